This design comes from an exercise in tuning for small area, a short achievable clock period and few clock cycles per item on the open sky130 flow, not from production work.
RTL that was checked went through simulation tests only; none was proved equivalent to the original.
The runs stand in the order in which they began. Some may have run side by side, so a run need not build on the results above it, and the first need not be the original design.
The series may have gaps, and a smaller design here may also do less where the tests do not look.
Function not checked in runs 3 to 7, 15, 20, 21 and 32: the RTL went through the layout flow alone.
Power is estimated from default activity; no workload was simulated.

## config.mk

```make
export PLATFORM = sky130hd
export DESIGN_NAME = adc_scan_scale_smooth
export DESIGN_NICKNAME = adc_scan_scale_smooth
export VERILOG_FILES = /design/flow/design.v
export SDC_FILE = /design/flow/constraint.sdc
export NUM_CORES = 4
export LEC_CHECK = 0
export CAP_MARGIN = 20
export CORE_MARGIN = 2
export CORE_UTILIZATION = 40
export SLEW_MARGIN = 20
```

## run.sh

```bash
#!/bin/bash
# synth_recipe.tcl (not shown) runs the flow's synth.tcl, then flattens the netlist and writes it again
# the make line also repeats each setting of config.mk as NAME=value (left out here)
make -C /OpenROAD-flow-scripts/flow DESIGN_CONFIG=/design/flow/config.mk WORK_HOME=/design/flow/orfs CLKGATE_MAP_FILE= SYNTH_SCRIPT=/design/flow/synth_recipe.tcl finish
```

## constraint.sdc

```tcl
create_clock -name core_clock -period 9.5 [get_ports {clock}]
set_input_delay 1.9000 -clock core_clock [delete_from_list [all_inputs] [get_ports {clock}]]
set_output_delay 1.9000 -clock core_clock [all_outputs]
set_load 0.01 [all_outputs]
```

## design.v

```verilog
`timescale 1ns / 1ps
package adcsss_pkg;
   localparam logic [1:0] CH_TEMP = 2'd0;
   localparam logic [1:0] CH_VOLT = 2'd1;
   localparam logic [1:0] CH_CURR = 2'd2;
   localparam logic [7:0] MUX_TEMP = 8'h42;
   localparam logic [7:0] MUX_VOLT = 8'h03;
   localparam logic [7:0] MUX_CURR = 8'h04;
   localparam logic [13:0]        MV_PER_LSB_Q16 = 14'd10000;
   localparam logic [31:0]        TEMP_ROUND     = 32'h0000_0800;
   localparam logic signed [32:0] KELVIN_Q16     = 33'sd17901158;
   localparam logic signed [51:0] GAIN_ROUND     = 52'sd128;
   localparam logic signed [51:0] SMOOTH_ROUND   = 52'sd32768;
   localparam logic [16:0]        ALPHA_ONE      = 17'd65536;
   localparam logic [15:0]        VOLTAGE_GAIN_RST   = 16'd768;
   localparam logic [15:0]        CURRENT_GAIN_RST   = 16'd128;
   localparam logic signed [23:0] VOLTAGE_BIAS_RST   = 24'sd0;
   localparam logic signed [23:0] CURRENT_BIAS_RST   = 24'sd0;
   localparam logic [16:0]        TEMP_ALPHA_RST     = 17'd13107;
   localparam logic [16:0]        VOLTAGE_ALPHA_RST  = 17'd13107;
   localparam logic [16:0]        CURRENT_ALPHA_RST  = 17'd655;
   localparam logic [31:0]        TEMP_CAL_RST       = 32'd0;
   typedef enum logic [2:0] {
      REG_VOLTAGE_GAIN  = 3'd0,
      REG_CURRENT_GAIN  = 3'd1,
      REG_VOLTAGE_BIAS  = 3'd2,
      REG_CURRENT_BIAS  = 3'd3,
      REG_TEMP_ALPHA    = 3'd4,
      REG_VOLTAGE_ALPHA = 3'd5,
      REG_CURRENT_ALPHA = 3'd6,
      REG_TEMP_CAL      = 3'd7
   } reg_index_type;
   typedef struct packed {
      logic [15:0]        voltage_gain;
      logic [15:0]        current_gain;
      logic signed [23:0] voltage_bias;
      logic signed [23:0] current_bias;
      logic [16:0]        temp_alpha;
      logic [16:0]        voltage_alpha;
      logic [16:0]        current_alpha;
      logic [31:0]        temp_calibration;
   } cfg_type;
   typedef enum logic [2:0] {
      ST_IDLE,
      ST_SCALE,
      ST_VALUE,
      ST_SMOOTH,
      ST_UPDATE
   } state_type;
   typedef struct packed {
      logic load;
      logic scale;
      logic value;
      logic smooth;
      logic commit;
   } cmd_type;
endpackage
`timescale 1ns / 1ps
module adcsss_csr (
   input  logic                clock,
   input  logic                reset,
   input  logic                csr_we,
   input  logic [2:0]          csr_index,
   input  logic [31:0]         csr_wdata,
   output adcsss_pkg::cfg_type cfg
);
   adcsss_pkg::cfg_type cfg_ff;
   adcsss_pkg::cfg_type cfg_in;
   always_comb begin
      cfg_in = cfg_ff;
      if (csr_we) begin
         unique case (csr_index)
            adcsss_pkg::REG_VOLTAGE_GAIN:  cfg_in.voltage_gain     = csr_wdata[15:0];
            adcsss_pkg::REG_CURRENT_GAIN:  cfg_in.current_gain     = csr_wdata[15:0];
            adcsss_pkg::REG_VOLTAGE_BIAS:  cfg_in.voltage_bias     = csr_wdata[23:0];
            adcsss_pkg::REG_CURRENT_BIAS:  cfg_in.current_bias     = csr_wdata[23:0];
            adcsss_pkg::REG_TEMP_ALPHA:    cfg_in.temp_alpha       = csr_wdata[16:0];
            adcsss_pkg::REG_VOLTAGE_ALPHA: cfg_in.voltage_alpha    = csr_wdata[16:0];
            adcsss_pkg::REG_CURRENT_ALPHA: cfg_in.current_alpha    = csr_wdata[16:0];
            adcsss_pkg::REG_TEMP_CAL:      cfg_in.temp_calibration = csr_wdata;
            default: cfg_in = cfg_ff;
         endcase
      end
   end
   always_ff @(posedge clock) begin
      if (reset) begin
         cfg_ff.voltage_gain     <= adcsss_pkg::VOLTAGE_GAIN_RST;
         cfg_ff.current_gain     <= adcsss_pkg::CURRENT_GAIN_RST;
         cfg_ff.voltage_bias     <= adcsss_pkg::VOLTAGE_BIAS_RST;
         cfg_ff.current_bias     <= adcsss_pkg::CURRENT_BIAS_RST;
         cfg_ff.temp_alpha       <= adcsss_pkg::TEMP_ALPHA_RST;
         cfg_ff.voltage_alpha    <= adcsss_pkg::VOLTAGE_ALPHA_RST;
         cfg_ff.current_alpha    <= adcsss_pkg::CURRENT_ALPHA_RST;
         cfg_ff.temp_calibration <= adcsss_pkg::TEMP_CAL_RST;
      end else begin
         cfg_ff <= cfg_in;
      end
   end
   assign cfg = cfg_ff;
endmodule
`timescale 1ns / 1ps
module adcsss_ctrl (
   input  logic                clock,
   input  logic                reset,
   input  logic                req_valid,
   output logic                req_ready,
   output logic                rsp_valid,
   input  logic                rsp_ready,
   output adcsss_pkg::cmd_type cmd
);
   adcsss_pkg::state_type state_ff;
   adcsss_pkg::state_type state_in;
   logic                  rsp_valid_ff;
   logic                  rsp_valid_in;
   always_ff @(posedge clock) begin
      if (reset) begin
         state_ff     <= adcsss_pkg::ST_IDLE;
         rsp_valid_ff <= 1'b0;
      end else begin
         state_ff     <= state_in;
         rsp_valid_ff <= rsp_valid_in;
      end
   end
   always_comb begin
      state_in     = state_ff;
      cmd          = '0;
      req_ready    = 1'b0;
      rsp_valid_in = rsp_valid_ff && !rsp_ready;
      unique case (state_ff)
         adcsss_pkg::ST_IDLE: begin
            req_ready = 1'b1;
            if (req_valid) begin
               cmd.load = 1'b1;
               state_in = adcsss_pkg::ST_SCALE;
            end
         end
         adcsss_pkg::ST_SCALE: begin
            cmd.scale = 1'b1;
            state_in  = adcsss_pkg::ST_VALUE;
         end
         adcsss_pkg::ST_VALUE: begin
            cmd.value = 1'b1;
            state_in  = adcsss_pkg::ST_SMOOTH;
         end
         adcsss_pkg::ST_SMOOTH: begin
            cmd.smooth = 1'b1;
            state_in   = adcsss_pkg::ST_UPDATE;
         end
         adcsss_pkg::ST_UPDATE: begin
            if (!rsp_valid_ff || rsp_ready) begin
               cmd.commit   = 1'b1;
               rsp_valid_in = 1'b1;
               state_in     = adcsss_pkg::ST_IDLE;
            end
         end
         default: begin
            state_in = adcsss_pkg::ST_IDLE;
         end
      endcase
   end
   assign rsp_valid = rsp_valid_ff;
endmodule
`timescale 1ns / 1ps
module adcsss_dp (
   input  logic                clock,
   input  logic                reset,
   input  adcsss_pkg::cmd_type cmd,
   input  adcsss_pkg::cfg_type cfg,
   input  logic [13:0]         req_sample,
   output logic [1:0]          rsp_channel,
   output logic signed [31:0]  rsp_smoothed_value,
   output logic [7:0]          rsp_next_mux
);
   function automatic logic signed [31:0] sat32(input logic signed [51:0] x);
      logic signed [31:0] r;
      if (x[51:31] == {21{x[51]}}) begin
         r = x[31:0];
      end else if (x[51]) begin
         r = {1'b1, 31'd0};
      end else begin
         r = {1'b0, {31{1'b1}}};
      end
      sat32 = r;
   endfunction
   logic [1:0]         ch_ff;
   logic [1:0]         ch_in;
   logic [1:0]         chn;
   logic               is_temp;
   logic signed [31:0] avg_ff [0:2];
   logic signed [31:0] avg_cur;
   logic signed [33:0] opa_ff;
   logic signed [33:0] opa_in;
   logic signed [51:0] prod_ff;
   logic signed [33:0] mul_a;
   logic signed [17:0] mul_b;
   logic signed [51:0] mul_p;
   logic [27:0]        mv;
   logic signed [33:0] vsum;
   logic [31:0]        tdiff;
   logic [31:0]        tround;
   logic signed [32:0] tval;
   logic signed [51:0] gval;
   logic signed [31:0] value;
   logic signed [32:0] diff;
   logic [16:0]        alpha_raw;
   logic [16:0]        alpha;
   logic [15:0]        gain;
   logic signed [23:0] bias;
   logic signed [51:0] acc;
   logic signed [31:0] avg_new;
   logic [7:0]         mux_next;
   logic [1:0]         rsp_channel_ff;
   logic signed [31:0] rsp_value_ff;
   logic [7:0]         rsp_mux_ff;
   assign chn     = (ch_ff == 2'd3) ? adcsss_pkg::CH_TEMP : ch_ff;
   assign is_temp = (chn == adcsss_pkg::CH_TEMP);
   assign avg_cur = avg_ff[chn];
   always_comb begin
      unique case (chn)
         adcsss_pkg::CH_VOLT: begin
            gain      = cfg.voltage_gain;
            bias      = cfg.voltage_bias;
            alpha_raw = cfg.voltage_alpha;
            ch_in     = adcsss_pkg::CH_CURR;
            mux_next  = adcsss_pkg::MUX_CURR;
         end
         adcsss_pkg::CH_CURR: begin
            gain      = cfg.current_gain;
            bias      = cfg.current_bias;
            alpha_raw = cfg.current_alpha;
            ch_in     = adcsss_pkg::CH_TEMP;
            mux_next  = adcsss_pkg::MUX_TEMP;
         end
         default: begin
            gain      = cfg.voltage_gain;
            bias      = cfg.voltage_bias;
            alpha_raw = cfg.temp_alpha;
            ch_in     = adcsss_pkg::CH_VOLT;
            mux_next  = adcsss_pkg::MUX_VOLT;
         end
      endcase
   end
   assign alpha = alpha_raw[16] ? adcsss_pkg::ALPHA_ONE : alpha_raw;
   assign mv    = 28'(req_sample) * 28'(adcsss_pkg::MV_PER_LSB_Q16);
   assign vsum  = $signed({6'd0, mv}) + $signed({{2{bias[23]}}, bias, 8'd0});
   assign tdiff = {16'd0, cfg.temp_calibration[31:16]} - {20'd0, req_sample[13:2]};
   assign mul_a = opa_ff;
   always_comb begin
      if (cmd.smooth) begin
         mul_b = $signed({1'b0, alpha});
      end else if (is_temp) begin
         mul_b = $signed({2'd0, cfg.temp_calibration[15:0]});
      end else begin
         mul_b = $signed({2'd0, gain});
      end
   end
   assign mul_p = mul_a * mul_b;
   assign tround = prod_ff[31:0] + adcsss_pkg::TEMP_ROUND;
   assign tval   = $signed({1'b0, tround[27:12], 16'd0}) - adcsss_pkg::KELVIN_Q16;
   assign gval   = (prod_ff + adcsss_pkg::GAIN_ROUND) >>> 8;
   assign value  = is_temp ? sat32({{19{tval[32]}}, tval}) : sat32(gval);
   assign diff   = {value[31], value} - {avg_cur[31], avg_cur};
   always_comb begin
      if (cmd.load) begin
         opa_in = is_temp ? $signed({2'd0, tdiff}) : vsum;
      end else if (cmd.value) begin
         opa_in = {diff[32], diff};
      end else begin
         opa_in = opa_ff;
      end
   end
   assign acc     = $signed({{4{avg_cur[31]}}, avg_cur, 16'd0}) + prod_ff
                    + adcsss_pkg::SMOOTH_ROUND;
   assign avg_new = sat32(acc >>> 16);
   always_ff @(posedge clock) begin
      if (reset) begin
         ch_ff     <= adcsss_pkg::CH_TEMP;
         avg_ff[0] <= '0;
         avg_ff[1] <= '0;
         avg_ff[2] <= '0;
      end else if (cmd.commit) begin
         ch_ff       <= ch_in;
         avg_ff[chn] <= avg_new;
      end
   end
   always_ff @(posedge clock) begin
      opa_ff <= opa_in;
      if (cmd.scale || cmd.smooth) begin
         prod_ff <= mul_p;
      end
      if (cmd.commit) begin
         rsp_channel_ff <= chn;
         rsp_value_ff   <= avg_new;
         rsp_mux_ff     <= mux_next;
      end
   end
   assign rsp_channel        = rsp_channel_ff;
   assign rsp_smoothed_value = rsp_value_ff;
   assign rsp_next_mux       = rsp_mux_ff;
endmodule
`timescale 1ns / 1ps
module adc_scan_scale_smooth (
   input  logic                clock,
   input  logic                reset,
   input  logic                req_valid,
   output logic                req_ready,
   input  logic [13:0]         req_sample,
   output logic                rsp_valid,
   input  logic                rsp_ready,
   output logic [1:0]          rsp_channel,
   output logic signed [31:0]  rsp_smoothed_value,
   output logic [7:0]          rsp_next_mux,
   input  logic                csr_we,
   input  logic [2:0]          csr_index,
   input  logic [31:0]         csr_wdata
);
   adcsss_pkg::cfg_type cfg;
   adcsss_pkg::cmd_type cmd;
   adcsss_csr u_csr (
      .clock     (clock),
      .reset     (reset),
      .csr_we    (csr_we),
      .csr_index (csr_index),
      .csr_wdata (csr_wdata),
      .cfg       (cfg)
   );
   adcsss_ctrl u_ctrl (
      .clock     (clock),
      .reset     (reset),
      .req_valid (req_valid),
      .req_ready (req_ready),
      .rsp_valid (rsp_valid),
      .rsp_ready (rsp_ready),
      .cmd       (cmd)
   );
   adcsss_dp u_dp (
      .clock              (clock),
      .reset              (reset),
      .cmd                (cmd),
      .cfg                (cfg),
      .req_sample         (req_sample),
      .rsp_channel        (rsp_channel),
      .rsp_smoothed_value (rsp_smoothed_value),
      .rsp_next_mux       (rsp_next_mux)
   );
endmodule
```

==> results of run 1 <==
-- where the power goes --
group | internal (µW) | switching (µW)
clock | 1170 | 780
combinational | 2010 | 3140
sequential | 2230 | 435
-- critical path: cells and delay by family (launching register included) --
family / cells / cell delay, ns
adders and majority gates: 2 / 0.85
xor gates and xnor gates: 1 / 0.53
AOI/OAI and AO/OA: 13 / 4.35
and+or+nand+nor: 8 / 2.45
DFF: 1 / 0.50
-- worst min-delay path by stage --
| stage | endpoint | cells past startpoint |
|---|---|---|
| final | u_csr.cfg_ff[140] | 2 |
| after global routing | u_csr.cfg_ff[121] | 2 |
| after CTS | u_csr.cfg_ff[100] | 2 |
| after detailed placement | u_csr.cfg_ff[100] | 2 |
| after global placement | u_csr.cfg_ff[134] | 2 |
| after floorplan | u_csr.cfg_ff[100] | 2 |
-- through the flow --
| stage | power (µW) | setup WS [ns] |
|---|---|---|
| floorplan | 6173 | 0.5835 |
| global route | 10480 | 0.05124 |
| finish | 9768 | 0.5977 |
| detailed placement | 7801 | 0.5960 |
| global placement | 7766 | 0.6512 |
| CTS | 9799 | 0.7018 |
-- cell type report --
type,instances,area (µm²)
multi-input combinational,3490,30440
fill,10747,61380
timing repair buffer,186,1652
sequential,413,10710
clock buffer,59,1329
tap,1488,1862
inverter,787,2954
clock inverter,28,347.8
-- logic make-up (layout without fill, tap and decap cells) --
logic type	count (synthesis)	count (layout)	synth area share (%)
AO/OA/AOI/OAI	699	699	9.703
XOR/XNOR	204	204	4.000
adder cells (fa/ha/maj)	862	862	33.74
buffers and inverters	1022	1060	8.722
flip-flops	413	413	23.98
multiplexers	99	99	3.218
other	1	4	0.008395
AND/OR/NAND/NOR	1622	1622	16.63
-- cells in the final DEF (no fill, tap or decap), types with 37 or more instances in the layout --
cell,synthesis,routed
sky130_fd_sc_hd__o21ai_0,114,114
sky130_fd_sc_hd__nand3_1,44,43
sky130_fd_sc_hd__ha_1,291,288
sky130_fd_sc_hd__a21oi_1,311,311
sky130_fd_sc_hd__a21o_1,57,56
sky130_fd_sc_hd__fa_1,571,571
sky130_fd_sc_hd__xor2_1,65,65
sky130_fd_sc_hd__buf_4,4,92
sky130_fd_sc_hd__and2_1,239,240
sky130_fd_sc_hd__mux2_2,37,37
sky130_fd_sc_hd__nor2b_1,40,39
sky130_fd_sc_hd__clkdlybuf4s50_1,0,92
sky130_fd_sc_hd__nor2_1,289,286
sky130_fd_sc_hd__nor3_1,42,40
sky130_fd_sc_hd__dfxtp_1,169,169
sky130_fd_sc_hd__clkbuf_16,0,50
sky130_fd_sc_hd__edfxtp_1,244,244
sky130_fd_sc_hd__nand2_1,794,793
sky130_fd_sc_hd__inv_1,786,786
sky130_fd_sc_hd__xnor2_1,139,139
-- registers in the layout (all words and copies together) (netlist names) --
| register | count |
|---|---|
| u_dp.rsp_value_ff | 32 |
| u_dp.avg_ff | 128 |
| u_ctrl.state_ff | 3 |
| u_dp.rsp_mux_ff | 4 |
| u_dp.ch_ff | 2 |
| u_dp.opa_ff | 33 |
| u_dp.prod_ff | 45 |
| u_dp.rsp_channel_ff | 2 |
| u_ctrl.rsp_valid_ff | 1 |
| u_csr.cfg_ff | 163 |
-- routing by layer --
layer / routed length [µm] / vias up / GRT usage (%)
li1: - / 15788 / -
met1: 52830 / 16781 / 28.88
met2: 58450 / 928 / 35.58
met3: 7666 / 192 / 3.381
met4: 4199 / 0 / 7.264
met5: 0 / - / 0
==> run notes, run 1 <==
----------------------------------------------------
[Status]
  Outcome ... finished clean

[Logic synthesis]
  Post-synthesis instance area ... about 45000 µm²
  Share of flip-flops with an asynchronous set or reset after synthesis ... 0%
  Synth Flop Type ... sky130_fd_sc_hd__edfxtp_1
  Synthesis warning total ... 3
  Area share of the largest cell type after synthesis ... between 20% and 30%
  Post-synth EDFFs ... between 200 and 250
  Part of the Yosys area used for sequential elements ... roughly a quarter
  Post-Syn Instances ... between 4000 and 5000
  Count of cell types in the netlist ... 92
  Most used standard cell by instance count after synthesis ... sky130_fd_sc_hd__nand2_1
  Commonest cells post-synth ... sky130_fd_sc_hd__nand2_1 (794), sky130_fd_sc_hd__inv_1 (786), sky130_fd_sc_hd__fa_1 (571), sky130_fd_sc_hd__a21oi_1 (311), sky130_fd_sc_hd__ha_1 (291)
  Synth area leader ... sky130_fd_sc_hd__fa_1
  Average footprint of a synthesized cell ... around 9 µm²
  Count of state elements after synthesis ... 413
  Leading cell types by total area after synthesis ... sky130_fd_sc_hd__fa_1 (26%), sky130_fd_sc_hd__edfxtp_1 (16%), sky130_fd_sc_hd__ha_1 (8.2%)

[Die]
  Number of primary I/O pins ... 98
  Area enclosed by the die boundary ... roughly 110000 µm²
  Initial cell density of the core ... between 40% and 50%
  Die width ... roughly 340 µm
  Vertical die dimension ... around 340 µm
  Total number of placement rows ... approximately 120
  Core Region ... between 100000 and 150000 µm²

[Finish]
  Non-Filler Instances ... around 6500
  Fin area ... a little under 50000 µm²
  Area growth from synthesis to layout ... 10.34%
  Fraction of layout cells with a size suffix above 1 ... 6.226%
  Diodes inserted ... 0
  Final Core Density ... between 40% and 50%
  Layout net count ... between 5000 and 6000

[Timing]
  Transition time at the pin with the least slew margin ... 1.079 ns
  Hold slack final ... approximately 0.45 ns
  Endpoints failing setup ... 0
  Worst-case clock skew ... roughly 0.029 ns
  Maximum clock rate ... roughly 110 MHz
  Max Transition Viols Final ... 0
  Unrepaired setup endpoints after global routing ... false
  Tightest slew margin relative to the limit ... between 20 and 30%
  Ratio of final minimum period to clock period ... 93.71%
  Aggregate negative setup slack ... 0 ns
  Shortest period the worst path allows ... 8.902 ns
  Number of hold violations in the final report ... 0

[Critical path]
  Crit end category ... flip-flop
  Worst R2R End ... u_dp.opa_ff[32]
  Worst endpoint data arrival time ... ~9.3 ns
  Critical-path top delay cell ... sky130_fd_sc_hd__a2111oi_0
  Worst Reg-to-Reg Cells ... 24
  Crit path capture ... u_dp.opa_ff[32]
  Worst reg2reg startpoint ... u_dp.prod_ff[11]
  Sequence of cells on the critical path ... ha_1 -> nand3_1 -> nor4_2 -> nand4_1 -> nor2_1 -> xor2_1 -> o21ai_0 -> a22o_1 -> nor3_2 -> nor3_2 -> a21oi_1 -> o21ai_0 -> ha_1 -> nor2b_1 -> o21ai_1 -> a21o_1 -> a32oi_1 -> a2111oi_0 -> o31ai_1 -> a221oi_1 -> o21ai_1 -> a2111oi_0 -> nor3_1 -> o31ai_1
  Crit. Startpoint ... u_dp.prod_ff[11]
  Setup Crit Path Kind ... flip-flop to flip-flop
  Required time at the worst-slack endpoint ... a little under 10 ns
  Largest stage delay, worst path ... about 0.84 ns
  Register-to-Register Setup Slack ... 0.60 ns
  Maximum fanout along the worst path ... 16
  CP Launch Type ... flip-flop

[Detailed routing]
  Total via count in the routed design ... 33689
  Final antenna-violating net count ... 0
  TritonRoute pass-1 iters ... 6
  Routed length per placed instance ... around 19 µm
  Routed wire length ... roughly 120000 µm
  Via-to-Cell Ratio ... 5.222
  Count of unresolved DRC violations after routing ... 0
  Iter 0 DRT Violations ... between 2000 and 2500

[Global route]
  Antenna violations before repair ... 1
  GRT Total Usage ... ~22%
  Wire length of the first global-routing pass ... around 190000 µm
  GRT Residual Overflow ... 0
  Maximum number of pins on one net before global-route repair ... 92
  Vias in the first global route ... 34161

[Clock tree]
  Clock net sink count ... a little over 400
  TritonCTS clock tree ... built
  Insertion delay of the later-clocked pin in the worst-skew pair ... 0.60 ns
  Number of H-tree levels ... 2
  Number of cells upsized or downsized after cts ... 0
  Root cell of the clock tree ... sky130_fd_sc_hd__clkbuf_16
  CTS Buf Count ... 47
  Clock transition time at the flip-flop clock pins of the worst setup and hold paths ... roughly 0.060 ns
  Largest buffer count on any clock path ... 3
  CTS Hold Bufs ... 0
  Number of buffers inserted by post-CTS setup repair ... 0

[Worst hold path]
  Worst min-delay path category ... flip-flop to flip-flop
  Hold Crit Start ... u_csr.cfg_ff[140]

[Placed design]
  Placed cell areas ... between 40000 and 50000 µm²
  Placer's final routability congestion estimate ... a little over 0.9
  PortBufs ... 93
  HPWL after detailed placement ... 94680 µm
  Post-placement cell count ... ~6400

[Run]
  Count of maximum capacitance violations ... 0

[Pwr]
  Static leakage power ... about 0.022 µW
  Worst VDD drop ... 0.0001579 V
  Cell area power density ... roughly 200 nW/µm²

----------------------------------------------------
Testbench counts, summed over its fixed seeds: cycles 24,008, samples 4,800.
==> inputs of run 2 (changes only) <==
==> design.v (replaced) <==
`timescale 1ns / 1ps
package adcsss_pkg;
   localparam logic [1:0] CH_TEMP = 2'd0;
   localparam logic [1:0] CH_VOLT = 2'd1;
   localparam logic [1:0] CH_CURR = 2'd2;
   localparam logic [7:0] MUX_TEMP = 8'h42;
   localparam logic [7:0] MUX_VOLT = 8'h03;
   localparam logic [7:0] MUX_CURR = 8'h04;
   localparam logic [13:0]        MV_PER_LSB_Q16 = 14'd10000;
   localparam logic [31:0]        TEMP_ROUND     = 32'h0000_0800;
   localparam logic signed [32:0] KELVIN_Q16     = 33'sd17901158;
   localparam logic signed [51:0] GAIN_ROUND     = 52'sd128;
   localparam logic signed [51:0] SMOOTH_ROUND   = 52'sd32768;
   localparam logic [16:0]        ALPHA_ONE      = 17'd65536;
   localparam logic [15:0]        VOLTAGE_GAIN_RST   = 16'd768;
   localparam logic [15:0]        CURRENT_GAIN_RST   = 16'd128;
   localparam logic signed [23:0] VOLTAGE_BIAS_RST   = 24'sd0;
   localparam logic signed [23:0] CURRENT_BIAS_RST   = 24'sd0;
   localparam logic [16:0]        TEMP_ALPHA_RST     = 17'd13107;
   localparam logic [16:0]        VOLTAGE_ALPHA_RST  = 17'd13107;
   localparam logic [16:0]        CURRENT_ALPHA_RST  = 17'd655;
   localparam logic [31:0]        TEMP_CAL_RST       = 32'd0;
   typedef enum logic [2:0] {
      REG_VOLTAGE_GAIN  = 3'd0,
      REG_CURRENT_GAIN  = 3'd1,
      REG_VOLTAGE_BIAS  = 3'd2,
      REG_CURRENT_BIAS  = 3'd3,
      REG_TEMP_ALPHA    = 3'd4,
      REG_VOLTAGE_ALPHA = 3'd5,
      REG_CURRENT_ALPHA = 3'd6,
      REG_TEMP_CAL      = 3'd7
   } reg_index_type;
   typedef struct packed {
      logic [15:0]        voltage_gain;
      logic [15:0]        current_gain;
      logic signed [23:0] voltage_bias;
      logic signed [23:0] current_bias;
      logic [16:0]        temp_alpha;
      logic [16:0]        voltage_alpha;
      logic [16:0]        current_alpha;
      logic [31:0]        temp_calibration;
   } cfg_type;
   typedef enum logic [2:0] {
      ST_IDLE,
      ST_SCALE,
      ST_VALUE,
      ST_SMOOTH,
      ST_UPDATE
   } state_type;
   typedef struct packed {
      logic load;
      logic scale;
      logic value;
      logic smooth;
      logic commit;
   } cmd_type;
endpackage
`timescale 1ns / 1ps
module adcsss_csr (
   input  logic                clock,
   input  logic                reset,
   input  logic                csr_we,
   input  logic [2:0]          csr_index,
   input  logic [31:0]         csr_wdata,
   output adcsss_pkg::cfg_type cfg
);
   adcsss_pkg::cfg_type cfg_ff;
   logic [16:0]         alpha_w;
   assign alpha_w = csr_wdata[16] ? adcsss_pkg::ALPHA_ONE : csr_wdata[16:0];
   always_ff @(posedge clock) begin
      if (reset) begin
         cfg_ff.voltage_gain     <= adcsss_pkg::VOLTAGE_GAIN_RST;
         cfg_ff.current_gain     <= adcsss_pkg::CURRENT_GAIN_RST;
         cfg_ff.voltage_bias     <= adcsss_pkg::VOLTAGE_BIAS_RST;
         cfg_ff.current_bias     <= adcsss_pkg::CURRENT_BIAS_RST;
         cfg_ff.temp_alpha       <= adcsss_pkg::TEMP_ALPHA_RST;
         cfg_ff.voltage_alpha    <= adcsss_pkg::VOLTAGE_ALPHA_RST;
         cfg_ff.current_alpha    <= adcsss_pkg::CURRENT_ALPHA_RST;
         cfg_ff.temp_calibration <= adcsss_pkg::TEMP_CAL_RST;
      end else if (csr_we) begin
         case (csr_index)
            adcsss_pkg::REG_VOLTAGE_GAIN:  cfg_ff.voltage_gain     <= csr_wdata[15:0];
            adcsss_pkg::REG_CURRENT_GAIN:  cfg_ff.current_gain     <= csr_wdata[15:0];
            adcsss_pkg::REG_VOLTAGE_BIAS:  cfg_ff.voltage_bias     <= csr_wdata[23:0];
            adcsss_pkg::REG_CURRENT_BIAS:  cfg_ff.current_bias     <= csr_wdata[23:0];
            adcsss_pkg::REG_TEMP_ALPHA:    cfg_ff.temp_alpha       <= alpha_w;
            adcsss_pkg::REG_VOLTAGE_ALPHA: cfg_ff.voltage_alpha    <= alpha_w;
            adcsss_pkg::REG_CURRENT_ALPHA: cfg_ff.current_alpha    <= alpha_w;
            default:                       cfg_ff.temp_calibration <= csr_wdata;
         endcase
      end
   end
   assign cfg = cfg_ff;
endmodule
`timescale 1ns / 1ps
module adcsss_ctrl (
   input  logic               clock,
   input  logic               reset,
   input  logic               res_valid,    
   input  logic [1:0]         res_channel,
   input  logic signed [31:0] res_value,
   output logic               go,           
   output logic               rsp_valid,
   input  logic               rsp_ready,
   output logic [1:0]         rsp_channel,
   output logic signed [31:0] rsp_smoothed_value,
   output logic [7:0]         rsp_next_mux
);
   logic               out_v_ff;
   logic [1:0]         out_ch_ff;
   logic signed [31:0] out_val_ff;
   logic               sk_v_ff;
   logic [1:0]         sk_ch_ff;
   logic signed [31:0] sk_val_ff;
   logic               out_free;
   logic               res_in;
   assign go       = !sk_v_ff;
   assign out_free = !out_v_ff || rsp_ready;
   assign res_in   = go && res_valid;
   always_ff @(posedge clock) begin
      if (reset) begin
         out_v_ff <= 1'b0;
         sk_v_ff  <= 1'b0;
      end else begin
         if (sk_v_ff) begin
            if (rsp_ready) sk_v_ff <= 1'b0;
         end else begin
            sk_v_ff <= res_in && !out_free;
         end
         if (out_free) out_v_ff <= sk_v_ff || res_in;
      end
   end
   always_ff @(posedge clock) begin
      if (out_free) begin
         out_ch_ff  <= sk_v_ff ? sk_ch_ff  : res_channel;
         out_val_ff <= sk_v_ff ? sk_val_ff : res_value;
      end
      if (go) begin
         sk_ch_ff  <= res_channel;
         sk_val_ff <= res_value;
      end
   end
   assign rsp_valid          = out_v_ff;
   assign rsp_channel        = out_ch_ff;
   assign rsp_smoothed_value = out_val_ff;
   always_comb begin
      unique case (out_ch_ff)
         adcsss_pkg::CH_TEMP: rsp_next_mux = adcsss_pkg::MUX_VOLT;
         adcsss_pkg::CH_VOLT: rsp_next_mux = adcsss_pkg::MUX_CURR;
         default:             rsp_next_mux = adcsss_pkg::MUX_TEMP;
      endcase
   end
endmodule
`timescale 1ns / 1ps
module adcsss_dp (
   input  logic                clock,
   input  logic                reset,
   input  logic                go,
   input  logic                accept,
   input  adcsss_pkg::cfg_type cfg,
   input  logic [13:0]         req_sample,
   output logic                res_valid,
   output logic [1:0]          res_channel,
   output logic signed [31:0]  res_value
);
   logic [1:0]         ptr_ff;
   logic               v0_ff, v1_ff, v2_ff, v3_ff;
   logic [1:0]         ch0_ff, ch1_ff, ch2_ff, ch3_ff;
   logic [13:0]        s_ff;
   logic signed [28:0] opa_ff;
   logic [40:0]        p_ff;         
   logic signed [32:0] diff_ff;
   logic signed [31:0] avg_ff [0:2];
   logic signed [23:0] bias1;
   logic signed [28:0] vsum;
   logic signed [16:0] tdiff;
   logic signed [28:0] opa_in;
   assign bias1  = (ch0_ff == adcsss_pkg::CH_VOLT) ? cfg.voltage_bias : cfg.current_bias;
   assign vsum   = $signed({5'd0, 24'(s_ff) * 24'd625}) + $signed({{1{bias1[23]}}, bias1, 4'd0});
   assign tdiff  = $signed({1'b0, cfg.temp_calibration[31:16]}) - $signed({5'd0, s_ff[13:2]});
   assign opa_in = (ch0_ff == adcsss_pkg::CH_TEMP) ? {{12{tdiff[16]}}, tdiff} : vsum;
   logic [15:0]        opb;
   logic signed [44:0] prod1;
   always_comb begin
      unique case (ch1_ff)
         adcsss_pkg::CH_TEMP: opb = cfg.temp_calibration[15:0];
         adcsss_pkg::CH_VOLT: opb = cfg.voltage_gain;
         default:             opb = cfg.current_gain;
      endcase
   end
   assign prod1 = opa_ff * $signed({1'b0, opb})
                  + ((ch1_ff == adcsss_pkg::CH_TEMP) ? 45'sd2048 : 45'sd8);
   logic [15:0]        k;
   logic signed [16:0] khi;
   logic signed [31:0] tval;
   logic signed [31:0] gval;
   logic signed [31:0] value;
   logic signed [31:0] avg3;
   assign k    = p_ff[23:8];                       
   assign khi  = $signed({1'b0, k}) - 17'sd274;
   assign tval = (khi > 17'sd32767) ? 32'sh7fff_ffff : {khi[15:0], 16'd55706};
   assign gval = (p_ff[40:31] == {10{p_ff[31]}}) ? p_ff[31:0]
               : (p_ff[40] ? 32'sh8000_0000 : 32'sh7fff_ffff);
   assign value = (ch2_ff == adcsss_pkg::CH_TEMP) ? tval : gval;
   assign avg3  = avg_ff[ch2_ff];
   logic [16:0]        alpha;
   logic signed [31:0] avg4;
   logic signed [49:0] acc;
   always_comb begin
      unique case (ch3_ff)
         adcsss_pkg::CH_TEMP: alpha = cfg.temp_alpha;
         adcsss_pkg::CH_VOLT: alpha = cfg.voltage_alpha;
         default:             alpha = cfg.current_alpha;
      endcase
   end
   assign avg4 = avg_ff[ch3_ff];
   assign acc  = diff_ff * $signed({1'b0, alpha}) + $signed({{2{avg4[31]}}, avg4, 16'h8000});
   assign res_valid   = v3_ff;
   assign res_channel = ch3_ff;
   assign res_value   = acc[47:16];
   always_ff @(posedge clock) begin
      if (reset) begin
         ptr_ff    <= adcsss_pkg::CH_TEMP;
         v0_ff     <= 1'b0;
         v1_ff     <= 1'b0;
         v2_ff     <= 1'b0;
         v3_ff     <= 1'b0;
         avg_ff[0] <= '0;
         avg_ff[1] <= '0;
         avg_ff[2] <= '0;
      end else if (go) begin
         if (accept) ptr_ff <= (ptr_ff == adcsss_pkg::CH_CURR) ? adcsss_pkg::CH_TEMP : ptr_ff + 2'd1;
         v0_ff <= accept;
         v1_ff <= v0_ff;
         v2_ff <= v1_ff;
         v3_ff <= v2_ff;
         if (v3_ff) avg_ff[ch3_ff] <= res_value;
      end
   end
   always_ff @(posedge clock) begin
      if (go) begin
         s_ff    <= req_sample;
         ch0_ff  <= ptr_ff;
         ch1_ff  <= ch0_ff;
         ch2_ff  <= ch1_ff;
         ch3_ff  <= ch2_ff;
         opa_ff  <= opa_in;
         p_ff    <= prod1[44:4];
         diff_ff <= $signed({value[31], value}) - $signed({avg3[31], avg3});
      end
   end
endmodule
`timescale 1ns / 1ps
module adc_scan_scale_smooth (
   input  logic                clock,
   input  logic                reset,
   input  logic                req_valid,
   output logic                req_ready,
   input  logic [13:0]         req_sample,
   output logic                rsp_valid,
   input  logic                rsp_ready,
   output logic [1:0]          rsp_channel,
   output logic signed [31:0]  rsp_smoothed_value,
   output logic [7:0]          rsp_next_mux,
   input  logic                csr_we,
   input  logic [2:0]          csr_index,
   input  logic [31:0]         csr_wdata
);
   adcsss_pkg::cfg_type cfg;
   logic                go;
   logic                res_valid;
   logic [1:0]          res_channel;
   logic signed [31:0]  res_value;
   assign req_ready = go;
   adcsss_csr u_csr (
      .clock     (clock),
      .reset     (reset),
      .csr_we    (csr_we),
      .csr_index (csr_index),
      .csr_wdata (csr_wdata),
      .cfg       (cfg)
   );
   adcsss_dp u_dp (
      .clock       (clock),
      .reset       (reset),
      .go          (go),
      .accept      (req_valid && go),
      .cfg         (cfg),
      .req_sample  (req_sample),
      .res_valid   (res_valid),
      .res_channel (res_channel),
      .res_value   (res_value)
   );
   adcsss_ctrl u_ctrl (
      .clock              (clock),
      .reset              (reset),
      .res_valid          (res_valid),
      .res_channel        (res_channel),
      .res_value          (res_value),
      .go                 (go),
      .rsp_valid          (rsp_valid),
      .rsp_ready          (rsp_ready),
      .rsp_channel        (rsp_channel),
      .rsp_smoothed_value (rsp_smoothed_value),
      .rsp_next_mux       (rsp_next_mux)
   );
endmodule
==> run 2 against run 1 <==
Compared with the run above:
- cell count is 32% higher
- non-clock buffer count is 14 lower
- synthesized area is 38% higher
- critical path depth is 1 higher
- flip-flop and latch count is 83 higher
- clock skew is 0.016 ns higher
- still clean on timing, DRC and antenna
- via count is 29% higher
- utilization is 0.99 points lower
- critical endpoint is now u_ctrl.out_val_ff[30]
- register-to-register slack better by 0.67 ns
- wire length is 32% higher
- fmax is 8.2% higher
- highest routed layer is now met5
==> run notes, run 2 <==
----------------------------------------------------
[Logic synthesis]
  Synthesis warning total ... 3
  Most used standard cell by instance count after synthesis ... sky130_fd_sc_hd__inv_1
  Arithmetic-cell share of the synthesized area counting full adders, half adders and majority gates ... between 40% and 50%
  Synth area leader ... sky130_fd_sc_hd__fa_1
  Largest family of logic cells by synthesized area ... adder cells
  Area share of xor/xnor cells in the synthesized design ... 2.265%
  Post-synthesis instance area ... ~60000 µm²
  Commonest cells post-synth ... sky130_fd_sc_hd__inv_1 (1280), sky130_fd_sc_hd__fa_1 (1021), sky130_fd_sc_hd__nand2_1 (884), sky130_fd_sc_hd__nor2b_1 (427), sky130_fd_sc_hd__ha_1 (381)
  Share of synthesized area spent on multiplexers ... 3.163%
  Average footprint of a synthesized cell ... approximately 9.5 µm²
  Count of state elements after synthesis ... 496
  Leading cell types by total area after synthesis ... sky130_fd_sc_hd__fa_1 (33%), sky130_fd_sc_hd__edfxtp_1 (14%), sky130_fd_sc_hd__inv_1 (7.8%)
  Post-synth EDFFs ... 287
  Area fraction in compound gates after synthesis ... around 7.5%
  Simple-gate share of the synthesized area ... ~16%
  Part of the Yosys area used for sequential elements ... 20.75%
  Synth Flop Type ... sky130_fd_sc_hd__edfxtp_1
  Count of cell types in the netlist ... between 90 and 100
  Area share of the largest cell type after synthesis ... 33.12%
  Post-Syn Instances ... 6505
  Share of flip-flops with an asynchronous set or reset after synthesis ... 0%

[Finish]
  Area growth from synthesis to layout ... 8.451%
  Multi-input combinational cell area ... about 43000 µm²
  Register with the highest flop count ... u_csr.cfg_ff
  Most common cell after layout, fill and taps aside ... sky130_fd_sc_hd__inv_1
  Number of flip-flops under the largest register name ... about 160
  Layout net count ... 7909
  Leading cell types in the layout, fill and taps excluded ... sky130_fd_sc_hd__inv_1 (1279), sky130_fd_sc_hd__fa_1 (1021), sky130_fd_sc_hd__nand2_1 (884)
  Non-Filler Instances ... about 8500
  Fraction of layout cells with a size suffix above 1 ... 5.000%
  Final Core Density ... 43.55%
  Fill cell total of the finished layout ... roughly 15000
  Diodes inserted ... 0
  Largest registers ... u_csr.cfg_ff (163), u_dp.avg_ff (128), u_dp.p_ff (41)
  Sequential cell area ... between 10000 and 15000 µm²

[Global route]
  GRT Residual Overflow ... 0
  Maximum number of pins on one net before global-route repair ... around 100
  Vias in the first global route ... roughly 47000
  Antenna violations before repair ... 4
  GRT Total Usage ... around a fifth
  Wire length of the first global-routing pass ... approximately 260000 µm

[Placed design]
  Post-placement cell count ... ~8400
  Placer's final routability congestion estimate ... roughly 0.91
  PortBufs ... 93
  HPWL after detailed placement ... between 100000 and 150000 µm

[Clock tree]
  TritonCTS clock tree ... built
  Number of buffers inserted by post-CTS setup repair ... 0
  Number of H-tree levels ... 2
  CTS Buf Count ... 55
  Clock net sink count ... around 500
  Number of cells upsized or downsized after cts ... 0
  Clock transition time at the flip-flop clock pins of the worst setup and hold paths ... ~0.07 ns
  Largest buffer count on any clock path ... 3
  Root cell of the clock tree ... sky130_fd_sc_hd__clkbuf_16
  Insertion delay of the later-clocked pin in the worst-skew pair ... 0.67 ns
  CTS Hold Bufs ... 0

[Worst hold path]
  Worst min-delay path category ... flip-flop to flip-flop

[Timing]
  Shortest period the worst path allows ... ~8 ns
  Transition time at the pin with the least slew margin ... ~1.1 ns
  Tightest slew margin relative to the limit ... about 25%
  Worst-case clock skew ... approximately 0.046 ns
  Max Transition Viols Final ... 0
  Number of hold violations in the final report ... 0
  Maximum clock rate ... 121.5 MHz
  Unrepaired setup endpoints after global routing ... false
  Aggregate negative setup slack ... 0 ns
  Endpoints failing setup ... 0
  Ratio of final minimum period to clock period ... between 80% and 90%

[Die]
  Vertical die dimension ... 396.8 µm
  Number of primary I/O pins ... 98
  Core Region ... 153700 µm²
  Die width ... roughly 400 µm
  Total number of placement rows ... 144
  Initial cell density of the core ... about two fifths
  Area enclosed by the die boundary ... between 150000 and 200000 µm²

[Detailed routing]
  Routed wire length ... 162600 µm
  Final antenna-violating net count ... 0
  Via-to-Cell Ratio ... ~5.1
  Total via count in the routed design ... 43612
  TritonRoute pass-1 iters ... 6
  Count of unresolved DRC violations after routing ... 0
  Routed length per placed instance ... 19.03 µm
  Iter 0 DRT Violations ... slightly below 3000

[Critical path]
  Setup Crit Path Kind ... flip-flop to flip-flop
  CP Launch Type ... flip-flop
  Crit end category ... flip-flop
  Required time at the worst-slack endpoint ... around 10 ns
  Maximum fanout along the worst path ... 32
  Worst endpoint data arrival time ... 8.61 ns

[Status]
  Outcome ... finished clean

[Run]
  Count of maximum capacitance violations ... 0

----------------------------------------------------
-- run 2: cell count changes after synthesis, sizes merged, moves of 40 or more --
| cell | change |
|---|---|
| ha | +90 |
| fa | +450 |
| edfxtp | +43 |
| nand2b | +46 |
| dfxtp | +40 |
| nand2 | +90 |
| inv | +494 |
| clkbuf | +64 |
| nor2b | +386 |
-- run 2: path summary, 6_finish.rpt --
check,depth (start not counted),slack [ns],from,to
max,25,1.27,u_dp.ch3_ff[0],u_ctrl.out_val_ff[30]
min,2,0.45,u_ctrl.sk_val_ff[26],u_ctrl.sk_val_ff[26]
max reg2reg,25,1.27,u_dp.ch3_ff[0],u_ctrl.out_val_ff[30]
min reg2reg,2,0.45,u_ctrl.sk_val_ff[26],u_ctrl.sk_val_ff[26]
-- run 2: worst max-delay path, stage by stage, from the launching register on --
cell                       delay, ns
sky130_fd_sc_hd__edfxtp_1       0.64
sky130_fd_sc_hd__buf_4          0.33
sky130_fd_sc_hd__mux2i_1        0.22
sky130_fd_sc_hd__nor2_1         0.07
sky130_fd_sc_hd__a21oi_2        0.10
sky130_fd_sc_hd__buf_4          0.43
sky130_fd_sc_hd__nand2b_1       0.22
sky130_fd_sc_hd__fa_1           0.51
sky130_fd_sc_hd__fa_1           0.86
sky130_fd_sc_hd__inv_1          0.15
sky130_fd_sc_hd__fa_1           0.53
sky130_fd_sc_hd__fa_1           0.45
sky130_fd_sc_hd__fa_1           0.55
sky130_fd_sc_hd__inv_1          0.05
sky130_fd_sc_hd__fa_1           0.49
sky130_fd_sc_hd__inv_1          0.05
sky130_fd_sc_hd__ha_1           0.37
sky130_fd_sc_hd__a21o_1         0.22
sky130_fd_sc_hd__a21oi_1        0.15
sky130_fd_sc_hd__o21bai_1       0.12
sky130_fd_sc_hd__a31oi_1        0.22
sky130_fd_sc_hd__o21ai_1        0.14
sky130_fd_sc_hd__or3_1          0.41
sky130_fd_sc_hd__o21a_1         0.17
sky130_fd_sc_hd__a21oi_1        0.34
sky130_fd_sc_hd__o31ai_1        0.13
-- run 2: cell type report --
type,count,share of cell area [%]
Tap cell,2044,3.821
Sequential cell,496,19.14
Multi-Input combinational cell,4448,64.73
Clock inverter,30,0.4749
Clock buffer,74,2.331
Timing Repair Buffer,172,2.316
Inverter,1280,7.187
-- run 2: routing by layer --
layer | wire, µm | GRT usage (%) | vias to the layer above
li1 | - | - | 20063
met1 | 70990 | 28.52 | 22173
met2 | 78390 | 36.50 | 1126
met3 | 9159 | 2.747 | 248
met4 | 4017 | 5.153 | 2
met5 | 7 | 0 | -
-- run 2: through the flow --
| stage | area [µm²] | setup slack (ns) | hold WS (ns) |
|---|---|---|---|
| after floorplan | 61720 | 2.207 | 0.4195 |
| after CTS | 66920 | 1.301 | 0.4556 |
| after detailed placement | 65040 | 1.316 | 0.4389 |
| after global routing | 66930 | 0.8719 | 0.4686 |
| final | 66930 | 1.271 | 0.4543 |
| after global placement | 65040 | 1.426 | 0.4276 |
-- run 2: cells by family after synthesis --
kind of cell | Yosys count
compound gates | 742
mux | 114
other cells | 1
simple gates | 2029
buf+inv | 1564
flops | 496
fa+ha+maj | 1402
xor+xnor | 157
Testbench counts for the RTL of run 2, summed over its fixed seeds: cycles 4,840, samples 4,800.
Power of run 2 is left out: the tool's default activity adds up to more than one toggle a clock period on the data nets, which glitch-free logic cannot reach.
==> inputs of run 3 (changes only) <==
--- a/design.v
+++ b/design.v
@@ -153,4 +153,127 @@
 endmodule
 `timescale 1ns / 1ps
+module adcsss_csa_tree #(
+   parameter int N = 3,
+   parameter int W = 8
+) (
+   input  logic [N*W-1:0] rows,
+   output logic [W-1:0]   sum,
+   output logic [W-1:0]   carry
+);
+   function automatic integer count_at(input integer level);
+      integer n, i;
+      begin
+         n = N;
+         for (i = 0; i < level; i = i + 1) n = 2 * (n / 3) + n % 3;
+         count_at = n;
+      end
+   endfunction
+   function automatic integer depth(input integer dummy);
+      integer n, i, l;
+      begin
+         n = N;
+         l = 0;
+         for (i = 0; i < 64; i = i + 1) begin
+            if (n > 2) begin
+               n = 2 * (n / 3) + n % 3;
+               l = l + 1;
+            end
+         end
+         depth = l;
+      end
+   endfunction
+   localparam integer L = depth(0);
+   for (genvar l = 0; l <= L; l++) begin : lv
+      localparam integer NL = count_at(l);
+      logic [NL*W-1:0] v;
+      if (l == 0) begin : g_in
+         assign v = rows;
+      end else begin : g_red
+         localparam integer NP = count_at(l - 1);
+         for (genvar g = 0; g < NP / 3; g++) begin : g_fa
+            logic [W-1:0] a, b, c;
+            assign a = lv[l-1].v[(3*g)*W +: W];
+            assign b = lv[l-1].v[(3*g+1)*W +: W];
+            assign c = lv[l-1].v[(3*g+2)*W +: W];
+            assign v[(2*g)*W +: W]   = a ^ b ^ c;
+            assign v[(2*g+1)*W +: W] = {((a[W-2:0] & b[W-2:0]) | (a[W-2:0] & c[W-2:0])
+                                        | (b[W-2:0] & c[W-2:0])), 1'b0};
+         end
+         for (genvar r = 0; r < NP % 3; r++) begin : g_pass
+            assign v[(2*(NP/3)+r)*W +: W] = lv[l-1].v[(3*(NP/3)+r)*W +: W];
+         end
+      end
+   end
+   if (N == 1) begin : g_one
+      assign sum   = lv[L].v[W-1:0];
+      assign carry = '0;
+   end else begin : g_two
+      assign sum   = lv[L].v[W-1:0];
+      assign carry = lv[L].v[2*W-1:W];
+   end
+endmodule
+module adcsss_booth_enc #(
+   parameter int D = 9
+) (
+   input  logic [2*D-1:0] y,       
+   output logic [D-1:0]   one,
+   output logic [D-1:0]   two,
+   output logic [D-1:0]   neg
+);
+   logic [2*D:0] yy;
+   assign yy = {y, 1'b0};
+   for (genvar i = 0; i < D; i++) begin : g_d
+      logic lo, mid, hi;
+      assign lo     = yy[2*i];
+      assign mid    = yy[2*i+1];
+      assign hi     = yy[2*i+2];
+      assign one[i] = mid ^ lo;
+      assign two[i] = (hi & !mid & !lo) | (!hi & mid & lo);
+      assign neg[i] = hi;
+   end
+endmodule
+module adcsss_booth_rows #(
+   parameter int WX = 29,
+   parameter int D  = 9,
+   parameter int W  = 45
+) (
+   input  logic signed [WX-1:0] x,
+   input  logic [D-1:0]         one,
+   input  logic [D-1:0]         two,
+   input  logic [D-1:0]         neg,
+   input  logic [W-1:0]         extra,    
+   output logic [(D+1)*W-1:0]   rows
+);
+   function automatic [W-1:0] kconst(input integer dummy);
+      reg [W-1:0] k, one;
+      integer i;
+      begin
+         k = {W{1'b0}};
+         one = {{(W-1){1'b0}}, 1'b1};
+         for (i = 0; i < D; i = i + 1) k = k - (one << (WX + 2*i));
+         kconst = k;
+      end
+   endfunction
+   localparam [W-1:0] K = kconst(0);
+   logic [WX:0]  xe;       
+   logic [WX+1:0] x2;      
+   assign xe = {x[WX-1], x};
+   assign x2 = {xe, 1'b0};
+   logic [W-1:0] negrow;
+   for (genvar i = 0; i < D; i++) begin : g_r
+      logic [WX:0] mag, r;
+      assign mag = ({(WX+1){one[i]}} & xe) | ({(WX+1){two[i]}} & x2[WX:0]);
+      assign r   = mag ^ {(WX+1){neg[i]}};
+      assign rows[i*W +: W] = {{(W-WX-1){1'b0}}, !r[WX], r[WX-1:0]} << (2*i);
+   end
+   for (genvar i = 0; i < W; i++) begin : g_n
+      if (i % 2 == 0 && i / 2 < D) begin : g_neg
+         assign negrow[i] = neg[i/2] | K[i] | extra[i];
+      end else begin : g_k
+         assign negrow[i] = K[i] | extra[i];
+      end
+   end
+   assign rows[D*W +: W] = negrow;
+endmodule
 module adcsss_dp (
    input  logic                clock,
@@ -164,24 +287,41 @@
    output logic signed [31:0]  res_value
 );
+   localparam int W1 = 45;    
+   localparam int W2 = 48;    
    logic [1:0]         ptr_ff;
-   logic               v0_ff, v1_ff, v2_ff, v3_ff;
-   logic [1:0]         ch0_ff, ch1_ff, ch2_ff, ch3_ff;
+   logic               v0_ff, v1_ff, v2_ff, v3_ff, v4_ff;
+   logic [1:0]         ch0_ff, ch1_ff, ch2_ff, ch3_ff, ch4_ff;
    logic [13:0]        s_ff;
-   logic signed [28:0] opa_ff;
-   logic [40:0]        p_ff;         
+   logic signed [28:0] x_ff;
+   logic [8:0]         g_one_ff, g_two_ff, g_neg_ff;
+   logic [W1-1:0]      ps_ff, pc_ff;
+   logic signed [31:0] val_ff;
+   logic [1:0]         ch25_ff;
+   logic               v25_ff;
    logic signed [32:0] diff_ff;
+   logic [8:0]         a_one_ff, a_two_ff, a_neg_ff;
+   logic [W2-1:0]      qs_ff, qc_ff;
    logic signed [31:0] avg_ff [0:2];
    logic signed [23:0] bias1;
    logic signed [28:0] vsum;
    logic signed [16:0] tdiff;
-   logic signed [28:0] opa_in;
-   assign bias1  = (ch0_ff == adcsss_pkg::CH_VOLT) ? cfg.voltage_bias : cfg.current_bias;
-   assign vsum   = $signed({5'd0, 24'(s_ff) * 24'd625}) + $signed({{1{bias1[23]}}, bias1, 4'd0});
-   assign tdiff  = $signed({1'b0, cfg.temp_calibration[31:16]}) - $signed({5'd0, s_ff[13:2]});
-   assign opa_in = (ch0_ff == adcsss_pkg::CH_TEMP) ? {{12{tdiff[16]}}, tdiff} : vsum;
+   logic signed [28:0] x_in;
    logic [15:0]        opb;
-   logic signed [44:0] prod1;
+   logic [8:0]         g_one, g_two, g_neg;
+   assign bias1 = (ch0_ff == adcsss_pkg::CH_VOLT) ? cfg.voltage_bias : cfg.current_bias;
+   logic [5*29-1:0] vrows;
+   logic [28:0]     vs, vc;
+   assign vrows = {{15'd0, s_ff} << 9, {15'd0, s_ff} << 7, {15'd0, s_ff}, ~({15'd0, s_ff} << 4),
+                   {bias1[23], bias1, 4'd1}};
+   adcsss_csa_tree #(.N(5), .W(29)) u_tree0 (
+      .rows  (vrows),
+      .sum   (vs),
+      .carry (vc)
+   );
+   assign vsum  = vs + vc;
+   assign tdiff = $signed({1'b0, cfg.temp_calibration[31:16]}) - $signed({5'd0, s_ff[13:2]});
+   assign x_in  = (ch0_ff == adcsss_pkg::CH_TEMP) ? {{12{tdiff[16]}}, tdiff} : vsum;
    always_comb begin
-      unique case (ch1_ff)
+      unique case (ch0_ff)
          adcsss_pkg::CH_TEMP: opb = cfg.temp_calibration[15:0];
          adcsss_pkg::CH_VOLT: opb = cfg.voltage_gain;
@@ -189,6 +329,28 @@
       endcase
    end
-   assign prod1 = opa_ff * $signed({1'b0, opb})
-                  + ((ch1_ff == adcsss_pkg::CH_TEMP) ? 45'sd2048 : 45'sd8);
+   adcsss_booth_enc #(.D(9)) u_genc (
+      .y   ({2'b00, opb}),
+      .one (g_one),
+      .two (g_two),
+      .neg (g_neg)
+   );
+   logic [10*W1-1:0] rows1;
+   logic [W1-1:0]    extra1;
+   logic [W1-1:0]    ps_in, pc_in;
+   assign extra1 = (ch1_ff == adcsss_pkg::CH_TEMP) ? 45'd2048 : 45'd8;
+   adcsss_booth_rows #(.WX(29), .D(9), .W(W1)) u_rows1 (
+      .x     (x_ff),
+      .one   (g_one_ff),
+      .two   (g_two_ff),
+      .neg   (g_neg_ff),
+      .extra (extra1),
+      .rows  (rows1)
+   );
+   adcsss_csa_tree #(.N(10), .W(W1)) u_tree1 (
+      .rows  (rows1),
+      .sum   (ps_in),
+      .carry (pc_in)
+   );
+   logic [W1-1:0]      p;
    logic [15:0]        k;
    logic signed [16:0] khi;
@@ -197,16 +359,16 @@
    logic signed [31:0] value;
    logic signed [31:0] avg3;
-   assign k    = p_ff[23:8];                       
+   logic [16:0]        alpha;
+   logic [8:0]         a_one, a_two, a_neg;
+   assign p    = ps_ff + pc_ff;
+   assign k    = p[27:12];
    assign khi  = $signed({1'b0, k}) - 17'sd274;
    assign tval = (khi > 17'sd32767) ? 32'sh7fff_ffff : {khi[15:0], 16'd55706};
-   assign gval = (p_ff[40:31] == {10{p_ff[31]}}) ? p_ff[31:0]
-               : (p_ff[40] ? 32'sh8000_0000 : 32'sh7fff_ffff);
+   assign gval = (p[44:35] == {10{p[35]}}) ? p[35:4]
+               : (p[44] ? 32'sh8000_0000 : 32'sh7fff_ffff);
    assign value = (ch2_ff == adcsss_pkg::CH_TEMP) ? tval : gval;
-   assign avg3  = avg_ff[ch2_ff];
-   logic [16:0]        alpha;
-   logic signed [31:0] avg4;
-   logic signed [49:0] acc;
+   assign avg3  = avg_ff[ch25_ff];
    always_comb begin
-      unique case (ch3_ff)
+      unique case (ch25_ff)
          adcsss_pkg::CH_TEMP: alpha = cfg.temp_alpha;
          adcsss_pkg::CH_VOLT: alpha = cfg.voltage_alpha;
@@ -214,8 +376,31 @@
       endcase
    end
-   assign avg4 = avg_ff[ch3_ff];
-   assign acc  = diff_ff * $signed({1'b0, alpha}) + $signed({{2{avg4[31]}}, avg4, 16'h8000});
-   assign res_valid   = v3_ff;
-   assign res_channel = ch3_ff;
+   adcsss_booth_enc #(.D(9)) u_aenc (
+      .y   ({1'b0, alpha}),
+      .one (a_one),
+      .two (a_two),
+      .neg (a_neg)
+   );
+   logic [10*W2-1:0] rows2;
+   logic [W2-1:0]    qs_in, qc_in;
+   adcsss_booth_rows #(.WX(33), .D(9), .W(W2)) u_rows2 (
+      .x     (diff_ff),
+      .one   (a_one_ff),
+      .two   (a_two_ff),
+      .neg   (a_neg_ff),
+      .extra (48'd32768),
+      .rows  (rows2)
+   );
+   adcsss_csa_tree #(.N(10), .W(W2)) u_tree2 (
+      .rows  (rows2),
+      .sum   (qs_in),
+      .carry (qc_in)
+   );
+   logic signed [31:0] avg5;
+   logic [W2-1:0]      acc;
+   assign avg5 = avg_ff[ch4_ff];
+   assign acc  = qs_ff + qc_ff + {avg5, 16'd0};
+   assign res_valid   = v4_ff;
+   assign res_channel = ch4_ff;
    assign res_value   = acc[47:16];
    always_ff @(posedge clock) begin
@@ -226,4 +411,6 @@
          v2_ff     <= 1'b0;
          v3_ff     <= 1'b0;
+         v25_ff    <= 1'b0;
+         v4_ff     <= 1'b0;
          avg_ff[0] <= '0;
          avg_ff[1] <= '0;
@@ -234,18 +421,32 @@
          v1_ff <= v0_ff;
          v2_ff <= v1_ff;
-         v3_ff <= v2_ff;
-         if (v3_ff) avg_ff[ch3_ff] <= res_value;
+         v25_ff <= v2_ff;
+         v3_ff <= v25_ff;
+         v4_ff <= v3_ff;
+         if (v4_ff) avg_ff[ch4_ff] <= res_value;
       end
    end
    always_ff @(posedge clock) begin
       if (go) begin
-         s_ff    <= req_sample;
-         ch0_ff  <= ptr_ff;
-         ch1_ff  <= ch0_ff;
-         ch2_ff  <= ch1_ff;
-         ch3_ff  <= ch2_ff;
-         opa_ff  <= opa_in;
-         p_ff    <= prod1[44:4];
-         diff_ff <= $signed({value[31], value}) - $signed({avg3[31], avg3});
+         s_ff     <= req_sample;
+         ch0_ff   <= ptr_ff;
+         ch1_ff   <= ch0_ff;
+         ch2_ff   <= ch1_ff;
+         ch25_ff  <= ch2_ff;
+         ch3_ff   <= ch25_ff;
+         ch4_ff   <= ch3_ff;
+         x_ff     <= x_in;
+         g_one_ff <= g_one;
+         g_two_ff <= g_two;
+         g_neg_ff <= g_neg;
+         ps_ff    <= ps_in;
+         pc_ff    <= pc_in;
+         val_ff   <= value;
+         diff_ff  <= $signed({val_ff[31], val_ff}) - $signed({avg3[31], avg3});
+         a_one_ff <= a_one;
+         a_two_ff <= a_two;
+         a_neg_ff <= a_neg;
+         qs_ff    <= qs_in;
+         qc_ff    <= qc_in;
       end
    end
--- a/config.mk
+++ b/config.mk
@@ -9,3 +9,4 @@
 export CORE_MARGIN = 2
 export CORE_UTILIZATION = 40
+export SETUP_SLACK_MARGIN = 5
 export SLEW_MARGIN = 20
==> run 3 against run 2 <==
Compared with the run above:
- still clean
- global-route usage fell by 0.055 points
- cell count shrank 11%
- wire length fell by 2.0%
- first-iteration DRC count increased by 19%
- worst setup slack gained 3.0 ns
- via count decreased by 4.7%
- clock skew decreased by 0.0059 ns
- fmax up 59%
- largest cell class unchanged
- highest routed layer is now met4
==> run notes, run 3 <==
----------------------------------------------------
[Die]
  Total number of placement rows ... 139
  Number of primary I/O pins ... between 90 and 100
  Die width ... 385.0 µm
  Area enclosed by the die boundary ... 148200 µm²
  Vertical die dimension ... 385.0 µm
  Initial cell density of the core ... about two fifths
  Core Region ... about 140000 µm²

[Finish]
  Register with the highest flop count ... u_csr.cfg_ff
  Largest registers ... u_csr.cfg_ff (163), u_dp.avg_ff (128), u_dp.qs_ff (47)
  Layout net count ... around 6500
  Area growth from synthesis to layout ... 11.53%
  Number of flip-flops under the largest register name ... 163
  Fill cell total of the finished layout ... between 10000 and 15000
  Leading cell types in the layout, fill and taps excluded ... sky130_fd_sc_hd__inv_1 (779), sky130_fd_sc_hd__xnor2_1 (540), sky130_fd_sc_hd__a22oi_1 (518)
  Fraction of layout cells with a size suffix above 1 ... 9.147%
  Most common cell after layout, fill and taps aside ... sky130_fd_sc_hd__inv_1

[Critical path]
  Setup Crit Path Kind ... flip-flop to flip-flop
  Worst R2R End ... u_dp.x_ff[27]
  Crit end category ... flip-flop
  Worst Reg-to-Reg Cells ... 19
  Worst reg2reg startpoint ... u_dp.ch0_ff[0]
  Crit. Startpoint ... u_dp.ch0_ff[0]
  Required time at the worst-slack endpoint ... roughly 10 ns
  Crit path capture ... u_dp.x_ff[27]
  Register-to-Register Setup Slack ... about 4.3 ns
  Worst endpoint data arrival time ... roughly 5.6 ns
  CP Launch Type ... flip-flop
  Maximum fanout along the worst path ... 8

[Timing]
  Unrepaired setup endpoints after global routing ... true
  Max Transition Viols Final ... 0
  Tightest slew margin relative to the limit ... between 20% and 30%
  Hold slack final ... between 0.4 and 0.5 ns
  Maximum clock rate ... ~190 MHz
  Worst-case clock skew ... 0.03990 ns
  Aggregate negative setup slack ... 0 ns
  Transition time at the pin with the least slew margin ... 1.082 ns
  Worst Setup Slack, final ... between 4 and 5 ns
  Number of hold violations in the final report ... 0
  Shortest period the worst path allows ... a little over 5 ns
  Endpoints failing setup ... 0
  Ratio of final minimum period to clock period ... between 50% and 60%

[Logic synthesis]
  Simple-gate share of the synthesized area ... 7.450%
  Post-synth EDFFs ... about 510
  Synth area leader ... sky130_fd_sc_hd__edfxtp_1
  Most used standard cell by instance count after synthesis ... sky130_fd_sc_hd__inv_1
  Count of state elements after synthesis ... 720
  Largest family of logic cells by synthesized area ... adder cells
  Area share of xor/xnor cells in the synthesized design ... 10.02%
  Part of the Yosys area used for sequential elements ... roughly a third
  Post-Syn Instances ... ~5700
  Area share of the largest cell type after synthesis ... roughly a quarter
  Synth Flop Type ... sky130_fd_sc_hd__edfxtp_1
  Count of cell types in the netlist ... 79
  Post-synthesis instance area ... 58060 µm²
  Area fraction in compound gates after synthesis ... a little over an eighth
  Average footprint of a synthesized cell ... ~10 µm²
  Commonest cells post-synth ... sky130_fd_sc_hd__inv_1 (783), sky130_fd_sc_hd__xnor2_1 (551), sky130_fd_sc_hd__a22oi_1 (522), sky130_fd_sc_hd__edfxtp_1 (509), sky130_fd_sc_hd__nand2_1 (483)
  Arithmetic-cell share of the synthesized area counting full adders, half adders and majority gates ... about a quarter
  Share of synthesized area spent on multiplexers ... under 10%
  Leading cell types by total area after synthesis ... sky130_fd_sc_hd__edfxtp_1 (26%), sky130_fd_sc_hd__fa_1 (16%), sky130_fd_sc_hd__xnor2_1 (8.3%)
  Synthesis warning total ... 3
  Share of flip-flops with an asynchronous set or reset after synthesis ... 0%

[Global route]
  GRT Total Usage ... about a fifth
  Maximum number of pins on one net before global-route repair ... approximately 140
  Fraction of met3 tracks used by global routing ... between 3 and 4%
  Vias in the first global route ... 42140
  Wire length of the first global-routing pass ... around 250000 µm
  Most Crowded Layer GR ... met2
  Met2 capacity usage during global routing ... a little over a third
  M1 GR Usage ... a little over a quarter
  Antenna violations before repair ... 1
  GRT Residual Overflow ... 0

[Clock tree]
  CTS Hold Bufs ... 0
  Clock transition time at the flip-flop clock pins of the worst setup and hold paths ... 0.06 ns
  Number of H-tree levels ... 3
  Root cell of the clock tree ... sky130_fd_sc_hd__clkbuf_16
  CTS Buf Count ... slightly above 80
  Clock net sink count ... slightly above 700
  Insertion delay of the later-clocked pin in the worst-skew pair ... ~0.71 ns
  Largest buffer count on any clock path ... 3
  TritonCTS clock tree ... built

[Detailed routing]
  Total via count in the routed design ... around 42000
  Via-to-Cell Ratio ... 5.486
  Routed wire length ... roughly 160000 µm
  Count of unresolved DRC violations after routing ... 0
  TritonRoute pass-1 iters ... 5
  Final antenna-violating net count ... 0
  Routed length per placed instance ... about 21 µm
  Iter 0 DRT Violations ... 3461

[Worst hold path]
  Worst min-delay path category ... flip-flop to flip-flop

[Placed design]
  HPWL after detailed placement ... ~110000 µm
  Placer's final routability congestion estimate ... just under 0.9
  Setup slack after placement ... around 3.7 ns
  PortBufs ... a little over 90

[Run]
  Count of maximum capacitance violations ... 0

[Status]
  Outcome ... finished clean

----------------------------------------------------
run 3: cell types whose count changed after synthesis, moves of 72 or more:
cell,delta
sky130_fd_sc_hd__and2_1,-169
sky130_fd_sc_hd__nand2_1,-401
sky130_fd_sc_hd__a22oi_1,+521
sky130_fd_sc_hd__fa_1,-543
sky130_fd_sc_hd__edfxtp_1,+222
sky130_fd_sc_hd__xnor2_1,+438
sky130_fd_sc_hd__xor2_1,+72
sky130_fd_sc_hd__inv_1,-497
sky130_fd_sc_hd__nor2b_1,-388
sky130_fd_sc_hd__clkbuf_1,+107
run 3: logic make-up after synthesis:
group | count (synthesis)
adder cells (fa/ha/maj) | 828
buffers and inverters | 1214
AO/OA/AOI/OAI | 1154
XOR/XNOR | 664
other | 1
multiplexers | 135
AND/OR/NAND/NOR | 986
flip-flops | 720
run 3: what timing repair did:
item	4_1_cts	5_1_grt
resized for setup	65	112
setup buffers	23	35
endpoints found under the setup margin	170	111
cloned	4	2
pin swaps	27	42
run 3: worst min-delay path by stage:
| stage | end | startpoint | cells past startpoint | slack, ns |
|---|---|---|---|---|
| floorplan | u_dp.ch2_ff[0] | u_dp.ch1_ff[0] | 0 | 0.42 |
| global placement | u_csr.cfg_ff[123] | u_csr.cfg_ff[123] | 2 | 0.44 |
| CTS | u_dp.ch2_ff[0] | u_dp.ch1_ff[0] | 0 | 0.44 |
| global route | u_dp.ch4_ff[0] | u_dp.ch3_ff[0] | 0 | 0.47 |
| detailed placement | u_dp.ch4_ff[0] | u_dp.ch3_ff[0] | 0 | 0.43 |
| finish | u_dp.ch2_ff[0] | u_dp.ch1_ff[0] | 0 | 0.45 |
run 3: layout make-up:
| cell class | count | area (µm²) | area share (%) |
|---|---|---|---|
| diodes | 2 | 5.005 | 0.007730 |
| flip-flops and latches | 720 | 19520 | 30.14 |
| multi-input cells | 3772 | 34820 | 53.78 |
| clock inverters | 42 | 441.7 | 0.6821 |
| well taps | 1903 | 2381 | 3.677 |
| clock buffers | 110 | 2278 | 3.519 |
| inverters | 789 | 2974 | 4.593 |
| repair buffers | 241 | 2327 | 3.594 |
run 3: per-layer routing:
metal / share of wire [%] / routed length [µm] / up-vias
li1: - / - / 18967
met1: 41 / 65680 / 20925
met2: 49 / 78600 / 1386
met3: 6.0 / 9619 / 301
met4: 3.4 / 5462 / 0
met5: 0 / 0 / -
run 3: through the flow:
stage | utilization [%] | instance area (µm²) | std cells
floorplan | - | 58180 | 5705
finish | 45.02 | 64750 | 7579
global route | 45.02 | 64750 | 7578
detailed placement | 42.06 | 60500 | 7360
global placement | 42.06 | 60490 | 7360
CTS | 44.38 | 63830 | 7539
run 3: critical path: stages (launching register included):
cell and delay (ns):
sky130_fd_sc_hd__edfxtp_1 0.44, sky130_fd_sc_hd__buf_12 0.16, sky130_fd_sc_hd__nor2b_4 0.13, sky130_fd_sc_hd__buf_12 0.13, sky130_fd_sc_hd__mux2_4 0.30, sky130_fd_sc_hd__fa_1 0.50, sky130_fd_sc_hd__fa_1 0.42, sky130_fd_sc_hd__fa_1 0.54
sky130_fd_sc_hd__ha_4 0.22, sky130_fd_sc_hd__a211oi_2 0.22, sky130_fd_sc_hd__o211ai_1 0.16, sky130_fd_sc_hd__a31oi_2 0.22, sky130_fd_sc_hd__o21ai_2 0.10, sky130_fd_sc_hd__a41oi_2 0.21, sky130_fd_sc_hd__a21oi_2 0.10, sky130_fd_sc_hd__a41o_1 0.20
sky130_fd_sc_hd__or4_1 0.42, sky130_fd_sc_hd__a31oi_2 0.20, sky130_fd_sc_hd__xor2_1 0.19, sky130_fd_sc_hd__o21ai_1 0.07
Power of run 3 is left out for the same reason.
==> inputs of run 4 (changes only) <==
--- a/config.mk
+++ b/config.mk
@@ -9,4 +9,3 @@
 export CORE_MARGIN = 2
 export CORE_UTILIZATION = 40
-export SETUP_SLACK_MARGIN = 5
 export SLEW_MARGIN = 20
==> run 4 against run 3 <==
Compared with the run above:
- highest routed layer unchanged
- still clean
- clock skew grew 0.027 ns
- fmax down 15%
- worst hold slack got worse by 0.016 ns
- critical path type unchanged
==> run notes, run 4 <==
----------------------------------------------------
[Clock tree]
  Clock transition time at the flip-flop clock pins of the worst setup and hold paths ... ~0.060 ns
  Insertion delay of the later-clocked pin in the worst-skew pair ... ~0.71 ns
  Root cell of the clock tree ... sky130_fd_sc_hd__clkbuf_16
  Number of buffers inserted by post-CTS setup repair ... 0
  CTS Hold Bufs ... 0
  TritonCTS clock tree ... built
  CTS Buf Count ... 82
  Clock net sink count ... roughly 700
  Number of cells upsized or downsized after cts ... 0
  Largest buffer count on any clock path ... 3
  Number of H-tree levels ... 3

[Logic synthesis]
  Synth Flop Type ... sky130_fd_sc_hd__edfxtp_1
  Count of cell types in the netlist ... 79
  Post-synth EDFFs ... around 510
  Most used standard cell by instance count after synthesis ... sky130_fd_sc_hd__inv_1
  Area share of the largest cell type after synthesis ... 26.33%
  Post-Syn Instances ... about 5700
  Average footprint of a synthesized cell ... around 10 µm²
  Synthesis warning total ... 3
  Share of flip-flops with an asynchronous set or reset after synthesis ... 0%
  Commonest cells post-synth ... sky130_fd_sc_hd__inv_1 (783), sky130_fd_sc_hd__xnor2_1 (551), sky130_fd_sc_hd__a22oi_1 (522), sky130_fd_sc_hd__edfxtp_1 (509), sky130_fd_sc_hd__nand2_1 (483)
  Count of state elements after synthesis ... 720
  Post-synthesis instance area ... ~58000 µm²
  Leading cell types by total area after synthesis ... sky130_fd_sc_hd__edfxtp_1 (26%), sky130_fd_sc_hd__fa_1 (16%), sky130_fd_sc_hd__xnor2_1 (8.3%)
  Part of the Yosys area used for sequential elements ... roughly a third
  Synth area leader ... sky130_fd_sc_hd__edfxtp_1

[Die]
  Core Region ... around 140000 µm²
  Vertical die dimension ... roughly 380 µm
  Die width ... 385.0 µm
  Total number of placement rows ... about 140
  Area enclosed by the die boundary ... approximately 150000 µm²
  Initial cell density of the core ... approximately two fifths
  Number of primary I/O pins ... just under 100

[Finish]
  Most common cell after layout, fill and taps aside ... sky130_fd_sc_hd__inv_1
  Final Core Density ... about 44%
  Fraction of layout cells with a size suffix above 1 ... between 6 and 7%
  Leading cell types in the layout, fill and taps excluded ... sky130_fd_sc_hd__inv_1 (782), sky130_fd_sc_hd__xnor2_1 (551), sky130_fd_sc_hd__a22oi_1 (521)
  Layout net count ... roughly 6400
  Fill cell total of the finished layout ... roughly 14000
  Number of flip-flops under the largest register name ... about 160
  Largest registers ... u_csr.cfg_ff (163), u_dp.avg_ff (128), u_dp.qs_ff (47)
  Area growth from synthesis to layout ... 9.116%
  Register with the highest flop count ... u_csr.cfg_ff

[Timing]
  Shortest period the worst path allows ... 6.080 ns
  Worst-case clock skew ... 0.06682 ns
  Ratio of final minimum period to clock period ... a little under two thirds
  Max Transition Viols Final ... 0
  Maximum clock rate ... between 150 and 200 MHz
  Tightest slew margin relative to the limit ... between 20% and 30%
  Transition time at the pin with the least slew margin ... around 1.2 ns
  Worst Setup Slack, final ... ~3.4 ns
  Endpoints failing setup ... 0
  Aggregate negative setup slack ... 0 ns
  Unrepaired setup endpoints after global routing ... false
  Number of hold violations in the final report ... 0

[Detailed routing]
  Routed wl met3 ... around 8800 µm
  Final antenna-violating net count ... 0
  Iter 0 DRT Violations ... 2950
  Routed wire length ... ~160000 µm
  Uppermost layer routed ... met4
  Met1 WL ... roughly 65000 µm
  Routed length per placed instance ... roughly 21 µm
  Met2 wire length ... 76390 µm
  Count of unresolved DRC violations after routing ... 0
  TritonRoute pass-1 iters ... 6
  Via-to-Cell Ratio ... 5.497
  Total via count in the routed design ... approximately 41000

[Global route]
  GRT Total Usage ... 20.90%
  Wire length of the first global-routing pass ... approximately 240000 µm
  Antenna violations before repair ... 0
  GRT Residual Overflow ... 0
  Maximum number of pins on one net before global-route repair ... 132
  Vias in the first global route ... approximately 42000

[Critical path]
  Setup Crit Path Kind ... flip-flop to flip-flop
  Required time at the worst-slack endpoint ... between 9 and 10 ns
  Crit end category ... flip-flop
  Worst Reg-to-Reg Cells ... 19
  CP Launch Type ... flip-flop
  Register-to-Register Setup Slack ... 3.42 ns
  Crit path capture ... u_dp.x_ff[27]
  Worst endpoint data arrival time ... approximately 6.5 ns
  Worst reg2reg startpoint ... u_dp.ch0_ff[0]
  Crit. Startpoint ... u_dp.ch0_ff[0]
  Worst R2R End ... u_dp.x_ff[27]
  Maximum fanout along the worst path ... 24

[Worst hold path]
  Worst min-delay path category ... flip-flop to flip-flop

[Status]
  Outcome ... finished clean

[Placed design]
  HPWL after detailed placement ... 109200 µm
  PortBufs ... between 90 and 100
  Placer's final routability congestion estimate ... just under 0.9
  Setup slack after placement ... ~3.4 ns

[Run]
  Count of maximum capacitance violations ... 0

----------------------------------------------------
[run 4: cell counts after synthesis]
No cell type changed its count.
[run 4: metrics by stage]
| step | cells | hold slack, ns | area [µm²] |
|---|---|---|---|
| finish | 7514 | 0.4327 | 63350 |
| global route | 7512 | 0.4322 | 63340 |
| CTS | 7512 | 0.4299 | 63340 |
| detailed placement | 7360 | 0.4345 | 60440 |
| global placement | 7360 | 0.4317 | 60430 |
| floorplan | 5705 | 0.4174 | 58070 |
[run 4: final cells by class]
class                   count  area (µm²)  share of cell area [%]
diodes                      2       5.005                0.007900
clock inverters            43       595.6                  0.9402
inverters                 789        2969                   4.687
repair buffers            177        1575                   2.487
multi-input cells        3771       34000                   53.67
clock buffers             109        2306                   3.640
well taps                1903        2381                   3.759
flip-flops and latches    720       19520                   30.81
[run 4: kinds of logic (layout without fill, tap and decap cells)]
logic type	Yosys count	after routing	share of synthesized area (%)
compound gates	1154	1154	13.25
xor+xnor	664	664	10.02
fa+ha+maj	828	828	24.03
buf+inv	1214	1118	7.894
flops	720	720	33.60
mux	135	135	3.754
other cells	1	6	0.006459
simple gates	986	986	7.450
[run 4: worst min path at each step]
stage | start | endpoint | slack [ns] | depth (start not counted)
after floorplan | u_dp.ch1_ff[0] | u_dp.ch2_ff[0] | 0.42 | 0
after global placement | u_dp.ch3_ff[0] | u_dp.ch4_ff[0] | 0.43 | 0
after detailed placement | u_dp.ch3_ff[0] | u_dp.ch4_ff[0] | 0.43 | 0
after CTS | u_dp.ch3_ff[0] | u_dp.ch4_ff[0] | 0.43 | 0
after global routing | u_dp.ch3_ff[0] | u_dp.ch4_ff[0] | 0.43 | 0
final | u_dp.ch3_ff[0] | u_dp.ch4_ff[0] | 0.43 | 0
[run 4: critical path, stage by stage (launching register included)]
cell and delay [ns]:
sky130_fd_sc_hd__edfxtp_1 0.33, sky130_fd_sc_hd__buf_4 0.31, sky130_fd_sc_hd__nor2b_2 0.20, sky130_fd_sc_hd__buf_4 0.36
sky130_fd_sc_hd__mux2_2 0.39, sky130_fd_sc_hd__fa_1 0.45, sky130_fd_sc_hd__fa_1 0.50, sky130_fd_sc_hd__fa_1 0.41
sky130_fd_sc_hd__ha_1 0.37, sky130_fd_sc_hd__a211oi_1 0.28, sky130_fd_sc_hd__o211ai_1 0.17, sky130_fd_sc_hd__a31oi_1 0.25
sky130_fd_sc_hd__o21ai_0 0.17, sky130_fd_sc_hd__a41oi_1 0.30, sky130_fd_sc_hd__a21oi_1 0.19, sky130_fd_sc_hd__a41o_1 0.28
sky130_fd_sc_hd__or4_1 0.40, sky130_fd_sc_hd__a31oi_1 0.21, sky130_fd_sc_hd__xor2_1 0.15, sky130_fd_sc_hd__o21ai_0 0.08
[run 4: routing by layer]
metal,GRT usage [%],vias to the layer above
met2,35.14,1347
met3,3.309,325
met4,8.001,0
met5,0,-
met1,27.01,20771
li1,-,18861
Power of run 4 is left out for the same reason.
==> inputs of run 5 (changes only) <==
--- a/design.v
+++ b/design.v
@@ -289,29 +289,37 @@
    localparam int W1 = 45;    
    localparam int W2 = 48;    
+   function automatic [W1-1:0] kconst1(input integer dummy);
+      reg [W1-1:0] k, one;
+      integer i;
+      begin
+         k = {W1{1'b0}};
+         one = {{(W1-1){1'b0}}, 1'b1};
+         for (i = 0; i < 9; i = i + 1) k = k - (one << (29 + 2*i));
+         kconst1 = k;
+      end
+   endfunction
+   localparam [W1-1:0] K1      = kconst1(0);
+   localparam [W1-1:0] K1_TEMP = K1 + 45'd2048 - (45'd274 << 12);
+   localparam [W1-1:0] K1_GAIN = K1 + 45'd8;
    logic [1:0]         ptr_ff;
-   logic               v0_ff, v1_ff, v2_ff, v3_ff, v4_ff;
-   logic [1:0]         ch0_ff, ch1_ff, ch2_ff, ch3_ff, ch4_ff;
-   logic [13:0]        s_ff;
+   logic               v1_ff, v2_ff, v3_ff, v4_ff, v5_ff, v6_ff;
+   logic [1:0]         ch1_ff, ch2_ff, ch3_ff, ch4_ff, ch5_ff, ch6_ff;
+   logic [28:0]        xs_ff, xc_ff;
    logic signed [28:0] x_ff;
    logic [8:0]         g_one_ff, g_two_ff, g_neg_ff;
    logic [W1-1:0]      ps_ff, pc_ff;
    logic signed [31:0] val_ff;
-   logic [1:0]         ch25_ff;
-   logic               v25_ff;
    logic signed [32:0] diff_ff;
    logic [8:0]         a_one_ff, a_two_ff, a_neg_ff;
    logic [W2-1:0]      qs_ff, qc_ff;
    logic signed [31:0] avg_ff [0:2];
-   logic signed [23:0] bias1;
-   logic signed [28:0] vsum;
-   logic signed [16:0] tdiff;
-   logic signed [28:0] x_in;
-   logic [15:0]        opb;
-   logic [8:0]         g_one, g_two, g_neg;
-   assign bias1 = (ch0_ff == adcsss_pkg::CH_VOLT) ? cfg.voltage_bias : cfg.current_bias;
-   logic [5*29-1:0] vrows;
-   logic [28:0]     vs, vc;
-   assign vrows = {{15'd0, s_ff} << 9, {15'd0, s_ff} << 7, {15'd0, s_ff}, ~({15'd0, s_ff} << 4),
-                   {bias1[23], bias1, 4'd1}};
+   logic signed [23:0] bias0;
+   logic [28:0]        s29;
+   logic [5*29-1:0]    vrows;
+   logic [28:0]        vs, vc;
+   logic [28:0]        xs_in, xc_in;
+   assign bias0 = (ptr_ff == adcsss_pkg::CH_VOLT) ? cfg.voltage_bias : cfg.current_bias;
+   assign s29   = {15'd0, req_sample};
+   assign vrows = {s29 << 9, s29 << 7, s29, ~(s29 << 4), {bias0[23], bias0, 4'd0}};
    adcsss_csa_tree #(.N(5), .W(29)) u_tree0 (
       .rows  (vrows),
@@ -319,9 +327,10 @@
       .carry (vc)
    );
-   assign vsum  = vs + vc;
-   assign tdiff = $signed({1'b0, cfg.temp_calibration[31:16]}) - $signed({5'd0, s_ff[13:2]});
-   assign x_in  = (ch0_ff == adcsss_pkg::CH_TEMP) ? {{12{tdiff[16]}}, tdiff} : vsum;
+   assign xs_in = (ptr_ff == adcsss_pkg::CH_TEMP) ? {13'd0, cfg.temp_calibration[31:16]} : vs;
+   assign xc_in = (ptr_ff == adcsss_pkg::CH_TEMP) ? ~{17'd0, req_sample[13:2]} : vc;
+   logic [15:0]        opb;
+   logic [8:0]         g_one, g_two, g_neg;
    always_comb begin
-      unique case (ch0_ff)
+      unique case (ch1_ff)
          adcsss_pkg::CH_TEMP: opb = cfg.temp_calibration[15:0];
          adcsss_pkg::CH_VOLT: opb = cfg.voltage_gain;
@@ -336,7 +345,6 @@
    );
    logic [10*W1-1:0] rows1;
-   logic [W1-1:0]    extra1;
+   logic [11*W1-1:0] rows1k;
    logic [W1-1:0]    ps_in, pc_in;
-   assign extra1 = (ch1_ff == adcsss_pkg::CH_TEMP) ? 45'd2048 : 45'd8;
    adcsss_booth_rows #(.WX(29), .D(9), .W(W1)) u_rows1 (
       .x     (x_ff),
@@ -344,31 +352,32 @@
       .two   (g_two_ff),
       .neg   (g_neg_ff),
-      .extra (extra1),
+      .extra ('0),
       .rows  (rows1)
    );
-   adcsss_csa_tree #(.N(10), .W(W1)) u_tree1 (
-      .rows  (rows1),
+   assign rows1k = {(ch2_ff == adcsss_pkg::CH_TEMP) ? K1_TEMP - K1 : K1_GAIN - K1, rows1};
+   adcsss_csa_tree #(.N(11), .W(W1)) u_tree1 (
+      .rows  (rows1k),
       .sum   (ps_in),
       .carry (pc_in)
    );
    logic [W1-1:0]      p;
-   logic [15:0]        k;
-   logic signed [16:0] khi;
+   logic [15:0]        kk;
+   logic               tsat;
    logic signed [31:0] tval;
    logic signed [31:0] gval;
    logic signed [31:0] value;
-   logic signed [31:0] avg3;
-   logic [16:0]        alpha;
-   logic [8:0]         a_one, a_two, a_neg;
    assign p    = ps_ff + pc_ff;
-   assign k    = p[27:12];
-   assign khi  = $signed({1'b0, k}) - 17'sd274;
-   assign tval = (khi > 17'sd32767) ? 32'sh7fff_ffff : {khi[15:0], 16'd55706};
+   assign kk   = p[27:12];
+   assign tsat = kk[15] && (kk <= 16'd65261);
+   assign tval = tsat ? 32'sh7fff_ffff : {kk, 16'd55706};
    assign gval = (p[44:35] == {10{p[35]}}) ? p[35:4]
                : (p[44] ? 32'sh8000_0000 : 32'sh7fff_ffff);
-   assign value = (ch2_ff == adcsss_pkg::CH_TEMP) ? tval : gval;
-   assign avg3  = avg_ff[ch25_ff];
+   assign value = (ch3_ff == adcsss_pkg::CH_TEMP) ? tval : gval;
+   logic signed [31:0] avg4;
+   logic [16:0]        alpha;
+   logic [8:0]         a_one, a_two, a_neg;
+   assign avg4 = avg_ff[ch4_ff];
    always_comb begin
-      unique case (ch25_ff)
+      unique case (ch4_ff)
          adcsss_pkg::CH_TEMP: alpha = cfg.temp_alpha;
          adcsss_pkg::CH_VOLT: alpha = cfg.voltage_alpha;
@@ -382,6 +391,9 @@
       .neg (a_neg)
    );
-   logic [10*W2-1:0] rows2;
-   logic [W2-1:0]    qs_in, qc_in;
+   logic signed [31:0] avg5;
+   logic [10*W2-1:0]   rows2;
+   logic [11*W2-1:0]   rows2a;
+   logic [W2-1:0]      qs_in, qc_in;
+   assign avg5 = avg_ff[ch5_ff];
    adcsss_booth_rows #(.WX(33), .D(9), .W(W2)) u_rows2 (
       .x     (diff_ff),
@@ -392,25 +404,24 @@
       .rows  (rows2)
    );
-   adcsss_csa_tree #(.N(10), .W(W2)) u_tree2 (
-      .rows  (rows2),
+   assign rows2a = {avg5, 16'd0, rows2};
+   adcsss_csa_tree #(.N(11), .W(W2)) u_tree2 (
+      .rows  (rows2a),
       .sum   (qs_in),
       .carry (qc_in)
    );
-   logic signed [31:0] avg5;
-   logic [W2-1:0]      acc;
-   assign avg5 = avg_ff[ch4_ff];
-   assign acc  = qs_ff + qc_ff + {avg5, 16'd0};
-   assign res_valid   = v4_ff;
-   assign res_channel = ch4_ff;
+   logic [W2-1:0] acc;
+   assign acc         = qs_ff + qc_ff;
+   assign res_valid   = v6_ff;
+   assign res_channel = ch6_ff;
    assign res_value   = acc[47:16];
    always_ff @(posedge clock) begin
       if (reset) begin
          ptr_ff    <= adcsss_pkg::CH_TEMP;
-         v0_ff     <= 1'b0;
          v1_ff     <= 1'b0;
          v2_ff     <= 1'b0;
          v3_ff     <= 1'b0;
-         v25_ff    <= 1'b0;
          v4_ff     <= 1'b0;
+         v5_ff     <= 1'b0;
+         v6_ff     <= 1'b0;
          avg_ff[0] <= '0;
          avg_ff[1] <= '0;
@@ -418,23 +429,24 @@
       end else if (go) begin
          if (accept) ptr_ff <= (ptr_ff == adcsss_pkg::CH_CURR) ? adcsss_pkg::CH_TEMP : ptr_ff + 2'd1;
-         v0_ff <= accept;
-         v1_ff <= v0_ff;
+         v1_ff <= accept;
          v2_ff <= v1_ff;
-         v25_ff <= v2_ff;
-         v3_ff <= v25_ff;
+         v3_ff <= v2_ff;
          v4_ff <= v3_ff;
-         if (v4_ff) avg_ff[ch4_ff] <= res_value;
+         v5_ff <= v4_ff;
+         v6_ff <= v5_ff;
+         if (v6_ff) avg_ff[ch6_ff] <= res_value;
       end
    end
    always_ff @(posedge clock) begin
       if (go) begin
-         s_ff     <= req_sample;
-         ch0_ff   <= ptr_ff;
-         ch1_ff   <= ch0_ff;
+         ch1_ff   <= ptr_ff;
          ch2_ff   <= ch1_ff;
-         ch25_ff  <= ch2_ff;
-         ch3_ff   <= ch25_ff;
+         ch3_ff   <= ch2_ff;
          ch4_ff   <= ch3_ff;
-         x_ff     <= x_in;
+         ch5_ff   <= ch4_ff;
+         ch6_ff   <= ch5_ff;
+         xs_ff    <= xs_in;
+         xc_ff    <= xc_in;
+         x_ff     <= xs_ff + xc_ff + 29'd1;
          g_one_ff <= g_one;
          g_two_ff <= g_two;
@@ -443,5 +455,5 @@
          pc_ff    <= pc_in;
          val_ff   <= value;
-         diff_ff  <= $signed({val_ff[31], val_ff}) - $signed({avg3[31], avg3});
+         diff_ff  <= $signed({val_ff[31], val_ff}) - $signed({avg4[31], avg4});
          a_one_ff <= a_one;
          a_two_ff <= a_two;
--- a/config.mk
+++ b/config.mk
@@ -9,3 +9,4 @@
 export CORE_MARGIN = 2
 export CORE_UTILIZATION = 40
+export SETUP_SLACK_MARGIN = 5
 export SLEW_MARGIN = 20
==> run 5 against run 4 <==
Compared with the run above:
- design area increased by 3.2%
- cell count increased by 0.39%
- clock-buffer cell count increased by 10
- sequential share of layout area increased by 0.96 points
- critical path type unchanged
- highest routed layer is now met5
- synthesized area increased by 3.0%
- global-route usage decreased by 0.78 points
- die area increased by 3.0%
- worst setup slack improved by 1.7 ns
- utilization increased by 0.080 points
==> run notes, run 5 <==
----------------------------------------------------
[Critical path]
  Setup Crit Path Kind ... flip-flop to flip-flop
  Crit end category ... flip-flop
  Largest stage delay, worst path ... roughly 1.0 ns
  Worst endpoint data arrival time ... 4.80 ns
  Maximum fanout along the worst path ... 17
  Critical-path top delay cell ... sky130_fd_sc_hd__edfxtp_1
  Cell mode on critical path ... sky130_fd_sc_hd__fa_1
  CP Launch Type ... flip-flop
  Required time at the worst-slack endpoint ... roughly 9.9 ns
  Sequence of cells on the critical path ... a22oi_1 -> xor2_1 -> fa_1 -> fa_1 -> fa_1 -> fa_1 -> inv_1 -> fa_1

[Clock tree]
  Number of H-tree levels ... 3
  Clock net sink count ... around 760
  Largest buffer count on any clock path ... 3
  Clock transition time at the flip-flop clock pins of the worst setup and hold paths ... about 0.060 ns
  CTS Buf Count ... 86
  TritonCTS clock tree ... built
  Root cell of the clock tree ... sky130_fd_sc_hd__clkbuf_16
  Insertion delay of the later-clocked pin in the worst-skew pair ... 0.72 ns

[Timing]
  Unrepaired setup endpoints after global routing ... false
  Number of hold violations in the final report ... 0
  Worst-case clock skew ... a little over 0.06 ns
  Maximum clock rate ... 228.2 MHz
  Ratio of final minimum period to clock period ... between 40% and 50%
  Endpoints failing setup ... 0
  Aggregate negative setup slack ... 0 ns
  Shortest period the worst path allows ... about 4.4 ns
  Tightest slew margin relative to the limit ... approximately a quarter
  Transition time at the pin with the least slew margin ... ~1.1 ns
  Max Transition Viols Final ... 0

[Global route]
  Met2 capacity usage during global routing ... roughly 32%
  GRT Total Usage ... approximately 20%
  Vias in the first global route ... about 42000
  M1 GR Usage ... a little over a quarter
  Most Crowded Layer GR ... met2
  Maximum number of pins on one net before global-route repair ... between 150 and 200
  Wire length of the first global-routing pass ... ~240000 µm
  Antenna violations before repair ... 3
  Fraction of met3 tracks used by global routing ... 3.607%
  GRT Residual Overflow ... 0

[Status]
  Outcome ... finished clean

[Logic synthesis]
  Most used standard cell by instance count after synthesis ... sky130_fd_sc_hd__inv_1
  Count of state elements after synthesis ... 762
  Leading cell types by total area after synthesis ... sky130_fd_sc_hd__edfxtp_1 (28%), sky130_fd_sc_hd__fa_1 (17%), sky130_fd_sc_hd__ha_1 (7.1%)
  Share of flip-flops with an asynchronous set or reset after synthesis ... 0%
  Post-synth EDFFs ... between 500 and 600
  Synth area leader ... sky130_fd_sc_hd__edfxtp_1
  Average footprint of a synthesized cell ... 10.49 µm²
  Post-synthesis instance area ... between 50000 and 60000 µm²
  Part of the Yosys area used for sequential elements ... 34.72%
  Count of cell types in the netlist ... 95
  Synthesis warning total ... 3
  Post-Syn Instances ... 5701
  Area share of the largest cell type after synthesis ... between 20% and 30%
  Commonest cells post-synth ... sky130_fd_sc_hd__inv_1 (656), sky130_fd_sc_hd__edfxtp_1 (551), sky130_fd_sc_hd__fa_1 (504), sky130_fd_sc_hd__nand2_1 (501), sky130_fd_sc_hd__a22oi_1 (489)
  Synth Flop Type ... sky130_fd_sc_hd__edfxtp_1

[Finish]
  Layout net count ... between 6000 and 7000
  Largest registers ... u_csr.cfg_ff (163), u_dp.avg_ff (128), u_dp.qs_ff (46)
  Register with the highest flop count ... u_csr.cfg_ff
  Leading cell types in the layout, fill and taps excluded ... sky130_fd_sc_hd__inv_1 (655), sky130_fd_sc_hd__edfxtp_1 (551), sky130_fd_sc_hd__fa_1 (504)
  Number of flip-flops under the largest register name ... about 160
  Fraction of layout cells with a size suffix above 1 ... approximately 7%
  Area growth from synthesis to layout ... 9.301%
  Most common cell after layout, fill and taps aside ... sky130_fd_sc_hd__inv_1

[Placed design]
  Placer's final routability congestion estimate ... 0.8627
  PortBufs ... 93
  HPWL after detailed placement ... about 110000 µm

[Detailed routing]
  Iter 0 DRT Violations ... about 3600
  Total via count in the routed design ... ~42000
  Routed wire length ... 153800 µm
  Count of unresolved DRC violations after routing ... 0
  TritonRoute pass-1 iters ... 6
  Final antenna-violating net count ... 0
  Via-to-Cell Ratio ... roughly 5.5
  Routed length per placed instance ... 20.39 µm

[Die]
  Number of primary I/O pins ... approximately 100
  Initial cell density of the core ... around 40%
  Die width ... 390.7 µm
  Vertical die dimension ... between 300 and 400 µm
  Total number of placement rows ... 141
  Area enclosed by the die boundary ... 152700 µm²
  Core Region ... approximately 150000 µm²

[Worst hold path]
  Worst min-delay path category ... flip-flop to flip-flop

[Run]
  Count of maximum capacitance violations ... 0

----------------------------------------------------
==> run 5: layout make-up <==
cell class                 count  area (µm²)
antenna                        1       2.502
clock buffer                 119        2481
clock inverter                42       569.3
fill                       14003       82800
inverter                     659        2477
multi-input combinational   3845       34980
sequential                   762       20770
tap                         1930        2415
timing repair buffer         185        1694
==> run 5: critical path, delay by kind of cell (launching register included) <==
family                     cells  cell delay (ns)
adders and majority gates      5             2.52
buffers and inverters          1             0.05
xor gates and xnor gates       1             0.22
AOI/OAI and AO/OA              1             0.25
DFF                            1             1.03
==> run 5: path summary, 6_finish.rpt <==
check | startpoint | to | slack (ns) | depth (start not counted)
max reg2reg | u_dp.x_ff[2] | u_dp.ps_ff[16] | 5.12 | 8
min | u_dp.ch5_ff[1] | u_dp.ch6_ff[1] | 0.45 | 0
min reg2reg | u_dp.ch5_ff[1] | u_dp.ch6_ff[1] | 0.45 | 0
max | u_dp.x_ff[2] | u_dp.ps_ff[16] | 5.12 | 8
==> run 5: logic make-up (layout without fill, tap and decap cells) <==
family,Yosys count,in the layout,synth area share [%]
DFF,762,762,34.72
AOI/OAI and AO/OA,1182,1182,13.61
adders and majority gates,843,843,23.96
buffers and inverters,1098,1005,7.006
and+or+nand+nor,1039,1039,7.636
muxes,137,138,3.716
xor gates and xnor gates,639,639,9.355
other,1,5,0.006268
==> run 5: through the flow <==
step           hold WS, ns  cells  util, %  setup WS (ns)  instance area (µm²)
4_1_cts             0.4475   7532    44.00          5.001                65200
6_report            0.4514   7543    44.12          5.117                65390
3_5_place_dp        0.4326   7371    41.93          4.804                62130
2_1_floorplan       0.4204   5704        -          2.622                59870
5_1_grt             0.4491   7543    44.12          5.002                65390
3_3_place_gp        0.4279   7371    41.93          4.819                62130
==> run 5: timing repair <==
action | in CTS | in global routing
hold buffers | 0 | 0
setup endpoints to repair | 6 | 63
resized for setup | 4 | 9
cloned | 0 | 2
setup buffers | 0 | 8
pin swaps | 0 | 1
==> run 5: per-layer routing <==
layer / part of all wire, % / vias to the layer above
met5: 0.021 / -
met1: 43 / 20869
met4: 3.4 / 4
met2: 47 / 1372
li1: - / 19130
met3: 6.6 / 249
Power of run 5 is not shown: the default activity estimate is doubtful for this run.
==> inputs of run 6 (changes only) <==
--- a/config.mk
+++ b/config.mk
@@ -9,4 +9,4 @@
 export CORE_MARGIN = 2
 export CORE_UTILIZATION = 40
-export SETUP_SLACK_MARGIN = 5
+export SETUP_SLACK_MARGIN = 0
 export SLEW_MARGIN = 20
==> run 6 against run 5 <==
Compared with the run above:
- still clean
- first-iteration DRC count fell by 4.7%
- register-to-register slack lost 0.40 ns
- critical path depth rose by 6
- synthesized area unchanged
- non-clock buffer count is 9 lower
- clock-buffer cell count rose by 7
- clock skew down 0.018 ns
- utilization is 0.27 points lower
- flip-flop and latch count unchanged
==> run notes, run 6 <==
----------------------------------------------------
[Status]
  Outcome ... finished clean

[Placed design]
  HPWL after detailed placement ... approximately 110000 µm
  Post-placement cell count ... 7369
  PortBufs ... 93
  Placer's final routability congestion estimate ... roughly 0.86
  Placed cell areas ... 62110 µm²

[Timing]
  Maximum clock rate ... ~210 MHz
  Endpoints failing setup ... 0
  Max Transition Viols Final ... 0
  Ratio of final minimum period to clock period ... about 50%
  Worst-case clock skew ... 0.04319 ns
  Unrepaired setup endpoints after global routing ... false
  Number of hold violations in the final report ... 0
  Transition time at the pin with the least slew margin ... 1.168 ns
  Aggregate negative setup slack ... 0 ns
  Shortest period the worst path allows ... roughly 4.8 ns
  Tightest slew margin relative to the limit ... between 20 and 25%

[Logic synthesis]
  Synth Flop Type ... sky130_fd_sc_hd__edfxtp_1
  Synth area leader ... sky130_fd_sc_hd__edfxtp_1
  Post-synthesis instance area ... 59820 µm²
  Count of state elements after synthesis ... between 700 and 800
  Post-Syn Instances ... ~5700
  Area share of the largest cell type after synthesis ... roughly 28%
  Post-synth EDFFs ... between 500 and 600
  Part of the Yosys area used for sequential elements ... 34.72%
  Share of flip-flops with an asynchronous set or reset after synthesis ... 0%
  Commonest cells post-synth ... sky130_fd_sc_hd__inv_1 (656), sky130_fd_sc_hd__edfxtp_1 (551), sky130_fd_sc_hd__fa_1 (504), sky130_fd_sc_hd__nand2_1 (501), sky130_fd_sc_hd__a22oi_1 (489)
  Average footprint of a synthesized cell ... about 10 µm²
  Leading cell types by total area after synthesis ... sky130_fd_sc_hd__edfxtp_1 (28%), sky130_fd_sc_hd__fa_1 (17%), sky130_fd_sc_hd__ha_1 (7.1%)
  Most used standard cell by instance count after synthesis ... sky130_fd_sc_hd__inv_1
  Count of cell types in the netlist ... 95
  Synthesis warning total ... 3

[Critical path]
  Required time at the worst-slack endpoint ... 10.00 ns
  Kind of cell adding the most delay to the critical path ... compound AO/OA/AOI/OAI gates
  Largest stage delay, worst path ... approximately 0.67 ns
  Worst endpoint data arrival time ... 5.28 ns
  Critical-path top delay cell ... sky130_fd_sc_hd__mux4_2
  CP Launch Type ... flip-flop
  Sequence of cells on the critical path ... buf_4 -> mux4_2 -> inv_1 -> ha_1 -> nor2b_1 -> o31a_1 -> a21oi_1 -> a21oi_1 -> o31ai_1 -> a211oi_1 -> o41ai_1 -> a21o_1 -> or4b_1 -> o311ai_0
  Maximum fanout along the worst path ... 32
  Cell mode on critical path ... sky130_fd_sc_hd__a21oi_1
  Setup Crit Path Kind ... flip-flop to flip-flop
  Crit end category ... flip-flop
  Buffer and inverter count on the worst path ... 2

[Clock tree]
  TritonCTS clock tree ... built
  Clock net sink count ... 762
  Clock transition time at the flip-flop clock pins of the worst setup and hold paths ... ~0.060 ns
  CTS Buf Count ... 86
  Number of buffers inserted by post-CTS setup repair ... 0
  Largest buffer count on any clock path ... 3
  Number of cells upsized or downsized after cts ... 0
  Insertion delay of the later-clocked pin in the worst-skew pair ... slightly above 0.7 ns
  Root cell of the clock tree ... sky130_fd_sc_hd__clkbuf_16
  Number of H-tree levels ... 3
  CTS Hold Bufs ... 0

[Die]
  Total number of placement rows ... between 100 and 150
  Vertical die dimension ... between 300 and 400 µm
  Die width ... about 390 µm
  Core Region ... around 150000 µm²
  Area enclosed by the die boundary ... roughly 150000 µm²
  Number of primary I/O pins ... 98
  Initial cell density of the core ... 40.37%

[Detailed routing]
  Routed wire length ... 153200 µm
  Count of unresolved DRC violations after routing ... 0
  Final antenna-violating net count ... 0
  Via-to-Cell Ratio ... approximately 5.5
  TritonRoute pass-1 iters ... 6
  Iter 0 DRT Violations ... around 3500
  Total via count in the routed design ... 41423
  Routed length per placed instance ... ~20 µm

[Finish]
  Largest registers ... u_csr.cfg_ff (163), u_dp.avg_ff (128), u_dp.qs_ff (46)
  Fin area ... roughly 65000 µm²
  Layout net count ... 6426
  Register with the highest flop count ... u_csr.cfg_ff
  Area growth from synthesis to layout ... 8.636%
  Number of flip-flops under the largest register name ... between 150 and 200
  Leading cell types in the layout, fill and taps excluded ... sky130_fd_sc_hd__inv_1 (655), sky130_fd_sc_hd__edfxtp_1 (551), sky130_fd_sc_hd__fa_1 (504)
  Fill cell total of the finished layout ... between 10000 and 15000
  Multi-input combinational cell area ... about 35000 µm²
  Fraction of layout cells with a size suffix above 1 ... 6.377%
  Sequential cell area ... 20770 µm²
  Non-Filler Instances ... 7531
  Most common cell after layout, fill and taps aside ... sky130_fd_sc_hd__inv_1
  Final Core Density ... approximately 44%

[Global route]
  GRT Residual Overflow ... 0
  Wire length of the first global-routing pass ... 244600 µm
  Maximum number of pins on one net before global-route repair ... approximately 170
  GRT Total Usage ... 20.23%
  Vias in the first global route ... 42245
  Antenna violations before repair ... 2

[Worst hold path]
  Worst min-delay path category ... flip-flop to flip-flop

[Run]
  Count of maximum capacitance violations ... 0

----------------------------------------------------
## run 6: cell counts after synthesis
No cell type changed its count.
## run 6: layer usage
| layer | vias up | GRT usage [%] | wire length (µm) |
|---|---|---|---|
| met5 | - | 0 | 13 |
| li1 | 19128 | - | - |
| met1 | 20657 | 27.50 | 65590 |
| met2 | 1413 | 33.52 | 73890 |
| met4 | 2 | 5.707 | 4043 |
| met3 | 223 | 3.001 | 9668 |
## run 6: logic make-up (layout without fill, tap and decap cells)
group / count (synthesis) / in the layout / synth area share (%)
XOR/XNOR: 639 / 639 / 9.355
multiplexers: 137 / 137 / 3.716
AO/OA/AOI/OAI: 1182 / 1182 / 13.61
buffers and inverters: 1098 / 992 / 7.006
other: 1 / 7 / 0.006268
flip-flops: 762 / 762 / 34.72
adder cells (fa/ha/maj): 843 / 843 / 23.96
AND/OR/NAND/NOR: 1039 / 1039 / 7.636
## run 6: path summary, 6_finish.rpt
path / start / end / slack, ns / cells after the start
hold / removal: u_dp.ch5_ff[1] / u_dp.ch6_ff[1] / 0.45 / 0
setup reg to reg: flip-flop / u_dp.diff_ff[29] / 4.72 / 14
hold reg to reg: u_dp.ch5_ff[1] / u_dp.ch6_ff[1] / 0.45 / 0
setup / recovery: flip-flop / u_dp.diff_ff[29] / 4.72 / 14
## run 6: layout make-up
type / instances / area share, %
Multi-Input combinational cell: 3844 / 53.72
Sequential cell: 762 / 31.96
Inverter: 659 / 3.812
Clock buffer: 126 / 3.775
Tap cell: 1930 / 3.716
Timing Repair Buffer: 176 / 2.430
Clock inverter: 31 / 0.5756
Antenna cell: 3 / 0.01155
## run 6: stage by stage
stage	setup WS [ns]	hold WS, ns
after floorplan	2.213	0.4204
after global placement	4.856	0.4267
after detailed placement	4.752	0.4292
after CTS	4.697	0.4461
after global routing	4.318	0.4486
final	4.718	0.4471
Power of run 6 is not shown: the default activity estimate is doubtful for this run.
==> inputs of run 7 (changes only) <==
--- a/config.mk
+++ b/config.mk
@@ -9,4 +9,4 @@
 export CORE_MARGIN = 2
 export CORE_UTILIZATION = 40
-export SETUP_SLACK_MARGIN = 0
+export SETUP_SLACK_MARGIN = 4
 export SLEW_MARGIN = 20
==> run 7 against run 6 <==
Compared with the run above:
- critical path depth did not move
- fmax fell by 0.16%
- wire length barely moved
- clock-buffer cell count fell by 7
- largest cell class unchanged
- design area rose by 0.34%
- clock skew rose by 0.015 ns
- cell count barely moved
- sequential share of layout area fell by 0.11 points
- synthesized area did not move
==> run notes, run 7 <==
----------------------------------------------------
[Status]
  Outcome ... finished clean

[Critical path]
  Setup Crit Path Kind ... flip-flop to flip-flop
  Critical-path top delay cell ... sky130_fd_sc_hd__mux4_2
  Register-to-Register Setup Slack ... between 4 and 5 ns
  Worst Reg-to-Reg Cells ... 14
  Sequence of cells on the critical path ... buf_4 -> mux4_2 -> inv_1 -> ha_1 -> nor2b_1 -> o31a_1 -> a21oi_1 -> a21oi_1 -> o31ai_1 -> a211oi_1 -> o41ai_1 -> a21o_1 -> or4b_1 -> o311ai_0
  Maximum fanout along the worst path ... 32
  Crit path capture ... u_dp.diff_ff[29]
  Required time at the worst-slack endpoint ... approximately 10 ns
  Worst endpoint data arrival time ... around 5.3 ns
  Crit end category ... flip-flop
  Largest stage delay, worst path ... around 0.67 ns
  CP Launch Type ... flip-flop
  Worst R2R End ... u_dp.diff_ff[29]
  Cell mode on critical path ... sky130_fd_sc_hd__a21oi_1

[Die]
  Core Region ... 148200 µm²
  Number of primary I/O pins ... approximately 100
  Vertical die dimension ... ~390 µm
  Die width ... ~400 µm
  Initial cell density of the core ... 40.37%
  Total number of placement rows ... roughly 140
  Area enclosed by the die boundary ... 152700 µm²

[Timing]
  Transition time at the pin with the least slew margin ... 1.131 ns
  Worst-case clock skew ... a little under 0.06 ns
  Number of hold violations in the final report ... 0
  Unrepaired setup endpoints after global routing ... false
  Ratio of final minimum period to clock period ... 50.42%
  Maximum clock rate ... between 200 and 250 MHz
  Endpoints failing setup ... 0
  Aggregate negative setup slack ... 0 ns
  Hold slack final ... between 0.4 and 0.5 ns
  Tightest slew margin relative to the limit ... between 20 and 25%
  Max Transition Viols Final ... 0
  Shortest period the worst path allows ... around 4.8 ns

[Clock tree]
  TritonCTS clock tree ... built
  Clock transition time at the flip-flop clock pins of the worst setup and hold paths ... approximately 0.06 ns
  CTS Hold Bufs ... 0
  Clock net sink count ... between 700 and 800
  Insertion delay of the later-clocked pin in the worst-skew pair ... about 0.7 ns
  Root cell of the clock tree ... sky130_fd_sc_hd__clkbuf_16
  Number of buffers inserted by post-CTS setup repair ... 0
  CTS Buf Count ... 86
  Number of cells upsized or downsized after cts ... 0
  Number of H-tree levels ... 3
  Largest buffer count on any clock path ... 3

[Global route]
  Wire length of the first global-routing pass ... between 200000 and 250000 µm
  Vias in the first global route ... roughly 42000
  Maximum number of pins on one net before global-route repair ... ~170
  Antenna violations before repair ... 3
  GRT Total Usage ... about 20%
  GRT Residual Overflow ... 0

[Logic synthesis]
  Synthesis warning total ... 3
  Post-synthesis instance area ... 59820 µm²
  Post-Syn Instances ... between 5000 and 6000
  Count of cell types in the netlist ... 95
  Most used standard cell by instance count after synthesis ... sky130_fd_sc_hd__inv_1
  Synth Flop Type ... sky130_fd_sc_hd__edfxtp_1
  Area share of the largest cell type after synthesis ... between 20 and 30%
  Leading cell types by total area after synthesis ... sky130_fd_sc_hd__edfxtp_1 (28%), sky130_fd_sc_hd__fa_1 (17%), sky130_fd_sc_hd__ha_1 (7.1%)
  Average footprint of a synthesized cell ... about 10 µm²
  Post-synth EDFFs ... 551
  Synth area leader ... sky130_fd_sc_hd__edfxtp_1
  Share of flip-flops with an asynchronous set or reset after synthesis ... 0%
  Count of state elements after synthesis ... between 700 and 800
  Commonest cells post-synth ... sky130_fd_sc_hd__inv_1 (656), sky130_fd_sc_hd__edfxtp_1 (551), sky130_fd_sc_hd__fa_1 (504), sky130_fd_sc_hd__nand2_1 (501), sky130_fd_sc_hd__a22oi_1 (489)
  Part of the Yosys area used for sequential elements ... roughly a third

[Finish]
  Non-Filler Instances ... 7533
  Layout net count ... roughly 6400
  Register with the highest flop count ... u_csr.cfg_ff
  Fraction of layout cells with a size suffix above 1 ... about 6.7%
  Number of flip-flops under the largest register name ... 163
  Leading cell types in the layout, fill and taps excluded ... sky130_fd_sc_hd__inv_1 (655), sky130_fd_sc_hd__edfxtp_1 (551), sky130_fd_sc_hd__fa_1 (504)
  Largest registers ... u_csr.cfg_ff (163), u_dp.avg_ff (128), u_dp.qs_ff (46)
  Most common cell after layout, fill and taps aside ... sky130_fd_sc_hd__inv_1
  Area growth from synthesis to layout ... 9.004%

[Detailed routing]
  Final antenna-violating net count ... 0
  Count of unresolved DRC violations after routing ... 0
  Iter 0 DRT Violations ... between 3000 and 4000
  TritonRoute pass-1 iters ... 7
  Total via count in the routed design ... 41500
  Routed length per placed instance ... between 20 and 25 µm
  Via-to-Cell Ratio ... 5.509
  Routed wire length ... around 150000 µm

[Placed design]
  Post-placement cell count ... 7371
  Placer's final routability congestion estimate ... roughly 0.86
  HPWL after detailed placement ... 110100 µm
  PortBufs ... 93

[Run]
  Count of maximum capacitance violations ... 0

[Worst hold path]
  Worst min-delay path category ... flip-flop to flip-flop

----------------------------------------------------
-- run 7: cell count changes in the layout (fill, tap and decap cells not counted), sizes merged --
| cell | delta |
|---|---|
| bufinv | +4 |
| clkbuf | -7 |
| diode | -2 |
| clkinvlp | +6 |
| inv | +1 |
-- run 7: area by class of cell --
class                           count  area (µm²)
Antenna cell                        1       2.502
Inverter                          659        2477
Timing Repair Buffer              176        1577
Tap cell                         1930        2415
Clock buffer                      119        2481
Multi-Input combinational cell   3844       34920
Sequential cell                   762       20770
Clock inverter                     42       569.3
Fill cell                       14015       82980
-- run 7: how the worst min path moves through the flow --
stage	from	endpoint	slack, ns	depth (start not counted)
2_1_floorplan	u_dp.ch5_ff[0]	u_dp.ch6_ff[0]	0.42	0
3_3_place_gp	u_dp.ch5_ff[1]	u_dp.ch6_ff[1]	0.43	0
3_5_place_dp	u_dp.ch5_ff[1]	u_dp.ch6_ff[1]	0.43	0
4_1_cts	u_dp.ch5_ff[1]	u_dp.ch6_ff[1]	0.45	0
5_1_grt	u_dp.ch5_ff[1]	u_dp.ch6_ff[1]	0.45	0
6_report	u_dp.ch5_ff[1]	u_dp.ch6_ff[1]	0.45	0
-- run 7: kinds of logic (layout without fill, tap and decap cells) --
| kind of cell | count (synthesis) | in the layout | synth area share, % |
|---|---|---|---|
| DFF | 762 | 762 | 34.72 |
| xor gates and xnor gates | 639 | 639 | 9.355 |
| and+or+nand+nor | 1039 | 1039 | 7.636 |
| other | 1 | 5 | 0.006268 |
| AOI/OAI and AO/OA | 1182 | 1182 | 13.61 |
| adders and majority gates | 843 | 843 | 23.96 |
| buffers and inverters | 1098 | 996 | 7.006 |
| muxes | 137 | 137 | 3.716 |
-- run 7: through the flow --
| stage | setup WS, ns | util [%] | instance area (µm²) |
|---|---|---|---|
| 5_1_grt | 4.349 | 44.00 | 65210 |
| 3_5_place_dp | 4.804 | 41.93 | 62130 |
| 6_report | 4.710 | 44.00 | 65210 |
| 3_3_place_gp | 4.819 | 41.93 | 62130 |
| 4_1_cts | 4.726 | 43.98 | 65180 |
| 2_1_floorplan | 2.622 | - | 59870 |
-- run 7: critical path, delay by kind of cell, from the launching register on --
kind	cells	cell delay, ns
AOI/OAI and AO/OA	8	2.11
adders and majority gates	1	0.21
buffers and inverters	2	0.60
DFF	1	0.31
muxes	1	0.67
and+or+nand+nor	2	0.59
-- run 7: per-layer routing --
| metal | up-vias | global-route usage, % | routed length (µm) |
|---|---|---|---|
| met4 | 4 | 7.188 | 5067 |
| met2 | 1353 | 32.38 | 72280 |
| met1 | 20795 | 27.15 | 65710 |
| met5 | - | 0 | 33 |
| li1 | 19114 | - | - |
| met3 | 234 | 3.624 | 10090 |
Power of run 7 is not shown: the default activity estimate is doubtful for this run.
==> inputs of run 8 (changes only) <==
--- a/design.v
+++ b/design.v
@@ -313,5 +313,5 @@
    logic [8:0]         a_one_ff, a_two_ff, a_neg_ff;
    logic [W2-1:0]      qs_ff, qc_ff;
-   logic signed [31:0] avg_ff [0:2];
+   logic signed [31:0] avg0_ff, avg1_ff, avg2_ff;
    logic signed [23:0] bias0;
    logic [28:0]        s29;
@@ -377,5 +377,11 @@
    logic [16:0]        alpha;
    logic [8:0]         a_one, a_two, a_neg;
-   assign avg4 = avg_ff[ch4_ff];
+   always_comb begin
+      unique case (ch4_ff)
+         adcsss_pkg::CH_TEMP: avg4 = avg0_ff;
+         adcsss_pkg::CH_VOLT: avg4 = avg1_ff;
+         default:             avg4 = avg2_ff;
+      endcase
+   end
    always_comb begin
       unique case (ch4_ff)
@@ -395,5 +401,11 @@
    logic [11*W2-1:0]   rows2a;
    logic [W2-1:0]      qs_in, qc_in;
-   assign avg5 = avg_ff[ch5_ff];
+   always_comb begin
+      unique case (ch5_ff)
+         adcsss_pkg::CH_TEMP: avg5 = avg0_ff;
+         adcsss_pkg::CH_VOLT: avg5 = avg1_ff;
+         default:             avg5 = avg2_ff;
+      endcase
+   end
    adcsss_booth_rows #(.WX(33), .D(9), .W(W2)) u_rows2 (
       .x     (diff_ff),
@@ -424,7 +436,7 @@
          v5_ff     <= 1'b0;
          v6_ff     <= 1'b0;
-         avg_ff[0] <= '0;
-         avg_ff[1] <= '0;
-         avg_ff[2] <= '0;
+         avg0_ff   <= '0;
+         avg1_ff   <= '0;
+         avg2_ff   <= '0;
       end else if (go) begin
          if (accept) ptr_ff <= (ptr_ff == adcsss_pkg::CH_CURR) ? adcsss_pkg::CH_TEMP : ptr_ff + 2'd1;
@@ -435,5 +447,7 @@
          v5_ff <= v4_ff;
          v6_ff <= v5_ff;
-         if (v6_ff) avg_ff[ch6_ff] <= res_value;
+         if (v6_ff && ch6_ff == adcsss_pkg::CH_TEMP) avg0_ff <= res_value;
+         if (v6_ff && ch6_ff == adcsss_pkg::CH_VOLT) avg1_ff <= res_value;
+         if (v6_ff && ch6_ff == adcsss_pkg::CH_CURR) avg2_ff <= res_value;
       end
    end
--- a/config.mk
+++ b/config.mk
@@ -9,4 +9,4 @@
 export CORE_MARGIN = 2
 export CORE_UTILIZATION = 40
-export SETUP_SLACK_MARGIN = 4
+export SETUP_SLACK_MARGIN = 5
 export SLEW_MARGIN = 20
==> run 8 against run 7 <==
Compared with the run above:
- via count shrank 0.46%
- critical path type unchanged
- worst hold slack lost 0.012 ns
- synthesized cell count up 1.5%
==> run notes, run 8 <==
----------------------------------------------------
[Status]
  Outcome ... finished clean

[Clock tree]
  Root cell of the clock tree ... sky130_fd_sc_hd__clkbuf_16
  CTS Hold Bufs ... 0
  Insertion delay of the later-clocked pin in the worst-skew pair ... approximately 0.70 ns
  CTS Buf Count ... 82
  Number of H-tree levels ... 3
  Clock transition time at the flip-flop clock pins of the worst setup and hold paths ... 0.06 ns
  Clock net sink count ... about 730
  Largest buffer count on any clock path ... 3
  TritonCTS clock tree ... built

[Critical path]
  Maximum fanout along the worst path ... 18
  Largest stage delay, worst path ... roughly 1.0 ns
  Critical-path top delay cell ... sky130_fd_sc_hd__edfxtp_1
  Setup Crit Path Kind ... flip-flop to flip-flop
  Buffer and inverter count on the worst path ... 2
  CP Launch Type ... flip-flop
  Required time at the worst-slack endpoint ... 9.94 ns
  Cell mode on critical path ... sky130_fd_sc_hd__fa_1
  Worst reg2reg startpoint ... u_dp.diff_ff[23]
  Crit end category ... flip-flop
  Kind of cell adding the most delay to the critical path ... adder cells
  Sequence of cells on the critical path ... a22oi_1 -> xnor2_1 -> fa_1 -> inv_1 -> fa_1 -> fa_1 -> inv_1 -> fa_1 -> fa_1
  Worst endpoint data arrival time ... 4.85 ns
  Crit. Startpoint ... u_dp.diff_ff[23]

[Logic synthesis]
  Count of cell types in the netlist ... 83
  Area share of the largest cell type after synthesis ... between 20 and 25%
  Synthesis warning total ... 3
  Average footprint of a synthesized cell ... approximately 9.9 µm²
  Share of flip-flops with an asynchronous set or reset after synthesis ... 0%
  Post-synth EDFFs ... approximately 420
  Synth area leader ... sky130_fd_sc_hd__edfxtp_1
  Most used standard cell by instance count after synthesis ... sky130_fd_sc_hd__nand2_1
  Count of state elements after synthesis ... about 730
  Leading cell types by total area after synthesis ... sky130_fd_sc_hd__edfxtp_1 (22%), sky130_fd_sc_hd__fa_1 (18%), sky130_fd_sc_hd__dfxtp_1 (11%)
  Post-Syn Instances ... between 5000 and 6000
  Commonest cells post-synth ... sky130_fd_sc_hd__nand2_1 (682), sky130_fd_sc_hd__inv_1 (599), sky130_fd_sc_hd__fa_1 (504), sky130_fd_sc_hd__a22oi_1 (483), sky130_fd_sc_hd__xnor2_1 (476)
  Post-synthesis instance area ... 57350 µm²
  Part of the Yosys area used for sequential elements ... between 30% and 40%
  Synth Flop Type ... sky130_fd_sc_hd__edfxtp_1

[Finish]
  Most common cell after layout, fill and taps aside ... sky130_fd_sc_hd__nand2_1
  Layout net count ... 6509
  Largest registers ... u_csr.cfg_ff (163), u_dp.qs_ff (46), u_dp.qc_ff (44)
  Leading cell types in the layout, fill and taps excluded ... sky130_fd_sc_hd__nand2_1 (682), sky130_fd_sc_hd__inv_1 (599), sky130_fd_sc_hd__fa_1 (504)
  Fraction of layout cells with a size suffix above 1 ... between 5 and 6%
  Final Core Density ... between 40 and 50%
  Area growth from synthesis to layout ... 9.548%
  Number of flip-flops under the largest register name ... 163
  Register with the highest flop count ... u_csr.cfg_ff

[Timing]
  Tightest slew margin relative to the limit ... roughly a quarter
  Unrepaired setup endpoints after global routing ... true
  Shortest period the worst path allows ... between 4 and 5 ns
  Worst Setup Slack, final ... between 5 and 6 ns
  Endpoints failing setup ... 0
  Maximum clock rate ... 226.8 MHz
  Transition time at the pin with the least slew margin ... around 1.1 ns
  Ratio of final minimum period to clock period ... 46.42%
  Number of hold violations in the final report ... 0
  Aggregate negative setup slack ... 0 ns
  Max Transition Viols Final ... 0
  Worst-case clock skew ... 0.05346 ns

[Detailed routing]
  Routed wire length ... between 150000 and 200000 µm
  Via-to-Cell Ratio ... roughly 5.5
  Routed length per placed instance ... 20.34 µm
  Iter 0 DRT Violations ... approximately 2900
  TritonRoute pass-1 iters ... 6
  Total via count in the routed design ... 41311
  Count of unresolved DRC violations after routing ... 0
  Final antenna-violating net count ... 0

[Placed design]
  Placer's final routability congestion estimate ... around 0.86
  PortBufs ... just over 90
  HPWL after detailed placement ... 107800 µm
  Setup slack after placement ... ~4.7 ns

[Worst hold path]
  Worst min-delay path category ... flip-flop to flip-flop
  Hold Crit Start ... u_ctrl.sk_val_ff[7]

[Global route]
  Wire length of the first global-routing pass ... about 240000 µm
  GRT Total Usage ... between 20% and 30%
  GRT Residual Overflow ... 0
  Vias in the first global route ... roughly 42000
  Antenna violations before repair ... 2
  Maximum number of pins on one net before global-route repair ... roughly 160

[Die]
  Initial cell density of the core ... roughly two fifths
  Number of primary I/O pins ... 98
  Vertical die dimension ... roughly 380 µm
  Die width ... roughly 380 µm
  Area enclosed by the die boundary ... between 100000 and 150000 µm²
  Total number of placement rows ... between 100 and 150
  Core Region ... 141900 µm²

[Run]
  Count of maximum capacitance violations ... 0

----------------------------------------------------
-- run 8: what timing repair did --
item / in CTS / in global routing
setup endpoints to repair: 25 / 42
setup buffers: 2 / 14
cloned: 0 / 0
pin swaps: 1 / 5
gates resized for setup: 5 / 21
-- run 8: cells by family after synthesis --
kind of cell             count (synthesis)  synth area share [%]
AND/OR/NAND/NOR                       1099                 8.057
flip-flops                             726                 32.73
buffers and inverters                 1056                 6.973
AO/OA/AOI/OAI                         1257                 14.57
XOR/XNOR                               661                 10.10
other                                    1              0.006539
multiplexers                           144                 2.579
adder cells (fa/ha/maj)                843                 24.99
-- run 8: area by class of cell --
type	instances	area (µm²)
diodes	1	2.502
clock buffers	117	2400
clock inverters	37	525.5
fillers	13497	79110
inverters	603	2273
multi-input cells	4008	34720
flip-flops and latches	726	18770
well taps	1890	2365
repair buffers	191	1764
-- run 8: path summary, 6_finish.rpt --
check        slack [ns]  cells after the start                   to
max                5.09                      9       u_dp.qs_ff[28]
min                0.44                      2  u_ctrl.sk_val_ff[7]
max reg2reg        5.09                      9       u_dp.qs_ff[28]
min reg2reg        0.44                      2  u_ctrl.sk_val_ff[7]
-- run 8: layer usage --
metal	routed length (µm)	up-vias	global-route usage, %	share of wire, %
met2	73200	1490	34.74	48
met4	7202	4	9.580	4.7
met5	27	-	0	0.018
li1	-	19100	-	-
met3	10390	320	3.823	6.7
met1	63240	20397	26.33	41
-- run 8: worst min-delay path, delay by kind of cell (launching register included) --
family,cells,cell delay [ns]
DFF,1,0.30
and+or+nand+nor,2,0.10
-- run 8: through the flow --
stage | cells | area (µm²) | hold slack [ns]
after floorplan | 5790 | 57370 | 0.4117
after global placement | 7396 | 59530 | 0.4229
after detailed placement | 7397 | 59550 | 0.4296
after CTS | 7553 | 62520 | 0.4449
after global routing | 7572 | 62820 | 0.4658
final | 7573 | 62820 | 0.4397
Testbench counts for the RTL of run 8, summed over its fixed seeds: cycles 4,856, samples 4,800.
Power of run 8 is not shown: the default activity estimate is doubtful for this run.
==> inputs of run 9 (changes only) <==
==> flow/run.sh (new file) <==
#!/bin/bash
# The standard layout, with three changes to how it is made:
#  - Yosys synth without its early "abc -fast" pass (-noabc), so that
#    extract_fa finds the carry-save adders without inverted polarities;
#  - port buffers of a plain buffer cell instead of the default delay cell;
#  - timing repair aimed 5 ns below the clock period.
# The clock period, SDC and everything else are the standard flow's. Each tool's output is
# in orfs/logs/ (ORFS) and in standard.log.
set -euo pipefail
bash standard.sh SYNTH_ARGS=-noabc SETUP_SLACK_MARGIN=5 \
  "BUFFER_PORTS_ARGS=-buffer_cell sky130_fd_sc_hd__buf_2" finish > standard.log 2>&1
==> standard.sh (new file) <==
#!/bin/bash
# synth_recipe.tcl (not shown) runs the flow's synth.tcl, then flattens the netlist and writes it again
# the make line also repeats each setting of config.mk as NAME=value (left out here)
make -C /OpenROAD-flow-scripts/flow DESIGN_CONFIG=/design/flow/config.mk WORK_HOME=/design/flow/orfs CLKGATE_MAP_FILE= SYNTH_SCRIPT=/design/flow/synth_recipe.tcl "${@:-finish}"
--- a/config.mk
+++ b/config.mk
@@ -9,4 +9,3 @@
 export CORE_MARGIN = 2
 export CORE_UTILIZATION = 40
-export SETUP_SLACK_MARGIN = 5
 export SLEW_MARGIN = 20
removed: run.sh
==> run 9 against run 8 <==
Compared with the run above:
- synthesized cell count down 7.2%
- fmax rose by 0.54%
- largest cell class unchanged
- highest routed layer is now met4
- via count fell by 3.6%
==> run notes, run 9 <==
----------------------------------------------------
[Status]
  Outcome ... finished clean

[Detailed routing]
  Routed wire length ... 149200 µm
  Total via count in the routed design ... about 40000
  Iter 0 DRT Violations ... roughly 3100
  Count of unresolved DRC violations after routing ... 0
  Via-to-Cell Ratio ... between 5 and 6
  Final antenna-violating net count ... 0
  Routed length per placed instance ... around 21 µm
  TritonRoute pass-1 iters ... 7

[Die]
  Total number of placement rows ... 137
  Initial cell density of the core ... 40.30%
  Number of primary I/O pins ... ~100
  Area enclosed by the die boundary ... approximately 140000 µm²
  Die width ... 378.7 µm
  Vertical die dimension ... about 380 µm
  Core Region ... 139400 µm²

[Critical path]
  Buffer and inverter count on the worst path ... 0
  CP Launch Type ... flip-flop
  Sequence of cells on the critical path ... a22oi_1 -> xnor2_1 -> fa_1 -> fa_1 -> fa_1 -> fa_1 -> fa_1
  Worst endpoint data arrival time ... about 4.8 ns
  Setup Crit Path Kind ... flip-flop to flip-flop
  Maximum fanout along the worst path ... 18
  Cell mode on critical path ... sky130_fd_sc_hd__fa_1
  Largest stage delay, worst path ... 0.96 ns
  Critical-path top delay cell ... sky130_fd_sc_hd__edfxtp_1
  Required time at the worst-slack endpoint ... approximately 9.9 ns
  Kind of cell adding the most delay to the critical path ... adder cells
  Crit end category ... flip-flop
  Register-to-Register Setup Slack ... between 5 and 6 ns

[Logic synthesis]
  Count of cell types in the netlist ... between 70 and 80
  Area fraction in compound gates after synthesis ... between 10% and 20%
  Synth Flop Type ... sky130_fd_sc_hd__edfxtp_1
  Count of state elements after synthesis ... just over 700
  Commonest cells post-synth ... sky130_fd_sc_hd__xnor2_1 (593), sky130_fd_sc_hd__nand2_1 (563), sky130_fd_sc_hd__fa_1 (504), sky130_fd_sc_hd__a22oi_1 (482), sky130_fd_sc_hd__edfxtp_1 (423)
  Most used standard cell by instance count after synthesis ... sky130_fd_sc_hd__xnor2_1
  Leading cell types by total area after synthesis ... sky130_fd_sc_hd__edfxtp_1 (23%), sky130_fd_sc_hd__fa_1 (18%), sky130_fd_sc_hd__dfxtp_1 (11%)
  Share of synthesized area spent on multiplexers ... about 3.0%
  Simple-gate share of the synthesized area ... approximately 8.5%
  Part of the Yosys area used for sequential elements ... between 30% and 40%
  Largest family of logic cells by synthesized area ... adder cells
  Post-Syn Instances ... 5369
  Arithmetic-cell share of the synthesized area counting full adders, half adders and majority gates ... between 20% and 30%
  Area share of the largest cell type after synthesis ... 22.61%
  Post-synth EDFFs ... between 400 and 500
  Area share of xor/xnor cells in the synthesized design ... 10.14%
  Post-synthesis instance area ... ~56000 µm²
  Share of flip-flops with an asynchronous set or reset after synthesis ... 0%
  Synth area leader ... sky130_fd_sc_hd__edfxtp_1
  Average footprint of a synthesized cell ... 10.46 µm²
  Synthesis warning total ... 3

[Finish]
  Fin area ... approximately 60000 µm²
  Most common cell after layout, fill and taps aside ... sky130_fd_sc_hd__xnor2_1
  Register with the highest flop count ... u_csr.cfg_ff
  Final Core Density ... 43.82%
  Number of flip-flops under the largest register name ... around 160
  Area growth from synthesis to layout ... 8.710%
  Fill cell total of the finished layout ... approximately 13000
  Leading cell types in the layout, fill and taps excluded ... sky130_fd_sc_hd__xnor2_1 (593), sky130_fd_sc_hd__nand2_1 (563), sky130_fd_sc_hd__fa_1 (504)
  Layout net count ... roughly 6100
  Fraction of layout cells with a size suffix above 1 ... 8.033%
  Multi-input combinational cell area ... 35160 µm²
  Largest registers ... u_csr.cfg_ff (163), u_dp.qs_ff (46), u_dp.qc_ff (44)
  Sequential cell area ... 18770 µm²

[Timing]
  Endpoints failing setup ... 0
  Unrepaired setup endpoints after global routing ... true
  Maximum clock rate ... approximately 230 MHz
  Hold slack final ... between 0.4 and 0.5 ns
  Worst-case clock skew ... 0.03469 ns
  Number of hold violations in the final report ... 0
  Tightest slew margin relative to the limit ... between 20% and 30%
  Ratio of final minimum period to clock period ... a little under half
  Max Transition Viols Final ... 0
  Transition time at the pin with the least slew margin ... between 1 and 1.5 ns
  Aggregate negative setup slack ... 0 ns
  Shortest period the worst path allows ... approximately 4.4 ns

[Clock tree]
  CTS Hold Bufs ... 0
  Largest buffer count on any clock path ... 3
  TritonCTS clock tree ... built
  Root cell of the clock tree ... sky130_fd_sc_hd__clkbuf_16
  Clock net sink count ... 726
  Insertion delay of the later-clocked pin in the worst-skew pair ... roughly 0.70 ns
  Number of H-tree levels ... 3
  CTS Buf Count ... 83
  Clock transition time at the flip-flop clock pins of the worst setup and hold paths ... about 0.06 ns

[Global route]
  Wire length of the first global-routing pass ... ~230000 µm
  GRT Total Usage ... 20.79%
  Met2 capacity usage during global routing ... between 30% and 40%
  Most Crowded Layer GR ... met2
  GRT Residual Overflow ... 0
  Maximum number of pins on one net before global-route repair ... around 140
  Vias in the first global route ... 40686
  Fraction of met3 tracks used by global routing ... between 4 and 5%
  M1 GR Usage ... 27.31%
  Antenna violations before repair ... 3

[Placed design]
  Placed cell areas ... 57950 µm²
  Placer's final routability congestion estimate ... roughly 0.86
  HPWL after detailed placement ... roughly 110000 µm
  PortBufs ... a little over 90

[Run]
  Count of maximum capacitance violations ... 0

[Worst hold path]
  Worst min-delay path category ... flip-flop to flip-flop

----------------------------------------------------
## run 9: changes by cell type in the layout (fill, tap and decap cells not counted), sizes merged, moves of 13 or more
cell	change
a21oi	-13
and2	+17
buf	+88
clkdlybuf4s50	-92
inv	-422
nand2	-119
nand3b	+25
nor2	+15
nor2b	+16
o21ai	+20
or2	+21
xnor2	+117
xor2	-128
## run 9: tightest hold or removal path, cell delays in order (launching register included)
cell	delay (ns)
sky130_fd_sc_hd__dfxtp_1	0.31
sky130_fd_sc_hd__nand2_1	0.05
sky130_fd_sc_hd__nand2_1	0.06
## run 9: through the flow
stage | worst slack, ns | instances
finish | 5.114 | 7143
global route | 4.971 | 7142
CTS | 5.057 | 7129
detailed placement | 4.343 | 6975
global placement | 4.218 | 6975
floorplan | 5.056 | 5372
## run 9: cell type report
type                            count  share of cell area [%]
Clock buffer                      112                   3.899
Multi-Input combinational cell   4022                   57.58
Tap cell                         1876                   3.844
Timing Repair Buffer              188                   2.115
Clock inverter                     42                  0.7254
Inverter                          176                   1.094
Sequential cell                   726                   30.74
Antenna cell                        1                0.004098
## run 9: per-layer routing
layer	wire (µm)	vias to the layer above
met5	0	-
met4	4126	0
met3	11720	288
met2	69470	1418
met1	63880	19741
li1	-	18364
## run 9: cell families after synthesis
family	after synthesis
other cells	1
simple gates	1074
flops	726
compound gates	1280
fa+ha+maj	850
mux	164
xor+xnor	650
buf+inv	624
## run 9: path summary, 6_finish.rpt
kind / startpoint / end / cells past startpoint
worst max-delay path: u_dp.diff_ff[16] / u_dp.qs_ff[17] / 7
worst min-delay path: u_ctrl.sk_val_ff[10] / u_ctrl.sk_val_ff[10] / 2
worst max register to register: u_dp.diff_ff[16] / u_dp.qs_ff[17] / 7
worst min register to register: u_ctrl.sk_val_ff[10] / u_ctrl.sk_val_ff[10] / 2
## run 9: what timing repair did
action	in CTS	in global routing
pin swaps	0	1
setup endpoints to repair	35	40
gates resized for setup	12	15
setup buffers	0	8
cloned	0	1
Power of run 9 is not shown: the default activity estimate is doubtful for this run.
==> inputs of run 10 (changes only) <==
==> run.sh (new file) <==
#!/bin/bash
# synth_recipe.tcl (not shown) runs the flow's synth.tcl, then flattens the netlist and writes it again
# the make line also repeats each setting of config.mk as NAME=value (left out here)
make -C /OpenROAD-flow-scripts/flow DESIGN_CONFIG=/design/flow/config.mk WORK_HOME=/design/flow/orfs CLKGATE_MAP_FILE= SYNTH_SCRIPT=/design/flow/synth_recipe.tcl finish
--- a/config.mk
+++ b/config.mk
@@ -8,4 +8,5 @@
 export CAP_MARGIN = 20
 export CORE_MARGIN = 2
-export CORE_UTILIZATION = 40
+export CORE_UTILIZATION = 60
+export SETUP_SLACK_MARGIN = 5
 export SLEW_MARGIN = 20
removed: flow/run.sh
removed: standard.sh
==> run 10 against run 9 <==
Compared with the run above:
- non-clock buffer count is 5 higher
- global-route usage is 11 points higher
- via count is 4.1% higher
- still clean on timing, DRC and antenna
- cell count is 2.7% lower
- sequential share of layout area is 0.46 points lower
- design area is 1.5% higher
==> run notes, run 10 <==
----------------------------------------------------
[Finish]
  Fill cell total of the finished layout ... 7793
  Number of flip-flops under the largest register name ... roughly 160
  Register with the highest flop count ... u_csr.cfg_ff
  Area growth from synthesis to layout ... 8.079%
  Largest registers ... u_csr.cfg_ff (163), u_dp.qs_ff (46), u_dp.qc_ff (44)
  Most common cell after layout, fill and taps aside ... sky130_fd_sc_hd__nand2_1
  Fraction of layout cells with a size suffix above 1 ... around 5.7%
  Diodes inserted ... 0
  Leading cell types in the layout, fill and taps excluded ... sky130_fd_sc_hd__nand2_1 (682), sky130_fd_sc_hd__inv_1 (599), sky130_fd_sc_hd__fa_1 (504)
  Layout net count ... about 6500

[Timing]
  Tightest slew margin relative to the limit ... 14.23%
  Max Transition Viols Final ... 0
  Transition time at the pin with the least slew margin ... about 1.3 ns
  Number of hold violations in the final report ... 0
  Aggregate negative setup slack ... 0 ns
  Worst-case clock skew ... 0.04593 ns
  Shortest period the worst path allows ... 4.459 ns
  Ratio of final minimum period to clock period ... between 40% and 50%
  Endpoints failing setup ... 0
  Unrepaired setup endpoints after global routing ... true
  Maximum clock rate ... about 220 MHz

[Clock tree]
  Root cell of the clock tree ... sky130_fd_sc_hd__clkbuf_16
  TritonCTS clock tree ... built
  CTS Buf Count ... 83
  Number of H-tree levels ... 3
  Clock net sink count ... 726
  Insertion delay of the later-clocked pin in the worst-skew pair ... about 0.68 ns
  Clock transition time at the flip-flop clock pins of the worst setup and hold paths ... 0.06 ns
  Largest buffer count on any clock path ... 3

[Detailed routing]
  Iter 0 DRT Violations ... slightly below 4000
  Routed wire length ... ~160000 µm
  TritonRoute pass-1 iters ... 6
  Routed length per placed instance ... 22.54 µm
  Via-to-Cell Ratio ... about 6
  Total via count in the routed design ... 41444
  Final antenna-violating net count ... 0
  Count of unresolved DRC violations after routing ... 0

[Logic synthesis]
  Leading cell types by total area after synthesis ... sky130_fd_sc_hd__edfxtp_1 (22%), sky130_fd_sc_hd__fa_1 (18%), sky130_fd_sc_hd__dfxtp_1 (11%)
  Part of the Yosys area used for sequential elements ... 32.73%
  Synth area leader ... sky130_fd_sc_hd__edfxtp_1
  Post-Syn Instances ... 5787
  Share of flip-flops with an asynchronous set or reset after synthesis ... 0%
  Post-synth EDFFs ... ~420
  Average footprint of a synthesized cell ... a little under 10 µm²
  Count of cell types in the netlist ... 83
  Post-synthesis instance area ... between 50000 and 60000 µm²
  Most used standard cell by instance count after synthesis ... sky130_fd_sc_hd__nand2_1
  Synth Flop Type ... sky130_fd_sc_hd__edfxtp_1
  Commonest cells post-synth ... sky130_fd_sc_hd__nand2_1 (682), sky130_fd_sc_hd__inv_1 (599), sky130_fd_sc_hd__fa_1 (504), sky130_fd_sc_hd__a22oi_1 (483), sky130_fd_sc_hd__xnor2_1 (476)
  Count of state elements after synthesis ... 726
  Area share of the largest cell type after synthesis ... around 22%
  Synthesis warning total ... 3

[Worst hold path]
  Hold path endpoint ... u_ctrl.sk_val_ff[26]
  Hold Path Depth ... 2
  Hold Crit Start ... u_ctrl.sk_val_ff[26]
  Worst min-delay path category ... flip-flop to flip-flop

[Die]
  Area enclosed by the die boundary ... a little under 100000 µm²
  Die width ... 313.2 µm
  Number of primary I/O pins ... 98
  Core Region ... about 95000 µm²
  Initial cell density of the core ... roughly three fifths
  Total number of placement rows ... approximately 110
  Vertical die dimension ... around 310 µm

[Global route]
  Most Crowded Layer GR ... met2
  Wire length of the first global-routing pass ... 244700 µm
  Maximum number of pins on one net before global-route repair ... just over 100
  GRT Total Usage ... around 32%
  Vias in the first global route ... between 40000 and 50000
  GRT Residual Overflow ... 0
  Met2 capacity usage during global routing ... around 54%
  Antenna violations before repair ... 1
  M1 GR Usage ... 40.47%
  Fraction of met3 tracks used by global routing ... under 10%

[Status]
  Outcome ... finished clean

[Placed design]
  Placer's final routability congestion estimate ... slightly above 0.9
  HPWL after detailed placement ... 111300 µm
  PortBufs ... 93

[Critical path]
  Worst Reg-to-Reg Cells ... 8
  Worst reg2reg startpoint ... u_dp.ch5_ff[0]
  Largest stage delay, worst path ... 1.05 ns
  Crit end category ... flip-flop
  CP Launch Type ... flip-flop
  Worst R2R End ... u_dp.qs_ff[16]
  Required time at the worst-slack endpoint ... between 9 and 10 ns
  Setup Crit Path Kind ... flip-flop to flip-flop
  Register-to-Register Setup Slack ... a little over 5 ns
  Worst endpoint data arrival time ... around 4.9 ns
  Critical-path top delay cell ... sky130_fd_sc_hd__edfxtp_1
  Sequence of cells on the critical path ... buf_4 -> mux2i_1 -> o21ai_0 -> ha_1 -> fa_1 -> inv_1 -> fa_1 -> inv_1
  Maximum fanout along the worst path ... 18

[Run]
  Count of maximum capacitance violations ... 0

----------------------------------------------------
## run 10: cell count changes after synthesis, sizes merged, moves of 21 or more
| cell | previous run | this run |
|---|---|---|
| inv | 176 | 602 |
| nand2 | 563 | 682 |
| nand3b | 35 | 10 |
| or2 | 26 | 5 |
| xnor2 | 593 | 476 |
| xor2 | 57 | 185 |
## run 10: cell type report
cell class	instances	area, µm²	area share (%)
well taps	1265	1583	2.554
flip-flops and latches	726	18770	30.28
clock buffers	110	2310	3.727
inverters	603	2271	3.664
clock inverters	44	570.5	0.9205
multi-input cells	4008	34750	56.06
repair buffers	193	1729	2.790
## run 10: repair_timing
action / in CTS / in global routing
setup endpoints to repair: 30 / 46
pin swaps: 1 / 3
setup buffers: 4 / 11
hold buffers: 0 / 0
gates resized for setup: 9 / 21
## run 10: metrics by stage
step                worst slack [ns]  util [%]  hold WS [ns]  std cells  area, µm²
floorplan                      5.044         -        0.4117       5790      57370
detailed placement             4.696     61.99        0.4321       6779      58810
global route                   4.963     65.33        0.4691       6949      61980
finish                         5.041     65.33        0.4448       6949      61980
CTS                            4.981     65.12        0.4477       6937      61780
global placement               4.879     61.99        0.4250       6779      58810
## run 10: worst max-delay path, delay by kind of cell, from the launching register on
| family | cells | cell delay (ns) |
|---|---|---|
| AO/OA/AOI/OAI | 1 | 0.99 |
| adder cells (fa/ha/maj) | 3 | 1.45 |
| buffers and inverters | 3 | 0.59 |
| flip-flops | 1 | 1.05 |
| multiplexers | 1 | 0.12 |
## run 10: cells by family after synthesis
| group | after synthesis | synth area share [%] |
|---|---|---|
| compound gates | 1257 | 14.57 |
| simple gates | 1099 | 8.057 |
| buf+inv | 1056 | 6.973 |
| fa+ha+maj | 843 | 24.99 |
| flops | 726 | 32.73 |
| xor+xnor | 661 | 10.10 |
| mux | 144 | 2.579 |
| other cells | 1 | 0.006539 |
## run 10: worst max path at each step
stage / startpoint / to / cells past startpoint
after floorplan: u_dp.ch4_ff[0] / u_dp.diff_ff[30] / 21
after global placement: u_dp.ch4_ff[0] / u_dp.diff_ff[30] / 19
after detailed placement: u_dp.ps_ff[4] / u_dp.val_ff[20] / 14
after CTS: u_dp.ps_ff[4] / u_dp.val_ff[10] / 14
after global routing: u_dp.pc_ff[4] / u_dp.val_ff[25] / 15
final: u_dp.ch5_ff[0] / u_dp.qs_ff[16] / 8
## run 10: metal layers
layer / vias up / part of all wire [%]
met5: - / 0
li1: 19115 / -
met3: 362 / 6.5
met2: 1573 / 48
met1: 20394 / 39
met4: 0 / 5.9
Power of run 10 is not shown: the default activity estimate is doubtful for this run.
==> inputs of run 11 (changes only) <==
--- a/config.mk
+++ b/config.mk
@@ -8,5 +8,7 @@
 export CAP_MARGIN = 20
 export CORE_MARGIN = 2
-export CORE_UTILIZATION = 60
+export CORE_UTILIZATION = 40
+export CTS_BUF_LIST = sky130_fd_sc_hd__clkbuf_8
+export CTS_CLUSTER_SIZE = 20
 export SETUP_SLACK_MARGIN = 5
 export SLEW_MARGIN = 20
==> run 11 against run 10 <==
Compared with the run above:
- critical path type unchanged
- clock-buffer cell count increased by 41
- worst setup slack better by 0.036 ns
- design area grew 0.93%
- synthesized area did not move
- still clean
- utilization decreased by 21 points
==> run notes, run 11 <==
----------------------------------------------------
[Status]
  Outcome ... finished clean

[Timing]
  Endpoints failing setup ... 0
  Aggregate negative setup slack ... 0 ns
  Shortest period the worst path allows ... around 4.4 ns
  Ratio of final minimum period to clock period ... between 40 and 50%
  Transition time at the pin with the least slew margin ... 1.097 ns
  Max Transition Viols Final ... 0
  Maximum clock rate ... between 200 and 250 MHz
  Worst-case clock skew ... 0.09598 ns
  Unrepaired setup endpoints after global routing ... true
  Number of hold violations in the final report ... 0
  Tightest slew margin relative to the limit ... 26.89%

[Die]
  Number of primary I/O pins ... slightly below 100
  Area enclosed by the die boundary ... approximately 150000 µm²
  Initial cell density of the core ... between 40% and 50%
  Total number of placement rows ... about 140
  Core Region ... about 140000 µm²
  Die width ... between 300 and 400 µm
  Vertical die dimension ... ~380 µm

[Critical path]
  Worst R2R End ... u_dp.qs_ff[28]
  Crit end category ... flip-flop
  Worst Reg-to-Reg Cells ... 9
  Register-to-Register Setup Slack ... between 5 and 6 ns
  Worst reg2reg startpoint ... u_dp.diff_ff[18]
  CP Launch Type ... flip-flop
  Maximum fanout along the worst path ... 18
  Required time at the worst-slack endpoint ... a little over 10 ns
  Worst endpoint data arrival time ... 5.03 ns
  Setup Crit Path Kind ... flip-flop to flip-flop

[Placed design]
  PortBufs ... slightly above 90
  Placer's final routability congestion estimate ... about 0.86
  HPWL after detailed placement ... roughly 110000 µm

[Logic synthesis]
  Synthesis warning total ... 3
  Synth area leader ... sky130_fd_sc_hd__edfxtp_1
  Leading cell types by total area after synthesis ... sky130_fd_sc_hd__edfxtp_1 (22%), sky130_fd_sc_hd__fa_1 (18%), sky130_fd_sc_hd__dfxtp_1 (11%)
  Share of flip-flops with an asynchronous set or reset after synthesis ... 0%
  Area share of the largest cell type after synthesis ... between 20 and 25%
  Post-synthesis instance area ... between 50000 and 60000 µm²
  Average footprint of a synthesized cell ... 9.910 µm²
  Post-Syn Instances ... about 5800
  Synth Flop Type ... sky130_fd_sc_hd__edfxtp_1
  Count of state elements after synthesis ... just over 700
  Count of cell types in the netlist ... 83
  Part of the Yosys area used for sequential elements ... approximately a third
  Commonest cells post-synth ... sky130_fd_sc_hd__nand2_1 (682), sky130_fd_sc_hd__inv_1 (599), sky130_fd_sc_hd__fa_1 (504), sky130_fd_sc_hd__a22oi_1 (483), sky130_fd_sc_hd__xnor2_1 (476)
  Post-synth EDFFs ... approximately 420
  Most used standard cell by instance count after synthesis ... sky130_fd_sc_hd__nand2_1

[Detailed routing]
  Iter 0 DRT Violations ... ~3000
  Count of unresolved DRC violations after routing ... 0
  TritonRoute pass-1 iters ... 6
  Final antenna-violating net count ... 0
  Routed wire length ... 155100 µm
  Total via count in the routed design ... 41577
  Via-to-Cell Ratio ... 5.427
  Routed length per placed instance ... approximately 20 µm

[Finish]
  Fraction of layout cells with a size suffix above 1 ... between 6 and 7%
  Number of flip-flops under the largest register name ... 163
  Leading cell types in the layout, fill and taps excluded ... sky130_fd_sc_hd__nand2_1 (682), sky130_fd_sc_hd__inv_1 (645), sky130_fd_sc_hd__fa_1 (504)
  Largest registers ... u_csr.cfg_ff (163), u_dp.qs_ff (46), u_dp.qc_ff (44)
  Register with the highest flop count ... u_csr.cfg_ff
  Layout net count ... approximately 6600
  Most common cell after layout, fill and taps aside ... sky130_fd_sc_hd__nand2_1
  Area growth from synthesis to layout ... 9.085%

[Global route]
  Fraction of met3 tracks used by global routing ... between 4 and 5%
  Vias in the first global route ... between 40000 and 50000
  GRT Residual Overflow ... 0
  GRT Total Usage ... a little over a fifth
  Most Crowded Layer GR ... met2
  M1 GR Usage ... approximately a quarter
  Wire length of the first global-routing pass ... 243700 µm
  Met2 capacity usage during global routing ... roughly a third
  Maximum number of pins on one net before global-route repair ... roughly 160
  Antenna violations before repair ... 4

[Clock tree]
  Insertion delay of the later-clocked pin in the worst-skew pair ... between 0.9 and 1 ns
  Clock net sink count ... between 700 and 800
  Root cell of the clock tree ... sky130_fd_sc_hd__clkbuf_8
  Largest buffer count on any clock path ... 3
  Number of H-tree levels ... 4
  CTS Buf Count ... roughly 130
  Clock transition time at the flip-flop clock pins of the worst setup and hold paths ... approximately 0.060 ns
  TritonCTS clock tree ... built

[Worst hold path]
  Hold path endpoint ... u_ctrl.sk_val_ff[25]
  Worst min-delay path category ... flip-flop to flip-flop
  Hold Crit Start ... u_ctrl.sk_val_ff[25]
  Hold Path Depth ... 2

[Run]
  Count of maximum capacitance violations ... 0

----------------------------------------------------
[run 11: cell types whose count changed in the layout (fill, tap and decap cells not counted), moves of 7 or more]
cell / delta
sky130_fd_sc_hd__clkbuf_8: +140
sky130_fd_sc_hd__clkbuf_16: -84
sky130_fd_sc_hd__inv_1: +46
sky130_fd_sc_hd__clkbuf_1: -15
sky130_fd_sc_hd__buf_4: -8
sky130_fd_sc_hd__bufinv_16: -7
sky130_fd_sc_hd__diode_2: +7
[run 11: final cells by class]
class                           count  area, µm²
Fill cell                       13601      79370
Multi-Input combinational cell   4008      34710
Sequential cell                   726      18770
Tap cell                         1890       2365
Inverter                          603       2273
Clock buffer                      151       2078
Timing Repair Buffer              195       1841
Clock inverter                     81      499.2
Antenna cell                        7      17.52
[run 11: stage by stage]
step,util (%),instances,hold WS (ns),setup slack [ns],cell area (µm²)
4_1_cts,43.81,7631,0.4447,4.995,62180
2_1_floorplan,-,5790,0.4117,5.044,57370
3_3_place_gp,41.94,7396,0.4229,4.781,59530
5_1_grt,44.07,7655,0.4650,4.964,62540
6_report,44.08,7661,0.4390,5.077,62560
3_5_place_dp,41.95,7397,0.4296,4.679,59550
[run 11: logic make-up (layout without fill, tap and decap cells)]
group,Yosys count,after routing,synth area share (%)
compound gates,1257,1257,14.57
simple gates,1099,1099,8.057
buf+inv,1056,1030,6.973
fa+ha+maj,843,843,24.99
flops,726,726,32.73
xor+xnor,661,661,10.10
mux,144,144,2.579
other cells,1,11,0.006539
[run 11: repair_timing]
item / 4_1_cts / 5_1_grt
setup buffers: 2 / 19
resized for setup: 6 / 23
hold buffers: 0 / 0
endpoints found under the setup margin: 28 / 46
pin swaps: 1 / 6
[run 11: how the worst max path moves through the flow]
stage / start / end / slack, ns / depth (start not counted)
after detailed placement: u_dp.ps_ff[4] / u_dp.val_ff[16] / 4.68 / 14
after global placement: u_dp.pc_ff[4] / u_dp.val_ff[17] / 4.78 / 14
after CTS: u_dp.pc_ff[17] / u_dp.val_ff[16] / 5.00 / 15
final: u_dp.diff_ff[18] / u_dp.qs_ff[28] / 5.08 / 9
after global routing: u_dp.ch4_ff[0] / u_dp.diff_ff[31] / 4.96 / 18
after floorplan: u_dp.ch4_ff[0] / u_dp.diff_ff[30] / 5.04 / 21
[run 11: layer usage]
layer	up-vias	share of wire [%]
li1	19239	-
met1	20517	41
met2	1476	48
met3	341	6.9
met4	4	4.5
met5	-	0.017
[run 11: worst max-delay path, stage by stage (launching register included)]
cell	delay, ns
sky130_fd_sc_hd__edfxtp_1	1.01
sky130_fd_sc_hd__a22oi_1	0.24
sky130_fd_sc_hd__xnor2_1	0.21
sky130_fd_sc_hd__fa_1	0.56
sky130_fd_sc_hd__inv_1	0.06
sky130_fd_sc_hd__fa_1	0.49
sky130_fd_sc_hd__fa_1	0.60
sky130_fd_sc_hd__inv_1	0.08
sky130_fd_sc_hd__fa_1	0.51
sky130_fd_sc_hd__fa_1	0.41
Power of run 11 is not shown: the default activity estimate is doubtful for this run.
==> inputs of run 12 (changes only) <==
==> flow/run.sh (new file) <==
#!/bin/bash
# The standard layout, with three changes to how it is made:
#  - Yosys synth without its early "abc -fast" pass (-noabc), so that
#    extract_fa finds the carry-save adders without inverted polarities;
#  - port buffers of a plain buffer cell instead of the default delay cell;
#  - timing repair aimed 5 ns below the clock period.
# The clock period, SDC and everything else are the standard flow's. Each tool's output is
# in orfs/logs/ (ORFS) and in standard.log.
set -euo pipefail
bash standard.sh SYNTH_ARGS=-noabc SETUP_SLACK_MARGIN=5.5 \
  "BUFFER_PORTS_ARGS=-buffer_cell sky130_fd_sc_hd__buf_2" finish > standard.log 2>&1
==> standard.sh (new file) <==
#!/bin/bash
# synth_recipe.tcl (not shown) runs the flow's synth.tcl, then flattens the netlist and writes it again
# the make line also repeats each setting of config.mk as NAME=value (left out here)
make -C /OpenROAD-flow-scripts/flow DESIGN_CONFIG=/design/flow/config.mk WORK_HOME=/design/flow/orfs CLKGATE_MAP_FILE= SYNTH_SCRIPT=/design/flow/synth_recipe.tcl "${@:-finish}"
--- a/config.mk
+++ b/config.mk
@@ -11,4 +11,3 @@
 export CTS_BUF_LIST = sky130_fd_sc_hd__clkbuf_8
 export CTS_CLUSTER_SIZE = 20
-export SETUP_SLACK_MARGIN = 5
 export SLEW_MARGIN = 20
removed: run.sh
==> run 12 against run 11 <==
Compared with the run above:
- first-iteration DRC count rose by 15%
- synthesized cell count fell by 7.2%
- flip-flop and latch count did not move
- wire length rose by 1.2%
- non-clock buffer count rose by 209
- design area rose by 3.1%
- critical path depth did not move
- worst setup slack improved by 0.39 ns
- synthesized area fell by 2.1%
- sequential share of layout area fell by 0.90 points
- global-route usage rose by 0.65 points
==> run notes, run 12 <==
----------------------------------------------------
[Status]
  Outcome ... finished clean

[Timing]
  Endpoints failing setup ... 0
  Unrepaired setup endpoints after global routing ... true
  Ratio of final minimum period to clock period ... between 40% and 50%
  Shortest period the worst path allows ... ~4.0 ns
  Tightest slew margin relative to the limit ... 26.43%
  Maximum clock rate ... around 250 MHz
  Number of hold violations in the final report ... 0
  Max Transition Viols Final ... 0
  Worst-case clock skew ... between 0.05 and 0.06 ns
  Hold slack final ... roughly 0.44 ns
  Aggregate negative setup slack ... 0 ns
  Worst Setup Slack, final ... around 5.5 ns
  Transition time at the pin with the least slew margin ... 1.100 ns

[Finish]
  Layout net count ... between 6000 and 7000
  Area growth from synthesis to layout ... 14.80%
  Most common cell after layout, fill and taps aside ... sky130_fd_sc_hd__xnor2_1
  Register with the highest flop count ... u_csr.cfg_ff
  Leading cell types in the layout, fill and taps excluded ... sky130_fd_sc_hd__xnor2_1 (586), sky130_fd_sc_hd__nand2_1 (561), sky130_fd_sc_hd__fa_1 (490)
  Number of flip-flops under the largest register name ... ~160
  Final Core Density ... 46.27%
  Fraction of layout cells with a size suffix above 1 ... between 10% and 20%
  Largest registers ... u_csr.cfg_ff (163), u_dp.qs_ff (46), u_dp.qc_ff (44)

[Critical path]
  Sequence of cells on the critical path ... buf_12 -> buf_4 -> a22oi_1 -> xnor2_1 -> fa_1 -> fa_2 -> fa_1 -> fa_1 -> fa_1
  Maximum fanout along the worst path ... 8
  Largest stage delay, worst path ... between 0.5 and 0.6 ns
  Critical-path top delay cell ... sky130_fd_sc_hd__fa_1
  Setup Crit Path Kind ... flip-flop to flip-flop
  WP depth ... 9
  Worst Reg-to-Reg Cells ... 9
  Buffer and inverter count on the worst path ... 2
  Worst endpoint data arrival time ... between 4 and 5 ns
  Crit end category ... flip-flop
  Required time at the worst-slack endpoint ... about 10 ns
  Kind of cell adding the most delay to the critical path ... adder cells
  Cell mode on critical path ... sky130_fd_sc_hd__fa_1
  CP Launch Type ... flip-flop

[Global route]
  Vias in the first global route ... approximately 42000
  Antenna violations before repair ... 5
  Fraction of met3 tracks used by global routing ... under 10%
  M1 GR Usage ... roughly 29%
  Wire length of the first global-routing pass ... 243200 µm
  Met2 capacity usage during global routing ... between 30% and 40%
  Most Crowded Layer GR ... met2
  GRT Residual Overflow ... 0
  Maximum number of pins on one net before global-route repair ... roughly 150
  GRT Total Usage ... ~22%

[Logic synthesis]
  Most used standard cell by instance count after synthesis ... sky130_fd_sc_hd__xnor2_1
  Count of state elements after synthesis ... 726
  Area share of the largest cell type after synthesis ... between 20% and 30%
  Post-Syn Instances ... 5369
  Synth Flop Type ... sky130_fd_sc_hd__edfxtp_1
  Synth area leader ... sky130_fd_sc_hd__edfxtp_1
  Count of cell types in the netlist ... between 70 and 80
  Share of flip-flops with an asynchronous set or reset after synthesis ... 0%
  Synthesis warning total ... 3
  Part of the Yosys area used for sequential elements ... between 30% and 40%
  Post-synth EDFFs ... about 420
  Average footprint of a synthesized cell ... approximately 10 µm²
  Commonest cells post-synth ... sky130_fd_sc_hd__xnor2_1 (593), sky130_fd_sc_hd__nand2_1 (563), sky130_fd_sc_hd__fa_1 (504), sky130_fd_sc_hd__a22oi_1 (482), sky130_fd_sc_hd__edfxtp_1 (423)
  Leading cell types by total area after synthesis ... sky130_fd_sc_hd__edfxtp_1 (23%), sky130_fd_sc_hd__fa_1 (18%), sky130_fd_sc_hd__dfxtp_1 (11%)
  Post-synthesis instance area ... ~56000 µm²

[Die]
  Core Region ... ~140000 µm²
  Area enclosed by the die boundary ... around 140000 µm²
  Vertical die dimension ... ~380 µm
  Number of primary I/O pins ... roughly 100
  Initial cell density of the core ... 40.30%
  Die width ... ~380 µm
  Total number of placement rows ... ~140

[Clock tree]
  Number of H-tree levels ... 4
  Root cell of the clock tree ... sky130_fd_sc_hd__clkbuf_8
  TritonCTS clock tree ... built
  Clock net sink count ... 726
  Insertion delay of the later-clocked pin in the worst-skew pair ... between 0.8 and 0.9 ns
  CTS Buf Count ... about 130
  Largest buffer count on any clock path ... 3
  Clock transition time at the flip-flop clock pins of the worst setup and hold paths ... 0.06 ns

[Placed design]
  Placer's final routability congestion estimate ... 0.8929
  PortBufs ... 93
  Setup slack after placement ... between 4 and 5 ns
  HPWL after detailed placement ... 107100 µm

[Detailed routing]
  Total via count in the routed design ... ~42000
  Via-to-Cell Ratio ... roughly 5.6
  Routed wire length ... around 160000 µm
  Count of unresolved DRC violations after routing ... 0
  Iter 0 DRT Violations ... between 3000 and 4000
  Routed length per placed instance ... 21.06 µm
  TritonRoute pass-1 iters ... 6
  Final antenna-violating net count ... 0

[Worst hold path]
  Worst min-delay path category ... flip-flop to flip-flop
  Hold Path Depth ... 2

[Run]
  Count of maximum capacitance violations ... 0

----------------------------------------------------
[run 12: cell types whose count changed after synthesis, moves of 18 or more]
cell	delta
sky130_fd_sc_hd__xnor2_1	+117
sky130_fd_sc_hd__o21ai_0	+23
sky130_fd_sc_hd__clkbuf_1	-18
sky130_fd_sc_hd__xor2_1	-128
sky130_fd_sc_hd__inv_1	-423
sky130_fd_sc_hd__or2_2	+21
sky130_fd_sc_hd__nand3b_1	+25
sky130_fd_sc_hd__nand2_1	-119
[run 12: final timing paths]
path	from	to	slack [ns]
min	u_ctrl.sk_val_ff[0]	u_ctrl.sk_val_ff[0]	0.44
max reg2reg	u_dp.diff_ff[14]	u_dp.qs_ff[21]	5.47
max	u_dp.diff_ff[14]	u_dp.qs_ff[21]	5.47
min reg2reg	u_ctrl.sk_val_ff[0]	u_ctrl.sk_val_ff[0]	0.44
[run 12: kinds of logic (layout without fill, tap and decap cells)]
kind of cell,count (synthesis),after routing,synth area share [%]
compound gates,1280,1280,15.04
simple gates,1074,1074,8.487
fa+ha+maj,850,850,25.67
flops,726,726,33.41
xor+xnor,650,650,10.14
buf+inv,624,825,4.237
mux,164,164,3.012
other cells,1,6,0.006676
[run 12: what timing repair did]
item / CTS / global route
setup endpoints to repair: 216 / 127
hold buffers: 0 / 0
resized for setup: 62 / 160
setup buffers: 189 / 30
pin swaps: 9 / 106
cloned: 4 / 3
endpoints found under the hold margin: 0 / 0
[run 12: routing by layer]
| metal | routed length, µm | vias to the layer above |
|---|---|---|
| li1 | - | 18944 |
| met1 | 66690 | 20725 |
| met2 | 74470 | 1549 |
| met3 | 11470 | 286 |
| met4 | 4269 | 2 |
| met5 | 13 | - |
[run 12: per-stage QoR]
stage                     std cells  cell area, µm²
final                          7451           64480
after global routing           7451           64480
after CTS                      7415           63390
after detailed placement       6977           58010
after global placement         6974           57970
after floorplan                5372           56250
[run 12: layout make-up]
type	instances	area, µm²
well taps	1876	2347
multi-input cells	4022	35790
flip-flops and latches	726	18770
clock buffers	152	2092
repair buffers	404	4071
clock inverters	93	738.2
inverters	176	668.1
diodes	2	5.005
fillers	12950	74880
[run 12: worst min-delay path: cells and delay by family (launching register included)]
family | cells | cell delay, ns
DFF | 1 | 0.31
and+or+nand+nor | 2 | 0.10
Power of run 12 is not shown: the default activity estimate is doubtful for this run.
==> inputs of run 13 (changes only) <==
--- a/flow/run.sh
+++ b/flow/run.sh
@@ -8,4 +8,4 @@
 # in orfs/logs/ (ORFS) and in standard.log.
 set -euo pipefail
-bash standard.sh SYNTH_ARGS=-noabc SETUP_SLACK_MARGIN=5.5 \
+bash standard.sh SYNTH_ARGS=-noabc SETUP_SLACK_MARGIN=6.5 \
   "BUFFER_PORTS_ARGS=-buffer_cell sky130_fd_sc_hd__buf_2" finish > standard.log 2>&1
==> run 13 against run 12 <==
Compared with the run above:
- still clean
- synthesized cell count unchanged
- fmax up 2.4%
- cell count up 4.6%
- non-clock buffer count grew 345
- clock-buffer cell count unchanged
- worst setup slack improved by 0.095 ns
==> run notes, run 13 <==
----------------------------------------------------
[Logic synthesis]
  Leading cell types by total area after synthesis ... sky130_fd_sc_hd__edfxtp_1 (23%), sky130_fd_sc_hd__fa_1 (18%), sky130_fd_sc_hd__dfxtp_1 (11%)
  Most used standard cell by instance count after synthesis ... sky130_fd_sc_hd__xnor2_1
  Part of the Yosys area used for sequential elements ... approximately 33%
  Count of state elements after synthesis ... around 730
  Synth area leader ... sky130_fd_sc_hd__edfxtp_1
  Post-synth EDFFs ... 423
  Share of flip-flops with an asynchronous set or reset after synthesis ... 0%
  Post-synthesis instance area ... about 56000 µm²
  Post-Syn Instances ... 5369
  Commonest cells post-synth ... sky130_fd_sc_hd__xnor2_1 (593), sky130_fd_sc_hd__nand2_1 (563), sky130_fd_sc_hd__fa_1 (504), sky130_fd_sc_hd__a22oi_1 (482), sky130_fd_sc_hd__edfxtp_1 (423)
  Synthesis warning total ... 3
  Area share of the largest cell type after synthesis ... between 20% and 30%
  Average footprint of a synthesized cell ... between 10 and 15 µm²
  Count of cell types in the netlist ... 77
  Synth Flop Type ... sky130_fd_sc_hd__edfxtp_1

[Critical path]
  Largest stage delay, worst path ... ~0.62 ns
  Worst reg2reg startpoint ... u_dp.a_one_ff[1]
  Buffer and inverter count on the worst path ... 2
  Crit end category ... flip-flop
  Critical-path top delay cell ... sky130_fd_sc_hd__fa_1
  Worst Reg-to-Reg Cells ... 9
  Crit. Startpoint ... u_dp.a_one_ff[1]
  WP depth ... 9
  Register-to-Register Setup Slack ... approximately 5.6 ns
  Kind of cell adding the most delay to the critical path ... adder cells
  Required time at the worst-slack endpoint ... between 10 and 15 ns
  Setup Crit Path Kind ... flip-flop to flip-flop
  Maximum fanout along the worst path ... 8
  Cell mode on critical path ... sky130_fd_sc_hd__fa_2
  Worst R2R End ... u_dp.qs_ff[29]
  Sequence of cells on the critical path ... buf_8 -> buf_12 -> a22oi_2 -> xnor2_1 -> fa_1 -> fa_1 -> fa_2 -> fa_2 -> fa_2
  Worst endpoint data arrival time ... approximately 4.6 ns
  CP Launch Type ... flip-flop

[Detailed routing]
  Routed length per placed instance ... roughly 22 µm
  Final antenna-violating net count ... 0
  Iter 0 DRT Violations ... about 3400
  Total via count in the routed design ... ~44000
  Count of unresolved DRC violations after routing ... 0
  TritonRoute pass-1 iters ... 6
  Routed wire length ... roughly 170000 µm
  Via-to-Cell Ratio ... between 5 and 6

[Clock tree]
  Insertion delay of the later-clocked pin in the worst-skew pair ... 0.88 ns
  Root cell of the clock tree ... sky130_fd_sc_hd__clkbuf_8
  CTS Buf Count ... ~130
  Clock transition time at the flip-flop clock pins of the worst setup and hold paths ... ~0.06 ns
  TritonCTS clock tree ... built
  Number of H-tree levels ... 4
  CTS Hold Bufs ... 0
  Largest buffer count on any clock path ... 3
  Clock net sink count ... 726

[Timing]
  Unrepaired setup endpoints after global routing ... true
  Ratio of final minimum period to clock period ... between 40% and 50%
  Shortest period the worst path allows ... about 3.9 ns
  Number of hold violations in the final report ... 0
  Worst-case clock skew ... slightly above 0.04 ns
  Tightest slew margin relative to the limit ... 15.95%
  Aggregate negative setup slack ... 0 ns
  Hold slack final ... 0.4448 ns
  Transition time at the pin with the least slew margin ... between 1 and 1.5 ns
  Max Transition Viols Final ... 0
  Maximum clock rate ... approximately 250 MHz
  Endpoints failing setup ... 0

[Global route]
  Met2 capacity usage during global routing ... between 30% and 40%
  Vias in the first global route ... 44451
  Wire length of the first global-routing pass ... 260100 µm
  GRT Residual Overflow ... 0
  GRT Total Usage ... a little under a quarter
  Fraction of met3 tracks used by global routing ... 4.173%
  Antenna violations before repair ... 1
  Maximum number of pins on one net before global-route repair ... 132
  Most Crowded Layer GR ... met2
  M1 GR Usage ... between 30% and 40%

[Worst hold path]
  Hold Crit Start ... u_ctrl.sk_val_ff[10]
  Hold path endpoint ... u_ctrl.sk_val_ff[10]
  Hold Path Depth ... 2
  Worst min-delay path category ... flip-flop to flip-flop

[Status]
  Outcome ... finished clean

[Placed design]
  Post-placement cell count ... roughly 7000
  HPWL after detailed placement ... between 100000 and 150000 µm
  Placer's final routability congestion estimate ... roughly 0.87
  PortBufs ... just over 90

[Die]
  Number of primary I/O pins ... 98
  Area enclosed by the die boundary ... roughly 140000 µm²
  Initial cell density of the core ... 40.30%
  Total number of placement rows ... 137
  Core Region ... 139400 µm²
  Vertical die dimension ... between 300 and 400 µm
  Die width ... 378.7 µm

[Finish]
  Layout net count ... 6717
  Register with the highest flop count ... u_csr.cfg_ff
  Fraction of layout cells with a size suffix above 1 ... 34.37%
  Leading cell types in the layout, fill and taps excluded ... sky130_fd_sc_hd__nand2_1 (531), sky130_fd_sc_hd__xnor2_1 (484), sky130_fd_sc_hd__edfxtp_1 (423)
  Multi-input combinational cell area ... 41010 µm²
  Fill cell total of the finished layout ... between 10000 and 15000
  Non-Filler Instances ... just under 8000
  Largest registers ... u_csr.cfg_ff (163), u_dp.qs_ff (46), u_dp.qc_ff (44)
  Number of flip-flops under the largest register name ... about 160
  Sequential cell area ... 18780 µm²
  Most common cell after layout, fill and taps aside ... sky130_fd_sc_hd__nand2_1
  Area growth from synthesis to layout ... 31.09%

[Run]
  Count of maximum capacitance violations ... 0

----------------------------------------------------
run 13: cell count changes in the layout (fill, tap and decap cells not counted), sizes merged:
cell,change
buf,+343
clkinv,-16
inv,+8
clkbuf,+5
bufbuf,-3
o21ba,+3
clkinvlp,+2
bufinv,-1
diode,-1
nand2,+1
run 13: through the flow:
step,utilization [%],setup WS [ns],area (µm²)
2_1_floorplan,-,5.541,57740
3_5_place_dp,42.04,4.655,58590
5_1_grt,52.84,5.398,73630
3_3_place_gp,41.95,4.723,58470
6_report,52.84,5.565,73630
4_1_cts,49.93,5.643,69580
run 13: area by class of cell:
cell class	count	share of cell area (%)
clock inverter	84	0.9193
sequential	726	25.50
inverter	176	0.9737
clock buffer	152	2.841
timing repair inverter	2	0.02379
antenna	1	0.003398
multi-input combinational	4026	55.69
tap	1876	3.188
timing repair buffer	749	10.85
run 13: what timing repair did:
item	4_1_cts	5_1_grt
setup buffers	420	130
resized for setup	825	603
cloned	19	12
setup endpoints to repair	504	557
pin swaps	508	417
hold endpoints to repair	0	0
run 13: worst max path at each step:
stage	end	slack, ns
6_report	u_dp.qs_ff[29]	5.56
5_1_grt	u_dp.diff_ff[32]	5.40
4_1_cts	u_dp.qs_ff[22]	5.64
3_5_place_dp	u_dp.diff_ff[31]	4.65
3_3_place_gp	u_dp.diff_ff[31]	4.72
2_1_floorplan	u_dp.xs_ff[11]	5.54
run 13: routing by layer:
metal  vias up  part of all wire (%)
met1     22096                    41
met4         0                   4.2
met5         -                     0
met2      1666                    48
met3       427                   6.7
li1      19661                     -
run 13: cells by family after synthesis:
| family | synth area share (%) |
|---|---|
| buf+inv | 4.237 |
| other cells | 0.006676 |
| flops | 33.41 |
| xor+xnor | 10.14 |
| simple gates | 8.487 |
| mux | 3.012 |
| compound gates | 15.04 |
| fa+ha+maj | 25.67 |
run 13: worst reg2reg max path, stage by stage, from the launching register on:
cell and delay [ns]:
sky130_fd_sc_hd__edfxtp_1 0.43, sky130_fd_sc_hd__buf_8 0.17, sky130_fd_sc_hd__buf_12 0.15, sky130_fd_sc_hd__a22oi_2 0.20, sky130_fd_sc_hd__xnor2_1 0.16, sky130_fd_sc_hd__fa_1 0.47
sky130_fd_sc_hd__fa_1 0.62, sky130_fd_sc_hd__fa_2 0.49, sky130_fd_sc_hd__fa_2 0.56, sky130_fd_sc_hd__fa_2 0.44
Power of run 13 is not shown: the default activity estimate is doubtful for this run.
==> inputs of run 14 (changes only) <==
--- a/design.v
+++ b/design.v
@@ -110,33 +110,16 @@
    logic [1:0]         out_ch_ff;
    logic signed [31:0] out_val_ff;
-   logic               sk_v_ff;
-   logic [1:0]         sk_ch_ff;
-   logic signed [31:0] sk_val_ff;
-   logic               out_free;
-   logic               res_in;
-   assign go       = !sk_v_ff;
-   assign out_free = !out_v_ff || rsp_ready;
-   assign res_in   = go && res_valid;
+   assign go = !out_v_ff || rsp_ready;
    always_ff @(posedge clock) begin
       if (reset) begin
          out_v_ff <= 1'b0;
-         sk_v_ff  <= 1'b0;
-      end else begin
-         if (sk_v_ff) begin
-            if (rsp_ready) sk_v_ff <= 1'b0;
-         end else begin
-            sk_v_ff <= res_in && !out_free;
-         end
-         if (out_free) out_v_ff <= sk_v_ff || res_in;
+      end else if (go) begin
+         out_v_ff <= res_valid;
       end
    end
    always_ff @(posedge clock) begin
-      if (out_free) begin
-         out_ch_ff  <= sk_v_ff ? sk_ch_ff  : res_channel;
-         out_val_ff <= sk_v_ff ? sk_val_ff : res_value;
-      end
       if (go) begin
-         sk_ch_ff  <= res_channel;
-         sk_val_ff <= res_value;
+         out_ch_ff  <= res_channel;
+         out_val_ff <= res_value;
       end
    end
@@ -242,37 +225,41 @@
    input  logic [D-1:0]         two,
    input  logic [D-1:0]         neg,
-   input  logic [W-1:0]         extra,    
-   output logic [(D+1)*W-1:0]   rows
+   input  logic [W-1:0]         extra,
+   output logic [D*W-1:0]       rows
 );
-   function automatic [W-1:0] kconst(input integer dummy);
-      reg [W-1:0] k, one;
-      integer i;
-      begin
-         k = {W{1'b0}};
-         one = {{(W-1){1'b0}}, 1'b1};
-         for (i = 0; i < D; i = i + 1) k = k - (one << (WX + 2*i));
-         kconst = k;
-      end
-   endfunction
-   localparam [W-1:0] K = kconst(0);
-   logic [WX:0]  xe;       
-   logic [WX+1:0] x2;      
+   logic [WX:0]   xe;       
+   logic [WX+1:0] x2;       
    assign xe = {x[WX-1], x};
    assign x2 = {xe, 1'b0};
-   logic [W-1:0] negrow;
    for (genvar i = 0; i < D; i++) begin : g_r
-      logic [WX:0] mag, r;
+      logic [WX:0]  mag, r;
+      logic [W-1:0] row;
       assign mag = ({(WX+1){one[i]}} & xe) | ({(WX+1){two[i]}} & x2[WX:0]);
       assign r   = mag ^ {(WX+1){neg[i]}};
-      assign rows[i*W +: W] = {{(W-WX-1){1'b0}}, !r[WX], r[WX-1:0]} << (2*i);
-   end
-   for (genvar i = 0; i < W; i++) begin : g_n
-      if (i % 2 == 0 && i / 2 < D) begin : g_neg
-         assign negrow[i] = neg[i/2] | K[i] | extra[i];
-      end else begin : g_k
-         assign negrow[i] = K[i] | extra[i];
+      for (genvar j = 0; j < W; j++) begin : g_b
+         if (j < 2*i) begin : g_lo
+            if (i > 0 && j == 2*i - 2) begin : g_neg
+               assign row[j] = neg[i-1];
+            end else if (i == D - 1) begin : g_extra
+               assign row[j] = extra[j];
+            end else begin : g_zero
+               assign row[j] = 1'b0;
+            end
+         end else if (j < 2*i + WX) begin : g_pp
+            assign row[j] = r[j-2*i];
+         end else if (i == 0) begin : g_first
+            if (j == WX)          assign row[j] = r[WX];
+            else if (j == WX + 1) assign row[j] = r[WX];
+            else if (j == WX + 2) assign row[j] = !r[WX];
+            else                  assign row[j] = 1'b0;
+         end else begin : g_rest
+            if (j == 2*i + WX)          assign row[j] = !r[WX];
+            else if (j == 2*i + WX + 1) assign row[j] = 1'b1;
+            else if (i == D - 1)        assign row[j] = 1'b1;
+            else                        assign row[j] = 1'b0;
+         end
       end
+      assign rows[i*W +: W] = row;
    end
-   assign rows[D*W +: W] = negrow;
 endmodule
 module adcsss_dp (
@@ -280,5 +267,6 @@
    input  logic                reset,
    input  logic                go,
-   input  logic                accept,
+   input  logic                req_valid,
+   output logic                req_ready,
    input  adcsss_pkg::cfg_type cfg,
    input  logic [13:0]         req_sample,
@@ -289,18 +277,13 @@
    localparam int W1 = 45;    
    localparam int W2 = 48;    
-   function automatic [W1-1:0] kconst1(input integer dummy);
-      reg [W1-1:0] k, one;
-      integer i;
-      begin
-         k = {W1{1'b0}};
-         one = {{(W1-1){1'b0}}, 1'b1};
-         for (i = 0; i < 9; i = i + 1) k = k - (one << (29 + 2*i));
-         kconst1 = k;
-      end
-   endfunction
-   localparam [W1-1:0] K1      = kconst1(0);
-   localparam [W1-1:0] K1_TEMP = K1 + 45'd2048 - (45'd274 << 12);
-   localparam [W1-1:0] K1_GAIN = K1 + 45'd8;
+   localparam [W1-1:0] T1 = 45'd2048 - (45'd274 << 12);
    logic [1:0]         ptr_ff;
+   logic               isk_v_ff;
+   logic [1:0]         isk_ch_ff;
+   logic [13:0]        isk_s_ff;
+   logic               accept;
+   logic               v0;
+   logic [1:0]         ch0;
+   logic [13:0]        s0;
    logic               v1_ff, v2_ff, v3_ff, v4_ff, v5_ff, v6_ff;
    logic [1:0]         ch1_ff, ch2_ff, ch3_ff, ch4_ff, ch5_ff, ch6_ff;
@@ -314,4 +297,9 @@
    logic [W2-1:0]      qs_ff, qc_ff;
    logic signed [31:0] avg0_ff, avg1_ff, avg2_ff;
+   assign req_ready = !isk_v_ff;
+   assign accept    = req_valid && !isk_v_ff;
+   assign v0  = isk_v_ff || accept;
+   assign ch0 = isk_v_ff ? isk_ch_ff : ptr_ff;
+   assign s0  = isk_v_ff ? isk_s_ff : req_sample;
    logic signed [23:0] bias0;
    logic [28:0]        s29;
@@ -319,6 +307,6 @@
    logic [28:0]        vs, vc;
    logic [28:0]        xs_in, xc_in;
-   assign bias0 = (ptr_ff == adcsss_pkg::CH_VOLT) ? cfg.voltage_bias : cfg.current_bias;
-   assign s29   = {15'd0, req_sample};
+   assign bias0 = (ch0 == adcsss_pkg::CH_VOLT) ? cfg.voltage_bias : cfg.current_bias;
+   assign s29   = {15'd0, s0};
    assign vrows = {s29 << 9, s29 << 7, s29, ~(s29 << 4), {bias0[23], bias0, 4'd0}};
    adcsss_csa_tree #(.N(5), .W(29)) u_tree0 (
@@ -327,6 +315,6 @@
       .carry (vc)
    );
-   assign xs_in = (ptr_ff == adcsss_pkg::CH_TEMP) ? {13'd0, cfg.temp_calibration[31:16]} : vs;
-   assign xc_in = (ptr_ff == adcsss_pkg::CH_TEMP) ? ~{17'd0, req_sample[13:2]} : vc;
+   assign xs_in = (ch0 == adcsss_pkg::CH_TEMP) ? {13'd0, cfg.temp_calibration[31:16]} : vs;
+   assign xc_in = (ch0 == adcsss_pkg::CH_TEMP) ? ~{17'd0, s0[13:2]} : vc;
    logic [15:0]        opb;
    logic [8:0]         g_one, g_two, g_neg;
@@ -344,6 +332,6 @@
       .neg (g_neg)
    );
-   logic [10*W1-1:0] rows1;
-   logic [11*W1-1:0] rows1k;
+   logic [9*W1-1:0]  rows1;
+   logic [10*W1-1:0] rows1k;
    logic [W1-1:0]    ps_in, pc_in;
    adcsss_booth_rows #(.WX(29), .D(9), .W(W1)) u_rows1 (
@@ -352,9 +340,9 @@
       .two   (g_two_ff),
       .neg   (g_neg_ff),
-      .extra ('0),
+      .extra ((ch2_ff == adcsss_pkg::CH_TEMP) ? 45'd0 : 45'd8),
       .rows  (rows1)
    );
-   assign rows1k = {(ch2_ff == adcsss_pkg::CH_TEMP) ? K1_TEMP - K1 : K1_GAIN - K1, rows1};
-   adcsss_csa_tree #(.N(11), .W(W1)) u_tree1 (
+   assign rows1k = {(ch2_ff == adcsss_pkg::CH_TEMP) ? T1 : 45'd0, rows1};
+   adcsss_csa_tree #(.N(10), .W(W1)) u_tree1 (
       .rows  (rows1k),
       .sum   (ps_in),
@@ -398,6 +386,6 @@
    );
    logic signed [31:0] avg5;
-   logic [10*W2-1:0]   rows2;
-   logic [11*W2-1:0]   rows2a;
+   logic [9*W2-1:0]    rows2;
+   logic [10*W2-1:0]   rows2a;
    logic [W2-1:0]      qs_in, qc_in;
    always_comb begin
@@ -417,5 +405,5 @@
    );
    assign rows2a = {avg5, 16'd0, rows2};
-   adcsss_csa_tree #(.N(11), .W(W2)) u_tree2 (
+   adcsss_csa_tree #(.N(10), .W(W2)) u_tree2 (
       .rows  (rows2a),
       .sum   (qs_in),
@@ -430,4 +418,19 @@
       if (reset) begin
          ptr_ff    <= adcsss_pkg::CH_TEMP;
+         isk_v_ff  <= 1'b0;
+      end else begin
+         if (accept) ptr_ff <= (ptr_ff == adcsss_pkg::CH_CURR) ? adcsss_pkg::CH_TEMP : ptr_ff + 2'd1;
+         if (go) isk_v_ff <= 1'b0;
+         else if (accept) isk_v_ff <= 1'b1;
+      end
+   end
+   always_ff @(posedge clock) begin
+      if (!isk_v_ff) begin
+         isk_ch_ff <= ptr_ff;
+         isk_s_ff  <= req_sample;
+      end
+   end
+   always_ff @(posedge clock) begin
+      if (reset) begin
          v1_ff     <= 1'b0;
          v2_ff     <= 1'b0;
@@ -440,6 +443,5 @@
          avg2_ff   <= '0;
       end else if (go) begin
-         if (accept) ptr_ff <= (ptr_ff == adcsss_pkg::CH_CURR) ? adcsss_pkg::CH_TEMP : ptr_ff + 2'd1;
-         v1_ff <= accept;
+         v1_ff <= v0;
          v2_ff <= v1_ff;
          v3_ff <= v2_ff;
@@ -454,5 +456,5 @@
    always_ff @(posedge clock) begin
       if (go) begin
-         ch1_ff   <= ptr_ff;
+         ch1_ff   <= ch0;
          ch2_ff   <= ch1_ff;
          ch3_ff   <= ch2_ff;
@@ -499,5 +501,4 @@
    logic [1:0]          res_channel;
    logic signed [31:0]  res_value;
-   assign req_ready = go;
    adcsss_csr u_csr (
       .clock     (clock),
@@ -512,5 +513,6 @@
       .reset       (reset),
       .go          (go),
-      .accept      (req_valid && go),
+      .req_valid   (req_valid),
+      .req_ready   (req_ready),
       .cfg         (cfg),
       .req_sample  (req_sample),
--- a/flow/run.sh
+++ b/flow/run.sh
@@ -8,4 +8,4 @@
 # in orfs/logs/ (ORFS) and in standard.log.
 set -euo pipefail
-bash standard.sh SYNTH_ARGS=-noabc SETUP_SLACK_MARGIN=6.5 \
+bash standard.sh SYNTH_ARGS=-noabc SETUP_SLACK_MARGIN=5.5 \
   "BUFFER_PORTS_ARGS=-buffer_cell sky130_fd_sc_hd__buf_2" finish > standard.log 2>&1
==> run 14 against run 13 <==
Compared with the run above:
- design area fell by 13%
- wire length shrank 8.0%
- register-to-register slack got worse by 0.10 ns
- cell count is 4.7% lower
- critical path depth is 3 higher
- non-clock buffer count decreased by 332
- sequential share of layout area up 2.7 points
- worst hold slack got worse by 0.0017 ns
- critical path type unchanged
==> run notes, run 14 <==
----------------------------------------------------
[Detailed routing]
  Iter 0 DRT Violations ... about 3700
  Met1 WL ... 67060 µm
  Total via count in the routed design ... 41828
  Count of unresolved DRC violations after routing ... 0
  Routed length per placed instance ... 21.59 µm
  Routed wl met3 ... 12230 µm
  Final antenna-violating net count ... 0
  Uppermost layer routed ... met4
  TritonRoute pass-1 iters ... 7
  Via-to-Cell Ratio ... approximately 5.6
  Routed wire length ... between 150000 and 200000 µm
  Met2 wire length ... 75250 µm

[Die]
  Area enclosed by the die boundary ... around 140000 µm²
  Number of primary I/O pins ... 98
  Core Region ... 137500 µm²
  Vertical die dimension ... 376.2 µm
  Die width ... about 380 µm
  Total number of placement rows ... 136
  Initial cell density of the core ... between 40% and 50%

[Logic synthesis]
  Part of the Yosys area used for sequential elements ... between 30% and 40%
  Average footprint of a synthesized cell ... 10.21 µm²
  Synth Flop Type ... sky130_fd_sc_hd__edfxtp_1
  Commonest cells post-synth ... sky130_fd_sc_hd__nand2_1 (585), sky130_fd_sc_hd__xnor2_1 (572), sky130_fd_sc_hd__fa_1 (522), sky130_fd_sc_hd__a22oi_1 (484), sky130_fd_sc_hd__edfxtp_1 (414)
  Most used standard cell by instance count after synthesis ... sky130_fd_sc_hd__nand2_1
  Post-synthesis instance area ... approximately 55000 µm²
  Leading cell types by total area after synthesis ... sky130_fd_sc_hd__edfxtp_1 (22%), sky130_fd_sc_hd__fa_1 (19%), sky130_fd_sc_hd__dfxtp_1 (10%)
  Area share of the largest cell type after synthesis ... ~22%
  Post-synth EDFFs ... 414
  Post-Syn Instances ... ~5400
  Share of flip-flops with an asynchronous set or reset after synthesis ... 0%
  Count of cell types in the netlist ... a little over 80
  Count of state elements after synthesis ... roughly 700
  Synthesis warning total ... 3
  Synth area leader ... sky130_fd_sc_hd__edfxtp_1

[Timing]
  Shortest period the worst path allows ... between 4 and 5 ns
  Maximum clock rate ... 247.6 MHz
  Tightest slew margin relative to the limit ... 25.24%
  Worst-case clock skew ... between 0.06 and 0.07 ns
  Endpoints failing setup ... 0
  Unrepaired setup endpoints after global routing ... true
  Ratio of final minimum period to clock period ... 42.52%
  Transition time at the pin with the least slew margin ... between 1 and 1.5 ns
  Aggregate negative setup slack ... 0 ns
  Number of hold violations in the final report ... 0
  Max Transition Viols Final ... 0

[Placed design]
  Placer's final routability congestion estimate ... 0.8473
  PortBufs ... just over 90
  HPWL after detailed placement ... about 100000 µm

[Clock tree]
  Insertion delay of the later-clocked pin in the worst-skew pair ... about 0.85 ns
  CTS Buf Count ... about 120
  TritonCTS clock tree ... built
  CTS Hold Bufs ... 0
  Clock transition time at the flip-flop clock pins of the worst setup and hold paths ... around 0.06 ns
  Largest buffer count on any clock path ... 3
  Number of H-tree levels ... 3
  Clock net sink count ... around 700
  Root cell of the clock tree ... sky130_fd_sc_hd__clkbuf_8

[Finish]
  Layout net count ... ~6400
  Fraction of layout cells with a size suffix above 1 ... between 15 and 20%
  Most common cell after layout, fill and taps aside ... sky130_fd_sc_hd__nand2_1
  Largest registers ... u_csr.cfg_ff (163), u_dp.qs_ff (43), u_dp.qc_ff (42)
  Area growth from synthesis to layout ... 15.95%
  Leading cell types in the layout, fill and taps excluded ... sky130_fd_sc_hd__nand2_1 (584), sky130_fd_sc_hd__xnor2_1 (532), sky130_fd_sc_hd__fa_1 (460)
  Number of flip-flops under the largest register name ... ~160
  Register with the highest flop count ... u_csr.cfg_ff

[Global route]
  Wire length of the first global-routing pass ... about 250000 µm
  GRT Residual Overflow ... 0
  GRT Total Usage ... 22.25%
  Vias in the first global route ... around 42000
  Maximum number of pins on one net before global-route repair ... about 190
  Antenna violations before repair ... 4

[Run]
  Count of maximum capacitance violations ... 0

[Critical path]
  Required time at the worst-slack endpoint ... 10.09 ns
  Setup Crit Path Kind ... flip-flop to flip-flop
  CP Launch Type ... flip-flop
  Maximum fanout along the worst path ... 13
  Worst endpoint data arrival time ... approximately 4.6 ns
  Crit end category ... flip-flop

[Status]
  Outcome ... finished clean

[Worst hold path]
  Worst min-delay path category ... flip-flop to flip-flop

----------------------------------------------------
## run 14: changes by cell type in the layout (fill, tap and decap cells not counted), moves of 56 or more
cell	before	now
sky130_fd_sc_hd__buf_4	376	184
sky130_fd_sc_hd__a22oi_1	187	365
sky130_fd_sc_hd__a22oi_2	295	119
sky130_fd_sc_hd__inv_1	196	346
sky130_fd_sc_hd__fa_1	330	460
sky130_fd_sc_hd__buf_6	143	31
sky130_fd_sc_hd__fa_2	174	62
sky130_fd_sc_hd__a21oi_1	299	374
sky130_fd_sc_hd__ha_4	66	0
sky130_fd_sc_hd__xnor2_2	102	39
sky130_fd_sc_hd__o21ai_0	87	148
sky130_fd_sc_hd__a21oi_2	61	5
## run 14: repair_timing
item / in CTS / in global routing
setup endpoints to repair: 200 / 149
pin swaps: 141 / 234
setup buffers: 203 / 32
gates cloned: 10 / 4
resized for setup: 203 / 228
## run 14: cell families after synthesis
logic type      share of synthesized area [%]
other cells                          0.006766
flops                                   32.73
simple gates                            8.588
fa+ha+maj                               25.02
buf+inv                                 5.181
mux                                     2.838
compound gates                          15.61
xor+xnor                                10.03
## run 14: final timing paths
| path | slack (ns) | from | to | depth (start not counted) |
|---|---|---|---|---|
| hold reg to reg | 0.44 | u_dp.v4_ff | u_dp.v5_ff | 2 |
| setup reg to reg | 5.46 | u_dp.g_one_ff[4] | u_dp.ps_ff[11] | 12 |
| hold / removal | 0.44 | u_dp.v4_ff | u_dp.v5_ff | 2 |
| setup / recovery | 5.46 | u_dp.g_one_ff[4] | u_dp.ps_ff[11] | 12 |
## run 14: critical path, cell delays in order, from the launching register on
cell                        delay (ns)
sky130_fd_sc_hd__edfxtp_1         0.45
sky130_fd_sc_hd__buf_6            0.17
sky130_fd_sc_hd__clkbuf_16        0.18
sky130_fd_sc_hd__buf_4            0.16
sky130_fd_sc_hd__a22oi_1          0.20
sky130_fd_sc_hd__xnor2_1          0.12
sky130_fd_sc_hd__fa_1             0.55
sky130_fd_sc_hd__fa_2             0.45
sky130_fd_sc_hd__fa_2             0.40
sky130_fd_sc_hd__fa_1             0.48
sky130_fd_sc_hd__inv_1            0.05
sky130_fd_sc_hd__fa_1             0.53
sky130_fd_sc_hd__inv_1            0.04
## run 14: metal layers
layer  GRT usage (%)  up-vias
li1                -    18935
met1           29.00    20777
met2           36.31     1735
met3           4.482      381
met4           8.687        0
met5               0        -
## run 14: final cells by class
cell class	count	area, µm²
flip-flops and latches	699	18140
fillers	12644	73230
well taps	1794	2245
diodes	3	7.507
multi-input cells	3984	35980
clock buffers	136	1872
inverters	303	1147
clock inverters	91	489.2
repair buffers	417	4380
## run 14: per-stage QoR
| step | setup WS, ns | area [µm²] | cells | util [%] | hold slack (ns) |
|---|---|---|---|---|---|
| floorplan | 5.249 | 55580 | 5432 | - | 0.4174 |
| global placement | 4.258 | 57100 | 6945 | 41.53 | 0.4280 |
| detailed placement | 4.357 | 57140 | 6947 | 41.56 | 0.4329 |
| CTS | 5.426 | 62910 | 7387 | 45.75 | 0.4374 |
| global route | 5.294 | 64260 | 7426 | 46.73 | 0.4723 |
| finish | 5.461 | 64260 | 7427 | 46.74 | 0.4431 |
Testbench counts for the RTL of run 14, summed over its fixed seeds: cycles 4,856, samples 4,800.
Power of run 14 is not shown: the default activity estimate is doubtful for this run.
==> inputs of run 15 (changes only) <==
--- a/design.v
+++ b/design.v
@@ -333,5 +333,4 @@
    );
    logic [9*W1-1:0]  rows1;
-   logic [10*W1-1:0] rows1k;
    logic [W1-1:0]    ps_in, pc_in;
    adcsss_booth_rows #(.WX(29), .D(9), .W(W1)) u_rows1 (
@@ -343,7 +342,6 @@
       .rows  (rows1)
    );
-   assign rows1k = {(ch2_ff == adcsss_pkg::CH_TEMP) ? T1 : 45'd0, rows1};
-   adcsss_csa_tree #(.N(10), .W(W1)) u_tree1 (
-      .rows  (rows1k),
+   adcsss_csa_tree #(.N(9), .W(W1)) u_tree1 (
+      .rows  (rows1),
       .sum   (ps_in),
       .carry (pc_in)
@@ -355,5 +353,11 @@
    logic signed [31:0] gval;
    logic signed [31:0] value;
-   assign p    = ps_ff + pc_ff;
+   logic [W1-1:0] p3s, p3c;
+   adcsss_csa_tree #(.N(3), .W(W1)) u_tree3 (
+      .rows  ({(ch3_ff == adcsss_pkg::CH_TEMP) ? T1 : 45'd0, pc_ff, ps_ff}),
+      .sum   (p3s),
+      .carry (p3c)
+   );
+   assign p    = p3s + p3c;
    assign kk   = p[27:12];
    assign tsat = kk[15] && (kk <= 16'd65261);
@@ -387,8 +391,7 @@
    logic signed [31:0] avg5;
    logic [9*W2-1:0]    rows2;
-   logic [10*W2-1:0]   rows2a;
    logic [W2-1:0]      qs_in, qc_in;
    always_comb begin
-      unique case (ch5_ff)
+      unique case (ch6_ff)
          adcsss_pkg::CH_TEMP: avg5 = avg0_ff;
          adcsss_pkg::CH_VOLT: avg5 = avg1_ff;
@@ -404,12 +407,17 @@
       .rows  (rows2)
    );
-   assign rows2a = {avg5, 16'd0, rows2};
-   adcsss_csa_tree #(.N(10), .W(W2)) u_tree2 (
-      .rows  (rows2a),
+   adcsss_csa_tree #(.N(9), .W(W2)) u_tree2 (
+      .rows  (rows2),
       .sum   (qs_in),
       .carry (qc_in)
    );
    logic [W2-1:0] acc;
-   assign acc         = qs_ff + qc_ff;
+   logic [W2-1:0] a3s, a3c;
+   adcsss_csa_tree #(.N(3), .W(W2)) u_tree4 (
+      .rows  ({avg5, 16'd0, qc_ff, qs_ff}),
+      .sum   (a3s),
+      .carry (a3c)
+   );
+   assign acc         = a3s + a3c;
    assign res_valid   = v6_ff;
    assign res_channel = ch6_ff;
==> run 15 against run 14 <==
Compared with the run above:
- clock-buffer cell count is the same
- largest cell class unchanged
- utilization is 1.3 points lower
- flip-flop and latch count rose by 3
- still clean on timing, DRC and antenna
- cell count is 2.0% lower
- critical path depth is 4 higher
- die area is essentially flat
- non-clock buffer count decreased by 141
- synthesized cell count about the same
- synthesized area is essentially flat
==> run notes, run 15 <==
----------------------------------------------------
[Clock tree]
  CTS Buf Count ... roughly 120
  CTS Hold Bufs ... 0
  Clock transition time at the flip-flop clock pins of the worst setup and hold paths ... roughly 0.06 ns
  Largest buffer count on any clock path ... 3
  Insertion delay of the later-clocked pin in the worst-skew pair ... 0.90 ns
  Clock net sink count ... roughly 700
  Root cell of the clock tree ... sky130_fd_sc_hd__clkbuf_8
  Number of H-tree levels ... 3
  TritonCTS clock tree ... built

[Die]
  Number of primary I/O pins ... 98
  Core Region ... 137500 µm²
  Total number of placement rows ... ~140
  Vertical die dimension ... approximately 380 µm
  Die width ... 376.2 µm
  Initial cell density of the core ... between 40 and 50%
  Area enclosed by the die boundary ... about 140000 µm²

[Finish]
  Layout net count ... 6227
  Most common cell after layout, fill and taps aside ... sky130_fd_sc_hd__nand2_1
  Largest registers ... u_csr.cfg_ff (163), u_dp.qs_ff (44), u_dp.qc_ff (43)
  Number of flip-flops under the largest register name ... 163
  Register with the highest flop count ... u_csr.cfg_ff
  Non-Filler Instances ... approximately 7300
  Fill cell total of the finished layout ... 12872
  Leading cell types in the layout, fill and taps excluded ... sky130_fd_sc_hd__nand2_1 (599), sky130_fd_sc_hd__xnor2_1 (553), sky130_fd_sc_hd__fa_1 (518)
  Area growth from synthesis to layout ... 12.64%
  Fraction of layout cells with a size suffix above 1 ... between 10 and 15%
  Sequential cell area ... around 18000 µm²
  Multi-input combinational cell area ... ~36000 µm²

[Timing]
  Number of hold violations in the final report ... 0
  Shortest period the worst path allows ... around 4.8 ns
  Worst-case clock skew ... a little over 0.09 ns
  Aggregate negative setup slack ... 0 ns
  Tightest slew margin relative to the limit ... about a quarter
  Max Transition Viols Final ... 0
  Maximum clock rate ... around 210 MHz
  Endpoints failing setup ... 0
  Unrepaired setup endpoints after global routing ... true
  Ratio of final minimum period to clock period ... between 50% and 60%
  Transition time at the pin with the least slew margin ... between 1 and 1.5 ns

[Placed design]
  HPWL after detailed placement ... approximately 100000 µm
  Placer's final routability congestion estimate ... 0.8523
  Post-placement cell count ... 6941
  PortBufs ... a little over 90

[Critical path]
  Required time at the worst-slack endpoint ... approximately 10 ns
  Worst endpoint data arrival time ... 5.40 ns
  CP Launch Type ... flip-flop
  Setup Crit Path Kind ... flip-flop to flip-flop
  Maximum fanout along the worst path ... 8
  Worst Reg-to-Reg Cells ... 16
  Crit end category ... flip-flop

[Logic synthesis]
  Synth Flop Type ... sky130_fd_sc_hd__edfxtp_1
  Count of cell types in the netlist ... between 70 and 80
  Synthesis warning total ... 3
  Area share of the largest cell type after synthesis ... around 23%
  Average footprint of a synthesized cell ... between 10 and 15 µm²
  Post-synthesis instance area ... approximately 55000 µm²
  Post-synth EDFFs ... 417
  Commonest cells post-synth ... sky130_fd_sc_hd__nand2_1 (613), sky130_fd_sc_hd__xnor2_1 (565), sky130_fd_sc_hd__fa_1 (522), sky130_fd_sc_hd__a22oi_1 (493), sky130_fd_sc_hd__edfxtp_1 (417)
  Part of the Yosys area used for sequential elements ... around 33%
  Post-Syn Instances ... approximately 5400
  Count of state elements after synthesis ... 702
  Share of flip-flops with an asynchronous set or reset after synthesis ... 0%
  Synth area leader ... sky130_fd_sc_hd__edfxtp_1
  Leading cell types by total area after synthesis ... sky130_fd_sc_hd__edfxtp_1 (23%), sky130_fd_sc_hd__fa_1 (19%), sky130_fd_sc_hd__dfxtp_1 (10%)
  Most used standard cell by instance count after synthesis ... sky130_fd_sc_hd__nand2_1

[Detailed routing]
  Iter 0 DRT Violations ... 3409
  Count of unresolved DRC violations after routing ... 0
  Final antenna-violating net count ... 0
  Via-to-Cell Ratio ... 5.681
  Total via count in the routed design ... 41338
  TritonRoute pass-1 iters ... 6
  Routed length per placed instance ... 21.65 µm
  Routed wire length ... roughly 160000 µm

[Global route]
  Vias in the first global route ... between 40000 and 50000
  Antenna violations before repair ... 2
  GRT Total Usage ... 21.96%
  Maximum number of pins on one net before global-route repair ... ~130
  Wire length of the first global-routing pass ... around 250000 µm
  GRT Residual Overflow ... 0

[Worst hold path]
  Worst min-delay path category ... flip-flop to flip-flop
  Hold Path Depth ... 0

[Status]
  Outcome ... finished clean

[Run]
  Count of maximum capacitance violations ... 0

----------------------------------------------------
-- run 15: critical path, stage by stage, from the launching register on --
cell                       delay [ns]
sky130_fd_sc_hd__edfxtp_1        0.46
sky130_fd_sc_hd__or2_4           0.34
sky130_fd_sc_hd__fa_1            0.51
sky130_fd_sc_hd__inv_2           0.05
sky130_fd_sc_hd__ha_4            0.25
sky130_fd_sc_hd__nand2_1         0.05
sky130_fd_sc_hd__or3_4           0.37
sky130_fd_sc_hd__or4b_4          0.52
sky130_fd_sc_hd__a21oi_4         0.22
sky130_fd_sc_hd__or2_4           0.16
sky130_fd_sc_hd__a22o_1          0.15
sky130_fd_sc_hd__mux2i_1         0.23
sky130_fd_sc_hd__or4b_4          0.53
sky130_fd_sc_hd__o22ai_4         0.16
sky130_fd_sc_hd__buf_12          0.15
sky130_fd_sc_hd__a31o_4          0.27
sky130_fd_sc_hd__a22oi_2         0.07
-- run 15: area by class of cell --
| type | instances | share of cell area [%] |
|---|---|---|
| multi-input cells | 3991 | 57.87 |
| clock inverters | 85 | 0.8040 |
| well taps | 1794 | 3.597 |
| inverters | 288 | 1.778 |
| clock buffers | 136 | 2.999 |
| diodes | 4 | 0.01604 |
| repair buffers | 276 | 3.723 |
| flip-flops and latches | 702 | 29.21 |
-- run 15: metal layers --
metal	global-route usage (%)	vias to the layer above	share of wire (%)
met1	27.97	20842	41
met4	8.158	2	3.1
met3	3.952	312	6.6
met5	0.2058	-	0.026
li1	-	18631	-
met2	37.13	1551	49
-- run 15: metrics by stage --
step | hold WS [ns] | worst slack [ns] | utilization [%] | area (µm²)
6_report | 0.4203 | 4.702 | 45.39 | 62400
5_1_grt | 0.4459 | 4.584 | 45.39 | 62400
4_1_cts | 0.4215 | 4.709 | 44.43 | 61090
3_5_place_dp | 0.4045 | 3.656 | 41.59 | 57180
3_3_place_gp | 0.4065 | 3.742 | 41.59 | 57180
2_1_floorplan | 0.4003 | 4.903 | - | 55650
-- run 15: cell families after synthesis --
family	synth area share [%]
AOI/OAI and AO/OA	15.16
and+or+nand+nor	8.963
adders and majority gates	25.03
buffers and inverters	5.097
DFF	32.90
xor gates and xnor gates	10.02
muxes	2.823
other	0.006769
-- run 15: timing repair --
action,CTS,global route
pin swaps,50,89
setup endpoints to repair,272,145
resized for setup,167,213
setup buffers,57,36
endpoints found under the hold margin,0,0
cloned,13,3
-- run 15: final timing paths --
check	from	to	slack [ns]
hold reg to reg	u_dp.ch5_ff[0]	u_dp.ch6_ff[0]	0.42
setup reg to reg	u_dp.ch3_ff[0]	u_dp.val_ff[22]	4.70
setup / recovery	u_dp.ch3_ff[0]	u_dp.val_ff[22]	4.70
hold / removal	u_dp.ch5_ff[0]	u_dp.ch6_ff[0]	0.42
Power of run 15 is not shown: the default activity estimate is doubtful for this run.
==> inputs of run 16 (changes only) <==
--- a/design.v
+++ b/design.v
@@ -333,4 +333,5 @@
    );
    logic [9*W1-1:0]  rows1;
+   logic [10*W1-1:0] rows1k;
    logic [W1-1:0]    ps_in, pc_in;
    adcsss_booth_rows #(.WX(29), .D(9), .W(W1)) u_rows1 (
@@ -342,6 +343,7 @@
       .rows  (rows1)
    );
-   adcsss_csa_tree #(.N(9), .W(W1)) u_tree1 (
-      .rows  (rows1),
+   assign rows1k = {(ch2_ff == adcsss_pkg::CH_TEMP) ? T1 : 45'd0, rows1};
+   adcsss_csa_tree #(.N(10), .W(W1)) u_tree1 (
+      .rows  (rows1k),
       .sum   (ps_in),
       .carry (pc_in)
@@ -353,11 +355,5 @@
    logic signed [31:0] gval;
    logic signed [31:0] value;
-   logic [W1-1:0] p3s, p3c;
-   adcsss_csa_tree #(.N(3), .W(W1)) u_tree3 (
-      .rows  ({(ch3_ff == adcsss_pkg::CH_TEMP) ? T1 : 45'd0, pc_ff, ps_ff}),
-      .sum   (p3s),
-      .carry (p3c)
-   );
-   assign p    = p3s + p3c;
+   assign p    = ps_ff + pc_ff;
    assign kk   = p[27:12];
    assign tsat = kk[15] && (kk <= 16'd65261);
@@ -391,7 +387,8 @@
    logic signed [31:0] avg5;
    logic [9*W2-1:0]    rows2;
+   logic [10*W2-1:0]   rows2a;
    logic [W2-1:0]      qs_in, qc_in;
    always_comb begin
-      unique case (ch6_ff)
+      unique case (ch5_ff)
          adcsss_pkg::CH_TEMP: avg5 = avg0_ff;
          adcsss_pkg::CH_VOLT: avg5 = avg1_ff;
@@ -407,17 +404,12 @@
       .rows  (rows2)
    );
-   adcsss_csa_tree #(.N(9), .W(W2)) u_tree2 (
-      .rows  (rows2),
+   assign rows2a = {avg5, 16'd0, rows2};
+   adcsss_csa_tree #(.N(10), .W(W2)) u_tree2 (
+      .rows  (rows2a),
       .sum   (qs_in),
       .carry (qc_in)
    );
    logic [W2-1:0] acc;
-   logic [W2-1:0] a3s, a3c;
-   adcsss_csa_tree #(.N(3), .W(W2)) u_tree4 (
-      .rows  ({avg5, 16'd0, qc_ff, qs_ff}),
-      .sum   (a3s),
-      .carry (a3c)
-   );
-   assign acc         = a3s + a3c;
+   assign acc         = qs_ff + qc_ff;
    assign res_valid   = v6_ff;
    assign res_channel = ch6_ff;
--- a/flow/run.sh
+++ b/flow/run.sh
@@ -4,5 +4,5 @@
 #    extract_fa finds the carry-save adders without inverted polarities;
 #  - port buffers of a plain buffer cell instead of the default delay cell;
-#  - timing repair aimed 5 ns below the clock period.
+#  - timing repair aimed 5.5 ns below the clock period.
 # The clock period, SDC and everything else are the standard flow's. Each tool's output is
 # in orfs/logs/ (ORFS) and in standard.log.
==> run 16 against run 15 <==
Compared with the run above:
- synthesized area about the same
- critical endpoint is now u_dp.ps_ff[11]
- non-clock buffer count rose by 141
- critical path depth is 4 lower
- design area increased by 3.0%
==> run notes, run 16 <==
----------------------------------------------------
[Timing]
  Number of hold violations in the final report ... 0
  Unrepaired setup endpoints after global routing ... true
  Shortest period the worst path allows ... just over 4 ns
  Tightest slew margin relative to the limit ... between 20 and 30%
  Ratio of final minimum period to clock period ... 42.52%
  Worst-case clock skew ... ~0.068 ns
  Hold slack final ... 0.4431 ns
  Endpoints failing setup ... 0
  Aggregate negative setup slack ... 0 ns
  Transition time at the pin with the least slew margin ... between 1 and 1.5 ns
  Maximum clock rate ... 247.6 MHz
  Max Transition Viols Final ... 0

[Detailed routing]
  Met2 wire length ... 75250 µm
  Uppermost layer routed ... met4
  Routed wl met3 ... approximately 12000 µm
  Met1 WL ... between 60000 and 70000 µm
  Routed length per placed instance ... 21.59 µm
  Count of unresolved DRC violations after routing ... 0
  Routed wire length ... 160400 µm
  Final antenna-violating net count ... 0
  Total via count in the routed design ... around 42000
  TritonRoute pass-1 iters ... 7
  Iter 0 DRT Violations ... approximately 3700
  Via-to-Cell Ratio ... ~5.6

[Critical path]
  WP depth ... 12
  Required time at the worst-slack endpoint ... between 10 and 15 ns
  CP Launch Type ... flip-flop
  Maximum fanout along the worst path ... 13
  Crit. Startpoint ... u_dp.g_one_ff[4]
  Sequence of cells on the critical path ... buf_6 -> clkbuf_16 -> buf_4 -> a22oi_1 -> xnor2_1 -> fa_1 -> fa_2 -> fa_2 -> fa_1 -> inv_1 -> fa_1 -> inv_1
  Worst R2R End ... u_dp.ps_ff[11]
  Worst Reg-to-Reg Cells ... 12
  Crit end category ... flip-flop
  Buffer and inverter count on the worst path ... 5
  Setup Crit Path Kind ... flip-flop to flip-flop
  Register-to-Register Setup Slack ... 5.46 ns
  Worst reg2reg startpoint ... u_dp.g_one_ff[4]
  Critical-path top delay cell ... sky130_fd_sc_hd__fa_1
  Largest stage delay, worst path ... between 0.5 and 0.6 ns
  Kind of cell adding the most delay to the critical path ... adder cells
  Cell mode on critical path ... sky130_fd_sc_hd__fa_1
  Worst endpoint data arrival time ... approximately 4.6 ns

[Logic synthesis]
  Simple-gate share of the synthesized area ... 8.588%
  Synth area leader ... sky130_fd_sc_hd__edfxtp_1
  Leading cell types by total area after synthesis ... sky130_fd_sc_hd__edfxtp_1 (22%), sky130_fd_sc_hd__fa_1 (19%), sky130_fd_sc_hd__dfxtp_1 (10%)
  Area fraction in compound gates after synthesis ... 15.61%
  Synthesis warning total ... 3
  Area share of xor/xnor cells in the synthesized design ... between 10% and 20%
  Average footprint of a synthesized cell ... between 10 and 15 µm²
  Area share of the largest cell type after synthesis ... around 22%
  Commonest cells post-synth ... sky130_fd_sc_hd__nand2_1 (585), sky130_fd_sc_hd__xnor2_1 (572), sky130_fd_sc_hd__fa_1 (522), sky130_fd_sc_hd__a22oi_1 (484), sky130_fd_sc_hd__edfxtp_1 (414)
  Post-synth EDFFs ... 414
  Share of flip-flops with an asynchronous set or reset after synthesis ... 0%
  Synth Flop Type ... sky130_fd_sc_hd__edfxtp_1
  Part of the Yosys area used for sequential elements ... between 30% and 40%
  Count of cell types in the netlist ... just over 80
  Post-synthesis instance area ... 55420 µm²
  Count of state elements after synthesis ... 699
  Share of synthesized area spent on multiplexers ... approximately 2.8%
  Arithmetic-cell share of the synthesized area counting full adders, half adders and majority gates ... between 20% and 30%
  Most used standard cell by instance count after synthesis ... sky130_fd_sc_hd__nand2_1
  Largest family of logic cells by synthesized area ... adder cells
  Post-Syn Instances ... 5429

[Global route]
  GRT Residual Overflow ... 0
  Antenna violations before repair ... 4
  Maximum number of pins on one net before global-route repair ... between 150 and 200
  GRT Total Usage ... around 22%
  Wire length of the first global-routing pass ... 246600 µm
  Vias in the first global route ... ~42000

[Worst hold path]
  Hold path endpoint ... u_dp.v5_ff
  Hold Crit Start ... u_dp.v4_ff
  Hold Path Depth ... 2
  Worst min-delay path category ... flip-flop to flip-flop

[Placed design]
  HPWL after detailed placement ... a little over 100000 µm
  PortBufs ... 93
  Placer's final routability congestion estimate ... roughly 0.85

[Die]
  Area enclosed by the die boundary ... between 100000 and 150000 µm²
  Die width ... approximately 380 µm
  Core Region ... about 140000 µm²
  Number of primary I/O pins ... 98
  Total number of placement rows ... around 140
  Vertical die dimension ... approximately 380 µm
  Initial cell density of the core ... 40.31%

[Finish]
  Layout net count ... approximately 6400
  Area growth from synthesis to layout ... 15.95%
  Leading cell types in the layout, fill and taps excluded ... sky130_fd_sc_hd__nand2_1 (584), sky130_fd_sc_hd__xnor2_1 (532), sky130_fd_sc_hd__fa_1 (460)
  Most common cell after layout, fill and taps aside ... sky130_fd_sc_hd__nand2_1
  Fill cell total of the finished layout ... 12644
  Register with the highest flop count ... u_csr.cfg_ff
  Number of flip-flops under the largest register name ... approximately 160
  Largest registers ... u_csr.cfg_ff (163), u_dp.qs_ff (43), u_dp.qc_ff (42)
  Fraction of layout cells with a size suffix above 1 ... around 17%

[Clock tree]
  Insertion delay of the later-clocked pin in the worst-skew pair ... approximately 0.85 ns
  Clock net sink count ... ~700
  TritonCTS clock tree ... built
  CTS Buf Count ... approximately 120
  Root cell of the clock tree ... sky130_fd_sc_hd__clkbuf_8
  Largest buffer count on any clock path ... 3
  Number of H-tree levels ... 3
  CTS Hold Bufs ... 0
  Clock transition time at the flip-flop clock pins of the worst setup and hold paths ... roughly 0.06 ns

[Status]
  Outcome ... finished clean

[Run]
  Count of maximum capacitance violations ... 0

----------------------------------------------------
run 16: cell types whose count changed in the layout (fill, tap and decap cells not counted), moves of 36 or more:
cell / before / now
sky130_fd_sc_hd__a22oi_2: 4 / 119
sky130_fd_sc_hd__o21ai_0: 94 / 148
sky130_fd_sc_hd__a22oi_1: 489 / 365
sky130_fd_sc_hd__buf_4: 147 / 184
sky130_fd_sc_hd__buf_12: 16 / 77
sky130_fd_sc_hd__fa_1: 518 / 460
sky130_fd_sc_hd__ha_1: 235 / 271
sky130_fd_sc_hd__nor2_1: 179 / 217
sky130_fd_sc_hd__a21oi_1: 321 / 374
sky130_fd_sc_hd__a21oi_2: 51 / 5
sky130_fd_sc_hd__fa_2: 4 / 62
run 16: repair_timing:
item                                    in CTS  in global routing
resized for setup                          203                228
pin swaps                                  141                234
endpoints found under the setup margin     200                149
gates cloned                                10                  4
setup buffers                              203                 32
run 16: per-layer routing:
| metal | up-vias | global-route usage (%) |
|---|---|---|
| met5 | - | 0 |
| met3 | 381 | 4.482 |
| met2 | 1735 | 36.31 |
| li1 | 18935 | - |
| met1 | 20777 | 29.00 |
| met4 | 0 | 8.687 |
run 16: through the flow:
step           setup WS (ns)  util, %  cells  instance area [µm²]
2_1_floorplan          5.249        -   5432                55580
3_3_place_gp           4.258    41.53   6945                57100
3_5_place_dp           4.357    41.56   6947                57140
4_1_cts                5.426    45.75   7387                62910
5_1_grt                5.294    46.73   7426                64260
6_report               5.461    46.74   7427                64260
run 16: how the worst max path moves through the flow:
| stage | slack [ns] | end |
|---|---|---|
| CTS | 5.43 | u_dp.qs_ff[22] |
| global placement | 4.26 | u_dp.diff_ff[30] |
| detailed placement | 4.36 | u_dp.diff_ff[30] |
| finish | 5.46 | u_dp.ps_ff[11] |
| floorplan | 5.25 | u_dp.avg1_ff[25] |
| global route | 5.29 | u_dp.ps_ff[32] |
run 16: cell type report:
type,instances,area (µm²),area share [%]
timing repair buffer,417,4380,6.817
sequential,699,18140,28.23
clock inverter,91,489.2,0.7613
clock buffer,136,1872,2.913
inverter,303,1147,1.786
multi-input combinational,3984,35980,55.99
tap,1794,2245,3.493
antenna,3,7.507,0.01168
run 16: cells by family (layout without fill, tap and decap cells):
group | Yosys count | after routing
AND/OR/NAND/NOR | 1079 | 1079
buffers and inverters | 753 | 947
AO/OA/AOI/OAI | 1314 | 1318
XOR/XNOR | 635 | 635
multiplexers | 153 | 153
adder cells (fa/ha/maj) | 795 | 795
flip-flops | 699 | 699
other | 1 | 7
run 16: worst min-delay path, stage by stage, from the launching register on:
cell and delay (ns):
sky130_fd_sc_hd__dfxtp_1 0.31, sky130_fd_sc_hd__nand2_1 0.05, sky130_fd_sc_hd__a21oi_1 0.06
Testbench counts for the RTL of run 16, summed over its fixed seeds: cycles 4,856, samples 4,800.
Power of run 16 is not shown: the default activity estimate is doubtful for this run.
==> inputs of run 17 (changes only) <==
--- a/flow/run.sh
+++ b/flow/run.sh
@@ -8,4 +8,4 @@
 # in orfs/logs/ (ORFS) and in standard.log.
 set -euo pipefail
-bash standard.sh SYNTH_ARGS=-noabc SETUP_SLACK_MARGIN=5.5 \
+bash standard.sh SYNTH_ARGS=-noabc SETUP_SLACK_MARGIN=5.75 \
   "BUFFER_PORTS_ARGS=-buffer_cell sky130_fd_sc_hd__buf_2" finish > standard.log 2>&1
==> run 17 against run 16 <==
Compared with the run above:
- design area up 4.8%
- critical path depth unchanged
- worst setup slack worse by 0.054 ns
- clock-buffer cell count down 1
- worst hold slack better by 0.0086 ns
- synthesized area unchanged
- register-to-register slack worse by 0.05 ns
- sequential share of layout area down 1.3 points
- highest routed layer unchanged
==> run notes, run 17 <==
----------------------------------------------------
[Critical path]
  Register-to-Register Setup Slack ... between 5 and 6 ns
  Kind of cell adding the most delay to the critical path ... adder cells
  Required time at the worst-slack endpoint ... between 10 and 15 ns
  Buffer and inverter count on the worst path ... 5
  Crit end category ... flip-flop
  Worst Reg-to-Reg Cells ... 12
  Sequence of cells on the critical path ... buf_6 -> clkbuf_16 -> buf_4 -> a22oi_2 -> xnor2_1 -> fa_1 -> fa_2 -> fa_1 -> fa_1 -> inv_1 -> fa_1 -> inv_1
  Worst reg2reg startpoint ... u_dp.g_two_ff[0]
  Largest stage delay, worst path ... between 0.6 and 0.7 ns
  Critical-path top delay cell ... sky130_fd_sc_hd__fa_2
  Worst endpoint data arrival time ... approximately 4.7 ns
  Maximum fanout along the worst path ... 5
  Worst R2R End ... u_dp.ps_ff[15]
  Cell mode on critical path ... sky130_fd_sc_hd__fa_1
  Setup Crit Path Kind ... flip-flop to flip-flop
  CP Launch Type ... flip-flop

[Timing]
  Shortest period the worst path allows ... approximately 4.1 ns
  Endpoints failing setup ... 0
  Unrepaired setup endpoints after global routing ... true
  Hold slack final ... 0.4517 ns
  Max Transition Viols Final ... 0
  Maximum clock rate ... between 200 and 250 MHz
  Ratio of final minimum period to clock period ... approximately 43%
  Worst-case clock skew ... 0.06001 ns
  Worst Setup Slack, final ... between 5 and 6 ns
  Aggregate negative setup slack ... 0 ns
  Transition time at the pin with the least slew margin ... between 1 and 1.5 ns
  Tightest slew margin relative to the limit ... between 20% and 30%
  Number of hold violations in the final report ... 0

[Logic synthesis]
  Share of flip-flops with an asynchronous set or reset after synthesis ... 0%
  Commonest cells post-synth ... sky130_fd_sc_hd__nand2_1 (585), sky130_fd_sc_hd__xnor2_1 (572), sky130_fd_sc_hd__fa_1 (522), sky130_fd_sc_hd__a22oi_1 (484), sky130_fd_sc_hd__edfxtp_1 (414)
  Average footprint of a synthesized cell ... approximately 10 µm²
  Synth Flop Type ... sky130_fd_sc_hd__edfxtp_1
  Post-Syn Instances ... 5429
  Count of cell types in the netlist ... 82
  Post-synthesis instance area ... about 55000 µm²
  Leading cell types by total area after synthesis ... sky130_fd_sc_hd__edfxtp_1 (22%), sky130_fd_sc_hd__fa_1 (19%), sky130_fd_sc_hd__dfxtp_1 (10%)
  Most used standard cell by instance count after synthesis ... sky130_fd_sc_hd__nand2_1
  Part of the Yosys area used for sequential elements ... 32.73%
  Post-synth EDFFs ... roughly 410
  Area share of the largest cell type after synthesis ... between 20% and 30%
  Synthesis warning total ... 3
  Count of state elements after synthesis ... 699
  Synth area leader ... sky130_fd_sc_hd__edfxtp_1

[Detailed routing]
  Via-to-Cell Ratio ... roughly 5.7
  Final antenna-violating net count ... 0
  Total via count in the routed design ... between 40000 and 50000
  Routed wire length ... 168000 µm
  Routed length per placed instance ... approximately 22 µm
  TritonRoute pass-1 iters ... 6
  Count of unresolved DRC violations after routing ... 0
  Iter 0 DRT Violations ... 3443

[Die]
  Initial cell density of the core ... between 40 and 50%
  Area enclosed by the die boundary ... between 100000 and 150000 µm²
  Core Region ... about 140000 µm²
  Number of primary I/O pins ... approximately 100
  Total number of placement rows ... approximately 140
  Die width ... 376.2 µm
  Vertical die dimension ... about 380 µm

[Finish]
  Fraction of layout cells with a size suffix above 1 ... a little under a quarter
  Register with the highest flop count ... u_csr.cfg_ff
  Non-Filler Instances ... around 7500
  Number of flip-flops under the largest register name ... 163
  Layout net count ... 6461
  Largest registers ... u_csr.cfg_ff (163), u_dp.qs_ff (43), u_dp.qc_ff (42)
  Area growth from synthesis to layout ... 21.53%
  Leading cell types in the layout, fill and taps excluded ... sky130_fd_sc_hd__nand2_1 (583), sky130_fd_sc_hd__xnor2_1 (486), sky130_fd_sc_hd__edfxtp_1 (414)
  Most common cell after layout, fill and taps aside ... sky130_fd_sc_hd__nand2_1

[Clock tree]
  Clock net sink count ... roughly 700
  Root cell of the clock tree ... sky130_fd_sc_hd__clkbuf_8
  CTS Hold Bufs ... 0
  Largest buffer count on any clock path ... 3
  TritonCTS clock tree ... built
  Number of H-tree levels ... 3
  Clock transition time at the flip-flop clock pins of the worst setup and hold paths ... approximately 0.07 ns
  Insertion delay of the later-clocked pin in the worst-skew pair ... 0.88 ns
  CTS Buf Count ... between 100 and 150

[Run]
  Count of maximum capacitance violations ... 0

[Placed design]
  HPWL after detailed placement ... between 100000 and 150000 µm
  Post-placement cell count ... about 7000
  PortBufs ... 93
  Setup slack after placement ... 4.561 ns
  Placer's final routability congestion estimate ... about 0.9

[Global route]
  Antenna violations before repair ... 3
  Vias in the first global route ... 43849
  Wire length of the first global-routing pass ... approximately 260000 µm
  GRT Total Usage ... 23.21%
  Maximum number of pins on one net before global-route repair ... about 170
  GRT Residual Overflow ... 0

[Worst hold path]
  Hold Path Depth ... 0
  Worst min-delay path category ... flip-flop to flip-flop
  Hold Crit Start ... u_dp.ch5_ff[0]
  Hold path endpoint ... u_dp.ch6_ff[0]

[Status]
  Outcome ... finished clean

----------------------------------------------------
[run 17: stage by stage]
step | utilization (%) | cell area (µm²)
global route | 48.98 | 67350
floorplan | - | 56920
CTS | 47.33 | 65070
global placement | 41.94 | 57660
finish | 48.99 | 67350
detailed placement | 41.94 | 57670
[run 17: how the worst max path moves through the flow]
| stage | startpoint | to | slack (ns) | depth (start not counted) |
|---|---|---|---|---|
| finish | u_dp.g_two_ff[0] | u_dp.ps_ff[15] | 5.41 | 12 |
| CTS | u_dp.g_one_ff[3] | u_dp.ps_ff[33] | 5.46 | 13 |
| global route | u_dp.g_two_ff[0] | u_dp.ps_ff[23] | 5.32 | 12 |
| detailed placement | u_dp.ch4_ff[0] | u_dp.diff_ff[30] | 4.56 | 18 |
| global placement | u_dp.ch4_ff[0] | u_dp.diff_ff[29] | 4.61 | 16 |
| floorplan | rsp_ready | u_dp.avg1_ff[25] | 5.25 | 6 |
[run 17: what timing repair did]
action                     in CTS  in global routing
setup endpoints to repair     268                213
pin swaps                     316                387
setup buffers                 240                 62
gates resized for setup       419                331
cloned                         20                  6
[run 17: layout make-up]
type / instances / area [µm²]
Clock buffer: 135 / 1858
Sequential cell: 699 / 18140
Timing Repair Buffer: 502 / 5419
Multi-Input combinational cell: 3985 / 37810
Clock inverter: 97 / 725.7
Tap cell: 1794 / 2245
Inverter: 303 / 1145
Antenna cell: 4 / 10.01
Fill cell: 12292 / 70140
[run 17: routing by layer]
metal / up-vias / global-route usage [%] / part of all wire (%)
met5: - / 0 / 0
met1: 21197 / 29.20 / 40
met3: 434 / 5.070 / 7.9
met4: 0 / 9.977 / 4.1
li1: 19130 / - / -
met2: 1771 / 38.42 / 48
[run 17: cells by family (layout without fill, tap and decap cells)]
group | after synthesis | count (layout) | synth area share (%)
AOI/OAI and AO/OA | 1314 | 1319 | 15.61
and+or+nand+nor | 1079 | 1079 | 8.588
adders and majority gates | 795 | 795 | 25.02
buffers and inverters | 753 | 1037 | 5.181
DFF | 699 | 699 | 32.73
xor gates and xnor gates | 635 | 635 | 10.03
muxes | 153 | 153 | 2.838
other | 1 | 8 | 0.006766
Power of run 17 is not shown: the default activity estimate is doubtful for this run.
==> inputs of run 18 (changes only) <==
--- a/flow/run.sh
+++ b/flow/run.sh
@@ -8,4 +8,4 @@
 # in orfs/logs/ (ORFS) and in standard.log.
 set -euo pipefail
-bash standard.sh SYNTH_ARGS=-noabc SETUP_SLACK_MARGIN=5.75 \
+bash standard.sh SYNTH_ARGS=-noabc SETUP_SLACK_MARGIN=5.5 \
   "BUFFER_PORTS_ARGS=-buffer_cell sky130_fd_sc_hd__buf_2" finish > standard.log 2>&1
--- a/config.mk
+++ b/config.mk
@@ -6,4 +6,5 @@
 export NUM_CORES = 4
 export LEC_CHECK = 0
+export ABC_AREA = 1
 export CAP_MARGIN = 20
 export CORE_MARGIN = 2
==> run 18 against run 17 <==
Compared with the run above:
- synthesized cell count up 14%
- fmax down 5.4%
- wire length up 11%
- still clean
- synthesized area up 1.8%
==> run notes, run 18 <==
----------------------------------------------------
[Finish]
  Register with the highest flop count ... u_csr.cfg_ff
  Area growth from synthesis to layout ... 16.36%
  Fraction of layout cells with a size suffix above 1 ... 14.79%
  Leading cell types in the layout, fill and taps excluded ... sky130_fd_sc_hd__inv_1 (770), sky130_fd_sc_hd__nand2_1 (767), sky130_fd_sc_hd__xor2_1 (543)
  Layout net count ... slightly above 7000
  Most common cell after layout, fill and taps aside ... sky130_fd_sc_hd__inv_1
  Number of flip-flops under the largest register name ... between 150 and 200
  Largest registers ... u_csr.cfg_ff (163), u_dp.qs_ff (43), u_dp.qc_ff (42)

[Detailed routing]
  Routed wire length ... around 190000 µm
  TritonRoute pass-1 iters ... 5
  Routed length per placed instance ... between 20 and 25 µm
  Count of unresolved DRC violations after routing ... 0
  Final antenna-violating net count ... 0
  Iter 0 DRT Violations ... around 4900
  Via-to-Cell Ratio ... ~5.6
  Total via count in the routed design ... between 40000 and 50000

[Die]
  Vertical die dimension ... about 380 µm
  Total number of placement rows ... about 140
  Area enclosed by the die boundary ... roughly 140000 µm²
  Die width ... about 380 µm
  Initial cell density of the core ... 40.38%
  Core Region ... 139700 µm²
  Number of primary I/O pins ... 98

[Run]
  Count of maximum capacitance violations ... 0

[Logic synthesis]
  Most used standard cell by instance count after synthesis ... sky130_fd_sc_hd__inv_1
  Commonest cells post-synth ... sky130_fd_sc_hd__inv_1 (797), sky130_fd_sc_hd__nand2_1 (767), sky130_fd_sc_hd__xor2_1 (577), sky130_fd_sc_hd__o22ai_1 (545), sky130_fd_sc_hd__fa_1 (522)
  Synth area leader ... sky130_fd_sc_hd__edfxtp_1
  Share of flip-flops with an asynchronous set or reset after synthesis ... 0%
  Post-Syn Instances ... about 6200
  Post-synth EDFFs ... 414
  Area share of the largest cell type after synthesis ... approximately 22%
  Synth Flop Type ... sky130_fd_sc_hd__edfxtp_1
  Count of cell types in the netlist ... 53
  Count of state elements after synthesis ... 699
  Leading cell types by total area after synthesis ... sky130_fd_sc_hd__edfxtp_1 (22%), sky130_fd_sc_hd__fa_1 (19%), sky130_fd_sc_hd__dfxtp_1 (10%)
  Post-synthesis instance area ... approximately 56000 µm²
  Part of the Yosys area used for sequential elements ... between 30% and 40%
  Average footprint of a synthesized cell ... about 9.1 µm²
  Synthesis warning total ... 3

[Global route]
  Wire length of the first global-routing pass ... approximately 270000 µm
  Antenna violations before repair ... 5
  Vias in the first global route ... 45717
  GRT Residual Overflow ... 0
  GRT Total Usage ... 24.30%
  Maximum number of pins on one net before global-route repair ... around 170

[Critical path]
  CP Launch Type ... flip-flop
  Crit end category ... flip-flop
  Cell mode on critical path ... sky130_fd_sc_hd__buf_6
  Register-to-Register Setup Slack ... approximately 5.2 ns
  Largest stage delay, worst path ... ~0.56 ns
  Required time at the worst-slack endpoint ... about 10 ns
  Setup Crit Path Kind ... flip-flop to flip-flop
  Worst endpoint data arrival time ... about 4.9 ns
  Critical-path top delay cell ... sky130_fd_sc_hd__fa_1
  Maximum fanout along the worst path ... 4
  Sequence of cells on the critical path ... buf_6 -> clkinvlp_4 -> buf_6 -> buf_6 -> buf_6 -> o22ai_2 -> xor2_1 -> fa_2 -> fa_1 -> fa_2 -> fa_1 -> inv_1 -> fa_1 -> inv_1

[Timing]
  Max Transition Viols Final ... 0
  Maximum clock rate ... around 230 MHz
  Number of hold violations in the final report ... 0
  Worst-case clock skew ... approximately 0.063 ns
  Endpoints failing setup ... 0
  Shortest period the worst path allows ... 4.329 ns
  Transition time at the pin with the least slew margin ... 1.054 ns
  Ratio of final minimum period to clock period ... between 40% and 50%
  Unrepaired setup endpoints after global routing ... true
  Tightest slew margin relative to the limit ... 29.70%
  Aggregate negative setup slack ... 0 ns

[Clock tree]
  Number of H-tree levels ... 3
  TritonCTS clock tree ... built
  CTS Hold Bufs ... 0
  Clock net sink count ... about 700
  Largest buffer count on any clock path ... 3
  Root cell of the clock tree ... sky130_fd_sc_hd__clkbuf_8
  Insertion delay of the later-clocked pin in the worst-skew pair ... roughly 0.85 ns
  CTS Buf Count ... approximately 120
  Clock transition time at the flip-flop clock pins of the worst setup and hold paths ... around 0.06 ns

[Worst hold path]
  Worst min-delay path category ... flip-flop to flip-flop

[Placed design]
  Placer's final routability congestion estimate ... 0.9350
  PortBufs ... 93
  HPWL after detailed placement ... approximately 130000 µm

[Status]
  Outcome ... finished clean

----------------------------------------------------
==> run 18: changes by cell type in the layout (fill, tap and decap cells not counted), moves of 96 or more <==
cell and change:
sky130_fd_sc_hd__xnor2_1 -427, sky130_fd_sc_hd__o21ai_0 +250, sky130_fd_sc_hd__nand2_1 +184, sky130_fd_sc_hd__nor2_1 +122, sky130_fd_sc_hd__mux2i_1 -96, sky130_fd_sc_hd__inv_1 +452
sky130_fd_sc_hd__xor2_1 +481, sky130_fd_sc_hd__a22oi_2 -239, sky130_fd_sc_hd__a22oi_1 -240, sky130_fd_sc_hd__o22ai_1 +442
==> run 18: layout make-up <==
cell class	instances	area (µm²)
clock inverter	94	711.9
multi-input combinational	4304	35120
tap	1876	2347
timing repair buffer	364	3571
timing repair inverter	21	151.4
inverter	861	3756
clock buffer	133	1831
antenna	5	12.51
fill	13065	74060
sequential	699	18140
==> run 18: logic make-up (layout without fill, tap and decap cells) <==
| logic type | Yosys count | after routing | synth area share, % |
|---|---|---|---|
| other cells | 1 | 9 | 0.006648 |
| xor+xnor | 638 | 638 | 9.906 |
| compound gates | 1483 | 1483 | 14.94 |
| fa+ha+maj | 795 | 795 | 24.58 |
| simple gates | 1366 | 1367 | 9.994 |
| flops | 699 | 699 | 32.15 |
| buf+inv | 1205 | 1473 | 8.105 |
| mux | 17 | 17 | 0.3127 |
==> run 18: worst paths after layout <==
check / from / end / depth (start not counted)
worst min register to register: u_dp.ch3_ff[1] / u_dp.ch4_ff[1] / 0
worst max register to register: u_dp.x_ff[14] / u_dp.ps_ff[21] / 14
worst min-delay path: u_dp.ch3_ff[1] / u_dp.ch4_ff[1] / 0
worst max-delay path: u_dp.x_ff[14] / u_dp.ps_ff[21] / 14
==> run 18: per-stage QoR <==
stage,utilization (%),area [µm²],hold WS (ns),std cells,setup slack (ns)
3_5_place_dp,41.85,58460,0.4412,7890,4.797
2_1_floorplan,-,56570,0.4244,6207,0.8702
5_1_grt,46.98,65640,0.4325,8357,5.205
3_3_place_gp,41.85,58460,0.4319,7890,4.813
4_1_cts,45.01,62870,0.4185,8217,5.402
6_report,46.98,65640,0.4321,8357,5.171
==> run 18: repair_timing <==
item | 4_1_cts | 5_1_grt
setup buffers | 91 | 106
pin swaps | 101 | 175
cloned | 9 | 29
gates resized for setup | 250 | 293
endpoints found under the setup margin | 153 | 158
==> run 18: critical path: cells and delay by family, from the launching register on <==
family | cells | cell delay (ns)
DFF | 1 | 0.41
buffers and inverters | 7 | 0.78
adders and majority gates | 5 | 2.55
AOI/OAI and AO/OA | 1 | 0.11
xor gates and xnor gates | 1 | 0.25
==> run 18: metal layers <==
| layer | global-route usage (%) | part of all wire (%) | up-vias | wire length, µm |
|---|---|---|---|---|
| met5 | 0 | 0 | - | 0 |
| met4 | 9.591 | 5.4 | 0 | 10080 |
| met3 | 4.989 | 8.9 | 587 | 16540 |
| met2 | 39.11 | 46 | 2398 | 85760 |
| met1 | 32.02 | 40 | 22970 | 74380 |
| li1 | - | - | 21049 | - |
Power of run 18 is left out: the tool's default activity adds up to more than one toggle a clock period on the data nets, which glitch-free logic cannot reach.
==> inputs of run 19 (changes only) <==
--- a/config.mk
+++ b/config.mk
@@ -6,5 +6,4 @@
 export NUM_CORES = 4
 export LEC_CHECK = 0
-export ABC_AREA = 1
 export CAP_MARGIN = 20
 export CORE_MARGIN = 2
@@ -13,2 +12,3 @@
 export CTS_CLUSTER_SIZE = 20
 export SLEW_MARGIN = 20
+export TNS_END_PERCENT = 5
==> run 19 against run 18 <==
Compared with the run above:
- clock skew fell by 0.00080 ns
- utilization fell by 1.6 points
- largest cell class unchanged
- via count fell by 12%
- critical endpoint is now u_dp.qc_ff[19]
- global-route usage fell by 2.6 points
- fmax rose by 3.2%
- worst hold slack improved by 0.020 ns
- first-iteration DRC count fell by 26%
- sequential share of layout area rose by 1.5 points
- die area fell by 1.7%
- flip-flop and latch count did not move
==> run notes, run 19 <==
----------------------------------------------------
[Critical path]
  Worst Reg-to-Reg Cells ... 7
  Required time at the worst-slack endpoint ... approximately 10 ns
  Setup Crit Path Kind ... flip-flop to flip-flop
  Register-to-Register Setup Slack ... 5.31 ns
  Maximum fanout along the worst path ... 18
  Worst reg2reg startpoint ... u_dp.diff_ff[12]
  Worst endpoint data arrival time ... between 4 and 5 ns
  Crit end category ... flip-flop
  Worst R2R End ... u_dp.qc_ff[19]
  CP Launch Type ... flip-flop

[Placed design]
  Placer's final routability congestion estimate ... ~0.86
  HPWL after detailed placement ... ~100000 µm
  PortBufs ... 93

[Logic synthesis]
  Count of cell types in the netlist ... approximately 80
  Count of state elements after synthesis ... 699
  Leading cell types by total area after synthesis ... sky130_fd_sc_hd__edfxtp_1 (22%), sky130_fd_sc_hd__fa_1 (19%), sky130_fd_sc_hd__dfxtp_1 (10%)
  Post-synth EDFFs ... about 410
  Part of the Yosys area used for sequential elements ... 32.73%
  Synth Flop Type ... sky130_fd_sc_hd__edfxtp_1
  Post-Syn Instances ... ~5400
  Synth area leader ... sky130_fd_sc_hd__edfxtp_1
  Commonest cells post-synth ... sky130_fd_sc_hd__nand2_1 (585), sky130_fd_sc_hd__xnor2_1 (572), sky130_fd_sc_hd__fa_1 (522), sky130_fd_sc_hd__a22oi_1 (484), sky130_fd_sc_hd__edfxtp_1 (414)
  Most used standard cell by instance count after synthesis ... sky130_fd_sc_hd__nand2_1
  Post-synthesis instance area ... 55420 µm²
  Synthesis warning total ... 3
  Average footprint of a synthesized cell ... just over 10 µm²
  Area share of the largest cell type after synthesis ... about 22%
  Share of flip-flops with an asynchronous set or reset after synthesis ... 0%

[Die]
  Area enclosed by the die boundary ... about 140000 µm²
  Total number of placement rows ... between 100 and 150
  Die width ... about 380 µm
  Core Region ... between 100000 and 150000 µm²
  Initial cell density of the core ... 40.31%
  Vertical die dimension ... about 380 µm
  Number of primary I/O pins ... roughly 100

[Finish]
  Area growth from synthesis to layout ... 12.53%
  Largest registers ... u_csr.cfg_ff (163), u_dp.qs_ff (43), u_dp.qc_ff (42)
  Register with the highest flop count ... u_csr.cfg_ff
  Layout net count ... 6316
  Fraction of layout cells with a size suffix above 1 ... between 10% and 20%
  Sequential cell area ... approximately 18000 µm²
  Fill cell total of the finished layout ... about 13000
  Number of flip-flops under the largest register name ... about 160
  Leading cell types in the layout, fill and taps excluded ... sky130_fd_sc_hd__nand2_1 (585), sky130_fd_sc_hd__xnor2_1 (564), sky130_fd_sc_hd__fa_1 (511)
  Multi-input combinational cell area ... approximately 35000 µm²
  Most common cell after layout, fill and taps aside ... sky130_fd_sc_hd__nand2_1
  Final Core Density ... between 40% and 50%

[Timing]
  Worst-case clock skew ... roughly 0.062 ns
  Ratio of final minimum period to clock period ... between 40 and 50%
  Shortest period the worst path allows ... about 4.2 ns
  Tightest slew margin relative to the limit ... a little over a fifth
  Unrepaired setup endpoints after global routing ... true
  Maximum clock rate ... roughly 240 MHz
  Number of hold violations in the final report ... 0
  Max Transition Viols Final ... 0
  Aggregate negative setup slack ... 0 ns
  Transition time at the pin with the least slew margin ... approximately 1.2 ns
  Endpoints failing setup ... 0

[Global route]
  GRT Residual Overflow ... 0
  GRT Total Usage ... around 22%
  Vias in the first global route ... about 42000
  Antenna violations before repair ... 3
  Maximum number of pins on one net before global-route repair ... 180
  Wire length of the first global-routing pass ... about 240000 µm

[Detailed routing]
  Iter 0 DRT Violations ... around 3600
  Total via count in the routed design ... ~42000
  Routed length per placed instance ... roughly 21 µm
  Via-to-Cell Ratio ... about 5.6
  Count of unresolved DRC violations after routing ... 0
  TritonRoute pass-1 iters ... 6
  Final antenna-violating net count ... 0
  Routed wire length ... between 150000 and 200000 µm

[Status]
  Outcome ... finished clean

[Worst hold path]
  Hold path endpoint ... u_dp.v5_ff
  Worst min-delay path category ... flip-flop to flip-flop
  Hold Path Depth ... 2
  Hold Crit Start ... u_dp.v5_ff

[Clock tree]
  Clock net sink count ... approximately 700
  Root cell of the clock tree ... sky130_fd_sc_hd__clkbuf_8
  Number of H-tree levels ... 3
  CTS Hold Bufs ... 0
  Largest buffer count on any clock path ... 3
  CTS Buf Count ... 120
  Clock transition time at the flip-flop clock pins of the worst setup and hold paths ... approximately 0.060 ns
  Insertion delay of the later-clocked pin in the worst-skew pair ... between 0.8 and 0.9 ns
  TritonCTS clock tree ... built

[Run]
  Count of maximum capacitance violations ... 0

----------------------------------------------------
run 19: changes by cell type after synthesis, sizes merged, moves of 41 or more:
cell    before  now
a21o         9   55
a22oi        5  484
and2         2   45
clkbuf     248  383
inv        826  303
mux2i       12  120
nand2      776  585
nand3      114   30
nor2       353  219
o211ai      51   10
o21ai      405  180
o22ai      545    6
xnor2       61  572
xor2       577   63
run 19: how the worst max path moves through the flow:
stage | startpoint | end | slack (ns)
after global placement | u_dp.ch4_ff[1] | u_dp.diff_ff[30] | 4.68
after detailed placement | u_dp.ch4_ff[1] | u_dp.diff_ff[30] | 4.79
after CTS | u_dp.g_one_ff[3] | u_dp.ps_ff[22] | 5.38
after floorplan | rsp_ready | u_dp.avg1_ff[25] | 5.25
after global routing | u_dp.g_one_ff[3] | u_dp.ps_ff[24] | 5.22
final | u_dp.diff_ff[12] | u_dp.qc_ff[19] | 5.31
run 19: timing repair:
| action | 4_1_cts | 5_1_grt |
|---|---|---|
| resized for setup | 89 | 41 |
| endpoints found under the setup margin | 168 | 161 |
| gates cloned | 5 | 3 |
| pin swaps | 91 | 18 |
| setup buffers | 169 | 14 |
run 19: cells by family (layout without fill, tap and decap cells):
kind of cell | count (synthesis) | count (layout) | share of synthesized area (%)
other | 1 | 6 | 0.006766
flip-flops | 699 | 699 | 32.73
AO/OA/AOI/OAI | 1314 | 1317 | 15.61
buffers and inverters | 753 | 891 | 5.181
adder cells (fa/ha/maj) | 795 | 795 | 25.02
XOR/XNOR | 635 | 635 | 10.03
AND/OR/NAND/NOR | 1079 | 1079 | 8.588
multiplexers | 153 | 153 | 2.838
run 19: metrics by stage:
stage | area, µm² | setup WS, ns | cells | hold WS, ns
after floorplan | 55490 | 5.249 | 5432 | 0.4174
after global routing | 62360 | 5.222 | 7369 | 0.4694
after global placement | 57070 | 4.675 | 6948 | 0.4388
final | 62360 | 5.306 | 7369 | 0.4517
after CTS | 61980 | 5.384 | 7350 | 0.4540
after detailed placement | 57080 | 4.790 | 6948 | 0.4420
run 19: cell type report:
cell class | instances | area share (%)
Multi-Input combinational cell | 3983 | 55.98
Sequential cell | 699 | 29.08
Timing Repair Buffer | 360 | 5.507
Tap cell | 1794 | 3.599
Clock buffer | 135 | 2.979
Inverter | 303 | 1.836
Clock inverter | 93 | 1.003
Antenna cell | 2 | 0.008025
run 19: worst max-delay path, cell delays in order, from the launching register on:
cell and delay (ns):
sky130_fd_sc_hd__edfxtp_1 0.81, sky130_fd_sc_hd__a22oi_1 0.22, sky130_fd_sc_hd__xnor2_1 0.21, sky130_fd_sc_hd__fa_1 0.59, sky130_fd_sc_hd__fa_1 0.47, sky130_fd_sc_hd__fa_1 0.62, sky130_fd_sc_hd__fa_1 0.47, sky130_fd_sc_hd__fa_1 0.52
run 19: metal layers:
| layer | vias to the layer above | part of all wire [%] | GRT usage, % |
|---|---|---|---|
| met1 | 20622 | 42 | 28.70 |
| met5 | - | 0.013 | 0 |
| met2 | 1765 | 47 | 35.07 |
| met3 | 372 | 7.9 | 4.559 |
| li1 | 18788 | - | - |
| met4 | 2 | 3.2 | 7.547 |
Power of run 19 is not shown: the default activity estimate is doubtful for this run.
==> inputs of run 20 (changes only) <==
--- a/design.v
+++ b/design.v
@@ -277,5 +277,4 @@
    localparam int W1 = 45;    
    localparam int W2 = 48;    
-   localparam [W1-1:0] T1 = 45'd2048 - (45'd274 << 12);
    logic [1:0]         ptr_ff;
    logic               isk_v_ff;
@@ -333,5 +332,4 @@
    );
    logic [9*W1-1:0]  rows1;
-   logic [10*W1-1:0] rows1k;
    logic [W1-1:0]    ps_in, pc_in;
    adcsss_booth_rows #(.WX(29), .D(9), .W(W1)) u_rows1 (
@@ -340,10 +338,9 @@
       .two   (g_two_ff),
       .neg   (g_neg_ff),
-      .extra ((ch2_ff == adcsss_pkg::CH_TEMP) ? 45'd0 : 45'd8),
+      .extra ((ch2_ff == adcsss_pkg::CH_TEMP) ? 45'd2048 : 45'd8),
       .rows  (rows1)
    );
-   assign rows1k = {(ch2_ff == adcsss_pkg::CH_TEMP) ? T1 : 45'd0, rows1};
-   adcsss_csa_tree #(.N(10), .W(W1)) u_tree1 (
-      .rows  (rows1k),
+   adcsss_csa_tree #(.N(9), .W(W1)) u_tree1 (
+      .rows  (rows1),
       .sum   (ps_in),
       .carry (pc_in)
@@ -356,5 +353,13 @@
    logic signed [31:0] value;
    assign p    = ps_ff + pc_ff;
-   assign kk   = p[27:12];
+   logic [12:0] lo12;
+   logic [15:0] ks, kc;
+   adcsss_csa_tree #(.N(3), .W(16)) u_tree_k (
+      .rows  ({16'd65262, pc_ff[27:12], ps_ff[27:12]}),
+      .sum   (ks),
+      .carry (kc)
+   );
+   assign lo12 = {1'b0, ps_ff[11:0]} + {1'b0, pc_ff[11:0]};
+   assign kk   = ks + kc + {15'd0, lo12[12]};
    assign tsat = kk[15] && (kk <= 16'd65261);
    assign tval = tsat ? 32'sh7fff_ffff : {kk, 16'd55706};
--- a/config.mk
+++ b/config.mk
@@ -12,3 +12,2 @@
 export CTS_CLUSTER_SIZE = 20
 export SLEW_MARGIN = 20
-export TNS_END_PERCENT = 5
==> run 20 against run 19 <==
Compared with the run above:
- still clean on timing, DRC and antenna
- utilization grew 0.48 points
- sequential share of layout area shrank 0.22 points
- clock skew shrank 0.016 ns
- die area shrank 0.18%
- global-route usage grew 0.80 points
- first-iteration DRC count grew 3.1%
- worst hold slack gained 0.0015 ns
- design area grew 0.93%
- flip-flop and latch count grew 1
- non-clock buffer count shrank 12
- critical path type unchanged
- critical endpoint is now u_dp.val_ff[16]
- largest cell class unchanged
- highest routed layer is now met4
==> run notes, run 20 <==
----------------------------------------------------
[Timing]
  Worst-case clock skew ... 0.04661 ns
  Hold slack final ... about 0.45 ns
  Number of hold violations in the final report ... 0
  Max Transition Viols Final ... 0
  Unrepaired setup endpoints after global routing ... true
  Shortest period the worst path allows ... roughly 4.5 ns
  Ratio of final minimum period to clock period ... 47.33%
  Aggregate negative setup slack ... 0 ns
  Endpoints failing setup ... 0
  Tightest slew margin relative to the limit ... 24.44%
  Worst Setup Slack, final ... 5.004 ns
  Maximum clock rate ... about 220 MHz
  Transition time at the pin with the least slew margin ... 1.127 ns

[Logic synthesis]
  Post-synthesis instance area ... ~55000 µm²
  Leading cell types by total area after synthesis ... sky130_fd_sc_hd__edfxtp_1 (23%), sky130_fd_sc_hd__fa_1 (18%), sky130_fd_sc_hd__dfxtp_1 (10%)
  Share of flip-flops with an asynchronous set or reset after synthesis ... 0%
  Part of the Yosys area used for sequential elements ... around a third
  Post-Syn Instances ... roughly 5400
  Area share of the largest cell type after synthesis ... approximately 23%
  Average footprint of a synthesized cell ... around 10 µm²
  Post-synth EDFFs ... about 420
  Synthesis warning total ... 3
  Synth area leader ... sky130_fd_sc_hd__edfxtp_1
  Count of cell types in the netlist ... 81
  Commonest cells post-synth ... sky130_fd_sc_hd__nand2_1 (642), sky130_fd_sc_hd__xnor2_1 (582), sky130_fd_sc_hd__fa_1 (497), sky130_fd_sc_hd__a22oi_1 (492), sky130_fd_sc_hd__edfxtp_1 (415)
  Count of state elements after synthesis ... 700
  Most used standard cell by instance count after synthesis ... sky130_fd_sc_hd__nand2_1
  Synth Flop Type ... sky130_fd_sc_hd__edfxtp_1

[Detailed routing]
  Total via count in the routed design ... 41900
  Routed length per placed instance ... 21.98 µm
  TritonRoute pass-1 iters ... 7
  Via-to-Cell Ratio ... 5.703
  Final antenna-violating net count ... 0
  Iter 0 DRT Violations ... between 3000 and 4000
  Routed wire length ... roughly 160000 µm
  Count of unresolved DRC violations after routing ... 0

[Global route]
  Maximum number of pins on one net before global-route repair ... between 100 and 150
  GRT Residual Overflow ... 0
  Antenna violations before repair ... 3
  Vias in the first global route ... 42185
  Wire length of the first global-routing pass ... roughly 250000 µm
  GRT Total Usage ... 22.46%

[Placed design]
  Post-placement cell count ... a little under 7000
  HPWL after detailed placement ... 109000 µm
  PortBufs ... 93
  Setup slack after placement ... around 4.6 ns
  Placer's final routability congestion estimate ... ~0.89

[Critical path]
  Largest stage delay, worst path ... approximately 0.54 ns
  Cell mode on critical path ... sky130_fd_sc_hd__a21oi_2
  Register-to-Register Setup Slack ... approximately 5 ns
  Setup Crit Path Kind ... flip-flop to flip-flop
  Sequence of cells on the critical path ... ha_4 -> fa_2 -> a211oi_2 -> o211a_1 -> nor2_1 -> ha_2 -> a21o_1 -> a21oi_2 -> o21ai_2 -> a211o_1 -> a21oi_2 -> xor2_1 -> or4_4 -> a2111oi_4 -> a21oi_4 -> a311oi_4 -> buf_12 -> o221ai_2
  CP Launch Type ... flip-flop
  Worst endpoint data arrival time ... roughly 5.1 ns
  Crit end category ... flip-flop
  Critical-path top delay cell ... sky130_fd_sc_hd__or4_4
  Required time at the worst-slack endpoint ... 10.08 ns
  Maximum fanout along the worst path ... 8

[Finish]
  Sequential cell area ... about 18000 µm²
  Fraction of layout cells with a size suffix above 1 ... roughly 15%
  Non-Filler Instances ... roughly 7300
  Largest registers ... u_csr.cfg_ff (163), u_dp.qs_ff (43), u_dp.qc_ff (42)
  Fill cell total of the finished layout ... about 13000
  Multi-input combinational cell area ... around 36000 µm²
  Area growth from synthesis to layout ... 13.77%
  Layout net count ... around 6300
  Register with the highest flop count ... u_csr.cfg_ff
  Number of flip-flops under the largest register name ... roughly 160
  Leading cell types in the layout, fill and taps excluded ... sky130_fd_sc_hd__nand2_1 (642), sky130_fd_sc_hd__xnor2_1 (560), sky130_fd_sc_hd__fa_1 (460)
  Most common cell after layout, fill and taps aside ... sky130_fd_sc_hd__nand2_1

[Clock tree]
  TritonCTS clock tree ... built
  Root cell of the clock tree ... sky130_fd_sc_hd__clkbuf_8
  Clock transition time at the flip-flop clock pins of the worst setup and hold paths ... approximately 0.070 ns
  Insertion delay of the later-clocked pin in the worst-skew pair ... 0.88 ns
  Number of H-tree levels ... 3
  Largest buffer count on any clock path ... 3
  Clock net sink count ... 700
  CTS Hold Bufs ... 0
  CTS Buf Count ... ~120

[Worst hold path]
  Worst min-delay path category ... flip-flop to flip-flop

[Die]
  Initial cell density of the core ... about two fifths
  Area enclosed by the die boundary ... ~140000 µm²
  Total number of placement rows ... about 140
  Die width ... approximately 380 µm
  Number of primary I/O pins ... 98
  Core Region ... about 140000 µm²
  Vertical die dimension ... between 300 and 400 µm

[Status]
  Outcome ... finished clean

[Run]
  Count of maximum capacitance violations ... 0

----------------------------------------------------
## run 20: worst max-delay path: cells and delay by family (launching register included)
kind / cells / cell delay, ns
XOR/XNOR: 1 / 0.11
AND/OR/NAND/NOR: 2 / 0.59
adder cells (fa/ha/maj): 3 / 0.73
flip-flops: 1 / 0.41
AO/OA/AOI/OAI: 11 / 2.21
buffers and inverters: 1 / 0.18
## run 20: stage by stage
stage	instance area (µm²)	util [%]
floorplan	55510	-
global placement	57070	41.56
detailed placement	57080	41.57
CTS	61600	44.86
global route	62940	45.84
finish	62940	45.84
## run 20: timing repair
action,4_1_cts,5_1_grt
gates cloned,5,3
pin swaps,75,132
gates resized for setup,138,185
endpoints found under the setup margin,199,202
setup buffers,120,48
## run 20: kinds of logic (layout without fill, tap and decap cells)
family,Yosys count,after routing,share of synthesized area [%]
and+or+nand+nor,1125,1126,8.879
buffers and inverters,670,790,4.600
AOI/OAI and AO/OA,1338,1339,15.97
adders and majority gates,788,788,24.57
DFF,700,700,32.84
xor gates and xnor gates,649,649,10.27
muxes,154,154,2.870
other,1,7,0.006778
## run 20: routing by layer
metal / vias up / wire length, µm / track usage (%)
met2: 1605 / 77660 / 37.38
met4: 0 / 5275 / 7.684
li1: 18925 / - / -
met1: 21042 / 67640 / 29.63
met3: 328 / 10890 / 3.656
met5: - / 0 / 0
## run 20: final timing paths
check,startpoint,end,depth (start not counted)
worst max-delay path,u_dp.pc_ff[4],u_dp.val_ff[16],18
worst min-delay path,u_csr.cfg_ff[118],u_csr.cfg_ff[118],2
worst max register to register,u_dp.pc_ff[4],u_dp.val_ff[16],18
worst min register to register,u_csr.cfg_ff[118],u_csr.cfg_ff[118],2
## run 20: layout make-up
type	count	area share, %
Multi-Input combinational cell	4060	57.16
Clock inverter	89	0.8866
Sequential cell	700	28.86
Clock buffer	135	2.952
Timing Repair Buffer	348	5.246
Antenna cell	3	0.01193
Tap cell	1794	3.566
Inverter	218	1.316
Power of run 20 is not shown: the default activity estimate is doubtful for this run.
==> inputs of run 21 (changes only) <==
--- a/flow/run.sh
+++ b/flow/run.sh
@@ -8,4 +8,4 @@
 # in orfs/logs/ (ORFS) and in standard.log.
 set -euo pipefail
-bash standard.sh SYNTH_ARGS=-noabc SETUP_SLACK_MARGIN=5.5 \
+bash standard.sh SYNTH_ARGS=-noabc SETUP_SLACK_MARGIN=5.75 \
   "BUFFER_PORTS_ARGS=-buffer_cell sky130_fd_sc_hd__buf_2" finish > standard.log 2>&1
==> run 21 against run 20 <==
Compared with the run above:
- die area did not move
- worst hold slack barely moved
- fmax rose by 1.9%
- first-iteration DRC count fell by 12%
- worst setup slack improved by 0.083 ns
- synthesized cell count did not move
- clock-buffer cell count did not move
- via count rose by 1.4%
- wire length rose by 0.99%
==> run notes, run 21 <==
----------------------------------------------------
[Logic synthesis]
  Post-Syn Instances ... ~5400
  Area share of the largest cell type after synthesis ... between 20% and 30%
  Share of flip-flops with an asynchronous set or reset after synthesis ... 0%
  Part of the Yosys area used for sequential elements ... 32.84%
  Most used standard cell by instance count after synthesis ... sky130_fd_sc_hd__nand2_1
  Commonest cells post-synth ... sky130_fd_sc_hd__nand2_1 (642), sky130_fd_sc_hd__xnor2_1 (582), sky130_fd_sc_hd__fa_1 (497), sky130_fd_sc_hd__a22oi_1 (492), sky130_fd_sc_hd__edfxtp_1 (415)
  Count of cell types in the netlist ... between 80 and 90
  Post-synth EDFFs ... 415
  Average footprint of a synthesized cell ... ~10 µm²
  Leading cell types by total area after synthesis ... sky130_fd_sc_hd__edfxtp_1 (23%), sky130_fd_sc_hd__fa_1 (18%), sky130_fd_sc_hd__dfxtp_1 (10%)
  Count of state elements after synthesis ... 700
  Synth Flop Type ... sky130_fd_sc_hd__edfxtp_1
  Post-synthesis instance area ... about 55000 µm²
  Synthesis warning total ... 3
  Synth area leader ... sky130_fd_sc_hd__edfxtp_1

[Clock tree]
  Insertion delay of the later-clocked pin in the worst-skew pair ... about 0.87 ns
  Clock transition time at the flip-flop clock pins of the worst setup and hold paths ... approximately 0.060 ns
  Clock net sink count ... 700
  TritonCTS clock tree ... built
  CTS Hold Bufs ... 0
  Number of H-tree levels ... 3
  CTS Buf Count ... 120
  Largest buffer count on any clock path ... 3
  Root cell of the clock tree ... sky130_fd_sc_hd__clkbuf_8

[Placed design]
  HPWL after detailed placement ... 106400 µm
  Placer's final routability congestion estimate ... roughly 0.89
  PortBufs ... a little over 90

[Finish]
  Number of flip-flops under the largest register name ... between 150 and 200
  Register with the highest flop count ... u_csr.cfg_ff
  Sequential cell area ... around 18000 µm²
  Layout net count ... 6371
  Leading cell types in the layout, fill and taps excluded ... sky130_fd_sc_hd__nand2_1 (641), sky130_fd_sc_hd__xnor2_1 (536), sky130_fd_sc_hd__edfxtp_1 (415)
  Fill cell total of the finished layout ... 12420
  Multi-input combinational cell area ... about 37000 µm²
  Area growth from synthesis to layout ... 17.19%
  Fraction of layout cells with a size suffix above 1 ... a little under a fifth
  Largest registers ... u_csr.cfg_ff (163), u_dp.qs_ff (43), u_dp.qc_ff (42)
  Most common cell after layout, fill and taps aside ... sky130_fd_sc_hd__nand2_1

[Worst hold path]
  Worst min-delay path category ... flip-flop to flip-flop

[Global route]
  Vias in the first global route ... 42680
  Maximum number of pins on one net before global-route repair ... between 150 and 200
  GRT Total Usage ... roughly 22%
  Antenna violations before repair ... 4
  GRT Residual Overflow ... 0
  Wire length of the first global-routing pass ... between 200000 and 300000 µm

[Die]
  Core Region ... 137300 µm²
  Vertical die dimension ... 375.9 µm
  Initial cell density of the core ... 40.29%
  Total number of placement rows ... around 140
  Die width ... around 380 µm
  Area enclosed by the die boundary ... 141300 µm²
  Number of primary I/O pins ... 98

[Critical path]
  Maximum fanout along the worst path ... 8
  Setup Crit Path Kind ... flip-flop to flip-flop
  Required time at the worst-slack endpoint ... around 10 ns
  CP Launch Type ... flip-flop
  Crit end category ... flip-flop
  Worst endpoint data arrival time ... 5.00 ns

[Timing]
  Number of hold violations in the final report ... 0
  Maximum clock rate ... around 230 MHz
  Worst-case clock skew ... 0.05777 ns
  Ratio of final minimum period to clock period ... 46.46%
  Max Transition Viols Final ... 0
  Transition time at the pin with the least slew margin ... 1.181 ns
  Aggregate negative setup slack ... 0 ns
  Endpoints failing setup ... 0
  Unrepaired setup endpoints after global routing ... true
  Shortest period the worst path allows ... roughly 4.4 ns
  Tightest slew margin relative to the limit ... between 20% and 30%

[Detailed routing]
  Routed length per placed instance ... about 22 µm
  Iter 0 DRT Violations ... around 3300
  Count of unresolved DRC violations after routing ... 0
  Total via count in the routed design ... ~42000
  Routed wire length ... between 150000 and 200000 µm
  Final antenna-violating net count ... 0
  Via-to-Cell Ratio ... roughly 5.7
  TritonRoute pass-1 iters ... 9

[Status]
  Outcome ... finished clean

[Run]
  Count of maximum capacitance violations ... 0

----------------------------------------------------
==> run 21: cell type report <==
type | count | share of cell area (%)
Timing Repair Buffer | 429 | 6.563
Inverter | 218 | 1.285
Clock inverter | 92 | 1.085
Clock buffer | 135 | 2.866
Antenna cell | 6 | 0.02316
Tap cell | 1794 | 3.462
Multi-Input combinational cell | 4060 | 56.69
Sequential cell | 700 | 28.02
==> run 21: through the flow <==
stage          instances  setup WS [ns]  util, %  instance area [µm²]  hold slack (ns)
2_1_floorplan       5428          5.237        -                55920           0.4244
3_3_place_gp        6937          4.687    41.65                57200           0.4389
3_5_place_dp        6937          4.658    41.66                57210           0.4465
4_1_cts             7355          5.053    46.12                63330           0.4549
5_1_grt             7433          4.893    47.21                64830           0.4710
6_report            7434          5.086    47.21                64830           0.4528
==> run 21: cells by family (layout without fill, tap and decap cells) <==
logic type	Yosys count	after routing	share of synthesized area, %
multiplexers	154	154	2.870
AO/OA/AOI/OAI	1338	1339	15.97
XOR/XNOR	649	649	10.27
other	1	10	0.006778
AND/OR/NAND/NOR	1125	1126	8.879
flip-flops	700	700	32.84
buffers and inverters	670	874	4.600
adder cells (fa/ha/maj)	788	788	24.57
==> run 21: per-layer routing <==
layer,GRT usage (%),share of wire [%],wire length (µm)
met5,0.06861,0.015,24
met4,8.510,3.8,6136
met3,4.591,8.0,13050
met2,36.70,47,76290
met1,29.39,41,67570
==> run 21: worst paths after layout <==
path,start,to,slack [ns],cells after the start
worst max-delay path,u_dp.ps_ff[4],u_dp.val_ff[17],5.09,18
worst min-delay path,u_csr.cfg_ff[135],u_csr.cfg_ff[135],0.45,2
worst max register to register,u_dp.ps_ff[4],u_dp.val_ff[17],5.09,18
worst min register to register,u_csr.cfg_ff[135],u_csr.cfg_ff[135],0.45,2
==> run 21: critical path, cell delays in order, from the launching register on <==
cell and delay, ns:
sky130_fd_sc_hd__edfxtp_1 0.38, sky130_fd_sc_hd__ha_2 0.21, sky130_fd_sc_hd__fa_2 0.36, sky130_fd_sc_hd__a211oi_2 0.23, sky130_fd_sc_hd__o211a_1 0.22, sky130_fd_sc_hd__nor2_1 0.06
sky130_fd_sc_hd__ha_2 0.19, sky130_fd_sc_hd__a21o_1 0.16, sky130_fd_sc_hd__a21oi_2 0.16, sky130_fd_sc_hd__o21ai_2 0.09, sky130_fd_sc_hd__a211o_1 0.26, sky130_fd_sc_hd__a21oi_2 0.13
sky130_fd_sc_hd__xor2_1 0.10, sky130_fd_sc_hd__or4_4 0.54, sky130_fd_sc_hd__a2111oi_4 0.40, sky130_fd_sc_hd__a21oi_4 0.12, sky130_fd_sc_hd__a311oi_4 0.27, sky130_fd_sc_hd__buf_12 0.18
sky130_fd_sc_hd__o221ai_2 0.09
==> run 21: repair_timing <==
action | in CTS | in global routing
cloned | 16 | 3
resized for setup | 361 | 167
setup buffers | 175 | 70
endpoints found under the hold margin | 0 | 0
setup endpoints to repair | 194 | 235
pin swaps | 302 | 183
Power of run 21 is not shown: the default activity estimate is doubtful for this run.
==> inputs of run 22 (changes only) <==
--- a/design.v
+++ b/design.v
@@ -277,4 +277,5 @@
    localparam int W1 = 45;    
    localparam int W2 = 48;    
+   localparam [32:0] T274 = 33'd0 - (33'd274 << 16);
    logic [1:0]         ptr_ff;
    logic               isk_v_ff;
@@ -292,4 +293,5 @@
    logic [W1-1:0]      ps_ff, pc_ff;
    logic signed [31:0] val_ff;
+   logic               tadj_ff;      
    logic signed [32:0] diff_ff;
    logic [8:0]         a_one_ff, a_two_ff, a_neg_ff;
@@ -353,14 +355,6 @@
    logic signed [31:0] value;
    assign p    = ps_ff + pc_ff;
-   logic [12:0] lo12;
-   logic [15:0] ks, kc;
-   adcsss_csa_tree #(.N(3), .W(16)) u_tree_k (
-      .rows  ({16'd65262, pc_ff[27:12], ps_ff[27:12]}),
-      .sum   (ks),
-      .carry (kc)
-   );
-   assign lo12 = {1'b0, ps_ff[11:0]} + {1'b0, pc_ff[11:0]};
-   assign kk   = ks + kc + {15'd0, lo12[12]};
-   assign tsat = kk[15] && (kk <= 16'd65261);
+   assign kk   = p[27:12];
+   assign tsat = (kk >= 16'd33042);
    assign tval = tsat ? 32'sh7fff_ffff : {kk, 16'd55706};
    assign gval = (p[44:35] == {10{p[35]}}) ? p[35:4]
@@ -384,4 +378,12 @@
       endcase
    end
+   logic [32:0] d3s, d3c;
+   logic [32:0] diff_in;
+   adcsss_csa_tree #(.N(3), .W(33)) u_tree_d (
+      .rows  ({tadj_ff ? T274 : 33'd0, ~{avg4[31], avg4}, {val_ff[31] && !tadj_ff, val_ff}}),
+      .sum   (d3s),
+      .carry (d3c)
+   );
+   assign diff_in = d3s + d3c + 33'd1;
    adcsss_booth_enc #(.D(9)) u_aenc (
       .y   ({1'b0, alpha}),
@@ -476,5 +478,6 @@
          pc_ff    <= pc_in;
          val_ff   <= value;
-         diff_ff  <= $signed({val_ff[31], val_ff}) - $signed({avg4[31], avg4});
+         tadj_ff  <= (ch3_ff == adcsss_pkg::CH_TEMP) && !tsat;
+         diff_ff  <= diff_in;
          a_one_ff <= a_one;
          a_two_ff <= a_two;
--- a/flow/run.sh
+++ b/flow/run.sh
@@ -8,4 +8,4 @@
 # in orfs/logs/ (ORFS) and in standard.log.
 set -euo pipefail
-bash standard.sh SYNTH_ARGS=-noabc SETUP_SLACK_MARGIN=5.75 \
+bash standard.sh SYNTH_ARGS=-noabc SETUP_SLACK_MARGIN=5.5 \
   "BUFFER_PORTS_ARGS=-buffer_cell sky130_fd_sc_hd__buf_2" finish > standard.log 2>&1
==> run 22 against run 21 <==
Compared with the run above:
- design area is 3.8% lower
- critical path depth is 9 lower
- global-route usage is 0.80 points lower
- register-to-register slack better by 0.39 ns
- cell count is 2.6% lower
- fmax is 9.7% higher
- first-iteration DRC count is 11% higher
- critical path type unchanged
- critical endpoint is now u_dp.qs_ff[21]
- largest cell class unchanged
==> run notes, run 22 <==
----------------------------------------------------
[Placed design]
  HPWL after detailed placement ... 102700 µm
  Placer's final routability congestion estimate ... slightly below 0.9
  PortBufs ... 93

[Logic synthesis]
  Count of state elements after synthesis ... around 700
  Post-synthesis instance area ... roughly 55000 µm²
  Share of flip-flops with an asynchronous set or reset after synthesis ... 0%
  Synth area leader ... sky130_fd_sc_hd__edfxtp_1
  Count of cell types in the netlist ... 86
  Leading cell types by total area after synthesis ... sky130_fd_sc_hd__edfxtp_1 (23%), sky130_fd_sc_hd__fa_1 (18%), sky130_fd_sc_hd__dfxtp_1 (10%)
  Post-Syn Instances ... around 5300
  Average footprint of a synthesized cell ... just over 10 µm²
  Most used standard cell by instance count after synthesis ... sky130_fd_sc_hd__nand2_1
  Post-synth EDFFs ... approximately 420
  Commonest cells post-synth ... sky130_fd_sc_hd__nand2_1 (621), sky130_fd_sc_hd__xnor2_1 (567), sky130_fd_sc_hd__fa_1 (506), sky130_fd_sc_hd__a22oi_1 (485), sky130_fd_sc_hd__edfxtp_1 (416)
  Area share of the largest cell type after synthesis ... 22.73%
  Part of the Yosys area used for sequential elements ... ~33%
  Synthesis warning total ... 3
  Synth Flop Type ... sky130_fd_sc_hd__edfxtp_1

[Finish]
  Number of flip-flops under the largest register name ... roughly 160
  Register with the highest flop count ... u_csr.cfg_ff
  Leading cell types in the layout, fill and taps excluded ... sky130_fd_sc_hd__nand2_1 (619), sky130_fd_sc_hd__xnor2_1 (554), sky130_fd_sc_hd__fa_1 (481)
  Fraction of layout cells with a size suffix above 1 ... between 10 and 15%
  Largest registers ... u_csr.cfg_ff (163), u_dp.qs_ff (43), u_dp.qc_ff (42)
  Layout net count ... 6182
  Area growth from synthesis to layout ... 13.50%
  Fill cell total of the finished layout ... ~13000
  Most common cell after layout, fill and taps aside ... sky130_fd_sc_hd__nand2_1

[Global route]
  GRT Total Usage ... 21.69%
  Vias in the first global route ... roughly 42000
  GRT Residual Overflow ... 0
  Wire length of the first global-routing pass ... 240600 µm
  Antenna violations before repair ... 1
  Maximum number of pins on one net before global-route repair ... between 100 and 150

[Critical path]
  Crit path capture ... u_dp.qs_ff[21]
  Worst endpoint data arrival time ... between 4 and 5 ns
  Setup Crit Path Kind ... flip-flop to flip-flop
  Crit end category ... flip-flop
  Worst Reg-to-Reg Cells ... 9
  Worst reg2reg startpoint ... u_dp.a_one_ff[3]
  Crit. Startpoint ... u_dp.a_one_ff[3]
  Required time at the worst-slack endpoint ... slightly above 10 ns
  Worst R2R End ... u_dp.qs_ff[21]
  Maximum fanout along the worst path ... 4
  CP Launch Type ... flip-flop
  Register-to-Register Setup Slack ... roughly 5.5 ns

[Die]
  Vertical die dimension ... 374.7 µm
  Number of primary I/O pins ... about 100
  Area enclosed by the die boundary ... around 140000 µm²
  Die width ... about 370 µm
  Initial cell density of the core ... 40.12%
  Core Region ... approximately 140000 µm²
  Total number of placement rows ... ~140

[Detailed routing]
  Met1 WL ... between 60000 and 70000 µm
  TritonRoute pass-1 iters ... 6
  Routed wire length ... around 160000 µm
  Final antenna-violating net count ... 0
  Met2 wire length ... 73450 µm
  Count of unresolved DRC violations after routing ... 0
  Uppermost layer routed ... met4
  Total via count in the routed design ... 41235
  Routed length per placed instance ... between 20 and 25 µm
  Iter 0 DRT Violations ... 3644
  Routed wl met3 ... about 12000 µm
  Via-to-Cell Ratio ... around 5.7

[Clock tree]
  Clock transition time at the flip-flop clock pins of the worst setup and hold paths ... ~0.06 ns
  Root cell of the clock tree ... sky130_fd_sc_hd__clkbuf_8
  Insertion delay of the later-clocked pin in the worst-skew pair ... between 0.8 and 0.9 ns
  Number of H-tree levels ... 3
  CTS Hold Bufs ... 0
  CTS Buf Count ... 120
  TritonCTS clock tree ... built
  Clock net sink count ... around 700
  Largest buffer count on any clock path ... 3

[Timing]
  Max Transition Viols Final ... 0
  Endpoints failing setup ... 0
  Ratio of final minimum period to clock period ... between 40% and 50%
  Tightest slew margin relative to the limit ... between 20% and 30%
  Number of hold violations in the final report ... 0
  Transition time at the pin with the least slew margin ... around 1.1 ns
  Shortest period the worst path allows ... about 4 ns
  Worst-case clock skew ... about 0.07 ns
  Aggregate negative setup slack ... 0 ns
  Maximum clock rate ... about 250 MHz
  Unrepaired setup endpoints after global routing ... true

[Run]
  Count of maximum capacitance violations ... 0

[Status]
  Outcome ... finished clean

[Worst hold path]
  Worst min-delay path category ... flip-flop to flip-flop

----------------------------------------------------
run 22: area by class of cell:
| class | instances | area (µm²) | area share [%] |
|---|---|---|---|
| antenna | 3 | 7.507 | 0.01203 |
| clock buffer | 133 | 1831 | 2.934 |
| clock inverter | 95 | 579.3 | 0.9287 |
| inverter | 194 | 758.2 | 1.216 |
| multi-input combinational | 3965 | 35330 | 56.64 |
| sequential | 701 | 18200 | 29.18 |
| tap | 1794 | 2245 | 3.598 |
| timing repair buffer | 359 | 3427 | 5.494 |
run 22: critical path, cell delays in order, from the launching register on:
cell and delay (ns):
sky130_fd_sc_hd__edfxtp_1 0.47, sky130_fd_sc_hd__buf_4 0.21, sky130_fd_sc_hd__clkbuf_16 0.17, sky130_fd_sc_hd__a22oi_1 0.21, sky130_fd_sc_hd__xnor2_1 0.13, sky130_fd_sc_hd__fa_2 0.44
sky130_fd_sc_hd__fa_1 0.52, sky130_fd_sc_hd__fa_1 0.61, sky130_fd_sc_hd__fa_2 0.49, sky130_fd_sc_hd__fa_1 0.50
run 22: worst min-delay path by stage:
stage | to | depth (start not counted) | slack, ns | start
final | u_dp.v5_ff | 2 | 0.45 | u_dp.v5_ff
after detailed placement | u_csr.cfg_ff[12] | 2 | 0.45 | u_csr.cfg_ff[12]
after floorplan | u_dp.ch2_ff[0] | 0 | 0.42 | u_dp.ch1_ff[0]
after global routing | u_csr.cfg_ff[137] | 2 | 0.47 | u_csr.cfg_ff[137]
after CTS | u_csr.cfg_ff[12] | 2 | 0.45 | u_csr.cfg_ff[12]
after global placement | u_csr.cfg_ff[120] | 2 | 0.44 | u_csr.cfg_ff[120]
run 22: stage by stage:
stage | instances | hold WS (ns) | worst slack (ns) | util, % | cell area, µm²
after floorplan | 5311 | 0.4244 | 5.341 | - | 55180
after global placement | 6823 | 0.4398 | 4.424 | 41.37 | 56680
after detailed placement | 6823 | 0.4461 | 4.411 | 41.38 | 56680
after CTS | 7173 | 0.4547 | 5.467 | 44.41 | 60840
after global routing | 7242 | 0.4690 | 5.352 | 45.54 | 62370
final | 7244 | 0.4519 | 5.476 | 45.54 | 62380
run 22: timing repair:
action | 4_1_cts | 5_1_grt
hold endpoints to repair | 0 | 0
pin swaps | 16 | 113
setup buffers | 118 | 58
cloned | 4 | 10
setup endpoints to repair | 166 | 114
resized for setup | 88 | 188
run 22: kinds of logic after synthesis:
group,share of synthesized area [%]
flip-flops,33.11
AO/OA/AOI/OAI,16.05
adder cells (fa/ha/maj),24.83
other,0.006823
AND/OR/NAND/NOR,8.507
multiplexers,2.871
buffers and inverters,4.480
XOR/XNOR,10.15
run 22: metal layers:
metal	up-vias	GRT usage, %
met5	-	0
met1	20558	28.79
met2	1741	35.26
met4	0	7.304
li1	18586	-
met3	350	4.462
Testbench counts for the RTL of run 22, summed over its fixed seeds: cycles 4,856, samples 4,800.
Power of run 22 is not shown: the default activity estimate is doubtful for this run.
==> inputs of run 23 (changes only) <==
--- a/flow/run.sh
+++ b/flow/run.sh
@@ -8,4 +8,4 @@
 # in orfs/logs/ (ORFS) and in standard.log.
 set -euo pipefail
-bash standard.sh SYNTH_ARGS=-noabc SETUP_SLACK_MARGIN=5.5 \
+bash standard.sh SYNTH_ARGS=-noabc SETUP_SLACK_MARGIN=5.75 \
   "BUFFER_PORTS_ARGS=-buffer_cell sky130_fd_sc_hd__buf_2" finish > standard.log 2>&1
==> run 23 against run 22 <==
Compared with the run above:
- still clean on timing, DRC and antenna
- synthesized cell count stayed put
- die area stayed put
- clock-buffer cell count is 20 higher
- cell count is 1.5% higher
- sequential share of layout area is 1.5 points lower
- synthesized area stayed put
- clock skew is 0.015 ns lower
- flip-flop and latch count stayed put
- critical path depth is 1 higher
- wire length is 4.0% higher
- global-route usage is 1.1 points higher
- non-clock buffer count is 99 higher
==> run notes, run 23 <==
----------------------------------------------------
[Timing]
  Aggregate negative setup slack ... 0 ns
  Worst Setup Slack, final ... 5.495 ns
  Number of hold violations in the final report ... 0
  Max Transition Viols Final ... 0
  Ratio of final minimum period to clock period ... a little over two fifths
  Transition time at the pin with the least slew margin ... ~1.1 ns
  Shortest period the worst path allows ... approximately 4 ns
  Worst-case clock skew ... 0.05498 ns
  Tightest slew margin relative to the limit ... approximately a quarter
  Endpoints failing setup ... 0
  Unrepaired setup endpoints after global routing ... true
  Maximum clock rate ... approximately 250 MHz

[Detailed routing]
  Uppermost layer routed ... met5
  TritonRoute pass-1 iters ... 7
  Iter 0 DRT Violations ... ~4000
  Count of unresolved DRC violations after routing ... 0
  Total via count in the routed design ... about 42000
  Via-to-Cell Ratio ... 5.744
  Met1 WL ... 67900 µm
  Met2 wire length ... between 70000 and 80000 µm
  Routed wl met3 ... 12570 µm
  Routed length per placed instance ... roughly 22 µm
  Routed wire length ... about 160000 µm
  Final antenna-violating net count ... 0

[Logic synthesis]
  Synthesis warning total ... 3
  Post-synth EDFFs ... around 420
  Leading cell types by total area after synthesis ... sky130_fd_sc_hd__edfxtp_1 (23%), sky130_fd_sc_hd__fa_1 (18%), sky130_fd_sc_hd__dfxtp_1 (10%)
  Commonest cells post-synth ... sky130_fd_sc_hd__nand2_1 (621), sky130_fd_sc_hd__xnor2_1 (567), sky130_fd_sc_hd__fa_1 (506), sky130_fd_sc_hd__a22oi_1 (485), sky130_fd_sc_hd__edfxtp_1 (416)
  Average footprint of a synthesized cell ... 10.35 µm²
  Share of flip-flops with an asynchronous set or reset after synthesis ... 0%
  Count of state elements after synthesis ... between 700 and 800
  Part of the Yosys area used for sequential elements ... 33.11%
  Post-synthesis instance area ... 54960 µm²
  Most used standard cell by instance count after synthesis ... sky130_fd_sc_hd__nand2_1
  Area share of the largest cell type after synthesis ... 22.73%
  Synth area leader ... sky130_fd_sc_hd__edfxtp_1
  Count of cell types in the netlist ... 86
  Post-Syn Instances ... between 5000 and 6000
  Synth Flop Type ... sky130_fd_sc_hd__edfxtp_1

[Critical path]
  Crit end category ... flip-flop
  Worst endpoint data arrival time ... roughly 4.6 ns
  Largest stage delay, worst path ... ~0.6 ns
  Worst Reg-to-Reg Cells ... 10
  Worst R2R End ... u_dp.qs_ff[26]
  Cell mode on critical path ... sky130_fd_sc_hd__fa_2
  Register-to-Register Setup Slack ... 5.50 ns
  Sequence of cells on the critical path ... buf_12 -> buf_8 -> buf_16 -> a22oi_2 -> xnor2_2 -> fa_2 -> fa_2 -> fa_2 -> fa_2 -> fa_2
  Critical-path top delay cell ... sky130_fd_sc_hd__fa_2
  Kind of cell adding the most delay to the critical path ... adder cells
  Maximum fanout along the worst path ... 5
  CP Launch Type ... flip-flop
  Worst reg2reg startpoint ... u_dp.a_one_ff[5]
  Required time at the worst-slack endpoint ... just over 10 ns
  Buffer and inverter count on the worst path ... 3
  Setup Crit Path Kind ... flip-flop to flip-flop

[Finish]
  Area growth from synthesis to layout ... 19.65%
  Most common cell after layout, fill and taps aside ... sky130_fd_sc_hd__nand2_1
  Register with the highest flop count ... u_csr.cfg_ff
  Leading cell types in the layout, fill and taps excluded ... sky130_fd_sc_hd__nand2_1 (616), sky130_fd_sc_hd__xnor2_1 (512), sky130_fd_sc_hd__edfxtp_1 (416)
  Final Core Density ... 48.01%
  Number of flip-flops under the largest register name ... 163
  Largest registers ... u_csr.cfg_ff (163), u_dp.qs_ff (43), u_dp.qc_ff (42)
  Non-Filler Instances ... about 7400
  Layout net count ... around 6300
  Fraction of layout cells with a size suffix above 1 ... between 20% and 30%

[Global route]
  Wire length of the first global-routing pass ... between 200000 and 250000 µm
  GRT Residual Overflow ... 0
  Maximum number of pins on one net before global-route repair ... between 150 and 200
  Vias in the first global route ... around 42000
  GRT Total Usage ... between 20 and 25%
  Antenna violations before repair ... 3

[Worst hold path]
  Worst min-delay path category ... flip-flop to flip-flop
  Hold path endpoint ... u_csr.cfg_ff[117]
  Hold Crit Start ... u_csr.cfg_ff[117]
  Hold Path Depth ... 2

[Clock tree]
  CTS Buf Count ... 130
  TritonCTS clock tree ... built
  Number of H-tree levels ... 4
  Largest buffer count on any clock path ... 3
  Clock net sink count ... ~700
  Insertion delay of the later-clocked pin in the worst-skew pair ... 0.86 ns
  Root cell of the clock tree ... sky130_fd_sc_hd__clkbuf_8
  Clock transition time at the flip-flop clock pins of the worst setup and hold paths ... 0.06 ns

[Die]
  Core Region ... 137000 µm²
  Area enclosed by the die boundary ... between 100000 and 150000 µm²
  Total number of placement rows ... between 100 and 150
  Die width ... 374.7 µm
  Vertical die dimension ... approximately 370 µm
  Number of primary I/O pins ... 98
  Initial cell density of the core ... 40.12%

[Placed design]
  Post-placement cell count ... between 6000 and 7000
  Placer's final routability congestion estimate ... between 0.8 and 0.9
  Setup slack after placement ... 4.639 ns
  PortBufs ... 93
  HPWL after detailed placement ... between 100000 and 150000 µm

[Status]
  Outcome ... finished clean

[Run]
  Count of maximum capacitance violations ... 0

----------------------------------------------------
==> run 23: changes by cell type in the layout (fill, tap and decap cells not counted), sizes merged <==
cell	delta
clkbuf	+13
clkinv	-6
inv	-8
buf	+104
clkinvlp	+2
o21ba	+1
bufbuf	+2
diode	+2
==> run 23: worst register-to-register path, cell delays in order, from the launching register on <==
cell	delay [ns]
sky130_fd_sc_hd__edfxtp_1	0.42
sky130_fd_sc_hd__buf_12	0.18
sky130_fd_sc_hd__buf_8	0.14
sky130_fd_sc_hd__buf_16	0.13
sky130_fd_sc_hd__a22oi_2	0.21
sky130_fd_sc_hd__xnor2_2	0.17
sky130_fd_sc_hd__fa_2	0.49
sky130_fd_sc_hd__fa_2	0.59
sky130_fd_sc_hd__fa_2	0.44
sky130_fd_sc_hd__fa_2	0.56
sky130_fd_sc_hd__fa_2	0.44
==> run 23: cells by family after synthesis <==
group / count (synthesis) / synth area share [%]
AOI/OAI and AO/OA: 1321 / 16.05
xor gates and xnor gates: 636 / 10.15
adders and majority gates: 787 / 24.83
buffers and inverters: 646 / 4.480
DFF: 701 / 33.11
muxes: 153 / 2.871
other: 1 / 0.006823
and+or+nand+nor: 1063 / 8.507
==> run 23: final cells by class <==
cell class	count	area, µm²
diodes	5	12.51
clock buffers	153	2106
clock inverters	83	560.5
fillers	12220	71220
inverters	194	765.7
multi-input cells	3966	36870
flip-flops and latches	701	18200
well taps	1794	2245
repair buffers	458	4997
==> run 23: worst max path at each step <==
stage                startpoint          endpoint  slack (ns)  depth (start not counted)
6_report       u_dp.a_one_ff[5]    u_dp.qs_ff[26]        5.50                         10
5_1_grt          u_dp.ch4_ff[0]  u_dp.diff_ff[30]        5.34                         18
4_1_cts        u_dp.a_one_ff[1]    u_dp.qs_ff[28]        5.53                          9
3_5_place_dp     u_dp.ch4_ff[0]  u_dp.diff_ff[30]        4.64                         18
3_3_place_gp     u_dp.ch4_ff[0]  u_dp.diff_ff[30]        4.66                         18
2_1_floorplan     req_sample[5]     u_dp.xs_ff[9]        5.34                          6
==> run 23: layer usage <==
layer  GRT usage [%]  up-vias
li1                -    18833
met2           36.87     1864
met1           29.58    21084
met4           9.054        4
met5               0        -
met3           5.164      456
==> run 23: per-stage QoR <==
stage	hold WS, ns	instance area, µm²
after global routing	0.4681	65760
after global placement	0.4378	56850
final	0.4528	65760
after CTS	0.4511	63480
after detailed placement	0.4451	56850
after floorplan	0.4244	55700
==> run 23: timing repair <==
action                     CTS  global route
pin swaps                  304           261
hold buffers                 0             0
cloned                      24             4
setup buffers              177            84
resized for setup          374           262
setup endpoints to repair  184           202
Power of run 23 is not shown: the default activity estimate is doubtful for this run.
==> inputs of run 24 (changes only) <==
--- a/flow/run.sh
+++ b/flow/run.sh
@@ -8,4 +8,4 @@
 # in orfs/logs/ (ORFS) and in standard.log.
 set -euo pipefail
-bash standard.sh SYNTH_ARGS=-noabc SETUP_SLACK_MARGIN=5.75 \
+bash standard.sh SYNTH_ARGS=-noabc SETUP_SLACK_MARGIN=5.25 \
   "BUFFER_PORTS_ARGS=-buffer_cell sky130_fd_sc_hd__buf_2" finish > standard.log 2>&1
==> run 24 against run 23 <==
Compared with the run above:
- still clean on timing, DRC and antenna
- critical path depth decreased by 3
- sequential share of layout area rose by 2.2 points
- clock-buffer cell count down 7
- clock skew shrank 0.011 ns
- first-iteration DRC count shrank 12%
- non-clock buffer count shrank 178
- utilization is 3.6 points lower
- cell count decreased by 2.5%
- wire length decreased by 7.8%
- die area unchanged
- via count fell by 4.1%
- fmax decreased by 4.8%
- critical endpoint is now u_dp.qs_ff[18]
- largest cell class unchanged
- highest routed layer is now met4
==> run notes, run 24 <==
----------------------------------------------------
[Detailed routing]
  TritonRoute pass-1 iters ... 6
  Final antenna-violating net count ... 0
  Iter 0 DRT Violations ... 3491
  Routed length per placed instance ... 21.03 µm
  Total via count in the routed design ... 40499
  Count of unresolved DRC violations after routing ... 0
  Via-to-Cell Ratio ... 5.646
  Routed wire length ... roughly 150000 µm

[Logic synthesis]
  Count of state elements after synthesis ... about 700
  Post-synth EDFFs ... ~420
  Share of flip-flops with an asynchronous set or reset after synthesis ... 0%
  Synth area leader ... sky130_fd_sc_hd__edfxtp_1
  Area share of the largest cell type after synthesis ... a little under a quarter
  Synth Flop Type ... sky130_fd_sc_hd__edfxtp_1
  Average footprint of a synthesized cell ... a little over 10 µm²
  Post-synthesis instance area ... 54960 µm²
  Leading cell types by total area after synthesis ... sky130_fd_sc_hd__edfxtp_1 (23%), sky130_fd_sc_hd__fa_1 (18%), sky130_fd_sc_hd__dfxtp_1 (10%)
  Post-Syn Instances ... 5308
  Synthesis warning total ... 3
  Commonest cells post-synth ... sky130_fd_sc_hd__nand2_1 (621), sky130_fd_sc_hd__xnor2_1 (567), sky130_fd_sc_hd__fa_1 (506), sky130_fd_sc_hd__a22oi_1 (485), sky130_fd_sc_hd__edfxtp_1 (416)
  Most used standard cell by instance count after synthesis ... sky130_fd_sc_hd__nand2_1
  Part of the Yosys area used for sequential elements ... 33.11%
  Count of cell types in the netlist ... 86

[Timing]
  Number of hold violations in the final report ... 0
  Tightest slew margin relative to the limit ... 26.58%
  Max Transition Viols Final ... 0
  Worst Setup Slack, final ... 5.294 ns
  Aggregate negative setup slack ... 0 ns
  Unrepaired setup endpoints after global routing ... true
  Ratio of final minimum period to clock period ... between 40 and 50%
  Maximum clock rate ... 237.8 MHz
  Transition time at the pin with the least slew margin ... approximately 1.1 ns
  Shortest period the worst path allows ... 4.206 ns
  Worst-case clock skew ... around 0.044 ns
  Endpoints failing setup ... 0

[Worst hold path]
  Worst min-delay path category ... flip-flop to flip-flop
  Hold Path Depth ... 2

[Finish]
  Register with the highest flop count ... u_csr.cfg_ff
  Number of flip-flops under the largest register name ... approximately 160
  Layout net count ... a little over 6000
  Area growth from synthesis to layout ... 10.79%
  Fraction of layout cells with a size suffix above 1 ... a little over a tenth
  Most common cell after layout, fill and taps aside ... sky130_fd_sc_hd__nand2_1
  Largest registers ... u_csr.cfg_ff (163), u_dp.qs_ff (43), u_dp.qc_ff (42)
  Leading cell types in the layout, fill and taps excluded ... sky130_fd_sc_hd__nand2_1 (620), sky130_fd_sc_hd__xnor2_1 (565), sky130_fd_sc_hd__fa_1 (504)

[Global route]
  Maximum number of pins on one net before global-route repair ... between 150 and 200
  Antenna violations before repair ... 2
  GRT Residual Overflow ... 0
  Vias in the first global route ... slightly above 40000
  GRT Total Usage ... 21.20%
  Wire length of the first global-routing pass ... around 240000 µm

[Critical path]
  Worst Reg-to-Reg Cells ... 7
  Required time at the worst-slack endpoint ... just over 10 ns
  Maximum fanout along the worst path ... 18
  Worst endpoint data arrival time ... 4.79 ns
  Setup Crit Path Kind ... flip-flop to flip-flop
  CP Launch Type ... flip-flop
  Crit end category ... flip-flop

[Placed design]
  PortBufs ... a little over 90
  Placer's final routability congestion estimate ... slightly below 0.9
  Setup slack after placement ... roughly 4.5 ns
  HPWL after detailed placement ... between 100000 and 150000 µm

[Clock tree]
  Clock transition time at the flip-flop clock pins of the worst setup and hold paths ... about 0.06 ns
  CTS Buf Count ... about 130
  CTS Hold Bufs ... 0
  TritonCTS clock tree ... built
  Insertion delay of the later-clocked pin in the worst-skew pair ... 0.87 ns
  Clock net sink count ... ~700
  Root cell of the clock tree ... sky130_fd_sc_hd__clkbuf_8
  Number of H-tree levels ... 4
  Largest buffer count on any clock path ... 3

[Die]
  Total number of placement rows ... ~140
  Die width ... roughly 370 µm
  Initial cell density of the core ... 40.12%
  Vertical die dimension ... about 370 µm
  Number of primary I/O pins ... 98
  Area enclosed by the die boundary ... ~140000 µm²
  Core Region ... between 100000 and 150000 µm²

[Run]
  Count of maximum capacitance violations ... 0

[Status]
  Outcome ... finished clean

----------------------------------------------------
run 24: cells by family (layout without fill, tap and decap cells):
logic type,count (synthesis),count (layout),share of synthesized area (%)
AO/OA/AOI/OAI,1321,1321,16.05
XOR/XNOR,636,636,10.15
adder cells (fa/ha/maj),787,787,24.83
buffers and inverters,646,708,4.480
flip-flops,701,701,33.11
multiplexers,153,153,2.871
other,1,9,0.006823
AND/OR/NAND/NOR,1063,1064,8.507
run 24: path summary, 6_finish.rpt:
check,slack [ns],end,from
setup / recovery,5.29,u_dp.qs_ff[18],u_dp.diff_ff[10]
hold / removal,0.45,u_csr.cfg_ff[94],u_csr.cfg_ff[94]
setup reg to reg,5.29,u_dp.qs_ff[18],u_dp.diff_ff[10]
hold reg to reg,0.45,u_csr.cfg_ff[94],u_csr.cfg_ff[94]
run 24: layer usage:
metal / wire, µm / vias up / global-route usage [%]
li1: - / 18446 / -
met1: 65090 / 20215 / 28.28
met2: 70050 / 1535 / 33.99
met3: 11500 / 303 / 4.701
met4: 4226 / 0 / 7.258
met5: 0 / - / 0
run 24: repair_timing:
| action | CTS | global route |
|---|---|---|
| endpoints found under the setup margin | 54 | 91 |
| pin swaps | 1 | 17 |
| setup buffers | 5 | 98 |
| resized for setup | 24 | 33 |
| gates cloned | 3 | 2 |
run 24: worst max-delay path, stage by stage, from the launching register on:
cell	delay, ns
sky130_fd_sc_hd__edfxtp_1	0.87
sky130_fd_sc_hd__a22oi_1	0.23
sky130_fd_sc_hd__xnor2_1	0.27
sky130_fd_sc_hd__fa_1	0.49
sky130_fd_sc_hd__fa_1	0.50
sky130_fd_sc_hd__fa_1	0.58
sky130_fd_sc_hd__fa_1	0.49
sky130_fd_sc_hd__fa_1	0.51
run 24: final cells by class:
cell class                 count  area [µm²]
timing repair buffer         280        2426
multi-input combinational   3965       34560
tap                         1794        2245
clock inverter                88       674.4
antenna                        5       12.51
inverter                     194       758.2
sequential                   701       18200
fill                       12780       76090
clock buffer                 146        2009
run 24: stage by stage:
step	hold slack [ns]	instances	cell area, µm²	util [%]
3_5_place_dp	0.4439	6825	56620	41.34
3_3_place_gp	0.4405	6824	56610	41.33
4_1_cts	0.4518	7067	59580	43.49
2_1_floorplan	0.4244	5311	55040	-
5_1_grt	0.4689	7172	60890	44.45
6_report	0.4519	7173	60890	44.45
Power of run 24 is not shown: the default activity estimate is doubtful for this run.
==> inputs of run 25 (changes only) <==
--- a/flow/run.sh
+++ b/flow/run.sh
@@ -8,4 +8,4 @@
 # in orfs/logs/ (ORFS) and in standard.log.
 set -euo pipefail
-bash standard.sh SYNTH_ARGS=-noabc SETUP_SLACK_MARGIN=5.25 \
+bash standard.sh SYNTH_ARGS=-noabc SETUP_SLACK_MARGIN=5.4 \
   "BUFFER_PORTS_ARGS=-buffer_cell sky130_fd_sc_hd__buf_2" finish > standard.log 2>&1
==> run 25 against run 24 <==
Compared with the run above:
- still clean
- worst setup slack improved by 0.14 ns
- first-iteration DRC count decreased by 13%
- via count decreased by 0.33%
- clock skew decreased by 0.0057 ns
- die area unchanged
- worst hold slack about the same
- sequential share of layout area decreased by 0.25 points
- register-to-register slack improved by 0.14 ns
- synthesized cell count unchanged
- wire length about the same
- critical endpoint is now u_dp.diff_ff[32]
==> run notes, run 25 <==
----------------------------------------------------
[Status]
  Outcome ... finished clean

[Timing]
  Shortest period the worst path allows ... ~4.1 ns
  Max Transition Viols Final ... 0
  Transition time at the pin with the least slew margin ... about 1.1 ns
  Endpoints failing setup ... 0
  Aggregate negative setup slack ... 0 ns
  Unrepaired setup endpoints after global routing ... true
  Hold slack final ... about 0.45 ns
  Number of hold violations in the final report ... 0
  Worst-case clock skew ... between 0.03 and 0.04 ns
  Maximum clock rate ... around 250 MHz
  Tightest slew margin relative to the limit ... 26.14%
  Ratio of final minimum period to clock period ... about 43%

[Logic synthesis]
  Share of flip-flops with an asynchronous set or reset after synthesis ... 0%
  Commonest cells post-synth ... sky130_fd_sc_hd__nand2_1 (621), sky130_fd_sc_hd__xnor2_1 (567), sky130_fd_sc_hd__fa_1 (506), sky130_fd_sc_hd__a22oi_1 (485), sky130_fd_sc_hd__edfxtp_1 (416)
  Post-synth EDFFs ... about 420
  Post-Syn Instances ... 5308
  Synthesis warning total ... 3
  Part of the Yosys area used for sequential elements ... 33.11%
  Average footprint of a synthesized cell ... around 10 µm²
  Synth area leader ... sky130_fd_sc_hd__edfxtp_1
  Synth Flop Type ... sky130_fd_sc_hd__edfxtp_1
  Area share of the largest cell type after synthesis ... between 20% and 30%
  Count of cell types in the netlist ... 86
  Leading cell types by total area after synthesis ... sky130_fd_sc_hd__edfxtp_1 (23%), sky130_fd_sc_hd__fa_1 (18%), sky130_fd_sc_hd__dfxtp_1 (10%)
  Post-synthesis instance area ... about 55000 µm²
  Count of state elements after synthesis ... approximately 700
  Most used standard cell by instance count after synthesis ... sky130_fd_sc_hd__nand2_1

[Run]
  Count of maximum capacitance violations ... 0

[Finish]
  Register with the highest flop count ... u_csr.cfg_ff
  Number of flip-flops under the largest register name ... around 160
  Largest registers ... u_csr.cfg_ff (163), u_dp.qs_ff (43), u_dp.qc_ff (42)
  Area growth from synthesis to layout ... 11.71%
  Fill cell total of the finished layout ... between 10000 and 15000
  Fin area ... around 60000 µm²
  Most common cell after layout, fill and taps aside ... sky130_fd_sc_hd__nand2_1
  Fraction of layout cells with a size suffix above 1 ... between 10% and 20%
  Layout net count ... approximately 6100
  Leading cell types in the layout, fill and taps excluded ... sky130_fd_sc_hd__nand2_1 (619), sky130_fd_sc_hd__xnor2_1 (565), sky130_fd_sc_hd__fa_1 (503)

[Detailed routing]
  TritonRoute pass-1 iters ... 6
  Via-to-Cell Ratio ... approximately 5.6
  Count of unresolved DRC violations after routing ... 0
  Iter 0 DRT Violations ... around 3000
  Routed length per placed instance ... roughly 21 µm
  Final antenna-violating net count ... 0
  Routed wire length ... approximately 150000 µm
  Total via count in the routed design ... slightly above 40000

[Critical path]
  Crit end category ... flip-flop
  Worst R2R End ... u_dp.diff_ff[32]
  Setup Crit Path Kind ... flip-flop to flip-flop
  CP Launch Type ... flip-flop
  Worst reg2reg startpoint ... u_dp.ch4_ff[1]
  Worst endpoint data arrival time ... between 4 and 5 ns
  Required time at the worst-slack endpoint ... 10.09 ns
  Worst Reg-to-Reg Cells ... 17
  Register-to-Register Setup Slack ... approximately 5.4 ns
  Maximum fanout along the worst path ... 25

[Worst hold path]
  Hold path endpoint ... u_csr.cfg_ff[110]
  Worst min-delay path category ... flip-flop to flip-flop
  Hold Crit Start ... u_csr.cfg_ff[110]
  Hold Path Depth ... 2

[Clock tree]
  CTS Buf Count ... 131
  TritonCTS clock tree ... built
  Insertion delay of the later-clocked pin in the worst-skew pair ... between 0.8 and 0.9 ns
  CTS Hold Bufs ... 0
  Largest buffer count on any clock path ... 3
  Root cell of the clock tree ... sky130_fd_sc_hd__clkbuf_8
  Clock net sink count ... 701
  Number of H-tree levels ... 4
  Clock transition time at the flip-flop clock pins of the worst setup and hold paths ... about 0.060 ns

[Die]
  Initial cell density of the core ... 40.12%
  Core Region ... between 100000 and 150000 µm²
  Die width ... between 300 and 400 µm
  Area enclosed by the die boundary ... 140400 µm²
  Total number of placement rows ... between 100 and 150
  Vertical die dimension ... ~370 µm
  Number of primary I/O pins ... a little under 100

[Placed design]
  PortBufs ... slightly above 90
  Placed cell areas ... 56680 µm²
  HPWL after detailed placement ... 103400 µm
  Placer's final routability congestion estimate ... around 0.89

[Global route]
  GRT Residual Overflow ... 0
  Wire length of the first global-routing pass ... 237400 µm
  Vias in the first global route ... 41347
  GRT Total Usage ... around a fifth
  Maximum number of pins on one net before global-route repair ... 108
  Antenna violations before repair ... 3

----------------------------------------------------
[run 25: kinds of logic (layout without fill, tap and decap cells)]
family / count (synthesis) / after routing / synth area share (%)
other: 1 / 8 / 0.006823
DFF: 701 / 701 / 33.11
AOI/OAI and AO/OA: 1321 / 1321 / 16.05
and+or+nand+nor: 1063 / 1064 / 8.507
xor gates and xnor gates: 636 / 636 / 10.15
buffers and inverters: 646 / 743 / 4.480
muxes: 153 / 153 / 2.871
adders and majority gates: 787 / 787 / 24.83
[run 25: stage by stage]
stage          cells  utilization, %  worst slack, ns
2_1_floorplan   5311               -            5.341
3_3_place_gp    6824           41.36            4.554
3_5_place_dp    6826           41.38            4.524
4_1_cts         7170           44.34            5.380
5_1_grt         7205           44.82            5.225
6_report        7207           44.82            5.430
[run 25: worst max-delay path: stages, from the launching register on]
cell	delay [ns]
sky130_fd_sc_hd__edfxtp_1	0.40
sky130_fd_sc_hd__buf_4	0.18
sky130_fd_sc_hd__buf_12	0.16
sky130_fd_sc_hd__nor2_1	0.11
sky130_fd_sc_hd__a21oi_1	0.05
sky130_fd_sc_hd__ha_1	0.35
sky130_fd_sc_hd__fa_2	0.39
sky130_fd_sc_hd__a21o_1	0.18
sky130_fd_sc_hd__a21oi_2	0.16
sky130_fd_sc_hd__o21bai_1	0.10
sky130_fd_sc_hd__a211o_1	0.32
sky130_fd_sc_hd__a31oi_4	0.23
sky130_fd_sc_hd__o2111ai_2	0.14
sky130_fd_sc_hd__a311o_1	0.45
sky130_fd_sc_hd__a31oi_4	0.25
sky130_fd_sc_hd__o21ai_1	0.08
sky130_fd_sc_hd__a21oi_1	0.16
sky130_fd_sc_hd__xnor2_1	0.08
[run 25: cell type report]
class	count	area, µm²	share of cell area, %
clock inverters	88	633.1	1.031
inverters	194	758.2	1.235
well taps	1794	2245	3.656
repair buffers	308	2681	4.367
flip-flops and latches	701	18200	29.64
diodes	4	10.01	0.01630
clock buffers	153	2106	3.430
multi-input cells	3965	34760	56.62
[run 25: layer usage]
layer	wire length, µm	track usage (%)	vias to the layer above	part of all wire, %
met1	65800	28.38	20123	44
met5	0	0	-	0
met2	70440	34.57	1428	47
li1	-	-	18501	-
met4	4511	8.004	0	3.0
met3	10230	4.146	313	6.8
[run 25: timing repair]
item,CTS,global route
endpoints found under the setup margin,95,119
setup buffers,99,32
gates resized for setup,35,68
cloned,4,1
pin swaps,10,32
[run 25: worst max path at each step]
stage	from	endpoint
floorplan	req_sample[5]	u_dp.xs_ff[9]
global placement	u_dp.ch4_ff[1]	u_dp.diff_ff[31]
detailed placement	u_dp.ch4_ff[1]	u_dp.diff_ff[31]
CTS	u_dp.isk_v_ff	u_dp.xs_ff[13]
global route	u_dp.ch4_ff[0]	u_dp.diff_ff[30]
finish	u_dp.ch4_ff[1]	u_dp.diff_ff[32]
Power of run 25 is not shown: the default activity estimate is doubtful for this run.
==> inputs of run 26 (changes only) <==
--- a/flow/run.sh
+++ b/flow/run.sh
@@ -8,4 +8,4 @@
 # in orfs/logs/ (ORFS) and in standard.log.
 set -euo pipefail
-bash standard.sh SYNTH_ARGS=-noabc SETUP_SLACK_MARGIN=5.4 \
+bash standard.sh SYNTH_ARGS=-noabc SETUP_SLACK_MARGIN=5.5 \
   "BUFFER_PORTS_ARGS=-buffer_cell sky130_fd_sc_hd__buf_2" finish > standard.log 2>&1
--- a/config.mk
+++ b/config.mk
@@ -9,5 +9,5 @@
 export CORE_MARGIN = 2
 export CORE_UTILIZATION = 40
-export CTS_BUF_LIST = sky130_fd_sc_hd__clkbuf_8
+export CTS_BUF_LIST = sky130_fd_sc_hd__clkbuf_4
 export CTS_CLUSTER_SIZE = 20
 export SLEW_MARGIN = 20
==> run 26 against run 25 <==
Compared with the run above:
- clock-buffer cell count is 133 higher
- cell count rose by 2.1%
- design area grew 1.7%
- first-iteration DRC count rose by 15%
- critical path depth down 8
- register-to-register slack improved by 0.06 ns
- die area unchanged
- highest routed layer unchanged
- non-clock buffer count grew 33
==> run notes, run 26 <==
----------------------------------------------------
[Finish]
  Layout net count ... 6233
  Final Core Density ... 45.58%
  Register with the highest flop count ... u_csr.cfg_ff
  Non-Filler Instances ... 7356
  Area growth from synthesis to layout ... 13.60%
  Most common cell after layout, fill and taps aside ... sky130_fd_sc_hd__nand2_1
  Number of flip-flops under the largest register name ... between 150 and 200
  Fraction of layout cells with a size suffix above 1 ... between 15 and 20%
  Leading cell types in the layout, fill and taps excluded ... sky130_fd_sc_hd__nand2_1 (620), sky130_fd_sc_hd__xnor2_1 (551), sky130_fd_sc_hd__fa_1 (471)
  Largest registers ... u_csr.cfg_ff (163), u_dp.qs_ff (43), u_dp.qc_ff (42)

[Worst hold path]
  Hold Crit Start ... u_dp.v4_ff
  Hold Path Depth ... 2
  Worst min-delay path category ... flip-flop to flip-flop
  Hold path endpoint ... u_dp.v5_ff

[Critical path]
  Worst R2R End ... u_dp.qs_ff[35]
  Cell mode on critical path ... sky130_fd_sc_hd__fa_1
  Worst Reg-to-Reg Cells ... 9
  Setup Crit Path Kind ... flip-flop to flip-flop
  CP Launch Type ... flip-flop
  Sequence of cells on the critical path ... buf_4 -> clkbuf_16 -> a22oi_2 -> xnor2_1 -> fa_2 -> fa_1 -> fa_2 -> fa_1 -> fa_1
  Maximum fanout along the worst path ... 8
  Worst endpoint data arrival time ... approximately 4.9 ns
  Crit end category ... flip-flop
  Critical-path top delay cell ... sky130_fd_sc_hd__fa_2
  Worst reg2reg startpoint ... u_dp.a_one_ff[3]
  Largest stage delay, worst path ... roughly 0.6 ns
  Required time at the worst-slack endpoint ... between 10 and 15 ns
  Register-to-Register Setup Slack ... between 5 and 6 ns

[Clock tree]
  Insertion delay of the later-clocked pin in the worst-skew pair ... 1.22 ns
  CTS Hold Bufs ... 0
  Root cell of the clock tree ... sky130_fd_sc_hd__clkbuf_4
  Largest buffer count on any clock path ... 3
  Clock transition time at the flip-flop clock pins of the worst setup and hold paths ... about 0.08 ns
  TritonCTS clock tree ... built
  Clock net sink count ... around 700
  CTS Buf Count ... approximately 190
  Number of H-tree levels ... 4

[Timing]
  Transition time at the pin with the least slew margin ... 1.140 ns
  Number of hold violations in the final report ... 0
  Ratio of final minimum period to clock period ... 42.18%
  Worst Setup Slack, final ... between 5 and 6 ns
  Endpoints failing setup ... 0
  Aggregate negative setup slack ... 0 ns
  Maximum clock rate ... around 250 MHz
  Max Transition Viols Final ... 0
  Shortest period the worst path allows ... between 4 and 5 ns
  Tightest slew margin relative to the limit ... between 20% and 30%
  Worst-case clock skew ... 0.08871 ns
  Unrepaired setup endpoints after global routing ... true

[Die]
  Die width ... ~370 µm
  Initial cell density of the core ... between 40% and 50%
  Vertical die dimension ... between 300 and 400 µm
  Area enclosed by the die boundary ... between 100000 and 150000 µm²
  Core Region ... between 100000 and 150000 µm²
  Number of primary I/O pins ... 98
  Total number of placement rows ... 136

[Logic synthesis]
  Area share of the largest cell type after synthesis ... roughly 23%
  Synthesis warning total ... 3
  Leading cell types by total area after synthesis ... sky130_fd_sc_hd__edfxtp_1 (23%), sky130_fd_sc_hd__fa_1 (18%), sky130_fd_sc_hd__dfxtp_1 (10%)
  Count of state elements after synthesis ... around 700
  Synth area leader ... sky130_fd_sc_hd__edfxtp_1
  Share of flip-flops with an asynchronous set or reset after synthesis ... 0%
  Part of the Yosys area used for sequential elements ... between 30% and 40%
  Synth Flop Type ... sky130_fd_sc_hd__edfxtp_1
  Post-synthesis instance area ... roughly 55000 µm²
  Post-synth EDFFs ... around 420
  Post-Syn Instances ... between 5000 and 6000
  Most used standard cell by instance count after synthesis ... sky130_fd_sc_hd__nand2_1
  Count of cell types in the netlist ... 86
  Commonest cells post-synth ... sky130_fd_sc_hd__nand2_1 (621), sky130_fd_sc_hd__xnor2_1 (567), sky130_fd_sc_hd__fa_1 (506), sky130_fd_sc_hd__a22oi_1 (485), sky130_fd_sc_hd__edfxtp_1 (416)
  Average footprint of a synthesized cell ... approximately 10 µm²

[Global route]
  GRT Residual Overflow ... 0
  Vias in the first global route ... 42511
  Antenna violations before repair ... 3
  GRT Total Usage ... approximately 22%
  Maximum number of pins on one net before global-route repair ... 146
  Wire length of the first global-routing pass ... between 200000 and 250000 µm

[Detailed routing]
  Routed length per placed instance ... approximately 21 µm
  TritonRoute pass-1 iters ... 7
  Total via count in the routed design ... around 41000
  Count of unresolved DRC violations after routing ... 0
  Iter 0 DRT Violations ... approximately 3500
  Final antenna-violating net count ... 0
  Via-to-Cell Ratio ... ~5.6
  Routed wire length ... 157600 µm

[Placed design]
  HPWL after detailed placement ... 102700 µm
  Setup slack after placement ... 4.411 ns
  Post-placement cell count ... a little under 7000
  PortBufs ... a little over 90
  Placer's final routability congestion estimate ... 0.8668

[Run]
  Count of maximum capacitance violations ... 0

[Status]
  Outcome ... finished clean

----------------------------------------------------
## run 26: cell counts after synthesis
No cell type changed its count.
## run 26: how the worst max path moves through the flow
stage,start,end,slack [ns],cells past startpoint
2_1_floorplan,req_sample[5],u_dp.xs_ff[9],5.34,6
3_3_place_gp,u_dp.ch4_ff[0],u_dp.diff_ff[31],4.42,18
3_5_place_dp,u_dp.ch4_ff[0],u_dp.diff_ff[29],4.41,18
4_1_cts,u_ctrl.out_ch_ff[1],rsp_next_mux[1],5.48,4
5_1_grt,u_dp.a_one_ff[3],u_dp.qs_ff[35],5.38,9
6_report,u_dp.a_one_ff[3],u_dp.qs_ff[35],5.49,9
## run 26: kinds of logic (layout without fill, tap and decap cells)
logic type,Yosys count,in the layout,share of synthesized area (%)
XOR/XNOR,636,636,10.15
buffers and inverters,646,882,4.480
flip-flops,701,701,33.11
multiplexers,153,153,2.871
other,1,18,0.006823
AO/OA/AOI/OAI,1321,1321,16.05
adder cells (fa/ha/maj),787,787,24.83
AND/OR/NAND/NOR,1063,1064,8.507
## run 26: final cells by class
cell class              instances  area [µm²]
well taps                    1794        2245
clock inverters                61       367.9
repair buffers                341        3297
multi-input cells            3965       35380
fillers                     12681       74550
clock buffers                 286        2147
diodes                         14       35.03
inverters                     194       758.2
flip-flops and latches        701       18200
## run 26: layer usage
metal | vias to the layer above | part of all wire (%) | global-route usage (%)
met5 | - | 0 | 0
met4 | 0 | 3.2 | 8.087
met3 | 336 | 8.1 | 4.811
met2 | 1736 | 47 | 35.50
met1 | 20603 | 42 | 28.86
li1 | 18793 | - | -
## run 26: critical path: cells and delay by family, from the launching register on
kind            cells  cell delay, ns
fa+ha+maj           5            2.51
flops               1            0.44
buf+inv             2            0.39
compound gates      1            0.21
xor+xnor            1            0.16
## run 26: per-stage QoR
step                      hold WS (ns)  area (µm²)
after floorplan                 0.4244       55180
after global placement          0.4398       56680
after detailed placement        0.4461       56680
after CTS                       0.4551       61040
after global routing            0.4708       62420
final                           0.4415       62430
## run 26: timing repair
action                                  4_1_cts  5_1_grt
endpoints found under the setup margin      171      131
gates resized for setup                      96      201
pin swaps                                    18      143
setup buffers                               114       45
gates cloned                                  6        7
Power of run 26 is not shown: the default activity estimate is doubtful for this run.
==> inputs of run 27 (changes only) <==
--- a/config.mk
+++ b/config.mk
@@ -9,5 +9,6 @@
 export CORE_MARGIN = 2
 export CORE_UTILIZATION = 40
-export CTS_BUF_LIST = sky130_fd_sc_hd__clkbuf_4
-export CTS_CLUSTER_SIZE = 20
+export CTS_BUF_LIST = sky130_fd_sc_hd__clkbuf_16
+export CTS_CLUSTER_DIAMETER = 100
+export CTS_CLUSTER_SIZE = 30
 export SLEW_MARGIN = 20
==> run 27 against run 26 <==
Compared with the run above:
- die area unchanged
- highest routed layer unchanged
- global-route usage down 0.65 points
- largest cell class unchanged
- worst hold slack better by 0.016 ns
- cell count down 4.2%
- wire length down 1.7%
- synthesized cell count unchanged
- synthesized area unchanged
- utilization down 1.2 points
- flip-flop and latch count unchanged
==> run notes, run 27 <==
----------------------------------------------------
[Critical path]
  Setup Crit Path Kind ... flip-flop to flip-flop
  CP Launch Type ... flip-flop
  Required time at the worst-slack endpoint ... approximately 10 ns
  Maximum fanout along the worst path ... 7
  Worst Reg-to-Reg Cells ... 16
  Worst R2R End ... u_dp.val_ff[11]
  Worst endpoint data arrival time ... ~4.4 ns
  Crit end category ... flip-flop
  Register-to-Register Setup Slack ... about 5.5 ns
  Crit. Startpoint ... u_dp.ps_ff[4]
  Worst reg2reg startpoint ... u_dp.ps_ff[4]
  Crit path capture ... u_dp.val_ff[11]

[Logic synthesis]
  Count of cell types in the netlist ... 86
  Count of state elements after synthesis ... about 700
  Synth Flop Type ... sky130_fd_sc_hd__edfxtp_1
  Area share of the largest cell type after synthesis ... between 20% and 30%
  Post-Syn Instances ... approximately 5300
  Post-synth EDFFs ... 416
  Most used standard cell by instance count after synthesis ... sky130_fd_sc_hd__nand2_1
  Part of the Yosys area used for sequential elements ... between 30% and 40%
  Post-synthesis instance area ... approximately 55000 µm²
  Commonest cells post-synth ... sky130_fd_sc_hd__nand2_1 (621), sky130_fd_sc_hd__xnor2_1 (567), sky130_fd_sc_hd__fa_1 (506), sky130_fd_sc_hd__a22oi_1 (485), sky130_fd_sc_hd__edfxtp_1 (416)
  Average footprint of a synthesized cell ... just over 10 µm²
  Synth area leader ... sky130_fd_sc_hd__edfxtp_1
  Synthesis warning total ... 3
  Share of flip-flops with an asynchronous set or reset after synthesis ... 0%
  Leading cell types by total area after synthesis ... sky130_fd_sc_hd__edfxtp_1 (23%), sky130_fd_sc_hd__fa_1 (18%), sky130_fd_sc_hd__dfxtp_1 (10%)

[Timing]
  Hold slack final ... between 0.4 and 0.5 ns
  Endpoints failing setup ... 0
  Number of hold violations in the final report ... 0
  Maximum clock rate ... approximately 250 MHz
  Transition time at the pin with the least slew margin ... ~1.1 ns
  Tightest slew margin relative to the limit ... between 20% and 30%
  Ratio of final minimum period to clock period ... between 40 and 50%
  Worst-case clock skew ... 0.07024 ns
  Aggregate negative setup slack ... 0 ns
  Max Transition Viols Final ... 0
  Shortest period the worst path allows ... approximately 4.0 ns
  Unrepaired setup endpoints after global routing ... true

[Clock tree]
  CTS Hold Bufs ... 0
  Root cell of the clock tree ... sky130_fd_sc_hd__clkbuf_16
  Largest buffer count on any clock path ... 3
  Number of H-tree levels ... 2
  Clock net sink count ... about 700
  TritonCTS clock tree ... built
  Insertion delay of the later-clocked pin in the worst-skew pair ... between 0.6 and 0.7 ns
  Clock transition time at the flip-flop clock pins of the worst setup and hold paths ... 0.11 ns
  CTS Buf Count ... 34

[Global route]
  Wire length of the first global-routing pass ... 237200 µm
  Vias in the first global route ... roughly 41000
  GRT Total Usage ... approximately a fifth
  GRT Residual Overflow ... 0
  Maximum number of pins on one net before global-route repair ... 146
  Antenna violations before repair ... 0

[Die]
  Total number of placement rows ... 136
  Area enclosed by the die boundary ... about 140000 µm²
  Core Region ... around 140000 µm²
  Initial cell density of the core ... approximately two fifths
  Die width ... around 370 µm
  Number of primary I/O pins ... between 90 and 100
  Vertical die dimension ... between 300 and 400 µm

[Worst hold path]
  Hold Path Depth ... 2
  Worst min-delay path category ... flip-flop to flip-flop
  Hold Crit Start ... u_dp.v5_ff

[Finish]
  Register with the highest flop count ... u_csr.cfg_ff
  Leading cell types in the layout, fill and taps excluded ... sky130_fd_sc_hd__nand2_1 (619), sky130_fd_sc_hd__xnor2_1 (555), sky130_fd_sc_hd__fa_1 (493)
  Largest registers ... u_csr.cfg_ff (163), u_dp.qs_ff (43), u_dp.qc_ff (42)
  Number of flip-flops under the largest register name ... about 160
  Most common cell after layout, fill and taps aside ... sky130_fd_sc_hd__nand2_1
  Fill cell total of the finished layout ... between 10000 and 15000
  Area growth from synthesis to layout ... 10.61%
  Sequential cell area ... approximately 18000 µm²
  Fraction of layout cells with a size suffix above 1 ... between 10% and 20%
  Multi-input combinational cell area ... between 30000 and 40000 µm²
  Layout net count ... approximately 6000

[Detailed routing]
  Via-to-Cell Ratio ... 5.716
  Iter 0 DRT Violations ... around 3600
  Routed length per placed instance ... between 20 and 25 µm
  Final antenna-violating net count ... 0
  Count of unresolved DRC violations after routing ... 0
  Routed wire length ... roughly 150000 µm
  TritonRoute pass-1 iters ... 6
  Total via count in the routed design ... slightly above 40000

[Placed design]
  Placer's final routability congestion estimate ... 0.8668
  PortBufs ... between 90 and 100
  HPWL after detailed placement ... between 100000 and 150000 µm

[Status]
  Outcome ... finished clean

[Run]
  Count of maximum capacitance violations ... 0

----------------------------------------------------
-- run 27: logic make-up after synthesis --
group	after synthesis	share of synthesized area, %
AO/OA/AOI/OAI	1321	16.05
AND/OR/NAND/NOR	1063	8.507
adder cells (fa/ha/maj)	787	24.83
flip-flops	701	33.11
buffers and inverters	646	4.480
XOR/XNOR	636	10.15
multiplexers	153	2.871
other	1	0.006823
-- run 27: through the flow --
| step | setup WS [ns] | cells | util [%] | area, µm² |
|---|---|---|---|---|
| after floorplan | 5.341 | 5311 | - | 55180 |
| after CTS | 5.498 | 6997 | 43.41 | 59460 |
| final | 5.462 | 7047 | 44.38 | 60790 |
| after global placement | 4.424 | 6823 | 41.37 | 56680 |
| after detailed placement | 4.411 | 6823 | 41.38 | 56680 |
| after global routing | 5.324 | 7046 | 44.38 | 60790 |
-- run 27: worst min path at each step --
stage	end	slack (ns)
2_1_floorplan	u_dp.ch2_ff[0]	0.42
5_1_grt	u_csr.cfg_ff[95]	0.48
6_report	u_dp.v5_ff	0.46
3_5_place_dp	u_csr.cfg_ff[12]	0.45
3_3_place_gp	u_csr.cfg_ff[120]	0.44
4_1_cts	u_dp.v5_ff	0.46
-- run 27: layer usage --
layer  up-vias  part of all wire [%]  GRT usage (%)
li1      18273                     -              -
met1     20192                    43          29.03
met2      1543                    47          35.02
met3       273                   7.0          3.206
met4         0                   2.8          6.429
met5         -                     0              0
-- run 27: cell type report --
type / instances / area share (%)
Inverter: 194 / 1.247
Clock inverter: 28 / 0.4404
Multi-Input combinational cell: 3966 / 58.05
Sequential cell: 701 / 29.94
Tap cell: 1794 / 3.692
Antenna cell: 1 / 0.004116
Clock buffer: 34 / 1.400
Timing Repair Buffer: 329 / 5.226
-- run 27: timing repair --
item,in CTS,in global routing
gates cloned,4,8
setup buffers,108,41
pin swaps,17,104
endpoints found under the setup margin,334,115
resized for setup,76,176
-- run 27: critical path: stages, from the launching register on --
cell and delay [ns]:
sky130_fd_sc_hd__edfxtp_1 0.43, sky130_fd_sc_hd__ha_4 0.20, sky130_fd_sc_hd__fa_2 0.37, sky130_fd_sc_hd__a211oi_2 0.25, sky130_fd_sc_hd__nor2_2 0.08, sky130_fd_sc_hd__a21oi_1 0.24
sky130_fd_sc_hd__a21oi_2 0.14, sky130_fd_sc_hd__a31o_2 0.29, sky130_fd_sc_hd__o31a_1 0.32, sky130_fd_sc_hd__and2_1 0.17, sky130_fd_sc_hd__nor4_4 0.33, sky130_fd_sc_hd__o221ai_4 0.22
sky130_fd_sc_hd__buf_6 0.19, sky130_fd_sc_hd__nor3_4 0.16, sky130_fd_sc_hd__buf_12 0.15, sky130_fd_sc_hd__buf_12 0.12, sky130_fd_sc_hd__a21oi_2 0.05
Power of run 27 is not shown: the default activity estimate is doubtful for this run.
==> inputs of run 28 (changes only) <==
--- a/config.mk
+++ b/config.mk
@@ -10,5 +10,5 @@
 export CORE_UTILIZATION = 40
 export CTS_BUF_LIST = sky130_fd_sc_hd__clkbuf_16
-export CTS_CLUSTER_DIAMETER = 100
-export CTS_CLUSTER_SIZE = 30
+export CTS_CLUSTER_DIAMETER = 150
+export CTS_CLUSTER_SIZE = 20
 export SLEW_MARGIN = 20
==> run 28 against run 27 <==
Compared with the run above:
- critical path type unchanged
- non-clock buffer count is 3 lower
- wire length down 0.45%
- flip-flop and latch count stayed put
- still clean on timing, DRC and antenna
- first-iteration DRC count down 3.3%
- critical endpoint is now u_dp.diff_ff[30]
==> run notes, run 28 <==
----------------------------------------------------
[Status]
  Outcome ... finished clean

[Global route]
  GRT Total Usage ... 21.40%
  GRT Residual Overflow ... 0
  Antenna violations before repair ... 2
  Vias in the first global route ... between 40000 and 50000
  Maximum number of pins on one net before global-route repair ... between 100 and 150
  Wire length of the first global-routing pass ... between 200000 and 250000 µm

[Timing]
  Worst-case clock skew ... between 0.03 and 0.04 ns
  Ratio of final minimum period to clock period ... 41.97%
  Endpoints failing setup ... 0
  Shortest period the worst path allows ... 3.987 ns
  Max Transition Viols Final ... 0
  Transition time at the pin with the least slew margin ... ~1.1 ns
  Number of hold violations in the final report ... 0
  Aggregate negative setup slack ... 0 ns
  Tightest slew margin relative to the limit ... between 20% and 30%
  Maximum clock rate ... 250.8 MHz
  Unrepaired setup endpoints after global routing ... true
  Hold slack final ... about 0.46 ns

[Logic synthesis]
  Synth area leader ... sky130_fd_sc_hd__edfxtp_1
  Commonest cells post-synth ... sky130_fd_sc_hd__nand2_1 (621), sky130_fd_sc_hd__xnor2_1 (567), sky130_fd_sc_hd__fa_1 (506), sky130_fd_sc_hd__a22oi_1 (485), sky130_fd_sc_hd__edfxtp_1 (416)
  Synth Flop Type ... sky130_fd_sc_hd__edfxtp_1
  Post-Syn Instances ... about 5300
  Leading cell types by total area after synthesis ... sky130_fd_sc_hd__edfxtp_1 (23%), sky130_fd_sc_hd__fa_1 (18%), sky130_fd_sc_hd__dfxtp_1 (10%)
  Part of the Yosys area used for sequential elements ... about 33%
  Most used standard cell by instance count after synthesis ... sky130_fd_sc_hd__nand2_1
  Count of state elements after synthesis ... around 700
  Average footprint of a synthesized cell ... between 10 and 15 µm²
  Count of cell types in the netlist ... 86
  Post-synth EDFFs ... between 400 and 500
  Post-synthesis instance area ... approximately 55000 µm²
  Synthesis warning total ... 3
  Share of flip-flops with an asynchronous set or reset after synthesis ... 0%
  Area share of the largest cell type after synthesis ... around 23%

[Finish]
  Largest registers ... u_csr.cfg_ff (163), u_dp.qs_ff (43), u_dp.qc_ff (42)
  Area growth from synthesis to layout ... 10.67%
  Final Core Density ... approximately 44%
  Diodes inserted ... 0
  Fraction of layout cells with a size suffix above 1 ... between 10% and 20%
  Layout net count ... roughly 6100
  Fill cell total of the finished layout ... around 13000
  Number of flip-flops under the largest register name ... 163
  Non-Filler Instances ... around 7100
  Register with the highest flop count ... u_csr.cfg_ff
  Leading cell types in the layout, fill and taps excluded ... sky130_fd_sc_hd__nand2_1 (619), sky130_fd_sc_hd__xnor2_1 (557), sky130_fd_sc_hd__fa_1 (491)
  Most common cell after layout, fill and taps aside ... sky130_fd_sc_hd__nand2_1

[Run]
  Count of maximum capacitance violations ... 0

[Die]
  Initial cell density of the core ... between 40% and 50%
  Core Region ... between 100000 and 150000 µm²
  Vertical die dimension ... around 370 µm
  Number of primary I/O pins ... 98
  Area enclosed by the die boundary ... ~140000 µm²
  Die width ... around 370 µm
  Total number of placement rows ... between 100 and 150

[Clock tree]
  Clock transition time at the flip-flop clock pins of the worst setup and hold paths ... 0.09 ns
  Largest buffer count on any clock path ... 3
  CTS Buf Count ... between 40 and 50
  Insertion delay of the later-clocked pin in the worst-skew pair ... about 0.67 ns
  Clock net sink count ... around 700
  TritonCTS clock tree ... built
  Root cell of the clock tree ... sky130_fd_sc_hd__clkbuf_16
  Number of H-tree levels ... 2

[Detailed routing]
  Count of unresolved DRC violations after routing ... 0
  TritonRoute pass-1 iters ... 6
  Total via count in the routed design ... a little over 40000
  Final antenna-violating net count ... 0
  Routed wire length ... approximately 150000 µm
  Routed length per placed instance ... 21.85 µm
  Iter 0 DRT Violations ... 3500
  Via-to-Cell Ratio ... roughly 5.7

[Critical path]
  Setup Crit Path Kind ... flip-flop to flip-flop
  Maximum fanout along the worst path ... 33
  Required time at the worst-slack endpoint ... ~9.9 ns
  Crit end category ... flip-flop
  CP Launch Type ... flip-flop
  Worst endpoint data arrival time ... ~4.4 ns

[Placed design]
  Post-placement cell count ... around 6800
  Placer's final routability congestion estimate ... 0.8668
  HPWL after detailed placement ... slightly above 100000 µm
  PortBufs ... 93

[Worst hold path]
  Worst min-delay path category ... flip-flop to flip-flop

----------------------------------------------------
[run 28: what timing repair did]
action,4_1_cts,5_1_grt
gates cloned,4,6
endpoints found under the setup margin,335,115
setup buffers,112,35
pin swaps,16,88
resized for setup,81,166
hold buffers,0,0
[run 28: per-stage QoR]
step / instance area, µm² / setup WS (ns)
after floorplan: 55180 / 5.341
after global placement: 56680 / 4.424
after detailed placement: 56680 / 4.411
after CTS: 59690 / 5.501
after global routing: 60820 / 5.354
final: 60820 / 5.513
[run 28: area by class of cell]
cell class | count | area, µm² | area share (%)
multi-input cells | 3965 | 35210 | 57.89
flip-flops and latches | 701 | 18200 | 29.92
repair buffers | 326 | 3147 | 5.174
well taps | 1794 | 2245 | 3.690
clock buffers | 42 | 1051 | 1.728
inverters | 194 | 758.2 | 1.247
clock inverters | 32 | 211.5 | 0.3477
[run 28: critical path: stages, from the launching register on]
cell and delay, ns:
sky130_fd_sc_hd__edfxtp_1 0.45, sky130_fd_sc_hd__buf_12 0.19, sky130_fd_sc_hd__buf_16 0.17, sky130_fd_sc_hd__nor2_2 0.14
sky130_fd_sc_hd__a21oi_2 0.04, sky130_fd_sc_hd__ha_1 0.34, sky130_fd_sc_hd__fa_2 0.38, sky130_fd_sc_hd__a21o_1 0.17
sky130_fd_sc_hd__a21oi_2 0.16, sky130_fd_sc_hd__o21bai_1 0.11, sky130_fd_sc_hd__a211o_1 0.32, sky130_fd_sc_hd__a31oi_4 0.20
sky130_fd_sc_hd__o2111ai_2 0.14, sky130_fd_sc_hd__a311o_1 0.35, sky130_fd_sc_hd__a31oi_4 0.19, sky130_fd_sc_hd__o21bai_1 0.08
sky130_fd_sc_hd__a21oi_1 0.16, sky130_fd_sc_hd__xnor2_1 0.08
[run 28: kinds of logic after synthesis]
kind of cell | count (synthesis) | share of synthesized area [%]
AO/OA/AOI/OAI | 1321 | 16.05
XOR/XNOR | 636 | 10.15
adder cells (fa/ha/maj) | 787 | 24.83
buffers and inverters | 646 | 4.480
flip-flops | 701 | 33.11
multiplexers | 153 | 2.871
other | 1 | 0.006823
AND/OR/NAND/NOR | 1063 | 8.507
[run 28: worst paths after layout]
kind,end,from,slack [ns],depth (start not counted)
worst max-delay path,u_dp.diff_ff[30],u_dp.ch4_ff[1],5.51,17
worst min-delay path,u_csr.cfg_ff[101],u_csr.cfg_ff[101],0.46,2
worst max register to register,u_dp.diff_ff[30],u_dp.ch4_ff[1],5.51,17
worst min register to register,u_csr.cfg_ff[101],u_csr.cfg_ff[101],0.46,2
[run 28: per-layer routing]
| metal | share of wire [%] | global-route usage, % |
|---|---|---|
| met1 | 43 | 29.14 |
| met2 | 47 | 35.08 |
| met3 | 7.2 | 3.155 |
| met4 | 3.1 | 6.741 |
| met5 | 0 | 0 |
Power of run 28 is not shown: the default activity estimate is doubtful for this run.
==> inputs of run 29 (changes only) <==
--- a/flow/run.sh
+++ b/flow/run.sh
@@ -8,4 +8,4 @@
 # in orfs/logs/ (ORFS) and in standard.log.
 set -euo pipefail
-bash standard.sh SYNTH_ARGS=-noabc SETUP_SLACK_MARGIN=5.5 \
+bash standard.sh SYNTH_ARGS=-noabc SETUP_SLACK_MARGIN=5.4 \
   "BUFFER_PORTS_ARGS=-buffer_cell sky130_fd_sc_hd__buf_2" finish > standard.log 2>&1
==> run 29 against run 28 <==
Compared with the run above:
- first-iteration DRC count is 6.0% lower
- non-clock buffer count is 16 lower
- worst hold slack hardly changed
- design area is 1.6% lower
- via count is 1.4% lower
- flip-flop and latch count stayed put
- critical path type unchanged
- synthesized area stayed put
- clock-buffer cell count is 1 lower
- die area stayed put
- sequential share of layout area is 0.48 points higher
- cell count is 0.23% lower
- still clean on timing, DRC and antenna
- wire length is 2.9% lower
==> run notes, run 29 <==
----------------------------------------------------
[Status]
  Outcome ... finished clean

[Critical path]
  Required time at the worst-slack endpoint ... just under 10 ns
  Kind of cell adding the most delay to the critical path ... compound AO/OA/AOI/OAI gates
  CP Launch Type ... flip-flop
  Critical-path top delay cell ... sky130_fd_sc_hd__a311o_1
  Buffer and inverter count on the worst path ... 2
  Maximum fanout along the worst path ... 25
  Largest stage delay, worst path ... approximately 0.46 ns
  Crit end category ... flip-flop
  Setup Crit Path Kind ... flip-flop to flip-flop
  Worst endpoint data arrival time ... around 4.5 ns
  Sequence of cells on the critical path ... buf_4 -> buf_12 -> nor2_1 -> a21oi_1 -> ha_1 -> fa_2 -> a21o_1 -> a21oi_2 -> o21bai_1 -> a211o_1 -> a31oi_4 -> o2111ai_2 -> a311o_1 -> a31oi_4 -> o21ai_0 -> a21oi_1 -> xnor2_1

[Detailed routing]
  Iter 0 DRT Violations ... approximately 3300
  Count of unresolved DRC violations after routing ... 0
  Via-to-Cell Ratio ... about 5.7
  Total via count in the routed design ... approximately 40000
  Routed wire length ... 149600 µm
  TritonRoute pass-1 iters ... 6
  Final antenna-violating net count ... 0
  Routed length per placed instance ... 21.25 µm

[Global route]
  Wire length of the first global-routing pass ... 235400 µm
  GRT Total Usage ... about a fifth
  Maximum number of pins on one net before global-route repair ... 108
  Antenna violations before repair ... 2
  GRT Residual Overflow ... 0
  Vias in the first global route ... 40645

[Timing]
  Transition time at the pin with the least slew margin ... 1.104 ns
  Shortest period the worst path allows ... between 4 and 5 ns
  Worst-case clock skew ... approximately 0.043 ns
  Endpoints failing setup ... 0
  Ratio of final minimum period to clock period ... approximately 43%
  Maximum clock rate ... between 200 and 250 MHz
  Aggregate negative setup slack ... 0 ns
  Max Transition Viols Final ... 0
  Number of hold violations in the final report ... 0
  Worst Setup Slack, final ... between 5 and 6 ns
  Tightest slew margin relative to the limit ... between 20% and 30%
  Unrepaired setup endpoints after global routing ... true

[Placed design]
  PortBufs ... 93
  HPWL after detailed placement ... between 100000 and 150000 µm
  Setup slack after placement ... around 4.5 ns
  Placer's final routability congestion estimate ... between 0.8 and 0.9

[Clock tree]
  Clock transition time at the flip-flop clock pins of the worst setup and hold paths ... roughly 0.09 ns
  CTS Buf Count ... 41
  Insertion delay of the later-clocked pin in the worst-skew pair ... 0.67 ns
  CTS Hold Bufs ... 0
  Clock net sink count ... about 700
  TritonCTS clock tree ... built
  Number of H-tree levels ... 2
  Largest buffer count on any clock path ... 3
  Root cell of the clock tree ... sky130_fd_sc_hd__clkbuf_16

[Die]
  Die width ... 374.7 µm
  Area enclosed by the die boundary ... about 140000 µm²
  Total number of placement rows ... 136
  Number of primary I/O pins ... 98
  Vertical die dimension ... ~370 µm
  Core Region ... around 140000 µm²
  Initial cell density of the core ... between 40% and 50%

[Logic synthesis]
  Post-synthesis instance area ... between 50000 and 60000 µm²
  Synthesis warning total ... 3
  Share of flip-flops with an asynchronous set or reset after synthesis ... 0%
  Most used standard cell by instance count after synthesis ... sky130_fd_sc_hd__nand2_1
  Area share of the largest cell type after synthesis ... between 20 and 25%
  Leading cell types by total area after synthesis ... sky130_fd_sc_hd__edfxtp_1 (23%), sky130_fd_sc_hd__fa_1 (18%), sky130_fd_sc_hd__dfxtp_1 (10%)
  Count of state elements after synthesis ... ~700
  Post-synth EDFFs ... 416
  Part of the Yosys area used for sequential elements ... between 30% and 40%
  Post-Syn Instances ... around 5300
  Synth area leader ... sky130_fd_sc_hd__edfxtp_1
  Count of cell types in the netlist ... between 80 and 90
  Synth Flop Type ... sky130_fd_sc_hd__edfxtp_1
  Commonest cells post-synth ... sky130_fd_sc_hd__nand2_1 (621), sky130_fd_sc_hd__xnor2_1 (567), sky130_fd_sc_hd__fa_1 (506), sky130_fd_sc_hd__a22oi_1 (485), sky130_fd_sc_hd__edfxtp_1 (416)
  Average footprint of a synthesized cell ... 10.35 µm²

[Finish]
  Fill cell total of the finished layout ... roughly 13000
  Fraction of layout cells with a size suffix above 1 ... a little under a tenth
  Leading cell types in the layout, fill and taps excluded ... sky130_fd_sc_hd__nand2_1 (619), sky130_fd_sc_hd__xnor2_1 (565), sky130_fd_sc_hd__fa_1 (503)
  Area growth from synthesis to layout ... 8.890%
  Largest registers ... u_csr.cfg_ff (163), u_dp.qs_ff (43), u_dp.qc_ff (42)
  Number of flip-flops under the largest register name ... about 160
  Layout net count ... roughly 6100
  Most common cell after layout, fill and taps aside ... sky130_fd_sc_hd__nand2_1
  Register with the highest flop count ... u_csr.cfg_ff

[Worst hold path]
  Worst min-delay path category ... flip-flop to flip-flop

[Run]
  Count of maximum capacitance violations ... 0

----------------------------------------------------
run 29: cell counts after synthesis:
Identical to the previous run, type by type.
run 29: final timing paths:
kind | to | depth (start not counted) | slack, ns | startpoint
min | u_csr.cfg_ff[103] | 2 | 0.46 | u_csr.cfg_ff[103]
max reg2reg | u_dp.diff_ff[32] | 17 | 5.42 | u_dp.ch4_ff[1]
min reg2reg | u_csr.cfg_ff[103] | 2 | 0.46 | u_csr.cfg_ff[103]
max | u_dp.diff_ff[32] | 17 | 5.42 | u_dp.ch4_ff[1]
run 29: stage by stage:
step           hold slack [ns]  area, µm²  utilization [%]  cells
6_report                0.4563      59850            43.69   7038
5_1_grt                 0.4736      59840            43.69   7037
4_1_cts                 0.4581      59320            43.30   7011
3_5_place_dp            0.4461      56680            41.38   6826
3_3_place_gp            0.4406      56650            41.36   6824
2_1_floorplan           0.4244      55100                -   5311
run 29: routing by layer:
metal | wire length [µm] | global-route usage [%] | vias to the layer above | part of all wire, %
li1 | - | - | 18245 | -
met1 | 65100 | 28.50 | 19980 | 44
met2 | 70270 | 34.62 | 1391 | 47
met3 | 10130 | 3.306 | 218 | 6.8
met4 | 4068 | 6.398 | 0 | 2.7
met5 | 0 | 0 | - | 0
run 29: final cells by class:
| class | count | area, µm² | area share [%] |
|---|---|---|---|
| timing repair buffer | 310 | 2668 | 4.457 |
| multi-input combinational | 3965 | 34730 | 58.04 |
| inverter | 194 | 758.2 | 1.267 |
| clock buffer | 41 | 1026 | 1.714 |
| antenna | 1 | 2.502 | 0.004181 |
| tap | 1794 | 2245 | 3.751 |
| sequential | 701 | 18200 | 30.41 |
| clock inverter | 32 | 215.2 | 0.3596 |
run 29: logic make-up (layout without fill, tap and decap cells):
| family | Yosys count | in the layout | synth area share [%] |
|---|---|---|---|
| buf+inv | 646 | 577 | 4.480 |
| flops | 701 | 701 | 33.11 |
| other cells | 1 | 5 | 0.006823 |
| mux | 153 | 153 | 2.871 |
| simple gates | 1063 | 1064 | 8.507 |
| fa+ha+maj | 787 | 787 | 24.83 |
| compound gates | 1321 | 1321 | 16.05 |
| xor+xnor | 636 | 636 | 10.15 |
run 29: tightest hold or removal path, delay by kind of cell (launching register included):
family             cells  cell delay (ns)
AOI/OAI and AO/OA      1             0.05
and+or+nand+nor        1             0.05
DFF                    1             0.31
run 29: what timing repair did:
| item | 4_1_cts | 5_1_grt |
|---|---|---|
| hold endpoints to repair | 0 | 0 |
| cloned | 4 | 0 |
| pin swaps | 10 | 22 |
| setup buffers | 108 | 24 |
| gates resized for setup | 33 | 59 |
| setup endpoints to repair | 96 | 92 |
Power of run 29 is not shown: the default activity estimate is doubtful for this run.
==> inputs of run 30 (changes only) <==
--- a/flow/run.sh
+++ b/flow/run.sh
@@ -8,4 +8,4 @@
 # in orfs/logs/ (ORFS) and in standard.log.
 set -euo pipefail
-bash standard.sh SYNTH_ARGS=-noabc SETUP_SLACK_MARGIN=5.4 \
+bash standard.sh SETUP_SLACK_MARGIN=5.5 \
   "BUFFER_PORTS_ARGS=-buffer_cell sky130_fd_sc_hd__buf_2" finish > standard.log 2>&1
==> run 30 against run 29 <==
Compared with the run above:
- die area increased by 2.3%
- first-iteration DRC count increased by 5.6%
- clock skew decreased by 0.021 ns
- utilization increased by 0.67 points
- synthesized cell count increased by 7.9%
- design area increased by 3.4%
- worst hold slack got worse by 0.0022 ns
- via count increased by 4.4%
- fmax increased by 0.73%
==> run notes, run 30 <==
----------------------------------------------------
[Logic synthesis]
  Synth Flop Type ... sky130_fd_sc_hd__edfxtp_1
  Most used standard cell by instance count after synthesis ... sky130_fd_sc_hd__nand2_1
  Share of flip-flops with an asynchronous set or reset after synthesis ... 0%
  Synth area leader ... sky130_fd_sc_hd__edfxtp_1
  Count of state elements after synthesis ... about 700
  Commonest cells post-synth ... sky130_fd_sc_hd__nand2_1 (682), sky130_fd_sc_hd__inv_1 (560), sky130_fd_sc_hd__fa_1 (500), sky130_fd_sc_hd__a22oi_1 (485), sky130_fd_sc_hd__edfxtp_1 (416)
  Post-Syn Instances ... between 5000 and 6000
  Average footprint of a synthesized cell ... between 9 and 10 µm²
  Leading cell types by total area after synthesis ... sky130_fd_sc_hd__edfxtp_1 (22%), sky130_fd_sc_hd__fa_1 (18%), sky130_fd_sc_hd__dfxtp_1 (10%)
  Post-synthesis instance area ... between 50000 and 60000 µm²
  Area share of the largest cell type after synthesis ... between 20% and 30%
  Post-synth EDFFs ... between 400 and 500
  Count of cell types in the netlist ... 89
  Synthesis warning total ... 3
  Part of the Yosys area used for sequential elements ... about a third

[Die]
  Vertical die dimension ... between 300 and 400 µm
  Initial cell density of the core ... 40.32%
  Area enclosed by the die boundary ... between 100000 and 150000 µm²
  Die width ... roughly 380 µm
  Total number of placement rows ... around 140
  Core Region ... 139500 µm²
  Number of primary I/O pins ... between 90 and 100

[Critical path]
  Worst endpoint data arrival time ... about 4.5 ns
  Required time at the worst-slack endpoint ... approximately 9.9 ns
  Crit end category ... flip-flop
  Maximum fanout along the worst path ... 5
  Setup Crit Path Kind ... flip-flop to flip-flop
  CP Launch Type ... flip-flop

[Detailed routing]
  Via-to-Cell Ratio ... 5.506
  Total via count in the routed design ... a little over 40000
  Iter 0 DRT Violations ... ~3500
  Routed wire length ... ~150000 µm
  Count of unresolved DRC violations after routing ... 0
  TritonRoute pass-1 iters ... 9
  Final antenna-violating net count ... 0
  Routed length per placed instance ... around 20 µm

[Clock tree]
  CTS Buf Count ... 41
  Clock transition time at the flip-flop clock pins of the worst setup and hold paths ... 0.10 ns
  Clock net sink count ... between 700 and 800
  Root cell of the clock tree ... sky130_fd_sc_hd__clkbuf_16
  Number of H-tree levels ... 2
  Largest buffer count on any clock path ... 3
  Insertion delay of the later-clocked pin in the worst-skew pair ... around 0.65 ns
  TritonCTS clock tree ... built
  CTS Hold Bufs ... 0

[Timing]
  Unrepaired setup endpoints after global routing ... true
  Ratio of final minimum period to clock period ... between 40% and 50%
  Worst-case clock skew ... approximately 0.022 ns
  Transition time at the pin with the least slew margin ... ~1.1 ns
  Tightest slew margin relative to the limit ... 27.86%
  Endpoints failing setup ... 0
  Maximum clock rate ... 246.7 MHz
  Shortest period the worst path allows ... between 4 and 5 ns
  Aggregate negative setup slack ... 0 ns
  Number of hold violations in the final report ... 0
  Max Transition Viols Final ... 0

[Finish]
  Number of flip-flops under the largest register name ... approximately 160
  Area growth from synthesis to layout ... 10.02%
  Most common cell after layout, fill and taps aside ... sky130_fd_sc_hd__nand2_1
  Fill cell total of the finished layout ... roughly 13000
  Largest registers ... u_csr.cfg_ff (163), u_dp.qs_ff (43), u_dp.qc_ff (42)
  Fraction of layout cells with a size suffix above 1 ... 9.892%
  Register with the highest flop count ... u_csr.cfg_ff
  Layout net count ... approximately 6500
  Leading cell types in the layout, fill and taps excluded ... sky130_fd_sc_hd__nand2_1 (679), sky130_fd_sc_hd__inv_1 (581), sky130_fd_sc_hd__fa_1 (495)

[Global route]
  GRT Residual Overflow ... 0
  Vias in the first global route ... 42488
  Maximum number of pins on one net before global-route repair ... 147
  GRT Total Usage ... a little over a fifth
  Antenna violations before repair ... 2
  Wire length of the first global-routing pass ... 240700 µm

[Run]
  Count of maximum capacitance violations ... 0

[Placed design]
  HPWL after detailed placement ... approximately 100000 µm
  PortBufs ... 93
  Placer's final routability congestion estimate ... around 0.86

[Status]
  Outcome ... finished clean

[Worst hold path]
  Worst min-delay path category ... flip-flop to flip-flop

----------------------------------------------------
[run 30: critical path: stages, from the launching register on]
cell	delay (ns)
sky130_fd_sc_hd__edfxtp_1	0.51
sky130_fd_sc_hd__buf_12	0.19
sky130_fd_sc_hd__mux2i_2	0.16
sky130_fd_sc_hd__nor2_1	0.05
sky130_fd_sc_hd__a21oi_1	0.13
sky130_fd_sc_hd__ha_1	0.29
sky130_fd_sc_hd__fa_2	0.38
sky130_fd_sc_hd__a211o_1	0.30
sky130_fd_sc_hd__a21oi_2	0.18
sky130_fd_sc_hd__o21ai_2	0.08
sky130_fd_sc_hd__a221o_1	0.33
sky130_fd_sc_hd__a21o_1	0.19
sky130_fd_sc_hd__a41o_1	0.20
sky130_fd_sc_hd__a41o_1	0.23
sky130_fd_sc_hd__o21a_1	0.19
sky130_fd_sc_hd__nor4_1	0.17
sky130_fd_sc_hd__nor3_1	0.08
sky130_fd_sc_hd__xor2_1	0.14
[run 30: area by class of cell]
class | instances | area [µm²] | area share [%]
multi-input combinational | 4010 | 34910 | 56.40
sequential | 701 | 18200 | 29.40
timing repair buffer | 325 | 3089 | 4.991
tap | 1876 | 2347 | 3.792
inverter | 562 | 2136 | 3.451
clock buffer | 41 | 1026 | 1.658
clock inverter | 32 | 182.7 | 0.2951
antenna | 4 | 10.01 | 0.01617
[run 30: logic make-up (layout without fill, tap and decap cells)]
family                     after synthesis  in the layout  synth area share, %
AOI/OAI and AO/OA                     1297           1297                15.35
and+or+nand+nor                       1145           1145                8.821
buffers and inverters                 1018            960                6.928
adders and majority gates              767            767                23.73
DFF                                    701            701                32.35
xor gates and xnor gates               641            641                9.979
muxes                                  156            156                2.838
other                                    1              8             0.006666
[run 30: stage by stage]
| stage | hold slack, ns | worst slack (ns) | instance area (µm²) | cells | utilization [%] |
|---|---|---|---|---|---|
| after global routing | 0.4753 | 5.250 | 61890 | 7547 | 44.35 |
| after floorplan | 0.4174 | 5.360 | 56440 | 5729 | - |
| after CTS | 0.4573 | 5.447 | 60850 | 7506 | 43.61 |
| after detailed placement | 0.4456 | 4.378 | 58000 | 7320 | 41.57 |
| final | 0.4541 | 5.447 | 61900 | 7551 | 44.36 |
| after global placement | 0.4393 | 4.461 | 58000 | 7320 | 41.57 |
[run 30: worst paths after layout]
path | from | cells after the start | slack [ns] | end
min | u_dp.v4_ff | 2 | 0.45 | u_dp.v4_ff
max reg2reg | u_dp.ch4_ff[0] | 17 | 5.45 | u_dp.diff_ff[30]
min reg2reg | u_dp.v4_ff | 2 | 0.45 | u_dp.v4_ff
max | u_dp.ch4_ff[0] | 17 | 5.45 | u_dp.diff_ff[30]
[run 30: timing repair]
action,in CTS,in global routing
setup buffers,108,35
cloned,5,5
pin swaps,19,44
hold endpoints to repair,0,0
setup endpoints to repair,209,122
resized for setup,63,132
[run 30: metal layers]
metal | part of all wire, % | track usage [%]
met1 | 43 | 27.97
met2 | 48 | 35.43
met3 | 6.3 | 2.959
met4 | 3.2 | 6.813
met5 | 0 | 0.3774
Power of run 30 is not shown: the default activity estimate is doubtful for this run.
==> inputs of run 31 (changes only) <==
--- a/flow/run.sh
+++ b/flow/run.sh
@@ -8,4 +8,4 @@
 # in orfs/logs/ (ORFS) and in standard.log.
 set -euo pipefail
-bash standard.sh SETUP_SLACK_MARGIN=5.5 \
+bash standard.sh SYNTH_ARGS=-noabc SETUP_SLACK_MARGIN=5.5 \
   "BUFFER_PORTS_ARGS=-buffer_cell sky130_fd_sc_hd__buf_2" finish > standard.log 2>&1
--- a/config.mk
+++ b/config.mk
@@ -8,7 +8,8 @@
 export CAP_MARGIN = 20
 export CORE_MARGIN = 2
-export CORE_UTILIZATION = 40
+export CORE_UTILIZATION = 55
 export CTS_BUF_LIST = sky130_fd_sc_hd__clkbuf_16
 export CTS_CLUSTER_DIAMETER = 150
 export CTS_CLUSTER_SIZE = 20
+export PLACE_DENSITY = 0.7
 export SLEW_MARGIN = 20
==> run 31 against run 30 <==
Compared with the run above:
- wire length fell by 2.5%
- clock skew rose by 0.026 ns
- global-route usage rose by 7.7 points
- worst setup slack improved by 0.024 ns
- utilization rose by 17 points
- fmax rose by 0.60%
- largest cell class unchanged
==> run notes, run 31 <==
----------------------------------------------------
[Status]
  Outcome ... finished clean

[Critical path]
  Kind of cell adding the most delay to the critical path ... compound AO/OA/AOI/OAI gates
  Worst endpoint data arrival time ... ~4.4 ns
  Cell mode on critical path ... sky130_fd_sc_hd__buf_4
  Required time at the worst-slack endpoint ... between 9 and 10 ns
  Buffer and inverter count on the worst path ... 4
  CP Launch Type ... flip-flop
  Critical-path top delay cell ... sky130_fd_sc_hd__o21ai_0
  Crit end category ... flip-flop
  Largest stage delay, worst path ... ~0.64 ns
  Maximum fanout along the worst path ... 11
  Setup Crit Path Kind ... flip-flop to flip-flop
  Sequence of cells on the critical path ... buf_4 -> buf_4 -> bufbuf_16 -> mux2i_1 -> o21ai_0 -> fa_1 -> inv_1 -> ha_1 -> and3_1 -> a311o_1 -> a31oi_4 -> o21bai_1 -> a21oi_1 -> xnor2_1

[Placed design]
  Placer's final routability congestion estimate ... about 0.90
  PortBufs ... 93
  HPWL after detailed placement ... about 100000 µm

[Timing]
  Shortest period the worst path allows ... around 4.0 ns
  Transition time at the pin with the least slew margin ... ~1.1 ns
  Tightest slew margin relative to the limit ... 25.91%
  Worst-case clock skew ... around 0.048 ns
  Ratio of final minimum period to clock period ... approximately 42%
  Unrepaired setup endpoints after global routing ... true
  Endpoints failing setup ... 0
  Maximum clock rate ... between 200 and 250 MHz
  Number of hold violations in the final report ... 0
  Max Transition Viols Final ... 0
  Aggregate negative setup slack ... 0 ns

[Logic synthesis]
  Share of flip-flops with an asynchronous set or reset after synthesis ... 0%
  Area share of the largest cell type after synthesis ... about 23%
  Share of synthesized area spent on multiplexers ... roughly 2.9%
  Synth area leader ... sky130_fd_sc_hd__edfxtp_1
  Post-Syn Instances ... between 5000 and 6000
  Post-synthesis instance area ... about 55000 µm²
  Average footprint of a synthesized cell ... ~10 µm²
  Count of cell types in the netlist ... 86
  Most used standard cell by instance count after synthesis ... sky130_fd_sc_hd__nand2_1
  Commonest cells post-synth ... sky130_fd_sc_hd__nand2_1 (621), sky130_fd_sc_hd__xnor2_1 (567), sky130_fd_sc_hd__fa_1 (506), sky130_fd_sc_hd__a22oi_1 (485), sky130_fd_sc_hd__edfxtp_1 (416)
  Count of state elements after synthesis ... 701
  Post-synth EDFFs ... between 400 and 500
  Largest family of logic cells by synthesized area ... adder cells
  Leading cell types by total area after synthesis ... sky130_fd_sc_hd__edfxtp_1 (23%), sky130_fd_sc_hd__fa_1 (18%), sky130_fd_sc_hd__dfxtp_1 (10%)
  Arithmetic-cell share of the synthesized area counting full adders, half adders and majority gates ... around a quarter
  Synthesis warning total ... 3
  Simple-gate share of the synthesized area ... around 8.5%
  Area share of xor/xnor cells in the synthesized design ... roughly a tenth
  Synth Flop Type ... sky130_fd_sc_hd__edfxtp_1
  Area fraction in compound gates after synthesis ... roughly 16%
  Part of the Yosys area used for sequential elements ... between 30 and 40%

[Finish]
  Number of flip-flops under the largest register name ... 163
  Layout net count ... ~6100
  Diodes inserted ... 0
  Most common cell after layout, fill and taps aside ... sky130_fd_sc_hd__nand2_1
  Area growth from synthesis to layout ... 9.509%
  Fraction of layout cells with a size suffix above 1 ... between 10% and 20%
  Leading cell types in the layout, fill and taps excluded ... sky130_fd_sc_hd__nand2_1 (618), sky130_fd_sc_hd__xnor2_1 (558), sky130_fd_sc_hd__fa_1 (493)
  Register with the highest flop count ... u_csr.cfg_ff
  Final Core Density ... slightly above 60%
  Largest registers ... u_csr.cfg_ff (163), u_dp.qs_ff (43), u_dp.qc_ff (42)

[Die]
  Die width ... 320.1 µm
  Vertical die dimension ... between 300 and 400 µm
  Core Region ... ~99000 µm²
  Area enclosed by the die boundary ... about 100000 µm²
  Total number of placement rows ... about 120
  Number of primary I/O pins ... ~100
  Initial cell density of the core ... 55.68%

[Run]
  Count of maximum capacitance violations ... 0

[Detailed routing]
  Final antenna-violating net count ... 0
  Total via count in the routed design ... 41134
  Count of unresolved DRC violations after routing ... 0
  Iter 0 DRT Violations ... 4188
  Routed wire length ... 149300 µm
  Routed length per placed instance ... around 23 µm
  Via-to-Cell Ratio ... around 6.3
  TritonRoute pass-1 iters ... 6

[Clock tree]
  CTS Buf Count ... between 40 and 50
  Root cell of the clock tree ... sky130_fd_sc_hd__clkbuf_16
  Number of H-tree levels ... 2
  Largest buffer count on any clock path ... 3
  Clock transition time at the flip-flop clock pins of the worst setup and hold paths ... approximately 0.09 ns
  Insertion delay of the later-clocked pin in the worst-skew pair ... approximately 0.66 ns
  TritonCTS clock tree ... built
  CTS Hold Bufs ... 0
  Clock net sink count ... 701

[Global route]
  GRT Total Usage ... 28.80%
  Vias in the first global route ... between 40000 and 50000
  Antenna violations before repair ... 1
  GRT Residual Overflow ... 0
  Maximum number of pins on one net before global-route repair ... ~190
  Wire length of the first global-routing pass ... roughly 230000 µm

[Worst hold path]
  Worst min-delay path category ... flip-flop to flip-flop

----------------------------------------------------
==> run 31: cell types whose count changed after synthesis, sizes merged, moves of 27 or more <==
cell   before  now
xor2      252   69
a21oi     394  367
xnor2     389  567
nand2     683  621
nor2      200  170
inv       562  194
==> run 31: kinds of logic (layout without fill, tap and decap cells) <==
group,count (synthesis),after routing
mux,153,153
fa+ha+maj,787,787
flops,701,701
compound gates,1321,1323
xor+xnor,636,636
simple gates,1063,1064
other cells,1,4
buf+inv,646,585
==> run 31: metal layers <==
layer | part of all wire (%) | GRT usage [%]
met1 | 41 | 38.57
met3 | 7.7 | 3.953
met4 | 3.6 | 10.66
met2 | 48 | 47.84
met5 | 0 | 0
==> run 31: worst reg2reg max path, stage by stage, from the launching register on <==
cell	delay (ns)
sky130_fd_sc_hd__edfxtp_1	0.44
sky130_fd_sc_hd__buf_4	0.16
sky130_fd_sc_hd__buf_4	0.13
sky130_fd_sc_hd__bufbuf_16	0.30
sky130_fd_sc_hd__mux2i_1	0.13
sky130_fd_sc_hd__o21ai_0	0.64
sky130_fd_sc_hd__fa_1	0.54
sky130_fd_sc_hd__inv_1	0.06
sky130_fd_sc_hd__ha_1	0.27
sky130_fd_sc_hd__and3_1	0.17
sky130_fd_sc_hd__a311o_1	0.40
sky130_fd_sc_hd__a31oi_4	0.19
sky130_fd_sc_hd__o21bai_1	0.08
sky130_fd_sc_hd__a21oi_1	0.18
sky130_fd_sc_hd__xnor2_1	0.08
==> run 31: cell type report <==
type / count / area (µm²)
Tap cell: 1287 / 1610
Fill cell: 8002 / 38520
Timing Repair Buffer: 316 / 3018
Sequential cell: 701 / 18200
Clock inverter: 34 / 211.5
Inverter: 194 / 758.2
Multi-Input combinational cell: 3967 / 35360
Clock buffer: 41 / 1026
==> run 31: path summary, 6_finish.rpt <==
path	startpoint	to	slack [ns]	depth (start not counted)
worst max-delay path	u_dp.ch4_ff[0]	u_dp.diff_ff[30]	5.47	14
worst max register to register	u_dp.ch4_ff[0]	u_dp.diff_ff[30]	5.47	14
worst min register to register	u_csr.cfg_ff[104]	u_csr.cfg_ff[104]	0.45	2
worst min-delay path	u_csr.cfg_ff[104]	u_csr.cfg_ff[104]	0.45	2
==> run 31: per-stage QoR <==
| step | hold slack [ns] | worst slack, ns | std cells | instance area [µm²] |
|---|---|---|---|---|
| 6_report | 0.4549 | 5.471 | 6540 | 60190 |
| 5_1_grt | 0.4679 | 5.363 | 6540 | 60190 |
| 4_1_cts | 0.4562 | 5.483 | 6507 | 59080 |
| 3_5_place_dp | 0.4456 | 4.479 | 6311 | 56030 |
| 3_3_place_gp | 0.4393 | 4.568 | 6309 | 56000 |
| 2_1_floorplan | 0.4244 | 5.341 | 5311 | 55180 |
==> run 31: repair_timing <==
action                                  CTS  global route
setup buffers                           115            29
resized for setup                        80           178
cloned                                    6             3
pin swaps                                20           100
endpoints found under the setup margin  378           253
Power of run 31 is not shown: the default activity estimate is doubtful for this run.
==> inputs of run 32 (changes only) <==
--- a/design.v
+++ b/design.v
@@ -480,6 +480,6 @@
          tadj_ff  <= (ch3_ff == adcsss_pkg::CH_TEMP) && !tsat;
          diff_ff  <= diff_in;
-         a_one_ff <= a_one;
-         a_two_ff <= a_two;
+         a_one_ff <= {alpha[16] | alpha[15], a_one[7:0]};
+         a_two_ff <= {1'b0, a_two[7:0]};
          a_neg_ff <= a_neg;
          qs_ff    <= qs_in;
--- a/config.mk
+++ b/config.mk
@@ -8,8 +8,7 @@
 export CAP_MARGIN = 20
 export CORE_MARGIN = 2
-export CORE_UTILIZATION = 55
+export CORE_UTILIZATION = 40
 export CTS_BUF_LIST = sky130_fd_sc_hd__clkbuf_16
 export CTS_CLUSTER_DIAMETER = 150
 export CTS_CLUSTER_SIZE = 20
-export PLACE_DENSITY = 0.7
 export SLEW_MARGIN = 20
==> run 32 against run 31 <==
Compared with the run above:
- still clean
- critical path depth unchanged
- design area up 0.25%
- die area up 36%
- synthesized cell count down 0.60%
- first-iteration DRC count down 14%
- global-route usage down 7.9 points
- worst setup slack better by 0.021 ns
- highest routed layer unchanged
==> run notes, run 32 <==
----------------------------------------------------
[Timing]
  Number of hold violations in the final report ... 0
  Maximum clock rate ... approximately 250 MHz
  Tightest slew margin relative to the limit ... between 20% and 30%
  Unrepaired setup endpoints after global routing ... true
  Endpoints failing setup ... 0
  Transition time at the pin with the least slew margin ... around 1.2 ns
  Aggregate negative setup slack ... 0 ns
  Worst-case clock skew ... between 0.03 and 0.04 ns
  Max Transition Viols Final ... 0
  Shortest period the worst path allows ... 4.008 ns
  Ratio of final minimum period to clock period ... 42.19%

[Global route]
  GRT Total Usage ... between 20% and 30%
  Wire length of the first global-routing pass ... 233900 µm
  Antenna violations before repair ... 0
  Maximum number of pins on one net before global-route repair ... between 150 and 200
  Vias in the first global route ... ~40000
  GRT Residual Overflow ... 0

[Die]
  Initial cell density of the core ... 40.34%
  Total number of placement rows ... roughly 140
  Core Region ... around 140000 µm²
  Die width ... ~370 µm
  Number of primary I/O pins ... 98
  Area enclosed by the die boundary ... between 100000 and 150000 µm²
  Vertical die dimension ... 373.8 µm

[Clock tree]
  Root cell of the clock tree ... sky130_fd_sc_hd__clkbuf_16
  CTS Hold Bufs ... 0
  Clock net sink count ... 700
  Clock transition time at the flip-flop clock pins of the worst setup and hold paths ... ~0.09 ns
  TritonCTS clock tree ... built
  CTS Buf Count ... 41
  Largest buffer count on any clock path ... 3
  Insertion delay of the later-clocked pin in the worst-skew pair ... between 0.6 and 0.7 ns
  Number of H-tree levels ... 2

[Logic synthesis]
  Area share of xor/xnor cells in the synthesized design ... between 10% and 20%
  Leading cell types by total area after synthesis ... sky130_fd_sc_hd__edfxtp_1 (23%), sky130_fd_sc_hd__fa_1 (19%), sky130_fd_sc_hd__dfxtp_1 (10%)
  Share of flip-flops with an asynchronous set or reset after synthesis ... 0%
  Area fraction in compound gates after synthesis ... ~15%
  Most used standard cell by instance count after synthesis ... sky130_fd_sc_hd__nand2_1
  Share of synthesized area spent on multiplexers ... under 10%
  Post-Syn Instances ... between 5000 and 6000
  Arithmetic-cell share of the synthesized area counting full adders, half adders and majority gates ... between 20% and 30%
  Simple-gate share of the synthesized area ... between 8 and 9%
  Part of the Yosys area used for sequential elements ... around 33%
  Post-synth EDFFs ... between 400 and 500
  Area share of the largest cell type after synthesis ... between 20 and 25%
  Count of state elements after synthesis ... 700
  Post-synthesis instance area ... approximately 55000 µm²
  Commonest cells post-synth ... sky130_fd_sc_hd__nand2_1 (608), sky130_fd_sc_hd__xnor2_1 (566), sky130_fd_sc_hd__fa_1 (506), sky130_fd_sc_hd__a22oi_1 (481), sky130_fd_sc_hd__edfxtp_1 (415)
  Synthesis warning total ... 3
  Largest family of logic cells by synthesized area ... adder cells
  Average footprint of a synthesized cell ... 10.37 µm²
  Synth Flop Type ... sky130_fd_sc_hd__edfxtp_1
  Count of cell types in the netlist ... 90
  Synth area leader ... sky130_fd_sc_hd__edfxtp_1

[Critical path]
  Critical-path top delay cell ... sky130_fd_sc_hd__a2111oi_4
  Crit. Startpoint ... u_dp.pc_ff[33]
  CP Launch Type ... flip-flop
  Sequence of cells on the critical path ... ha_1 -> a21o_1 -> a21o_1 -> a21oi_1 -> o21ai_0 -> a221oi_2 -> o31ai_4 -> a2111oi_4 -> nor3_4 -> mux2i_4 -> buf_12 -> nor4_4 -> buf_6 -> a221oi_2
  Worst reg2reg startpoint ... u_dp.pc_ff[33]
  Required time at the worst-slack endpoint ... 9.89 ns
  Worst endpoint data arrival time ... 4.40 ns
  Crit end category ... flip-flop
  Largest stage delay, worst path ... between 0.4 and 0.5 ns
  Maximum fanout along the worst path ... 5
  Setup Crit Path Kind ... flip-flop to flip-flop

[Detailed routing]
  Via-to-Cell Ratio ... 5.679
  TritonRoute pass-1 iters ... 6
  Routed length per placed instance ... 21.45 µm
  Iter 0 DRT Violations ... 3622
  Total via count in the routed design ... around 40000
  Final antenna-violating net count ... 0
  Count of unresolved DRC violations after routing ... 0
  Routed wire length ... 150300 µm

[Worst hold path]
  Worst min-delay path category ... flip-flop to flip-flop
  Hold Crit Start ... u_dp.v4_ff

[Finish]
  Most common cell after layout, fill and taps aside ... sky130_fd_sc_hd__nand2_1
  Leading cell types in the layout, fill and taps excluded ... sky130_fd_sc_hd__nand2_1 (606), sky130_fd_sc_hd__xnor2_1 (558), sky130_fd_sc_hd__fa_1 (501)
  Fraction of layout cells with a size suffix above 1 ... about 11%
  Layout net count ... just over 6000
  Largest registers ... u_csr.cfg_ff (163), u_dp.qs_ff (43), u_dp.qc_ff (42)
  Area growth from synthesis to layout ... 10.28%
  Fill cell total of the finished layout ... 12743
  Number of flip-flops under the largest register name ... roughly 160
  Register with the highest flop count ... u_csr.cfg_ff

[Status]
  Outcome ... finished clean

[Run]
  Count of maximum capacitance violations ... 0

[Placed design]
  HPWL after detailed placement ... between 100000 and 150000 µm
  PortBufs ... 93
  Placer's final routability congestion estimate ... about 0.88

----------------------------------------------------
==> run 32: per-stage QoR <==
step | hold WS [ns] | setup slack [ns] | util, % | cells | instance area, µm²
after CTS | 0.4291 | 5.466 | 43.50 | 6950 | 59000
after global placement | 0.4381 | 4.126 | 41.57 | 6781 | 56380
after detailed placement | 0.4439 | 4.108 | 41.59 | 6783 | 56410
after floorplan | 0.4244 | 5.335 | - | 5279 | 54910
final | 0.4488 | 5.492 | 44.48 | 7005 | 60340
after global routing | 0.4597 | 5.280 | 44.48 | 7004 | 60330
==> run 32: cells by family (layout without fill, tap and decap cells) <==
group | Yosys count | after routing
DFF | 700 | 700
and+or+nand+nor | 1088 | 1089
buffers and inverters | 652 | 595
other | 1 | 5
AOI/OAI and AO/OA | 1256 | 1256
xor gates and xnor gates | 640 | 640
adders and majority gates | 786 | 786
muxes | 153 | 153
==> run 32: routing by layer <==
layer  global-route usage, %  routed length (µm)  vias to the layer above
met1                   28.29               64010                    19967
met5                       0                   0                        -
li1                        -                   -                    18087
met3                   3.397               11010                      249
met4                   6.012                3774                        0
met2                   34.52               71490                     1477
==> run 32: layout make-up <==
class,instances,area (µm²),area share [%]
diodes,1,2.502,0.004147
clock buffers,41,1026,1.700
clock inverters,34,224.0,0.3712
inverters,206,785.8,1.302
multi-input cells,3928,34990,57.99
flip-flops and latches,700,18170,30.11
well taps,1781,2228,3.693
repair buffers,313,2905,4.815
repair inverters,1,6.256,0.01037
==> run 32: repair_timing <==
item	4_1_cts	5_1_grt
gates cloned	2	5
setup endpoints to repair	167	96
setup buffers	90	46
gates resized for setup	57	188
pin swaps	15	75
hold endpoints to repair	0	0
==> run 32: final timing paths <==
| kind | endpoint | cells after the start | slack (ns) |
|---|---|---|---|
| min reg2reg | u_dp.v5_ff | 2 | 0.45 |
| min | u_dp.v5_ff | 2 | 0.45 |
| max reg2reg | u_dp.val_ff[30] | 14 | 5.49 |
| max | u_dp.val_ff[30] | 14 | 5.49 |
==> run 32: critical path: cells and delay by family, from the launching register on <==
family	cells	cell delay, ns
DFF	1	0.38
AOI/OAI and AO/OA	8	2.02
buffers and inverters	2	0.33
muxes	1	0.23
adders and majority gates	1	0.40
and+or+nand+nor	2	0.36
Power of run 32 is not shown: the default activity estimate is doubtful for this run.

-- what the ideal ports hide --
How much do the figures lean on ideal ports? The routed layouts below were timed once more, with nothing changed but the port constraints. Step 1 (the two cells are an assumption about what drives the block):
set clk [get_ports {clock}]
set_driving_cell -lib_cell sky130_fd_sc_hd__clkbuf_16 $clk
set_driving_cell -lib_cell sky130_fd_sc_hd__buf_2 [delete_from_list [all_inputs] $clk]
Step 2 times the ports against the registers' clock, not the clock port: input delays grow and output delays shrink by t, the midpoint of the rising clock arrivals with the driver on. Slacks: no drivers / after step 1 / after step 2; pairs: no drivers / after step 1.
| run | t (ns) | slack for setup (ns) | worst data-port slew with drivers (ns) | cell pins on the clock port's net |
|---|---|---|---|---|
| run 1 | 0.659 | 0.598 / 0.598 / 0.502 | 0.04 | 1 |
| run 2 | 0.721 | 1.271 / 1.271 / 1.271 | 0.15 | 1 |
| run 3 | 0.768 | 4.316 / 4.316 / 4.316 | 0.08 | 1 |
| run 4 | 0.752 | 3.420 / 3.420 / 3.420 | 0.07 | 1 |
| run 5 | 0.770 | 5.117 / 5.117 / 4.991 | 0.08 | 1 |
| run 6 | 0.770 | 4.718 / 4.718 / 4.718 | 0.09 | 1 |
| run 7 | 0.766 | 4.710 / 4.710 / 4.710 | 0.08 | 1 |
| run 8 | 0.756 | 5.090 / 5.090 / 4.955 | 0.07 | 1 |
| run 9 | 0.754 | 5.114 / 5.114 / 5.114 | 0.07 | 1 |
| run 10 | 0.721 | 5.041 / 5.041 / 4.868 | 0.04 | 1 |
| run 11 | 0.947 | 5.077 / 5.070 / 4.925 | 0.05 | 1 |
| run 12 | 0.910 | 5.470 / 5.470 / 5.199 | 0.06 | 1 |
| run 13 | 0.946 | 5.565 / 5.565 / 5.343 | 0.07 | 1 |
| run 14 | 0.891 | 5.461 / 5.461 / 4.883 | 0.05 | 1 |
| run 15 | 0.921 | 4.702 / 4.702 / 4.702 | 0.06 | 1 |
| run 16 | 0.891 | 5.461 / 5.461 / 4.883 | 0.05 | 1 |
| run 17 | 0.927 | 5.407 / 5.407 / 5.010 | 0.19 | 1 |
| run 18 | 0.892 | 5.171 / 5.171 / 5.078 | 0.16 | 1 |
| run 19 | 0.903 | 5.306 / 5.306 / 4.877 | 0.06 | 1 |
| run 20 | 0.915 | 5.004 / 5.004 / 4.942 | 0.05 | 1 |
| run 21 | 0.917 | 5.086 / 5.086 / 5.020 | 0.04 | 1 |
| run 22 | 0.899 | 5.476 / 5.476 / 4.900 | 0.06 | 1 |
| run 23 | 0.909 | 5.495 / 5.495 / 4.930 | 0.07 | 1 |
| run 24 | 0.914 | 5.294 / 5.294 / 4.978 | 0.05 | 1 |
| run 25 | 0.920 | 5.430 / 5.430 / 4.829 | 0.05 | 1 |
| run 26 | 1.252 | 5.493 / 5.493 / 4.496 | 0.06 | 1 |
| run 27 | 0.718 | 5.462 / 5.462 / 5.072 | 0.06 | 1 |
| run 28 | 0.724 | 5.513 / 5.513 / 5.085 | 0.06 | 1 |
| run 29 | 0.724 | 5.418 / 5.418 / 4.831 | 0.05 | 1 |
| run 30 | 0.716 | 5.447 / 5.447 / 5.091 | 0.06 | 1 |
| run 31 | 0.712 | 5.471 / 5.471 / 5.074 | 0.04 | 1 |
| run 32 | 0.724 | 5.492 / 5.492 / 5.082 | 0.05 | 1 |
After both steps every run listed still meets setup and hold. For run 26, which loses most, drivers alone change the setup slack by 0.000 ns; drivers and shift together by -0.997 ns.
